What follows belongs to an exercise in optimizing a design on an open flow for small area; a production flow would make more cautious choices.
At most, simulation tests tie the RTL to the original design; equivalence was not proved.
Runs are listed by start time; runs that overlapped did not see each other's results, and the first one shown may already differ from the original design.
Not every run is shown, and edits may drop behaviour that the tests do not exercise.
Only the layout flow was run in runs 4 to 6, 8 and 18; the RTL was not checked for function there.
The clock cells of run 20 come from the design's own scripts or RTL, not from TritonCTS.
The clock input has no modelled driver; a real chip could not lean on it and would need a root buffer or a full tree.
Power is estimated from default activity; no workload was simulated.

$ cat config.mk
export PLATFORM = sky130hd
export DESIGN_NAME = snes_host_top
export DESIGN_NICKNAME = snes_host_top
export VERILOG_FILES = /design/flow/design.v
export SDC_FILE = /design/flow/constraint.sdc
export NUM_CORES = 4
export LEC_CHECK = 0
export CAP_MARGIN = 20
export CORE_MARGIN = 2
export CORE_UTILIZATION = 40
export SLEW_MARGIN = 20
$ cat constraint.sdc
create_clock -name core_clock -period 13.5 [get_ports {clk_74a}]
set_input_delay 2.7000 -clock core_clock [delete_from_list [all_inputs] [get_ports {clk_74a}]]
set_output_delay 2.7000 -clock core_clock [all_outputs]
set_load 0.01 [all_outputs]
$ cat design.v
package snes_host_pkg;
  localparam logic [31:0] addr_rom_size         = 32'h0000_0004;
  localparam logic [31:0] addr_rom_type         = 32'h0000_0008;
  localparam logic [31:0] addr_ram_size         = 32'h0000_000C;
  localparam logic [31:0] addr_pal              = 32'h0000_0010;
  localparam logic [31:0] addr_reset            = 32'h0000_0050;
  localparam logic [31:0] addr_cpu_turbo        = 32'h0000_0080;
  localparam logic [31:0] addr_gsu_turbo        = 32'h0000_0084;
  localparam logic [31:0] addr_multitap         = 32'h0000_0100;
  localparam logic [31:0] addr_lightgun         = 32'h0000_0104;
  localparam logic [31:0] addr_aim_speed        = 32'h0000_0108;
  localparam logic [31:0] addr_deadzone         = 32'h0000_010C;
  localparam logic [31:0] addr_square_pixels    = 32'h0000_0200;
  localparam logic [31:0] addr_blend            = 32'h0000_0204;
  localparam logic [31:0] addr_color_correction = 32'h0000_0208;
  localparam int reset_pulse_cycles = 32;
  localparam int reset_cnt_w        = 6;
  localparam int stick_center       = 128;
  localparam int corr_gain_r = 234;
  localparam int corr_gain_g = 258;
  localparam int corr_gain_b = 304;
  localparam int chan_max    = 255;
  typedef struct packed {
    logic        wr;
    logic [31:0] addr;
    logic [31:0] data;
  } bridge_wr_t;
  typedef struct packed {
    logic [7:0] rom_type;
    logic [3:0] rom_size;
    logic [3:0] ram_size;
    logic       pal;
  } cart_info_t;
  typedef struct packed {
    logic       cpu_turbo;
    logic       gsu_turbo;
    logic       multitap;
    logic       lightgun;
    logic       lightgun_type;
    logic       mouse;
    logic       blend;
    logic [7:0] aim_speed;
  } core_settings_t;
  typedef struct packed {
    logic       square_pixels;
    logic [7:0] color_correction;
  } video_settings_t;
  typedef struct packed {
    logic [15:0] keys;
    logic [7:0]  stick_x;
    logic [7:0]  stick_y;
  } pad_state_t;
  typedef struct packed {
    logic [7:0] r;
    logic [7:0] g;
    logic [7:0] b;
  } pixel_t;
  typedef struct packed {
    logic [8:0]  pad_hi;
    logic        tall_frame_n;
    logic        square_pixels;
    logic [12:0] pad_lo;
  } ctrl_word_t;
  typedef logic [23:0] video_word_u;
  typedef struct packed {
    logic        vs;
    logic        hs;
    logic        de;
    logic        tall_frame;
    video_word_u rgb;
  } video_in_t;
  typedef struct packed {
    logic        vs;
    logic        hs;
    logic        de;
    video_word_u word;
  } video_out_t;
endpackage
import snes_host_pkg::*;
module bridge_settings
(
  input  logic            clk_74a,
  input  logic            pll_core_locked,
  input  snes_host_pkg::bridge_wr_t      bridge_in,
  output snes_host_pkg::cart_info_t      cart_info,
  output snes_host_pkg::core_settings_t  core_settings,
  output snes_host_pkg::video_settings_t video_settings,
  output logic [7:0]      deadzone,
  output logic            core_reset
);
  logic [reset_cnt_w-1:0] reset_cnt;
  logic                   reset_hit;
  assign reset_hit = bridge_in.wr && (bridge_in.addr == addr_reset);
  always_ff @(posedge clk_74a or negedge pll_core_locked) begin
    if (!pll_core_locked) begin
      cart_info      <= '0;
      core_settings  <= '0;
      video_settings <= '0;
      deadzone       <= '0;
    end else if (bridge_in.wr) begin
      case (bridge_in.addr)
        addr_rom_size: begin
          cart_info.rom_size <= bridge_in.data[3:0];
        end
        addr_rom_type: begin
          cart_info.rom_type <= bridge_in.data[7:0];
        end
        addr_ram_size: begin
          cart_info.ram_size <= bridge_in.data[3:0];
        end
        addr_pal: begin
          cart_info.pal <= bridge_in.data[0];
        end
        addr_cpu_turbo: begin
          core_settings.cpu_turbo <= bridge_in.data[0];
        end
        addr_gsu_turbo: begin
          core_settings.gsu_turbo <= bridge_in.data[0];
        end
        addr_multitap: begin
          core_settings.multitap <= bridge_in.data[0];
        end
        addr_lightgun: begin
          core_settings.lightgun      <= bridge_in.data[0];
          core_settings.lightgun_type <= bridge_in.data[1];
          core_settings.mouse         <= bridge_in.data[2];
        end
        addr_aim_speed: begin
          core_settings.aim_speed <= bridge_in.data[7:0];
        end
        addr_deadzone: begin
          deadzone <= bridge_in.data[7:0];
        end
        addr_square_pixels: begin
          video_settings.square_pixels <= bridge_in.data[0];
        end
        addr_blend: begin
          core_settings.blend <= bridge_in.data[0];
        end
        addr_color_correction: begin
          video_settings.color_correction <= bridge_in.data[7:0];
        end
        default: begin
        end
      endcase
    end
  end
  always_ff @(posedge clk_74a or negedge pll_core_locked) begin
    if (!pll_core_locked) begin
      reset_cnt <= '0;
    end else if (reset_hit) begin
      reset_cnt <= reset_cnt_w'(reset_pulse_cycles);
    end else if (reset_cnt != '0) begin
      reset_cnt <= reset_cnt - 1'b1;
    end
  end
  assign core_reset = (reset_cnt != '0);
endmodule
import snes_host_pkg::*;
module stick_deadzone
(
  input  logic        clk_74a,
  input  logic        pll_core_locked,
  input  logic [15:0] cont1_key,
  input  logic [31:0] cont1_joy,
  input  logic [7:0]  deadzone,
  output snes_host_pkg::pad_state_t  pad_state
);
  logic [7:0] joy_x;
  logic [7:0] joy_y;
  logic [7:0] dist_x;
  logic [7:0] dist_y;
  logic [8:0] dist_sum;
  logic       outside;
  function automatic logic [7:0] axis_dist(input logic [7:0] axis);
    if (axis[7]) begin
      axis_dist = {1'b0, axis[6:0]};
    end else begin
      axis_dist = 8'd128 - {1'b0, axis[6:0]};
    end
  endfunction
  assign joy_x    = cont1_joy[7:0];
  assign joy_y    = cont1_joy[15:8];
  assign dist_x   = axis_dist(joy_x);
  assign dist_y   = axis_dist(joy_y);
  assign dist_sum = {1'b0, dist_x} + {1'b0, dist_y};
  assign outside  = dist_sum > {1'b0, deadzone};
  always_ff @(posedge clk_74a or negedge pll_core_locked) begin
    if (!pll_core_locked) begin
      pad_state.keys    <= '0;
      pad_state.stick_x <= 8'(stick_center);
      pad_state.stick_y <= 8'(stick_center);
    end else begin
      pad_state.keys    <= cont1_key;
      pad_state.stick_x <= outside ? joy_x : 8'(stick_center);
      pad_state.stick_y <= outside ? joy_y : 8'(stick_center);
    end
  end
endmodule
import snes_host_pkg::*;
module video_color_out
(
  input  logic            clk_74a,
  input  logic            pll_core_locked,
  input  snes_host_pkg::video_in_t       video_in,
  input  snes_host_pkg::video_settings_t video_settings,
  output snes_host_pkg::video_out_t      video_out
);
  logic        tall_latched;
  logic        de_q;
  logic        hs_q;
  logic        vs_q;
  logic [23:0] word_q;
  snes_host_pkg::pixel_t pix_word;
  snes_host_pkg::ctrl_word_t ctrl_word;
  snes_host_pkg::pixel_t pix_in;
  logic        line_end;
  function automatic logic [7:0] correct_chan(input logic [7:0] c,
                                              input logic [8:0] gain,
                                              input logic [7:0] k);
    logic [17:0] scaled;
    logic [17:0] mix;
    scaled = ({10'd0, c} * {9'd0, gain}) >> 8;
    mix    = {10'd0, c} * {10'd0, 8'd255 - k};
    mix    = (mix + scaled * {10'd0, k}) >> 8;
    if (mix > 18'(chan_max)) begin
      correct_chan = 8'(chan_max);
    end else begin
      correct_chan = mix[7:0];
    end
  endfunction
  assign pix_in = video_in.rgb;
  always_comb begin
    pix_word.r = correct_chan(pix_in.r, 9'(corr_gain_r),
                              video_settings.color_correction);
    pix_word.g = correct_chan(pix_in.g, 9'(corr_gain_g),
                              video_settings.color_correction);
    pix_word.b = correct_chan(pix_in.b, 9'(corr_gain_b),
                              video_settings.color_correction);
  end
  always_comb begin
    ctrl_word               = '0;
    ctrl_word.tall_frame_n  = ~tall_latched;
    ctrl_word.square_pixels = video_settings.square_pixels;
  end
  assign line_end = !video_in.de && de_q;
  always_ff @(posedge clk_74a or negedge pll_core_locked) begin
    if (!pll_core_locked) begin
      tall_latched <= 1'b0;
      de_q         <= 1'b0;
      hs_q         <= 1'b0;
      vs_q         <= 1'b0;
    end else begin
      de_q <= video_in.de;
      hs_q <= video_in.hs;
      vs_q <= video_in.vs;
      if (video_in.vs && !vs_q) begin
        tall_latched <= video_in.tall_frame;
      end
    end
  end
  always_ff @(posedge clk_74a) begin
    if (video_in.de) begin
      word_q <= pix_word;
    end else if (line_end) begin
      word_q <= ctrl_word;
    end
  end
  assign video_out = {vs_q, hs_q, de_q, word_q};
endmodule
import snes_host_pkg::*;
module snes_host_top
(
  input  logic           clk_74a,
  input  logic           pll_core_locked,
  input  logic [64:0]    bridge_in,
  input  logic [15:0]    cont1_key,
  input  logic [31:0]    cont1_joy,
  input  logic [27:0]    video_in,
  output logic [16:0]    cart_info,
  output logic [14:0]    core_settings,
  output logic           core_reset,
  output logic [31:0]    pad_state,
  output logic [26:0]    video_out
);
  snes_host_pkg::video_settings_t video_settings;
  logic [7:0]      deadzone;
  snes_host_pkg::bridge_wr_t      bridge_s;
  snes_host_pkg::video_in_t       video_in_s;
  snes_host_pkg::cart_info_t      cart_info_s;
  snes_host_pkg::core_settings_t  core_settings_s;
  snes_host_pkg::pad_state_t      pad_state_s;
  snes_host_pkg::video_out_t      video_out_s;
  assign bridge_s      = bridge_in;
  assign video_in_s    = video_in;
  assign cart_info     = cart_info_s;
  assign core_settings = core_settings_s;
  assign pad_state     = pad_state_s;
  assign video_out     = video_out_s;
  bridge_settings u_bridge_settings (
    .clk_74a        (clk_74a),
    .pll_core_locked(pll_core_locked),
    .bridge_in      (bridge_s),
    .cart_info      (cart_info_s),
    .core_settings  (core_settings_s),
    .video_settings (video_settings),
    .deadzone       (deadzone),
    .core_reset     (core_reset)
  );
  stick_deadzone u_stick_deadzone (
    .clk_74a        (clk_74a),
    .pll_core_locked(pll_core_locked),
    .cont1_key      (cont1_key),
    .cont1_joy      (cont1_joy),
    .deadzone       (deadzone),
    .pad_state      (pad_state_s)
  );
  video_color_out u_video_color_out (
    .clk_74a        (clk_74a),
    .pll_core_locked(pll_core_locked),
    .video_in       (video_in_s),
    .video_settings (video_settings),
    .video_out      (video_out_s)
  );
endmodule
$ cat run.sh
#!/bin/bash
# synth_recipe.tcl (not shown) runs the flow's synth.tcl, then flattens the netlist and writes it again
# the make line also repeats each setting of config.mk as NAME=value (left out here)
make -C /OpenROAD-flow-scripts/flow DESIGN_CONFIG=/design/flow/config.mk WORK_HOME=/design/flow/orfs CLKGATE_MAP_FILE= SYNTH_SCRIPT=/design/flow/synth_recipe.tcl finish
==> impl_metrics.csv, run 1 <==
group,metric,value,unit
worst_setup_path,rr_worst_depth,26,
timing,finalCritPeriodShare,0.860,
timing,setup_viol,0,
clock_tree,cts_htree_levels,4,
floorplanning,ioPinCount,235,
timing,hold_viol_final,0,
timing,worst_slew_pin_slew,0.832,ns
timing,setup_ws,1.89,ns
placement,hpwl,36.7,mm
power,ir_worst_vdd,0.000117,V
routing,ant_nets,0,
layout,fin_area,23300,um^2
logic_synthesis,postSynthRegisterBits,115,
logic_synthesis,synth.distinct_cells,62,
logic_synthesis,ys_seq_area_frac,0.149,
layout,final_cells,2987,
clock_tree,max-clock-path-buffers,2,
job,maxCapViolCount,0,
placement,place_inst,2955,
layout,ff_latch_area,3000,um^2
routing,vias,14660,
timing,fin_skew,0.0202,ns
placement,placed_area,22700,um^2
layout,utilization,0.468,
worst_setup_path,cpMostUsedCell,"inv_1",
floorplanning,fp.dieArea,52000,um^2
timing,maxSlewViolCount,0,
floorplanning,initial_core_util,0.403,
logic_synthesis,yosysTopAreaCell,"fa_1",
placement,io_buffers,194,
logic_synthesis,netlist_top_cells_count,"inv_1, ha_1, fa_1",
worst_setup_path,r2r-start,"u_bridge_settings.video_settings[3]",
clock_tree,postCtsSetupRepairBufs,0,
layout,drive_gt1_frac,0.0484,
worst_hold_path,hold_depth,1,
logic_synthesis,synthTopCellsByArea,"fa_1, ha_1, dfrtp_1",
layout,multiInputGateArea,15200,um^2
routing,drc,0,
routing,firstDrtPassIters,4,
worst_hold_path,min_from,"u_bridge_settings.video_settings[0]",
logic_synthesis,synth_ff_type,"dfrtp_1",
logic_synthesis,synth_top_area_share,0.286,
power,p_leak,11.6,nW
timing,timing.setup.tns,0,ns
logic_synthesis,netlist_area,20100,um^2
logic_synthesis,syn_avg_cell_area,9.41,um^2
clock_tree,clk_pin_slew_worst_paths,0.06,ns
worst_setup_path,cp_slowest_cell,"clkdlybuf4s50_1",
floorplanning,num_rows,82,
routing,wire_per_inst,15.8,um
floorplanning,die_height,228,um
timing,max_freq,86.1,MHz
timing,fin_crit,11.61,ns
logic_synthesis,yosys_warnings,3,
routing,finalWirelength,47.1,mm
clock_tree,tritoncts,"done",
clock_tree,clock_latency,0.48,ns
worst_setup_path,critPathKind,"input port to register",
clock_tree,cts_root_buf,"clkbuf_16",
worst_setup_path,crit_required,13.83,ns
placement,place.gp.congestion,0.848,
routing,viasPerCell,4.91,
worst_hold_path,hp-class,"register to register",
timing,slew_headroom,0.443,
grt,grt_pass1_wl,80.7,mm
grt,grt_max_degree,52,
timing,hold_ws,0.507,ns
worst_setup_path,cpPeakStageDelay,0.74,ns
grt,gr-usage-all-layers,0.193,
logic_synthesis,synthCells,2133,
logic_synthesis,ys_async_sr_fraction,0.791,
clock_tree,cts_buffers,17,
worst_setup_path,end_kind,"register",
worst_setup_path,startpoint,"video_in[19]",
timing,rsz0062_at_grt,"no",
clock_tree,clock_sinks,115,
layout,fill_cells,4798,
grt,antenna_found_initial,0,
power,p_total,3.67,mW
worst_setup_path,cp-start-kind,"input port",
worst_setup_path,crit_fanout,8,
worst_setup_path,arrival,11.94,ns
layout,fin_nets,3020,
floorplanning,core_area,49900,um^2
clock_tree,post_cts_resize_count,0,
placement,dpl_worst_slack,1.42,ns
layout,area_growth,16.2,%
floorplanning,chipWidth,228,um
run_status,status,"complete, no violations",
layout,diodes,0,
routing,drt_iter0_drc,496,
power,p_per_area,157,nW/um^2
grt,grt_pass1_vias,16067,
clock_tree,hold_buffers,0,
logic_synthesis,yosysMostFrequentCell,"inv_1",
grt,grt-ovfl-total,0,
logic_synthesis,synth_edf_count,24,
worst paths after layout:
path / to / slack [ns]
max: u_video_color_out.word_q[16] / 1.89
min: u_bridge_settings.video_settings[0] / 0.51
max reg2reg: u_video_color_out.word_q[14] / 4.74
min reg2reg: u_bridge_settings.video_settings[0] / 0.51
max in group asynchronous: u_bridge_settings.video_settings[1] / 10.12
min in group asynchronous: u_stick_deadzone.pad_state[12] / 2.19
critical path: cells and delay by family:
kind / cells / cell delay (ns)
buf+inv: 9 / 1.36
fa+ha+maj: 10 / 4.43
xor+xnor: 1 / 0.52
compound gates: 11 / 2.77
simple gates: 1 / 0.16
registers in the layout, summed over array words and instances, names as in the netlist, 6 cells and up:
| name | flops |
|---|---|
| u_bridge_settings.cart_info | 17 |
| u_bridge_settings.core_settings | 15 |
| u_bridge_settings.deadzone | 8 |
| u_bridge_settings.video_settings | 9 |
| u_video_color_out.word_q | 24 |
| u_stick_deadzone.pad_state | 32 |
| u_bridge_settings.reset_cnt | 6 |
power by group:
part           internal, mW  switching [mW]  total (mW)
clock network         0.261           0.217       0.478
registers             0.418         0.00978       0.428
logic                  1.20            1.56        2.76
layer usage:
metal,global-route usage,up-vias,wire (um),part of all wire
li1,-,6991,-,-
met1,0.243,7322,21000,0.44
met2,0.330,306,22700,0.48
met3,0.0445,41,2730,0.058
met4,0.0582,0,753,0.016
met5,0,-,0,0
area by class of cell:
type / count / area share
multi-input combinational: 1527 / 0.652
sequential: 115 / 0.129
timing repair buffer: 210 / 0.0883
inverter: 431 / 0.0694
tap: 672 / 0.0361
clock buffer: 17 / 0.0182
clock inverter: 15 / 0.00681
cell usage in the layout (no fill, tap or decap), types with 88 or more instances in the layout:
| master | netlist | layout |
|---|---|---|
| dfrtp_1 | 89 | 88 |
| ha_1 | 288 | 288 |
| nor2_1 | 102 | 102 |
| nand2_1 | 140 | 140 |
| nand2b_1 | 98 | 98 |
| and2_1 | 102 | 102 |
| clkdlybuf4s50_1 | 0 | 193 |
| nor2b_1 | 93 | 93 |
| inv_1 | 429 | 429 |
| fa_1 | 287 | 287 |
logic make-up (layout without fill, tap and decap cells):
kind of cell	Yosys count	after routing	synth area share
buf+inv	491	673	0.0926
mux	51	51	0.0289
flops	115	115	0.149
fa+ha+maj	575	575	0.466
simple gates	620	620	0.162
compound gates	192	192	0.0621
xor+xnor	89	89	0.0392
==> inputs of run 2 (changes only) <==
--- a/design.v
+++ b/design.v
@@ -211,39 +211,32 @@
   logic        hs_q;
   logic        vs_q;
   logic [23:0] word_q;
-  snes_host_pkg::pixel_t pix_word;
-  snes_host_pkg::ctrl_word_t ctrl_word;
-  snes_host_pkg::pixel_t pix_in;
-  logic        line_end;
-  function automatic logic [7:0] correct_chan(input logic [7:0] c,
-                                              input logic [8:0] gain,
-                                              input logic [7:0] k);
-    logic [17:0] scaled;
-    logic [17:0] mix;
-    scaled = ({10'd0, c} * {9'd0, gain}) >> 8;
-    mix    = {10'd0, c} * {10'd0, 8'd255 - k};
-    mix    = (mix + scaled * {10'd0, k}) >> 8;
-    if (mix > 18'(chan_max)) begin
-      correct_chan = 8'(chan_max);
-    end else begin
-      correct_chan = mix[7:0];
-    end
-  endfunction
-  assign pix_in = video_in.rgb;
-  always_comb begin
-    pix_word.r = correct_chan(pix_in.r, 9'(corr_gain_r),
-                              video_settings.color_correction);
-    pix_word.g = correct_chan(pix_in.g, 9'(corr_gain_g),
-                              video_settings.color_correction);
-    pix_word.b = correct_chan(pix_in.b, 9'(corr_gain_b),
-                              video_settings.color_correction);
-  end
-  always_comb begin
-    ctrl_word               = '0;
-    ctrl_word.tall_frame_n  = ~tall_latched;
-    ctrl_word.square_pixels = video_settings.square_pixels;
-  end
-  assign line_end = !video_in.de && de_q;
+  logic [7:0]  k;
+  logic [7:0]  cr, cg, cb;
+  logic [7:0]  out_r, out_g, out_b;
+  assign k  = video_settings.color_correction;
+  assign cr = video_in.rgb[23:16];
+  assign cg = video_in.rgb[15:8];
+  assign cb = video_in.rgb[7:0];
+  logic [12:0] e_r_sum;
+  logic [4:0]  e_r;
+  logic [12:0] p_r;
+  logic [12:0] t_r;
+  assign e_r_sum = {1'b0, cr, 4'd0} + {3'd0, cr, 2'd0} + {4'd0, cr, 1'b0} + 13'd255;
+  assign e_r     = e_r_sum[12:8];
+  assign p_r     = {5'd0, k} * {8'd0, e_r};
+  assign t_r     = {5'd0, cr} + p_r;
+  assign out_r   = cr - {3'd0, t_r[12:8]} - {7'd0, (t_r[7:0] != 8'd0)};
+  assign out_g = cg - {7'd0, (cg > (k & {8{cg[7]}}))};
+  logic [9:0]  d_b_sum;
+  logic [5:0]  d_b;
+  logic [16:0] p_b;
+  logic [16:0] t_b;
+  assign d_b_sum = {1'b0, cb, 1'b0} + {2'd0, cb};
+  assign d_b     = d_b_sum[9:4];
+  assign p_b     = {9'd0, k} * {11'd0, d_b};
+  assign t_b     = {1'b0, cb, 8'd0} - {9'd0, cb} + p_b;
+  assign out_b   = t_b[15:8] | {8{t_b[16]}};
   always_ff @(posedge clk_74a or negedge pll_core_locked) begin
     if (!pll_core_locked) begin
       tall_latched <= 1'b0;
@@ -261,9 +254,9 @@
   end
   always_ff @(posedge clk_74a) begin
     if (video_in.de) begin
-      word_q <= pix_word;
-    end else if (line_end) begin
-      word_q <= ctrl_word;
+      word_q <= {out_r, out_g, out_b};
+    end else if (de_q) begin
+      word_q <= {9'd0, ~tall_latched, video_settings.square_pixels, 13'd0};
     end
   end
   assign video_out = {vs_q, hs_q, de_q, word_q};
==> impl_metrics.csv, run 2 <==
group,metric,value,unit
logic_synthesis,postSynthRegisterBits,115,
timing,fin_crit,10.99,ns
timing,finalCritPeriodShare,0.814,
worst_setup_path,cp_num_buf_inv,3,
worst_setup_path,cp_slowest_cell,"xnor2_1",
routing,viasPerCell,4.93,
timing,setup_viol,0,
layout,top_register,"u_stick_deadzone.pad_state",
clock_tree,postCtsSetupRepairBufs,0,
clock_tree,tritoncts,"done",
logic_synthesis,yosys_warnings,3,
logic_synthesis,synth_ff_type,"dfrtp_1",
logic_synthesis,yosysMostFrequentCell,"inv_1",
timing,worst_slew_pin_slew,0.895,ns
power,p_leak,6.19,nW
timing,max_freq,91.0,MHz
routing,vias,7693,
worst_setup_path,path_delay_family,"compound AO/OA/AOI/OAI gates",
floorplanning,die_height,163,um
logic_synthesis,netlist_area,10100,um^2
clock_tree,clk_pin_slew_worst_paths,0.06,ns
worst_setup_path,end_kind,"register",
grt,grt-ovfl-total,0,
logic_synthesis,synth_edf_count,24,
timing,fin_skew,0.0201,ns
timing,maxSlewViolCount,0,
layout,final_common_cell,"clkdlybuf4s50_1",
placement,place.gp.congestion,0.817,
clock_tree,clock_latency,0.42,ns
run_status,status,"complete, no violations",
layout,fin_nets,1551,
layout,top_regs,"u_stick_deadzone.pad_state: 32 flops, u_video_color_out.word_q: 24 flops, u_bridge_settings.cart_info: 17 flops",
clock_tree,clock_sinks,115,
layout,diodes,0,
logic_synthesis,ys_seq_area_frac,0.297,
logic_synthesis,synthCells,1027,
clock_tree,cts_buffers,17,
power,p_per_area,87.2,nW/um^2
logic_synthesis,synthTopCellsByArea,"dfrtp_1, ha_1, fa_1",
logic_synthesis,syn_avg_cell_area,9.83,um^2
clock_tree,post_cts_resize_count,0,
grt,antenna_found_initial,0,
layout,area_growth,27.9,%
routing,firstDrtPassIters,4,
placement,hpwl,19.3,mm
logic_synthesis,yosysTopAreaCell,"dfrtp_1",
routing,ant_nets,0,
layout,layout_common_cells,"clkdlybuf4s50_1, inv_1, ha_1, dfrtp_1, nand2_1",
clock_tree,hold_buffers,0,
worst_hold_path,hp-class,"register to register",
layout,fill_cells,2391,
worst_setup_path,cp-start-kind,"input port",
power,ir_worst_vdd,0.0000733,V
grt,grt_pass1_vias,7986,
clock_tree,cts_root_buf,"clkbuf_16",
worst_setup_path,arrival,11.27,ns
worst_setup_path,r2r-start,"u_bridge_settings.video_settings[1]",
timing,rsz0062_at_grt,"no",
logic_synthesis,synth.distinct_cells,62,
routing,finalWirelength,24.0,mm
logic_synthesis,synth_top_area_share,0.221,
placement,io_buffers,194,
clock_tree,max-clock-path-buffers,2,
logic_synthesis,ys_async_sr_fraction,0.791,
routing,drt_iter0_drc,249,
floorplanning,core_area,25000,um^2
worst_setup_path,critPathKind,"input port to register",
grt,grt_pass1_wl,40.0,mm
placement,dpl_worst_slack,2.23,ns
worst_setup_path,cpPeakStageDelay,0.72,ns
worst_setup_path,crit_cells,31,
worst_setup_path,rr_worst_depth,23,
floorplanning,fp.dieArea,26500,um^2
worst_setup_path,rrSetupSlack,6.65,ns
worst_setup_path,r2r_end,"u_video_color_out.word_q[3]",
floorplanning,chipWidth,163,um
timing,slew_headroom,0.399,
logic_synthesis,netlist_top_cells_count,"inv_1, ha_1, dfrtp_1",
worst_setup_path,crit_required,13.78,ns
floorplanning,initial_core_util,0.404,
grt,grt_max_degree,58,
routing,drc,0,
grt,gr-usage-all-layers,0.191,
timing,setup_ws,2.51,ns
timing,hold_viol_final,0,
layout,largest_register_ffs,32,
floorplanning,num_rows,58,
timing,hold_ws,0.505,ns
job,maxCapViolCount,0,
worst_setup_path,crit_fanout,8,
worst_setup_path,startpoint,"video_in[3]",
clock_tree,cts_htree_levels,4,
timing,timing.setup.tns,0,ns
layout,utilization,0.517,
layout,drive_gt1_frac,0.0813,
worst_setup_path,crit_end,"u_video_color_out.word_q[3]",
routing,wire_per_inst,15.4,um
floorplanning,ioPinCount,235,
run 2: changes by cell type after synthesis, moves of 13 or more:
cell	delta
nand2b_1	-86
clkbuf_1	-33
nand2_1	-63
inv_1	-273
xnor2_1	-22
nor2_1	-67
a21oi_1	-13
fa_1	-228
ha_1	-156
nor2b_1	-83
and2_1	-32
o21a_1	-23
run 2: area by class of cell:
type / count / area, um^2 / area share
well taps: 330 / 413 / 0.0320
inverters: 156 / 586 / 0.0453
repair buffers: 196 / 1950 / 0.151
flip-flops and latches: 115 / 3000 / 0.232
multi-input cells: 731 / 6400 / 0.496
clock buffers: 18 / 429 / 0.0332
clock inverters: 14 / 128 / 0.00988
run 2: metal layers:
layer	global-route usage	part of all wire
met3	0.0547	0.077
met1	0.241	0.44
met4	0.0459	0.0072
met2	0.324	0.48
met5	0	0
run 2: worst min-delay path by stage:
| stage | to | from | slack [ns] | cells past startpoint |
|---|---|---|---|---|
| 2_1_floorplan | u_bridge_settings.deadzone[1] | u_bridge_settings.deadzone[1] | 0.48 | 1 |
| 3_3_place_gp | u_bridge_settings.core_settings[11] | u_bridge_settings.core_settings[11] | 0.49 | 1 |
| 3_5_place_dp | u_bridge_settings.deadzone[6] | u_bridge_settings.deadzone[6] | 0.49 | 1 |
| 4_1_cts | u_bridge_settings.core_settings[6] | u_bridge_settings.core_settings[6] | 0.51 | 1 |
| 5_1_grt | u_bridge_settings.core_settings[6] | u_bridge_settings.core_settings[6] | 0.52 | 1 |
| 6_report | u_bridge_settings.core_settings[6] | u_bridge_settings.core_settings[6] | 0.50 | 1 |
run 2: cells by family (layout without fill, tap and decap cells):
family                   after synthesis  in the layout  synth area share
AND/OR/NAND/NOR                      287            287             0.153
flip-flops                           115            115             0.297
AO/OA/AOI/OAI                        139            139            0.0884
XOR/XNOR                              55             55            0.0477
adder cells (fa/ha/maj)              191            191             0.281
multiplexers                          59             59            0.0651
buffers and inverters                181            384            0.0684
run 2: report_power, final:
group	total, mW	internal, mW	switching, mW
Combinational	0.297	0.142	0.155
Sequential	0.389	0.383	0.00636
Clock	0.439	0.256	0.184
run 2: metrics by stage:
stage / instance area (um^2) / cells / total power [mW]
2_1_floorplan: 10100 / 1027 / 0.559
3_3_place_gp: 12400 / 1528 / 0.691
3_5_place_dp: 12400 / 1528 / 0.695
4_1_cts: 12900 / 1560 / 1.14
5_1_grt: 12900 / 1560 / 1.19
6_report: 12900 / 1560 / 1.13
==> inputs of run 3 (changes only) <==
--- a/design.v
+++ b/design.v
@@ -168,23 +168,51 @@
 );
   logic [7:0] joy_x;
   logic [7:0] joy_y;
-  logic [7:0] dist_x;
-  logic [7:0] dist_y;
-  logic [8:0] dist_sum;
+  logic [6:0] fx;
+  logic [6:0] fy;
   logic       outside;
-  function automatic logic [7:0] axis_dist(input logic [7:0] axis);
-    if (axis[7]) begin
-      axis_dist = {1'b0, axis[6:0]};
-    end else begin
-      axis_dist = 8'd128 - {1'b0, axis[6:0]};
-    end
-  endfunction
-  assign joy_x    = cont1_joy[7:0];
-  assign joy_y    = cont1_joy[15:8];
-  assign dist_x   = axis_dist(joy_x);
-  assign dist_y   = axis_dist(joy_y);
-  assign dist_sum = {1'b0, dist_x} + {1'b0, dist_y};
-  assign outside  = dist_sum > {1'b0, deadzone};
+  assign joy_x = cont1_joy[7:0];
+  assign joy_y = cont1_joy[15:8];
+  assign fx = joy_x[6:0] ^ {7{~joy_x[7]}};
+  assign fy = joy_y[6:0] ^ {7{~joy_y[7]}};
+  logic dz_s1;
+  logic dz_c2;
+  logic dz_c4;
+  logic dz_s5;
+  logic dz_c6;
+  logic dz_c8;
+  logic dz_s9;
+  logic dz_c10;
+  logic dz_c12;
+  logic dz_s13;
+  logic dz_c14;
+  logic dz_c16;
+  logic dz_s17;
+  logic dz_c18;
+  logic dz_c20;
+  logic dz_s21;
+  logic dz_c22;
+  logic dz_c24;
+  logic dz_s25;
+  logic dz_c26;
+  logic dz_c28;
+  logic dz_c30;
+  fa_cell u_dz_s1 (.a(fx[0]), .b(fy[0]), .ci((~joy_x[7])), .s(dz_s1), .co(dz_c2));
+  assign dz_c4 = ((~joy_y[7]) & (~deadzone[0])) | (dz_s1 & ((~joy_y[7]) | (~deadzone[0])));
+  fa_cell u_dz_s5 (.a(fx[1]), .b(fy[1]), .ci((~deadzone[1])), .s(dz_s5), .co(dz_c6));
+  assign dz_c8 = (dz_c2 & dz_c4) | (dz_s5 & (dz_c2 | dz_c4));
+  fa_cell u_dz_s9 (.a(fx[2]), .b(fy[2]), .ci((~deadzone[2])), .s(dz_s9), .co(dz_c10));
+  assign dz_c12 = (dz_c6 & dz_c8) | (dz_s9 & (dz_c6 | dz_c8));
+  fa_cell u_dz_s13 (.a(fx[3]), .b(fy[3]), .ci((~deadzone[3])), .s(dz_s13), .co(dz_c14));
+  assign dz_c16 = (dz_c10 & dz_c12) | (dz_s13 & (dz_c10 | dz_c12));
+  fa_cell u_dz_s17 (.a(fx[4]), .b(fy[4]), .ci((~deadzone[4])), .s(dz_s17), .co(dz_c18));
+  assign dz_c20 = (dz_c14 & dz_c16) | (dz_s17 & (dz_c14 | dz_c16));
+  fa_cell u_dz_s21 (.a(fx[5]), .b(fy[5]), .ci((~deadzone[5])), .s(dz_s21), .co(dz_c22));
+  assign dz_c24 = (dz_c18 & dz_c20) | (dz_s21 & (dz_c18 | dz_c20));
+  fa_cell u_dz_s25 (.a(fx[6]), .b(fy[6]), .ci((~deadzone[6])), .s(dz_s25), .co(dz_c26));
+  assign dz_c28 = (dz_c22 & dz_c24) | (dz_s25 & (dz_c22 | dz_c24));
+  assign dz_c30 = ((~deadzone[7]) & dz_c26) | (dz_c28 & ((~deadzone[7]) | dz_c26));
+  assign outside = dz_c30;
   always_ff @(posedge clk_74a or negedge pll_core_locked) begin
     if (!pll_core_locked) begin
       pad_state.keys    <= '0;
@@ -218,25 +246,424 @@
   assign cr = video_in.rgb[23:16];
   assign cg = video_in.rgb[15:8];
   assign cb = video_in.rgb[7:0];
-  logic [12:0] e_r_sum;
-  logic [4:0]  e_r;
-  logic [12:0] p_r;
-  logic [12:0] t_r;
-  assign e_r_sum = {1'b0, cr, 4'd0} + {3'd0, cr, 2'd0} + {4'd0, cr, 1'b0} + 13'd255;
-  assign e_r     = e_r_sum[12:8];
-  assign p_r     = {5'd0, k} * {8'd0, e_r};
-  assign t_r     = {5'd0, cr} + p_r;
-  assign out_r   = cr - {3'd0, t_r[12:8]} - {7'd0, (t_r[7:0] != 8'd0)};
+  logic ar_c8;
+  logic ar_s11;
+  logic ar_c12;
+  logic ar_c20;
+  logic ar_c26;
+  logic ar_c32;
+  logic ar_s83;
+  logic ar_c84;
+  logic ar_s143;
+  logic ar_c144;
+  logic ar_s145;
+  logic ar_c146;
+  logic ar_s147;
+  logic ar_c170;
+  logic ar_c176;
+  logic ar_s181;
+  logic ar_c182;
+  logic ar_s191;
+  logic ar_c192;
+  logic ar_s203;
+  logic ar_c204;
+  logic ar_s249;
+  logic ar_c250;
+  logic ar_s285;
+  logic ar_s288;
+  logic ar_s2;
+  logic ar_c3;
+  logic ar_s5;
+  logic ar_c6;
+  logic ar_s9;
+  logic ar_c10;
+  logic ar_c14;
+  logic ar_s15;
+  logic ar_c16;
+  logic ar_s17;
+  logic ar_c18;
+  logic ar_s21;
+  logic ar_c22;
+  logic ar_s23;
+  logic ar_c24;
+  logic ar_s27;
+  logic ar_c28;
+  logic ar_s29;
+  logic ar_c30;
+  logic ar_s33;
+  logic ar_c34;
+  logic ar_s35;
+  logic ar_c36;
+  logic ar_s37;
+  logic ar_c38;
+  logic ar_s39;
+  logic ar_c40;
+  logic ar_s41;
+  logic ar_c42;
+  logic ar_s43;
+  logic ar_c44;
+  logic ar_s45;
+  logic ar_c46;
+  logic ar_c48;
+  logic ar_s49;
+  logic ar_c50;
+  logic ar_c52;
+  logic ar_s53;
+  logic ar_c54;
+  logic ar_s55;
+  logic ar_c56;
+  logic ar_c58;
+  logic ar_s59;
+  logic ar_c60;
+  logic ar_s61;
+  logic ar_c62;
+  logic ar_s63;
+  logic ar_c64;
+  logic ar_c66;
+  logic ar_s67;
+  logic ar_c68;
+  logic ar_s69;
+  logic ar_c70;
+  logic ar_s71;
+  logic ar_c72;
+  logic ar_s73;
+  logic ar_c74;
+  logic ar_c76;
+  logic ar_s77;
+  logic ar_c78;
+  logic ar_s79;
+  logic ar_c80;
+  logic ar_s81;
+  logic ar_c82;
+  logic ar_s85;
+  logic ar_c86;
+  logic ar_c88;
+  logic ar_s89;
+  logic ar_c90;
+  logic ar_s91;
+  logic ar_c92;
+  logic ar_s93;
+  logic ar_c94;
+  logic ar_s95;
+  logic ar_c96;
+  logic ar_s97;
+  logic ar_c98;
+  logic ar_c100;
+  logic ar_s101;
+  logic ar_c102;
+  logic ar_s103;
+  logic ar_c104;
+  logic ar_s105;
+  logic ar_c106;
+  logic ar_s107;
+  logic ar_c108;
+  logic ar_s109;
+  logic ar_c110;
+  logic ar_c112;
+  logic ar_s113;
+  logic ar_c114;
+  logic ar_s115;
+  logic ar_c116;
+  logic ar_s117;
+  logic ar_c118;
+  logic ar_s119;
+  logic ar_c120;
+  logic ar_s121;
+  logic ar_c122;
+  logic ar_s123;
+  logic ar_c124;
+  logic ar_s125;
+  logic ar_c126;
+  logic ar_s127;
+  logic ar_c128;
+  logic ar_s129;
+  logic ar_c130;
+  logic ar_s131;
+  logic ar_c132;
+  logic ar_s133;
+  logic ar_c134;
+  logic ar_s135;
+  logic ar_c136;
+  logic ar_s137;
+  logic ar_c138;
+  logic ar_s139;
+  logic ar_c140;
+  logic ar_s141;
+  logic ar_c142;
+  logic ar_c150;
+  logic ar_c152;
+  logic ar_c154;
+  logic ar_s155;
+  logic ar_c156;
+  logic ar_s157;
+  logic ar_c158;
+  logic ar_s159;
+  logic ar_c160;
+  logic ar_s161;
+  logic ar_c162;
+  logic ar_s163;
+  logic ar_c164;
+  logic ar_c166;
+  logic ar_s167;
+  logic ar_c168;
+  logic ar_s171;
+  logic ar_c172;
+  logic ar_s173;
+  logic ar_c174;
+  logic ar_s177;
+  logic ar_c178;
+  logic ar_s179;
+  logic ar_c180;
+  logic ar_c184;
+  logic ar_s185;
+  logic ar_c186;
+  logic ar_s187;
+  logic ar_c188;
+  logic ar_s189;
+  logic ar_c190;
+  logic ar_c194;
+  logic ar_s195;
+  logic ar_c196;
+  logic ar_s197;
+  logic ar_c198;
+  logic ar_s199;
+  logic ar_c200;
+  logic ar_s201;
+  logic ar_c202;
+  logic ar_c206;
+  logic ar_s207;
+  logic ar_c208;
+  logic ar_s209;
+  logic ar_c210;
+  logic ar_s211;
+  logic ar_c212;
+  logic ar_s213;
+  logic ar_c214;
+  logic ar_s215;
+  logic ar_c216;
+  logic ar_c218;
+  logic ar_s219;
+  logic ar_c220;
+  logic ar_s221;
+  logic ar_c222;
+  logic ar_s223;
+  logic ar_c224;
+  logic ar_s225;
+  logic ar_c226;
+  logic ar_s227;
+  logic ar_c228;
+  logic ar_c230;
+  logic ar_s231;
+  logic ar_c232;
+  logic ar_s233;
+  logic ar_c234;
+  logic ar_s235;
+  logic ar_c236;
+  logic ar_s237;
+  logic ar_c238;
+  logic ar_s239;
+  logic ar_c240;
+  logic ar_s241;
+  logic ar_c242;
+  logic ar_s243;
+  logic ar_c244;
+  logic ar_s245;
+  logic ar_c246;
+  logic ar_s247;
+  logic ar_c248;
+  logic ar_s251;
+  logic ar_c252;
+  logic ar_s253;
+  logic ar_c254;
+  logic ar_s255;
+  logic ar_c256;
+  logic ar_s257;
+  logic ar_c258;
+  logic ar_s259;
+  logic ar_c260;
+  logic ar_s261;
+  logic ar_c262;
+  logic ar_s263;
+  logic ar_c264;
+  logic ar_s265;
+  logic ar_c266;
+  logic ar_s267;
+  logic ar_c268;
+  logic ar_s269;
+  logic ar_c270;
+  logic ar_s271;
+  logic ar_c272;
+  logic ar_s273;
+  logic ar_c274;
+  logic ar_s275;
+  logic ar_c276;
+  logic ar_s277;
+  logic ar_c278;
+  logic ar_s279;
+  logic ar_c280;
+  logic ar_s281;
+  logic ar_c282;
+  logic ar_s283;
+  logic ar_c284;
+  logic ar_s286;
+  logic ar_c287;
+  logic ar_s289;
+  assign ar_c8 = ar_s2 | ar_s5;
+  assign ar_s11 = ~(ar_c6 ^ ar_c8);
+  assign ar_c12 = ar_c6 | ar_c8;
+  assign ar_c20 = ar_s15 | ar_s17;
+  assign ar_c26 = ar_s21 | ar_s23;
+  assign ar_c32 = ar_s27 | ar_s29;
+  assign ar_s83 = ~(ar_c74 ^ ar_c76);
+  assign ar_c84 = ar_c74 | ar_c76;
+  assign ar_s143 = ~(cr[5] ^ ar_c142);
+  assign ar_c144 = cr[5] | ar_c142;
+  assign ar_s145 = ~(cr[6] ^ ar_c144);
+  assign ar_c146 = cr[6] | ar_c144;
+  assign ar_s147 = ~(cr[7] ^ ar_c146);
+  assign ar_c170 = ar_c166 | ar_s167;
+  assign ar_c176 = ar_s171 | ar_s173;
+  assign ar_s181 = ~(ar_c174 ^ ar_c176);
+  assign ar_c182 = ar_c174 | ar_c176;
+  assign ar_s191 = ~(ar_c184 ^ ar_s185);
+  assign ar_c192 = ar_c184 | ar_s185;
+  assign ar_s203 = ~(ar_s195 ^ ar_s197);
+  assign ar_c204 = ar_s195 | ar_s197;
+  assign ar_s249 = ~(ar_c240 ^ ar_c242);
+  assign ar_c250 = ar_c240 | ar_c242;
+  assign ar_s285 = ~ar_s283;
+  assign ar_s288 = ~ar_s286;
+  fa_cell u_ar_s2 (.a(cr[0]), .b(cr[1]), .ci(cr[0]), .s(ar_s2), .co(ar_c3));
+  fa_cell u_ar_s5 (.a(cr[1]), .b(cr[2]), .ci(ar_c3), .s(ar_s5), .co(ar_c6));
+  fa_cell u_ar_s9 (.a(cr[0]), .b(cr[2]), .ci(cr[3]), .s(ar_s9), .co(ar_c10));
+  assign ar_c14 = ar_s9 & ar_s11;
+  fa_cell u_ar_s15 (.a(cr[1]), .b(cr[3]), .ci(cr[4]), .s(ar_s15), .co(ar_c16));
+  fa_cell u_ar_s17 (.a(ar_c10), .b(ar_c12), .ci(ar_c14), .s(ar_s17), .co(ar_c18));
+  fa_cell u_ar_s21 (.a(cr[2]), .b(cr[4]), .ci(cr[5]), .s(ar_s21), .co(ar_c22));
+  fa_cell u_ar_s23 (.a(ar_c16), .b(ar_c18), .ci(ar_c20), .s(ar_s23), .co(ar_c24));
+  fa_cell u_ar_s27 (.a(cr[3]), .b(cr[5]), .ci(cr[6]), .s(ar_s27), .co(ar_c28));
+  fa_cell u_ar_s29 (.a(ar_c22), .b(ar_c24), .ci(ar_c26), .s(ar_s29), .co(ar_c30));
+  fa_cell u_ar_s33 (.a(cr[4]), .b(cr[6]), .ci(cr[7]), .s(ar_s33), .co(ar_c34));
+  fa_cell u_ar_s35 (.a(ar_c28), .b(ar_c30), .ci(ar_c32), .s(ar_s35), .co(ar_c36));
+  ha_cell u_ar_s37 (.a(ar_s33), .b(ar_s35), .s(ar_s37), .co(ar_c38));
+  fa_cell u_ar_s39 (.a(cr[5]), .b(cr[7]), .ci(ar_c34), .s(ar_s39), .co(ar_c40));
+  fa_cell u_ar_s41 (.a(ar_c36), .b(ar_c38), .ci(ar_s39), .s(ar_s41), .co(ar_c42));
+  fa_cell u_ar_s43 (.a(cr[6]), .b(ar_c40), .ci(ar_c42), .s(ar_s43), .co(ar_c44));
+  ha_cell u_ar_s45 (.a(cr[7]), .b(ar_c44), .s(ar_s45), .co(ar_c46));
+  assign ar_c48 = (~cr[0]) & (~(ar_s37 & k[0]));
+  fa_cell u_ar_s49 (.a((~cr[1])), .b((~(ar_s37 & k[1]))), .ci((~(ar_s41 & k[0]))), .s(ar_s49), .co(ar_c50));
+  assign ar_c52 = ar_c48 & ar_s49;
+  fa_cell u_ar_s53 (.a((~cr[2])), .b((~(ar_s37 & k[2]))), .ci((~(ar_s41 & k[1]))), .s(ar_s53), .co(ar_c54));
+  fa_cell u_ar_s55 (.a((~(ar_s43 & k[0]))), .b(ar_c50), .ci(ar_c52), .s(ar_s55), .co(ar_c56));
+  assign ar_c58 = ar_s53 & ar_s55;
+  fa_cell u_ar_s59 (.a((~cr[3])), .b((~(ar_s37 & k[3]))), .ci((~(ar_s41 & k[2]))), .s(ar_s59), .co(ar_c60));
+  fa_cell u_ar_s61 (.a((~(ar_s43 & k[1]))), .b((~(ar_s45 & k[0]))), .ci(ar_c54), .s(ar_s61), .co(ar_c62));
+  fa_cell u_ar_s63 (.a(ar_c56), .b(ar_c58), .ci(ar_s59), .s(ar_s63), .co(ar_c64));
+  assign ar_c66 = ar_s61 & ar_s63;
+  fa_cell u_ar_s67 (.a((~cr[4])), .b((~(ar_s37 & k[4]))), .ci((~(ar_s41 & k[3]))), .s(ar_s67), .co(ar_c68));
+  fa_cell u_ar_s69 (.a((~(ar_s43 & k[2]))), .b((~(ar_s45 & k[1]))), .ci((~(ar_c46 & k[0]))), .s(ar_s69), .co(ar_c70));
+  fa_cell u_ar_s71 (.a(ar_c60), .b(ar_c62), .ci(ar_c64), .s(ar_s71), .co(ar_c72));
+  fa_cell u_ar_s73 (.a(ar_c66), .b(ar_s67), .ci(ar_s69), .s(ar_s73), .co(ar_c74));
+  assign ar_c76 = ar_s71 & ar_s73;
+  fa_cell u_ar_s77 (.a((~cr[5])), .b((~(ar_s37 & k[5]))), .ci((~(ar_s41 & k[4]))), .s(ar_s77), .co(ar_c78));
+  fa_cell u_ar_s79 (.a((~(ar_s43 & k[3]))), .b((~(ar_s45 & k[2]))), .ci((~(ar_c46 & k[1]))), .s(ar_s79), .co(ar_c80));
+  fa_cell u_ar_s81 (.a(ar_c68), .b(ar_c70), .ci(ar_c72), .s(ar_s81), .co(ar_c82));
+  fa_cell u_ar_s85 (.a(ar_s77), .b(ar_s79), .ci(ar_s81), .s(ar_s85), .co(ar_c86));
+  assign ar_c88 = ar_s83 & ar_s85;
+  fa_cell u_ar_s89 (.a((~cr[6])), .b((~(ar_s37 & k[6]))), .ci((~(ar_s41 & k[5]))), .s(ar_s89), .co(ar_c90));
+  fa_cell u_ar_s91 (.a((~(ar_s43 & k[4]))), .b((~(ar_s45 & k[3]))), .ci((~(ar_c46 & k[2]))), .s(ar_s91), .co(ar_c92));
+  fa_cell u_ar_s93 (.a(ar_c78), .b(ar_c80), .ci(ar_c82), .s(ar_s93), .co(ar_c94));
+  fa_cell u_ar_s95 (.a(ar_c84), .b(ar_c86), .ci(ar_c88), .s(ar_s95), .co(ar_c96));
+  fa_cell u_ar_s97 (.a(ar_s89), .b(ar_s91), .ci(ar_s93), .s(ar_s97), .co(ar_c98));
+  assign ar_c100 = ar_s95 & ar_s97;
+  fa_cell u_ar_s101 (.a((~cr[7])), .b((~(ar_s37 & k[7]))), .ci((~(ar_s41 & k[6]))), .s(ar_s101), .co(ar_c102));
+  fa_cell u_ar_s103 (.a((~(ar_s43 & k[5]))), .b((~(ar_s45 & k[4]))), .ci((~(ar_c46 & k[3]))), .s(ar_s103), .co(ar_c104));
+  fa_cell u_ar_s105 (.a(ar_c90), .b(ar_c92), .ci(ar_c94), .s(ar_s105), .co(ar_c106));
+  fa_cell u_ar_s107 (.a(ar_c96), .b(ar_c98), .ci(ar_c100), .s(ar_s107), .co(ar_c108));
+  fa_cell u_ar_s109 (.a(ar_s101), .b(ar_s103), .ci(ar_s105), .s(ar_s109), .co(ar_c110));
+  assign ar_c112 = ar_s107 & ar_s109;
+  fa_cell u_ar_s113 (.a(cr[0]), .b((~(ar_s41 & k[7]))), .ci((~(ar_s43 & k[6]))), .s(ar_s113), .co(ar_c114));
+  fa_cell u_ar_s115 (.a((~(ar_s45 & k[5]))), .b((~(ar_c46 & k[4]))), .ci(ar_c102), .s(ar_s115), .co(ar_c116));
+  fa_cell u_ar_s117 (.a(ar_c104), .b(ar_c106), .ci(ar_c108), .s(ar_s117), .co(ar_c118));
+  fa_cell u_ar_s119 (.a(ar_c110), .b(ar_c112), .ci(ar_s113), .s(ar_s119), .co(ar_c120));
+  fa_cell u_ar_s121 (.a(ar_s115), .b(ar_s117), .ci(ar_s119), .s(ar_s121), .co(ar_c122));
+  fa_cell u_ar_s123 (.a(cr[1]), .b((~(ar_s43 & k[7]))), .ci((~(ar_s45 & k[6]))), .s(ar_s123), .co(ar_c124));
+  fa_cell u_ar_s125 (.a((~(ar_c46 & k[5]))), .b(ar_c114), .ci(ar_c116), .s(ar_s125), .co(ar_c126));
+  fa_cell u_ar_s127 (.a(ar_c118), .b(ar_c120), .ci(ar_c122), .s(ar_s127), .co(ar_c128));
+  fa_cell u_ar_s129 (.a(ar_s123), .b(ar_s125), .ci(ar_s127), .s(ar_s129), .co(ar_c130));
+  fa_cell u_ar_s131 (.a(cr[2]), .b((~(ar_s45 & k[7]))), .ci((~(ar_c46 & k[6]))), .s(ar_s131), .co(ar_c132));
+  fa_cell u_ar_s133 (.a(ar_c124), .b(ar_c126), .ci(ar_c128), .s(ar_s133), .co(ar_c134));
+  fa_cell u_ar_s135 (.a(ar_c130), .b(ar_s131), .ci(ar_s133), .s(ar_s135), .co(ar_c136));
+  fa_cell u_ar_s137 (.a(cr[3]), .b((~(ar_c46 & k[7]))), .ci(ar_c132), .s(ar_s137), .co(ar_c138));
+  fa_cell u_ar_s139 (.a(ar_c134), .b(ar_c136), .ci(ar_s137), .s(ar_s139), .co(ar_c140));
+  fa_cell u_ar_s141 (.a(cr[4]), .b(ar_c138), .ci(ar_c140), .s(ar_s141), .co(ar_c142));
+  assign ar_c150 = cb[0] & cb[1];
+  assign ar_c152 = (cb[1] & cb[2]) | (ar_c150 & (cb[1] | cb[2]));
+  assign ar_c154 = (cb[2] & cb[3]) | (ar_c152 & (cb[2] | cb[3]));
+  fa_cell u_ar_s155 (.a(cb[3]), .b(cb[4]), .ci(ar_c154), .s(ar_s155), .co(ar_c156));
+  fa_cell u_ar_s157 (.a(cb[4]), .b(cb[5]), .ci(ar_c156), .s(ar_s157), .co(ar_c158));
+  fa_cell u_ar_s159 (.a(cb[5]), .b(cb[6]), .ci(ar_c158), .s(ar_s159), .co(ar_c160));
+  fa_cell u_ar_s161 (.a(cb[6]), .b(cb[7]), .ci(ar_c160), .s(ar_s161), .co(ar_c162));
+  ha_cell u_ar_s163 (.a(cb[7]), .b(ar_c162), .s(ar_s163), .co(ar_c164));
+  assign ar_c166 = cb[0] & (~(ar_s155 & k[0]));
+  fa_cell u_ar_s167 (.a(cb[1]), .b((~(ar_s155 & k[1]))), .ci((~(ar_s157 & k[0]))), .s(ar_s167), .co(ar_c168));
+  fa_cell u_ar_s171 (.a(cb[2]), .b((~(ar_s155 & k[2]))), .ci((~(ar_s157 & k[1]))), .s(ar_s171), .co(ar_c172));
+  fa_cell u_ar_s173 (.a((~(ar_s159 & k[0]))), .b(ar_c168), .ci(ar_c170), .s(ar_s173), .co(ar_c174));
+  fa_cell u_ar_s177 (.a(cb[3]), .b((~(ar_s155 & k[3]))), .ci((~(ar_s157 & k[2]))), .s(ar_s177), .co(ar_c178));
+  fa_cell u_ar_s179 (.a((~(ar_s159 & k[1]))), .b((~(ar_s161 & k[0]))), .ci(ar_c172), .s(ar_s179), .co(ar_c180));
+  assign ar_c184 = (ar_s177 & ar_s179) | (ar_s181 & (ar_s177 | ar_s179));
+  fa_cell u_ar_s185 (.a(cb[4]), .b((~(ar_s155 & k[4]))), .ci((~(ar_s157 & k[3]))), .s(ar_s185), .co(ar_c186));
+  fa_cell u_ar_s187 (.a((~(ar_s159 & k[2]))), .b((~(ar_s161 & k[1]))), .ci((~(ar_s163 & k[0]))), .s(ar_s187), .co(ar_c188));
+  fa_cell u_ar_s189 (.a(ar_c178), .b(ar_c180), .ci(ar_c182), .s(ar_s189), .co(ar_c190));
+  assign ar_c194 = (ar_s187 & ar_s189) | (ar_s191 & (ar_s187 | ar_s189));
+  fa_cell u_ar_s195 (.a(cb[5]), .b((~(ar_s155 & k[5]))), .ci((~(ar_s157 & k[4]))), .s(ar_s195), .co(ar_c196));
+  fa_cell u_ar_s197 (.a((~(ar_s159 & k[3]))), .b((~(ar_s161 & k[2]))), .ci((~(ar_s163 & k[1]))), .s(ar_s197), .co(ar_c198));
+  fa_cell u_ar_s199 (.a((~(ar_c164 & k[0]))), .b(ar_c186), .ci(ar_c188), .s(ar_s199), .co(ar_c200));
+  fa_cell u_ar_s201 (.a(ar_c190), .b(ar_c192), .ci(ar_c194), .s(ar_s201), .co(ar_c202));
+  assign ar_c206 = (ar_s199 & ar_s201) | (ar_s203 & (ar_s199 | ar_s201));
+  fa_cell u_ar_s207 (.a(cb[6]), .b((~(ar_s155 & k[6]))), .ci((~(ar_s157 & k[5]))), .s(ar_s207), .co(ar_c208));
+  fa_cell u_ar_s209 (.a((~(ar_s159 & k[4]))), .b((~(ar_s161 & k[3]))), .ci((~(ar_s163 & k[2]))), .s(ar_s209), .co(ar_c210));
+  fa_cell u_ar_s211 (.a((~(ar_c164 & k[1]))), .b(ar_c196), .ci(ar_c198), .s(ar_s211), .co(ar_c212));
+  fa_cell u_ar_s213 (.a(ar_c200), .b(ar_c202), .ci(ar_c204), .s(ar_s213), .co(ar_c214));
+  fa_cell u_ar_s215 (.a(ar_c206), .b(ar_s207), .ci(ar_s209), .s(ar_s215), .co(ar_c216));
+  assign ar_c218 = (ar_s211 & ar_s213) | (ar_s215 & (ar_s211 | ar_s213));
+  fa_cell u_ar_s219 (.a(cb[7]), .b((~(ar_s155 & k[7]))), .ci((~(ar_s157 & k[6]))), .s(ar_s219), .co(ar_c220));
+  fa_cell u_ar_s221 (.a((~(ar_s159 & k[5]))), .b((~(ar_s161 & k[4]))), .ci((~(ar_s163 & k[3]))), .s(ar_s221), .co(ar_c222));
+  fa_cell u_ar_s223 (.a((~(ar_c164 & k[2]))), .b(ar_c208), .ci(ar_c210), .s(ar_s223), .co(ar_c224));
+  fa_cell u_ar_s225 (.a(ar_c212), .b(ar_c214), .ci(ar_c216), .s(ar_s225), .co(ar_c226));
+  fa_cell u_ar_s227 (.a(ar_c218), .b(ar_s219), .ci(ar_s221), .s(ar_s227), .co(ar_c228));
+  assign ar_c230 = (ar_s223 & ar_s225) | (ar_s227 & (ar_s223 | ar_s225));
+  fa_cell u_ar_s231 (.a((~cb[0])), .b((~(ar_s157 & k[7]))), .ci((~(ar_s159 & k[6]))), .s(ar_s231), .co(ar_c232));
+  fa_cell u_ar_s233 (.a((~(ar_s161 & k[5]))), .b((~(ar_s163 & k[4]))), .ci((~(ar_c164 & k[3]))), .s(ar_s233), .co(ar_c234));
+  fa_cell u_ar_s235 (.a(ar_c220), .b(ar_c222), .ci(ar_c224), .s(ar_s235), .co(ar_c236));
+  fa_cell u_ar_s237 (.a(ar_c226), .b(ar_c228), .ci(ar_c230), .s(ar_s237), .co(ar_c238));
+  fa_cell u_ar_s239 (.a(ar_s231), .b(ar_s233), .ci(ar_s235), .s(ar_s239), .co(ar_c240));
+  ha_cell u_ar_s241 (.a(ar_s237), .b(ar_s239), .s(ar_s241), .co(ar_c242));
+  fa_cell u_ar_s243 (.a((~cb[1])), .b((~(ar_s159 & k[7]))), .ci((~(ar_s161 & k[6]))), .s(ar_s243), .co(ar_c244));
+  fa_cell u_ar_s245 (.a((~(ar_s163 & k[5]))), .b((~(ar_c164 & k[4]))), .ci(ar_c232), .s(ar_s245), .co(ar_c246));
+  fa_cell u_ar_s247 (.a(ar_c234), .b(ar_c236), .ci(ar_c238), .s(ar_s247), .co(ar_c248));
+  fa_cell u_ar_s251 (.a(ar_s243), .b(ar_s245), .ci(ar_s247), .s(ar_s251), .co(ar_c252));
+  ha_cell u_ar_s253 (.a(ar_s249), .b(ar_s251), .s(ar_s253), .co(ar_c254));
+  fa_cell u_ar_s255 (.a((~cb[2])), .b((~(ar_s161 & k[7]))), .ci((~(ar_s163 & k[6]))), .s(ar_s255), .co(ar_c256));
+  fa_cell u_ar_s257 (.a((~(ar_c164 & k[5]))), .b(ar_c244), .ci(ar_c246), .s(ar_s257), .co(ar_c258));
+  fa_cell u_ar_s259 (.a(ar_c248), .b(ar_c250), .ci(ar_c252), .s(ar_s259), .co(ar_c260));
+  fa_cell u_ar_s261 (.a(ar_c254), .b(ar_s255), .ci(ar_s257), .s(ar_s261), .co(ar_c262));
+  ha_cell u_ar_s263 (.a(ar_s259), .b(ar_s261), .s(ar_s263), .co(ar_c264));
+  fa_cell u_ar_s265 (.a((~cb[3])), .b((~(ar_s163 & k[7]))), .ci((~(ar_c164 & k[6]))), .s(ar_s265), .co(ar_c266));
+  fa_cell u_ar_s267 (.a(ar_c256), .b(ar_c258), .ci(ar_c260), .s(ar_s267), .co(ar_c268));
+  fa_cell u_ar_s269 (.a(ar_c262), .b(ar_c264), .ci(ar_s265), .s(ar_s269), .co(ar_c270));
+  ha_cell u_ar_s271 (.a(ar_s267), .b(ar_s269), .s(ar_s271), .co(ar_c272));
+  fa_cell u_ar_s273 (.a((~cb[4])), .b((~(ar_c164 & k[7]))), .ci(ar_c266), .s(ar_s273), .co(ar_c274));
+  fa_cell u_ar_s275 (.a(ar_c268), .b(ar_c270), .ci(ar_c272), .s(ar_s275), .co(ar_c276));
+  ha_cell u_ar_s277 (.a(ar_s273), .b(ar_s275), .s(ar_s277), .co(ar_c278));
+  fa_cell u_ar_s279 (.a((~cb[5])), .b(ar_c274), .ci(ar_c276), .s(ar_s279), .co(ar_c280));
+  ha_cell u_ar_s281 (.a(ar_c278), .b(ar_s279), .s(ar_s281), .co(ar_c282));
+  fa_cell u_ar_s283 (.a((~cb[6])), .b(ar_c280), .ci(ar_c282), .s(ar_s283), .co(ar_c284));
+  fa_cell u_ar_s286 (.a((~cb[7])), .b(ar_c284), .ci(ar_s283), .s(ar_s286), .co(ar_c287));
+  assign ar_s289 = ar_c287 ^ ar_s286;
+  assign out_r = {ar_s147, ar_s145, ar_s143, ar_s141, ar_s139, ar_s135, ar_s129, ar_s121};
+  assign out_b = {~(ar_s288 & ar_s289), ~(ar_s285 & ar_s289), ~(ar_s281 & ar_s289), ~(ar_s277 & ar_s289), ~(ar_s271 & ar_s289), ~(ar_s263 & ar_s289), ~(ar_s253 & ar_s289), ~(ar_s241 & ar_s289)};
   assign out_g = cg - {7'd0, (cg > (k & {8{cg[7]}}))};
-  logic [9:0]  d_b_sum;
-  logic [5:0]  d_b;
-  logic [16:0] p_b;
-  logic [16:0] t_b;
-  assign d_b_sum = {1'b0, cb, 1'b0} + {2'd0, cb};
-  assign d_b     = d_b_sum[9:4];
-  assign p_b     = {9'd0, k} * {11'd0, d_b};
-  assign t_b     = {1'b0, cb, 8'd0} - {9'd0, cb} + p_b;
-  assign out_b   = t_b[15:8] | {8{t_b[16]}};
   always_ff @(posedge clk_74a or negedge pll_core_locked) begin
     if (!pll_core_locked) begin
       tall_latched <= 1'b0;
@@ -261,6 +688,27 @@
   end
   assign video_out = {vs_q, hs_q, de_q, word_q};
 endmodule
+module fa_cell
+(
+  input  logic a,
+  input  logic b,
+  input  logic ci,
+  output logic s,
+  output logic co
+);
+  assign s  = a ^ b ^ ci;
+  assign co = (a & b) | (ci & (a ^ b));
+endmodule
+module ha_cell
+(
+  input  logic a,
+  input  logic b,
+  output logic s,
+  output logic co
+);
+  assign s  = a ^ b;
+  assign co = a & b;
+endmodule
 import snes_host_pkg::*;
 module snes_host_top
 (
--- a/config.mk
+++ b/config.mk
@@ -9,3 +9,4 @@
 export CORE_MARGIN = 2
 export CORE_UTILIZATION = 40
 export SLEW_MARGIN = 20
+export SYNTH_HIERARCHICAL = 1
==> impl_metrics.csv, run 3 <==
group,metric,value,unit
run_status,status,"failed layout checks",
run_status,check.faults,"negative setup slack",
clock_tree,clk_pin_slew_worst_paths,0.06,ns
logic_synthesis,postSynthRegisterBits,115,
logic_synthesis,yosys.area_share.simple,0.147,
placement,place.gp.congestion,0.807,
timing,worst_slew_pin_slew,0.967,ns
grt,grt_pass1_vias,6716,
timing,hold_ws,0.505,ns
logic_synthesis,synth_ff_type,"dfrtp_1",
floorplanning,die_height,148,um
logic_synthesis,synthAdderAreaFrac,0.306,
logic_synthesis,synth_compound_area_frac,0.0461,
logic_synthesis,syn_avg_cell_area,12.1,um^2
clock_tree,cts_buffers,17,
routing,viasPerCell,4.98,
routing,vias,5878,
clock_tree,clock_latency,0.41,ns
routing,ant_nets,0,
worst_setup_path,critPathKind,"input port to register",
power,clockPowerShare,0.409,
timing,fin_skew,0.0102,ns
layout,fin_nets,1176,
power,power.switching,0.329,mW
routing,wire_per_inst,17.5,um
timing,max_freq,68.0,MHz
timing,finalCritPeriodShare,1.09,
worst_setup_path,arrival,14.87,ns
layout,utilization,0.563,
grt,grt_max_degree,72,
layout,layout_common_cells,"clkdlybuf4s50_1, nand2_1, fa_1, dfrtp_1, mux2_2",
worst_setup_path,path_delay_family,"adder cells",
grt,grt-ovfl-total,0,
timing,fin_crit,14.71,ns
timing,setup_ws,-1.21,ns
job,maxCapViolCount,0,
placement,place_inst,1146,
worst_setup_path,crit_fanout,3,
logic_synthesis,synth_top_area_share,0.270,
floorplanning,initial_core_util,0.408,
power,seq_power_share,0.332,
layout,largest_register_ffs,32,
layout,final_common_cell,"clkdlybuf4s50_1",
worst_setup_path,cp_slowest_cell,"fa_1",
power,cell_internal_pwr,0.826,mW
logic_synthesis,ys_async_sr_fraction,0.791,
clock_tree,clock_sinks,115,
timing,hold_viol_final,0,
routing,drc,0,
worst_setup_path,crit_required,13.66,ns
worst_setup_path,cp-start-kind,"input port",
routing,firstDrtPassIters,5,
floorplanning,fp.dieArea,21800,um^2
layout,top_regs,"u_stick_deadzone.pad_state: 32 flops, u_video_color_out.word_q: 24 flops, u_bridge_settings.cart_info: 17 flops",
layout,final_cells,1180,
worst_setup_path,cp_num_buf_inv,3,
logic_synthesis,synthCells,684,
grt,gr-usage-all-layers,0.202,
timing,maxSlewViolCount,0,
timing,slew_headroom,0.355,
clock_tree,cts_htree_levels,4,
worst_setup_path,cpMostUsedCell,"fa_1",
logic_synthesis,synth.distinct_cells,60,
logic_synthesis,synthTopCellsByArea,"dfrtp_1, fa_1, edfxtp_1",
layout,drive_gt1_frac,0.215,
logic_synthesis,netlist_area,8250,um^2
power,p_per_area,101,nW/um^2
logic_synthesis,yosysMostFrequentCell,"nand2_1",
floorplanning,num_rows,52,
placement,hpwl,16.2,mm
grt,antenna_found_initial,0,
logic_synthesis,synthMuxAreaShare,0.0743,
clock_tree,hold_buffers,0,
floorplanning,ioPinCount,235,
layout,top_register,"u_stick_deadzone.pad_state",
clock_tree,cts_root_buf,"clkbuf_16",
floorplanning,core_area,20200,um^2
logic_synthesis,yosys_warnings,9,
power,swShare,0.285,
routing,finalWirelength,20.6,mm
timing,setup_viol,13,
floorplanning,chipWidth,148,um
worst_hold_path,hp-class,"register to register",
worst_setup_path,cpPeakStageDelay,0.54,ns
clock_tree,tritoncts,"done",
logic_synthesis,synth_xor_area_frac,0.0244,
logic_synthesis,synth_comb_area_leader,"adder cells",
logic_synthesis,yosysTopAreaCell,"dfrtp_1",
power,p_leak,4.39,nW
layout,area_growth,38.1,%
worst_setup_path,end_kind,"register",
placement,io_buffers,194,
grt,grt_pass1_wl,34.5,mm
timing,rsz0062_at_grt,"yes",
logic_synthesis,synth_edf_count,24,
clock_tree,max-clock-path-buffers,2,
power,ir_worst_vdd,0.0000917,V
layout,fill_cells,1677,
logic_synthesis,netlist_top_cells_count,"nand2_1, fa_1, dfrtp_1",
power,combPwrFrac,0.259,
logic_synthesis,ys_seq_area_frac,0.364,
layout,diodes,0,
routing,drt_iter0_drc,248,
run 3: modules after synthesis (local to each module, per instance), excerpt:
module / cells inside / copies in the design / cell area [um^2]
video_color_out: 283 / 1 / 2180
stick_deadzone: 108 / 1 / 1310
ha_cell: 1 / 9 / 12.5
bridge_settings: 177 / 1 / 2510
fa_cell: 1 / 107 / 20.0
run 3: power by group through the flow:
stage               logic (mW)  registers [mW]  clock network (mW)
finish                   0.299           0.384               0.472
global route             0.329           0.386               0.498
CTS                      0.300           0.384               0.482
detailed placement       0.286           0.390                   0
global placement         0.279           0.390                   0
floorplan                0.140           0.398                   0
run 3: metrics by stage:
stage               TNS (ns)  worst slack [ns]  power, mW  area [um^2]
finish                 -5.73             -1.21       1.15        11400
global route          -10.91             -1.52       1.21        11400
CTS                    -5.11             -1.25       1.17        11400
detailed placement    -20.31             -2.40      0.676        10700
global placement      -17.45             -2.21      0.669        10700
floorplan              -7.00             -1.51      0.538         8370
run 3: repair_timing:
action	CTS	global route
gates resized for setup	40	8
pin swaps	19	12
cloned	0	0
setup buffers	2	0
endpoints found under the setup margin	15	15
run 3: routing by layer:
metal / track usage / wire length (um) / vias to the layer above
met5: 0 / 0 / -
met4: 0.0692 / 536 / 0
met3: 0.0679 / 1560 / 32
met2: 0.335 / 10400 / 200
met1: 0.247 / 8150 / 2955
li1: - / - / 2691
run 3: final cells by class:
| class | count | area (um^2) | share of cell area |
|---|---|---|---|
| Tap cell | 270 | 338 | 0.0296 |
| Timing Repair Buffer | 226 | 2160 | 0.190 |
| Inverter | 44 | 168 | 0.0147 |
| Sequential cell | 115 | 3000 | 0.263 |
| Multi-Input combinational cell | 493 | 5090 | 0.447 |
| Clock buffer | 20 | 489 | 0.0429 |
| Clock inverter | 12 | 143 | 0.0125 |
run 3: path summary, 6_finish.rpt:
check	start	endpoint	slack, ns	cells after the start
worst min register to register	u_bridge_settings.deadzone[1]	u_bridge_settings.deadzone[1]	0.50	1
min in group asynchronous	pll_core_locked	u_stick_deadzone.pad_state[17]	2.15	1
worst max-delay path	video_in[16]	u_video_color_out.word_q[23]	-1.21	42
worst min-delay path	u_bridge_settings.deadzone[1]	u_bridge_settings.deadzone[1]	0.50	1
max in group asynchronous	pll_core_locked	u_bridge_settings.reset_cnt[4]	10.14	2
worst max register to register	u_bridge_settings.video_settings[0]	u_video_color_out.word_q[3]	2.59	34
run 3: logic make-up after synthesis:
kind of cell	count (synthesis)
buffers and inverters	76
XOR/XNOR	23
adder cells (fa/ha/maj)	138
flip-flops	115
AO/OA/AOI/OAI	50
multiplexers	52
AND/OR/NAND/NOR	230
==> inputs of run 4 (changes only) <==
==> design.v (replaced) <==
package snes_host_pkg;
  localparam logic [31:0] addr_rom_size         = 32'h0000_0004;
  localparam logic [31:0] addr_rom_type         = 32'h0000_0008;
  localparam logic [31:0] addr_ram_size         = 32'h0000_000C;
  localparam logic [31:0] addr_pal              = 32'h0000_0010;
  localparam logic [31:0] addr_reset            = 32'h0000_0050;
  localparam logic [31:0] addr_cpu_turbo        = 32'h0000_0080;
  localparam logic [31:0] addr_gsu_turbo        = 32'h0000_0084;
  localparam logic [31:0] addr_multitap         = 32'h0000_0100;
  localparam logic [31:0] addr_lightgun         = 32'h0000_0104;
  localparam logic [31:0] addr_aim_speed        = 32'h0000_0108;
  localparam logic [31:0] addr_deadzone         = 32'h0000_010C;
  localparam logic [31:0] addr_square_pixels    = 32'h0000_0200;
  localparam logic [31:0] addr_blend            = 32'h0000_0204;
  localparam logic [31:0] addr_color_correction = 32'h0000_0208;
  localparam int reset_pulse_cycles = 32;
  localparam int reset_cnt_w        = 6;
  localparam int stick_center       = 128;
  localparam int corr_gain_r = 234;
  localparam int corr_gain_g = 258;
  localparam int corr_gain_b = 304;
  localparam int chan_max    = 255;
  typedef struct packed {
    logic        wr;
    logic [31:0] addr;
    logic [31:0] data;
  } bridge_wr_t;
  typedef struct packed {
    logic [7:0] rom_type;
    logic [3:0] rom_size;
    logic [3:0] ram_size;
    logic       pal;
  } cart_info_t;
  typedef struct packed {
    logic       cpu_turbo;
    logic       gsu_turbo;
    logic       multitap;
    logic       lightgun;
    logic       lightgun_type;
    logic       mouse;
    logic       blend;
    logic [7:0] aim_speed;
  } core_settings_t;
  typedef struct packed {
    logic       square_pixels;
    logic [7:0] color_correction;
  } video_settings_t;
  typedef struct packed {
    logic [15:0] keys;
    logic [7:0]  stick_x;
    logic [7:0]  stick_y;
  } pad_state_t;
  typedef struct packed {
    logic [7:0] r;
    logic [7:0] g;
    logic [7:0] b;
  } pixel_t;
  typedef struct packed {
    logic [8:0]  pad_hi;
    logic        tall_frame_n;
    logic        square_pixels;
    logic [12:0] pad_lo;
  } ctrl_word_t;
  typedef logic [23:0] video_word_u;
  typedef struct packed {
    logic        vs;
    logic        hs;
    logic        de;
    logic        tall_frame;
    video_word_u rgb;
  } video_in_t;
  typedef struct packed {
    logic        vs;
    logic        hs;
    logic        de;
    video_word_u word;
  } video_out_t;
endpackage
import snes_host_pkg::*;
module bridge_settings
(
  input  logic            clk_74a,
  input  logic            pll_core_locked,
  input  snes_host_pkg::bridge_wr_t      bridge_in,
  output snes_host_pkg::cart_info_t      cart_info,
  output snes_host_pkg::core_settings_t  core_settings,
  output snes_host_pkg::video_settings_t video_settings,
  output logic [7:0]      deadzone,
  output logic            core_reset
);
  logic [reset_cnt_w-1:0] reset_cnt;
  logic                   reset_hit;
  assign reset_hit = bridge_in.wr && (bridge_in.addr == addr_reset);
  always_ff @(posedge clk_74a or negedge pll_core_locked) begin
    if (!pll_core_locked) begin
      cart_info      <= '0;
      core_settings  <= '0;
      video_settings <= '0;
      deadzone       <= '0;
    end else if (bridge_in.wr) begin
      case (bridge_in.addr)
        addr_rom_size: begin
          cart_info.rom_size <= bridge_in.data[3:0];
        end
        addr_rom_type: begin
          cart_info.rom_type <= bridge_in.data[7:0];
        end
        addr_ram_size: begin
          cart_info.ram_size <= bridge_in.data[3:0];
        end
        addr_pal: begin
          cart_info.pal <= bridge_in.data[0];
        end
        addr_cpu_turbo: begin
          core_settings.cpu_turbo <= bridge_in.data[0];
        end
        addr_gsu_turbo: begin
          core_settings.gsu_turbo <= bridge_in.data[0];
        end
        addr_multitap: begin
          core_settings.multitap <= bridge_in.data[0];
        end
        addr_lightgun: begin
          core_settings.lightgun      <= bridge_in.data[0];
          core_settings.lightgun_type <= bridge_in.data[1];
          core_settings.mouse         <= bridge_in.data[2];
        end
        addr_aim_speed: begin
          core_settings.aim_speed <= bridge_in.data[7:0];
        end
        addr_deadzone: begin
          deadzone <= bridge_in.data[7:0];
        end
        addr_square_pixels: begin
          video_settings.square_pixels <= bridge_in.data[0];
        end
        addr_blend: begin
          core_settings.blend <= bridge_in.data[0];
        end
        addr_color_correction: begin
          video_settings.color_correction <= bridge_in.data[7:0];
        end
        default: begin
        end
      endcase
    end
  end
  always_ff @(posedge clk_74a or negedge pll_core_locked) begin
    if (!pll_core_locked) begin
      reset_cnt <= '0;
    end else if (reset_hit) begin
      reset_cnt <= reset_cnt_w'(reset_pulse_cycles);
    end else if (reset_cnt != '0) begin
      reset_cnt <= reset_cnt - 1'b1;
    end
  end
  assign core_reset = (reset_cnt != '0);
endmodule
import snes_host_pkg::*;
module stick_deadzone
(
  input  logic        clk_74a,
  input  logic        pll_core_locked,
  input  logic [15:0] cont1_key,
  input  logic [31:0] cont1_joy,
  input  logic [7:0]  deadzone,
  output snes_host_pkg::pad_state_t  pad_state
);
  logic [7:0] joy_x;
  logic [7:0] joy_y;
  logic [6:0] fx;
  logic [6:0] fy;
  logic       outside;
  assign joy_x = cont1_joy[7:0];
  assign joy_y = cont1_joy[15:8];
  assign fx = joy_x[6:0] ^ {7{~joy_x[7]}};
  assign fy = joy_y[6:0] ^ {7{~joy_y[7]}};
  logic dz_s1;
  logic dz_c2;
  logic dz_c4;
  logic dz_s5;
  logic dz_c6;
  logic dz_c8;
  logic dz_s9;
  logic dz_c10;
  logic dz_c12;
  logic dz_s13;
  logic dz_c14;
  logic dz_c16;
  logic dz_s17;
  logic dz_c18;
  logic dz_c20;
  logic dz_s21;
  logic dz_c22;
  logic dz_c24;
  logic dz_s25;
  logic dz_c26;
  logic dz_c28;
  logic dz_c30;
  fa_cell u_dz_s1 (.a(fx[0]), .b(fy[0]), .ci((~joy_x[7])), .s(dz_s1), .co(dz_c2));
  assign dz_c4 = ((~joy_y[7]) & (~deadzone[0])) | (dz_s1 & ((~joy_y[7]) | (~deadzone[0])));
  fa_cell u_dz_s5 (.a(fx[1]), .b(fy[1]), .ci((~deadzone[1])), .s(dz_s5), .co(dz_c6));
  assign dz_c8 = (dz_c2 & dz_c4) | (dz_s5 & (dz_c2 | dz_c4));
  fa_cell u_dz_s9 (.a(fx[2]), .b(fy[2]), .ci((~deadzone[2])), .s(dz_s9), .co(dz_c10));
  assign dz_c12 = (dz_c6 & dz_c8) | (dz_s9 & (dz_c6 | dz_c8));
  fa_cell u_dz_s13 (.a(fx[3]), .b(fy[3]), .ci((~deadzone[3])), .s(dz_s13), .co(dz_c14));
  assign dz_c16 = (dz_c10 & dz_c12) | (dz_s13 & (dz_c10 | dz_c12));
  fa_cell u_dz_s17 (.a(fx[4]), .b(fy[4]), .ci((~deadzone[4])), .s(dz_s17), .co(dz_c18));
  assign dz_c20 = (dz_c14 & dz_c16) | (dz_s17 & (dz_c14 | dz_c16));
  fa_cell u_dz_s21 (.a(fx[5]), .b(fy[5]), .ci((~deadzone[5])), .s(dz_s21), .co(dz_c22));
  assign dz_c24 = (dz_c18 & dz_c20) | (dz_s21 & (dz_c18 | dz_c20));
  fa_cell u_dz_s25 (.a(fx[6]), .b(fy[6]), .ci((~deadzone[6])), .s(dz_s25), .co(dz_c26));
  assign dz_c28 = (dz_c22 & dz_c24) | (dz_s25 & (dz_c22 | dz_c24));
  assign dz_c30 = ((~deadzone[7]) & dz_c26) | (dz_c28 & ((~deadzone[7]) | dz_c26));
  assign outside = dz_c30;
  always_ff @(posedge clk_74a or negedge pll_core_locked) begin
    if (!pll_core_locked) begin
      pad_state.keys    <= '0;
      pad_state.stick_x <= 8'(stick_center);
      pad_state.stick_y <= 8'(stick_center);
    end else begin
      pad_state.keys    <= cont1_key;
      pad_state.stick_x <= outside ? joy_x : 8'(stick_center);
      pad_state.stick_y <= outside ? joy_y : 8'(stick_center);
    end
  end
endmodule
import snes_host_pkg::*;
module video_color_out
(
  input  logic            clk_74a,
  input  logic            pll_core_locked,
  input  snes_host_pkg::video_in_t       video_in,
  input  snes_host_pkg::video_settings_t video_settings,
  output snes_host_pkg::video_out_t      video_out
);
  logic        tall_latched;
  logic        de_q;
  logic        hs_q;
  logic        vs_q;
  logic [23:0] word_q;
  logic [7:0]  k;
  logic [7:0]  cr, cg, cb;
  logic [7:0]  out_r, out_g, out_b;
  assign k  = video_settings.color_correction;
  assign cr = video_in.rgb[23:16];
  assign cg = video_in.rgb[15:8];
  assign cb = video_in.rgb[7:0];
  logic [4:0] e_r;
  always_comb begin
    case (cr)
      8'd0: e_r = 5'd0;
      8'd1: e_r = 5'd1;
      8'd2: e_r = 5'd1;
      8'd3: e_r = 5'd1;
      8'd4: e_r = 5'd1;
      8'd5: e_r = 5'd1;
      8'd6: e_r = 5'd1;
      8'd7: e_r = 5'd1;
      8'd8: e_r = 5'd1;
      8'd9: e_r = 5'd1;
      8'd10: e_r = 5'd1;
      8'd11: e_r = 5'd1;
      8'd12: e_r = 5'd2;
      8'd13: e_r = 5'd2;
      8'd14: e_r = 5'd2;
      8'd15: e_r = 5'd2;
      8'd16: e_r = 5'd2;
      8'd17: e_r = 5'd2;
      8'd18: e_r = 5'd2;
      8'd19: e_r = 5'd2;
      8'd20: e_r = 5'd2;
      8'd21: e_r = 5'd2;
      8'd22: e_r = 5'd2;
      8'd23: e_r = 5'd2;
      8'd24: e_r = 5'd3;
      8'd25: e_r = 5'd3;
      8'd26: e_r = 5'd3;
      8'd27: e_r = 5'd3;
      8'd28: e_r = 5'd3;
      8'd29: e_r = 5'd3;
      8'd30: e_r = 5'd3;
      8'd31: e_r = 5'd3;
      8'd32: e_r = 5'd3;
      8'd33: e_r = 5'd3;
      8'd34: e_r = 5'd3;
      8'd35: e_r = 5'd4;
      8'd36: e_r = 5'd4;
      8'd37: e_r = 5'd4;
      8'd38: e_r = 5'd4;
      8'd39: e_r = 5'd4;
      8'd40: e_r = 5'd4;
      8'd41: e_r = 5'd4;
      8'd42: e_r = 5'd4;
      8'd43: e_r = 5'd4;
      8'd44: e_r = 5'd4;
      8'd45: e_r = 5'd4;
      8'd46: e_r = 5'd4;
      8'd47: e_r = 5'd5;
      8'd48: e_r = 5'd5;
      8'd49: e_r = 5'd5;
      8'd50: e_r = 5'd5;
      8'd51: e_r = 5'd5;
      8'd52: e_r = 5'd5;
      8'd53: e_r = 5'd5;
      8'd54: e_r = 5'd5;
      8'd55: e_r = 5'd5;
      8'd56: e_r = 5'd5;
      8'd57: e_r = 5'd5;
      8'd58: e_r = 5'd5;
      8'd59: e_r = 5'd6;
      8'd60: e_r = 5'd6;
      8'd61: e_r = 5'd6;
      8'd62: e_r = 5'd6;
      8'd63: e_r = 5'd6;
      8'd64: e_r = 5'd6;
      8'd65: e_r = 5'd6;
      8'd66: e_r = 5'd6;
      8'd67: e_r = 5'd6;
      8'd68: e_r = 5'd6;
      8'd69: e_r = 5'd6;
      8'd70: e_r = 5'd7;
      8'd71: e_r = 5'd7;
      8'd72: e_r = 5'd7;
      8'd73: e_r = 5'd7;
      8'd74: e_r = 5'd7;
      8'd75: e_r = 5'd7;
      8'd76: e_r = 5'd7;
      8'd77: e_r = 5'd7;
      8'd78: e_r = 5'd7;
      8'd79: e_r = 5'd7;
      8'd80: e_r = 5'd7;
      8'd81: e_r = 5'd7;
      8'd82: e_r = 5'd8;
      8'd83: e_r = 5'd8;
      8'd84: e_r = 5'd8;
      8'd85: e_r = 5'd8;
      8'd86: e_r = 5'd8;
      8'd87: e_r = 5'd8;
      8'd88: e_r = 5'd8;
      8'd89: e_r = 5'd8;
      8'd90: e_r = 5'd8;
      8'd91: e_r = 5'd8;
      8'd92: e_r = 5'd8;
      8'd93: e_r = 5'd8;
      8'd94: e_r = 5'd9;
      8'd95: e_r = 5'd9;
      8'd96: e_r = 5'd9;
      8'd97: e_r = 5'd9;
      8'd98: e_r = 5'd9;
      8'd99: e_r = 5'd9;
      8'd100: e_r = 5'd9;
      8'd101: e_r = 5'd9;
      8'd102: e_r = 5'd9;
      8'd103: e_r = 5'd9;
      8'd104: e_r = 5'd9;
      8'd105: e_r = 5'd10;
      8'd106: e_r = 5'd10;
      8'd107: e_r = 5'd10;
      8'd108: e_r = 5'd10;
      8'd109: e_r = 5'd10;
      8'd110: e_r = 5'd10;
      8'd111: e_r = 5'd10;
      8'd112: e_r = 5'd10;
      8'd113: e_r = 5'd10;
      8'd114: e_r = 5'd10;
      8'd115: e_r = 5'd10;
      8'd116: e_r = 5'd10;
      8'd117: e_r = 5'd11;
      8'd118: e_r = 5'd11;
      8'd119: e_r = 5'd11;
      8'd120: e_r = 5'd11;
      8'd121: e_r = 5'd11;
      8'd122: e_r = 5'd11;
      8'd123: e_r = 5'd11;
      8'd124: e_r = 5'd11;
      8'd125: e_r = 5'd11;
      8'd126: e_r = 5'd11;
      8'd127: e_r = 5'd11;
      8'd128: e_r = 5'd11;
      8'd129: e_r = 5'd12;
      8'd130: e_r = 5'd12;
      8'd131: e_r = 5'd12;
      8'd132: e_r = 5'd12;
      8'd133: e_r = 5'd12;
      8'd134: e_r = 5'd12;
      8'd135: e_r = 5'd12;
      8'd136: e_r = 5'd12;
      8'd137: e_r = 5'd12;
      8'd138: e_r = 5'd12;
      8'd139: e_r = 5'd12;
      8'd140: e_r = 5'd13;
      8'd141: e_r = 5'd13;
      8'd142: e_r = 5'd13;
      8'd143: e_r = 5'd13;
      8'd144: e_r = 5'd13;
      8'd145: e_r = 5'd13;
      8'd146: e_r = 5'd13;
      8'd147: e_r = 5'd13;
      8'd148: e_r = 5'd13;
      8'd149: e_r = 5'd13;
      8'd150: e_r = 5'd13;
      8'd151: e_r = 5'd13;
      8'd152: e_r = 5'd14;
      8'd153: e_r = 5'd14;
      8'd154: e_r = 5'd14;
      8'd155: e_r = 5'd14;
      8'd156: e_r = 5'd14;
      8'd157: e_r = 5'd14;
      8'd158: e_r = 5'd14;
      8'd159: e_r = 5'd14;
      8'd160: e_r = 5'd14;
      8'd161: e_r = 5'd14;
      8'd162: e_r = 5'd14;
      8'd163: e_r = 5'd15;
      8'd164: e_r = 5'd15;
      8'd165: e_r = 5'd15;
      8'd166: e_r = 5'd15;
      8'd167: e_r = 5'd15;
      8'd168: e_r = 5'd15;
      8'd169: e_r = 5'd15;
      8'd170: e_r = 5'd15;
      8'd171: e_r = 5'd15;
      8'd172: e_r = 5'd15;
      8'd173: e_r = 5'd15;
      8'd174: e_r = 5'd15;
      8'd175: e_r = 5'd16;
      8'd176: e_r = 5'd16;
      8'd177: e_r = 5'd16;
      8'd178: e_r = 5'd16;
      8'd179: e_r = 5'd16;
      8'd180: e_r = 5'd16;
      8'd181: e_r = 5'd16;
      8'd182: e_r = 5'd16;
      8'd183: e_r = 5'd16;
      8'd184: e_r = 5'd16;
      8'd185: e_r = 5'd16;
      8'd186: e_r = 5'd16;
      8'd187: e_r = 5'd17;
      8'd188: e_r = 5'd17;
      8'd189: e_r = 5'd17;
      8'd190: e_r = 5'd17;
      8'd191: e_r = 5'd17;
      8'd192: e_r = 5'd17;
      8'd193: e_r = 5'd17;
      8'd194: e_r = 5'd17;
      8'd195: e_r = 5'd17;
      8'd196: e_r = 5'd17;
      8'd197: e_r = 5'd17;
      8'd198: e_r = 5'd18;
      8'd199: e_r = 5'd18;
      8'd200: e_r = 5'd18;
      8'd201: e_r = 5'd18;
      8'd202: e_r = 5'd18;
      8'd203: e_r = 5'd18;
      8'd204: e_r = 5'd18;
      8'd205: e_r = 5'd18;
      8'd206: e_r = 5'd18;
      8'd207: e_r = 5'd18;
      8'd208: e_r = 5'd18;
      8'd209: e_r = 5'd18;
      8'd210: e_r = 5'd19;
      8'd211: e_r = 5'd19;
      8'd212: e_r = 5'd19;
      8'd213: e_r = 5'd19;
      8'd214: e_r = 5'd19;
      8'd215: e_r = 5'd19;
      8'd216: e_r = 5'd19;
      8'd217: e_r = 5'd19;
      8'd218: e_r = 5'd19;
      8'd219: e_r = 5'd19;
      8'd220: e_r = 5'd19;
      8'd221: e_r = 5'd19;
      8'd222: e_r = 5'd20;
      8'd223: e_r = 5'd20;
      8'd224: e_r = 5'd20;
      8'd225: e_r = 5'd20;
      8'd226: e_r = 5'd20;
      8'd227: e_r = 5'd20;
      8'd228: e_r = 5'd20;
      8'd229: e_r = 5'd20;
      8'd230: e_r = 5'd20;
      8'd231: e_r = 5'd20;
      8'd232: e_r = 5'd20;
      8'd233: e_r = 5'd21;
      8'd234: e_r = 5'd21;
      8'd235: e_r = 5'd21;
      8'd236: e_r = 5'd21;
      8'd237: e_r = 5'd21;
      8'd238: e_r = 5'd21;
      8'd239: e_r = 5'd21;
      8'd240: e_r = 5'd21;
      8'd241: e_r = 5'd21;
      8'd242: e_r = 5'd21;
      8'd243: e_r = 5'd21;
      8'd244: e_r = 5'd21;
      8'd245: e_r = 5'd22;
      8'd246: e_r = 5'd22;
      8'd247: e_r = 5'd22;
      8'd248: e_r = 5'd22;
      8'd249: e_r = 5'd22;
      8'd250: e_r = 5'd22;
      8'd251: e_r = 5'd22;
      8'd252: e_r = 5'd22;
      8'd253: e_r = 5'd22;
      8'd254: e_r = 5'd22;
      8'd255: e_r = 5'd22;
      default: e_r = '0;
    endcase
  end
  logic [5:0] d_b;
  always_comb begin
    case (cb)
      8'd0: d_b = 6'd0;
      8'd1: d_b = 6'd0;
      8'd2: d_b = 6'd0;
      8'd3: d_b = 6'd0;
      8'd4: d_b = 6'd0;
      8'd5: d_b = 6'd0;
      8'd6: d_b = 6'd1;
      8'd7: d_b = 6'd1;
      8'd8: d_b = 6'd1;
      8'd9: d_b = 6'd1;
      8'd10: d_b = 6'd1;
      8'd11: d_b = 6'd2;
      8'd12: d_b = 6'd2;
      8'd13: d_b = 6'd2;
      8'd14: d_b = 6'd2;
      8'd15: d_b = 6'd2;
      8'd16: d_b = 6'd3;
      8'd17: d_b = 6'd3;
      8'd18: d_b = 6'd3;
      8'd19: d_b = 6'd3;
      8'd20: d_b = 6'd3;
      8'd21: d_b = 6'd3;
      8'd22: d_b = 6'd4;
      8'd23: d_b = 6'd4;
      8'd24: d_b = 6'd4;
      8'd25: d_b = 6'd4;
      8'd26: d_b = 6'd4;
      8'd27: d_b = 6'd5;
      8'd28: d_b = 6'd5;
      8'd29: d_b = 6'd5;
      8'd30: d_b = 6'd5;
      8'd31: d_b = 6'd5;
      8'd32: d_b = 6'd6;
      8'd33: d_b = 6'd6;
      8'd34: d_b = 6'd6;
      8'd35: d_b = 6'd6;
      8'd36: d_b = 6'd6;
      8'd37: d_b = 6'd6;
      8'd38: d_b = 6'd7;
      8'd39: d_b = 6'd7;
      8'd40: d_b = 6'd7;
      8'd41: d_b = 6'd7;
      8'd42: d_b = 6'd7;
      8'd43: d_b = 6'd8;
      8'd44: d_b = 6'd8;
      8'd45: d_b = 6'd8;
      8'd46: d_b = 6'd8;
      8'd47: d_b = 6'd8;
      8'd48: d_b = 6'd9;
      8'd49: d_b = 6'd9;
      8'd50: d_b = 6'd9;
      8'd51: d_b = 6'd9;
      8'd52: d_b = 6'd9;
      8'd53: d_b = 6'd9;
      8'd54: d_b = 6'd10;
      8'd55: d_b = 6'd10;
      8'd56: d_b = 6'd10;
      8'd57: d_b = 6'd10;
      8'd58: d_b = 6'd10;
      8'd59: d_b = 6'd11;
      8'd60: d_b = 6'd11;
      8'd61: d_b = 6'd11;
      8'd62: d_b = 6'd11;
      8'd63: d_b = 6'd11;
      8'd64: d_b = 6'd12;
      8'd65: d_b = 6'd12;
      8'd66: d_b = 6'd12;
      8'd67: d_b = 6'd12;
      8'd68: d_b = 6'd12;
      8'd69: d_b = 6'd12;
      8'd70: d_b = 6'd13;
      8'd71: d_b = 6'd13;
      8'd72: d_b = 6'd13;
      8'd73: d_b = 6'd13;
      8'd74: d_b = 6'd13;
      8'd75: d_b = 6'd14;
      8'd76: d_b = 6'd14;
      8'd77: d_b = 6'd14;
      8'd78: d_b = 6'd14;
      8'd79: d_b = 6'd14;
      8'd80: d_b = 6'd15;
      8'd81: d_b = 6'd15;
      8'd82: d_b = 6'd15;
      8'd83: d_b = 6'd15;
      8'd84: d_b = 6'd15;
      8'd85: d_b = 6'd15;
      8'd86: d_b = 6'd16;
      8'd87: d_b = 6'd16;
      8'd88: d_b = 6'd16;
      8'd89: d_b = 6'd16;
      8'd90: d_b = 6'd16;
      8'd91: d_b = 6'd17;
      8'd92: d_b = 6'd17;
      8'd93: d_b = 6'd17;
      8'd94: d_b = 6'd17;
      8'd95: d_b = 6'd17;
      8'd96: d_b = 6'd18;
      8'd97: d_b = 6'd18;
      8'd98: d_b = 6'd18;
      8'd99: d_b = 6'd18;
      8'd100: d_b = 6'd18;
      8'd101: d_b = 6'd18;
      8'd102: d_b = 6'd19;
      8'd103: d_b = 6'd19;
      8'd104: d_b = 6'd19;
      8'd105: d_b = 6'd19;
      8'd106: d_b = 6'd19;
      8'd107: d_b = 6'd20;
      8'd108: d_b = 6'd20;
      8'd109: d_b = 6'd20;
      8'd110: d_b = 6'd20;
      8'd111: d_b = 6'd20;
      8'd112: d_b = 6'd21;
      8'd113: d_b = 6'd21;
      8'd114: d_b = 6'd21;
      8'd115: d_b = 6'd21;
      8'd116: d_b = 6'd21;
      8'd117: d_b = 6'd21;
      8'd118: d_b = 6'd22;
      8'd119: d_b = 6'd22;
      8'd120: d_b = 6'd22;
      8'd121: d_b = 6'd22;
      8'd122: d_b = 6'd22;
      8'd123: d_b = 6'd23;
      8'd124: d_b = 6'd23;
      8'd125: d_b = 6'd23;
      8'd126: d_b = 6'd23;
      8'd127: d_b = 6'd23;
      8'd128: d_b = 6'd24;
      8'd129: d_b = 6'd24;
      8'd130: d_b = 6'd24;
      8'd131: d_b = 6'd24;
      8'd132: d_b = 6'd24;
      8'd133: d_b = 6'd24;
      8'd134: d_b = 6'd25;
      8'd135: d_b = 6'd25;
      8'd136: d_b = 6'd25;
      8'd137: d_b = 6'd25;
      8'd138: d_b = 6'd25;
      8'd139: d_b = 6'd26;
      8'd140: d_b = 6'd26;
      8'd141: d_b = 6'd26;
      8'd142: d_b = 6'd26;
      8'd143: d_b = 6'd26;
      8'd144: d_b = 6'd27;
      8'd145: d_b = 6'd27;
      8'd146: d_b = 6'd27;
      8'd147: d_b = 6'd27;
      8'd148: d_b = 6'd27;
      8'd149: d_b = 6'd27;
      8'd150: d_b = 6'd28;
      8'd151: d_b = 6'd28;
      8'd152: d_b = 6'd28;
      8'd153: d_b = 6'd28;
      8'd154: d_b = 6'd28;
      8'd155: d_b = 6'd29;
      8'd156: d_b = 6'd29;
      8'd157: d_b = 6'd29;
      8'd158: d_b = 6'd29;
      8'd159: d_b = 6'd29;
      8'd160: d_b = 6'd30;
      8'd161: d_b = 6'd30;
      8'd162: d_b = 6'd30;
      8'd163: d_b = 6'd30;
      8'd164: d_b = 6'd30;
      8'd165: d_b = 6'd30;
      8'd166: d_b = 6'd31;
      8'd167: d_b = 6'd31;
      8'd168: d_b = 6'd31;
      8'd169: d_b = 6'd31;
      8'd170: d_b = 6'd31;
      8'd171: d_b = 6'd32;
      8'd172: d_b = 6'd32;
      8'd173: d_b = 6'd32;
      8'd174: d_b = 6'd32;
      8'd175: d_b = 6'd32;
      8'd176: d_b = 6'd33;
      8'd177: d_b = 6'd33;
      8'd178: d_b = 6'd33;
      8'd179: d_b = 6'd33;
      8'd180: d_b = 6'd33;
      8'd181: d_b = 6'd33;
      8'd182: d_b = 6'd34;
      8'd183: d_b = 6'd34;
      8'd184: d_b = 6'd34;
      8'd185: d_b = 6'd34;
      8'd186: d_b = 6'd34;
      8'd187: d_b = 6'd35;
      8'd188: d_b = 6'd35;
      8'd189: d_b = 6'd35;
      8'd190: d_b = 6'd35;
      8'd191: d_b = 6'd35;
      8'd192: d_b = 6'd36;
      8'd193: d_b = 6'd36;
      8'd194: d_b = 6'd36;
      8'd195: d_b = 6'd36;
      8'd196: d_b = 6'd36;
      8'd197: d_b = 6'd36;
      8'd198: d_b = 6'd37;
      8'd199: d_b = 6'd37;
      8'd200: d_b = 6'd37;
      8'd201: d_b = 6'd37;
      8'd202: d_b = 6'd37;
      8'd203: d_b = 6'd38;
      8'd204: d_b = 6'd38;
      8'd205: d_b = 6'd38;
      8'd206: d_b = 6'd38;
      8'd207: d_b = 6'd38;
      8'd208: d_b = 6'd39;
      8'd209: d_b = 6'd39;
      8'd210: d_b = 6'd39;
      8'd211: d_b = 6'd39;
      8'd212: d_b = 6'd39;
      8'd213: d_b = 6'd39;
      8'd214: d_b = 6'd40;
      8'd215: d_b = 6'd40;
      8'd216: d_b = 6'd40;
      8'd217: d_b = 6'd40;
      8'd218: d_b = 6'd40;
      8'd219: d_b = 6'd41;
      8'd220: d_b = 6'd41;
      8'd221: d_b = 6'd41;
      8'd222: d_b = 6'd41;
      8'd223: d_b = 6'd41;
      8'd224: d_b = 6'd42;
      8'd225: d_b = 6'd42;
      8'd226: d_b = 6'd42;
      8'd227: d_b = 6'd42;
      8'd228: d_b = 6'd42;
      8'd229: d_b = 6'd42;
      8'd230: d_b = 6'd43;
      8'd231: d_b = 6'd43;
      8'd232: d_b = 6'd43;
      8'd233: d_b = 6'd43;
      8'd234: d_b = 6'd43;
      8'd235: d_b = 6'd44;
      8'd236: d_b = 6'd44;
      8'd237: d_b = 6'd44;
      8'd238: d_b = 6'd44;
      8'd239: d_b = 6'd44;
      8'd240: d_b = 6'd45;
      8'd241: d_b = 6'd45;
      8'd242: d_b = 6'd45;
      8'd243: d_b = 6'd45;
      8'd244: d_b = 6'd45;
      8'd245: d_b = 6'd45;
      8'd246: d_b = 6'd46;
      8'd247: d_b = 6'd46;
      8'd248: d_b = 6'd46;
      8'd249: d_b = 6'd46;
      8'd250: d_b = 6'd46;
      8'd251: d_b = 6'd47;
      8'd252: d_b = 6'd47;
      8'd253: d_b = 6'd47;
      8'd254: d_b = 6'd47;
      8'd255: d_b = 6'd47;
      default: d_b = '0;
    endcase
  end
  logic ar_s96;
  logic ar_c97;
  logic ar_s98;
  logic ar_c99;
  logic ar_s100;
  logic ar_c107;
  logic ar_c113;
  logic ar_c121;
  logic ar_c131;
  logic ar_c143;
  logic ar_s190;
  logic ar_s221;
  logic ar_s224;
  logic ar_c2;
  logic ar_s3;
  logic ar_c4;
  logic ar_c6;
  logic ar_s7;
  logic ar_c8;
  logic ar_s9;
  logic ar_c10;
  logic ar_c12;
  logic ar_s13;
  logic ar_c14;
  logic ar_s15;
  logic ar_c16;
  logic ar_s17;
  logic ar_c18;
  logic ar_c20;
  logic ar_s21;
  logic ar_c22;
  logic ar_s23;
  logic ar_c24;
  logic ar_s25;
  logic ar_c26;
  logic ar_s27;
  logic ar_c28;
  logic ar_c30;
  logic ar_s31;
  logic ar_c32;
  logic ar_s33;
  logic ar_c34;
  logic ar_s35;
  logic ar_c36;
  logic ar_s37;
  logic ar_c38;
  logic ar_s39;
  logic ar_c40;
  logic ar_s42;
  logic ar_c43;
  logic ar_s44;
  logic ar_c45;
  logic ar_s46;
  logic ar_c47;
  logic ar_s48;
  logic ar_c49;
  logic ar_s50;
  logic ar_c51;
  logic ar_c53;
  logic ar_s54;
  logic ar_c55;
  logic ar_s56;
  logic ar_c57;
  logic ar_s58;
  logic ar_c59;
  logic ar_s60;
  logic ar_c61;
  logic ar_s62;
  logic ar_c63;
  logic ar_c65;
  logic ar_s66;
  logic ar_c67;
  logic ar_s68;
  logic ar_c69;
  logic ar_s70;
  logic ar_c71;
  logic ar_s72;
  logic ar_c73;
  logic ar_s74;
  logic ar_c75;
  logic ar_s76;
  logic ar_c77;
  logic ar_s78;
  logic ar_c79;
  logic ar_s80;
  logic ar_c81;
  logic ar_s82;
  logic ar_c83;
  logic ar_s84;
  logic ar_c85;
  logic ar_s86;
  logic ar_c87;
  logic ar_s88;
  logic ar_c89;
  logic ar_s90;
  logic ar_c91;
  logic ar_s92;
  logic ar_c93;
  logic ar_s94;
  logic ar_c95;
  logic ar_c103;
  logic ar_s104;
  logic ar_c105;
  logic ar_s108;
  logic ar_c109;
  logic ar_s110;
  logic ar_c111;
  logic ar_s114;
  logic ar_c115;
  logic ar_s116;
  logic ar_c117;
  logic ar_s118;
  logic ar_c119;
  logic ar_s122;
  logic ar_c123;
  logic ar_s124;
  logic ar_c125;
  logic ar_s126;
  logic ar_c127;
  logic ar_s128;
  logic ar_c129;
  logic ar_s132;
  logic ar_c133;
  logic ar_s134;
  logic ar_c135;
  logic ar_s136;
  logic ar_c137;
  logic ar_s138;
  logic ar_c139;
  logic ar_s140;
  logic ar_c141;
  logic ar_s144;
  logic ar_c145;
  logic ar_s146;
  logic ar_c147;
  logic ar_s148;
  logic ar_c149;
  logic ar_s150;
  logic ar_c151;
  logic ar_s152;
  logic ar_c153;
  logic ar_c155;
  logic ar_s156;
  logic ar_c157;
  logic ar_s158;
  logic ar_c159;
  logic ar_s160;
  logic ar_c161;
  logic ar_s162;
  logic ar_c163;
  logic ar_s164;
  logic ar_c165;
  logic ar_c167;
  logic ar_s168;
  logic ar_c169;
  logic ar_s170;
  logic ar_c171;
  logic ar_s172;
  logic ar_c173;
  logic ar_s174;
  logic ar_c175;
  logic ar_s176;
  logic ar_c177;
  logic ar_s178;
  logic ar_c179;
  logic ar_s180;
  logic ar_c181;
  logic ar_s182;
  logic ar_c183;
  logic ar_s184;
  logic ar_c185;
  logic ar_s186;
  logic ar_c187;
  logic ar_s188;
  logic ar_c189;
  logic ar_s191;
  logic ar_c192;
  logic ar_s193;
  logic ar_c194;
  logic ar_s195;
  logic ar_c196;
  logic ar_s197;
  logic ar_c198;
  logic ar_s199;
  logic ar_c200;
  logic ar_s201;
  logic ar_c202;
  logic ar_s203;
  logic ar_c204;
  logic ar_s205;
  logic ar_c206;
  logic ar_s207;
  logic ar_c208;
  logic ar_s209;
  logic ar_c210;
  logic ar_s211;
  logic ar_c212;
  logic ar_s213;
  logic ar_c214;
  logic ar_s215;
  logic ar_c216;
  logic ar_s217;
  logic ar_c218;
  logic ar_s219;
  logic ar_c220;
  logic ar_s222;
  logic ar_c223;
  logic ar_s225;
  assign ar_s96 = ~(cr[5] ^ ar_c95);
  assign ar_c97 = cr[5] | ar_c95;
  assign ar_s98 = ~(cr[6] ^ ar_c97);
  assign ar_c99 = cr[6] | ar_c97;
  assign ar_s100 = ~(cr[7] ^ ar_c99);
  assign ar_c107 = ar_c103 | ar_s104;
  assign ar_c113 = ar_c107 | ar_s110;
  assign ar_c121 = ar_c113 | ar_s118;
  assign ar_c131 = ar_c121 | ar_s128;
  assign ar_c143 = ar_c131 | ar_s140;
  assign ar_s190 = ~ar_s188;
  assign ar_s221 = ~ar_s219;
  assign ar_s224 = ~ar_s222;
  assign ar_c2 = (~cr[0]) & (~(e_r[0] & k[0]));
  fa_cell u_ar_s3 (.a((~cr[1])), .b((~(e_r[0] & k[1]))), .ci((~(e_r[1] & k[0]))), .s(ar_s3), .co(ar_c4));
  assign ar_c6 = ar_c2 & ar_s3;
  fa_cell u_ar_s7 (.a((~cr[2])), .b((~(e_r[0] & k[2]))), .ci((~(e_r[1] & k[1]))), .s(ar_s7), .co(ar_c8));
  fa_cell u_ar_s9 (.a((~(e_r[2] & k[0]))), .b(ar_c4), .ci(ar_s7), .s(ar_s9), .co(ar_c10));
  assign ar_c12 = ar_c6 & ar_s9;
  fa_cell u_ar_s13 (.a((~cr[3])), .b((~(e_r[0] & k[3]))), .ci((~(e_r[1] & k[2]))), .s(ar_s13), .co(ar_c14));
  fa_cell u_ar_s15 (.a((~(e_r[2] & k[1]))), .b((~(e_r[3] & k[0]))), .ci(ar_c8), .s(ar_s15), .co(ar_c16));
  fa_cell u_ar_s17 (.a(ar_s13), .b(ar_c10), .ci(ar_s15), .s(ar_s17), .co(ar_c18));
  assign ar_c20 = ar_c12 & ar_s17;
  fa_cell u_ar_s21 (.a((~cr[4])), .b((~(e_r[0] & k[4]))), .ci((~(e_r[1] & k[3]))), .s(ar_s21), .co(ar_c22));
  fa_cell u_ar_s23 (.a((~(e_r[2] & k[2]))), .b((~(e_r[3] & k[1]))), .ci((~(e_r[4] & k[0]))), .s(ar_s23), .co(ar_c24));
  fa_cell u_ar_s25 (.a(ar_c14), .b(ar_s21), .ci(ar_s23), .s(ar_s25), .co(ar_c26));
  fa_cell u_ar_s27 (.a(ar_c16), .b(ar_s25), .ci(ar_c18), .s(ar_s27), .co(ar_c28));
  assign ar_c30 = ar_c20 & ar_s27;
  fa_cell u_ar_s31 (.a((~cr[5])), .b((~(e_r[0] & k[5]))), .ci((~(e_r[1] & k[4]))), .s(ar_s31), .co(ar_c32));
  fa_cell u_ar_s33 (.a((~(e_r[2] & k[3]))), .b((~(e_r[3] & k[2]))), .ci((~(e_r[4] & k[1]))), .s(ar_s33), .co(ar_c34));
  fa_cell u_ar_s35 (.a(ar_c22), .b(ar_c24), .ci(ar_s31), .s(ar_s35), .co(ar_c36));
  fa_cell u_ar_s37 (.a(ar_s33), .b(ar_c26), .ci(ar_s35), .s(ar_s37), .co(ar_c38));
  fa_cell u_ar_s39 (.a(ar_s37), .b(ar_c28), .ci(ar_c30), .s(ar_s39), .co(ar_c40));
  fa_cell u_ar_s42 (.a((~cr[6])), .b((~(e_r[0] & k[6]))), .ci((~(e_r[1] & k[5]))), .s(ar_s42), .co(ar_c43));
  fa_cell u_ar_s44 (.a((~(e_r[2] & k[4]))), .b((~(e_r[3] & k[3]))), .ci((~(e_r[4] & k[2]))), .s(ar_s44), .co(ar_c45));
  fa_cell u_ar_s46 (.a(ar_c32), .b(ar_c34), .ci(ar_s42), .s(ar_s46), .co(ar_c47));
  fa_cell u_ar_s48 (.a(ar_s44), .b(ar_c36), .ci(ar_s46), .s(ar_s48), .co(ar_c49));
  fa_cell u_ar_s50 (.a(ar_c38), .b(ar_s48), .ci(ar_c40), .s(ar_s50), .co(ar_c51));
  assign ar_c53 = ar_s39 & ar_s50;
  fa_cell u_ar_s54 (.a((~cr[7])), .b((~(e_r[0] & k[7]))), .ci((~(e_r[1] & k[6]))), .s(ar_s54), .co(ar_c55));
  fa_cell u_ar_s56 (.a((~(e_r[2] & k[5]))), .b((~(e_r[3] & k[4]))), .ci((~(e_r[4] & k[3]))), .s(ar_s56), .co(ar_c57));
  fa_cell u_ar_s58 (.a(ar_c43), .b(ar_c45), .ci(ar_s54), .s(ar_s58), .co(ar_c59));
  fa_cell u_ar_s60 (.a(ar_s56), .b(ar_c47), .ci(ar_s58), .s(ar_s60), .co(ar_c61));
  fa_cell u_ar_s62 (.a(ar_c49), .b(ar_s60), .ci(ar_c51), .s(ar_s62), .co(ar_c63));
  assign ar_c65 = ar_c53 & ar_s62;
  fa_cell u_ar_s66 (.a(cr[0]), .b((~(e_r[1] & k[7]))), .ci((~(e_r[2] & k[6]))), .s(ar_s66), .co(ar_c67));
  fa_cell u_ar_s68 (.a((~(e_r[3] & k[5]))), .b((~(e_r[4] & k[4]))), .ci(ar_c55), .s(ar_s68), .co(ar_c69));
  fa_cell u_ar_s70 (.a(ar_c57), .b(ar_s66), .ci(ar_c59), .s(ar_s70), .co(ar_c71));
  fa_cell u_ar_s72 (.a(ar_s68), .b(ar_c61), .ci(ar_s70), .s(ar_s72), .co(ar_c73));
  fa_cell u_ar_s74 (.a(ar_s72), .b(ar_c63), .ci(ar_c65), .s(ar_s74), .co(ar_c75));
  fa_cell u_ar_s76 (.a(cr[1]), .b((~(e_r[2] & k[7]))), .ci((~(e_r[3] & k[6]))), .s(ar_s76), .co(ar_c77));
  fa_cell u_ar_s78 (.a((~(e_r[4] & k[5]))), .b(ar_c67), .ci(ar_s76), .s(ar_s78), .co(ar_c79));
  fa_cell u_ar_s80 (.a(ar_c69), .b(ar_s78), .ci(ar_c71), .s(ar_s80), .co(ar_c81));
  fa_cell u_ar_s82 (.a(ar_s80), .b(ar_c73), .ci(ar_c75), .s(ar_s82), .co(ar_c83));
  fa_cell u_ar_s84 (.a(cr[2]), .b((~(e_r[3] & k[7]))), .ci((~(e_r[4] & k[6]))), .s(ar_s84), .co(ar_c85));
  fa_cell u_ar_s86 (.a(ar_c77), .b(ar_s84), .ci(ar_c79), .s(ar_s86), .co(ar_c87));
  fa_cell u_ar_s88 (.a(ar_s86), .b(ar_c81), .ci(ar_c83), .s(ar_s88), .co(ar_c89));
  fa_cell u_ar_s90 (.a(cr[3]), .b((~(e_r[4] & k[7]))), .ci(ar_c85), .s(ar_s90), .co(ar_c91));
  fa_cell u_ar_s92 (.a(ar_s90), .b(ar_c87), .ci(ar_c89), .s(ar_s92), .co(ar_c93));
  fa_cell u_ar_s94 (.a(cr[4]), .b(ar_c91), .ci(ar_c93), .s(ar_s94), .co(ar_c95));
  assign ar_c103 = cb[0] & (~(d_b[0] & k[0]));
  fa_cell u_ar_s104 (.a(cb[1]), .b((~(d_b[0] & k[1]))), .ci((~(d_b[1] & k[0]))), .s(ar_s104), .co(ar_c105));
  fa_cell u_ar_s108 (.a(cb[2]), .b((~(d_b[0] & k[2]))), .ci((~(d_b[1] & k[1]))), .s(ar_s108), .co(ar_c109));
  fa_cell u_ar_s110 (.a((~(d_b[2] & k[0]))), .b(ar_c105), .ci(ar_s108), .s(ar_s110), .co(ar_c111));
  fa_cell u_ar_s114 (.a(cb[3]), .b((~(d_b[0] & k[3]))), .ci((~(d_b[1] & k[2]))), .s(ar_s114), .co(ar_c115));
  fa_cell u_ar_s116 (.a((~(d_b[2] & k[1]))), .b((~(d_b[3] & k[0]))), .ci(ar_c109), .s(ar_s116), .co(ar_c117));
  fa_cell u_ar_s118 (.a(ar_s114), .b(ar_c111), .ci(ar_s116), .s(ar_s118), .co(ar_c119));
  fa_cell u_ar_s122 (.a(cb[4]), .b((~(d_b[0] & k[4]))), .ci((~(d_b[1] & k[3]))), .s(ar_s122), .co(ar_c123));
  fa_cell u_ar_s124 (.a((~(d_b[2] & k[2]))), .b((~(d_b[3] & k[1]))), .ci((~(d_b[4] & k[0]))), .s(ar_s124), .co(ar_c125));
  fa_cell u_ar_s126 (.a(ar_c115), .b(ar_s122), .ci(ar_s124), .s(ar_s126), .co(ar_c127));
  fa_cell u_ar_s128 (.a(ar_c117), .b(ar_s126), .ci(ar_c119), .s(ar_s128), .co(ar_c129));
  fa_cell u_ar_s132 (.a(cb[5]), .b((~(d_b[0] & k[5]))), .ci((~(d_b[1] & k[4]))), .s(ar_s132), .co(ar_c133));
  fa_cell u_ar_s134 (.a((~(d_b[2] & k[3]))), .b((~(d_b[3] & k[2]))), .ci((~(d_b[4] & k[1]))), .s(ar_s134), .co(ar_c135));
  fa_cell u_ar_s136 (.a((~(d_b[5] & k[0]))), .b(ar_c123), .ci(ar_c125), .s(ar_s136), .co(ar_c137));
  fa_cell u_ar_s138 (.a(ar_s132), .b(ar_s134), .ci(ar_c127), .s(ar_s138), .co(ar_c139));
  fa_cell u_ar_s140 (.a(ar_s136), .b(ar_s138), .ci(ar_c129), .s(ar_s140), .co(ar_c141));
  fa_cell u_ar_s144 (.a(cb[6]), .b((~(d_b[0] & k[6]))), .ci((~(d_b[1] & k[5]))), .s(ar_s144), .co(ar_c145));
  fa_cell u_ar_s146 (.a((~(d_b[2] & k[4]))), .b((~(d_b[3] & k[3]))), .ci((~(d_b[4] & k[2]))), .s(ar_s146), .co(ar_c147));
  fa_cell u_ar_s148 (.a((~(d_b[5] & k[1]))), .b(ar_c133), .ci(ar_c135), .s(ar_s148), .co(ar_c149));
  fa_cell u_ar_s150 (.a(ar_s144), .b(ar_s146), .ci(ar_c137), .s(ar_s150), .co(ar_c151));
  fa_cell u_ar_s152 (.a(ar_s148), .b(ar_c139), .ci(ar_s150), .s(ar_s152), .co(ar_c153));
  assign ar_c155 = (ar_s152 & ar_c141) | (ar_c143 & (ar_s152 | ar_c141));
  fa_cell u_ar_s156 (.a(cb[7]), .b((~(d_b[0] & k[7]))), .ci((~(d_b[1] & k[6]))), .s(ar_s156), .co(ar_c157));
  fa_cell u_ar_s158 (.a((~(d_b[2] & k[5]))), .b((~(d_b[3] & k[4]))), .ci((~(d_b[4] & k[3]))), .s(ar_s158), .co(ar_c159));
  fa_cell u_ar_s160 (.a((~(d_b[5] & k[2]))), .b(ar_c145), .ci(ar_c147), .s(ar_s160), .co(ar_c161));
  fa_cell u_ar_s162 (.a(ar_s156), .b(ar_s158), .ci(ar_c149), .s(ar_s162), .co(ar_c163));
  fa_cell u_ar_s164 (.a(ar_s160), .b(ar_c151), .ci(ar_s162), .s(ar_s164), .co(ar_c165));
  assign ar_c167 = (ar_c153 & ar_s164) | (ar_c155 & (ar_c153 | ar_s164));
  fa_cell u_ar_s168 (.a((~cb[0])), .b((~(d_b[1] & k[7]))), .ci((~(d_b[2] & k[6]))), .s(ar_s168), .co(ar_c169));
  fa_cell u_ar_s170 (.a((~(d_b[3] & k[5]))), .b((~(d_b[4] & k[4]))), .ci((~(d_b[5] & k[3]))), .s(ar_s170), .co(ar_c171));
  fa_cell u_ar_s172 (.a(ar_c157), .b(ar_c159), .ci(ar_s168), .s(ar_s172), .co(ar_c173));
  fa_cell u_ar_s174 (.a(ar_s170), .b(ar_c161), .ci(ar_s172), .s(ar_s174), .co(ar_c175));
  fa_cell u_ar_s176 (.a(ar_c163), .b(ar_s174), .ci(ar_c165), .s(ar_s176), .co(ar_c177));
  ha_cell u_ar_s178 (.a(ar_c167), .b(ar_s176), .s(ar_s178), .co(ar_c179));
  fa_cell u_ar_s180 (.a((~cb[1])), .b((~(d_b[2] & k[7]))), .ci((~(d_b[3] & k[6]))), .s(ar_s180), .co(ar_c181));
  fa_cell u_ar_s182 (.a((~(d_b[4] & k[5]))), .b((~(d_b[5] & k[4]))), .ci(ar_c169), .s(ar_s182), .co(ar_c183));
  fa_cell u_ar_s184 (.a(ar_c171), .b(ar_s180), .ci(ar_c173), .s(ar_s184), .co(ar_c185));
  fa_cell u_ar_s186 (.a(ar_s182), .b(ar_c175), .ci(ar_s184), .s(ar_s186), .co(ar_c187));
  fa_cell u_ar_s188 (.a(ar_s186), .b(ar_c177), .ci(ar_c179), .s(ar_s188), .co(ar_c189));
  fa_cell u_ar_s191 (.a((~cb[2])), .b((~(d_b[3] & k[7]))), .ci((~(d_b[4] & k[6]))), .s(ar_s191), .co(ar_c192));
  fa_cell u_ar_s193 (.a((~(d_b[5] & k[5]))), .b(ar_c181), .ci(ar_s191), .s(ar_s193), .co(ar_c194));
  fa_cell u_ar_s195 (.a(ar_c183), .b(ar_s193), .ci(ar_c185), .s(ar_s195), .co(ar_c196));
  fa_cell u_ar_s197 (.a(ar_s195), .b(ar_c187), .ci(ar_c189), .s(ar_s197), .co(ar_c198));
  ha_cell u_ar_s199 (.a(ar_s188), .b(ar_s197), .s(ar_s199), .co(ar_c200));
  fa_cell u_ar_s201 (.a((~cb[3])), .b((~(d_b[4] & k[7]))), .ci((~(d_b[5] & k[6]))), .s(ar_s201), .co(ar_c202));
  fa_cell u_ar_s203 (.a(ar_c192), .b(ar_s201), .ci(ar_c194), .s(ar_s203), .co(ar_c204));
  fa_cell u_ar_s205 (.a(ar_s203), .b(ar_c196), .ci(ar_c198), .s(ar_s205), .co(ar_c206));
  ha_cell u_ar_s207 (.a(ar_c200), .b(ar_s205), .s(ar_s207), .co(ar_c208));
  fa_cell u_ar_s209 (.a((~cb[4])), .b((~(d_b[5] & k[7]))), .ci(ar_c202), .s(ar_s209), .co(ar_c210));
  fa_cell u_ar_s211 (.a(ar_s209), .b(ar_c204), .ci(ar_c206), .s(ar_s211), .co(ar_c212));
  ha_cell u_ar_s213 (.a(ar_c208), .b(ar_s211), .s(ar_s213), .co(ar_c214));
  fa_cell u_ar_s215 (.a((~cb[5])), .b(ar_c210), .ci(ar_c212), .s(ar_s215), .co(ar_c216));
  ha_cell u_ar_s217 (.a(ar_c214), .b(ar_s215), .s(ar_s217), .co(ar_c218));
  fa_cell u_ar_s219 (.a((~cb[6])), .b(ar_c216), .ci(ar_c218), .s(ar_s219), .co(ar_c220));
  fa_cell u_ar_s222 (.a((~cb[7])), .b(ar_c220), .ci(ar_s219), .s(ar_s222), .co(ar_c223));
  assign ar_s225 = ar_c223 ^ ar_s222;
  assign out_r = {ar_s100, ar_s98, ar_s96, ar_s94, ar_s92, ar_s88, ar_s82, ar_s74};
  assign out_b = {~(ar_s224 & ar_s225), ~(ar_s221 & ar_s225), ~(ar_s217 & ar_s225), ~(ar_s213 & ar_s225), ~(ar_s207 & ar_s225), ~(ar_s199 & ar_s225), ~(ar_s190 & ar_s225), ~(ar_s178 & ar_s225)};
  assign out_g = cg - {7'd0, (cg > (k & {8{cg[7]}}))};
  always_ff @(posedge clk_74a or negedge pll_core_locked) begin
    if (!pll_core_locked) begin
      tall_latched <= 1'b0;
      de_q         <= 1'b0;
      hs_q         <= 1'b0;
      vs_q         <= 1'b0;
    end else begin
      de_q <= video_in.de;
      hs_q <= video_in.hs;
      vs_q <= video_in.vs;
      if (video_in.vs && !vs_q) begin
        tall_latched <= video_in.tall_frame;
      end
    end
  end
  always_ff @(posedge clk_74a) begin
    if (video_in.de) begin
      word_q <= {out_r, out_g, out_b};
    end else if (de_q) begin
      word_q <= {9'd0, ~tall_latched, video_settings.square_pixels, 13'd0};
    end
  end
  assign video_out = {vs_q, hs_q, de_q, word_q};
endmodule
module fa_cell
(
  input  logic a,
  input  logic b,
  input  logic ci,
  output logic s,
  output logic co
);
  assign s  = a ^ b ^ ci;
  assign co = (a & b) | (ci & (a ^ b));
endmodule
module ha_cell
(
  input  logic a,
  input  logic b,
  output logic s,
  output logic co
);
  assign s  = a ^ b;
  assign co = a & b;
endmodule
import snes_host_pkg::*;
module snes_host_top
(
  input  logic           clk_74a,
  input  logic           pll_core_locked,
  input  logic [64:0]    bridge_in,
  input  logic [15:0]    cont1_key,
  input  logic [31:0]    cont1_joy,
  input  logic [27:0]    video_in,
  output logic [16:0]    cart_info,
  output logic [14:0]    core_settings,
  output logic           core_reset,
  output logic [31:0]    pad_state,
  output logic [26:0]    video_out
);
  snes_host_pkg::video_settings_t video_settings;
  logic [7:0]      deadzone;
  snes_host_pkg::bridge_wr_t      bridge_s;
  snes_host_pkg::video_in_t       video_in_s;
  snes_host_pkg::cart_info_t      cart_info_s;
  snes_host_pkg::core_settings_t  core_settings_s;
  snes_host_pkg::pad_state_t      pad_state_s;
  snes_host_pkg::video_out_t      video_out_s;
  assign bridge_s      = bridge_in;
  assign video_in_s    = video_in;
  assign cart_info     = cart_info_s;
  assign core_settings = core_settings_s;
  assign pad_state     = pad_state_s;
  assign video_out     = video_out_s;
  bridge_settings u_bridge_settings (
    .clk_74a        (clk_74a),
    .pll_core_locked(pll_core_locked),
    .bridge_in      (bridge_s),
    .cart_info      (cart_info_s),
    .core_settings  (core_settings_s),
    .video_settings (video_settings),
    .deadzone       (deadzone),
    .core_reset     (core_reset)
  );
  stick_deadzone u_stick_deadzone (
    .clk_74a        (clk_74a),
    .pll_core_locked(pll_core_locked),
    .cont1_key      (cont1_key),
    .cont1_joy      (cont1_joy),
    .deadzone       (deadzone),
    .pad_state      (pad_state_s)
  );
  video_color_out u_video_color_out (
    .clk_74a        (clk_74a),
    .pll_core_locked(pll_core_locked),
    .video_in       (video_in_s),
    .video_settings (video_settings),
    .video_out      (video_out_s)
  );
endmodule
==> impl_metrics.csv, run 4 <==
group,metric,value,unit
placement,place.gp.congestion,0.797,
logic_synthesis,netlist_area,8240,um^2
placement,place_inst,1138,
logic_synthesis,synthMuxAreaShare,0.0781,
layout,final_cells,1170,
worst_setup_path,cp-start-kind,"input port",
power,ir_worst_vdd,0.0000838,V
logic_synthesis,synth_compound_area_frac,0.0813,
worst_setup_path,rrSetupSlack,5.50,ns
timing,fin_crit,11.34,ns
power,seq_power_share,0.379,
timing,worst_slew_pin_slew,1.03,ns
clock_tree,postCtsSetupRepairBufs,0,
grt,grt-ovfl-total,0,
logic_synthesis,yosysTopAreaCell,"dfrtp_1",
grt,antenna_found_initial,0,
routing,firstDrtPassIters,5,
logic_synthesis,ys_async_sr_fraction,0.791,
routing,viasPerCell,5.19,
floorplanning,ioPinCount,235,
clock_tree,clk_pin_slew_worst_paths,0.05,ns
worst_setup_path,crit_fanout,8,
routing,finalWirelength,20.8,mm
layout,top_regs,"u_stick_deadzone.pad_state: 32 flops, u_video_color_out.word_q: 24 flops, u_bridge_settings.cart_info: 17 flops",
power,cell_internal_pwr,0.741,mW
job,maxCapViolCount,0,
logic_synthesis,synth_ff_type,"dfrtp_1",
power,power.switching,0.259,mW
layout,layout_common_cells,"clkdlybuf4s50_1, nand2_1, fa_1, dfrtp_1, mux2_2",
timing,setup_viol,0,
layout,largest_register_ffs,32,
logic_synthesis,synth_edf_count,24,
clock_tree,clock_sinks,115,
grt,grt_pass1_wl,34.1,mm
logic_synthesis,synthCells,701,
layout,drive_gt1_frac,0.133,
logic_synthesis,postSynthRegisterBits,115,
layout,diodes,0,
logic_synthesis,synthTopCellsByArea,"dfrtp_1, fa_1, edfxtp_1",
grt,gr-usage-all-layers,0.200,
logic_synthesis,yosysMostFrequentCell,"nand2_1",
grt,grt_max_degree,77,
placement,io_buffers,194,
timing,hold_viol_final,0,
logic_synthesis,synth.distinct_cells,74,
placement,dpl_worst_slack,1.79,ns
run_status,status,"complete, no violations",
logic_synthesis,syn_avg_cell_area,11.7,um^2
logic_synthesis,synth_xor_area_frac,0.0316,
worst_setup_path,end_kind,"register",
timing,timing.setup.tns,0,ns
power,swShare,0.259,
floorplanning,fp.dieArea,21800,um^2
logic_synthesis,netlist_top_cells_count,"nand2_1, fa_1, dfrtp_1",
power,combPwrFrac,0.188,
grt,grt_pass1_vias,6565,
routing,drc,0,
floorplanning,num_rows,52,
clock_tree,cts_htree_levels,4,
timing,max_freq,88.2,MHz
routing,vias,6073,
layout,top_register,"u_stick_deadzone.pad_state",
routing,drt_iter0_drc,285,
timing,rsz0062_at_grt,"no",
clock_tree,tritoncts,"done",
clock_tree,hold_buffers,0,
worst_setup_path,cpPeakStageDelay,0.60,ns
timing,fin_skew,0.00891,ns
power,clockPowerShare,0.433,
layout,final_common_cell,"clkdlybuf4s50_1",
clock_tree,max-clock-path-buffers,2,
routing,ant_nets,0,
floorplanning,initial_core_util,0.407,
layout,fin_nets,1143,
worst_setup_path,crit_required,13.65,ns
logic_synthesis,synth_top_area_share,0.270,
worst_setup_path,cpMostUsedCell,"fa_1",
logic_synthesis,yosys.area_share.simple,0.154,
clock_tree,clock_latency,0.41,ns
timing,finalCritPeriodShare,0.840,
layout,area_growth,32.8,%
clock_tree,post_cts_resize_count,0,
worst_setup_path,critPathKind,"input port to register",
floorplanning,die_height,147,um
timing,setup_ws,2.16,ns
logic_synthesis,ys_seq_area_frac,0.364,
power,p_per_area,91.4,nW/um^2
worst_hold_path,hp-class,"register to register",
placement,hpwl,16.1,mm
timing,maxSlewViolCount,0,
timing,slew_headroom,0.308,
worst_setup_path,arrival,11.49,ns
worst_setup_path,cp_slowest_cell,"xnor2_1",
logic_synthesis,synthAdderAreaFrac,0.257,
floorplanning,core_area,20200,um^2
logic_synthesis,synth_comb_area_leader,"adder cells",
logic_synthesis,yosys_warnings,9,
floorplanning,chipWidth,147,um
routing,wire_per_inst,17.8,um
clock_tree,cts_buffers,17,
clock_tree,cts_root_buf,"clkbuf_16",
power,p_leak,4.11,nW
## run 4: stage by stage
step | total power [mW] | instance area (um^2) | hold slack (ns) | utilization
finish | 0.999 | 10900 | 0.501 | 0.541
global route | 1.04 | 10900 | 0.510 | 0.541
CTS | 1.01 | 10900 | 0.506 | 0.541
detailed placement | 0.574 | 10400 | 0.494 | 0.512
global placement | 0.570 | 10400 | 0.490 | 0.512
floorplan | 0.479 | 8240 | 0.480 | -
## run 4: final timing paths
path / cells past startpoint / end / from
setup / recovery: 29 / u_video_color_out.word_q[3] / video_in[1]
max in group asynchronous: 2 / u_stick_deadzone.pad_state[25] / pll_core_locked
hold / removal: 1 / u_bridge_settings.cart_info[9] / u_bridge_settings.cart_info[9]
hold reg to reg: 1 / u_bridge_settings.cart_info[9] / u_bridge_settings.cart_info[9]
min in group asynchronous: 1 / u_stick_deadzone.pad_state[18] / pll_core_locked
setup reg to reg: 23 / u_video_color_out.word_q[3] / u_bridge_settings.video_settings[2]
## run 4: Yosys stat by module, one instance, submodules excluded, a selection
module,cells,flip-flops and latches,copies in the design,area (um^2)
bridge_settings,177,55,1,2510
ha_cell,1,0,5,12.5
fa_cell,1,0,94,20.0
stick_deadzone,108,32,1,1310
video_color_out,317,28,1,2470
## run 4: cell type report
class | count | area [um^2]
Multi-Input combinational cell | 528 | 4960
Sequential cell | 115 | 3000
Clock inverter | 8 | 73.8
Fill cell | 1751 | 9300
Inverter | 30 | 113
Tap cell | 270 | 338
Clock buffer | 24 | 503
Timing Repair Buffer | 195 | 1950
## run 4: power groups by stage
stage	Sequential, mW	Combinational (mW)	Clock (mW)
finish	0.379	0.188	0.433
global route	0.380	0.206	0.457
CTS	0.379	0.190	0.443
detailed placement	0.385	0.189	0
global placement	0.385	0.185	0
floorplan	0.392	0.0873	0
## run 4: metal layers
metal,part of all wire,global-route usage
met3,0.079,0.0639
met4,0.010,0.0553
met1,0.41,0.253
met5,0,0
met2,0.50,0.332
## run 4: critical path: cells and delay by family
family,cells,cell delay [ns]
fa+ha+maj,15,5.91
simple gates,7,0.88
compound gates,3,0.72
buf+inv,3,0.65
xor+xnor,1,0.60
## run 4: cell families (layout without fill, tap and decap cells)
group	count (synthesis)	count (layout)
and+or+nand+nor	242	242
adders and majority gates	113	113
DFF	115	115
AOI/OAI and AO/OA	90	90
buffers and inverters	58	257
xor gates and xnor gates	28	28
muxes	55	55
==> inputs of run 5 (changes only) <==
==> flow/run.sh (new file) <==
#!/bin/bash
# Layout: the standard ORFS flow, with two changes to how the layout
# is built: the port buffers are the smallest buffer cell (buf_1) instead
# of the flow's default pick, and the clock tree uses no dummy loads.
set -euo pipefail
export BUFFER_PORTS_ARGS="-buffer_cell sky130_fd_sc_hd__buf_1"
export CTS_ARGS="-sink_clustering_enable -repair_clock_nets -dont_use_dummy_load"
bash standard.sh > orfs_make.log 2>&1
==> standard.sh (new file) <==
#!/bin/bash
# synth_recipe.tcl (not shown) runs the flow's synth.tcl, then flattens the netlist and writes it again
# the make line also repeats each setting of config.mk as NAME=value (left out here)
make -C /OpenROAD-flow-scripts/flow DESIGN_CONFIG=/design/flow/config.mk WORK_HOME=/design/flow/orfs CLKGATE_MAP_FILE= SYNTH_SCRIPT=/design/flow/synth_recipe.tcl "${@:-finish}"
removed: run.sh
==> impl_metrics.csv, run 5 <==
group,metric,value,unit
run_status,status,"complete, no violations",
logic_synthesis,ys_seq_area_frac,0.364,
logic_synthesis,ys_async_sr_fraction,0.791,
logic_synthesis,synthMuxAreaShare,0.0781,
worst_setup_path,rrSetupSlack,5.60,ns
layout,drive_gt1_frac,0.123,
worst_hold_path,whs_endpoint,"u_bridge_settings.cart_info[5]",
timing,slew_headroom,0.303,
grt,grt_pass1_wl,32.3,mm
logic_synthesis,synthCells,701,
worst_setup_path,critPathKind,"input port to register",
clock_tree,clock_latency,0.41,ns
logic_synthesis,synth_ff_type,"dfrtp_1",
layout,area_growth,16.4,%
clock_tree,max-clock-path-buffers,2,
power,combPwrFrac,0.170,
logic_synthesis,synthAdderAreaFrac,0.257,
floorplanning,die_height,147,um
logic_synthesis,postSynthRegisterBits,115,
placement,io_buffers,194,
job,maxCapViolCount,0,
grt,grt_max_degree,74,
worst_setup_path,cpMostUsedCell,"fa_1",
timing,fin_skew,0.0161,ns
placement,hpwl,15.0,mm
grt,antenna_found_initial,1,
worst_setup_path,r2r-start,"u_bridge_settings.video_settings[2]",
floorplanning,fp.dieArea,21800,um^2
layout,final_common_cell,"buf_1",
clock_tree,cts_buffers,17,
layout,layout_common_cells,"buf_1, nand2_1, fa_1, dfrtp_1, mux2_2",
routing,ant_nets,0,
logic_synthesis,synth_top_area_share,0.270,
power,p_leak,3.54,nW
grt,grt-ovfl-total,0,
power,p_per_area,91.2,nW/um^2
worst_setup_path,startpoint,"video_in[1]",
worst_setup_path,r2r_end,"u_video_color_out.word_q[0]",
placement,place.gp.congestion,0.817,
floorplanning,core_area,20200,um^2
worst_setup_path,crit_fanout,8,
logic_synthesis,netlist_area,8240,um^2
worst_setup_path,rr_worst_depth,23,
routing,drc,0,
power,ir_worst_vdd,0.0000767,V
timing,maxSlewViolCount,0,
worst_setup_path,end_kind,"register",
worst_setup_path,cp_slowest_cell,"xnor2_1",
power,p_total,0.874,mW
layout,fill_cells,1902,
clock_tree,clock_sinks,115,
power,seq_power_share,0.434,
timing,hold_viol_final,0,
layout,fin_nets,1144,
worst_hold_path,min_from,"u_bridge_settings.cart_info[5]",
timing,timing.setup.tns,0,ns
worst_setup_path,cpPeakStageDelay,0.59,ns
logic_synthesis,synth.distinct_cells,74,
logic_synthesis,netlist_top_cells_count,"nand2_1, fa_1, dfrtp_1",
timing,finalCritPeriodShare,0.802,
logic_synthesis,synth_xor_area_frac,0.0316,
logic_synthesis,syn_avg_cell_area,11.7,um^2
routing,viasPerCell,5.12,
clock_tree,cts_root_buf,"clkbuf_16",
clock_tree,postCtsSetupRepairBufs,0,
timing,setup_viol,0,
routing,firstDrtPassIters,4,
logic_synthesis,yosysTopAreaCell,"dfrtp_1",
floorplanning,initial_core_util,0.407,
worst_setup_path,cp-start-kind,"input port",
logic_synthesis,synth_comb_area_leader,"adder cells",
worst_hold_path,hp-class,"register to register",
routing,finalWirelength,19.3,mm
clock_tree,cts_htree_levels,4,
grt,gr-usage-all-layers,0.190,
layout,largest_register_ffs,32,
clock_tree,clk_pin_slew_worst_paths,0.05,ns
layout,top_register,"u_stick_deadzone.pad_state",
logic_synthesis,synth_compound_area_frac,0.0813,
logic_synthesis,synthTopCellsByArea,"dfrtp_1, fa_1, edfxtp_1",
worst_setup_path,arrival,10.98,ns
floorplanning,ioPinCount,235,
routing,drt_iter0_drc,234,
clock_tree,hold_buffers,0,
floorplanning,num_rows,52,
routing,wire_per_inst,16.7,um
power,clockPowerShare,0.397,
floorplanning,chipWidth,147,um
timing,max_freq,92.4,MHz
routing,vias,5922,
clock_tree,tritoncts,"done",
logic_synthesis,yosys_warnings,9,
timing,fin_crit,10.82,ns
power,power.switching,0.233,mW
worst_hold_path,hold_depth,1,
logic_synthesis,yosysMostFrequentCell,"nand2_1",
layout,top_regs,"u_stick_deadzone.pad_state: 32 flops, u_video_color_out.word_q: 24 flops, u_bridge_settings.cart_info: 17 flops",
grt,grt_pass1_vias,6343,
clock_tree,post_cts_resize_count,0,
worst_setup_path,crit_required,13.65,ns
logic_synthesis,synth_edf_count,24,
timing,worst_slew_pin_slew,1.04,ns
power,cell_internal_pwr,0.642,mW
timing,rsz0062_at_grt,"no",
logic_synthesis,yosys.area_share.simple,0.154,
power,swShare,0.266,
==> run 5: cell count changes in the layout (fill, tap and decap cells not counted), sizes merged <==
cell / change
buf: +193
bufinv: -1
clkbuf: -6
clkdlybuf4s50: -193
clkinv: -5
clkinvlp: -2
diode: +1
==> run 5: kinds of logic after synthesis <==
kind of cell	Yosys count
buf+inv	58
flops	115
simple gates	242
fa+ha+maj	113
compound gates	90
mux	55
xor+xnor	28
==> run 5: Yosys stat by module (local to each module, per instance), excerpt <==
| module | area (um^2) | cells | flops+latches | times used |
|---|---|---|---|---|
| ha_cell | 12.5 | 1 | 0 | 5 |
| bridge_settings | 2510 | 177 | 55 | 1 |
| stick_deadzone | 1310 | 108 | 32 | 1 |
| video_color_out | 2470 | 317 | 28 | 1 |
| fa_cell | 20.0 | 1 | 0 | 94 |
==> run 5: worst max-delay path: cells and delay by family <==
kind	cells	cell delay, ns
adders and majority gates	15	5.83
and+or+nand+nor	7	0.84
AOI/OAI and AO/OA	3	0.69
xor gates and xnor gates	1	0.59
buffers and inverters	3	0.29
==> run 5: cell type report <==
| type | count | area, um^2 | share of cell area |
|---|---|---|---|
| Antenna cell | 1 | 2.50 | 0.000261 |
| Clock buffer | 17 | 425 | 0.0444 |
| Inverter | 30 | 113 | 0.0117 |
| Multi-Input combinational cell | 528 | 4960 | 0.518 |
| Sequential cell | 115 | 3000 | 0.313 |
| Tap cell | 270 | 338 | 0.0352 |
| Timing Repair Buffer | 196 | 747 | 0.0779 |
==> run 5: per-layer routing <==
| layer | GRT usage | up-vias | part of all wire |
|---|---|---|---|
| met4 | 0.0587 | 0 | 0.018 |
| met1 | 0.251 | 2958 | 0.45 |
| met3 | 0.0481 | 19 | 0.059 |
| met5 | 0 | - | 0 |
| met2 | 0.311 | 184 | 0.48 |
| li1 | - | 2761 | - |
==> run 5: power by group through the flow <==
stage	clock, mW	combinational [mW]	sequential [mW]
2_1_floorplan	0	0.0873	0.392
3_3_place_gp	0	0.149	0.385
3_5_place_dp	0	0.150	0.385
4_1_cts	0.356	0.150	0.379
5_1_grt	0.369	0.168	0.380
6_report	0.347	0.148	0.379
==> run 5: worst max-delay path by stage <==
| stage | end | slack (ns) | depth (start not counted) |
|---|---|---|---|
| floorplan | u_video_color_out.word_q[6] | 3.13 | 27 |
| global placement | u_video_color_out.word_q[4] | 2.33 | 29 |
| detailed placement | u_video_color_out.word_q[0] | 2.26 | 29 |
| CTS | u_video_color_out.word_q[0] | 2.70 | 29 |
| global route | u_video_color_out.word_q[3] | 2.22 | 29 |
| finish | u_video_color_out.word_q[0] | 2.68 | 29 |
==> run 5: through the flow <==
stage          cell area [um^2]  utilization  hold WS (ns)  worst slack (ns)  instances
4_1_cts                    9590        0.474         0.504              2.70       1156
6_report                   9590        0.474         0.499              2.68       1157
3_3_place_gp               9160        0.453         0.487              2.33       1139
5_1_grt                    9590        0.474         0.514              2.22       1157
3_5_place_dp               9160        0.453         0.492              2.26       1139
2_1_floorplan              8240            -         0.480              3.13        701
==> inputs of run 6 (changes only) <==
--- a/design.v
+++ b/design.v
@@ -90,59 +90,50 @@
 );
   logic [reset_cnt_w-1:0] reset_cnt;
   logic                   reset_hit;
-  assign reset_hit = bridge_in.wr && (bridge_in.addr == addr_reset);
+  logic       wr_base;
+  logic [3:0] a_hi;
+  logic [3:0] a_lo;
+  logic       hi0, hi1, hi2, hi4, hi8;
+  logic       lo0, lo1, lo2, lo3, lo4;
+  assign wr_base = bridge_in.wr && (bridge_in.addr[31:10] == '0) &&
+                   (bridge_in.addr[1:0] == '0);
+  assign a_hi = bridge_in.addr[9:6];
+  assign a_lo = bridge_in.addr[5:2];
+  assign hi0  = wr_base && (a_hi == 4'h0);
+  assign hi1  = wr_base && (a_hi == 4'h1);
+  assign hi2  = wr_base && (a_hi == 4'h2);
+  assign hi4  = wr_base && (a_hi == 4'h4);
+  assign hi8  = wr_base && (a_hi == 4'h8);
+  assign lo0  = (a_lo == 4'h0);
+  assign lo1  = (a_lo == 4'h1);
+  assign lo2  = (a_lo == 4'h2);
+  assign lo3  = (a_lo == 4'h3);
+  assign lo4  = (a_lo == 4'h4);
+  assign reset_hit = hi1 && lo4;    
   always_ff @(posedge clk_74a or negedge pll_core_locked) begin
     if (!pll_core_locked) begin
       cart_info      <= '0;
       core_settings  <= '0;
       video_settings <= '0;
       deadzone       <= '0;
-    end else if (bridge_in.wr) begin
-      case (bridge_in.addr)
-        addr_rom_size: begin
-          cart_info.rom_size <= bridge_in.data[3:0];
-        end
-        addr_rom_type: begin
-          cart_info.rom_type <= bridge_in.data[7:0];
-        end
-        addr_ram_size: begin
-          cart_info.ram_size <= bridge_in.data[3:0];
-        end
-        addr_pal: begin
-          cart_info.pal <= bridge_in.data[0];
-        end
-        addr_cpu_turbo: begin
-          core_settings.cpu_turbo <= bridge_in.data[0];
-        end
-        addr_gsu_turbo: begin
-          core_settings.gsu_turbo <= bridge_in.data[0];
-        end
-        addr_multitap: begin
-          core_settings.multitap <= bridge_in.data[0];
-        end
-        addr_lightgun: begin
-          core_settings.lightgun      <= bridge_in.data[0];
-          core_settings.lightgun_type <= bridge_in.data[1];
-          core_settings.mouse         <= bridge_in.data[2];
-        end
-        addr_aim_speed: begin
-          core_settings.aim_speed <= bridge_in.data[7:0];
-        end
-        addr_deadzone: begin
-          deadzone <= bridge_in.data[7:0];
-        end
-        addr_square_pixels: begin
-          video_settings.square_pixels <= bridge_in.data[0];
-        end
-        addr_blend: begin
-          core_settings.blend <= bridge_in.data[0];
-        end
-        addr_color_correction: begin
-          video_settings.color_correction <= bridge_in.data[7:0];
-        end
-        default: begin
-        end
-      endcase
+    end else begin
+      if (hi0 && lo1) cart_info.rom_size <= bridge_in.data[3:0];         
+      if (hi0 && lo2) cart_info.rom_type <= bridge_in.data[7:0];         
+      if (hi0 && lo3) cart_info.ram_size <= bridge_in.data[3:0];         
+      if (hi0 && lo4) cart_info.pal <= bridge_in.data[0];                
+      if (hi2 && lo0) core_settings.cpu_turbo <= bridge_in.data[0];      
+      if (hi2 && lo1) core_settings.gsu_turbo <= bridge_in.data[0];      
+      if (hi4 && lo0) core_settings.multitap <= bridge_in.data[0];       
+      if (hi4 && lo1) begin                                              
+        core_settings.lightgun      <= bridge_in.data[0];
+        core_settings.lightgun_type <= bridge_in.data[1];
+        core_settings.mouse         <= bridge_in.data[2];
+      end
+      if (hi4 && lo2) core_settings.aim_speed <= bridge_in.data[7:0];    
+      if (hi4 && lo3) deadzone <= bridge_in.data[7:0];                   
+      if (hi8 && lo0) video_settings.square_pixels <= bridge_in.data[0]; 
+      if (hi8 && lo1) core_settings.blend <= bridge_in.data[0];          
+      if (hi8 && lo2) video_settings.color_correction <= bridge_in.data[7:0];  
     end
   end
   always_ff @(posedge clk_74a or negedge pll_core_locked) begin
--- a/flow/run.sh
+++ b/flow/run.sh
@@ -4,5 +4,5 @@
 # of the flow's default pick, and the clock tree uses no dummy loads.
 set -euo pipefail
 export BUFFER_PORTS_ARGS="-buffer_cell sky130_fd_sc_hd__buf_1"
-export CTS_ARGS="-sink_clustering_enable -repair_clock_nets -dont_use_dummy_load"
+export CTS_ARGS="-sink_clustering_enable -repair_clock_nets -dont_use_dummy_load -buf_list {sky130_fd_sc_hd__clkbuf_2 sky130_fd_sc_hd__clkbuf_4} -root_buf sky130_fd_sc_hd__clkbuf_4 -sink_clustering_size 30 -sink_clustering_max_diameter 100"
 bash standard.sh > orfs_make.log 2>&1
==> impl_metrics.csv, run 6 <==
group,metric,value,unit
placement,io_buffers,194,
layout,largest_register_ffs,32,
grt,grt_max_degree,63,
clock_tree,tritoncts,"done",
logic_synthesis,yosysTopAreaCell,"dfrtp_1",
grt,grt_pass1_wl,32.6,mm
floorplanning,core_area,20200,um^2
floorplanning,fp.dieArea,21800,um^2
logic_synthesis,netlist_top_cells_count,"nand2_1, fa_1, dfrtp_1",
clock_tree,max-clock-path-buffers,2,
floorplanning,ioPinCount,235,
logic_synthesis,synth_ff_type,"dfrtp_1",
timing,setup_viol,0,
layout,fin_nets,1145,
clock_tree,cts_buffers,17,
routing,drc,0,
worst_setup_path,cpPeakStageDelay,0.73,ns
routing,ant_nets,0,
worst_hold_path,hp-class,"register to register",
logic_synthesis,postSynthRegisterBits,115,
logic_synthesis,synth_top_area_share,0.270,
timing,hold_viol_final,0,
worst_setup_path,cp_slowest_cell,"xnor2_1",
clock_tree,clock_latency,0.51,ns
timing,finalCritPeriodShare,0.805,
timing,max_freq,92.0,MHz
layout,area_growth,12.6,%
worst_setup_path,cpMostUsedCell,"fa_1",
layout,drive_gt1_frac,0.120,
placement,place_inst,1139,
layout,final_common_cell,"buf_1",
logic_synthesis,netlist_area,8240,um^2
power,p_per_area,75.2,nW/um^2
power,ir_worst_vdd,0.0000654,V
logic_synthesis,synthCells,706,
timing,fin_crit,10.87,ns
grt,gr-usage-all-layers,0.192,
floorplanning,initial_core_util,0.407,
worst_setup_path,crit_fanout,8,
routing,viasPerCell,5.19,
routing,drt_iter0_drc,213,
logic_synthesis,syn_avg_cell_area,11.7,um^2
placement,place.gp.congestion,0.795,
clock_tree,clk_pin_slew_worst_paths,0.11,ns
clock_tree,clock_sinks,115,
floorplanning,chipWidth,148,um
routing,vias,6013,
timing,maxSlewViolCount,0,
worst_setup_path,crit_required,13.76,ns
routing,firstDrtPassIters,4,
routing,wire_per_inst,17.4,um
worst_setup_path,critPathKind,"input port to register",
clock_tree,hold_buffers,0,
job,maxCapViolCount,0,
timing,slew_headroom,0.387,
layout,top_regs,"u_stick_deadzone.pad_state: 32 flops, u_video_color_out.word_q: 24 flops, u_bridge_settings.cart_info: 17 flops",
grt,grt-ovfl-total,0,
floorplanning,num_rows,52,
layout,final_cells,1159,
logic_synthesis,synthTopCellsByArea,"dfrtp_1, fa_1, edfxtp_1",
timing,fin_skew,0.0402,ns
grt,grt_pass1_vias,6253,
clock_tree,cts_htree_levels,4,
routing,finalWirelength,20.1,mm
clock_tree,post_cts_resize_count,0,
layout,layout_common_cells,"buf_1, nand2_1, fa_1, dfrtp_1, mux2_2",
worst_setup_path,cp-start-kind,"input port",
logic_synthesis,ys_seq_area_frac,0.364,
placement,hpwl,15.5,mm
logic_synthesis,synth.distinct_cells,62,
logic_synthesis,ys_async_sr_fraction,0.791,
worst_setup_path,end_kind,"register",
run_status,status,"complete, no violations",
timing,rsz0062_at_grt,"no",
power,p_leak,3.44,nW
layout,top_register,"u_stick_deadzone.pad_state",
clock_tree,cts_root_buf,"clkbuf_4",
floorplanning,die_height,148,um
logic_synthesis,synth_edf_count,24,
timing,worst_slew_pin_slew,0.919,ns
logic_synthesis,yosysMostFrequentCell,"nand2_1",
grt,antenna_found_initial,2,
logic_synthesis,yosys_warnings,9,
clock_tree,postCtsSetupRepairBufs,0,
timing,timing.setup.tns,0,ns
worst_setup_path,arrival,11.13,ns
## run 6: per-layer routing
metal  part of all wire  wire length (um)  global-route usage  vias to the layer above
li1                   -                 -                   -                     2764
met1               0.42              8520               0.244                     3044
met2               0.51             10300               0.332                      189
met3              0.055              1100              0.0407                       16
met4              0.011               212              0.0534                        0
met5                  0                 0                   0                        -
## run 6: final cells by class
class,instances,area (um^2)
antenna,2,5.00
inverter,30,113
tap,270,338
fill,1904,11000
sequential,115,3000
timing repair buffer,197,758
multi-input combinational,528,4930
clock buffer,17,128
## run 6: cells by family after synthesis
| group | Yosys count | synth area share |
|---|---|---|
| AND/OR/NAND/NOR | 243 | 0.155 |
| multiplexers | 55 | 0.0744 |
| AO/OA/AOI/OAI | 90 | 0.0828 |
| flip-flops | 115 | 0.364 |
| buffers and inverters | 63 | 0.0377 |
| XOR/XNOR | 26 | 0.0276 |
| adder cells (fa/ha/maj) | 114 | 0.259 |
## run 6: per-module statistics from Yosys, one instance, submodules excluded, a selection
module	flip-flops and latches	cells inside	copies in the design
bridge_settings	55	170	1
ha_cell	0	1	5
stick_deadzone	32	108	1
fa_cell	0	1	94
video_color_out	28	329	1
## run 6: metrics by stage
stage                     power, mW  hold WS (ns)  instance area (um^2)   util  worst slack (ns)
after floorplan               0.482         0.480                  8240      -              2.96
after global placement        0.536         0.490                  9130  0.451              2.13
after detailed placement      0.537         0.495                  9130  0.451              2.12
after CTS                     0.709         0.517                  9250  0.457              2.65
after global routing          0.741         0.527                  9270  0.458              2.08
final                         0.697         0.509                  9270  0.458              2.63
## run 6: final timing paths
kind	from	end	slack, ns	cells past startpoint
min in group asynchronous	pll_core_locked	u_video_color_out.de_q	2.13	1
max	video_in[1]	u_video_color_out.word_q[4]	2.63	29
min	u_bridge_settings.video_settings[8]	u_bridge_settings.video_settings[8]	0.51	1
max in group asynchronous	pll_core_locked	u_bridge_settings.video_settings[0]	10.15	2
min reg2reg	u_bridge_settings.video_settings[8]	u_bridge_settings.video_settings[8]	0.51	1
max reg2reg	u_bridge_settings.video_settings[2]	u_video_color_out.word_q[4]	5.44	24
## run 6: worst max-delay path: cells and delay by family
family / cells / cell delay, ns
adders and majority gates: 15 / 6.00
buffers and inverters: 3 / 0.29
and+or+nand+nor: 6 / 0.77
xor gates and xnor gates: 1 / 0.73
AOI/OAI and AO/OA: 4 / 0.64
## run 6: power breakdown
group / internal, mW / total [mW] / switching [mW]
sequential: 0.373 / 0.377 / 0.00487
combinational: 0.0522 / 0.150 / 0.0982
clock: 0.0576 / 0.169 / 0.112
==> inputs of run 7 (changes only) <==
==> design.v (replaced) <==
package snes_host_pkg;
  localparam logic [31:0] addr_rom_size         = 32'h0000_0004;
  localparam logic [31:0] addr_rom_type         = 32'h0000_0008;
  localparam logic [31:0] addr_ram_size         = 32'h0000_000C;
  localparam logic [31:0] addr_pal              = 32'h0000_0010;
  localparam logic [31:0] addr_reset            = 32'h0000_0050;
  localparam logic [31:0] addr_cpu_turbo        = 32'h0000_0080;
  localparam logic [31:0] addr_gsu_turbo        = 32'h0000_0084;
  localparam logic [31:0] addr_multitap         = 32'h0000_0100;
  localparam logic [31:0] addr_lightgun         = 32'h0000_0104;
  localparam logic [31:0] addr_aim_speed        = 32'h0000_0108;
  localparam logic [31:0] addr_deadzone         = 32'h0000_010C;
  localparam logic [31:0] addr_square_pixels    = 32'h0000_0200;
  localparam logic [31:0] addr_blend            = 32'h0000_0204;
  localparam logic [31:0] addr_color_correction = 32'h0000_0208;
  localparam int reset_pulse_cycles = 32;
  localparam int reset_cnt_w        = 6;
  localparam int stick_center       = 128;
  localparam int corr_gain_r = 234;
  localparam int corr_gain_g = 258;
  localparam int corr_gain_b = 304;
  localparam int chan_max    = 255;
  typedef struct packed {
    logic        wr;
    logic [31:0] addr;
    logic [31:0] data;
  } bridge_wr_t;
  typedef struct packed {
    logic [7:0] rom_type;
    logic [3:0] rom_size;
    logic [3:0] ram_size;
    logic       pal;
  } cart_info_t;
  typedef struct packed {
    logic       cpu_turbo;
    logic       gsu_turbo;
    logic       multitap;
    logic       lightgun;
    logic       lightgun_type;
    logic       mouse;
    logic       blend;
    logic [7:0] aim_speed;
  } core_settings_t;
  typedef struct packed {
    logic       square_pixels;
    logic [7:0] color_correction;
  } video_settings_t;
  typedef struct packed {
    logic [15:0] keys;
    logic [7:0]  stick_x;
    logic [7:0]  stick_y;
  } pad_state_t;
  typedef struct packed {
    logic [7:0] r;
    logic [7:0] g;
    logic [7:0] b;
  } pixel_t;
  typedef struct packed {
    logic [8:0]  pad_hi;
    logic        tall_frame_n;
    logic        square_pixels;
    logic [12:0] pad_lo;
  } ctrl_word_t;
  typedef logic [23:0] video_word_u;
  typedef struct packed {
    logic        vs;
    logic        hs;
    logic        de;
    logic        tall_frame;
    video_word_u rgb;
  } video_in_t;
  typedef struct packed {
    logic        vs;
    logic        hs;
    logic        de;
    video_word_u word;
  } video_out_t;
endpackage
import snes_host_pkg::*;
module bridge_settings
(
  input  logic            clk_74a,
  input  logic            pll_core_locked,
  input  snes_host_pkg::bridge_wr_t      bridge_in,
  output snes_host_pkg::cart_info_t      cart_info,
  output snes_host_pkg::core_settings_t  core_settings,
  output snes_host_pkg::video_settings_t video_settings,
  output logic [7:0]      deadzone,
  output logic            core_reset
);
  logic [reset_cnt_w-1:0] reset_cnt;
  logic                   reset_hit;
  logic       wr_base;
  logic [3:0] a_hi;
  logic [3:0] a_lo;
  logic       hi0, hi1, hi2, hi4, hi8;
  logic       lo0, lo1, lo2, lo3, lo4;
  assign wr_base = bridge_in.wr && (bridge_in.addr[31:10] == '0) &&
                   (bridge_in.addr[1:0] == '0);
  assign a_hi = bridge_in.addr[9:6];
  assign a_lo = bridge_in.addr[5:2];
  assign hi0  = wr_base && (a_hi == 4'h0);
  assign hi1  = wr_base && (a_hi == 4'h1);
  assign hi2  = wr_base && (a_hi == 4'h2);
  assign hi4  = wr_base && (a_hi == 4'h4);
  assign hi8  = wr_base && (a_hi == 4'h8);
  assign lo0  = (a_lo == 4'h0);
  assign lo1  = (a_lo == 4'h1);
  assign lo2  = (a_lo == 4'h2);
  assign lo3  = (a_lo == 4'h3);
  assign lo4  = (a_lo == 4'h4);
  assign reset_hit = hi1 && lo4;    
  always_ff @(posedge clk_74a or negedge pll_core_locked) begin
    if (!pll_core_locked) begin
      cart_info      <= '0;
      core_settings  <= '0;
      video_settings <= '0;
      deadzone       <= '0;
    end else begin
      if (hi0 && lo1) cart_info.rom_size <= bridge_in.data[3:0];         
      if (hi0 && lo2) cart_info.rom_type <= bridge_in.data[7:0];         
      if (hi0 && lo3) cart_info.ram_size <= bridge_in.data[3:0];         
      if (hi0 && lo4) cart_info.pal <= bridge_in.data[0];                
      if (hi2 && lo0) core_settings.cpu_turbo <= bridge_in.data[0];      
      if (hi2 && lo1) core_settings.gsu_turbo <= bridge_in.data[0];      
      if (hi4 && lo0) core_settings.multitap <= bridge_in.data[0];       
      if (hi4 && lo1) begin                                              
        core_settings.lightgun      <= bridge_in.data[0];
        core_settings.lightgun_type <= bridge_in.data[1];
        core_settings.mouse         <= bridge_in.data[2];
      end
      if (hi4 && lo2) core_settings.aim_speed <= bridge_in.data[7:0];    
      if (hi4 && lo3) deadzone <= bridge_in.data[7:0];                   
      if (hi8 && lo0) video_settings.square_pixels <= bridge_in.data[0]; 
      if (hi8 && lo1) core_settings.blend <= bridge_in.data[0];          
      if (hi8 && lo2) video_settings.color_correction <= bridge_in.data[7:0];  
    end
  end
  always_ff @(posedge clk_74a or negedge pll_core_locked) begin
    if (!pll_core_locked) begin
      reset_cnt <= '0;
    end else if (reset_hit) begin
      reset_cnt <= reset_cnt_w'(reset_pulse_cycles);
    end else if (reset_cnt != '0) begin
      reset_cnt <= reset_cnt - 1'b1;
    end
  end
  assign core_reset = (reset_cnt != '0);
endmodule
import snes_host_pkg::*;
module stick_deadzone
(
  input  logic        clk_74a,
  input  logic        pll_core_locked,
  input  logic [15:0] cont1_key,
  input  logic [31:0] cont1_joy,
  input  logic [7:0]  deadzone,
  output snes_host_pkg::pad_state_t  pad_state
);
  logic [7:0] joy_x;
  logic [7:0] joy_y;
  logic [6:0] fx;
  logic [6:0] fy;
  logic       outside;
  assign joy_x = cont1_joy[7:0];
  assign joy_y = cont1_joy[15:8];
  assign fx = joy_x[6:0] ^ {7{~joy_x[7]}};
  assign fy = joy_y[6:0] ^ {7{~joy_y[7]}};
  logic dz_s1;
  logic dz_c2;
  logic dz_c4;
  logic dz_s5;
  logic dz_c6;
  logic dz_c8;
  logic dz_s9;
  logic dz_c10;
  logic dz_c12;
  logic dz_s13;
  logic dz_c14;
  logic dz_c16;
  logic dz_s17;
  logic dz_c18;
  logic dz_c20;
  logic dz_s21;
  logic dz_c22;
  logic dz_c24;
  logic dz_s25;
  logic dz_c26;
  logic dz_c28;
  logic dz_c30;
  fa_cell u_dz_s1 (.a(fx[0]), .b(fy[0]), .ci((~joy_x[7])), .s(dz_s1), .co(dz_c2));
  assign dz_c4 = ((~joy_y[7]) & (~deadzone[0])) | (dz_s1 & ((~joy_y[7]) | (~deadzone[0])));
  fa_cell u_dz_s5 (.a(fx[1]), .b(fy[1]), .ci((~deadzone[1])), .s(dz_s5), .co(dz_c6));
  assign dz_c8 = (dz_c2 & dz_s5) | (dz_c4 & (dz_c2 | dz_s5));
  fa_cell u_dz_s9 (.a(fx[2]), .b(fy[2]), .ci((~deadzone[2])), .s(dz_s9), .co(dz_c10));
  assign dz_c12 = (dz_c6 & dz_s9) | (dz_c8 & (dz_c6 | dz_s9));
  fa_cell u_dz_s13 (.a(fx[3]), .b(fy[3]), .ci((~deadzone[3])), .s(dz_s13), .co(dz_c14));
  assign dz_c16 = (dz_c10 & dz_s13) | (dz_c12 & (dz_c10 | dz_s13));
  fa_cell u_dz_s17 (.a(fx[4]), .b(fy[4]), .ci((~deadzone[4])), .s(dz_s17), .co(dz_c18));
  assign dz_c20 = (dz_c14 & dz_s17) | (dz_c16 & (dz_c14 | dz_s17));
  fa_cell u_dz_s21 (.a(fx[5]), .b(fy[5]), .ci((~deadzone[5])), .s(dz_s21), .co(dz_c22));
  assign dz_c24 = (dz_c18 & dz_s21) | (dz_c20 & (dz_c18 | dz_s21));
  fa_cell u_dz_s25 (.a(fx[6]), .b(fy[6]), .ci((~deadzone[6])), .s(dz_s25), .co(dz_c26));
  assign dz_c28 = (dz_c22 & dz_s25) | (dz_c24 & (dz_c22 | dz_s25));
  assign dz_c30 = ((~deadzone[7]) & dz_c26) | (dz_c28 & ((~deadzone[7]) | dz_c26));
  assign outside = dz_c30;
  always_ff @(posedge clk_74a or negedge pll_core_locked) begin
    if (!pll_core_locked) begin
      pad_state.keys    <= '0;
      pad_state.stick_x <= 8'(stick_center);
      pad_state.stick_y <= 8'(stick_center);
    end else begin
      pad_state.keys    <= cont1_key;
      pad_state.stick_x <= outside ? joy_x : 8'(stick_center);
      pad_state.stick_y <= outside ? joy_y : 8'(stick_center);
    end
  end
endmodule
import snes_host_pkg::*;
module video_color_out
(
  input  logic            clk_74a,
  input  logic            pll_core_locked,
  input  snes_host_pkg::video_in_t       video_in,
  input  snes_host_pkg::video_settings_t video_settings,
  output snes_host_pkg::video_out_t      video_out
);
  logic        tall_latched;
  logic        de_q;
  logic        hs_q;
  logic        vs_q;
  logic [23:0] word_q;
  logic [7:0]  k;
  logic [7:0]  cr, cg, cb;
  logic [7:0]  out_r, out_g, out_b;
  assign k  = video_settings.color_correction;
  assign cr = video_in.rgb[23:16];
  assign cg = video_in.rgb[15:8];
  assign cb = video_in.rgb[7:0];
  logic [5:0] e_r_s;
  logic e_r_t;
  always_comb begin
    case (cr)
      8'd0: {e_r_t, e_r_s} = 7'd0;
      8'd1: {e_r_t, e_r_s} = 7'd1;
      8'd2: {e_r_t, e_r_s} = 7'd1;
      8'd3: {e_r_t, e_r_s} = 7'd1;
      8'd4: {e_r_t, e_r_s} = 7'd1;
      8'd5: {e_r_t, e_r_s} = 7'd1;
      8'd6: {e_r_t, e_r_s} = 7'd1;
      8'd7: {e_r_t, e_r_s} = 7'd1;
      8'd8: {e_r_t, e_r_s} = 7'd1;
      8'd9: {e_r_t, e_r_s} = 7'd1;
      8'd10: {e_r_t, e_r_s} = 7'd1;
      8'd11: {e_r_t, e_r_s} = 7'd1;
      8'd12: {e_r_t, e_r_s} = 7'd2;
      8'd13: {e_r_t, e_r_s} = 7'd2;
      8'd14: {e_r_t, e_r_s} = 7'd2;
      8'd15: {e_r_t, e_r_s} = 7'd2;
      8'd16: {e_r_t, e_r_s} = 7'd2;
      8'd17: {e_r_t, e_r_s} = 7'd2;
      8'd18: {e_r_t, e_r_s} = 7'd2;
      8'd19: {e_r_t, e_r_s} = 7'd2;
      8'd20: {e_r_t, e_r_s} = 7'd2;
      8'd21: {e_r_t, e_r_s} = 7'd2;
      8'd22: {e_r_t, e_r_s} = 7'd2;
      8'd23: {e_r_t, e_r_s} = 7'd2;
      8'd24: {e_r_t, e_r_s} = 7'd4;
      8'd25: {e_r_t, e_r_s} = 7'd4;
      8'd26: {e_r_t, e_r_s} = 7'd4;
      8'd27: {e_r_t, e_r_s} = 7'd4;
      8'd28: {e_r_t, e_r_s} = 7'd4;
      8'd29: {e_r_t, e_r_s} = 7'd4;
      8'd30: {e_r_t, e_r_s} = 7'd4;
      8'd31: {e_r_t, e_r_s} = 7'd4;
      8'd32: {e_r_t, e_r_s} = 7'd4;
      8'd33: {e_r_t, e_r_s} = 7'd4;
      8'd34: {e_r_t, e_r_s} = 7'd4;
      8'd35: {e_r_t, e_r_s} = 7'd8;
      8'd36: {e_r_t, e_r_s} = 7'd8;
      8'd37: {e_r_t, e_r_s} = 7'd8;
      8'd38: {e_r_t, e_r_s} = 7'd8;
      8'd39: {e_r_t, e_r_s} = 7'd8;
      8'd40: {e_r_t, e_r_s} = 7'd8;
      8'd41: {e_r_t, e_r_s} = 7'd8;
      8'd42: {e_r_t, e_r_s} = 7'd8;
      8'd43: {e_r_t, e_r_s} = 7'd8;
      8'd44: {e_r_t, e_r_s} = 7'd8;
      8'd45: {e_r_t, e_r_s} = 7'd8;
      8'd46: {e_r_t, e_r_s} = 7'd8;
      8'd47: {e_r_t, e_r_s} = 7'd9;
      8'd48: {e_r_t, e_r_s} = 7'd9;
      8'd49: {e_r_t, e_r_s} = 7'd9;
      8'd50: {e_r_t, e_r_s} = 7'd9;
      8'd51: {e_r_t, e_r_s} = 7'd9;
      8'd52: {e_r_t, e_r_s} = 7'd9;
      8'd53: {e_r_t, e_r_s} = 7'd9;
      8'd54: {e_r_t, e_r_s} = 7'd9;
      8'd55: {e_r_t, e_r_s} = 7'd9;
      8'd56: {e_r_t, e_r_s} = 7'd9;
      8'd57: {e_r_t, e_r_s} = 7'd9;
      8'd58: {e_r_t, e_r_s} = 7'd9;
      8'd59: {e_r_t, e_r_s} = 7'd10;
      8'd60: {e_r_t, e_r_s} = 7'd10;
      8'd61: {e_r_t, e_r_s} = 7'd10;
      8'd62: {e_r_t, e_r_s} = 7'd10;
      8'd63: {e_r_t, e_r_s} = 7'd10;
      8'd64: {e_r_t, e_r_s} = 7'd10;
      8'd65: {e_r_t, e_r_s} = 7'd10;
      8'd66: {e_r_t, e_r_s} = 7'd10;
      8'd67: {e_r_t, e_r_s} = 7'd10;
      8'd68: {e_r_t, e_r_s} = 7'd10;
      8'd69: {e_r_t, e_r_s} = 7'd10;
      8'd70: {e_r_t, e_r_s} = 7'd12;
      8'd71: {e_r_t, e_r_s} = 7'd12;
      8'd72: {e_r_t, e_r_s} = 7'd12;
      8'd73: {e_r_t, e_r_s} = 7'd12;
      8'd74: {e_r_t, e_r_s} = 7'd12;
      8'd75: {e_r_t, e_r_s} = 7'd12;
      8'd76: {e_r_t, e_r_s} = 7'd12;
      8'd77: {e_r_t, e_r_s} = 7'd12;
      8'd78: {e_r_t, e_r_s} = 7'd12;
      8'd79: {e_r_t, e_r_s} = 7'd12;
      8'd80: {e_r_t, e_r_s} = 7'd12;
      8'd81: {e_r_t, e_r_s} = 7'd12;
      8'd82: {e_r_t, e_r_s} = 7'd16;
      8'd83: {e_r_t, e_r_s} = 7'd16;
      8'd84: {e_r_t, e_r_s} = 7'd16;
      8'd85: {e_r_t, e_r_s} = 7'd16;
      8'd86: {e_r_t, e_r_s} = 7'd16;
      8'd87: {e_r_t, e_r_s} = 7'd16;
      8'd88: {e_r_t, e_r_s} = 7'd16;
      8'd89: {e_r_t, e_r_s} = 7'd16;
      8'd90: {e_r_t, e_r_s} = 7'd16;
      8'd91: {e_r_t, e_r_s} = 7'd16;
      8'd92: {e_r_t, e_r_s} = 7'd16;
      8'd93: {e_r_t, e_r_s} = 7'd16;
      8'd94: {e_r_t, e_r_s} = 7'd17;
      8'd95: {e_r_t, e_r_s} = 7'd17;
      8'd96: {e_r_t, e_r_s} = 7'd17;
      8'd97: {e_r_t, e_r_s} = 7'd17;
      8'd98: {e_r_t, e_r_s} = 7'd17;
      8'd99: {e_r_t, e_r_s} = 7'd17;
      8'd100: {e_r_t, e_r_s} = 7'd17;
      8'd101: {e_r_t, e_r_s} = 7'd17;
      8'd102: {e_r_t, e_r_s} = 7'd17;
      8'd103: {e_r_t, e_r_s} = 7'd17;
      8'd104: {e_r_t, e_r_s} = 7'd17;
      8'd105: {e_r_t, e_r_s} = 7'd18;
      8'd106: {e_r_t, e_r_s} = 7'd18;
      8'd107: {e_r_t, e_r_s} = 7'd18;
      8'd108: {e_r_t, e_r_s} = 7'd18;
      8'd109: {e_r_t, e_r_s} = 7'd18;
      8'd110: {e_r_t, e_r_s} = 7'd18;
      8'd111: {e_r_t, e_r_s} = 7'd18;
      8'd112: {e_r_t, e_r_s} = 7'd18;
      8'd113: {e_r_t, e_r_s} = 7'd18;
      8'd114: {e_r_t, e_r_s} = 7'd18;
      8'd115: {e_r_t, e_r_s} = 7'd18;
      8'd116: {e_r_t, e_r_s} = 7'd18;
      8'd117: {e_r_t, e_r_s} = 7'd20;
      8'd118: {e_r_t, e_r_s} = 7'd20;
      8'd119: {e_r_t, e_r_s} = 7'd20;
      8'd120: {e_r_t, e_r_s} = 7'd20;
      8'd121: {e_r_t, e_r_s} = 7'd20;
      8'd122: {e_r_t, e_r_s} = 7'd20;
      8'd123: {e_r_t, e_r_s} = 7'd20;
      8'd124: {e_r_t, e_r_s} = 7'd20;
      8'd125: {e_r_t, e_r_s} = 7'd20;
      8'd126: {e_r_t, e_r_s} = 7'd20;
      8'd127: {e_r_t, e_r_s} = 7'd20;
      8'd128: {e_r_t, e_r_s} = 7'd20;
      8'd129: {e_r_t, e_r_s} = 7'd32;
      8'd130: {e_r_t, e_r_s} = 7'd32;
      8'd131: {e_r_t, e_r_s} = 7'd32;
      8'd132: {e_r_t, e_r_s} = 7'd32;
      8'd133: {e_r_t, e_r_s} = 7'd32;
      8'd134: {e_r_t, e_r_s} = 7'd32;
      8'd135: {e_r_t, e_r_s} = 7'd32;
      8'd136: {e_r_t, e_r_s} = 7'd32;
      8'd137: {e_r_t, e_r_s} = 7'd32;
      8'd138: {e_r_t, e_r_s} = 7'd32;
      8'd139: {e_r_t, e_r_s} = 7'd32;
      8'd140: {e_r_t, e_r_s} = 7'd33;
      8'd141: {e_r_t, e_r_s} = 7'd33;
      8'd142: {e_r_t, e_r_s} = 7'd33;
      8'd143: {e_r_t, e_r_s} = 7'd33;
      8'd144: {e_r_t, e_r_s} = 7'd33;
      8'd145: {e_r_t, e_r_s} = 7'd33;
      8'd146: {e_r_t, e_r_s} = 7'd33;
      8'd147: {e_r_t, e_r_s} = 7'd33;
      8'd148: {e_r_t, e_r_s} = 7'd33;
      8'd149: {e_r_t, e_r_s} = 7'd33;
      8'd150: {e_r_t, e_r_s} = 7'd33;
      8'd151: {e_r_t, e_r_s} = 7'd33;
      8'd152: {e_r_t, e_r_s} = 7'd34;
      8'd153: {e_r_t, e_r_s} = 7'd34;
      8'd154: {e_r_t, e_r_s} = 7'd34;
      8'd155: {e_r_t, e_r_s} = 7'd34;
      8'd156: {e_r_t, e_r_s} = 7'd34;
      8'd157: {e_r_t, e_r_s} = 7'd34;
      8'd158: {e_r_t, e_r_s} = 7'd34;
      8'd159: {e_r_t, e_r_s} = 7'd34;
      8'd160: {e_r_t, e_r_s} = 7'd34;
      8'd161: {e_r_t, e_r_s} = 7'd34;
      8'd162: {e_r_t, e_r_s} = 7'd34;
      8'd163: {e_r_t, e_r_s} = 7'd36;
      8'd164: {e_r_t, e_r_s} = 7'd36;
      8'd165: {e_r_t, e_r_s} = 7'd36;
      8'd166: {e_r_t, e_r_s} = 7'd36;
      8'd167: {e_r_t, e_r_s} = 7'd36;
      8'd168: {e_r_t, e_r_s} = 7'd36;
      8'd169: {e_r_t, e_r_s} = 7'd36;
      8'd170: {e_r_t, e_r_s} = 7'd36;
      8'd171: {e_r_t, e_r_s} = 7'd36;
      8'd172: {e_r_t, e_r_s} = 7'd36;
      8'd173: {e_r_t, e_r_s} = 7'd36;
      8'd174: {e_r_t, e_r_s} = 7'd36;
      8'd175: {e_r_t, e_r_s} = 7'd64;
      8'd176: {e_r_t, e_r_s} = 7'd64;
      8'd177: {e_r_t, e_r_s} = 7'd64;
      8'd178: {e_r_t, e_r_s} = 7'd64;
      8'd179: {e_r_t, e_r_s} = 7'd64;
      8'd180: {e_r_t, e_r_s} = 7'd64;
      8'd181: {e_r_t, e_r_s} = 7'd64;
      8'd182: {e_r_t, e_r_s} = 7'd64;
      8'd183: {e_r_t, e_r_s} = 7'd64;
      8'd184: {e_r_t, e_r_s} = 7'd64;
      8'd185: {e_r_t, e_r_s} = 7'd64;
      8'd186: {e_r_t, e_r_s} = 7'd64;
      8'd187: {e_r_t, e_r_s} = 7'd65;
      8'd188: {e_r_t, e_r_s} = 7'd65;
      8'd189: {e_r_t, e_r_s} = 7'd65;
      8'd190: {e_r_t, e_r_s} = 7'd65;
      8'd191: {e_r_t, e_r_s} = 7'd65;
      8'd192: {e_r_t, e_r_s} = 7'd65;
      8'd193: {e_r_t, e_r_s} = 7'd65;
      8'd194: {e_r_t, e_r_s} = 7'd65;
      8'd195: {e_r_t, e_r_s} = 7'd65;
      8'd196: {e_r_t, e_r_s} = 7'd65;
      8'd197: {e_r_t, e_r_s} = 7'd65;
      8'd198: {e_r_t, e_r_s} = 7'd66;
      8'd199: {e_r_t, e_r_s} = 7'd66;
      8'd200: {e_r_t, e_r_s} = 7'd66;
      8'd201: {e_r_t, e_r_s} = 7'd66;
      8'd202: {e_r_t, e_r_s} = 7'd66;
      8'd203: {e_r_t, e_r_s} = 7'd66;
      8'd204: {e_r_t, e_r_s} = 7'd66;
      8'd205: {e_r_t, e_r_s} = 7'd66;
      8'd206: {e_r_t, e_r_s} = 7'd66;
      8'd207: {e_r_t, e_r_s} = 7'd66;
      8'd208: {e_r_t, e_r_s} = 7'd66;
      8'd209: {e_r_t, e_r_s} = 7'd66;
      8'd210: {e_r_t, e_r_s} = 7'd68;
      8'd211: {e_r_t, e_r_s} = 7'd68;
      8'd212: {e_r_t, e_r_s} = 7'd68;
      8'd213: {e_r_t, e_r_s} = 7'd68;
      8'd214: {e_r_t, e_r_s} = 7'd68;
      8'd215: {e_r_t, e_r_s} = 7'd68;
      8'd216: {e_r_t, e_r_s} = 7'd68;
      8'd217: {e_r_t, e_r_s} = 7'd68;
      8'd218: {e_r_t, e_r_s} = 7'd68;
      8'd219: {e_r_t, e_r_s} = 7'd68;
      8'd220: {e_r_t, e_r_s} = 7'd68;
      8'd221: {e_r_t, e_r_s} = 7'd68;
      8'd222: {e_r_t, e_r_s} = 7'd72;
      8'd223: {e_r_t, e_r_s} = 7'd72;
      8'd224: {e_r_t, e_r_s} = 7'd72;
      8'd225: {e_r_t, e_r_s} = 7'd72;
      8'd226: {e_r_t, e_r_s} = 7'd72;
      8'd227: {e_r_t, e_r_s} = 7'd72;
      8'd228: {e_r_t, e_r_s} = 7'd72;
      8'd229: {e_r_t, e_r_s} = 7'd72;
      8'd230: {e_r_t, e_r_s} = 7'd72;
      8'd231: {e_r_t, e_r_s} = 7'd72;
      8'd232: {e_r_t, e_r_s} = 7'd72;
      8'd233: {e_r_t, e_r_s} = 7'd73;
      8'd234: {e_r_t, e_r_s} = 7'd73;
      8'd235: {e_r_t, e_r_s} = 7'd73;
      8'd236: {e_r_t, e_r_s} = 7'd73;
      8'd237: {e_r_t, e_r_s} = 7'd73;
      8'd238: {e_r_t, e_r_s} = 7'd73;
      8'd239: {e_r_t, e_r_s} = 7'd73;
      8'd240: {e_r_t, e_r_s} = 7'd73;
      8'd241: {e_r_t, e_r_s} = 7'd73;
      8'd242: {e_r_t, e_r_s} = 7'd73;
      8'd243: {e_r_t, e_r_s} = 7'd73;
      8'd244: {e_r_t, e_r_s} = 7'd73;
      8'd245: {e_r_t, e_r_s} = 7'd74;
      8'd246: {e_r_t, e_r_s} = 7'd74;
      8'd247: {e_r_t, e_r_s} = 7'd74;
      8'd248: {e_r_t, e_r_s} = 7'd74;
      8'd249: {e_r_t, e_r_s} = 7'd74;
      8'd250: {e_r_t, e_r_s} = 7'd74;
      8'd251: {e_r_t, e_r_s} = 7'd74;
      8'd252: {e_r_t, e_r_s} = 7'd74;
      8'd253: {e_r_t, e_r_s} = 7'd74;
      8'd254: {e_r_t, e_r_s} = 7'd74;
      8'd255: {e_r_t, e_r_s} = 7'd74;
      default: {e_r_t, e_r_s} = '0;
    endcase
  end
  logic [8:0] d_b_s;
  always_comb begin
    case (cb)
      8'd0: d_b_s = 9'd0;
      8'd1: d_b_s = 9'd0;
      8'd2: d_b_s = 9'd0;
      8'd3: d_b_s = 9'd0;
      8'd4: d_b_s = 9'd0;
      8'd5: d_b_s = 9'd0;
      8'd6: d_b_s = 9'd1;
      8'd7: d_b_s = 9'd1;
      8'd8: d_b_s = 9'd1;
      8'd9: d_b_s = 9'd1;
      8'd10: d_b_s = 9'd1;
      8'd11: d_b_s = 9'd2;
      8'd12: d_b_s = 9'd2;
      8'd13: d_b_s = 9'd2;
      8'd14: d_b_s = 9'd2;
      8'd15: d_b_s = 9'd2;
      8'd16: d_b_s = 9'd4;
      8'd17: d_b_s = 9'd4;
      8'd18: d_b_s = 9'd4;
      8'd19: d_b_s = 9'd4;
      8'd20: d_b_s = 9'd4;
      8'd21: d_b_s = 9'd4;
      8'd22: d_b_s = 9'd8;
      8'd23: d_b_s = 9'd8;
      8'd24: d_b_s = 9'd8;
      8'd25: d_b_s = 9'd8;
      8'd26: d_b_s = 9'd8;
      8'd27: d_b_s = 9'd9;
      8'd28: d_b_s = 9'd9;
      8'd29: d_b_s = 9'd9;
      8'd30: d_b_s = 9'd9;
      8'd31: d_b_s = 9'd9;
      8'd32: d_b_s = 9'd10;
      8'd33: d_b_s = 9'd10;
      8'd34: d_b_s = 9'd10;
      8'd35: d_b_s = 9'd10;
      8'd36: d_b_s = 9'd10;
      8'd37: d_b_s = 9'd10;
      8'd38: d_b_s = 9'd12;
      8'd39: d_b_s = 9'd12;
      8'd40: d_b_s = 9'd12;
      8'd41: d_b_s = 9'd12;
      8'd42: d_b_s = 9'd12;
      8'd43: d_b_s = 9'd16;
      8'd44: d_b_s = 9'd16;
      8'd45: d_b_s = 9'd16;
      8'd46: d_b_s = 9'd16;
      8'd47: d_b_s = 9'd16;
      8'd48: d_b_s = 9'd17;
      8'd49: d_b_s = 9'd17;
      8'd50: d_b_s = 9'd17;
      8'd51: d_b_s = 9'd17;
      8'd52: d_b_s = 9'd17;
      8'd53: d_b_s = 9'd17;
      8'd54: d_b_s = 9'd18;
      8'd55: d_b_s = 9'd18;
      8'd56: d_b_s = 9'd18;
      8'd57: d_b_s = 9'd18;
      8'd58: d_b_s = 9'd18;
      8'd59: d_b_s = 9'd20;
      8'd60: d_b_s = 9'd20;
      8'd61: d_b_s = 9'd20;
      8'd62: d_b_s = 9'd20;
      8'd63: d_b_s = 9'd20;
      8'd64: d_b_s = 9'd32;
      8'd65: d_b_s = 9'd32;
      8'd66: d_b_s = 9'd32;
      8'd67: d_b_s = 9'd32;
      8'd68: d_b_s = 9'd32;
      8'd69: d_b_s = 9'd32;
      8'd70: d_b_s = 9'd33;
      8'd71: d_b_s = 9'd33;
      8'd72: d_b_s = 9'd33;
      8'd73: d_b_s = 9'd33;
      8'd74: d_b_s = 9'd33;
      8'd75: d_b_s = 9'd34;
      8'd76: d_b_s = 9'd34;
      8'd77: d_b_s = 9'd34;
      8'd78: d_b_s = 9'd34;
      8'd79: d_b_s = 9'd34;
      8'd80: d_b_s = 9'd36;
      8'd81: d_b_s = 9'd36;
      8'd82: d_b_s = 9'd36;
      8'd83: d_b_s = 9'd36;
      8'd84: d_b_s = 9'd36;
      8'd85: d_b_s = 9'd36;
      8'd86: d_b_s = 9'd64;
      8'd87: d_b_s = 9'd64;
      8'd88: d_b_s = 9'd64;
      8'd89: d_b_s = 9'd64;
      8'd90: d_b_s = 9'd64;
      8'd91: d_b_s = 9'd65;
      8'd92: d_b_s = 9'd65;
      8'd93: d_b_s = 9'd65;
      8'd94: d_b_s = 9'd65;
      8'd95: d_b_s = 9'd65;
      8'd96: d_b_s = 9'd66;
      8'd97: d_b_s = 9'd66;
      8'd98: d_b_s = 9'd66;
      8'd99: d_b_s = 9'd66;
      8'd100: d_b_s = 9'd66;
      8'd101: d_b_s = 9'd66;
      8'd102: d_b_s = 9'd68;
      8'd103: d_b_s = 9'd68;
      8'd104: d_b_s = 9'd68;
      8'd105: d_b_s = 9'd68;
      8'd106: d_b_s = 9'd68;
      8'd107: d_b_s = 9'd72;
      8'd108: d_b_s = 9'd72;
      8'd109: d_b_s = 9'd72;
      8'd110: d_b_s = 9'd72;
      8'd111: d_b_s = 9'd72;
      8'd112: d_b_s = 9'd73;
      8'd113: d_b_s = 9'd73;
      8'd114: d_b_s = 9'd73;
      8'd115: d_b_s = 9'd73;
      8'd116: d_b_s = 9'd73;
      8'd117: d_b_s = 9'd73;
      8'd118: d_b_s = 9'd74;
      8'd119: d_b_s = 9'd74;
      8'd120: d_b_s = 9'd74;
      8'd121: d_b_s = 9'd74;
      8'd122: d_b_s = 9'd74;
      8'd123: d_b_s = 9'd76;
      8'd124: d_b_s = 9'd76;
      8'd125: d_b_s = 9'd76;
      8'd126: d_b_s = 9'd76;
      8'd127: d_b_s = 9'd76;
      8'd128: d_b_s = 9'd80;
      8'd129: d_b_s = 9'd80;
      8'd130: d_b_s = 9'd80;
      8'd131: d_b_s = 9'd80;
      8'd132: d_b_s = 9'd80;
      8'd133: d_b_s = 9'd80;
      8'd134: d_b_s = 9'd81;
      8'd135: d_b_s = 9'd81;
      8'd136: d_b_s = 9'd81;
      8'd137: d_b_s = 9'd81;
      8'd138: d_b_s = 9'd81;
      8'd139: d_b_s = 9'd82;
      8'd140: d_b_s = 9'd82;
      8'd141: d_b_s = 9'd82;
      8'd142: d_b_s = 9'd82;
      8'd143: d_b_s = 9'd82;
      8'd144: d_b_s = 9'd84;
      8'd145: d_b_s = 9'd84;
      8'd146: d_b_s = 9'd84;
      8'd147: d_b_s = 9'd84;
      8'd148: d_b_s = 9'd84;
      8'd149: d_b_s = 9'd84;
      8'd150: d_b_s = 9'd96;
      8'd151: d_b_s = 9'd96;
      8'd152: d_b_s = 9'd96;
      8'd153: d_b_s = 9'd96;
      8'd154: d_b_s = 9'd96;
      8'd155: d_b_s = 9'd97;
      8'd156: d_b_s = 9'd97;
      8'd157: d_b_s = 9'd97;
      8'd158: d_b_s = 9'd97;
      8'd159: d_b_s = 9'd97;
      8'd160: d_b_s = 9'd98;
      8'd161: d_b_s = 9'd98;
      8'd162: d_b_s = 9'd98;
      8'd163: d_b_s = 9'd98;
      8'd164: d_b_s = 9'd98;
      8'd165: d_b_s = 9'd98;
      8'd166: d_b_s = 9'd100;
      8'd167: d_b_s = 9'd100;
      8'd168: d_b_s = 9'd100;
      8'd169: d_b_s = 9'd100;
      8'd170: d_b_s = 9'd100;
      8'd171: d_b_s = 9'd128;
      8'd172: d_b_s = 9'd128;
      8'd173: d_b_s = 9'd128;
      8'd174: d_b_s = 9'd128;
      8'd175: d_b_s = 9'd128;
      8'd176: d_b_s = 9'd129;
      8'd177: d_b_s = 9'd129;
      8'd178: d_b_s = 9'd129;
      8'd179: d_b_s = 9'd129;
      8'd180: d_b_s = 9'd129;
      8'd181: d_b_s = 9'd129;
      8'd182: d_b_s = 9'd130;
      8'd183: d_b_s = 9'd130;
      8'd184: d_b_s = 9'd130;
      8'd185: d_b_s = 9'd130;
      8'd186: d_b_s = 9'd130;
      8'd187: d_b_s = 9'd132;
      8'd188: d_b_s = 9'd132;
      8'd189: d_b_s = 9'd132;
      8'd190: d_b_s = 9'd132;
      8'd191: d_b_s = 9'd132;
      8'd192: d_b_s = 9'd136;
      8'd193: d_b_s = 9'd136;
      8'd194: d_b_s = 9'd136;
      8'd195: d_b_s = 9'd136;
      8'd196: d_b_s = 9'd136;
      8'd197: d_b_s = 9'd136;
      8'd198: d_b_s = 9'd137;
      8'd199: d_b_s = 9'd137;
      8'd200: d_b_s = 9'd137;
      8'd201: d_b_s = 9'd137;
      8'd202: d_b_s = 9'd137;
      8'd203: d_b_s = 9'd138;
      8'd204: d_b_s = 9'd138;
      8'd205: d_b_s = 9'd138;
      8'd206: d_b_s = 9'd138;
      8'd207: d_b_s = 9'd138;
      8'd208: d_b_s = 9'd140;
      8'd209: d_b_s = 9'd140;
      8'd210: d_b_s = 9'd140;
      8'd211: d_b_s = 9'd140;
      8'd212: d_b_s = 9'd140;
      8'd213: d_b_s = 9'd140;
      8'd214: d_b_s = 9'd144;
      8'd215: d_b_s = 9'd144;
      8'd216: d_b_s = 9'd144;
      8'd217: d_b_s = 9'd144;
      8'd218: d_b_s = 9'd144;
      8'd219: d_b_s = 9'd145;
      8'd220: d_b_s = 9'd145;
      8'd221: d_b_s = 9'd145;
      8'd222: d_b_s = 9'd145;
      8'd223: d_b_s = 9'd145;
      8'd224: d_b_s = 9'd146;
      8'd225: d_b_s = 9'd146;
      8'd226: d_b_s = 9'd146;
      8'd227: d_b_s = 9'd146;
      8'd228: d_b_s = 9'd146;
      8'd229: d_b_s = 9'd146;
      8'd230: d_b_s = 9'd148;
      8'd231: d_b_s = 9'd148;
      8'd232: d_b_s = 9'd148;
      8'd233: d_b_s = 9'd148;
      8'd234: d_b_s = 9'd148;
      8'd235: d_b_s = 9'd160;
      8'd236: d_b_s = 9'd160;
      8'd237: d_b_s = 9'd160;
      8'd238: d_b_s = 9'd160;
      8'd239: d_b_s = 9'd160;
      8'd240: d_b_s = 9'd161;
      8'd241: d_b_s = 9'd161;
      8'd242: d_b_s = 9'd161;
      8'd243: d_b_s = 9'd161;
      8'd244: d_b_s = 9'd161;
      8'd245: d_b_s = 9'd161;
      8'd246: d_b_s = 9'd162;
      8'd247: d_b_s = 9'd162;
      8'd248: d_b_s = 9'd162;
      8'd249: d_b_s = 9'd162;
      8'd250: d_b_s = 9'd162;
      8'd251: d_b_s = 9'd164;
      8'd252: d_b_s = 9'd164;
      8'd253: d_b_s = 9'd164;
      8'd254: d_b_s = 9'd164;
      8'd255: d_b_s = 9'd164;
      default: d_b_s = '0;
    endcase
  end
  logic ar_m17;
  logic ar_m18;
  logic ar_m19;
  logic ar_m20;
  logic ar_m21;
  logic ar_m22;
  logic ar_m23;
  logic ar_m24;
  logic ar_m25;
  logic ar_m26;
  logic ar_s108;
  logic ar_c109;
  logic ar_s116;
  logic ar_c117;
  logic ar_s128;
  logic ar_c129;
  logic ar_s132;
  logic ar_c133;
  logic ar_s136;
  logic ar_c137;
  logic ar_s138;
  logic ar_c177;
  logic ar_c187;
  logic ar_s212;
  logic ar_s227;
  logic ar_s234;
  logic ar_s245;
  logic ar_s252;
  logic ar_s1;
  logic ar_c2;
  logic ar_s3;
  logic ar_c4;
  logic ar_s5;
  logic ar_c6;
  logic ar_s7;
  logic ar_c8;
  logic ar_s9;
  logic ar_c10;
  logic ar_s11;
  logic ar_c12;
  logic ar_s13;
  logic ar_c14;
  logic ar_s15;
  logic ar_c16;
  logic ar_c56;
  logic ar_s57;
  logic ar_c58;
  logic ar_s60;
  logic ar_c61;
  logic ar_s62;
  logic ar_c63;
  logic ar_s65;
  logic ar_c66;
  logic ar_s67;
  logic ar_c68;
  logic ar_c70;
  logic ar_s71;
  logic ar_c72;
  logic ar_s73;
  logic ar_c74;
  logic ar_s75;
  logic ar_c76;
  logic ar_s78;
  logic ar_c79;
  logic ar_s80;
  logic ar_c81;
  logic ar_s82;
  logic ar_c83;
  logic ar_c85;
  logic ar_s86;
  logic ar_c87;
  logic ar_s88;
  logic ar_c89;
  logic ar_s90;
  logic ar_c91;
  logic ar_c93;
  logic ar_s94;
  logic ar_c95;
  logic ar_s96;
  logic ar_c97;
  logic ar_s98;
  logic ar_c99;
  logic ar_c101;
  logic ar_s102;
  logic ar_c103;
  logic ar_s104;
  logic ar_c105;
  logic ar_s106;
  logic ar_c107;
  logic ar_s110;
  logic ar_c111;
  logic ar_s112;
  logic ar_c113;
  logic ar_s114;
  logic ar_c115;
  logic ar_s118;
  logic ar_c119;
  logic ar_s120;
  logic ar_c121;
  logic ar_s122;
  logic ar_c123;
  logic ar_s124;
  logic ar_c125;
  logic ar_s126;
  logic ar_c127;
  logic ar_s130;
  logic ar_c131;
  logic ar_s134;
  logic ar_c135;
  logic ar_c171;
  logic ar_c173;
  logic ar_s174;
  logic ar_c175;
  logic ar_s178;
  logic ar_c179;
  logic ar_c181;
  logic ar_s182;
  logic ar_c183;
  logic ar_s184;
  logic ar_c185;
  logic ar_s188;
  logic ar_c189;
  logic ar_s190;
  logic ar_c191;
  logic ar_c193;
  logic ar_s194;
  logic ar_c195;
  logic ar_s196;
  logic ar_c197;
  logic ar_c199;
  logic ar_s200;
  logic ar_c201;
  logic ar_s202;
  logic ar_c203;
  logic ar_c205;
  logic ar_s206;
  logic ar_c207;
  logic ar_s208;
  logic ar_c209;
  logic ar_s210;
  logic ar_c211;
  logic ar_s213;
  logic ar_c214;
  logic ar_s215;
  logic ar_c216;
  logic ar_s217;
  logic ar_c218;
  logic ar_s219;
  logic ar_c220;
  logic ar_s221;
  logic ar_c222;
  logic ar_s223;
  logic ar_c224;
  logic ar_s225;
  logic ar_c226;
  logic ar_s228;
  logic ar_c229;
  logic ar_s230;
  logic ar_c231;
  logic ar_s232;
  logic ar_c233;
  logic ar_s235;
  logic ar_c236;
  logic ar_s237;
  logic ar_c238;
  logic ar_s239;
  logic ar_c240;
  logic ar_s241;
  logic ar_c242;
  logic ar_s243;
  logic ar_c244;
  logic ar_s246;
  logic ar_c247;
  logic ar_s248;
  logic ar_c249;
  logic ar_s250;
  logic ar_c251;
  logic ar_s253;
  assign ar_m17 = k[0];
  assign ar_m18 = ar_s1;
  assign ar_m19 = ar_s3;
  assign ar_m20 = ar_s5;
  assign ar_m21 = ar_s7;
  assign ar_m22 = ar_s9;
  assign ar_m23 = ar_s11;
  assign ar_m24 = ar_s13;
  assign ar_m25 = ar_s15;
  assign ar_m26 = ar_c16;
  assign ar_s108 = ~(ar_c101 ^ ar_s106);
  assign ar_c109 = ar_c101 | ar_s106;
  assign ar_s116 = ~(ar_c109 ^ ar_s114);
  assign ar_c117 = ar_c109 | ar_s114;
  assign ar_s128 = ~(ar_s126 ^ ar_c123);
  assign ar_c129 = ar_s126 | ar_c123;
  assign ar_s132 = ~(ar_s130 ^ ar_c129);
  assign ar_c133 = ar_s130 | ar_c129;
  assign ar_s136 = ~(cr[6] ^ ar_c135);
  assign ar_c137 = cr[6] | ar_c135;
  assign ar_s138 = ~(cr[7] ^ ar_c137);
  assign ar_c177 = ar_s174 | ar_c173;
  assign ar_c187 = ar_s184 | ar_c181;
  assign ar_s212 = ~ar_s210;
  assign ar_s227 = ~ar_s225;
  assign ar_s234 = ~ar_s232;
  assign ar_s245 = ~ar_s243;
  assign ar_s252 = ~ar_s250;
  ha_cell u_ar_s1 (.a(k[0]), .b(k[1]), .s(ar_s1), .co(ar_c2));
  fa_cell u_ar_s3 (.a(k[1]), .b(k[2]), .ci(ar_c2), .s(ar_s3), .co(ar_c4));
  fa_cell u_ar_s5 (.a(k[2]), .b(k[3]), .ci(ar_c4), .s(ar_s5), .co(ar_c6));
  fa_cell u_ar_s7 (.a(k[3]), .b(k[4]), .ci(ar_c6), .s(ar_s7), .co(ar_c8));
  fa_cell u_ar_s9 (.a(k[4]), .b(k[5]), .ci(ar_c8), .s(ar_s9), .co(ar_c10));
  fa_cell u_ar_s11 (.a(k[5]), .b(k[6]), .ci(ar_c10), .s(ar_s11), .co(ar_c12));
  fa_cell u_ar_s13 (.a(k[6]), .b(k[7]), .ci(ar_c12), .s(ar_s13), .co(ar_c14));
  ha_cell u_ar_s15 (.a(k[7]), .b(ar_c14), .s(ar_s15), .co(ar_c16));
  assign ar_c56 = (~cr[0]) & ar_pp27;
  fa_cell u_ar_s57 (.a((~cr[1])), .b(ar_pp28), .ci(ar_c56), .s(ar_s57), .co(ar_c58));
  fa_cell u_ar_s60 (.a((~cr[2])), .b(ar_pp29), .ci(ar_pp37), .s(ar_s60), .co(ar_c61));
  fa_cell u_ar_s62 (.a(ar_s60), .b(ar_c58), .ci(ar_s57), .s(ar_s62), .co(ar_c63));
  fa_cell u_ar_s65 (.a((~cr[3])), .b(ar_pp30), .ci(ar_pp38), .s(ar_s65), .co(ar_c66));
  fa_cell u_ar_s67 (.a(ar_c61), .b(ar_s65), .ci(ar_c63), .s(ar_s67), .co(ar_c68));
  assign ar_c70 = ar_s62 & ar_s67;
  fa_cell u_ar_s71 (.a((~cr[4])), .b(ar_pp47), .ci(ar_pp31), .s(ar_s71), .co(ar_c72));
  fa_cell u_ar_s73 (.a(ar_pp39), .b(ar_c66), .ci(ar_s71), .s(ar_s73), .co(ar_c74));
  fa_cell u_ar_s75 (.a(ar_s73), .b(ar_c68), .ci(ar_c70), .s(ar_s75), .co(ar_c76));
  fa_cell u_ar_s78 (.a((~cr[5])), .b(ar_pp48), .ci(ar_pp32), .s(ar_s78), .co(ar_c79));
  fa_cell u_ar_s80 (.a(ar_pp40), .b(ar_c72), .ci(ar_s78), .s(ar_s80), .co(ar_c81));
  fa_cell u_ar_s82 (.a(ar_c74), .b(ar_s80), .ci(ar_c76), .s(ar_s82), .co(ar_c83));
  assign ar_c85 = ar_s75 & ar_s82;
  fa_cell u_ar_s86 (.a((~cr[6])), .b(ar_pp49), .ci(ar_pp33), .s(ar_s86), .co(ar_c87));
  fa_cell u_ar_s88 (.a(ar_pp41), .b(ar_c79), .ci(ar_s86), .s(ar_s88), .co(ar_c89));
  fa_cell u_ar_s90 (.a(ar_c81), .b(ar_s88), .ci(ar_c83), .s(ar_s90), .co(ar_c91));
  assign ar_c93 = ar_c85 & ar_s90;
  fa_cell u_ar_s94 (.a((~cr[7])), .b(ar_pp50), .ci(ar_pp34), .s(ar_s94), .co(ar_c95));
  fa_cell u_ar_s96 (.a(ar_pp42), .b(ar_c87), .ci(ar_s94), .s(ar_s96), .co(ar_c97));
  fa_cell u_ar_s98 (.a(ar_c89), .b(ar_s96), .ci(ar_c91), .s(ar_s98), .co(ar_c99));
  assign ar_c101 = ar_c93 & ar_s98;
  fa_cell u_ar_s102 (.a(cr[0]), .b(ar_pp51), .ci(ar_pp35), .s(ar_s102), .co(ar_c103));
  fa_cell u_ar_s104 (.a(ar_pp43), .b(ar_c95), .ci(ar_s102), .s(ar_s104), .co(ar_c105));
  fa_cell u_ar_s106 (.a(ar_c97), .b(ar_s104), .ci(ar_c99), .s(ar_s106), .co(ar_c107));
  fa_cell u_ar_s110 (.a(cr[1]), .b(ar_pp52), .ci(ar_pp36), .s(ar_s110), .co(ar_c111));
  fa_cell u_ar_s112 (.a(ar_pp44), .b(ar_c103), .ci(ar_s110), .s(ar_s112), .co(ar_c113));
  fa_cell u_ar_s114 (.a(ar_c105), .b(ar_s112), .ci(ar_c107), .s(ar_s114), .co(ar_c115));
  fa_cell u_ar_s118 (.a(cr[2]), .b(ar_pp53), .ci(ar_pp45), .s(ar_s118), .co(ar_c119));
  fa_cell u_ar_s120 (.a(ar_c111), .b(ar_s118), .ci(ar_c113), .s(ar_s120), .co(ar_c121));
  fa_cell u_ar_s122 (.a(ar_s120), .b(ar_c115), .ci(ar_c117), .s(ar_s122), .co(ar_c123));
  fa_cell u_ar_s124 (.a(cr[3]), .b(ar_pp54), .ci(ar_pp46), .s(ar_s124), .co(ar_c125));
  fa_cell u_ar_s126 (.a(ar_c119), .b(ar_s124), .ci(ar_c121), .s(ar_s126), .co(ar_c127));
  fa_cell u_ar_s130 (.a(cr[4]), .b(ar_c125), .ci(ar_c127), .s(ar_s130), .co(ar_c131));
  fa_cell u_ar_s134 (.a(cr[5]), .b(ar_c131), .ci(ar_c133), .s(ar_s134), .co(ar_c135));
  assign ar_c171 = cb[0] & ar_pp140;
  assign ar_c173 = (cb[1] & ar_pp141) | (ar_c171 & (cb[1] | ar_pp141));
  fa_cell u_ar_s174 (.a(cb[2]), .b(ar_pp142), .ci(ar_pp150), .s(ar_s174), .co(ar_c175));
  fa_cell u_ar_s178 (.a(cb[3]), .b(ar_pp143), .ci(ar_pp151), .s(ar_s178), .co(ar_c179));
  assign ar_c181 = (ar_c175 & ar_s178) | (ar_c177 & (ar_c175 | ar_s178));
  fa_cell u_ar_s182 (.a(cb[4]), .b(ar_pp144), .ci(ar_pp152), .s(ar_s182), .co(ar_c183));
  fa_cell u_ar_s184 (.a(ar_pp160), .b(ar_c179), .ci(ar_s182), .s(ar_s184), .co(ar_c185));
  fa_cell u_ar_s188 (.a(cb[5]), .b(ar_pp145), .ci(ar_pp153), .s(ar_s188), .co(ar_c189));
  fa_cell u_ar_s190 (.a(ar_pp161), .b(ar_c183), .ci(ar_s188), .s(ar_s190), .co(ar_c191));
  assign ar_c193 = (ar_c185 & ar_s190) | (ar_c187 & (ar_c185 | ar_s190));
  fa_cell u_ar_s194 (.a(cb[6]), .b(ar_pp146), .ci(ar_pp154), .s(ar_s194), .co(ar_c195));
  fa_cell u_ar_s196 (.a(ar_pp162), .b(ar_c189), .ci(ar_s194), .s(ar_s196), .co(ar_c197));
  assign ar_c199 = (ar_c191 & ar_s196) | (ar_c193 & (ar_c191 | ar_s196));
  fa_cell u_ar_s200 (.a(cb[7]), .b(ar_pp147), .ci(ar_pp155), .s(ar_s200), .co(ar_c201));
  fa_cell u_ar_s202 (.a(ar_pp163), .b(ar_c195), .ci(ar_s200), .s(ar_s202), .co(ar_c203));
  assign ar_c205 = (ar_c197 & ar_s202) | (ar_c199 & (ar_c197 | ar_s202));
  fa_cell u_ar_s206 (.a((~cb[0])), .b(ar_pp148), .ci(ar_pp156), .s(ar_s206), .co(ar_c207));
  fa_cell u_ar_s208 (.a(ar_pp164), .b(ar_c201), .ci(ar_s206), .s(ar_s208), .co(ar_c209));
  fa_cell u_ar_s210 (.a(ar_c203), .b(ar_s208), .ci(ar_c205), .s(ar_s210), .co(ar_c211));
  fa_cell u_ar_s213 (.a((~cb[1])), .b(ar_pp149), .ci(ar_pp157), .s(ar_s213), .co(ar_c214));
  fa_cell u_ar_s215 (.a(ar_pp165), .b(ar_c207), .ci(ar_s213), .s(ar_s215), .co(ar_c216));
  fa_cell u_ar_s217 (.a(ar_c209), .b(ar_s215), .ci(ar_c211), .s(ar_s217), .co(ar_c218));
  ha_cell u_ar_s219 (.a(ar_s210), .b(ar_s217), .s(ar_s219), .co(ar_c220));
  fa_cell u_ar_s221 (.a((~cb[2])), .b(ar_pp158), .ci(ar_pp166), .s(ar_s221), .co(ar_c222));
  fa_cell u_ar_s223 (.a(ar_c214), .b(ar_s221), .ci(ar_c216), .s(ar_s223), .co(ar_c224));
  fa_cell u_ar_s225 (.a(ar_s223), .b(ar_c218), .ci(ar_c220), .s(ar_s225), .co(ar_c226));
  fa_cell u_ar_s228 (.a((~cb[3])), .b(ar_pp159), .ci(ar_pp167), .s(ar_s228), .co(ar_c229));
  fa_cell u_ar_s230 (.a(ar_c222), .b(ar_s228), .ci(ar_c224), .s(ar_s230), .co(ar_c231));
  fa_cell u_ar_s232 (.a(ar_s230), .b(ar_c226), .ci(ar_s225), .s(ar_s232), .co(ar_c233));
  fa_cell u_ar_s235 (.a((~cb[4])), .b(ar_pp168), .ci(ar_c229), .s(ar_s235), .co(ar_c236));
  fa_cell u_ar_s237 (.a(ar_s235), .b(ar_c231), .ci(ar_c233), .s(ar_s237), .co(ar_c238));
  ha_cell u_ar_s239 (.a(ar_s232), .b(ar_s237), .s(ar_s239), .co(ar_c240));
  fa_cell u_ar_s241 (.a((~cb[5])), .b(ar_pp169), .ci(ar_c236), .s(ar_s241), .co(ar_c242));
  fa_cell u_ar_s243 (.a(ar_s241), .b(ar_c238), .ci(ar_c240), .s(ar_s243), .co(ar_c244));
  fa_cell u_ar_s246 (.a((~cb[6])), .b(ar_c242), .ci(ar_c244), .s(ar_s246), .co(ar_c247));
  ha_cell u_ar_s248 (.a(ar_s243), .b(ar_s246), .s(ar_s248), .co(ar_c249));
  fa_cell u_ar_s250 (.a((~cb[7])), .b(ar_c247), .ci(ar_c249), .s(ar_s250), .co(ar_c251));
  assign ar_s253 = ar_c251 ^ ar_s250;
  logic ar_pp27;
  logic ar_pp28;
  logic ar_pp29;
  logic ar_pp30;
  logic ar_pp31;
  logic ar_pp32;
  logic ar_pp33;
  logic ar_pp34;
  logic ar_pp35;
  logic ar_pp36;
  logic ar_pp37;
  logic ar_pp38;
  logic ar_pp39;
  logic ar_pp40;
  logic ar_pp41;
  logic ar_pp42;
  logic ar_pp43;
  logic ar_pp44;
  logic ar_pp45;
  logic ar_pp46;
  logic ar_pp47;
  logic ar_pp48;
  logic ar_pp49;
  logic ar_pp50;
  logic ar_pp51;
  logic ar_pp52;
  logic ar_pp53;
  logic ar_pp54;
  logic ar_pp140;
  logic ar_pp141;
  logic ar_pp142;
  logic ar_pp143;
  logic ar_pp144;
  logic ar_pp145;
  logic ar_pp146;
  logic ar_pp147;
  logic ar_pp148;
  logic ar_pp149;
  logic ar_pp150;
  logic ar_pp151;
  logic ar_pp152;
  logic ar_pp153;
  logic ar_pp154;
  logic ar_pp155;
  logic ar_pp156;
  logic ar_pp157;
  logic ar_pp158;
  logic ar_pp159;
  logic ar_pp160;
  logic ar_pp161;
  logic ar_pp162;
  logic ar_pp163;
  logic ar_pp164;
  logic ar_pp165;
  logic ar_pp166;
  logic ar_pp167;
  logic ar_pp168;
  logic ar_pp169;
  assign ar_pp27 = ~((e_r_s[0] & k[0]) | (e_r_s[2] & ar_m17));
  aoi222_cell u_ar_pp28 (.a1(e_r_s[0]), .a2(k[1]), .b1(e_r_s[1]), .b2(k[0]), .c1(e_r_s[2]), .c2(ar_m18), .y(ar_pp28));
  aoi222_cell u_ar_pp29 (.a1(e_r_s[0]), .a2(k[2]), .b1(e_r_s[1]), .b2(k[1]), .c1(e_r_s[2]), .c2(ar_m19), .y(ar_pp29));
  aoi222_cell u_ar_pp30 (.a1(e_r_s[0]), .a2(k[3]), .b1(e_r_s[1]), .b2(k[2]), .c1(e_r_s[2]), .c2(ar_m20), .y(ar_pp30));
  aoi222_cell u_ar_pp31 (.a1(e_r_s[0]), .a2(k[4]), .b1(e_r_s[1]), .b2(k[3]), .c1(e_r_s[2]), .c2(ar_m21), .y(ar_pp31));
  aoi222_cell u_ar_pp32 (.a1(e_r_s[0]), .a2(k[5]), .b1(e_r_s[1]), .b2(k[4]), .c1(e_r_s[2]), .c2(ar_m22), .y(ar_pp32));
  aoi222_cell u_ar_pp33 (.a1(e_r_s[0]), .a2(k[6]), .b1(e_r_s[1]), .b2(k[5]), .c1(e_r_s[2]), .c2(ar_m23), .y(ar_pp33));
  aoi222_cell u_ar_pp34 (.a1(e_r_s[0]), .a2(k[7]), .b1(e_r_s[1]), .b2(k[6]), .c1(e_r_s[2]), .c2(ar_m24), .y(ar_pp34));
  assign ar_pp35 = ~((e_r_s[1] & k[7]) | (e_r_s[2] & ar_m25));
  assign ar_pp36 = ~(e_r_s[2] & ar_m26);
  assign ar_pp37 = ~((e_r_s[3] & k[0]) | (e_r_s[5] & ar_m17));
  aoi222_cell u_ar_pp38 (.a1(e_r_s[3]), .a2(k[1]), .b1(e_r_s[4]), .b2(k[0]), .c1(e_r_s[5]), .c2(ar_m18), .y(ar_pp38));
  aoi222_cell u_ar_pp39 (.a1(e_r_s[3]), .a2(k[2]), .b1(e_r_s[4]), .b2(k[1]), .c1(e_r_s[5]), .c2(ar_m19), .y(ar_pp39));
  aoi222_cell u_ar_pp40 (.a1(e_r_s[3]), .a2(k[3]), .b1(e_r_s[4]), .b2(k[2]), .c1(e_r_s[5]), .c2(ar_m20), .y(ar_pp40));
  aoi222_cell u_ar_pp41 (.a1(e_r_s[3]), .a2(k[4]), .b1(e_r_s[4]), .b2(k[3]), .c1(e_r_s[5]), .c2(ar_m21), .y(ar_pp41));
  aoi222_cell u_ar_pp42 (.a1(e_r_s[3]), .a2(k[5]), .b1(e_r_s[4]), .b2(k[4]), .c1(e_r_s[5]), .c2(ar_m22), .y(ar_pp42));
  aoi222_cell u_ar_pp43 (.a1(e_r_s[3]), .a2(k[6]), .b1(e_r_s[4]), .b2(k[5]), .c1(e_r_s[5]), .c2(ar_m23), .y(ar_pp43));
  aoi222_cell u_ar_pp44 (.a1(e_r_s[3]), .a2(k[7]), .b1(e_r_s[4]), .b2(k[6]), .c1(e_r_s[5]), .c2(ar_m24), .y(ar_pp44));
  assign ar_pp45 = ~((e_r_s[4] & k[7]) | (e_r_s[5] & ar_m25));
  assign ar_pp46 = ~(e_r_s[5] & ar_m26);
  assign ar_pp47 = ~(e_r_t & k[0]);
  assign ar_pp48 = ~(e_r_t & k[1]);
  assign ar_pp49 = ~(e_r_t & k[2]);
  assign ar_pp50 = ~(e_r_t & k[3]);
  assign ar_pp51 = ~(e_r_t & k[4]);
  assign ar_pp52 = ~(e_r_t & k[5]);
  assign ar_pp53 = ~(e_r_t & k[6]);
  assign ar_pp54 = ~(e_r_t & k[7]);
  assign ar_pp140 = ~((d_b_s[0] & k[0]) | (d_b_s[2] & ar_m17));
  aoi222_cell u_ar_pp141 (.a1(d_b_s[0]), .a2(k[1]), .b1(d_b_s[1]), .b2(k[0]), .c1(d_b_s[2]), .c2(ar_m18), .y(ar_pp141));
  aoi222_cell u_ar_pp142 (.a1(d_b_s[0]), .a2(k[2]), .b1(d_b_s[1]), .b2(k[1]), .c1(d_b_s[2]), .c2(ar_m19), .y(ar_pp142));
  aoi222_cell u_ar_pp143 (.a1(d_b_s[0]), .a2(k[3]), .b1(d_b_s[1]), .b2(k[2]), .c1(d_b_s[2]), .c2(ar_m20), .y(ar_pp143));
  aoi222_cell u_ar_pp144 (.a1(d_b_s[0]), .a2(k[4]), .b1(d_b_s[1]), .b2(k[3]), .c1(d_b_s[2]), .c2(ar_m21), .y(ar_pp144));
  aoi222_cell u_ar_pp145 (.a1(d_b_s[0]), .a2(k[5]), .b1(d_b_s[1]), .b2(k[4]), .c1(d_b_s[2]), .c2(ar_m22), .y(ar_pp145));
  aoi222_cell u_ar_pp146 (.a1(d_b_s[0]), .a2(k[6]), .b1(d_b_s[1]), .b2(k[5]), .c1(d_b_s[2]), .c2(ar_m23), .y(ar_pp146));
  aoi222_cell u_ar_pp147 (.a1(d_b_s[0]), .a2(k[7]), .b1(d_b_s[1]), .b2(k[6]), .c1(d_b_s[2]), .c2(ar_m24), .y(ar_pp147));
  assign ar_pp148 = ~((d_b_s[1] & k[7]) | (d_b_s[2] & ar_m25));
  assign ar_pp149 = ~(d_b_s[2] & ar_m26);
  assign ar_pp150 = ~((d_b_s[3] & k[0]) | (d_b_s[5] & ar_m17));
  aoi222_cell u_ar_pp151 (.a1(d_b_s[3]), .a2(k[1]), .b1(d_b_s[4]), .b2(k[0]), .c1(d_b_s[5]), .c2(ar_m18), .y(ar_pp151));
  aoi222_cell u_ar_pp152 (.a1(d_b_s[3]), .a2(k[2]), .b1(d_b_s[4]), .b2(k[1]), .c1(d_b_s[5]), .c2(ar_m19), .y(ar_pp152));
  aoi222_cell u_ar_pp153 (.a1(d_b_s[3]), .a2(k[3]), .b1(d_b_s[4]), .b2(k[2]), .c1(d_b_s[5]), .c2(ar_m20), .y(ar_pp153));
  aoi222_cell u_ar_pp154 (.a1(d_b_s[3]), .a2(k[4]), .b1(d_b_s[4]), .b2(k[3]), .c1(d_b_s[5]), .c2(ar_m21), .y(ar_pp154));
  aoi222_cell u_ar_pp155 (.a1(d_b_s[3]), .a2(k[5]), .b1(d_b_s[4]), .b2(k[4]), .c1(d_b_s[5]), .c2(ar_m22), .y(ar_pp155));
  aoi222_cell u_ar_pp156 (.a1(d_b_s[3]), .a2(k[6]), .b1(d_b_s[4]), .b2(k[5]), .c1(d_b_s[5]), .c2(ar_m23), .y(ar_pp156));
  aoi222_cell u_ar_pp157 (.a1(d_b_s[3]), .a2(k[7]), .b1(d_b_s[4]), .b2(k[6]), .c1(d_b_s[5]), .c2(ar_m24), .y(ar_pp157));
  assign ar_pp158 = ~((d_b_s[4] & k[7]) | (d_b_s[5] & ar_m25));
  assign ar_pp159 = ~(d_b_s[5] & ar_m26);
  assign ar_pp160 = ~((d_b_s[6] & k[0]) | (d_b_s[8] & ar_m17));
  aoi222_cell u_ar_pp161 (.a1(d_b_s[6]), .a2(k[1]), .b1(d_b_s[7]), .b2(k[0]), .c1(d_b_s[8]), .c2(ar_m18), .y(ar_pp161));
  aoi222_cell u_ar_pp162 (.a1(d_b_s[6]), .a2(k[2]), .b1(d_b_s[7]), .b2(k[1]), .c1(d_b_s[8]), .c2(ar_m19), .y(ar_pp162));
  aoi222_cell u_ar_pp163 (.a1(d_b_s[6]), .a2(k[3]), .b1(d_b_s[7]), .b2(k[2]), .c1(d_b_s[8]), .c2(ar_m20), .y(ar_pp163));
  aoi222_cell u_ar_pp164 (.a1(d_b_s[6]), .a2(k[4]), .b1(d_b_s[7]), .b2(k[3]), .c1(d_b_s[8]), .c2(ar_m21), .y(ar_pp164));
  aoi222_cell u_ar_pp165 (.a1(d_b_s[6]), .a2(k[5]), .b1(d_b_s[7]), .b2(k[4]), .c1(d_b_s[8]), .c2(ar_m22), .y(ar_pp165));
  aoi222_cell u_ar_pp166 (.a1(d_b_s[6]), .a2(k[6]), .b1(d_b_s[7]), .b2(k[5]), .c1(d_b_s[8]), .c2(ar_m23), .y(ar_pp166));
  aoi222_cell u_ar_pp167 (.a1(d_b_s[6]), .a2(k[7]), .b1(d_b_s[7]), .b2(k[6]), .c1(d_b_s[8]), .c2(ar_m24), .y(ar_pp167));
  assign ar_pp168 = ~((d_b_s[7] & k[7]) | (d_b_s[8] & ar_m25));
  assign ar_pp169 = ~(d_b_s[8] & ar_m26);
  assign out_r = {ar_s138, ar_s136, ar_s134, ar_s132, ar_s128, ar_s122, ar_s116, ar_s108};
  assign out_b = {~(ar_s252 & ar_s253), ~(ar_s248 & ar_s253), ~(ar_s245 & ar_s253), ~(ar_s239 & ar_s253), ~(ar_s234 & ar_s253), ~(ar_s227 & ar_s253), ~(ar_s219 & ar_s253), ~(ar_s212 & ar_s253)};
  assign out_g = cg - {7'd0, (cg > (k & {8{cg[7]}}))};
  always_ff @(posedge clk_74a or negedge pll_core_locked) begin
    if (!pll_core_locked) begin
      tall_latched <= 1'b0;
      de_q         <= 1'b0;
      hs_q         <= 1'b0;
      vs_q         <= 1'b0;
    end else begin
      de_q <= video_in.de;
      hs_q <= video_in.hs;
      vs_q <= video_in.vs;
      if (video_in.vs && !vs_q) begin
        tall_latched <= video_in.tall_frame;
      end
    end
  end
  always_ff @(posedge clk_74a) begin
    if (video_in.de) begin
      word_q <= {out_r, out_g, out_b};
    end else if (de_q) begin
      word_q <= {9'd0, ~tall_latched, video_settings.square_pixels, 13'd0};
    end
  end
  assign video_out = {vs_q, hs_q, de_q, word_q};
endmodule
module fa_cell
(
  input  logic a,
  input  logic b,
  input  logic ci,
  output logic s,
  output logic co
);
  assign s  = a ^ b ^ ci;
  assign co = (a & b) | (ci & (a ^ b));
endmodule
module ha_cell
(
  input  logic a,
  input  logic b,
  output logic s,
  output logic co
);
  assign s  = a ^ b;
  assign co = a & b;
endmodule
module aoi222_cell
(
  input  logic a1, a2, b1, b2, c1, c2,
  output logic y
);
  assign y = ~((a1 & a2) | (b1 & b2) | (c1 & c2));
endmodule
module aoi22_cell
(
  input  logic a1, a2, b1, b2,
  output logic y
);
  assign y = ~((a1 & a2) | (b1 & b2));
endmodule
import snes_host_pkg::*;
module snes_host_top
(
  input  logic           clk_74a,
  input  logic           pll_core_locked,
  input  logic [64:0]    bridge_in,
  input  logic [15:0]    cont1_key,
  input  logic [31:0]    cont1_joy,
  input  logic [27:0]    video_in,
  output logic [16:0]    cart_info,
  output logic [14:0]    core_settings,
  output logic           core_reset,
  output logic [31:0]    pad_state,
  output logic [26:0]    video_out
);
  snes_host_pkg::video_settings_t video_settings;
  logic [7:0]      deadzone;
  snes_host_pkg::bridge_wr_t      bridge_s;
  snes_host_pkg::video_in_t       video_in_s;
  snes_host_pkg::cart_info_t      cart_info_s;
  snes_host_pkg::core_settings_t  core_settings_s;
  snes_host_pkg::pad_state_t      pad_state_s;
  snes_host_pkg::video_out_t      video_out_s;
  assign bridge_s      = bridge_in;
  assign video_in_s    = video_in;
  assign cart_info     = cart_info_s;
  assign core_settings = core_settings_s;
  assign pad_state     = pad_state_s;
  assign video_out     = video_out_s;
  bridge_settings u_bridge_settings (
    .clk_74a        (clk_74a),
    .pll_core_locked(pll_core_locked),
    .bridge_in      (bridge_s),
    .cart_info      (cart_info_s),
    .core_settings  (core_settings_s),
    .video_settings (video_settings),
    .deadzone       (deadzone),
    .core_reset     (core_reset)
  );
  stick_deadzone u_stick_deadzone (
    .clk_74a        (clk_74a),
    .pll_core_locked(pll_core_locked),
    .cont1_key      (cont1_key),
    .cont1_joy      (cont1_joy),
    .deadzone       (deadzone),
    .pad_state      (pad_state_s)
  );
  video_color_out u_video_color_out (
    .clk_74a        (clk_74a),
    .pll_core_locked(pll_core_locked),
    .video_in       (video_in_s),
    .video_settings (video_settings),
    .video_out      (video_out_s)
  );
endmodule
==> impl_metrics.csv, run 7 <==
group,metric,value,unit
logic_synthesis,ys_seq_area_frac,0.368,
clock_tree,cts_root_buf,"clkbuf_4",
clock_tree,hold_buffers,0,
logic_synthesis,ys_async_sr_fraction,0.791,
routing,drc,0,
clock_tree,post_cts_resize_count,0,
run_status,status,"complete, no violations",
logic_synthesis,syn_avg_cell_area,11.8,um^2
logic_synthesis,netlist_area,8160,um^2
floorplanning,chipWidth,147,um
layout,fin_area,9240,um^2
worst_setup_path,end_kind,"register",
timing,maxSlewViolCount,0,
timing,finalCritPeriodShare,0.795,
clock_tree,clock_sinks,115,
worst_setup_path,cpPeakStageDelay,0.49,ns
layout,layout_common_cells,"buf_1, dfrtp_1, fa_1, nand2_1, mux2_2",
logic_synthesis,synth_top_area_share,0.273,
placement,hpwl,15.0,mm
power,p_leak,3.64,nW
logic_synthesis,netlist_top_cells_count,"dfrtp_1, fa_1, nand2_1",
logic_synthesis,synth_edf_count,24,
grt,grt_pass1_wl,32.8,mm
timing,rsz0062_at_grt,"no",
routing,finalWirelength,20.0,mm
layout,area_growth,13.2,%
worst_setup_path,cp_num_buf_inv,3,
routing,wire_per_inst,17.3,um
layout,drive_gt1_frac,0.129,
clock_tree,cts_buffers,17,
clock_tree,tritoncts,"done",
worst_setup_path,cp_slowest_cell,"fa_1",
routing,vias,6249,
timing,fin_crit,10.73,ns
power,p_total,0.756,mW
grt,grt_pass1_vias,6315,
clock_tree,clock_latency,0.51,ns
grt,gr-usage-all-layers,0.192,
logic_synthesis,synth.distinct_cells,77,
timing,worst_slew_pin_slew,1.04,ns
logic_synthesis,synthTopCellsByArea,"dfrtp_1, fa_1, edfxtp_1",
layout,largest_register_ffs,32,
floorplanning,num_rows,52,
worst_hold_path,hp-class,"register to register",
timing,slew_headroom,0.302,
power,ir_worst_vdd,0.0000496,V
worst_setup_path,path_delay_family,"adder cells",
grt,grt-ovfl-total,0,
logic_synthesis,yosysTopAreaCell,"dfrtp_1",
layout,top_register,"u_stick_deadzone.pad_state",
worst_setup_path,cpMostUsedCell,"fa_1",
grt,antenna_found_initial,1,
clock_tree,cts_htree_levels,4,
power,p_per_area,81.9,nW/um^2
routing,drt_iter0_drc,512,
clock_tree,max-clock-path-buffers,2,
placement,placed_area,9100,um^2
timing,hold_ws,0.507,ns
placement,io_buffers,194,
routing,ant_nets,0,
layout,final_cells,1156,
clock_tree,clk_pin_slew_worst_paths,0.07,ns
logic_synthesis,synthCells,690,
job,maxCapViolCount,0,
timing,fin_skew,0.0355,ns
layout,fill_cells,1905,
floorplanning,fp.dieArea,21600,um^2
floorplanning,ioPinCount,235,
clock_tree,postCtsSetupRepairBufs,0,
logic_synthesis,synth_ff_type,"dfrtp_1",
placement,place.gp.congestion,0.855,
routing,firstDrtPassIters,11,
worst_setup_path,cp-start-kind,"input port",
worst_setup_path,crit_required,13.74,ns
timing,max_freq,93.2,MHz
timing,hold_viol_final,0,
logic_synthesis,yosys_warnings,9,
worst_setup_path,critPathKind,"input port to register",
worst_setup_path,arrival,10.97,ns
routing,viasPerCell,5.41,
logic_synthesis,yosysMostFrequentCell,"dfrtp_1",
floorplanning,die_height,147,um
layout,final_common_cell,"buf_1",
layout,top_regs,"u_stick_deadzone.pad_state: 32 flops, u_video_color_out.word_q: 24 flops, u_bridge_settings.cart_info: 17 flops",
logic_synthesis,postSynthRegisterBits,115,
timing,timing.setup.tns,0,ns
layout,fin_nets,1122,
floorplanning,core_area,20100,um^2
floorplanning,initial_core_util,0.406,
worst_setup_path,crit_fanout,11,
grt,grt_max_degree,74,
placement,place_inst,1137,
timing,setup_viol,0,
[run 7: layer usage]
layer | up-vias | track usage | wire (um)
li1 | 2918 | - | -
met1 | 3075 | 0.249 | 8360
met2 | 242 | 0.323 | 9920
met3 | 14 | 0.0457 | 1480
met4 | 0 | 0.0519 | 191
met5 | - | 0 | 0
[run 7: worst reg2reg max path, delay by kind of cell, from the launching register on]
kind / cells / cell delay (ns)
and+or+nand+nor: 1 / 0.11
DFF: 1 / 0.63
buffers and inverters: 1 / 0.04
AOI/OAI and AO/OA: 3 / 0.82
adders and majority gates: 21 / 8.22
[run 7: area by class of cell]
| cell class | count | area [um^2] | area share |
|---|---|---|---|
| flip-flops and latches | 115 | 3000 | 0.325 |
| inverters | 39 | 146 | 0.0159 |
| diodes | 2 | 5.00 | 0.000542 |
| well taps | 270 | 338 | 0.0366 |
| repair buffers | 197 | 754 | 0.0817 |
| multi-input cells | 516 | 4860 | 0.527 |
| clock buffers | 17 | 128 | 0.0138 |
[run 7: through the flow]
stage          setup WS [ns]   util
6_report                2.77  0.459
5_1_grt                 2.31  0.459
4_1_cts                 2.77  0.459
2_1_floorplan           3.10      -
3_5_place_dp            2.22  0.453
3_3_place_gp            2.29  0.453
[run 7: worst paths after layout]
| check | from | to | slack (ns) | depth (start not counted) |
|---|---|---|---|---|
| worst max-delay path | video_in[4] | u_video_color_out.word_q[0] | 2.77 | 28 |
| worst min-delay path | u_bridge_settings.deadzone[6] | u_bridge_settings.deadzone[6] | 0.51 | 1 |
| worst max register to register | u_bridge_settings.video_settings[1] | u_video_color_out.word_q[0] | 3.42 | 26 |
| worst min register to register | u_bridge_settings.deadzone[6] | u_bridge_settings.deadzone[6] | 0.51 | 1 |
| max in group asynchronous | pll_core_locked | u_stick_deadzone.pad_state[20] | 10.20 | 2 |
| min in group asynchronous | pll_core_locked | u_video_color_out.hs_q | 2.08 | 1 |
[run 7: per-module statistics from Yosys (local to each module, per instance), a selection]
| module | cell area, um^2 | copies in the design | flip-flops and latches |
|---|---|---|---|
| aoi222_cell | 10.0 | 35 | 0 |
| bridge_settings | 2460 | 1 | 55 |
| stick_deadzone | 1370 | 1 | 32 |
| video_color_out | 2490 | 1 | 28 |
| fa_cell | 20.0 | 71 | 0 |
| ha_cell | 12.5 | 5 | 0 |
[run 7: cells by family (layout without fill, tap and decap cells)]
logic type,Yosys count,after routing,synth area share
AOI/OAI and AO/OA,150,150,0.152
other,2,10,0.000921
buffers and inverters,65,253,0.0388
muxes,56,56,0.0768
adders and majority gates,94,94,0.209
DFF,115,115,0.368
and+or+nand+nor,184,184,0.129
xor gates and xnor gates,24,24,0.0258
[run 7: power breakdown]
part | switching (mW) | internal [mW] | total (mW)
combinational | 0.126 | 0.0698 | 0.195
clock | 0.114 | 0.0575 | 0.172
sequential | 0.00701 | 0.382 | 0.389
total | 0.247 | 0.509 | 0.756
==> inputs of run 8 (changes only) <==
--- a/design.v
+++ b/design.v
@@ -88,7 +88,6 @@
   output logic [7:0]      deadzone,
   output logic            core_reset
 );
-  logic [reset_cnt_w-1:0] reset_cnt;
   logic                   reset_hit;
   logic       wr_base;
   logic [3:0] a_hi;
@@ -136,16 +135,23 @@
       if (hi8 && lo2) video_settings.color_correction <= bridge_in.data[7:0];  
     end
   end
+  logic       pulse_on;
+  logic [4:0] pulse_cnt;
   always_ff @(posedge clk_74a or negedge pll_core_locked) begin
     if (!pll_core_locked) begin
-      reset_cnt <= '0;
+      pulse_on  <= 1'b0;
+      pulse_cnt <= '0;
     end else if (reset_hit) begin
-      reset_cnt <= reset_cnt_w'(reset_pulse_cycles);
-    end else if (reset_cnt != '0) begin
-      reset_cnt <= reset_cnt - 1'b1;
+      pulse_on  <= 1'b1;
+      pulse_cnt <= '0;
+    end else if (pulse_on) begin
+      pulse_cnt <= pulse_cnt + 1'b1;
+      if (pulse_cnt == 5'd31) begin
+        pulse_on <= 1'b0;
+      end
     end
   end
-  assign core_reset = (reset_cnt != '0);
+  assign core_reset = pulse_on;
 endmodule
 import snes_host_pkg::*;
 module stick_deadzone
@@ -1167,7 +1173,19 @@
   assign ar_pp169 = ~(d_b_s[8] & ar_m26);
   assign out_r = {ar_s138, ar_s136, ar_s134, ar_s132, ar_s128, ar_s122, ar_s116, ar_s108};
   assign out_b = {~(ar_s252 & ar_s253), ~(ar_s248 & ar_s253), ~(ar_s245 & ar_s253), ~(ar_s239 & ar_s253), ~(ar_s234 & ar_s253), ~(ar_s227 & ar_s253), ~(ar_s219 & ar_s253), ~(ar_s212 & ar_s253)};
-  assign out_g = cg - {7'd0, (cg > (k & {8{cg[7]}}))};
+  logic [8:0] g_gt;
+  logic [7:0] g_nm;
+  logic [7:0] g_z;
+  assign g_nm    = ~(k & {8{cg[7]}});
+  assign g_gt[0] = 1'b0;
+  for (genvar i = 0; i < 8; i++) begin : g_cmp
+    assign g_gt[i + 1] = (cg[i] & g_nm[i]) | (g_gt[i] & (cg[i] | g_nm[i]));
+  end
+  assign g_z[0] = g_gt[8];
+  for (genvar i = 1; i < 8; i++) begin : g_dec
+    assign g_z[i] = g_z[i - 1] & ~cg[i - 1];
+  end
+  assign out_g = cg ^ g_z;
   always_ff @(posedge clk_74a or negedge pll_core_locked) begin
     if (!pll_core_locked) begin
       tall_latched <= 1'b0;
==> flow/run.sh (replaced) <==
#!/bin/bash
# Layout: the standard ORFS flow (standard.sh), with three changes to
# how the layout is built:
#  - the port buffers are the smallest buffer cell (buf_1) instead of the
#    flow's default pick;
#  - the clock tree is built from clkbuf_2/clkbuf_4 with no dummy loads;
#  - after floorplan every cell is set to the smallest drive strength of
#    its kind (flow/downsize.tcl); the later repair steps size up where
#    slew, capacitance or timing need it.
# make's full output goes to orfs_make.log here; each ORFS step keeps its
# own log under orfs/logs/.
set -euo pipefail
here=$(pwd)
export BUFFER_PORTS_ARGS="-buffer_cell sky130_fd_sc_hd__buf_1"
export CTS_ARGS="-sink_clustering_enable -repair_clock_nets -dont_use_dummy_load -buf_list {sky130_fd_sc_hd__clkbuf_4 sky130_fd_sc_hd__clkbuf_8} -root_buf sky130_fd_sc_hd__clkbuf_8"
export POST_FLOORPLAN_TCL="$here/flow/downsize.tcl"
bash standard.sh > orfs_make.log 2>&1
==> flow/downsize.tcl (new file) <==
# Area recovery after floorplan: give every cell the smallest-area drive
# strength of its own kind (same function and pins). The repair steps that
# follow (repair_design at placement, repair_timing at CTS and global
# route) size up again wherever slew, capacitance or timing need it.
set db [ord::get_db]
set block [ord::get_db_block]
set swapped 0
set saved 0.0
foreach inst [$block getInsts] {
  set master [$inst getMaster]
  set name [$master getName]
  if {![regexp {^(sky130_fd_sc_hd__[a-z0-9]+)_([0-9]+)$} $name -> base drive]} {
    continue
  }
  set cur_area [expr {[$master getWidth] * [$master getHeight]}]
  set best $name
  set best_area $cur_area
  foreach d {0 1 2 3 4 6 8 12 16} {
    set m [$db findMaster ${base}_$d]
    if {$m eq "NULL" || $m eq ""} { continue }
    set a [expr {[$m getWidth] * [$m getHeight]}]
    if {$a < $best_area} {
      set best ${base}_$d
      set best_area $a
    }
  }
  if {$best ne $name} {
    replace_cell [$inst getName] $best
    incr swapped
    set saved [expr {$saved + ($cur_area - $best_area) / 1e6}]
  }
}
puts "downsize: $swapped cells swapped to a smaller drive, [format %.1f $saved] um2 saved"
==> impl_metrics.csv, run 8 <==
group,metric,value,unit
grt,grt_pass1_vias,6222,
power,p_per_area,88.5,nW/um^2
grt,grt_pass1_wl,32.2,mm
logic_synthesis,syn_avg_cell_area,11.9,um^2
worst_hold_path,hp-class,"register to register",
floorplanning,num_rows,51,
worst_setup_path,arrival,11.36,ns
placement,place.gp.congestion,0.816,
timing,slew_headroom,0.307,
timing,finalCritPeriodShare,0.829,
timing,maxSlewViolCount,0,
power,seq_power_share,0.487,
worst_setup_path,critPathKind,"input port to register",
worst_setup_path,cp_num_buf_inv,4,
clock_tree,postCtsSetupRepairBufs,0,
clock_tree,cts_root_buf,"clkbuf_8",
placement,place_inst,1121,
power,clockPowerShare,0.291,
power,power.switching,0.243,mW
timing,worst_slew_pin_slew,1.04,ns
layout,layout_common_cells,"buf_1, dfrtp_1, fa_1, nand2_1, mux2_2",
layout,fin_nets,1109,
clock_tree,max-clock-path-buffers,2,
floorplanning,die_height,145,um
floorplanning,fp.dieArea,21200,um^2
clock_tree,clock_sinks,115,
floorplanning,initial_core_util,0.410,
logic_synthesis,yosysMostFrequentCell,"dfrtp_1",
worst_setup_path,path_delay_family,"adder cells",
timing,hold_viol_final,0,
logic_synthesis,synth_edf_count,24,
grt,grt-ovfl-total,0,
logic_synthesis,postSynthRegisterBits,115,
timing,timing.setup.tns,0,ns
logic_synthesis,synth_ff_type,"dfrtp_1",
power,swShare,0.304,
grt,gr-usage-all-layers,0.191,
logic_synthesis,netlist_area,8000,um^2
layout,top_regs,"u_stick_deadzone.pad_state: 32 flops, u_video_color_out.word_q: 24 flops, u_bridge_settings.cart_info: 17 flops",
layout,drive_gt1_frac,0.0962,
power,cell_internal_pwr,0.555,mW
layout,largest_register_ffs,32,
logic_synthesis,yosys_warnings,9,
clock_tree,clk_pin_slew_worst_paths,0.06,ns
run_status,status,"complete, no violations",
logic_synthesis,ys_async_sr_fraction,0.791,
floorplanning,ioPinCount,235,
logic_synthesis,synth.distinct_cells,71,
logic_synthesis,synth_top_area_share,0.278,
routing,ant_nets,0,
timing,rsz0062_at_grt,"no",
routing,drt_iter0_drc,652,
worst_setup_path,end_kind,"register",
logic_synthesis,yosysTopAreaCell,"dfrtp_1",
floorplanning,chipWidth,145,um
layout,diodes,0,
layout,multiInputGateArea,4510,um^2
layout,final_cells,1138,
clock_tree,cts_buffers,17,
clock_tree,hold_buffers,0,
timing,setup_viol,0,
layout,fill_cells,1923,
worst_setup_path,cpMostUsedCell,"fa_1",
grt,grt_max_degree,68,
clock_tree,clock_latency,0.44,ns
routing,drc,0,
routing,finalWirelength,19.7,mm
worst_setup_path,cpPeakStageDelay,0.51,ns
floorplanning,core_area,19500,um^2
routing,firstDrtPassIters,11,
worst_setup_path,crit_fanout,11,
logic_synthesis,ys_seq_area_frac,0.375,
routing,wire_per_inst,17.3,um
grt,antenna_found_initial,0,
power,p_leak,3.52,nW
logic_synthesis,netlist_top_cells_count,"dfrtp_1, fa_1, nand2_1",
routing,viasPerCell,5.40,
timing,fin_skew,0.0346,ns
placement,io_buffers,194,
logic_synthesis,synthTopCellsByArea,"dfrtp_1, fa_1, edfxtp_1",
power,combPwrFrac,0.221,
layout,ff_latch_area,3000,um^2
job,maxCapViolCount,0,
timing,fin_crit,11.20,ns
clock_tree,cts_htree_levels,4,
clock_tree,tritoncts,"done",
power,ir_worst_vdd,0.0000643,V
worst_setup_path,cp-start-kind,"input port",
layout,top_register,"u_stick_deadzone.pad_state",
timing,max_freq,89.3,MHz
layout,final_common_cell,"buf_1",
worst_setup_path,crit_required,13.67,ns
logic_synthesis,synthCells,674,
worst_setup_path,cp_slowest_cell,"fa_1",
layout,utilization,0.462,
routing,vias,6145,
clock_tree,post_cts_resize_count,0,
power,p_total,0.798,mW
layout,area_growth,12.7,%
placement,hpwl,14.7,mm
==> run 8: routing by layer <==
layer  track usage  vias up  wire (um)
met5             0        -          0
li1              -     2859          -
met4        0.0564        0        240
met2         0.314      291       9530
met3        0.0536       20       1750
met1         0.248     2975       8160
==> run 8: path summary, 6_finish.rpt <==
path | start | end | slack, ns | cells after the start
min in group asynchronous | pll_core_locked | u_stick_deadzone.pad_state[8] | 2.19 | 1
worst min-delay path | u_bridge_settings.deadzone[5] | u_bridge_settings.deadzone[5] | 0.50 | 1
worst min register to register | u_bridge_settings.deadzone[5] | u_bridge_settings.deadzone[5] | 0.50 | 1
max in group asynchronous | pll_core_locked | u_bridge_settings.cart_info[0] | 10.11 | 2
worst max-delay path | video_in[4] | u_video_color_out.word_q[1] | 2.30 | 29
worst max register to register | u_bridge_settings.video_settings[1] | u_video_color_out.word_q[1] | 3.40 | 26
==> run 8: cells by family (layout without fill, tap and decap cells) <==
group | after synthesis | count (layout) | share of synthesized area
buffers and inverters | 68 | 261 | 0.0400
and+or+nand+nor | 176 | 176 | 0.127
DFF | 115 | 115 | 0.375
other | 2 | 8 | 0.000938
xor gates and xnor gates | 20 | 20 | 0.0219
AOI/OAI and AO/OA | 141 | 141 | 0.142
adders and majority gates | 92 | 92 | 0.210
muxes | 60 | 60 | 0.0832
==> run 8: metrics by stage <==
step	setup slack (ns)	cell area (um^2)	hold WS [ns]
4_1_cts	2.35	9020	0.506
5_1_grt	1.86	9020	0.523
3_5_place_dp	1.92	8790	0.494
2_1_floorplan	2.85	8030	0.480
6_report	2.30	9020	0.502
3_3_place_gp	1.92	8790	0.489
==> run 8: per-module statistics from Yosys (local to each module, per instance), a selection <==
module           flops+latches  copies in the design  cells  cell area (um^2)
video_color_out             28                     1    279              2370
ha_cell                      0                     5      1              12.5
stick_deadzone              32                     1    122              1370
aoi222_cell                  0                    35      1              10.0
fa_cell                      0                    71      1              20.0
bridge_settings             55                     1    162              2420
==> run 8: final cells by class <==
class                      instances  share of cell area
inverter                          43              0.0179
timing repair buffer             201              0.0870
clock buffer                      17              0.0259
sequential                       115               0.333
multi-input combinational        497               0.500
tap                              265              0.0368
==> run 8: power groups by stage <==
stage / registers (mW) / logic, mW / clock network (mW)
6_report: 0.389 / 0.177 / 0.232
5_1_grt: 0.392 / 0.201 / 0.255
4_1_cts: 0.390 / 0.178 / 0.240
3_5_place_dp: 0.396 / 0.177 / 0
3_3_place_gp: 0.396 / 0.176 / 0
2_1_floorplan: 0.406 / 0.110 / 0
==> run 8: worst reg2reg max path, cell delays in order (launching register included) <==
cell,delay (ns)
dfrtp_1,0.62
ha_1,0.33
fa_1,0.38
fa_1,0.38
fa_1,0.38
fa_1,0.39
fa_1,0.39
fa_1,0.56
a222oi_1,0.42
fa_1,0.50
fa_1,0.45
maj3_1,0.38
fa_1,0.39
fa_1,0.44
ha_1,0.21
fa_1,0.47
fa_1,0.39
fa_1,0.44
ha_1,0.20
fa_1,0.38
fa_1,0.45
ha_1,0.21
fa_1,0.48
inv_1,0.04
ha_1,0.35
inv_1,0.11
a21boi_0,0.09
==> inputs of run 9 (changes only) <==
==> design.v (replaced) <==
package snes_host_pkg;
  localparam logic [31:0] addr_rom_size         = 32'h0000_0004;
  localparam logic [31:0] addr_rom_type         = 32'h0000_0008;
  localparam logic [31:0] addr_ram_size         = 32'h0000_000C;
  localparam logic [31:0] addr_pal              = 32'h0000_0010;
  localparam logic [31:0] addr_reset            = 32'h0000_0050;
  localparam logic [31:0] addr_cpu_turbo        = 32'h0000_0080;
  localparam logic [31:0] addr_gsu_turbo        = 32'h0000_0084;
  localparam logic [31:0] addr_multitap         = 32'h0000_0100;
  localparam logic [31:0] addr_lightgun         = 32'h0000_0104;
  localparam logic [31:0] addr_aim_speed        = 32'h0000_0108;
  localparam logic [31:0] addr_deadzone         = 32'h0000_010C;
  localparam logic [31:0] addr_square_pixels    = 32'h0000_0200;
  localparam logic [31:0] addr_blend            = 32'h0000_0204;
  localparam logic [31:0] addr_color_correction = 32'h0000_0208;
  localparam int reset_pulse_cycles = 32;
  localparam int reset_cnt_w        = 6;
  localparam int stick_center       = 128;
  localparam int corr_gain_r = 234;
  localparam int corr_gain_g = 258;
  localparam int corr_gain_b = 304;
  localparam int chan_max    = 255;
  typedef struct packed {
    logic        wr;
    logic [31:0] addr;
    logic [31:0] data;
  } bridge_wr_t;
  typedef struct packed {
    logic [7:0] rom_type;
    logic [3:0] rom_size;
    logic [3:0] ram_size;
    logic       pal;
  } cart_info_t;
  typedef struct packed {
    logic       cpu_turbo;
    logic       gsu_turbo;
    logic       multitap;
    logic       lightgun;
    logic       lightgun_type;
    logic       mouse;
    logic       blend;
    logic [7:0] aim_speed;
  } core_settings_t;
  typedef struct packed {
    logic       square_pixels;
    logic [7:0] color_correction;
  } video_settings_t;
  typedef struct packed {
    logic [15:0] keys;
    logic [7:0]  stick_x;
    logic [7:0]  stick_y;
  } pad_state_t;
  typedef struct packed {
    logic [7:0] r;
    logic [7:0] g;
    logic [7:0] b;
  } pixel_t;
  typedef struct packed {
    logic [8:0]  pad_hi;
    logic        tall_frame_n;
    logic        square_pixels;
    logic [12:0] pad_lo;
  } ctrl_word_t;
  typedef logic [23:0] video_word_u;
  typedef struct packed {
    logic        vs;
    logic        hs;
    logic        de;
    logic        tall_frame;
    video_word_u rgb;
  } video_in_t;
  typedef struct packed {
    logic        vs;
    logic        hs;
    logic        de;
    video_word_u word;
  } video_out_t;
endpackage
import snes_host_pkg::*;
module bridge_settings
(
  input  logic            clk_74a,
  input  logic            pll_core_locked,
  input  snes_host_pkg::bridge_wr_t      bridge_in,
  output snes_host_pkg::cart_info_t      cart_info,
  output snes_host_pkg::core_settings_t  core_settings,
  output snes_host_pkg::video_settings_t video_settings,
  output logic [7:0]      deadzone,
  output logic            core_reset
);
  logic                   reset_hit;
  logic       wr_base;
  logic [3:0] a_hi;
  logic [3:0] a_lo;
  logic       hi0, hi1, hi2, hi4, hi8;
  logic       lo0, lo1, lo2, lo3, lo4;
  assign wr_base = bridge_in.wr && (bridge_in.addr[31:10] == '0) &&
                   (bridge_in.addr[1:0] == '0);
  assign a_hi = bridge_in.addr[9:6];
  assign a_lo = bridge_in.addr[5:2];
  assign hi0  = wr_base && (a_hi == 4'h0);
  assign hi1  = wr_base && (a_hi == 4'h1);
  assign hi2  = wr_base && (a_hi == 4'h2);
  assign hi4  = wr_base && (a_hi == 4'h4);
  assign hi8  = wr_base && (a_hi == 4'h8);
  assign lo0  = (a_lo == 4'h0);
  assign lo1  = (a_lo == 4'h1);
  assign lo2  = (a_lo == 4'h2);
  assign lo3  = (a_lo == 4'h3);
  assign lo4  = (a_lo == 4'h4);
  assign reset_hit = hi1 && lo4;    
  always_ff @(posedge clk_74a or negedge pll_core_locked) begin
    if (!pll_core_locked) begin
      cart_info      <= '0;
      core_settings  <= '0;
      video_settings <= '0;
      deadzone       <= '0;
    end else begin
      if (hi0 && lo1) cart_info.rom_size <= bridge_in.data[3:0];         
      if (hi0 && lo2) cart_info.rom_type <= bridge_in.data[7:0];         
      if (hi0 && lo3) cart_info.ram_size <= bridge_in.data[3:0];         
      if (hi0 && lo4) cart_info.pal <= bridge_in.data[0];                
      if (hi2 && lo0) core_settings.cpu_turbo <= bridge_in.data[0];      
      if (hi2 && lo1) core_settings.gsu_turbo <= bridge_in.data[0];      
      if (hi4 && lo0) core_settings.multitap <= bridge_in.data[0];       
      if (hi4 && lo1) begin                                              
        core_settings.lightgun      <= bridge_in.data[0];
        core_settings.lightgun_type <= bridge_in.data[1];
        core_settings.mouse         <= bridge_in.data[2];
      end
      if (hi4 && lo2) core_settings.aim_speed <= bridge_in.data[7:0];    
      if (hi4 && lo3) deadzone <= bridge_in.data[7:0];                   
      if (hi8 && lo0) video_settings.square_pixels <= bridge_in.data[0]; 
      if (hi8 && lo1) core_settings.blend <= bridge_in.data[0];          
      if (hi8 && lo2) video_settings.color_correction <= bridge_in.data[7:0];  
    end
  end
  logic       pulse_on;
  logic [4:0] pulse_cnt;
  always_ff @(posedge clk_74a or negedge pll_core_locked) begin
    if (!pll_core_locked) begin
      pulse_on  <= 1'b0;
      pulse_cnt <= '0;
    end else if (reset_hit) begin
      pulse_on  <= 1'b1;
      pulse_cnt <= '0;
    end else if (pulse_on) begin
      pulse_cnt <= pulse_cnt + 1'b1;
      if (pulse_cnt == 5'd31) begin
        pulse_on <= 1'b0;
      end
    end
  end
  assign core_reset = pulse_on;
endmodule
import snes_host_pkg::*;
module stick_deadzone
(
  input  logic        clk_74a,
  input  logic        pll_core_locked,
  input  logic [15:0] cont1_key,
  input  logic [31:0] cont1_joy,
  input  logic [7:0]  deadzone,
  output snes_host_pkg::pad_state_t  pad_state
);
  logic [7:0] joy_x;
  logic [7:0] joy_y;
  logic [6:0] fx;
  logic [6:0] fy;
  logic       outside;
  assign joy_x = cont1_joy[7:0];
  assign joy_y = cont1_joy[15:8];
  assign fx = joy_x[6:0] ^ {7{~joy_x[7]}};
  assign fy = joy_y[6:0] ^ {7{~joy_y[7]}};
  logic dz_s1;
  logic dz_c2;
  logic dz_c4;
  logic dz_s5;
  logic dz_c6;
  logic dz_c8;
  logic dz_s9;
  logic dz_c10;
  logic dz_c12;
  logic dz_s13;
  logic dz_c14;
  logic dz_c16;
  logic dz_s17;
  logic dz_c18;
  logic dz_c20;
  logic dz_s21;
  logic dz_c22;
  logic dz_c24;
  logic dz_s25;
  logic dz_c26;
  logic dz_c28;
  logic dz_c30;
  fa_cell u_dz_s1 (.a(fx[0]), .b(fy[0]), .ci((~joy_x[7])), .s(dz_s1), .co(dz_c2));
  assign dz_c4 = ((~joy_y[7]) & (~deadzone[0])) | (dz_s1 & ((~joy_y[7]) | (~deadzone[0])));
  fa_cell u_dz_s5 (.a(fx[1]), .b(fy[1]), .ci((~deadzone[1])), .s(dz_s5), .co(dz_c6));
  assign dz_c8 = (dz_c2 & dz_s5) | (dz_c4 & (dz_c2 | dz_s5));
  fa_cell u_dz_s9 (.a(fx[2]), .b(fy[2]), .ci((~deadzone[2])), .s(dz_s9), .co(dz_c10));
  assign dz_c12 = (dz_c6 & dz_s9) | (dz_c8 & (dz_c6 | dz_s9));
  fa_cell u_dz_s13 (.a(fx[3]), .b(fy[3]), .ci((~deadzone[3])), .s(dz_s13), .co(dz_c14));
  assign dz_c16 = (dz_c10 & dz_s13) | (dz_c12 & (dz_c10 | dz_s13));
  fa_cell u_dz_s17 (.a(fx[4]), .b(fy[4]), .ci((~deadzone[4])), .s(dz_s17), .co(dz_c18));
  assign dz_c20 = (dz_c14 & dz_s17) | (dz_c16 & (dz_c14 | dz_s17));
  fa_cell u_dz_s21 (.a(fx[5]), .b(fy[5]), .ci((~deadzone[5])), .s(dz_s21), .co(dz_c22));
  assign dz_c24 = (dz_c18 & dz_s21) | (dz_c20 & (dz_c18 | dz_s21));
  fa_cell u_dz_s25 (.a(fx[6]), .b(fy[6]), .ci((~deadzone[6])), .s(dz_s25), .co(dz_c26));
  assign dz_c28 = (dz_c22 & dz_s25) | (dz_c24 & (dz_c22 | dz_s25));
  assign dz_c30 = ((~deadzone[7]) & dz_c26) | (dz_c28 & ((~deadzone[7]) | dz_c26));
  assign outside = dz_c30;
  always_ff @(posedge clk_74a or negedge pll_core_locked) begin
    if (!pll_core_locked) begin
      pad_state.keys    <= '0;
      pad_state.stick_x <= 8'(stick_center);
      pad_state.stick_y <= 8'(stick_center);
    end else begin
      pad_state.keys    <= cont1_key;
      pad_state.stick_x <= outside ? joy_x : 8'(stick_center);
      pad_state.stick_y <= outside ? joy_y : 8'(stick_center);
    end
  end
endmodule
import snes_host_pkg::*;
module video_color_out
(
  input  logic            clk_74a,
  input  logic            pll_core_locked,
  input  snes_host_pkg::video_in_t       video_in,
  input  snes_host_pkg::video_settings_t video_settings,
  output snes_host_pkg::video_out_t      video_out
);
  logic        tall_latched;
  logic        de_q;
  logic        hs_q;
  logic        vs_q;
  logic [23:0] word_q;
  logic [7:0]  k;
  logic [7:0]  cr, cg, cb;
  logic [7:0]  out_r, out_g, out_b;
  assign k  = video_settings.color_correction;
  assign cr = video_in.rgb[23:16];
  assign cg = video_in.rgb[15:8];
  assign cb = video_in.rgb[7:0];
  logic [4:0] e_r;
  logic [5:0] d_b;
  rom_e u_rom_e (.c(cr), .e(e_r));
  rom_d u_rom_d (.c(cb), .d(d_b));
  logic [5:0] e_r_s;
  logic e_r_t;
  logic [8:0] d_b_s;
  assign e_r_s[0] = e_r[0] & ~e_r[1];
  assign e_r_s[1] = ~e_r[0] & e_r[1];
  assign e_r_s[2] = e_r[0] & e_r[1];
  assign e_r_s[3] = e_r[2] & ~e_r[3];
  assign e_r_s[4] = ~e_r[2] & e_r[3];
  assign e_r_s[5] = e_r[2] & e_r[3];
  assign d_b_s[0] = d_b[0] & ~d_b[1];
  assign d_b_s[1] = ~d_b[0] & d_b[1];
  assign d_b_s[2] = d_b[0] & d_b[1];
  assign d_b_s[3] = d_b[2] & ~d_b[3];
  assign d_b_s[4] = ~d_b[2] & d_b[3];
  assign d_b_s[5] = d_b[2] & d_b[3];
  assign d_b_s[6] = d_b[4] & ~d_b[5];
  assign d_b_s[7] = ~d_b[4] & d_b[5];
  assign d_b_s[8] = d_b[4] & d_b[5];
  assign e_r_t = e_r[4];
  logic ar_m17;
  logic ar_m18;
  logic ar_m19;
  logic ar_m20;
  logic ar_m21;
  logic ar_m22;
  logic ar_m23;
  logic ar_m24;
  logic ar_m25;
  logic ar_m26;
  logic ar_s108;
  logic ar_c109;
  logic ar_s116;
  logic ar_c117;
  logic ar_s128;
  logic ar_c129;
  logic ar_s132;
  logic ar_c133;
  logic ar_s136;
  logic ar_c137;
  logic ar_s138;
  logic ar_c176;
  logic ar_c186;
  logic ar_s211;
  logic ar_s226;
  logic ar_s233;
  logic ar_s246;
  logic ar_s249;
  logic ar_s1;
  logic ar_c2;
  logic ar_s3;
  logic ar_c4;
  logic ar_s5;
  logic ar_c6;
  logic ar_s7;
  logic ar_c8;
  logic ar_s9;
  logic ar_c10;
  logic ar_s11;
  logic ar_c12;
  logic ar_s13;
  logic ar_c14;
  logic ar_s15;
  logic ar_c16;
  logic ar_c56;
  logic ar_s57;
  logic ar_c58;
  logic ar_s60;
  logic ar_c61;
  logic ar_s62;
  logic ar_c63;
  logic ar_s65;
  logic ar_c66;
  logic ar_s67;
  logic ar_c68;
  logic ar_c70;
  logic ar_s71;
  logic ar_c72;
  logic ar_s73;
  logic ar_c74;
  logic ar_s75;
  logic ar_c76;
  logic ar_s78;
  logic ar_c79;
  logic ar_s80;
  logic ar_c81;
  logic ar_s82;
  logic ar_c83;
  logic ar_c85;
  logic ar_s86;
  logic ar_c87;
  logic ar_s88;
  logic ar_c89;
  logic ar_s90;
  logic ar_c91;
  logic ar_c93;
  logic ar_s94;
  logic ar_c95;
  logic ar_s96;
  logic ar_c97;
  logic ar_s98;
  logic ar_c99;
  logic ar_c101;
  logic ar_s102;
  logic ar_c103;
  logic ar_s104;
  logic ar_c105;
  logic ar_s106;
  logic ar_c107;
  logic ar_s110;
  logic ar_c111;
  logic ar_s112;
  logic ar_c113;
  logic ar_s114;
  logic ar_c115;
  logic ar_s118;
  logic ar_c119;
  logic ar_s120;
  logic ar_c121;
  logic ar_s122;
  logic ar_c123;
  logic ar_s124;
  logic ar_c125;
  logic ar_s126;
  logic ar_c127;
  logic ar_s130;
  logic ar_c131;
  logic ar_s134;
  logic ar_c135;
  logic ar_c170;
  logic ar_c172;
  logic ar_s173;
  logic ar_c174;
  logic ar_s177;
  logic ar_c178;
  logic ar_c180;
  logic ar_s181;
  logic ar_c182;
  logic ar_s183;
  logic ar_c184;
  logic ar_s187;
  logic ar_c188;
  logic ar_s189;
  logic ar_c190;
  logic ar_c192;
  logic ar_s193;
  logic ar_c194;
  logic ar_s195;
  logic ar_c196;
  logic ar_c198;
  logic ar_s199;
  logic ar_c200;
  logic ar_s201;
  logic ar_c202;
  logic ar_c204;
  logic ar_s205;
  logic ar_c206;
  logic ar_s207;
  logic ar_c208;
  logic ar_s209;
  logic ar_c210;
  logic ar_s212;
  logic ar_c213;
  logic ar_s214;
  logic ar_c215;
  logic ar_s216;
  logic ar_c217;
  logic ar_s218;
  logic ar_c219;
  logic ar_s220;
  logic ar_c221;
  logic ar_s222;
  logic ar_c223;
  logic ar_s224;
  logic ar_c225;
  logic ar_s227;
  logic ar_c228;
  logic ar_s229;
  logic ar_c230;
  logic ar_s231;
  logic ar_c232;
  logic ar_s234;
  logic ar_c235;
  logic ar_s236;
  logic ar_c237;
  logic ar_s238;
  logic ar_c239;
  logic ar_s240;
  logic ar_c241;
  logic ar_s242;
  logic ar_c243;
  logic ar_s244;
  logic ar_c245;
  logic ar_s247;
  logic ar_c248;
  logic ar_s250;
  assign ar_m17 = k[0];
  assign ar_m18 = ar_s1;
  assign ar_m19 = ar_s3;
  assign ar_m20 = ar_s5;
  assign ar_m21 = ar_s7;
  assign ar_m22 = ar_s9;
  assign ar_m23 = ar_s11;
  assign ar_m24 = ar_s13;
  assign ar_m25 = ar_s15;
  assign ar_m26 = ar_c16;
  assign ar_s108 = ~(ar_c101 ^ ar_s106);
  assign ar_c109 = ar_c101 | ar_s106;
  assign ar_s116 = ~(ar_c109 ^ ar_s114);
  assign ar_c117 = ar_c109 | ar_s114;
  assign ar_s128 = ~(ar_s126 ^ ar_c123);
  assign ar_c129 = ar_s126 | ar_c123;
  assign ar_s132 = ~(ar_s130 ^ ar_c129);
  assign ar_c133 = ar_s130 | ar_c129;
  assign ar_s136 = ~(cr[6] ^ ar_c135);
  assign ar_c137 = cr[6] | ar_c135;
  assign ar_s138 = ~(cr[7] ^ ar_c137);
  assign ar_c176 = ar_s173 | ar_c172;
  assign ar_c186 = ar_s183 | ar_c180;
  assign ar_s211 = ~ar_s209;
  assign ar_s226 = ~ar_s224;
  assign ar_s233 = ~ar_s231;
  assign ar_s246 = ~ar_s244;
  assign ar_s249 = ~ar_s247;
  ha_cell u_ar_s1 (.a(k[0]), .b(k[1]), .s(ar_s1), .co(ar_c2));
  fa_cell u_ar_s3 (.a(k[1]), .b(k[2]), .ci(ar_c2), .s(ar_s3), .co(ar_c4));
  fa_cell u_ar_s5 (.a(k[2]), .b(k[3]), .ci(ar_c4), .s(ar_s5), .co(ar_c6));
  fa_cell u_ar_s7 (.a(k[3]), .b(k[4]), .ci(ar_c6), .s(ar_s7), .co(ar_c8));
  fa_cell u_ar_s9 (.a(k[4]), .b(k[5]), .ci(ar_c8), .s(ar_s9), .co(ar_c10));
  fa_cell u_ar_s11 (.a(k[5]), .b(k[6]), .ci(ar_c10), .s(ar_s11), .co(ar_c12));
  fa_cell u_ar_s13 (.a(k[6]), .b(k[7]), .ci(ar_c12), .s(ar_s13), .co(ar_c14));
  ha_cell u_ar_s15 (.a(k[7]), .b(ar_c14), .s(ar_s15), .co(ar_c16));
  assign ar_c56 = (~cr[0]) & ar_pp27;
  fa_cell u_ar_s57 (.a((~cr[1])), .b(ar_pp28), .ci(ar_c56), .s(ar_s57), .co(ar_c58));
  fa_cell u_ar_s60 (.a((~cr[2])), .b(ar_pp29), .ci(ar_pp37), .s(ar_s60), .co(ar_c61));
  fa_cell u_ar_s62 (.a(ar_s60), .b(ar_c58), .ci(ar_s57), .s(ar_s62), .co(ar_c63));
  fa_cell u_ar_s65 (.a((~cr[3])), .b(ar_pp30), .ci(ar_pp38), .s(ar_s65), .co(ar_c66));
  fa_cell u_ar_s67 (.a(ar_c61), .b(ar_s65), .ci(ar_c63), .s(ar_s67), .co(ar_c68));
  assign ar_c70 = ar_s62 & ar_s67;
  fa_cell u_ar_s71 (.a((~cr[4])), .b(ar_pp47), .ci(ar_pp31), .s(ar_s71), .co(ar_c72));
  fa_cell u_ar_s73 (.a(ar_pp39), .b(ar_c66), .ci(ar_s71), .s(ar_s73), .co(ar_c74));
  fa_cell u_ar_s75 (.a(ar_s73), .b(ar_c68), .ci(ar_c70), .s(ar_s75), .co(ar_c76));
  fa_cell u_ar_s78 (.a((~cr[5])), .b(ar_pp48), .ci(ar_pp32), .s(ar_s78), .co(ar_c79));
  fa_cell u_ar_s80 (.a(ar_pp40), .b(ar_c72), .ci(ar_s78), .s(ar_s80), .co(ar_c81));
  fa_cell u_ar_s82 (.a(ar_c74), .b(ar_s80), .ci(ar_c76), .s(ar_s82), .co(ar_c83));
  assign ar_c85 = ar_s75 & ar_s82;
  fa_cell u_ar_s86 (.a((~cr[6])), .b(ar_pp49), .ci(ar_pp33), .s(ar_s86), .co(ar_c87));
  fa_cell u_ar_s88 (.a(ar_pp41), .b(ar_c79), .ci(ar_s86), .s(ar_s88), .co(ar_c89));
  fa_cell u_ar_s90 (.a(ar_c81), .b(ar_s88), .ci(ar_c83), .s(ar_s90), .co(ar_c91));
  assign ar_c93 = ar_c85 & ar_s90;
  fa_cell u_ar_s94 (.a((~cr[7])), .b(ar_pp50), .ci(ar_pp34), .s(ar_s94), .co(ar_c95));
  fa_cell u_ar_s96 (.a(ar_pp42), .b(ar_c87), .ci(ar_s94), .s(ar_s96), .co(ar_c97));
  fa_cell u_ar_s98 (.a(ar_c89), .b(ar_s96), .ci(ar_c91), .s(ar_s98), .co(ar_c99));
  assign ar_c101 = ar_c93 & ar_s98;
  fa_cell u_ar_s102 (.a(cr[0]), .b(ar_pp51), .ci(ar_pp35), .s(ar_s102), .co(ar_c103));
  fa_cell u_ar_s104 (.a(ar_pp43), .b(ar_c95), .ci(ar_s102), .s(ar_s104), .co(ar_c105));
  fa_cell u_ar_s106 (.a(ar_c97), .b(ar_s104), .ci(ar_c99), .s(ar_s106), .co(ar_c107));
  fa_cell u_ar_s110 (.a(cr[1]), .b(ar_pp52), .ci(ar_pp36), .s(ar_s110), .co(ar_c111));
  fa_cell u_ar_s112 (.a(ar_pp44), .b(ar_c103), .ci(ar_s110), .s(ar_s112), .co(ar_c113));
  fa_cell u_ar_s114 (.a(ar_c105), .b(ar_s112), .ci(ar_c107), .s(ar_s114), .co(ar_c115));
  fa_cell u_ar_s118 (.a(cr[2]), .b(ar_pp53), .ci(ar_pp45), .s(ar_s118), .co(ar_c119));
  fa_cell u_ar_s120 (.a(ar_c111), .b(ar_s118), .ci(ar_c113), .s(ar_s120), .co(ar_c121));
  fa_cell u_ar_s122 (.a(ar_s120), .b(ar_c115), .ci(ar_c117), .s(ar_s122), .co(ar_c123));
  fa_cell u_ar_s124 (.a(cr[3]), .b(ar_pp54), .ci(ar_pp46), .s(ar_s124), .co(ar_c125));
  fa_cell u_ar_s126 (.a(ar_c119), .b(ar_s124), .ci(ar_c121), .s(ar_s126), .co(ar_c127));
  fa_cell u_ar_s130 (.a(cr[4]), .b(ar_c125), .ci(ar_c127), .s(ar_s130), .co(ar_c131));
  fa_cell u_ar_s134 (.a(cr[5]), .b(ar_c131), .ci(ar_c133), .s(ar_s134), .co(ar_c135));
  assign ar_c170 = cb[0] & ar_pp140;
  assign ar_c172 = (cb[1] & ar_pp141) | (ar_c170 & (cb[1] | ar_pp141));
  fa_cell u_ar_s173 (.a(cb[2]), .b(ar_pp142), .ci(ar_pp150), .s(ar_s173), .co(ar_c174));
  fa_cell u_ar_s177 (.a(cb[3]), .b(ar_pp143), .ci(ar_pp151), .s(ar_s177), .co(ar_c178));
  assign ar_c180 = (ar_c174 & ar_s177) | (ar_c176 & (ar_c174 | ar_s177));
  fa_cell u_ar_s181 (.a(cb[4]), .b(ar_pp144), .ci(ar_pp152), .s(ar_s181), .co(ar_c182));
  fa_cell u_ar_s183 (.a(ar_pp160), .b(ar_c178), .ci(ar_s181), .s(ar_s183), .co(ar_c184));
  fa_cell u_ar_s187 (.a(cb[5]), .b(ar_pp145), .ci(ar_pp153), .s(ar_s187), .co(ar_c188));
  fa_cell u_ar_s189 (.a(ar_pp161), .b(ar_c182), .ci(ar_s187), .s(ar_s189), .co(ar_c190));
  assign ar_c192 = (ar_c184 & ar_s189) | (ar_c186 & (ar_c184 | ar_s189));
  fa_cell u_ar_s193 (.a(cb[6]), .b(ar_pp146), .ci(ar_pp154), .s(ar_s193), .co(ar_c194));
  fa_cell u_ar_s195 (.a(ar_pp162), .b(ar_c188), .ci(ar_s193), .s(ar_s195), .co(ar_c196));
  assign ar_c198 = (ar_c190 & ar_s195) | (ar_c192 & (ar_c190 | ar_s195));
  fa_cell u_ar_s199 (.a(cb[7]), .b(ar_pp147), .ci(ar_pp155), .s(ar_s199), .co(ar_c200));
  fa_cell u_ar_s201 (.a(ar_pp163), .b(ar_c194), .ci(ar_s199), .s(ar_s201), .co(ar_c202));
  assign ar_c204 = (ar_c196 & ar_s201) | (ar_c198 & (ar_c196 | ar_s201));
  fa_cell u_ar_s205 (.a((~cb[0])), .b(ar_pp148), .ci(ar_pp156), .s(ar_s205), .co(ar_c206));
  fa_cell u_ar_s207 (.a(ar_pp164), .b(ar_c200), .ci(ar_s205), .s(ar_s207), .co(ar_c208));
  fa_cell u_ar_s209 (.a(ar_c202), .b(ar_s207), .ci(ar_c204), .s(ar_s209), .co(ar_c210));
  fa_cell u_ar_s212 (.a((~cb[1])), .b(ar_pp149), .ci(ar_pp157), .s(ar_s212), .co(ar_c213));
  fa_cell u_ar_s214 (.a(ar_pp165), .b(ar_c206), .ci(ar_s212), .s(ar_s214), .co(ar_c215));
  fa_cell u_ar_s216 (.a(ar_c208), .b(ar_s214), .ci(ar_c210), .s(ar_s216), .co(ar_c217));
  ha_cell u_ar_s218 (.a(ar_s209), .b(ar_s216), .s(ar_s218), .co(ar_c219));
  fa_cell u_ar_s220 (.a((~cb[2])), .b(ar_pp158), .ci(ar_pp166), .s(ar_s220), .co(ar_c221));
  fa_cell u_ar_s222 (.a(ar_c213), .b(ar_s220), .ci(ar_c215), .s(ar_s222), .co(ar_c223));
  fa_cell u_ar_s224 (.a(ar_s222), .b(ar_c217), .ci(ar_c219), .s(ar_s224), .co(ar_c225));
  fa_cell u_ar_s227 (.a((~cb[3])), .b(ar_pp159), .ci(ar_pp167), .s(ar_s227), .co(ar_c228));
  fa_cell u_ar_s229 (.a(ar_c221), .b(ar_s227), .ci(ar_c223), .s(ar_s229), .co(ar_c230));
  fa_cell u_ar_s231 (.a(ar_s229), .b(ar_c225), .ci(ar_s224), .s(ar_s231), .co(ar_c232));
  fa_cell u_ar_s234 (.a((~cb[4])), .b(ar_pp168), .ci(ar_c228), .s(ar_s234), .co(ar_c235));
  fa_cell u_ar_s236 (.a(ar_s234), .b(ar_c230), .ci(ar_c232), .s(ar_s236), .co(ar_c237));
  ha_cell u_ar_s238 (.a(ar_s231), .b(ar_s236), .s(ar_s238), .co(ar_c239));
  fa_cell u_ar_s240 (.a((~cb[5])), .b(ar_c235), .ci(ar_c237), .s(ar_s240), .co(ar_c241));
  ha_cell u_ar_s242 (.a(ar_c239), .b(ar_s240), .s(ar_s242), .co(ar_c243));
  fa_cell u_ar_s244 (.a((~cb[6])), .b(ar_c241), .ci(ar_c243), .s(ar_s244), .co(ar_c245));
  fa_cell u_ar_s247 (.a((~cb[7])), .b(ar_c245), .ci(ar_s244), .s(ar_s247), .co(ar_c248));
  assign ar_s250 = ar_c248 ^ ar_s247;
  logic ar_pp27;
  logic ar_pp28;
  logic ar_pp29;
  logic ar_pp30;
  logic ar_pp31;
  logic ar_pp32;
  logic ar_pp33;
  logic ar_pp34;
  logic ar_pp35;
  logic ar_pp36;
  logic ar_pp37;
  logic ar_pp38;
  logic ar_pp39;
  logic ar_pp40;
  logic ar_pp41;
  logic ar_pp42;
  logic ar_pp43;
  logic ar_pp44;
  logic ar_pp45;
  logic ar_pp46;
  logic ar_pp47;
  logic ar_pp48;
  logic ar_pp49;
  logic ar_pp50;
  logic ar_pp51;
  logic ar_pp52;
  logic ar_pp53;
  logic ar_pp54;
  logic ar_pp140;
  logic ar_pp141;
  logic ar_pp142;
  logic ar_pp143;
  logic ar_pp144;
  logic ar_pp145;
  logic ar_pp146;
  logic ar_pp147;
  logic ar_pp148;
  logic ar_pp149;
  logic ar_pp150;
  logic ar_pp151;
  logic ar_pp152;
  logic ar_pp153;
  logic ar_pp154;
  logic ar_pp155;
  logic ar_pp156;
  logic ar_pp157;
  logic ar_pp158;
  logic ar_pp159;
  logic ar_pp160;
  logic ar_pp161;
  logic ar_pp162;
  logic ar_pp163;
  logic ar_pp164;
  logic ar_pp165;
  logic ar_pp166;
  logic ar_pp167;
  logic ar_pp168;
  assign ar_pp27 = ~((e_r_s[0] & k[0]) | (e_r_s[2] & ar_m17));
  aoi222_cell u_ar_pp28 (.a1(e_r_s[0]), .a2(k[1]), .b1(e_r_s[1]), .b2(k[0]), .c1(e_r_s[2]), .c2(ar_m18), .y(ar_pp28));
  aoi222_cell u_ar_pp29 (.a1(e_r_s[0]), .a2(k[2]), .b1(e_r_s[1]), .b2(k[1]), .c1(e_r_s[2]), .c2(ar_m19), .y(ar_pp29));
  aoi222_cell u_ar_pp30 (.a1(e_r_s[0]), .a2(k[3]), .b1(e_r_s[1]), .b2(k[2]), .c1(e_r_s[2]), .c2(ar_m20), .y(ar_pp30));
  aoi222_cell u_ar_pp31 (.a1(e_r_s[0]), .a2(k[4]), .b1(e_r_s[1]), .b2(k[3]), .c1(e_r_s[2]), .c2(ar_m21), .y(ar_pp31));
  aoi222_cell u_ar_pp32 (.a1(e_r_s[0]), .a2(k[5]), .b1(e_r_s[1]), .b2(k[4]), .c1(e_r_s[2]), .c2(ar_m22), .y(ar_pp32));
  aoi222_cell u_ar_pp33 (.a1(e_r_s[0]), .a2(k[6]), .b1(e_r_s[1]), .b2(k[5]), .c1(e_r_s[2]), .c2(ar_m23), .y(ar_pp33));
  aoi222_cell u_ar_pp34 (.a1(e_r_s[0]), .a2(k[7]), .b1(e_r_s[1]), .b2(k[6]), .c1(e_r_s[2]), .c2(ar_m24), .y(ar_pp34));
  assign ar_pp35 = ~((e_r_s[1] & k[7]) | (e_r_s[2] & ar_m25));
  assign ar_pp36 = ~(e_r_s[2] & ar_m26);
  assign ar_pp37 = ~((e_r_s[3] & k[0]) | (e_r_s[5] & ar_m17));
  aoi222_cell u_ar_pp38 (.a1(e_r_s[3]), .a2(k[1]), .b1(e_r_s[4]), .b2(k[0]), .c1(e_r_s[5]), .c2(ar_m18), .y(ar_pp38));
  aoi222_cell u_ar_pp39 (.a1(e_r_s[3]), .a2(k[2]), .b1(e_r_s[4]), .b2(k[1]), .c1(e_r_s[5]), .c2(ar_m19), .y(ar_pp39));
  aoi222_cell u_ar_pp40 (.a1(e_r_s[3]), .a2(k[3]), .b1(e_r_s[4]), .b2(k[2]), .c1(e_r_s[5]), .c2(ar_m20), .y(ar_pp40));
  aoi222_cell u_ar_pp41 (.a1(e_r_s[3]), .a2(k[4]), .b1(e_r_s[4]), .b2(k[3]), .c1(e_r_s[5]), .c2(ar_m21), .y(ar_pp41));
  aoi222_cell u_ar_pp42 (.a1(e_r_s[3]), .a2(k[5]), .b1(e_r_s[4]), .b2(k[4]), .c1(e_r_s[5]), .c2(ar_m22), .y(ar_pp42));
  aoi222_cell u_ar_pp43 (.a1(e_r_s[3]), .a2(k[6]), .b1(e_r_s[4]), .b2(k[5]), .c1(e_r_s[5]), .c2(ar_m23), .y(ar_pp43));
  aoi222_cell u_ar_pp44 (.a1(e_r_s[3]), .a2(k[7]), .b1(e_r_s[4]), .b2(k[6]), .c1(e_r_s[5]), .c2(ar_m24), .y(ar_pp44));
  assign ar_pp45 = ~((e_r_s[4] & k[7]) | (e_r_s[5] & ar_m25));
  assign ar_pp46 = ~(e_r_s[5] & ar_m26);
  assign ar_pp47 = ~(e_r_t & k[0]);
  assign ar_pp48 = ~(e_r_t & k[1]);
  assign ar_pp49 = ~(e_r_t & k[2]);
  assign ar_pp50 = ~(e_r_t & k[3]);
  assign ar_pp51 = ~(e_r_t & k[4]);
  assign ar_pp52 = ~(e_r_t & k[5]);
  assign ar_pp53 = ~(e_r_t & k[6]);
  assign ar_pp54 = ~(e_r_t & k[7]);
  assign ar_pp140 = ~((d_b_s[0] & k[0]) | (d_b_s[2] & ar_m17));
  aoi222_cell u_ar_pp141 (.a1(d_b_s[0]), .a2(k[1]), .b1(d_b_s[1]), .b2(k[0]), .c1(d_b_s[2]), .c2(ar_m18), .y(ar_pp141));
  aoi222_cell u_ar_pp142 (.a1(d_b_s[0]), .a2(k[2]), .b1(d_b_s[1]), .b2(k[1]), .c1(d_b_s[2]), .c2(ar_m19), .y(ar_pp142));
  aoi222_cell u_ar_pp143 (.a1(d_b_s[0]), .a2(k[3]), .b1(d_b_s[1]), .b2(k[2]), .c1(d_b_s[2]), .c2(ar_m20), .y(ar_pp143));
  aoi222_cell u_ar_pp144 (.a1(d_b_s[0]), .a2(k[4]), .b1(d_b_s[1]), .b2(k[3]), .c1(d_b_s[2]), .c2(ar_m21), .y(ar_pp144));
  aoi222_cell u_ar_pp145 (.a1(d_b_s[0]), .a2(k[5]), .b1(d_b_s[1]), .b2(k[4]), .c1(d_b_s[2]), .c2(ar_m22), .y(ar_pp145));
  aoi222_cell u_ar_pp146 (.a1(d_b_s[0]), .a2(k[6]), .b1(d_b_s[1]), .b2(k[5]), .c1(d_b_s[2]), .c2(ar_m23), .y(ar_pp146));
  aoi222_cell u_ar_pp147 (.a1(d_b_s[0]), .a2(k[7]), .b1(d_b_s[1]), .b2(k[6]), .c1(d_b_s[2]), .c2(ar_m24), .y(ar_pp147));
  assign ar_pp148 = ~((d_b_s[1] & k[7]) | (d_b_s[2] & ar_m25));
  assign ar_pp149 = ~(d_b_s[2] & ar_m26);
  assign ar_pp150 = ~((d_b_s[3] & k[0]) | (d_b_s[5] & ar_m17));
  aoi222_cell u_ar_pp151 (.a1(d_b_s[3]), .a2(k[1]), .b1(d_b_s[4]), .b2(k[0]), .c1(d_b_s[5]), .c2(ar_m18), .y(ar_pp151));
  aoi222_cell u_ar_pp152 (.a1(d_b_s[3]), .a2(k[2]), .b1(d_b_s[4]), .b2(k[1]), .c1(d_b_s[5]), .c2(ar_m19), .y(ar_pp152));
  aoi222_cell u_ar_pp153 (.a1(d_b_s[3]), .a2(k[3]), .b1(d_b_s[4]), .b2(k[2]), .c1(d_b_s[5]), .c2(ar_m20), .y(ar_pp153));
  aoi222_cell u_ar_pp154 (.a1(d_b_s[3]), .a2(k[4]), .b1(d_b_s[4]), .b2(k[3]), .c1(d_b_s[5]), .c2(ar_m21), .y(ar_pp154));
  aoi222_cell u_ar_pp155 (.a1(d_b_s[3]), .a2(k[5]), .b1(d_b_s[4]), .b2(k[4]), .c1(d_b_s[5]), .c2(ar_m22), .y(ar_pp155));
  aoi222_cell u_ar_pp156 (.a1(d_b_s[3]), .a2(k[6]), .b1(d_b_s[4]), .b2(k[5]), .c1(d_b_s[5]), .c2(ar_m23), .y(ar_pp156));
  aoi222_cell u_ar_pp157 (.a1(d_b_s[3]), .a2(k[7]), .b1(d_b_s[4]), .b2(k[6]), .c1(d_b_s[5]), .c2(ar_m24), .y(ar_pp157));
  assign ar_pp158 = ~((d_b_s[4] & k[7]) | (d_b_s[5] & ar_m25));
  assign ar_pp159 = ~(d_b_s[5] & ar_m26);
  assign ar_pp160 = ~(d_b_s[6] & k[0]);
  assign ar_pp161 = ~((d_b_s[6] & k[1]) | (d_b_s[7] & k[0]));
  assign ar_pp162 = ~((d_b_s[6] & k[2]) | (d_b_s[7] & k[1]));
  assign ar_pp163 = ~((d_b_s[6] & k[3]) | (d_b_s[7] & k[2]));
  assign ar_pp164 = ~((d_b_s[6] & k[4]) | (d_b_s[7] & k[3]));
  assign ar_pp165 = ~((d_b_s[6] & k[5]) | (d_b_s[7] & k[4]));
  assign ar_pp166 = ~((d_b_s[6] & k[6]) | (d_b_s[7] & k[5]));
  assign ar_pp167 = ~((d_b_s[6] & k[7]) | (d_b_s[7] & k[6]));
  assign ar_pp168 = ~(d_b_s[7] & k[7]);
  assign out_r = {ar_s138, ar_s136, ar_s134, ar_s132, ar_s128, ar_s122, ar_s116, ar_s108};
  assign out_b = {~(ar_s249 & ar_s250), ~(ar_s246 & ar_s250), ~(ar_s242 & ar_s250), ~(ar_s238 & ar_s250), ~(ar_s233 & ar_s250), ~(ar_s226 & ar_s250), ~(ar_s218 & ar_s250), ~(ar_s211 & ar_s250)};
  logic [8:0] g_gt;
  logic [7:0] g_nm;
  logic [7:0] g_z;
  assign g_nm    = ~(k & {8{cg[7]}});
  assign g_gt[0] = 1'b0;
  for (genvar i = 0; i < 8; i++) begin : g_cmp
    assign g_gt[i + 1] = (cg[i] & g_nm[i]) | (g_gt[i] & (cg[i] | g_nm[i]));
  end
  assign g_z[0] = g_gt[8];
  for (genvar i = 1; i < 8; i++) begin : g_dec
    assign g_z[i] = g_z[i - 1] & ~cg[i - 1];
  end
  assign out_g = cg ^ g_z;
  always_ff @(posedge clk_74a or negedge pll_core_locked) begin
    if (!pll_core_locked) begin
      tall_latched <= 1'b0;
      de_q         <= 1'b0;
      hs_q         <= 1'b0;
      vs_q         <= 1'b0;
    end else begin
      de_q <= video_in.de;
      hs_q <= video_in.hs;
      vs_q <= video_in.vs;
      if (video_in.vs && !vs_q) begin
        tall_latched <= video_in.tall_frame;
      end
    end
  end
  always_ff @(posedge clk_74a) begin
    if (video_in.de) begin
      word_q <= {out_r, out_g, out_b};
    end else if (de_q) begin
      word_q <= {9'd0, ~tall_latched, video_settings.square_pixels, 13'd0};
    end
  end
  assign video_out = {vs_q, hs_q, de_q, word_q};
endmodule
module fa_cell
(
  input  logic a,
  input  logic b,
  input  logic ci,
  output logic s,
  output logic co
);
  assign s  = a ^ b ^ ci;
  assign co = (a & b) | (ci & (a ^ b));
endmodule
module ha_cell
(
  input  logic a,
  input  logic b,
  output logic s,
  output logic co
);
  assign s  = a ^ b;
  assign co = a & b;
endmodule
module aoi222_cell
(
  input  logic a1, a2, b1, b2, c1, c2,
  output logic y
);
  assign y = ~((a1 & a2) | (b1 & b2) | (c1 & c2));
endmodule
module aoi22_cell
(
  input  logic a1, a2, b1, b2,
  output logic y
);
  assign y = ~((a1 & a2) | (b1 & b2));
endmodule
module rom_e
(
  input  logic [7:0] c,
  output logic [4:0] e
);
  always_comb begin
    case (c)
      8'd0: e = 5'd0;
      8'd1: e = 5'd1;
      8'd2: e = 5'd1;
      8'd3: e = 5'd1;
      8'd4: e = 5'd1;
      8'd5: e = 5'd1;
      8'd6: e = 5'd1;
      8'd7: e = 5'd1;
      8'd8: e = 5'd1;
      8'd9: e = 5'd1;
      8'd10: e = 5'd1;
      8'd11: e = 5'd1;
      8'd12: e = 5'd2;
      8'd13: e = 5'd2;
      8'd14: e = 5'd2;
      8'd15: e = 5'd2;
      8'd16: e = 5'd2;
      8'd17: e = 5'd2;
      8'd18: e = 5'd2;
      8'd19: e = 5'd2;
      8'd20: e = 5'd2;
      8'd21: e = 5'd2;
      8'd22: e = 5'd2;
      8'd23: e = 5'd2;
      8'd24: e = 5'd3;
      8'd25: e = 5'd3;
      8'd26: e = 5'd3;
      8'd27: e = 5'd3;
      8'd28: e = 5'd3;
      8'd29: e = 5'd3;
      8'd30: e = 5'd3;
      8'd31: e = 5'd3;
      8'd32: e = 5'd3;
      8'd33: e = 5'd3;
      8'd34: e = 5'd3;
      8'd35: e = 5'd4;
      8'd36: e = 5'd4;
      8'd37: e = 5'd4;
      8'd38: e = 5'd4;
      8'd39: e = 5'd4;
      8'd40: e = 5'd4;
      8'd41: e = 5'd4;
      8'd42: e = 5'd4;
      8'd43: e = 5'd4;
      8'd44: e = 5'd4;
      8'd45: e = 5'd4;
      8'd46: e = 5'd4;
      8'd47: e = 5'd5;
      8'd48: e = 5'd5;
      8'd49: e = 5'd5;
      8'd50: e = 5'd5;
      8'd51: e = 5'd5;
      8'd52: e = 5'd5;
      8'd53: e = 5'd5;
      8'd54: e = 5'd5;
      8'd55: e = 5'd5;
      8'd56: e = 5'd5;
      8'd57: e = 5'd5;
      8'd58: e = 5'd5;
      8'd59: e = 5'd6;
      8'd60: e = 5'd6;
      8'd61: e = 5'd6;
      8'd62: e = 5'd6;
      8'd63: e = 5'd6;
      8'd64: e = 5'd6;
      8'd65: e = 5'd6;
      8'd66: e = 5'd6;
      8'd67: e = 5'd6;
      8'd68: e = 5'd6;
      8'd69: e = 5'd6;
      8'd70: e = 5'd7;
      8'd71: e = 5'd7;
      8'd72: e = 5'd7;
      8'd73: e = 5'd7;
      8'd74: e = 5'd7;
      8'd75: e = 5'd7;
      8'd76: e = 5'd7;
      8'd77: e = 5'd7;
      8'd78: e = 5'd7;
      8'd79: e = 5'd7;
      8'd80: e = 5'd7;
      8'd81: e = 5'd7;
      8'd82: e = 5'd8;
      8'd83: e = 5'd8;
      8'd84: e = 5'd8;
      8'd85: e = 5'd8;
      8'd86: e = 5'd8;
      8'd87: e = 5'd8;
      8'd88: e = 5'd8;
      8'd89: e = 5'd8;
      8'd90: e = 5'd8;
      8'd91: e = 5'd8;
      8'd92: e = 5'd8;
      8'd93: e = 5'd8;
      8'd94: e = 5'd9;
      8'd95: e = 5'd9;
      8'd96: e = 5'd9;
      8'd97: e = 5'd9;
      8'd98: e = 5'd9;
      8'd99: e = 5'd9;
      8'd100: e = 5'd9;
      8'd101: e = 5'd9;
      8'd102: e = 5'd9;
      8'd103: e = 5'd9;
      8'd104: e = 5'd9;
      8'd105: e = 5'd10;
      8'd106: e = 5'd10;
      8'd107: e = 5'd10;
      8'd108: e = 5'd10;
      8'd109: e = 5'd10;
      8'd110: e = 5'd10;
      8'd111: e = 5'd10;
      8'd112: e = 5'd10;
      8'd113: e = 5'd10;
      8'd114: e = 5'd10;
      8'd115: e = 5'd10;
      8'd116: e = 5'd10;
      8'd117: e = 5'd11;
      8'd118: e = 5'd11;
      8'd119: e = 5'd11;
      8'd120: e = 5'd11;
      8'd121: e = 5'd11;
      8'd122: e = 5'd11;
      8'd123: e = 5'd11;
      8'd124: e = 5'd11;
      8'd125: e = 5'd11;
      8'd126: e = 5'd11;
      8'd127: e = 5'd11;
      8'd128: e = 5'd11;
      8'd129: e = 5'd12;
      8'd130: e = 5'd12;
      8'd131: e = 5'd12;
      8'd132: e = 5'd12;
      8'd133: e = 5'd12;
      8'd134: e = 5'd12;
      8'd135: e = 5'd12;
      8'd136: e = 5'd12;
      8'd137: e = 5'd12;
      8'd138: e = 5'd12;
      8'd139: e = 5'd12;
      8'd140: e = 5'd13;
      8'd141: e = 5'd13;
      8'd142: e = 5'd13;
      8'd143: e = 5'd13;
      8'd144: e = 5'd13;
      8'd145: e = 5'd13;
      8'd146: e = 5'd13;
      8'd147: e = 5'd13;
      8'd148: e = 5'd13;
      8'd149: e = 5'd13;
      8'd150: e = 5'd13;
      8'd151: e = 5'd13;
      8'd152: e = 5'd14;
      8'd153: e = 5'd14;
      8'd154: e = 5'd14;
      8'd155: e = 5'd14;
      8'd156: e = 5'd14;
      8'd157: e = 5'd14;
      8'd158: e = 5'd14;
      8'd159: e = 5'd14;
      8'd160: e = 5'd14;
      8'd161: e = 5'd14;
      8'd162: e = 5'd14;
      8'd163: e = 5'd15;
      8'd164: e = 5'd15;
      8'd165: e = 5'd15;
      8'd166: e = 5'd15;
      8'd167: e = 5'd15;
      8'd168: e = 5'd15;
      8'd169: e = 5'd15;
      8'd170: e = 5'd15;
      8'd171: e = 5'd15;
      8'd172: e = 5'd15;
      8'd173: e = 5'd15;
      8'd174: e = 5'd15;
      8'd175: e = 5'd16;
      8'd176: e = 5'd16;
      8'd177: e = 5'd16;
      8'd178: e = 5'd16;
      8'd179: e = 5'd16;
      8'd180: e = 5'd16;
      8'd181: e = 5'd16;
      8'd182: e = 5'd16;
      8'd183: e = 5'd16;
      8'd184: e = 5'd16;
      8'd185: e = 5'd16;
      8'd186: e = 5'd16;
      8'd187: e = 5'd17;
      8'd188: e = 5'd17;
      8'd189: e = 5'd17;
      8'd190: e = 5'd17;
      8'd191: e = 5'd17;
      8'd192: e = 5'd17;
      8'd193: e = 5'd17;
      8'd194: e = 5'd17;
      8'd195: e = 5'd17;
      8'd196: e = 5'd17;
      8'd197: e = 5'd17;
      8'd198: e = 5'd18;
      8'd199: e = 5'd18;
      8'd200: e = 5'd18;
      8'd201: e = 5'd18;
      8'd202: e = 5'd18;
      8'd203: e = 5'd18;
      8'd204: e = 5'd18;
      8'd205: e = 5'd18;
      8'd206: e = 5'd18;
      8'd207: e = 5'd18;
      8'd208: e = 5'd18;
      8'd209: e = 5'd18;
      8'd210: e = 5'd19;
      8'd211: e = 5'd19;
      8'd212: e = 5'd19;
      8'd213: e = 5'd19;
      8'd214: e = 5'd19;
      8'd215: e = 5'd19;
      8'd216: e = 5'd19;
      8'd217: e = 5'd19;
      8'd218: e = 5'd19;
      8'd219: e = 5'd19;
      8'd220: e = 5'd19;
      8'd221: e = 5'd19;
      8'd222: e = 5'd20;
      8'd223: e = 5'd20;
      8'd224: e = 5'd20;
      8'd225: e = 5'd20;
      8'd226: e = 5'd20;
      8'd227: e = 5'd20;
      8'd228: e = 5'd20;
      8'd229: e = 5'd20;
      8'd230: e = 5'd20;
      8'd231: e = 5'd20;
      8'd232: e = 5'd20;
      8'd233: e = 5'd21;
      8'd234: e = 5'd21;
      8'd235: e = 5'd21;
      8'd236: e = 5'd21;
      8'd237: e = 5'd21;
      8'd238: e = 5'd21;
      8'd239: e = 5'd21;
      8'd240: e = 5'd21;
      8'd241: e = 5'd21;
      8'd242: e = 5'd21;
      8'd243: e = 5'd21;
      8'd244: e = 5'd21;
      8'd245: e = 5'd22;
      8'd246: e = 5'd22;
      8'd247: e = 5'd22;
      8'd248: e = 5'd22;
      8'd249: e = 5'd22;
      8'd250: e = 5'd22;
      8'd251: e = 5'd22;
      8'd252: e = 5'd22;
      8'd253: e = 5'd22;
      8'd254: e = 5'd22;
      8'd255: e = 5'd22;
      default: e = '0;
    endcase
  end
endmodule
module rom_d
(
  input  logic [7:0] c,
  output logic [5:0] d
);
  always_comb begin
    case (c)
      8'd0: d = 6'd0;
      8'd1: d = 6'd0;
      8'd2: d = 6'd0;
      8'd3: d = 6'd0;
      8'd4: d = 6'd0;
      8'd5: d = 6'd0;
      8'd6: d = 6'd1;
      8'd7: d = 6'd1;
      8'd8: d = 6'd1;
      8'd9: d = 6'd1;
      8'd10: d = 6'd1;
      8'd11: d = 6'd2;
      8'd12: d = 6'd2;
      8'd13: d = 6'd2;
      8'd14: d = 6'd2;
      8'd15: d = 6'd2;
      8'd16: d = 6'd3;
      8'd17: d = 6'd3;
      8'd18: d = 6'd3;
      8'd19: d = 6'd3;
      8'd20: d = 6'd3;
      8'd21: d = 6'd3;
      8'd22: d = 6'd4;
      8'd23: d = 6'd4;
      8'd24: d = 6'd4;
      8'd25: d = 6'd4;
      8'd26: d = 6'd4;
      8'd27: d = 6'd5;
      8'd28: d = 6'd5;
      8'd29: d = 6'd5;
      8'd30: d = 6'd5;
      8'd31: d = 6'd5;
      8'd32: d = 6'd6;
      8'd33: d = 6'd6;
      8'd34: d = 6'd6;
      8'd35: d = 6'd6;
      8'd36: d = 6'd6;
      8'd37: d = 6'd6;
      8'd38: d = 6'd7;
      8'd39: d = 6'd7;
      8'd40: d = 6'd7;
      8'd41: d = 6'd7;
      8'd42: d = 6'd7;
      8'd43: d = 6'd8;
      8'd44: d = 6'd8;
      8'd45: d = 6'd8;
      8'd46: d = 6'd8;
      8'd47: d = 6'd8;
      8'd48: d = 6'd9;
      8'd49: d = 6'd9;
      8'd50: d = 6'd9;
      8'd51: d = 6'd9;
      8'd52: d = 6'd9;
      8'd53: d = 6'd9;
      8'd54: d = 6'd10;
      8'd55: d = 6'd10;
      8'd56: d = 6'd10;
      8'd57: d = 6'd10;
      8'd58: d = 6'd10;
      8'd59: d = 6'd11;
      8'd60: d = 6'd11;
      8'd61: d = 6'd11;
      8'd62: d = 6'd11;
      8'd63: d = 6'd11;
      8'd64: d = 6'd12;
      8'd65: d = 6'd12;
      8'd66: d = 6'd12;
      8'd67: d = 6'd12;
      8'd68: d = 6'd12;
      8'd69: d = 6'd12;
      8'd70: d = 6'd13;
      8'd71: d = 6'd13;
      8'd72: d = 6'd13;
      8'd73: d = 6'd13;
      8'd74: d = 6'd13;
      8'd75: d = 6'd14;
      8'd76: d = 6'd14;
      8'd77: d = 6'd14;
      8'd78: d = 6'd14;
      8'd79: d = 6'd14;
      8'd80: d = 6'd15;
      8'd81: d = 6'd15;
      8'd82: d = 6'd15;
      8'd83: d = 6'd15;
      8'd84: d = 6'd15;
      8'd85: d = 6'd15;
      8'd86: d = 6'd16;
      8'd87: d = 6'd16;
      8'd88: d = 6'd16;
      8'd89: d = 6'd16;
      8'd90: d = 6'd16;
      8'd91: d = 6'd17;
      8'd92: d = 6'd17;
      8'd93: d = 6'd17;
      8'd94: d = 6'd17;
      8'd95: d = 6'd17;
      8'd96: d = 6'd18;
      8'd97: d = 6'd18;
      8'd98: d = 6'd18;
      8'd99: d = 6'd18;
      8'd100: d = 6'd18;
      8'd101: d = 6'd18;
      8'd102: d = 6'd19;
      8'd103: d = 6'd19;
      8'd104: d = 6'd19;
      8'd105: d = 6'd19;
      8'd106: d = 6'd19;
      8'd107: d = 6'd20;
      8'd108: d = 6'd20;
      8'd109: d = 6'd20;
      8'd110: d = 6'd20;
      8'd111: d = 6'd20;
      8'd112: d = 6'd21;
      8'd113: d = 6'd21;
      8'd114: d = 6'd21;
      8'd115: d = 6'd21;
      8'd116: d = 6'd21;
      8'd117: d = 6'd21;
      8'd118: d = 6'd22;
      8'd119: d = 6'd22;
      8'd120: d = 6'd22;
      8'd121: d = 6'd22;
      8'd122: d = 6'd22;
      8'd123: d = 6'd23;
      8'd124: d = 6'd23;
      8'd125: d = 6'd23;
      8'd126: d = 6'd23;
      8'd127: d = 6'd23;
      8'd128: d = 6'd24;
      8'd129: d = 6'd24;
      8'd130: d = 6'd24;
      8'd131: d = 6'd24;
      8'd132: d = 6'd24;
      8'd133: d = 6'd24;
      8'd134: d = 6'd25;
      8'd135: d = 6'd25;
      8'd136: d = 6'd25;
      8'd137: d = 6'd25;
      8'd138: d = 6'd25;
      8'd139: d = 6'd26;
      8'd140: d = 6'd26;
      8'd141: d = 6'd26;
      8'd142: d = 6'd26;
      8'd143: d = 6'd26;
      8'd144: d = 6'd27;
      8'd145: d = 6'd27;
      8'd146: d = 6'd27;
      8'd147: d = 6'd27;
      8'd148: d = 6'd27;
      8'd149: d = 6'd27;
      8'd150: d = 6'd28;
      8'd151: d = 6'd28;
      8'd152: d = 6'd28;
      8'd153: d = 6'd28;
      8'd154: d = 6'd28;
      8'd155: d = 6'd29;
      8'd156: d = 6'd29;
      8'd157: d = 6'd29;
      8'd158: d = 6'd29;
      8'd159: d = 6'd29;
      8'd160: d = 6'd30;
      8'd161: d = 6'd30;
      8'd162: d = 6'd30;
      8'd163: d = 6'd30;
      8'd164: d = 6'd30;
      8'd165: d = 6'd30;
      8'd166: d = 6'd31;
      8'd167: d = 6'd31;
      8'd168: d = 6'd31;
      8'd169: d = 6'd31;
      8'd170: d = 6'd31;
      8'd171: d = 6'd32;
      8'd172: d = 6'd32;
      8'd173: d = 6'd32;
      8'd174: d = 6'd32;
      8'd175: d = 6'd32;
      8'd176: d = 6'd33;
      8'd177: d = 6'd33;
      8'd178: d = 6'd33;
      8'd179: d = 6'd33;
      8'd180: d = 6'd33;
      8'd181: d = 6'd33;
      8'd182: d = 6'd34;
      8'd183: d = 6'd34;
      8'd184: d = 6'd34;
      8'd185: d = 6'd34;
      8'd186: d = 6'd34;
      8'd187: d = 6'd35;
      8'd188: d = 6'd35;
      8'd189: d = 6'd35;
      8'd190: d = 6'd35;
      8'd191: d = 6'd35;
      8'd192: d = 6'd36;
      8'd193: d = 6'd36;
      8'd194: d = 6'd36;
      8'd195: d = 6'd36;
      8'd196: d = 6'd36;
      8'd197: d = 6'd36;
      8'd198: d = 6'd37;
      8'd199: d = 6'd37;
      8'd200: d = 6'd37;
      8'd201: d = 6'd37;
      8'd202: d = 6'd37;
      8'd203: d = 6'd38;
      8'd204: d = 6'd38;
      8'd205: d = 6'd38;
      8'd206: d = 6'd38;
      8'd207: d = 6'd38;
      8'd208: d = 6'd39;
      8'd209: d = 6'd39;
      8'd210: d = 6'd39;
      8'd211: d = 6'd39;
      8'd212: d = 6'd39;
      8'd213: d = 6'd39;
      8'd214: d = 6'd40;
      8'd215: d = 6'd40;
      8'd216: d = 6'd40;
      8'd217: d = 6'd40;
      8'd218: d = 6'd40;
      8'd219: d = 6'd41;
      8'd220: d = 6'd41;
      8'd221: d = 6'd41;
      8'd222: d = 6'd41;
      8'd223: d = 6'd41;
      8'd224: d = 6'd42;
      8'd225: d = 6'd42;
      8'd226: d = 6'd42;
      8'd227: d = 6'd42;
      8'd228: d = 6'd42;
      8'd229: d = 6'd42;
      8'd230: d = 6'd43;
      8'd231: d = 6'd43;
      8'd232: d = 6'd43;
      8'd233: d = 6'd43;
      8'd234: d = 6'd43;
      8'd235: d = 6'd44;
      8'd236: d = 6'd44;
      8'd237: d = 6'd44;
      8'd238: d = 6'd44;
      8'd239: d = 6'd44;
      8'd240: d = 6'd45;
      8'd241: d = 6'd45;
      8'd242: d = 6'd45;
      8'd243: d = 6'd45;
      8'd244: d = 6'd45;
      8'd245: d = 6'd45;
      8'd246: d = 6'd46;
      8'd247: d = 6'd46;
      8'd248: d = 6'd46;
      8'd249: d = 6'd46;
      8'd250: d = 6'd46;
      8'd251: d = 6'd47;
      8'd252: d = 6'd47;
      8'd253: d = 6'd47;
      8'd254: d = 6'd47;
      8'd255: d = 6'd47;
      default: d = '0;
    endcase
  end
endmodule
import snes_host_pkg::*;
module snes_host_top
(
  input  logic           clk_74a,
  input  logic           pll_core_locked,
  input  logic [64:0]    bridge_in,
  input  logic [15:0]    cont1_key,
  input  logic [31:0]    cont1_joy,
  input  logic [27:0]    video_in,
  output logic [16:0]    cart_info,
  output logic [14:0]    core_settings,
  output logic           core_reset,
  output logic [31:0]    pad_state,
  output logic [26:0]    video_out
);
  snes_host_pkg::video_settings_t video_settings;
  logic [7:0]      deadzone;
  snes_host_pkg::bridge_wr_t      bridge_s;
  snes_host_pkg::video_in_t       video_in_s;
  snes_host_pkg::cart_info_t      cart_info_s;
  snes_host_pkg::core_settings_t  core_settings_s;
  snes_host_pkg::pad_state_t      pad_state_s;
  snes_host_pkg::video_out_t      video_out_s;
  assign bridge_s      = bridge_in;
  assign video_in_s    = video_in;
  assign cart_info     = cart_info_s;
  assign core_settings = core_settings_s;
  assign pad_state     = pad_state_s;
  assign video_out     = video_out_s;
  bridge_settings u_bridge_settings (
    .clk_74a        (clk_74a),
    .pll_core_locked(pll_core_locked),
    .bridge_in      (bridge_s),
    .cart_info      (cart_info_s),
    .core_settings  (core_settings_s),
    .video_settings (video_settings),
    .deadzone       (deadzone),
    .core_reset     (core_reset)
  );
  stick_deadzone u_stick_deadzone (
    .clk_74a        (clk_74a),
    .pll_core_locked(pll_core_locked),
    .cont1_key      (cont1_key),
    .cont1_joy      (cont1_joy),
    .deadzone       (deadzone),
    .pad_state      (pad_state_s)
  );
  video_color_out u_video_color_out (
    .clk_74a        (clk_74a),
    .pll_core_locked(pll_core_locked),
    .video_in       (video_in_s),
    .video_settings (video_settings),
    .video_out      (video_out_s)
  );
endmodule
==> impl_metrics.csv, run 9 <==
group,metric,value,unit
run_status,status,"complete, no violations",
layout,top_register,"u_stick_deadzone.pad_state",
logic_synthesis,synthTopCellsByArea,"dfrtp_1, fa_1, edfxtp_1",
floorplanning,initial_core_util,0.411,
floorplanning,chipWidth,146,um
logic_synthesis,synth_top_area_share,0.277,
grt,grt_pass1_vias,6250,
routing,drt_iter0_drc,539,
routing,drc,0,
layout,largest_register_ffs,32,
worst_setup_path,crit_required,13.65,ns
logic_synthesis,yosysTopAreaCell,"dfrtp_1",
clock_tree,clk_pin_slew_worst_paths,0.05,ns
worst_setup_path,cpPeakStageDelay,0.56,ns
placement,place_inst,1106,
worst_setup_path,cpMostUsedCell,"fa_1",
clock_tree,clock_sinks,115,
clock_tree,cts_root_buf,"clkbuf_8",
routing,ant_nets,0,
layout,fin_nets,1093,
layout,layout_common_cells,"buf_1, dfrtp_1, fa_1, nand2_1, mux2_2",
placement,io_buffers,194,
clock_tree,cts_htree_levels,4,
worst_hold_path,hp-class,"register to register",
routing,wire_per_inst,17.4,um
layout,fill_cells,1910,
layout,final_cells,1123,
worst_setup_path,cp-start-kind,"input port",
worst_setup_path,cp_slowest_cell,"fa_1",
grt,grt-ovfl-total,0,
clock_tree,post_cts_resize_count,0,
logic_synthesis,synthCells,672,
timing,slew_headroom,0.215,
logic_synthesis,yosys_warnings,11,
worst_setup_path,crit_fanout,8,
clock_tree,clock_latency,0.45,ns
power,ir_worst_vdd,0.0000547,V
logic_synthesis,postSynthRegisterBits,115,
grt,grt_max_degree,80,
layout,drive_gt1_frac,0.0979,
floorplanning,fp.dieArea,21300,um^2
grt,grt_pass1_wl,32.3,mm
layout,top_regs,"u_stick_deadzone.pad_state: 32 flops, u_video_color_out.word_q: 24 flops, u_bridge_settings.cart_info: 17 flops",
layout,area_growth,11.4,%
timing,timing.setup.tns,0,ns
power,seq_power_share,0.487,
power,cell_internal_pwr,0.551,mW
logic_synthesis,ys_seq_area_frac,0.373,
power,power.switching,0.240,mW
floorplanning,die_height,146,um
power,swShare,0.304,
grt,antenna_found_initial,1,
logic_synthesis,synth.distinct_cells,79,
floorplanning,core_area,19600,um^2
timing,max_freq,90.9,MHz
worst_setup_path,arrival,11.16,ns
worst_setup_path,end_kind,"register",
floorplanning,num_rows,51,
timing,maxSlewViolCount,0,
clock_tree,hold_buffers,0,
power,p_leak,3.51,nW
clock_tree,tritoncts,"done",
timing,finalCritPeriodShare,0.815,
timing,fin_crit,11.00,ns
floorplanning,ioPinCount,235,
power,p_per_area,88.3,nW/um^2
layout,final_common_cell,"buf_1",
routing,vias,5979,
clock_tree,cts_buffers,17,
power,clockPowerShare,0.298,
power,combPwrFrac,0.216,
layout,diodes,0,
logic_synthesis,netlist_area,8050,um^2
clock_tree,postCtsSetupRepairBufs,0,
grt,gr-usage-all-layers,0.190,
logic_synthesis,netlist_top_cells_count,"dfrtp_1, fa_1, nand2_1",
placement,hpwl,14.8,mm
timing,setup_viol,0,
placement,place.gp.congestion,0.833,
job,maxCapViolCount,0,
logic_synthesis,yosysMostFrequentCell,"dfrtp_1",
logic_synthesis,ys_async_sr_fraction,0.791,
timing,hold_viol_final,0,
routing,finalWirelength,19.5,mm
worst_setup_path,critPathKind,"input port to register",
logic_synthesis,synth_ff_type,"dfrtp_1",
logic_synthesis,synth_edf_count,24,
routing,firstDrtPassIters,11,
routing,viasPerCell,5.32,
clock_tree,max-clock-path-buffers,2,
timing,worst_slew_pin_slew,1.17,ns
logic_synthesis,syn_avg_cell_area,12.0,um^2
timing,rsz0062_at_grt,"no",
timing,fin_skew,0.0287,ns
## run 9: cell count changes after synthesis, sizes merged, moves of 5 or more
cell    previous run  this run
a21o               9         3
nor3               9         4
nor2b             18        27
o21ai             28        22
a222oi            35        28
## run 9: power by group through the flow
| stage | logic, mW | registers [mW] | clock network [mW] |
|---|---|---|---|
| CTS | 0.172 | 0.386 | 0.244 |
| floorplan | 0.109 | 0.404 | 0 |
| global placement | 0.170 | 0.392 | 0 |
| detailed placement | 0.171 | 0.392 | 0 |
| finish | 0.171 | 0.385 | 0.236 |
| global route | 0.195 | 0.387 | 0.257 |
## run 9: final timing paths
check                      cells after the start                                 from                                   to  slack, ns
max                                           26                          video_in[4]          u_video_color_out.word_q[4]       2.50
min                                            1  u_bridge_settings.video_settings[8]  u_bridge_settings.video_settings[8]       0.50
max reg2reg                                   25  u_bridge_settings.video_settings[0]          u_video_color_out.word_q[4]       3.50
min reg2reg                                    1  u_bridge_settings.video_settings[8]  u_bridge_settings.video_settings[8]       0.50
max in group asynchronous                      2                      pll_core_locked  u_bridge_settings.video_settings[0]      10.41
min in group asynchronous                      1                      pll_core_locked  u_bridge_settings.core_settings[10]       2.10
## run 9: cell families (layout without fill, tap and decap cells)
logic type                 Yosys count  count (layout)  share of synthesized area
and+or+nand+nor                    182             182                      0.136
AOI/OAI and AO/OA                  126             126                      0.129
DFF                                115             115                      0.373
adders and majority gates           93              93                      0.209
buffers and inverters               74             260                     0.0468
muxes                               59              59                     0.0817
xor gates and xnor gates            23              23                     0.0250
## run 9: worst max-delay path: cells and delay by family
kind                     cells  cell delay (ns)
AO/OA/AOI/OAI                6             1.16
XOR/XNOR                     1             0.34
adder cells (fa/ha/maj)     15             6.05
AND/OR/NAND/NOR              1             0.52
buffers and inverters        3             0.37
## run 9: layout make-up
class / instances / area [um^2] / area share
Multi-Input combinational cell: 483 / 4470 / 0.499
Clock buffer: 17 / 234 / 0.0261
Inverter: 46 / 173 / 0.0192
Tap cell: 265 / 332 / 0.0370
Sequential cell: 115 / 3000 / 0.334
Timing Repair Buffer: 197 / 759 / 0.0847
## run 9: routing by layer
metal / vias to the layer above / part of all wire / GRT usage
li1: 2784 / - / -
met1: 2929 / 0.43 / 0.245
met2: 244 / 0.49 / 0.314
met3: 22 / 0.070 / 0.0564
met4: 0 / 0.0099 / 0.0505
met5: - / 0 / 0
## run 9: metrics by stage
stage | cell area (um^2) | total power [mW] | util | hold WS, ns | setup slack [ns]
6_report | 8970 | 0.792 | 0.458 | 0.504 | 2.50
5_1_grt | 8970 | 0.840 | 0.458 | 0.526 | 2.09
4_1_cts | 8940 | 0.801 | 0.457 | 0.510 | 2.57
3_5_place_dp | 8710 | 0.563 | 0.445 | 0.493 | 2.14
3_3_place_gp | 8710 | 0.562 | 0.445 | 0.489 | 2.17
2_1_floorplan | 8050 | 0.513 | - | 0.480 | 3.14
## run 9: modules after synthesis (local to each module, per instance), excerpt
module | flip-flops and latches | cells inside | times used | area (um^2)
bridge_settings | 55 | 162 | 1 | 2420
aoi222_cell | 0 | 1 | 28 | 10.0
fa_cell | 0 | 1 | 70 | 20.0
video_color_out | 28 | 193 | 1 | 1890
ha_cell | 0 | 1 | 5 | 12.5
rom_e | 0 | 67 | 1 | 450
stick_deadzone | 32 | 122 | 1 | 1370
rom_d | 0 | 25 | 1 | 173
==> inputs of run 10 (changes only) <==
--- a/flow/run.sh
+++ b/flow/run.sh
@@ -3,7 +3,9 @@
 # how the layout is built:
 #  - the port buffers are the smallest buffer cell (buf_1) instead of the
 #    flow's default pick;
-#  - the clock tree is built from clkbuf_2/clkbuf_4 with no dummy loads;
+#  - the clock tree is built from clkbuf_4/clkbuf_8 with no dummy loads,
+#    and after CTS a clock buffer with few sinks is set to clkbuf_4
+#    (flow/clkresize.tcl);
 #  - after floorplan every cell is set to the smallest drive strength of
 #    its kind (flow/downsize.tcl); the later repair steps size up where
 #    slew, capacitance or timing need it.
@@ -14,4 +16,5 @@
 export BUFFER_PORTS_ARGS="-buffer_cell sky130_fd_sc_hd__buf_1"
 export CTS_ARGS="-sink_clustering_enable -repair_clock_nets -dont_use_dummy_load -buf_list {sky130_fd_sc_hd__clkbuf_4 sky130_fd_sc_hd__clkbuf_8} -root_buf sky130_fd_sc_hd__clkbuf_8"
 export POST_FLOORPLAN_TCL="$here/flow/downsize.tcl"
+export POST_CTS_TCL="$here/flow/clkresize.tcl"
 bash standard.sh > orfs_make.log 2>&1
==> flow/clkresize.tcl (new file) <==
# Clock tree area: CTS builds the tree from clkbuf_8; a clock buffer that
# drives only a few sinks gets the smaller clkbuf_4 instead (same place,
# a smaller footprint, so placement stays legal).
set db [ord::get_db]
set block [ord::get_db_block]
set max_fanout 9
set swapped 0
foreach inst [$block getInsts] {
  if {[[$inst getMaster] getName] ne "sky130_fd_sc_hd__clkbuf_8"} { continue }
  set fanout -1
  foreach it [$inst getITerms] {
    if {[$it isOutputSignal]} {
      set net [$it getNet]
      if {$net ne "NULL" && $net ne ""} {
        set fanout [expr {[llength [$net getITerms]] - 1}]
      }
    }
  }
  if {$fanout >= 1 && $fanout <= $max_fanout} {
    replace_cell [$inst getName] sky130_fd_sc_hd__clkbuf_4
    incr swapped
  }
}
puts "clkresize: $swapped clock buffers set to clkbuf_4"
==> impl_metrics.csv, run 10 <==
group,metric,value,unit
run_status,status,"complete, no violations",
timing,rsz0062_at_grt,"no",
floorplanning,ioPinCount,235,
logic_synthesis,synth.distinct_cells,79,
logic_synthesis,postSynthRegisterBits,115,
grt,grt_max_degree,80,
layout,drive_gt1_frac,0.0979,
logic_synthesis,yosys_warnings,11,
routing,drc,0,
routing,drt_iter0_drc,524,
worst_setup_path,r2r_end,"u_video_color_out.word_q[4]",
clock_tree,clock_latency,0.42,ns
floorplanning,initial_core_util,0.411,
worst_hold_path,hp-class,"register to register",
placement,place.gp.congestion,0.833,
routing,wire_per_inst,17.4,um
power,p_leak,3.47,nW
grt,gr-usage-all-layers,0.190,
grt,antenna_found_initial,1,
grt,grt-ovfl-total,0,
layout,fin_nets,1093,
power,ir_worst_vdd,0.0000495,V
timing,slew_headroom,0.223,
clock_tree,tritoncts,"done",
power,p_total,0.746,mW
layout,final_common_cell,"buf_1",
worst_setup_path,cp-start-kind,"input port",
timing,fin_crit,10.99,ns
layout,top_regs,"u_stick_deadzone.pad_state: 32 flops, u_video_color_out.word_q: 24 flops, u_bridge_settings.cart_info: 17 flops",
logic_synthesis,synth_ff_type,"dfrtp_1",
logic_synthesis,netlist_top_cells_count,"dfrtp_1, fa_1, nand2_1",
layout,largest_register_ffs,32,
timing,timing.setup.tns,0,ns
worst_setup_path,end_kind,"register",
timing,finalCritPeriodShare,0.814,
timing,maxSlewViolCount,0,
clock_tree,clock_sinks,115,
logic_synthesis,yosysMostFrequentCell,"dfrtp_1",
routing,vias,5955,
logic_synthesis,netlist_area,8050,um^2
worst_setup_path,crit_required,13.64,ns
worst_hold_path,min_from,"u_bridge_settings.video_settings[8]",
floorplanning,fp.dieArea,21300,um^2
routing,firstDrtPassIters,9,
timing,max_freq,91.0,MHz
timing,setup_viol,0,
routing,viasPerCell,5.30,
layout,diodes,0,
layout,fin_area,8890,um^2
placement,placed_area,8710,um^2
floorplanning,num_rows,51,
logic_synthesis,syn_avg_cell_area,12.0,um^2
worst_setup_path,startpoint,"video_in[4]",
logic_synthesis,synthTopCellsByArea,"dfrtp_1, fa_1, edfxtp_1",
layout,area_growth,10.4,%
job,maxCapViolCount,0,
timing,hold_viol_final,0,
worst_setup_path,critPathKind,"input port to register",
logic_synthesis,synth_edf_count,24,
logic_synthesis,ys_seq_area_frac,0.373,
grt,grt_pass1_wl,32.2,mm
worst_setup_path,rr_worst_depth,26,
placement,hpwl,14.8,mm
routing,ant_nets,0,
logic_synthesis,ys_async_sr_fraction,0.791,
timing,worst_slew_pin_slew,1.16,ns
layout,layout_common_cells,"buf_1, dfrtp_1, fa_1, nand2_1, mux2_2",
floorplanning,core_area,19600,um^2
floorplanning,die_height,146,um
routing,finalWirelength,19.5,mm
logic_synthesis,synthCells,672,
worst_hold_path,hold_depth,1,
placement,io_buffers,194,
logic_synthesis,yosysTopAreaCell,"dfrtp_1",
floorplanning,chipWidth,146,um
power,p_per_area,83.9,nW/um^2
timing,fin_skew,0.0328,ns
layout,top_register,"u_stick_deadzone.pad_state",
clock_tree,clk_pin_slew_worst_paths,0.07,ns
grt,grt_pass1_vias,6251,
worst_setup_path,rrSetupSlack,3.49,ns
worst_setup_path,crit_fanout,8,
worst_setup_path,arrival,11.13,ns
worst_setup_path,r2r-start,"u_bridge_settings.video_settings[0]",
logic_synthesis,synth_top_area_share,0.277,
worst_hold_path,whs_endpoint,"u_bridge_settings.video_settings[8]",
## run 10: layout make-up
type | instances | area (um^2)
Clock buffer | 17 | 153
Timing Repair Buffer | 197 | 759
Multi-Input combinational cell | 483 | 4470
Fill cell | 1920 | 10700
Inverter | 46 | 173
Sequential cell | 115 | 3000
Tap cell | 265 | 332
## run 10: modules after synthesis, one instance, submodules excluded, excerpt
module / cell area [um^2] / cells / flip-flops and latches / times used
bridge_settings: 2420 / 162 / 55 / 1
video_color_out: 1890 / 193 / 28 / 1
stick_deadzone: 1370 / 122 / 32 / 1
rom_e: 450 / 67 / 0 / 1
rom_d: 173 / 25 / 0 / 1
fa_cell: 20.0 / 1 / 0 / 70
ha_cell: 12.5 / 1 / 0 / 5
aoi222_cell: 10.0 / 1 / 0 / 28
## run 10: metrics by stage
step	setup slack (ns)	utilization	std cells	hold slack, ns
after detailed placement	2.14	0.445	1106	0.493
after global routing	2.08	0.454	1123	0.533
after global placement	2.17	0.445	1106	0.489
final	2.51	0.454	1123	0.509
after floorplan	3.14	-	672	0.480
## run 10: how the worst max path moves through the flow
stage / slack, ns / to
6_report: 2.51 / u_video_color_out.word_q[4]
3_3_place_gp: 2.17 / u_video_color_out.word_q[3]
2_1_floorplan: 3.14 / u_video_color_out.word_q[2]
5_1_grt: 2.08 / u_video_color_out.word_q[5]
3_5_place_dp: 2.14 / u_video_color_out.word_q[1]
## run 10: kinds of logic (layout without fill, tap and decap cells)
family | after synthesis | in the layout | share of synthesized area
AO/OA/AOI/OAI | 126 | 126 | 0.129
XOR/XNOR | 23 | 23 | 0.0250
adder cells (fa/ha/maj) | 93 | 93 | 0.209
buffers and inverters | 74 | 260 | 0.0468
flip-flops | 115 | 115 | 0.373
multiplexers | 59 | 59 | 0.0817
AND/OR/NAND/NOR | 182 | 182 | 0.136
## run 10: worst max-delay path, stage by stage
cell and delay, ns:
buf_1 0.20, a211oi_1 0.42, o211ai_1 0.19, xnor2_1 0.34, nor2b_1 0.50, a222oi_1 0.22, fa_1 0.56, fa_1 0.44
maj3_1 0.36, a21oi_1 0.12, o32ai_1 0.11, maj3_1 0.43, fa_1 0.41, fa_1 0.44, ha_1 0.20, fa_1 0.48
fa_1 0.40, fa_1 0.39, fa_1 0.45, ha_1 0.20, fa_1 0.47, fa_1 0.49, inv_1 0.04, ha_1 0.34
inv_1 0.12, a21boi_0 0.09
## run 10: per-layer routing
metal / vias up / wire (um) / global-route usage
met5: - / 0 / 0
li1: 2788 / - / -
met1: 2898 / 8380 / 0.244
met4: 0 / 198 / 0.0505
met2: 250 / 9450 / 0.314
met3: 19 / 1470 / 0.0564
## run 10: power by group
part           leakage, nW  switching, mW  total [mW]  internal, mW
combinational         1.97          0.109       0.170        0.0613
clock               0.0886          0.119       0.190        0.0710
sequential            1.41        0.00552       0.385         0.379
==> inputs of run 11 (changes only) <==
--- a/design.v
+++ b/design.v
@@ -194,22 +194,22 @@
   logic dz_c26;
   logic dz_c28;
   logic dz_c30;
-  fa_cell u_dz_s1 (.a(fx[0]), .b(fy[0]), .ci((~joy_x[7])), .s(dz_s1), .co(dz_c2));
-  assign dz_c4 = ((~joy_y[7]) & (~deadzone[0])) | (dz_s1 & ((~joy_y[7]) | (~deadzone[0])));
-  fa_cell u_dz_s5 (.a(fx[1]), .b(fy[1]), .ci((~deadzone[1])), .s(dz_s5), .co(dz_c6));
+  fa_cell u_dz_s1 (.a((~fx[0])), .b((~fy[0])), .ci(joy_x[7]), .s(dz_s1), .co(dz_c2));
+  assign dz_c4 = (joy_y[7] & deadzone[0]) | (dz_s1 & (joy_y[7] | deadzone[0]));
+  fa_cell u_dz_s5 (.a((~fx[1])), .b((~fy[1])), .ci(deadzone[1]), .s(dz_s5), .co(dz_c6));
   assign dz_c8 = (dz_c2 & dz_s5) | (dz_c4 & (dz_c2 | dz_s5));
-  fa_cell u_dz_s9 (.a(fx[2]), .b(fy[2]), .ci((~deadzone[2])), .s(dz_s9), .co(dz_c10));
+  fa_cell u_dz_s9 (.a((~fx[2])), .b((~fy[2])), .ci(deadzone[2]), .s(dz_s9), .co(dz_c10));
   assign dz_c12 = (dz_c6 & dz_s9) | (dz_c8 & (dz_c6 | dz_s9));
-  fa_cell u_dz_s13 (.a(fx[3]), .b(fy[3]), .ci((~deadzone[3])), .s(dz_s13), .co(dz_c14));
+  fa_cell u_dz_s13 (.a((~fx[3])), .b((~fy[3])), .ci(deadzone[3]), .s(dz_s13), .co(dz_c14));
   assign dz_c16 = (dz_c10 & dz_s13) | (dz_c12 & (dz_c10 | dz_s13));
-  fa_cell u_dz_s17 (.a(fx[4]), .b(fy[4]), .ci((~deadzone[4])), .s(dz_s17), .co(dz_c18));
+  fa_cell u_dz_s17 (.a((~fx[4])), .b((~fy[4])), .ci(deadzone[4]), .s(dz_s17), .co(dz_c18));
   assign dz_c20 = (dz_c14 & dz_s17) | (dz_c16 & (dz_c14 | dz_s17));
-  fa_cell u_dz_s21 (.a(fx[5]), .b(fy[5]), .ci((~deadzone[5])), .s(dz_s21), .co(dz_c22));
+  fa_cell u_dz_s21 (.a((~fx[5])), .b((~fy[5])), .ci(deadzone[5]), .s(dz_s21), .co(dz_c22));
   assign dz_c24 = (dz_c18 & dz_s21) | (dz_c20 & (dz_c18 | dz_s21));
-  fa_cell u_dz_s25 (.a(fx[6]), .b(fy[6]), .ci((~deadzone[6])), .s(dz_s25), .co(dz_c26));
+  fa_cell u_dz_s25 (.a((~fx[6])), .b((~fy[6])), .ci(deadzone[6]), .s(dz_s25), .co(dz_c26));
   assign dz_c28 = (dz_c22 & dz_s25) | (dz_c24 & (dz_c22 | dz_s25));
-  assign dz_c30 = ((~deadzone[7]) & dz_c26) | (dz_c28 & ((~deadzone[7]) | dz_c26));
-  assign outside = dz_c30;
+  assign dz_c30 = (deadzone[7] & dz_c26) | (dz_c28 & (deadzone[7] | dz_c26));
+  assign outside = ~dz_c30;
   always_ff @(posedge clk_74a or negedge pll_core_locked) begin
     if (!pll_core_locked) begin
       pad_state.keys    <= '0;
@@ -694,12 +694,16 @@
       end
     end
   end
+  logic        word_hold;
+  logic        word_ctrl;
+  logic [23:0] ctrl_word;
+  assign word_hold = ~video_in.de & ~de_q;
+  assign word_ctrl = ~video_in.de & de_q;
+  assign ctrl_word = {9'd0, ~tall_latched, video_settings.square_pixels, 13'd0};
   always_ff @(posedge clk_74a) begin
-    if (video_in.de) begin
-      word_q <= {out_r, out_g, out_b};
-    end else if (de_q) begin
-      word_q <= {9'd0, ~tall_latched, video_settings.square_pixels, 13'd0};
-    end
+    word_q <= ({24{video_in.de}} & {out_r, out_g, out_b}) |
+              ({24{word_ctrl}} & ctrl_word) |
+              ({24{word_hold}} & word_q);
   end
   assign video_out = {vs_q, hs_q, de_q, word_q};
 endmodule
==> impl_metrics.csv, run 11 <==
group,metric,value,unit
placement,placed_area,8430,um^2
timing,finalCritPeriodShare,0.817,
clock_tree,clk_pin_slew_worst_paths,0.07,ns
placement,place.gp.congestion,0.851,
logic_synthesis,synth_ff_type,"dfrtp_1",
timing,fin_crit,11.02,ns
floorplanning,die_height,143,um
routing,ant_nets,0,
floorplanning,initial_core_util,0.409,
routing,drt_iter0_drc,460,
placement,place_inst,1110,
job,maxCapViolCount,0,
timing,worst_slew_pin_slew,1.00,ns
layout,final_cells,1127,
worst_setup_path,startpoint,"video_in[4]",
layout,area_growth,11.5,%
floorplanning,ioPinCount,235,
routing,finalWirelength,19.0,mm
worst_setup_path,critPathKind,"input port to register",
grt,grt_pass1_wl,31.0,mm
worst_hold_path,whs_endpoint,"u_video_color_out.word_q[11]",
layout,fin_area,8600,um^2
worst_setup_path,rrSetupSlack,3.56,ns
worst_setup_path,r2r-start,"u_bridge_settings.video_settings[0]",
worst_setup_path,rr_worst_depth,26,
timing,setup_viol,0,
logic_synthesis,synth_top_area_share,0.289,
routing,firstDrtPassIters,9,
worst_hold_path,hold_depth,2,
logic_synthesis,netlist_area,7710,um^2
worst_setup_path,crit_required,13.77,ns
routing,wire_per_inst,16.8,um
grt,antenna_found_initial,0,
logic_synthesis,ys_seq_area_frac,0.358,
timing,fin_skew,0.0241,ns
layout,top_regs,"u_stick_deadzone.pad_state: 32 flops, u_video_color_out.word_q: 24 flops, u_bridge_settings.cart_info: 17 flops",
grt,grt_max_degree,62,
layout,fill_cells,1869,
routing,drc,0,
logic_synthesis,yosysMostFrequentCell,"dfrtp_1",
worst_setup_path,cp-start-kind,"input port",
worst_setup_path,arrival,11.30,ns
worst_setup_path,path_delay_family,"adder cells",
layout,drive_gt1_frac,0.0934,
worst_setup_path,cpMostUsedCell,"fa_1",
floorplanning,chipWidth,143,um
timing,slew_headroom,0.326,
floorplanning,num_rows,50,
logic_synthesis,synthCells,681,
logic_synthesis,yosys_warnings,11,
power,p_leak,3.44,nW
grt,gr-usage-all-layers,0.194,
worst_hold_path,min_from,"u_video_color_out.word_q[11]",
worst_setup_path,crit_fanout,8,
logic_synthesis,synth.distinct_cells,69,
placement,hpwl,14.3,mm
clock_tree,clock_latency,0.41,ns
worst_hold_path,hp-class,"register to register",
floorplanning,core_area,18800,um^2
clock_tree,tritoncts,"done",
worst_setup_path,cp_slowest_cell,"fa_1",
worst_setup_path,cpPeakStageDelay,0.55,ns
run_status,status,"complete, no violations",
timing,timing.setup.tns,0,ns
floorplanning,fp.dieArea,20400,um^2
worst_setup_path,r2r_end,"u_video_color_out.word_q[1]",
layout,layout_common_cells,"buf_1, dfrtp_1, fa_1, nand2_1, mux2_2",
timing,rsz0062_at_grt,"no",
timing,maxSlewViolCount,0,
power,p_per_area,82.5,nW/um^2
logic_synthesis,netlist_top_cells_count,"dfrtp_1, fa_1, nand2_1",
logic_synthesis,postSynthRegisterBits,115,
placement,io_buffers,194,
worst_setup_path,cp_num_buf_inv,2,
logic_synthesis,yosysTopAreaCell,"dfrtp_1",
logic_synthesis,ys_async_sr_fraction,0.791,
logic_synthesis,synth_edf_count,0,
layout,final_common_cell,"buf_1",
logic_synthesis,synthTopCellsByArea,"dfrtp_1, fa_1, mux2_2",
routing,vias,6033,
logic_synthesis,syn_avg_cell_area,11.3,um^2
timing,hold_viol_final,0,
worst_setup_path,end_kind,"register",
timing,max_freq,90.7,MHz
layout,diodes,0,
power,ir_worst_vdd,0.0000491,V
routing,viasPerCell,5.35,
layout,largest_register_ffs,32,
layout,fin_nets,1102,
grt,grt-ovfl-total,0,
clock_tree,clock_sinks,115,
grt,grt_pass1_vias,6024,
layout,top_register,"u_stick_deadzone.pad_state",
## run 11: cell types whose count changed after synthesis, moves of 5 or more
cell / previous run / this run
o21ai_2: 10 / 0
o21ai_0: 10 / 22
xnor2_1: 18 / 6
a21oi_1: 15 / 34
nor2b_1: 26 / 15
nor2_1: 24 / 39
xor2_1: 5 / 17
a21boi_0: 6 / 1
dfxtp_1: 0 / 24
edfxtp_1: 24 / 0
## run 11: area by class of cell
cell class,count,area (um^2),area share
well taps,260,325,0.0378
flip-flops and latches,115,2760,0.321
inverters,43,161,0.0188
repair buffers,198,762,0.0886
multi-input cells,494,4440,0.516
clock buffers,17,153,0.0178
## run 11: kinds of logic (layout without fill, tap and decap cells)
kind of cell             Yosys count  after routing  synth area share
AND/OR/NAND/NOR                  181            181             0.136
AO/OA/AOI/OAI                    140            140             0.133
flip-flops                       115            115             0.358
adder cells (fa/ha/maj)           93             93             0.218
buffers and inverters             72            258            0.0459
multiplexers                      57             57            0.0828
XOR/XNOR                          23             23            0.0261
## run 11: how the worst max path moves through the flow
stage / endpoint / slack (ns) / depth (start not counted)
2_1_floorplan: u_video_color_out.word_q[0] / 3.15 / 25
3_3_place_gp: u_video_color_out.word_q[3] / 2.14 / 26
3_5_place_dp: u_video_color_out.word_q[5] / 2.05 / 26
5_1_grt: u_video_color_out.word_q[0] / 1.95 / 26
6_report: u_video_color_out.word_q[1] / 2.48 / 26
## run 11: where the power goes
group	total (mW)	internal (mW)	switching, mW
registers	0.371	0.363	0.00857
logic	0.152	0.0541	0.0980
clock network	0.186	0.0710	0.115
total	0.709	0.488	0.221
## run 11: Yosys stat by module, one instance, submodules excluded, excerpt
module / cells / flops+latches / area [um^2] / times used
bridge_settings: 162 / 55 / 2420 / 1
rom_e: 67 / 0 / 450 / 1
stick_deadzone: 92 / 32 / 1170 / 1
ha_cell: 1 / 0 / 12.5 / 5
rom_d: 25 / 0 / 173 / 1
video_color_out: 232 / 28 / 1740 / 1
fa_cell: 1 / 0 / 20.0 / 70
aoi222_cell: 1 / 0 / 10.0 / 28
## run 11: metrics by stage
| step | setup WS [ns] | power [mW] | utilization | hold slack [ns] |
|---|---|---|---|---|
| after global placement | 2.14 | 0.531 | 0.448 | 0.437 |
| final | 2.48 | 0.709 | 0.457 | 0.457 |
| after floorplan | 3.15 | 0.474 | - | 0.482 |
| after global routing | 1.95 | 0.756 | 0.457 | 0.479 |
| after detailed placement | 2.05 | 0.532 | 0.448 | 0.444 |
## run 11: worst reg2reg max path, delay by kind of cell (launching register included)
family | cells | cell delay, ns
flops | 1 | 0.59
simple gates | 1 | 0.36
buf+inv | 1 | 0.04
compound gates | 4 | 0.83
fa+ha+maj | 20 | 8.00
## run 11: metal layers
metal,part of all wire,GRT usage
met5,0,0
met4,0.023,0.0667
met3,0.086,0.0607
met2,0.45,0.295
met1,0.44,0.263
==> inputs of run 12 (changes only) <==
--- a/design.v
+++ b/design.v
@@ -137,18 +137,15 @@
   end
   logic       pulse_on;
   logic [4:0] pulse_cnt;
+  logic       pulse_run;
+  assign pulse_run = pulse_on && !reset_hit;
   always_ff @(posedge clk_74a or negedge pll_core_locked) begin
     if (!pll_core_locked) begin
       pulse_on  <= 1'b0;
       pulse_cnt <= '0;
-    end else if (reset_hit) begin
-      pulse_on  <= 1'b1;
-      pulse_cnt <= '0;
-    end else if (pulse_on) begin
-      pulse_cnt <= pulse_cnt + 1'b1;
-      if (pulse_cnt == 5'd31) begin
-        pulse_on <= 1'b0;
-      end
+    end else begin
+      pulse_on  <= reset_hit || (pulse_on && (pulse_cnt != 5'd31));
+      pulse_cnt <= (pulse_cnt + 1'b1) & {5{pulse_run}};
     end
   end
   assign core_reset = pulse_on;
@@ -276,19 +273,6 @@
   logic ar_m24;
   logic ar_m25;
   logic ar_m26;
-  logic ar_s108;
-  logic ar_c109;
-  logic ar_s116;
-  logic ar_c117;
-  logic ar_s128;
-  logic ar_c129;
-  logic ar_s132;
-  logic ar_c133;
-  logic ar_s136;
-  logic ar_c137;
-  logic ar_s138;
-  logic ar_c176;
-  logic ar_c186;
   logic ar_s211;
   logic ar_s226;
   logic ar_s233;
@@ -355,12 +339,16 @@
   logic ar_c105;
   logic ar_s106;
   logic ar_c107;
+  logic ar_s108;
+  logic ar_c109;
   logic ar_s110;
   logic ar_c111;
   logic ar_s112;
   logic ar_c113;
   logic ar_s114;
   logic ar_c115;
+  logic ar_s116;
+  logic ar_c117;
   logic ar_s118;
   logic ar_c119;
   logic ar_s120;
@@ -371,14 +359,22 @@
   logic ar_c125;
   logic ar_s126;
   logic ar_c127;
+  logic ar_s128;
+  logic ar_c129;
   logic ar_s130;
   logic ar_c131;
+  logic ar_s132;
+  logic ar_c133;
   logic ar_s134;
   logic ar_c135;
+  logic ar_s136;
+  logic ar_c137;
+  logic ar_s138;
   logic ar_c170;
   logic ar_c172;
   logic ar_s173;
   logic ar_c174;
+  logic ar_c176;
   logic ar_s177;
   logic ar_c178;
   logic ar_c180;
@@ -386,6 +382,7 @@
   logic ar_c182;
   logic ar_s183;
   logic ar_c184;
+  logic ar_c186;
   logic ar_s187;
   logic ar_c188;
   logic ar_s189;
@@ -452,19 +449,6 @@
   assign ar_m24 = ar_s13;
   assign ar_m25 = ar_s15;
   assign ar_m26 = ar_c16;
-  assign ar_s108 = ~(ar_c101 ^ ar_s106);
-  assign ar_c109 = ar_c101 | ar_s106;
-  assign ar_s116 = ~(ar_c109 ^ ar_s114);
-  assign ar_c117 = ar_c109 | ar_s114;
-  assign ar_s128 = ~(ar_s126 ^ ar_c123);
-  assign ar_c129 = ar_s126 | ar_c123;
-  assign ar_s132 = ~(ar_s130 ^ ar_c129);
-  assign ar_c133 = ar_s130 | ar_c129;
-  assign ar_s136 = ~(cr[6] ^ ar_c135);
-  assign ar_c137 = cr[6] | ar_c135;
-  assign ar_s138 = ~(cr[7] ^ ar_c137);
-  assign ar_c176 = ar_s173 | ar_c172;
-  assign ar_c186 = ar_s183 | ar_c180;
   assign ar_s211 = ~ar_s209;
   assign ar_s226 = ~ar_s224;
   assign ar_s233 = ~ar_s231;
@@ -503,23 +487,36 @@
   fa_cell u_ar_s102 (.a(cr[0]), .b(ar_pp51), .ci(ar_pp35), .s(ar_s102), .co(ar_c103));
   fa_cell u_ar_s104 (.a(ar_pp43), .b(ar_c95), .ci(ar_s102), .s(ar_s104), .co(ar_c105));
   fa_cell u_ar_s106 (.a(ar_c97), .b(ar_s104), .ci(ar_c99), .s(ar_s106), .co(ar_c107));
+  xnor_cell u_ar_s108 (.a(ar_c101), .b(ar_s106), .y(ar_s108));
+  assign ar_c109 = ar_c101 | ar_s106;
   fa_cell u_ar_s110 (.a(cr[1]), .b(ar_pp52), .ci(ar_pp36), .s(ar_s110), .co(ar_c111));
   fa_cell u_ar_s112 (.a(ar_pp44), .b(ar_c103), .ci(ar_s110), .s(ar_s112), .co(ar_c113));
   fa_cell u_ar_s114 (.a(ar_c105), .b(ar_s112), .ci(ar_c107), .s(ar_s114), .co(ar_c115));
+  xnor_cell u_ar_s116 (.a(ar_c109), .b(ar_s114), .y(ar_s116));
+  assign ar_c117 = ar_c109 | ar_s114;
   fa_cell u_ar_s118 (.a(cr[2]), .b(ar_pp53), .ci(ar_pp45), .s(ar_s118), .co(ar_c119));
   fa_cell u_ar_s120 (.a(ar_c111), .b(ar_s118), .ci(ar_c113), .s(ar_s120), .co(ar_c121));
   fa_cell u_ar_s122 (.a(ar_s120), .b(ar_c115), .ci(ar_c117), .s(ar_s122), .co(ar_c123));
   fa_cell u_ar_s124 (.a(cr[3]), .b(ar_pp54), .ci(ar_pp46), .s(ar_s124), .co(ar_c125));
   fa_cell u_ar_s126 (.a(ar_c119), .b(ar_s124), .ci(ar_c121), .s(ar_s126), .co(ar_c127));
+  xnor_cell u_ar_s128 (.a(ar_s126), .b(ar_c123), .y(ar_s128));
+  assign ar_c129 = ar_s126 | ar_c123;
   fa_cell u_ar_s130 (.a(cr[4]), .b(ar_c125), .ci(ar_c127), .s(ar_s130), .co(ar_c131));
+  xnor_cell u_ar_s132 (.a(ar_s130), .b(ar_c129), .y(ar_s132));
+  assign ar_c133 = ar_s130 | ar_c129;
   fa_cell u_ar_s134 (.a(cr[5]), .b(ar_c131), .ci(ar_c133), .s(ar_s134), .co(ar_c135));
+  xnor_cell u_ar_s136 (.a(cr[6]), .b(ar_c135), .y(ar_s136));
+  assign ar_c137 = cr[6] | ar_c135;
+  assign ar_s138 = ~(cr[7] ^ ar_c137);
   assign ar_c170 = cb[0] & ar_pp140;
   assign ar_c172 = (cb[1] & ar_pp141) | (ar_c170 & (cb[1] | ar_pp141));
   fa_cell u_ar_s173 (.a(cb[2]), .b(ar_pp142), .ci(ar_pp150), .s(ar_s173), .co(ar_c174));
+  assign ar_c176 = ar_s173 | ar_c172;
   fa_cell u_ar_s177 (.a(cb[3]), .b(ar_pp143), .ci(ar_pp151), .s(ar_s177), .co(ar_c178));
   assign ar_c180 = (ar_c174 & ar_s177) | (ar_c176 & (ar_c174 | ar_s177));
   fa_cell u_ar_s181 (.a(cb[4]), .b(ar_pp144), .ci(ar_pp152), .s(ar_s181), .co(ar_c182));
   fa_cell u_ar_s183 (.a(ar_pp160), .b(ar_c178), .ci(ar_s181), .s(ar_s183), .co(ar_c184));
+  assign ar_c186 = ar_s183 | ar_c180;
   fa_cell u_ar_s187 (.a(cb[5]), .b(ar_pp145), .ci(ar_pp153), .s(ar_s187), .co(ar_c188));
   fa_cell u_ar_s189 (.a(ar_pp161), .b(ar_c182), .ci(ar_s187), .s(ar_s189), .co(ar_c190));
   assign ar_c192 = (ar_c184 & ar_s189) | (ar_c186 & (ar_c184 | ar_s189));
@@ -718,6 +715,14 @@
   assign s  = a ^ b ^ ci;
   assign co = (a & b) | (ci & (a ^ b));
 endmodule
+module xnor_cell
+(
+  input  logic a,
+  input  logic b,
+  output logic y
+);
+  assign y = ~(a ^ b);
+endmodule
 module ha_cell
 (
   input  logic a,
==> impl_metrics.csv, run 12 <==
group,metric,value,unit
power,cell_internal_pwr,0.490,mW
worst_setup_path,end_kind,"register",
routing,drt_iter0_drc,469,
logic_synthesis,synthTopCellsByArea,"dfrtp_1, fa_1, mux2_2",
routing,drc,0,
power,clockPowerShare,0.253,
layout,area_growth,11.0,%
clock_tree,clock_sinks,115,
clock_tree,clock_latency,0.40,ns
layout,diodes,0,
power,p_per_area,82.4,nW/um^2
grt,grt_max_degree,67,
timing,maxSlewViolCount,0,
floorplanning,core_area,18800,um^2
worst_setup_path,cpPeakStageDelay,0.56,ns
worst_setup_path,crit_required,13.75,ns
logic_synthesis,synthCells,679,
placement,placed_area,8420,um^2
layout,final_common_cell,"buf_1",
timing,worst_slew_pin_slew,0.977,ns
worst_setup_path,path_delay_family,"adder cells",
logic_synthesis,yosysMostFrequentCell,"dfrtp_1",
logic_synthesis,netlist_area,7730,um^2
timing,max_freq,89.4,MHz
logic_synthesis,synth_edf_count,0,
routing,wire_per_inst,17.0,um
worst_setup_path,cp_slowest_cell,"fa_1",
timing,fin_skew,0.0274,ns
layout,utilization,0.456,
timing,setup_viol,0,
worst_setup_path,crit_fanout,8,
logic_synthesis,ys_seq_area_frac,0.357,
layout,top_register,"u_stick_deadzone.pad_state",
grt,antenna_found_initial,0,
timing,finalCritPeriodShare,0.828,
logic_synthesis,ys_async_sr_fraction,0.791,
clock_tree,tritoncts,"done",
routing,ant_nets,0,
logic_synthesis,postSynthRegisterBits,115,
worst_setup_path,cp_num_buf_inv,2,
timing,fin_crit,11.18,ns
layout,top_regs,"u_stick_deadzone.pad_state: 32 flops, u_video_color_out.word_q: 24 flops, u_bridge_settings.cart_info: 17 flops",
routing,viasPerCell,5.35,
grt,grt-ovfl-total,0,
worst_setup_path,arrival,11.43,ns
placement,hpwl,14.5,mm
layout,fill_cells,1852,
logic_synthesis,synth_top_area_share,0.288,
worst_setup_path,cpMostUsedCell,"fa_1",
logic_synthesis,yosysTopAreaCell,"dfrtp_1",
worst_setup_path,r2r-start,"u_bridge_settings.video_settings[1]",
logic_synthesis,synth.distinct_cells,76,
worst_setup_path,rrSetupSlack,3.42,ns
layout,layout_common_cells,"buf_1, dfrtp_1, fa_1, nand2_1, mux2_2",
worst_hold_path,min_from,"u_video_color_out.word_q[23]",
timing,rsz0062_at_grt,"no",
logic_synthesis,synth_ff_type,"dfrtp_1",
worst_setup_path,critPathKind,"input port to register",
floorplanning,die_height,143,um
placement,place.gp.congestion,0.853,
worst_setup_path,rr_worst_depth,26,
worst_setup_path,cp-start-kind,"input port",
routing,vias,6026,
logic_synthesis,yosys_warnings,11,
power,combPwrFrac,0.221,
layout,fin_nets,1096,
grt,gr-usage-all-layers,0.195,
power,seq_power_share,0.527,
grt,grt_pass1_vias,6126,
power,p_leak,3.40,nW
worst_hold_path,whs_endpoint,"u_video_color_out.word_q[23]",
routing,finalWirelength,19.1,mm
job,maxCapViolCount,0,
power,ir_worst_vdd,0.0000624,V
clock_tree,clk_pin_slew_worst_paths,0.08,ns
floorplanning,ioPinCount,235,
power,p_total,0.708,mW
worst_hold_path,hold_depth,2,
grt,grt_pass1_wl,31.1,mm
layout,fin_area,8580,um^2
worst_setup_path,r2r_end,"u_video_color_out.word_q[3]",
floorplanning,chipWidth,143,um
timing,timing.setup.tns,0,ns
run_status,status,"complete, no violations",
logic_synthesis,syn_avg_cell_area,11.4,um^2
timing,slew_headroom,0.343,
floorplanning,fp.dieArea,20500,um^2
logic_synthesis,netlist_top_cells_count,"dfrtp_1, fa_1, nand2_1",
worst_hold_path,hp-class,"register to register",
power,swShare,0.308,
timing,hold_viol_final,0,
routing,firstDrtPassIters,6,
layout,drive_gt1_frac,0.0912,
floorplanning,num_rows,50,
placement,io_buffers,194,
floorplanning,initial_core_util,0.411,
power,power.switching,0.218,mW
layout,largest_register_ffs,32,
[run 12: cell types whose count changed after synthesis, sizes merged, moves of 3 or more]
cell and change:
a21oi -4, a22o -3, buf +3, clkbuf -4, ha -5, inv -8, nand2 +7, xnor2 +4
[run 12: Yosys stat by module (local to each module, per instance), a selection]
module / copies in the design / cell area (um^2) / cells
bridge_settings: 1 / 2460 / 160
video_color_out: 1 / 1690 / 226
stick_deadzone: 1 / 1170 / 92
rom_e: 1 / 450 / 67
rom_d: 1 / 178 / 26
fa_cell: 70 / 20.0 / 1
ha_cell: 5 / 12.5 / 1
aoi222_cell: 28 / 10.0 / 1
xnor_cell: 5 / 8.76 / 1
[run 12: power groups by stage]
stage / Sequential, mW / Combinational (mW) / Clock, mW
floorplan: 0.386 / 0.0904 / 0
global placement: 0.380 / 0.154 / 0
detailed placement: 0.380 / 0.157 / 0
global route: 0.375 / 0.177 / 0.202
finish: 0.373 / 0.156 / 0.179
[run 12: worst max path at each step]
stage            startpoint                      endpoint  slack [ns]  cells after the start
6_report        video_in[4]   u_video_color_out.word_q[3]        2.32                     26
5_1_grt         video_in[4]   u_video_color_out.word_q[3]        1.91                     26
3_5_place_dp    video_in[4]   u_video_color_out.word_q[0]        1.98                     26
3_3_place_gp    video_in[4]   u_video_color_out.word_q[3]        2.08                     26
2_1_floorplan  video_in[17]  u_video_color_out.word_q[23]        3.21                     25
[run 12: worst min-delay path: cells and delay by family, from the launching register on]
family           cells  cell delay (ns)
AO/OA/AOI/OAI        1             0.05
flip-flops           1             0.33
AND/OR/NAND/NOR      1             0.04
[run 12: area by class of cell]
type / count / area (um^2) / share of cell area
Clock buffer: 17 / 153 / 0.0178
Inverter: 35 / 131 / 0.0153
Timing Repair Buffer: 198 / 762 / 0.0888
Sequential cell: 115 / 2760 / 0.322
Tap cell: 260 / 325 / 0.0379
Multi-Input combinational cell: 501 / 4450 / 0.519
[run 12: kinds of logic after synthesis]
| group | synth area share |
|---|---|
| buf+inv | 0.0409 |
| compound gates | 0.133 |
| xor+xnor | 0.0306 |
| mux | 0.0838 |
| simple gates | 0.144 |
| fa+ha+maj | 0.211 |
| flops | 0.357 |
[run 12: metrics by stage]
| stage | instances | setup WS, ns | hold WS (ns) |
|---|---|---|---|
| floorplan | 679 | 3.21 | 0.432 |
| global placement | 1109 | 2.08 | 0.436 |
| detailed placement | 1109 | 1.98 | 0.441 |
| global route | 1126 | 1.91 | 0.506 |
| finish | 1126 | 2.32 | 0.453 |
[run 12: routing by layer]
| metal | global-route usage | wire (um) | part of all wire |
|---|---|---|---|
| met3 | 0.0463 | 1240 | 0.065 |
| met5 | 0 | 0 | 0 |
| met1 | 0.257 | 8170 | 0.43 |
| met4 | 0.0589 | 339 | 0.018 |
| met2 | 0.319 | 9380 | 0.49 |
==> inputs of run 13 (changes only) <==
--- a/design.v
+++ b/design.v
@@ -747,273 +747,282 @@
 );
   assign y = ~((a1 & a2) | (b1 & b2));
 endmodule
-module rom_e
+module rom_f
 (
   input  logic [7:0] c,
-  output logic [4:0] e
+  output logic [2:0] f
 );
   always_comb begin
     case (c)
-      8'd0: e = 5'd0;
-      8'd1: e = 5'd1;
-      8'd2: e = 5'd1;
-      8'd3: e = 5'd1;
-      8'd4: e = 5'd1;
-      8'd5: e = 5'd1;
-      8'd6: e = 5'd1;
-      8'd7: e = 5'd1;
-      8'd8: e = 5'd1;
-      8'd9: e = 5'd1;
-      8'd10: e = 5'd1;
-      8'd11: e = 5'd1;
-      8'd12: e = 5'd2;
-      8'd13: e = 5'd2;
-      8'd14: e = 5'd2;
-      8'd15: e = 5'd2;
-      8'd16: e = 5'd2;
-      8'd17: e = 5'd2;
-      8'd18: e = 5'd2;
-      8'd19: e = 5'd2;
-      8'd20: e = 5'd2;
-      8'd21: e = 5'd2;
-      8'd22: e = 5'd2;
-      8'd23: e = 5'd2;
-      8'd24: e = 5'd3;
-      8'd25: e = 5'd3;
-      8'd26: e = 5'd3;
-      8'd27: e = 5'd3;
-      8'd28: e = 5'd3;
-      8'd29: e = 5'd3;
-      8'd30: e = 5'd3;
-      8'd31: e = 5'd3;
-      8'd32: e = 5'd3;
-      8'd33: e = 5'd3;
-      8'd34: e = 5'd3;
-      8'd35: e = 5'd4;
-      8'd36: e = 5'd4;
-      8'd37: e = 5'd4;
-      8'd38: e = 5'd4;
-      8'd39: e = 5'd4;
-      8'd40: e = 5'd4;
-      8'd41: e = 5'd4;
-      8'd42: e = 5'd4;
-      8'd43: e = 5'd4;
-      8'd44: e = 5'd4;
-      8'd45: e = 5'd4;
-      8'd46: e = 5'd4;
-      8'd47: e = 5'd5;
-      8'd48: e = 5'd5;
-      8'd49: e = 5'd5;
-      8'd50: e = 5'd5;
-      8'd51: e = 5'd5;
-      8'd52: e = 5'd5;
-      8'd53: e = 5'd5;
-      8'd54: e = 5'd5;
-      8'd55: e = 5'd5;
-      8'd56: e = 5'd5;
-      8'd57: e = 5'd5;
-      8'd58: e = 5'd5;
-      8'd59: e = 5'd6;
-      8'd60: e = 5'd6;
-      8'd61: e = 5'd6;
-      8'd62: e = 5'd6;
-      8'd63: e = 5'd6;
-      8'd64: e = 5'd6;
-      8'd65: e = 5'd6;
-      8'd66: e = 5'd6;
-      8'd67: e = 5'd6;
-      8'd68: e = 5'd6;
-      8'd69: e = 5'd6;
-      8'd70: e = 5'd7;
-      8'd71: e = 5'd7;
-      8'd72: e = 5'd7;
-      8'd73: e = 5'd7;
-      8'd74: e = 5'd7;
-      8'd75: e = 5'd7;
-      8'd76: e = 5'd7;
-      8'd77: e = 5'd7;
-      8'd78: e = 5'd7;
-      8'd79: e = 5'd7;
-      8'd80: e = 5'd7;
-      8'd81: e = 5'd7;
-      8'd82: e = 5'd8;
-      8'd83: e = 5'd8;
-      8'd84: e = 5'd8;
-      8'd85: e = 5'd8;
-      8'd86: e = 5'd8;
-      8'd87: e = 5'd8;
-      8'd88: e = 5'd8;
-      8'd89: e = 5'd8;
-      8'd90: e = 5'd8;
-      8'd91: e = 5'd8;
-      8'd92: e = 5'd8;
-      8'd93: e = 5'd8;
-      8'd94: e = 5'd9;
-      8'd95: e = 5'd9;
-      8'd96: e = 5'd9;
-      8'd97: e = 5'd9;
-      8'd98: e = 5'd9;
-      8'd99: e = 5'd9;
-      8'd100: e = 5'd9;
-      8'd101: e = 5'd9;
-      8'd102: e = 5'd9;
-      8'd103: e = 5'd9;
-      8'd104: e = 5'd9;
-      8'd105: e = 5'd10;
-      8'd106: e = 5'd10;
-      8'd107: e = 5'd10;
-      8'd108: e = 5'd10;
-      8'd109: e = 5'd10;
-      8'd110: e = 5'd10;
-      8'd111: e = 5'd10;
-      8'd112: e = 5'd10;
-      8'd113: e = 5'd10;
-      8'd114: e = 5'd10;
-      8'd115: e = 5'd10;
-      8'd116: e = 5'd10;
-      8'd117: e = 5'd11;
-      8'd118: e = 5'd11;
-      8'd119: e = 5'd11;
-      8'd120: e = 5'd11;
-      8'd121: e = 5'd11;
-      8'd122: e = 5'd11;
-      8'd123: e = 5'd11;
-      8'd124: e = 5'd11;
-      8'd125: e = 5'd11;
-      8'd126: e = 5'd11;
-      8'd127: e = 5'd11;
-      8'd128: e = 5'd11;
-      8'd129: e = 5'd12;
-      8'd130: e = 5'd12;
-      8'd131: e = 5'd12;
-      8'd132: e = 5'd12;
-      8'd133: e = 5'd12;
-      8'd134: e = 5'd12;
-      8'd135: e = 5'd12;
-      8'd136: e = 5'd12;
-      8'd137: e = 5'd12;
-      8'd138: e = 5'd12;
-      8'd139: e = 5'd12;
-      8'd140: e = 5'd13;
-      8'd141: e = 5'd13;
-      8'd142: e = 5'd13;
-      8'd143: e = 5'd13;
-      8'd144: e = 5'd13;
-      8'd145: e = 5'd13;
-      8'd146: e = 5'd13;
-      8'd147: e = 5'd13;
-      8'd148: e = 5'd13;
-      8'd149: e = 5'd13;
-      8'd150: e = 5'd13;
-      8'd151: e = 5'd13;
-      8'd152: e = 5'd14;
-      8'd153: e = 5'd14;
-      8'd154: e = 5'd14;
-      8'd155: e = 5'd14;
-      8'd156: e = 5'd14;
-      8'd157: e = 5'd14;
-      8'd158: e = 5'd14;
-      8'd159: e = 5'd14;
-      8'd160: e = 5'd14;
-      8'd161: e = 5'd14;
-      8'd162: e = 5'd14;
-      8'd163: e = 5'd15;
-      8'd164: e = 5'd15;
-      8'd165: e = 5'd15;
-      8'd166: e = 5'd15;
-      8'd167: e = 5'd15;
-      8'd168: e = 5'd15;
-      8'd169: e = 5'd15;
-      8'd170: e = 5'd15;
-      8'd171: e = 5'd15;
-      8'd172: e = 5'd15;
-      8'd173: e = 5'd15;
-      8'd174: e = 5'd15;
-      8'd175: e = 5'd16;
-      8'd176: e = 5'd16;
-      8'd177: e = 5'd16;
-      8'd178: e = 5'd16;
-      8'd179: e = 5'd16;
-      8'd180: e = 5'd16;
-      8'd181: e = 5'd16;
-      8'd182: e = 5'd16;
-      8'd183: e = 5'd16;
-      8'd184: e = 5'd16;
-      8'd185: e = 5'd16;
-      8'd186: e = 5'd16;
-      8'd187: e = 5'd17;
-      8'd188: e = 5'd17;
-      8'd189: e = 5'd17;
-      8'd190: e = 5'd17;
-      8'd191: e = 5'd17;
-      8'd192: e = 5'd17;
-      8'd193: e = 5'd17;
-      8'd194: e = 5'd17;
-      8'd195: e = 5'd17;
-      8'd196: e = 5'd17;
-      8'd197: e = 5'd17;
-      8'd198: e = 5'd18;
-      8'd199: e = 5'd18;
-      8'd200: e = 5'd18;
-      8'd201: e = 5'd18;
-      8'd202: e = 5'd18;
-      8'd203: e = 5'd18;
-      8'd204: e = 5'd18;
-      8'd205: e = 5'd18;
-      8'd206: e = 5'd18;
-      8'd207: e = 5'd18;
-      8'd208: e = 5'd18;
-      8'd209: e = 5'd18;
-      8'd210: e = 5'd19;
-      8'd211: e = 5'd19;
-      8'd212: e = 5'd19;
-      8'd213: e = 5'd19;
-      8'd214: e = 5'd19;
-      8'd215: e = 5'd19;
-      8'd216: e = 5'd19;
-      8'd217: e = 5'd19;
-      8'd218: e = 5'd19;
-      8'd219: e = 5'd19;
-      8'd220: e = 5'd19;
-      8'd221: e = 5'd19;
-      8'd222: e = 5'd20;
-      8'd223: e = 5'd20;
-      8'd224: e = 5'd20;
-      8'd225: e = 5'd20;
-      8'd226: e = 5'd20;
-      8'd227: e = 5'd20;
-      8'd228: e = 5'd20;
-      8'd229: e = 5'd20;
-      8'd230: e = 5'd20;
-      8'd231: e = 5'd20;
-      8'd232: e = 5'd20;
-      8'd233: e = 5'd21;
-      8'd234: e = 5'd21;
-      8'd235: e = 5'd21;
-      8'd236: e = 5'd21;
-      8'd237: e = 5'd21;
-      8'd238: e = 5'd21;
-      8'd239: e = 5'd21;
-      8'd240: e = 5'd21;
-      8'd241: e = 5'd21;
-      8'd242: e = 5'd21;
-      8'd243: e = 5'd21;
-      8'd244: e = 5'd21;
-      8'd245: e = 5'd22;
-      8'd246: e = 5'd22;
-      8'd247: e = 5'd22;
-      8'd248: e = 5'd22;
-      8'd249: e = 5'd22;
-      8'd250: e = 5'd22;
-      8'd251: e = 5'd22;
-      8'd252: e = 5'd22;
-      8'd253: e = 5'd22;
-      8'd254: e = 5'd22;
-      8'd255: e = 5'd22;
-      default: e = '0;
+      8'd0: f = 3'd0;
+      8'd1: f = 3'd1;
+      8'd2: f = 3'd1;
+      8'd3: f = 3'd1;
+      8'd4: f = 3'd1;
+      8'd5: f = 3'd1;
+      8'd6: f = 3'd1;
+      8'd7: f = 3'd1;
+      8'd8: f = 3'd1;
+      8'd9: f = 3'd1;
+      8'd10: f = 3'd1;
+      8'd11: f = 3'd1;
+      8'd12: f = 3'd2;
+      8'd13: f = 3'd2;
+      8'd14: f = 3'd2;
+      8'd15: f = 3'd2;
+      8'd16: f = 3'd1;
+      8'd17: f = 3'd1;
+      8'd18: f = 3'd1;
+      8'd19: f = 3'd1;
+      8'd20: f = 3'd1;
+      8'd21: f = 3'd1;
+      8'd22: f = 3'd1;
+      8'd23: f = 3'd1;
+      8'd24: f = 3'd2;
+      8'd25: f = 3'd2;
+      8'd26: f = 3'd2;
+      8'd27: f = 3'd2;
+      8'd28: f = 3'd2;
+      8'd29: f = 3'd2;
+      8'd30: f = 3'd2;
+      8'd31: f = 3'd2;
+      8'd32: f = 3'd1;
+      8'd33: f = 3'd1;
+      8'd34: f = 3'd1;
+      8'd35: f = 3'd2;
+      8'd36: f = 3'd2;
+      8'd37: f = 3'd2;
+      8'd38: f = 3'd2;
+      8'd39: f = 3'd2;
+      8'd40: f = 3'd2;
+      8'd41: f = 3'd2;
+      8'd42: f = 3'd2;
+      8'd43: f = 3'd2;
+      8'd44: f = 3'd2;
+      8'd45: f = 3'd2;
+      8'd46: f = 3'd2;
+      8'd47: f = 3'd3;
+      8'd48: f = 3'd2;
+      8'd49: f = 3'd2;
+      8'd50: f = 3'd2;
+      8'd51: f = 3'd2;
+      8'd52: f = 3'd2;
+      8'd53: f = 3'd2;
+      8'd54: f = 3'd2;
+      8'd55: f = 3'd2;
+      8'd56: f = 3'd2;
+      8'd57: f = 3'd2;
+      8'd58: f = 3'd2;
+      8'd59: f = 3'd3;
+      8'd60: f = 3'd3;
+      8'd61: f = 3'd3;
+      8'd62: f = 3'd3;
+      8'd63: f = 3'd3;
+      8'd64: f = 3'd2;
+      8'd65: f = 3'd2;
+      8'd66: f = 3'd2;
+      8'd67: f = 3'd2;
+      8'd68: f = 3'd2;
+      8'd69: f = 3'd2;
+      8'd70: f = 3'd3;
+      8'd71: f = 3'd3;
+      8'd72: f = 3'd3;
+      8'd73: f = 3'd3;
+      8'd74: f = 3'd3;
+      8'd75: f = 3'd3;
+      8'd76: f = 3'd3;
+      8'd77: f = 3'd3;
+      8'd78: f = 3'd3;
+      8'd79: f = 3'd3;
+      8'd80: f = 3'd2;
+      8'd81: f = 3'd2;
+      8'd82: f = 3'd3;
+      8'd83: f = 3'd3;
+      8'd84: f = 3'd3;
+      8'd85: f = 3'd3;
+      8'd86: f = 3'd3;
+      8'd87: f = 3'd3;
+      8'd88: f = 3'd3;
+      8'd89: f = 3'd3;
+      8'd90: f = 3'd3;
+      8'd91: f = 3'd3;
+      8'd92: f = 3'd3;
+      8'd93: f = 3'd3;
+      8'd94: f = 3'd4;
+      8'd95: f = 3'd4;
+      8'd96: f = 3'd3;
+      8'd97: f = 3'd3;
+      8'd98: f = 3'd3;
+      8'd99: f = 3'd3;
+      8'd100: f = 3'd3;
+      8'd101: f = 3'd3;
+      8'd102: f = 3'd3;
+      8'd103: f = 3'd3;
+      8'd104: f = 3'd3;
+      8'd105: f = 3'd4;
+      8'd106: f = 3'd4;
+      8'd107: f = 3'd4;
+      8'd108: f = 3'd4;
+      8'd109: f = 3'd4;
+      8'd110: f = 3'd4;
+      8'd111: f = 3'd4;
+      8'd112: f = 3'd3;
+      8'd113: f = 3'd3;
+      8'd114: f = 3'd3;
+      8'd115: f = 3'd3;
+      8'd116: f = 3'd3;
+      8'd117: f = 3'd4;
+      8'd118: f = 3'd4;
+      8'd119: f = 3'd4;
+      8'd120: f = 3'd4;
+      8'd121: f = 3'd4;
+      8'd122: f = 3'd4;
+      8'd123: f = 3'd4;
+      8'd124: f = 3'd4;
+      8'd125: f = 3'd4;
+      8'd126: f = 3'd4;
+      8'd127: f = 3'd4;
+      8'd128: f = 3'd3;
+      8'd129: f = 3'd4;
+      8'd130: f = 3'd4;
+      8'd131: f = 3'd4;
+      8'd132: f = 3'd4;
+      8'd133: f = 3'd4;
+      8'd134: f = 3'd4;
+      8'd135: f = 3'd4;
+      8'd136: f = 3'd4;
+      8'd137: f = 3'd4;
+      8'd138: f = 3'd4;
+      8'd139: f = 3'd4;
+      8'd140: f = 3'd5;
+      8'd141: f = 3'd5;
+      8'd142: f = 3'd5;
+      8'd143: f = 3'd5;
+      8'd144: f = 3'd4;
+      8'd145: f = 3'd4;
+      8'd146: f = 3'd4;
+      8'd147: f = 3'd4;
+      8'd148: f = 3'd4;
+      8'd149: f = 3'd4;
+      8'd150: f = 3'd4;
+      8'd151: f = 3'd4;
+      8'd152: f = 3'd5;
+      8'd153: f = 3'd5;
+      8'd154: f = 3'd5;
+      8'd155: f = 3'd5;
+      8'd156: f = 3'd5;
+      8'd157: f = 3'd5;
+      8'd158: f = 3'd5;
+      8'd159: f = 3'd5;
+      8'd160: f = 3'd4;
+      8'd161: f = 3'd4;
+      8'd162: f = 3'd4;
+      8'd163: f = 3'd5;
+      8'd164: f = 3'd5;
+      8'd165: f = 3'd5;
+      8'd166: f = 3'd5;
+      8'd167: f = 3'd5;
+      8'd168: f = 3'd5;
+      8'd169: f = 3'd5;
+      8'd170: f = 3'd5;
+      8'd171: f = 3'd5;
+      8'd172: f = 3'd5;
+      8'd173: f = 3'd5;
+      8'd174: f = 3'd5;
+      8'd175: f = 3'd6;
+      8'd176: f = 3'd5;
+      8'd177: f = 3'd5;
+      8'd178: f = 3'd5;
+      8'd179: f = 3'd5;
+      8'd180: f = 3'd5;
+      8'd181: f = 3'd5;
+      8'd182: f = 3'd5;
+      8'd183: f = 3'd5;
+      8'd184: f = 3'd5;
+      8'd185: f = 3'd5;
+      8'd186: f = 3'd5;
+      8'd187: f = 3'd6;
+      8'd188: f = 3'd6;
+      8'd189: f = 3'd6;
+      8'd190: f = 3'd6;
+      8'd191: f = 3'd6;
+      8'd192: f = 3'd5;
+      8'd193: f = 3'd5;
+      8'd194: f = 3'd5;
+      8'd195: f = 3'd5;
+      8'd196: f = 3'd5;
+      8'd197: f = 3'd5;
+      8'd198: f = 3'd6;
+      8'd199: f = 3'd6;
+      8'd200: f = 3'd6;
+      8'd201: f = 3'd6;
+      8'd202: f = 3'd6;
+      8'd203: f = 3'd6;
+      8'd204: f = 3'd6;
+      8'd205: f = 3'd6;
+      8'd206: f = 3'd6;
+      8'd207: f = 3'd6;
+      8'd208: f = 3'd5;
+      8'd209: f = 3'd5;
+      8'd210: f = 3'd6;
+      8'd211: f = 3'd6;
+      8'd212: f = 3'd6;
+      8'd213: f = 3'd6;
+      8'd214: f = 3'd6;
+      8'd215: f = 3'd6;
+      8'd216: f = 3'd6;
+      8'd217: f = 3'd6;
+      8'd218: f = 3'd6;
+      8'd219: f = 3'd6;
+      8'd220: f = 3'd6;
+      8'd221: f = 3'd6;
+      8'd222: f = 3'd7;
+      8'd223: f = 3'd7;
+      8'd224: f = 3'd6;
+      8'd225: f = 3'd6;
+      8'd226: f = 3'd6;
+      8'd227: f = 3'd6;
+      8'd228: f = 3'd6;
+      8'd229: f = 3'd6;
+      8'd230: f = 3'd6;
+      8'd231: f = 3'd6;
+      8'd232: f = 3'd6;
+      8'd233: f = 3'd7;
+      8'd234: f = 3'd7;
+      8'd235: f = 3'd7;
+      8'd236: f = 3'd7;
+      8'd237: f = 3'd7;
+      8'd238: f = 3'd7;
+      8'd239: f = 3'd7;
+      8'd240: f = 3'd6;
+      8'd241: f = 3'd6;
+      8'd242: f = 3'd6;
+      8'd243: f = 3'd6;
+      8'd244: f = 3'd6;
+      8'd245: f = 3'd7;
+      8'd246: f = 3'd7;
+      8'd247: f = 3'd7;
+      8'd248: f = 3'd7;
+      8'd249: f = 3'd7;
+      8'd250: f = 3'd7;
+      8'd251: f = 3'd7;
+      8'd252: f = 3'd7;
+      8'd253: f = 3'd7;
+      8'd254: f = 3'd7;
+      8'd255: f = 3'd7;
+      default: f = '0;
     endcase
   end
 endmodule
+module rom_e
+(
+  input  logic [7:0] c,
+  output logic [4:0] e
+);
+  logic [2:0] f;
+  rom_f u_rom_f (.c(c), .f(f));
+  assign e = {1'b0, c[7:4]} + {2'd0, f};
+endmodule
 module rom_d
 (
   input  logic [7:0] c,
==> impl_metrics.csv, run 13 <==
group,metric,value,unit
run_status,status,"complete, no violations",
worst_hold_path,hp-class,"register to register",
placement,place_inst,1071,
routing,vias,5865,
timing,rsz0062_at_grt,"no",
layout,layout_common_cells,"buf_1, dfrtp_1, fa_1, nand2_1, mux2_2",
floorplanning,ioPinCount,235,
logic_synthesis,synth_comb_area_leader,"adder cells",
power,p_leak,3.40,nW
worst_setup_path,crit_required,13.77,ns
layout,final_cells,1088,
layout,ff_latch_area,2760,um^2
timing,slew_headroom,0.304,
floorplanning,chipWidth,142,um
layout,multiInputGateArea,4430,um^2
floorplanning,core_area,18700,um^2
timing,fin_skew,0.0366,ns
layout,utilization,0.456,
routing,finalWirelength,18.8,mm
layout,diodes,0,
grt,grt-ovfl-total,0,
grt,grt_max_degree,71,
clock_tree,tritoncts,"done",
layout,area_growth,11.5,%
logic_synthesis,synthTopCellsByArea,"dfrtp_1, fa_1, mux2_2",
timing,maxSlewViolCount,0,
floorplanning,fp.dieArea,20200,um^2
logic_synthesis,synthMuxAreaShare,0.0834,
logic_synthesis,ys_seq_area_frac,0.361,
logic_synthesis,netlist_area,7650,um^2
timing,hold_ws,0.459,ns
worst_setup_path,crit_fanout,12,
placement,hpwl,14.3,mm
worst_setup_path,cp-start-kind,"input port",
grt,antenna_found_initial,0,
logic_synthesis,syn_avg_cell_area,11.5,um^2
logic_synthesis,yosys_warnings,11,
logic_synthesis,yosysTopAreaCell,"dfrtp_1",
timing,hold_viol_final,0,
worst_setup_path,critPathKind,"input port to register",
layout,top_regs,"u_stick_deadzone.pad_state: 32 flops, u_video_color_out.word_q: 24 flops, u_bridge_settings.cart_info: 17 flops",
layout,largest_register_ffs,32,
grt,grt_pass1_vias,6089,
logic_synthesis,yosys.area_share.simple,0.137,
logic_synthesis,synthCells,663,
routing,wire_per_inst,17.3,um
clock_tree,clock_latency,0.40,ns
timing,setup_viol,0,
routing,drt_iter0_drc,500,
routing,ant_nets,0,
placement,place.gp.congestion,0.834,
floorplanning,die_height,142,um
logic_synthesis,synth_edf_count,0,
power,ir_worst_vdd,0.0000690,V
clock_tree,clk_pin_slew_worst_paths,0.09,ns
timing,timing.setup.tns,0,ns
layout,fill_cells,1797,
grt,gr-usage-all-layers,0.195,
clock_tree,clock_sinks,115,
job,maxCapViolCount,0,
placement,io_buffers,194,
routing,firstDrtPassIters,10,
logic_synthesis,synth_ff_type,"dfrtp_1",
grt,grt_pass1_wl,31.1,mm
logic_synthesis,yosysMostFrequentCell,"dfrtp_1",
logic_synthesis,synthAdderAreaFrac,0.222,
timing,finalCritPeriodShare,0.843,
logic_synthesis,synth_top_area_share,0.291,
logic_synthesis,synth.distinct_cells,71,
layout,drive_gt1_frac,0.0937,
timing,max_freq,87.9,MHz
layout,top_register,"u_stick_deadzone.pad_state",
power,p_per_area,83.8,nW/um^2
logic_synthesis,postSynthRegisterBits,115,
timing,fin_crit,11.38,ns
worst_setup_path,rrSetupSlack,3.44,ns
worst_setup_path,end_kind,"register",
logic_synthesis,synth_xor_area_frac,0.0321,
logic_synthesis,netlist_top_cells_count,"dfrtp_1, fa_1, nand2_1",
timing,worst_slew_pin_slew,1.03,ns
logic_synthesis,synth_compound_area_frac,0.129,
floorplanning,num_rows,50,
routing,drc,0,
layout,final_common_cell,"buf_1",
power,p_total,0.715,mW
floorplanning,initial_core_util,0.409,
routing,viasPerCell,5.39,
logic_synthesis,ys_async_sr_fraction,0.791,
worst_setup_path,arrival,11.65,ns
layout,fin_nets,1088,
run 13: final timing paths:
check	start	to	cells after the start
worst max register to register	u_bridge_settings.video_settings[0]	u_video_color_out.word_q[6]	26
worst max-delay path	video_in[18]	u_video_color_out.word_q[23]	28
worst min register to register	u_video_color_out.word_q[9]	u_video_color_out.word_q[9]	2
min in group asynchronous	pll_core_locked	u_stick_deadzone.pad_state[13]	1
worst min-delay path	u_video_color_out.word_q[9]	u_video_color_out.word_q[9]	2
max in group asynchronous	pll_core_locked	u_bridge_settings.pulse_cnt[4]	2
run 13: metal layers:
metal  share of wire  vias up  track usage
li1                -     2766            -
met1            0.43     2876        0.262
met2            0.50      215        0.322
met3           0.068        8       0.0454
met4          0.0045        0       0.0469
met5               0        -            0
run 13: critical path, stage by stage:
cell and delay, ns:
buf_1 0.24, maj3_1 0.43, or3_1 0.33, a311o_1 0.36, o211ai_1 0.09, ha_1 0.19
inv_1 0.06, fa_1 0.47, inv_1 0.07, and2_1 0.26, a222oi_1 0.43, fa_1 0.52
fa_1 0.46, fa_1 0.43, and2_1 0.16, fa_1 0.39, fa_1 0.40, fa_1 0.40
fa_1 0.39, fa_1 0.40, fa_1 0.49, or3_1 0.39, fa_1 0.43, or3_1 0.40
fa_1 0.41, nor2_1 0.13, xnor2_1 0.13, o21ai_0 0.09
run 13: layout make-up:
cell class,count,area share
well taps,234,0.0343
flip-flops and latches,115,0.324
multi-input cells,487,0.520
clock buffers,17,0.0179
repair buffers,196,0.0876
inverters,39,0.0172
run 13: cells by family (layout without fill, tap and decap cells):
family	after synthesis	after routing
AOI/OAI and AO/OA	132	132
xor gates and xnor gates	28	28
adders and majority gates	94	94
buffers and inverters	61	252
DFF	115	115
muxes	54	54
and+or+nand+nor	179	179
run 13: per-stage QoR:
stage | area, um^2 | setup slack [ns]
finish | 8530 | 2.12
global route | 8530 | 1.77
detailed placement | 8370 | 1.73
global placement | 8370 | 1.79
floorplan | 7650 | 2.48
run 13: report_power, final:
part | switching, mW | internal (mW)
clock network | 0.108 | 0.0710
logic | 0.105 | 0.0588
registers | 0.00964 | 0.363
total | 0.223 | 0.492
run 13: per-module statistics from Yosys, one instance, submodules excluded, excerpt:
module	cells inside	flip-flops and latches	area, um^2	copies in the design
aoi222_cell	1	0	10.0	28
bridge_settings	160	55	2460	1
fa_cell	1	0	20.0	70
ha_cell	1	0	12.5	5
rom_d	26	0	178	1
rom_e	14	0	120	1
rom_f	37	0	246	1
stick_deadzone	92	32	1170	1
video_color_out	226	28	1690	1
xnor_cell	1	0	8.76	5
==> inputs of run 14 (changes only) <==
--- a/design.v
+++ b/design.v
@@ -697,10 +697,20 @@
   assign word_hold = ~video_in.de & ~de_q;
   assign word_ctrl = ~video_in.de & de_q;
   assign ctrl_word = {9'd0, ~tall_latched, video_settings.square_pixels, 13'd0};
+  logic [23:0] word_d;
+  logic [23:0] pix_word;
+  assign pix_word = {out_r, out_g, out_b};
+  for (genvar i = 0; i < 24; i++) begin : g_word
+    if (i == 13 || i == 14) begin : g_ctrl
+      assign word_d[i] = (video_in.de & pix_word[i]) | (word_ctrl & ctrl_word[i]) |
+                         (word_hold & word_q[i]);
+    end else begin : g_pix
+      ao22_cell u_word_ao (.a1(video_in.de), .a2(pix_word[i]), .b1(word_hold), .b2(word_q[i]),
+                           .y(word_d[i]));
+    end
+  end
   always_ff @(posedge clk_74a) begin
-    word_q <= ({24{video_in.de}} & {out_r, out_g, out_b}) |
-              ({24{word_ctrl}} & ctrl_word) |
-              ({24{word_hold}} & word_q);
+    word_q <= word_d;
   end
   assign video_out = {vs_q, hs_q, de_q, word_q};
 endmodule
@@ -723,6 +733,13 @@
 );
   assign y = ~(a ^ b);
 endmodule
+module ao22_cell
+(
+  input  logic a1, a2, b1, b2,
+  output logic y
+);
+  assign y = (a1 & a2) | (b1 & b2);
+endmodule
 module ha_cell
 (
   input  logic a,
==> impl_metrics.csv, run 14 <==
group,metric,value,unit
run_status,status,"complete, no violations",
power,p_per_area,85.4,nW/um^2
floorplanning,num_rows,50,
timing,timing.setup.tns,0,ns
clock_tree,clk_pin_slew_worst_paths,0.08,ns
clock_tree,tritoncts,"done",
timing,setup_ws,2.09,ns
worst_setup_path,crit_required,13.79,ns
logic_synthesis,postSynthRegisterBits,115,
floorplanning,initial_core_util,0.407,
layout,diodes,0,
grt,grt_max_degree,58,
logic_synthesis,synth.distinct_cells,73,
worst_hold_path,whs_endpoint,"u_bridge_settings.pulse_cnt[0]",
timing,max_freq,87.7,MHz
routing,viasPerCell,5.50,
grt,grt_pass1_wl,31.4,mm
timing,fin_crit,11.41,ns
floorplanning,fp.dieArea,20200,um^2
logic_synthesis,synth_edf_count,0,
worst_hold_path,hp-class,"register to register",
routing,firstDrtPassIters,8,
worst_setup_path,rr_worst_depth,26,
logic_synthesis,synth_top_area_share,0.292,
timing,setup_viol,0,
routing,finalWirelength,19.3,mm
power,p_leak,3.44,nW
layout,top_register,"u_stick_deadzone.pad_state",
routing,ant_nets,0,
worst_setup_path,end_kind,"register",
logic_synthesis,ys_async_sr_fraction,0.791,
logic_synthesis,syn_avg_cell_area,12.0,um^2
worst_setup_path,cp-start-kind,"input port",
floorplanning,chipWidth,142,um
timing,fin_skew,0.0329,ns
routing,wire_per_inst,18.0,um
timing,finalCritPeriodShare,0.845,
logic_synthesis,yosysMostFrequentCell,"dfrtp_1",
logic_synthesis,synthTopCellsByArea,"dfrtp_1, fa_1, dfxtp_1",
logic_synthesis,netlist_area,7610,um^2
layout,fin_nets,1068,
worst_setup_path,cpPeakStageDelay,0.53,ns
clock_tree,clock_sinks,115,
floorplanning,ioPinCount,235,
grt,grt-ovfl-total,0,
worst_hold_path,hold_depth,1,
worst_setup_path,r2r-start,"u_bridge_settings.video_settings[1]",
worst_setup_path,startpoint,"video_in[18]",
worst_setup_path,path_delay_family,"adder cells",
logic_synthesis,yosys_warnings,11,
timing,worst_slew_pin_slew,1.01,ns
logic_synthesis,synth_ff_type,"dfrtp_1",
worst_setup_path,rrSetupSlack,3.37,ns
layout,drive_gt1_frac,0.0983,
logic_synthesis,netlist_top_cells_count,"dfrtp_1, fa_1, nand2_1",
logic_synthesis,ys_seq_area_frac,0.362,
placement,dpl_worst_slack,1.66,ns
grt,grt_pass1_vias,6145,
worst_setup_path,cp_slowest_cell,"fa_1",
logic_synthesis,yosysTopAreaCell,"dfrtp_1",
routing,drc,0,
floorplanning,core_area,18700,um^2
logic_synthesis,synthCells,634,
layout,layout_common_cells,"buf_1, dfrtp_1, fa_1, nand2_1, mux2_2",
timing,slew_headroom,0.322,
worst_setup_path,crit_fanout,12,
clock_tree,clock_latency,0.41,ns
job,maxCapViolCount,0,
grt,gr-usage-all-layers,0.201,
placement,place.gp.congestion,0.854,
layout,largest_register_ffs,32,
timing,maxSlewViolCount,0,
power,ir_worst_vdd,0.0000613,V
placement,io_buffers,194,
worst_setup_path,cp_num_buf_inv,3,
worst_hold_path,min_from,"u_bridge_settings.pulse_cnt[0]",
worst_setup_path,r2r_end,"u_video_color_out.word_q[6]",
routing,drt_iter0_drc,424,
grt,antenna_found_initial,0,
placement,hpwl,14.6,mm
timing,rsz0062_at_grt,"no",
worst_setup_path,arrival,11.69,ns
timing,hold_viol_final,0,
worst_setup_path,cpMostUsedCell,"fa_1",
worst_setup_path,critPathKind,"input port to register",
layout,top_regs,"u_stick_deadzone.pad_state: 32 flops, u_video_color_out.word_q: 24 flops, u_bridge_settings.cart_info: 17 flops",
layout,area_growth,12.3,%
floorplanning,die_height,142,um
layout,final_common_cell,"buf_1",
routing,vias,5873,
==> run 14: cell types whose count changed after synthesis, sizes merged, moves of 5 or more <==
cell	change
o21ai	-11
a21oi	-18
a22o	+23
nand2	-20
nor2	-5
==> run 14: worst max path at each step <==
stage | to | cells after the start | slack (ns)
after floorplan | u_video_color_out.word_q[23] | 28 | 2.42
after global placement | u_video_color_out.word_q[23] | 28 | 1.72
after detailed placement | u_video_color_out.word_q[23] | 28 | 1.66
after global routing | u_video_color_out.word_q[23] | 28 | 1.70
final | u_video_color_out.word_q[23] | 28 | 2.09
==> run 14: where the power goes <==
group	internal (mW)	total (mW)	switching (mW)
sequential	0.364	0.373	0.00893
clock	0.0710	0.183	0.112
combinational	0.0682	0.175	0.107
==> run 14: layer usage <==
layer | share of wire | vias to the layer above | track usage
met1 | 0.41 | 2889 | 0.253
met5 | 0 | - | 0
met3 | 0.071 | 34 | 0.0542
li1 | - | 2715 | -
met4 | 0.022 | 0 | 0.0647
met2 | 0.49 | 235 | 0.339
==> run 14: cells by family after synthesis <==
| family | count (synthesis) | share of synthesized area |
|---|---|---|
| and+or+nand+nor | 160 | 0.130 |
| AOI/OAI and AO/OA | 129 | 0.140 |
| DFF | 115 | 0.362 |
| adders and majority gates | 94 | 0.223 |
| buffers and inverters | 57 | 0.0320 |
| muxes | 51 | 0.0792 |
| xor gates and xnor gates | 28 | 0.0322 |
==> run 14: cell type report <==
type,instances,area [um^2]
inverter,41,154
multi-input combinational,462,4420
clock buffer,17,153
fill,1785,10200
tap,234,293
sequential,115,2760
timing repair buffer,199,769
==> run 14: per-module statistics from Yosys (local to each module, per instance), a selection <==
module	cell area (um^2)	copies in the design	flip-flops and latches
fa_cell	20.0	70	0
aoi222_cell	10.0	28	0
rom_f	246	1	0
rom_d	178	1	0
bridge_settings	2460	1	55
ha_cell	12.5	5	0
rom_e	120	1	0
==> run 14: through the flow <==
stage / area (um^2) / utilization / hold slack, ns / std cells / power (mW)
finish: 8550 / 0.457 / 0.463 / 1068 / 0.731
global route: 8550 / 0.457 / 0.495 / 1068 / 0.779
detailed placement: 8390 / 0.448 / 0.455 / 1051 / 0.556
floorplan: 7610 / - / 0.432 / 634 / 0.492
global placement: 8380 / 0.448 / 0.454 / 1051 / 0.554
==> inputs of run 15 (changes only) <==
--- a/design.v
+++ b/design.v
@@ -89,25 +89,14 @@
   output logic            core_reset
 );
   logic                   reset_hit;
-  logic       wr_base;
-  logic [3:0] a_hi;
-  logic [3:0] a_lo;
   logic       hi0, hi1, hi2, hi4, hi8;
   logic       lo0, lo1, lo2, lo3, lo4;
-  assign wr_base = bridge_in.wr && (bridge_in.addr[31:10] == '0) &&
-                   (bridge_in.addr[1:0] == '0);
-  assign a_hi = bridge_in.addr[9:6];
-  assign a_lo = bridge_in.addr[5:2];
-  assign hi0  = wr_base && (a_hi == 4'h0);
-  assign hi1  = wr_base && (a_hi == 4'h1);
-  assign hi2  = wr_base && (a_hi == 4'h2);
-  assign hi4  = wr_base && (a_hi == 4'h4);
-  assign hi8  = wr_base && (a_hi == 4'h8);
-  assign lo0  = (a_lo == 4'h0);
-  assign lo1  = (a_lo == 4'h1);
-  assign lo2  = (a_lo == 4'h2);
-  assign lo3  = (a_lo == 4'h3);
-  assign lo4  = (a_lo == 4'h4);
+  addr_decode u_addr_decode (
+    .wr  (bridge_in.wr),
+    .addr(bridge_in.addr),
+    .hi  ({hi8, hi4, hi2, hi1, hi0}),
+    .lo  ({lo4, lo3, lo2, lo1, lo0})
+  );
   assign reset_hit = hi1 && lo4;    
   always_ff @(posedge clk_74a or negedge pll_core_locked) begin
     if (!pll_core_locked) begin
@@ -141,15 +130,40 @@
   assign pulse_run = pulse_on && !reset_hit;
   always_ff @(posedge clk_74a or negedge pll_core_locked) begin
     if (!pll_core_locked) begin
-      pulse_on  <= 1'b0;
-      pulse_cnt <= '0;
+      pulse_on <= 1'b0;
     end else begin
-      pulse_on  <= reset_hit || (pulse_on && (pulse_cnt != 5'd31));
-      pulse_cnt <= (pulse_cnt + 1'b1) & {5{pulse_run}};
+      pulse_on <= reset_hit || (pulse_on && (pulse_cnt != 5'd31));
     end
   end
+  always_ff @(posedge clk_74a) begin
+    pulse_cnt <= (pulse_cnt + 1'b1) & {5{pulse_run}};
+  end
   assign core_reset = pulse_on;
 endmodule
+module addr_decode
+(
+  input  logic        wr,
+  input  logic [31:0] addr,
+  output logic [4:0]  hi,
+  output logic [4:0]  lo
+);
+  logic       wr_base;
+  logic [3:0] a_hi;
+  logic [3:0] a_lo;
+  assign wr_base = wr && (addr[31:10] == '0) && (addr[1:0] == '0);
+  assign a_hi = addr[9:6];
+  assign a_lo = addr[5:2];
+  assign hi[0] = wr_base && (a_hi == 4'h0);
+  assign hi[1] = wr_base && (a_hi == 4'h1);
+  assign hi[2] = wr_base && (a_hi == 4'h2);
+  assign hi[3] = wr_base && (a_hi == 4'h4);
+  assign hi[4] = wr_base && (a_hi == 4'h8);
+  assign lo[0] = (a_lo == 4'h0);
+  assign lo[1] = (a_lo == 4'h1);
+  assign lo[2] = (a_lo == 4'h2);
+  assign lo[3] = (a_lo == 4'h3);
+  assign lo[4] = (a_lo == 4'h4);
+endmodule
 import snes_host_pkg::*;
 module stick_deadzone
 (
--- a/flow/run.sh
+++ b/flow/run.sh
@@ -4,8 +4,8 @@
 #  - the port buffers are the smallest buffer cell (buf_1) instead of the
 #    flow's default pick;
 #  - the clock tree is built from clkbuf_4/clkbuf_8 with no dummy loads,
-#    and after CTS a clock buffer with few sinks is set to clkbuf_4
-#    (flow/clkresize.tcl);
+#    and after CTS the root and every clock buffer with few sinks are set
+#    to clkbuf_4 (flow/clkresize.tcl);
 #  - after floorplan every cell is set to the smallest drive strength of
 #    its kind (flow/downsize.tcl); the later repair steps size up where
 #    slew, capacitance or timing need it.
==> flow/clkresize.tcl (replaced) <==
# Clock tree area: CTS builds the tree from clkbuf_8; a clock buffer that
# drives only a few sinks (up to 10 flip-flops, or the root, whose loads
# are the leaf buffers) gets the smaller clkbuf_4 instead (same place, a
# smaller footprint, so placement stays legal).
set db [ord::get_db]
set block [ord::get_db_block]
set max_fanout 10
set swapped 0
foreach inst [$block getInsts] {
  if {[[$inst getMaster] getName] ne "sky130_fd_sc_hd__clkbuf_8"} { continue }
  set fanout -1
  foreach it [$inst getITerms] {
    if {[$it isOutputSignal]} {
      set net [$it getNet]
      if {$net ne "NULL" && $net ne ""} {
        set fanout [expr {[llength [$net getITerms]] - 1}]
      }
    }
  }
  set is_root [string match "clkbuf_0_*" [$inst getName]]
  if {$is_root || ($fanout >= 1 && $fanout <= $max_fanout)} {
    replace_cell [$inst getName] sky130_fd_sc_hd__clkbuf_4
    incr swapped
  }
}
puts "clkresize: $swapped clock buffers set to clkbuf_4"
==> impl_metrics.csv, run 15 <==
group,metric,value,unit
run_status,status,"complete, no violations",
placement,place.gp.congestion,0.852,
clock_tree,clock_latency,0.52,ns
worst_setup_path,cpPeakStageDelay,0.51,ns
grt,grt_pass1_wl,31.5,mm
placement,dpl_worst_slack,1.74,ns
routing,drt_iter0_drc,411,
clock_tree,tritoncts,"done",
logic_synthesis,synth.distinct_cells,70,
layout,area_growth,14.0,%
timing,worst_slew_pin_slew,0.807,ns
logic_synthesis,syn_avg_cell_area,11.7,um^2
timing,finalCritPeriodShare,0.835,
floorplanning,ioPinCount,235,
timing,timing.setup.tns,0,ns
layout,utilization,0.467,
logic_synthesis,yosys_warnings,11,
timing,slew_headroom,0.457,
layout,fin_nets,1069,
logic_synthesis,synth_top_area_share,0.284,
power,seq_power_share,0.510,
floorplanning,initial_core_util,0.410,
layout,top_regs,"u_stick_deadzone.pad_state: 32 flops, u_video_color_out.word_q: 24 flops, u_bridge_settings.cart_info: 17 flops",
layout,diodes,0,
clock_tree,clock_sinks,115,
routing,firstDrtPassIters,23,
worst_setup_path,path_delay_family,"adder cells",
power,power.switching,0.231,mW
job,maxCapViolCount,0,
worst_setup_path,cp_num_buf_inv,3,
floorplanning,chipWidth,140,um
worst_setup_path,cp_slowest_cell,"fa_1",
floorplanning,die_height,140,um
timing,hold_viol_final,0,
worst_setup_path,arrival,11.66,ns
worst_setup_path,end_kind,"register",
timing,fin_skew,0.0225,ns
worst_hold_path,hp-class,"register to register",
routing,ant_nets,0,
routing,wire_per_inst,18.2,um
timing,setup_viol,0,
routing,finalWirelength,19.3,mm
grt,grt_max_degree,53,
worst_setup_path,cp-start-kind,"input port",
layout,final_cells,1064,
routing,viasPerCell,5.47,
logic_synthesis,netlist_area,7410,um^2
worst_setup_path,crit_fanout,12,
routing,vias,5820,
grt,gr-usage-all-layers,0.204,
layout,layout_common_cells,"buf_1, dfrtp_1, fa_1, nand2_1, mux2_2",
logic_synthesis,yosysTopAreaCell,"dfrtp_1",
power,p_per_area,86.3,nW/um^2
power,cell_internal_pwr,0.498,mW
floorplanning,core_area,18100,um^2
logic_synthesis,synth_ff_type,"dfrtp_1",
logic_synthesis,synth_edf_count,0,
placement,place_inst,1047,
layout,drive_gt1_frac,0.102,
grt,antenna_found_initial,1,
layout,top_register,"u_stick_deadzone.pad_state",
routing,drc,0,
placement,hpwl,14.6,mm
power,swShare,0.317,
layout,largest_register_ffs,32,
grt,grt_pass1_vias,6027,
power,combPwrFrac,0.241,
logic_synthesis,yosysMostFrequentCell,"dfrtp_1",
power,p_leak,3.42,nW
worst_setup_path,critPathKind,"input port to register",
placement,io_buffers,194,
clock_tree,clk_pin_slew_worst_paths,0.08,ns
worst_setup_path,cpMostUsedCell,"fa_1",
floorplanning,fp.dieArea,19600,um^2
power,p_total,0.730,mW
timing,max_freq,88.8,MHz
logic_synthesis,netlist_top_cells_count,"dfrtp_1, fa_1, nand2_1",
floorplanning,num_rows,49,
logic_synthesis,ys_async_sr_fraction,0.748,
timing,maxSlewViolCount,0,
worst_setup_path,crit_required,13.89,ns
timing,setup_ws,2.23,ns
logic_synthesis,synthCells,633,
timing,fin_crit,11.27,ns
logic_synthesis,synthTopCellsByArea,"dfrtp_1, fa_1, dfxtp_1",
logic_synthesis,ys_seq_area_frac,0.369,
grt,grt-ovfl-total,0,
timing,rsz0062_at_grt,"no",
layout,final_common_cell,"buf_1",
layout,fill_cells,1728,
logic_synthesis,postSynthRegisterBits,115,
power,clockPowerShare,0.249,
power,ir_worst_vdd,0.0000704,V
run 15: changes by cell type after synthesis, sizes merged, moves of 4 or more:
cell	previous run	this run
dfxtp	24	29
dfrtp	89	84
nor2	28	24
nand2	46	61
nor4	18	11
run 15: cells by family after synthesis:
logic type	Yosys count	share of synthesized area
and+or+nand+nor	164	0.118
AOI/OAI and AO/OA	128	0.143
adders and majority gates	94	0.230
xor gates and xnor gates	28	0.0331
DFF	115	0.369
muxes	51	0.0773
buffers and inverters	53	0.0307
run 15: worst paths after layout:
kind / from / end / slack (ns) / cells after the start
worst max register to register: u_bridge_settings.video_settings[1] / u_video_color_out.word_q[0] / 3.42 / 26
max in group asynchronous: pll_core_locked / u_bridge_settings.video_settings[8] / 10.30 / 2
worst min-delay path: u_bridge_settings.pulse_cnt[0] / u_bridge_settings.pulse_cnt[0] / 0.46 / 1
worst max-delay path: video_in[18] / u_video_color_out.word_q[23] / 2.23 / 28
min in group asynchronous: pll_core_locked / u_stick_deadzone.pad_state[30] / 2.17 / 1
worst min register to register: u_bridge_settings.pulse_cnt[0] / u_bridge_settings.pulse_cnt[0] / 0.46 / 1
run 15: stage by stage:
step / hold slack [ns] / area (um^2)
floorplan: 0.418 / 7410
global placement: 0.435 / 8310
detailed placement: 0.453 / 8310
global route: 0.494 / 8450
finish: 0.459 / 8450
run 15: worst register-to-register path, cell delays in order (launching register included):
cell and delay, ns:
dfrtp_1 0.60, ha_1 0.32, fa_1 0.38, fa_1 0.39, fa_1 0.38, fa_1 0.38
fa_1 0.52, a222oi_1 0.42, fa_1 0.50, fa_1 0.47, a221oi_1 0.28, a22oi_1 0.11
maj3_1 0.38, fa_1 0.38, fa_1 0.44, ha_1 0.20, fa_1 0.47, fa_1 0.39
fa_1 0.40, fa_1 0.45, ha_1 0.21, fa_1 0.47, fa_1 0.49, inv_1 0.04
ha_1 0.36, or2_2 0.34, a22o_1 0.21
run 15: power groups by stage:
stage	clock network, mW	registers, mW	logic [mW]
3_3_place_gp	0	0.379	0.175
6_report	0.181	0.372	0.176
2_1_floorplan	0	0.388	0.102
5_1_grt	0.206	0.375	0.199
3_5_place_dp	0	0.379	0.176
run 15: modules after synthesis (local to each module, per instance), a selection:
module / cell area, um^2 / cells / times used / flip-flops and latches
xnor_cell: 8.76 / 1 / 5 / 0
aoi222_cell: 10.0 / 1 / 28 / 0
addr_decode: 194 / 26 / 1 / 0
rom_e: 120 / 14 / 1 / 0
ao22_cell: 8.76 / 1 / 22 / 0
rom_d: 178 / 26 / 1 / 0
run 15: cell type report:
class / instances / area [um^2] / area share
clock buffer: 17 / 146 / 0.0173
timing repair buffer: 199 / 769 / 0.0910
sequential: 115 / 2740 / 0.324
inverter: 39 / 146 / 0.0173
tap: 229 / 287 / 0.0339
multi-input combinational: 465 / 4370 / 0.517
run 15: layer usage:
| metal | vias to the layer above | wire length [um] | part of all wire | GRT usage |
|---|---|---|---|---|
| met3 | 14 | 1650 | 0.085 | 0.0677 |
| met1 | 2842 | 7970 | 0.41 | 0.261 |
| li1 | 2703 | - | - | - |
| met4 | 0 | 184 | 0.0095 | 0.0441 |
| met5 | - | 0 | 0 | 0 |
| met2 | 261 | 9540 | 0.49 | 0.341 |
==> inputs of run 16 (changes only) <==
--- a/config.mk
+++ b/config.mk
@@ -5,8 +5,8 @@
 export SDC_FILE = /design/flow/constraint.sdc
 export NUM_CORES = 4
 export LEC_CHECK = 0
-export CAP_MARGIN = 20
+export CAP_MARGIN = 0
 export CORE_MARGIN = 2
 export CORE_UTILIZATION = 40
-export SLEW_MARGIN = 20
+export SLEW_MARGIN = 0
 export SYNTH_HIERARCHICAL = 1
==> impl_metrics.csv, run 16 <==
group,metric,value,unit
worst_setup_path,arrival,11.66,ns
layout,diodes,0,
logic_synthesis,netlist_top_cells_count,"dfrtp_1, fa_1, nand2_1",
grt,grt_max_degree,53,
logic_synthesis,postSynthRegisterBits,115,
floorplanning,core_area,18100,um^2
grt,antenna_found_initial,1,
routing,vias,5820,
logic_synthesis,yosysTopAreaCell,"dfrtp_1",
logic_synthesis,yosys_warnings,11,
logic_synthesis,synth.distinct_cells,70,
worst_setup_path,crit_required,13.89,ns
layout,layout_common_cells,"buf_1, dfrtp_1, fa_1, nand2_1, mux2_2",
routing,firstDrtPassIters,23,
clock_tree,clock_sinks,115,
layout,top_regs,"u_stick_deadzone.pad_state: 32 flops, u_video_color_out.word_q: 24 flops, u_bridge_settings.cart_info: 17 flops",
routing,finalWirelength,19.3,mm
worst_setup_path,cp-start-kind,"input port",
logic_synthesis,synth_compound_area_frac,0.143,
job,maxCapViolCount,0,
logic_synthesis,ys_async_sr_fraction,0.748,
timing,max_freq,88.8,MHz
grt,grt_pass1_wl,31.5,mm
logic_synthesis,synth_xor_area_frac,0.0331,
logic_synthesis,synth_comb_area_leader,"adder cells",
layout,fin_nets,1069,
logic_synthesis,synth_top_area_share,0.284,
logic_synthesis,synth_ff_type,"dfrtp_1",
placement,io_buffers,194,
logic_synthesis,yosys.area_share.simple,0.118,
routing,drc,0,
timing,fin_crit,11.27,ns
clock_tree,tritoncts,"done",
logic_synthesis,synthCells,633,
routing,viasPerCell,5.47,
timing,fin_skew,0.0225,ns
timing,maxSlewViolCount,0,
logic_synthesis,netlist_area,7410,um^2
layout,drive_gt1_frac,0.102,
timing,worst_slew_pin_slew,0.807,ns
timing,hold_viol_final,0,
clock_tree,clock_latency,0.52,ns
timing,hold_ws,0.459,ns
placement,place.gp.congestion,0.852,
layout,top_register,"u_stick_deadzone.pad_state",
layout,ff_latch_area,2740,um^2
logic_synthesis,synthMuxAreaShare,0.0773,
power,p_leak,3.42,nW
run_status,status,"complete, no violations",
layout,final_common_cell,"buf_1",
grt,grt-ovfl-total,0,
floorplanning,fp.dieArea,19600,um^2
routing,drt_iter0_drc,411,
layout,fill_cells,1728,
routing,ant_nets,0,
placement,hpwl,14.6,mm
grt,grt_pass1_vias,6027,
worst_setup_path,critPathKind,"input port to register",
timing,slew_headroom,0.457,
floorplanning,ioPinCount,235,
floorplanning,initial_core_util,0.410,
timing,setup_viol,0,
power,p_total,0.730,mW
grt,gr-usage-all-layers,0.204,
floorplanning,chipWidth,140,um
logic_synthesis,synthAdderAreaFrac,0.230,
logic_synthesis,synthTopCellsByArea,"dfrtp_1, fa_1, dfxtp_1",
logic_synthesis,syn_avg_cell_area,11.7,um^2
power,ir_worst_vdd,0.0000704,V
worst_setup_path,end_kind,"register",
timing,timing.setup.tns,0,ns
worst_hold_path,hp-class,"register to register",
floorplanning,num_rows,49,
clock_tree,clk_pin_slew_worst_paths,0.08,ns
layout,largest_register_ffs,32,
routing,wire_per_inst,18.2,um
worst_setup_path,crit_fanout,12,
logic_synthesis,yosysMostFrequentCell,"dfrtp_1",
floorplanning,die_height,140,um
logic_synthesis,ys_seq_area_frac,0.369,
timing,rsz0062_at_grt,"no",
power,p_per_area,86.3,nW/um^2
timing,finalCritPeriodShare,0.835,
layout,area_growth,14.0,%
logic_synthesis,synth_edf_count,0,
layout,multiInputGateArea,4370,um^2
run 16: area by class of cell:
type	instances	area share
multi-input cells	465	0.517
flip-flops and latches	115	0.324
inverters	39	0.0173
clock buffers	17	0.0173
repair buffers	199	0.0910
well taps	229	0.0339
run 16: critical path, stage by stage:
cell and delay [ns]:
buf_1 0.24, maj3_1 0.43, or3_1 0.33, a311o_1 0.35, o211ai_1 0.09, ha_1 0.20, inv_1 0.06, fa_1 0.48
inv_1 0.06, and2_1 0.26, a222oi_1 0.43, fa_1 0.51, fa_1 0.45, fa_1 0.42, and2_1 0.16, fa_1 0.38
fa_1 0.39, fa_1 0.39, fa_1 0.40, fa_1 0.40, fa_1 0.47, or3_1 0.40, fa_1 0.42, or3_1 0.40
fa_1 0.41, nor2_1 0.13, xnor2_1 0.08, a22o_1 0.20
run 16: metal layers:
layer | GRT usage | wire length (um) | part of all wire | vias up
met5 | 0 | 0 | 0 | -
met4 | 0.0441 | 184 | 0.0095 | 0
met3 | 0.0677 | 1650 | 0.085 | 14
met2 | 0.341 | 9540 | 0.49 | 261
met1 | 0.261 | 7970 | 0.41 | 2842
li1 | - | - | - | 2703
run 16: cells by family after synthesis:
kind of cell | Yosys count
simple gates | 164
xor+xnor | 28
flops | 115
compound gates | 128
mux | 51
fa+ha+maj | 94
buf+inv | 53
run 16: where the power goes:
part	leakage [nW]	total (mW)	internal, mW	switching, mW
Clock	0.0860	0.181	0.0667	0.115
Sequential	1.36	0.372	0.363	0.00880
Combinational	1.97	0.176	0.0684	0.108
run 16: per-module statistics from Yosys (local to each module, per instance), excerpt:
module,copies in the design,flip-flops and latches,area [um^2],cells inside
addr_decode,1,0,194,26
fa_cell,70,0,20.0,1
rom_f,1,0,246,37
bridge_settings,1,55,2060,133
video_color_out,1,28,1460,175
xnor_cell,5,0,8.76,1
run 16: stage by stage:
stage          instances  utilization  cell area, um^2  setup slack, ns
2_1_floorplan        633            -             7410             2.42
3_3_place_gp        1047        0.459             8310             1.77
3_5_place_dp        1047        0.459             8310             1.74
5_1_grt             1064        0.467             8450             1.87
6_report            1064        0.467             8450             2.23
run 16: worst paths after layout:
kind / from / endpoint / slack [ns] / cells after the start
worst min-delay path: u_bridge_settings.pulse_cnt[0] / u_bridge_settings.pulse_cnt[0] / 0.46 / 1
worst max register to register: u_bridge_settings.video_settings[1] / u_video_color_out.word_q[0] / 3.42 / 26
worst min register to register: u_bridge_settings.pulse_cnt[0] / u_bridge_settings.pulse_cnt[0] / 0.46 / 1
max in group asynchronous: pll_core_locked / u_bridge_settings.video_settings[8] / 10.30 / 2
min in group asynchronous: pll_core_locked / u_stick_deadzone.pad_state[30] / 2.17 / 1
worst max-delay path: video_in[18] / u_video_color_out.word_q[23] / 2.23 / 28
==> inputs of run 17 (changes only) <==
--- a/design.v
+++ b/design.v
@@ -711,20 +711,10 @@
   assign word_hold = ~video_in.de & ~de_q;
   assign word_ctrl = ~video_in.de & de_q;
   assign ctrl_word = {9'd0, ~tall_latched, video_settings.square_pixels, 13'd0};
-  logic [23:0] word_d;
-  logic [23:0] pix_word;
-  assign pix_word = {out_r, out_g, out_b};
-  for (genvar i = 0; i < 24; i++) begin : g_word
-    if (i == 13 || i == 14) begin : g_ctrl
-      assign word_d[i] = (video_in.de & pix_word[i]) | (word_ctrl & ctrl_word[i]) |
-                         (word_hold & word_q[i]);
-    end else begin : g_pix
-      ao22_cell u_word_ao (.a1(video_in.de), .a2(pix_word[i]), .b1(word_hold), .b2(word_q[i]),
-                           .y(word_d[i]));
-    end
-  end
   always_ff @(posedge clk_74a) begin
-    word_q <= word_d;
+    word_q <= ({24{video_in.de}} & {out_r, out_g, out_b}) |
+              ({24{word_ctrl}} & ctrl_word) |
+              ({24{word_hold}} & word_q);
   end
   assign video_out = {vs_q, hs_q, de_q, word_q};
 endmodule
--- a/config.mk
+++ b/config.mk
@@ -5,8 +5,8 @@
 export SDC_FILE = /design/flow/constraint.sdc
 export NUM_CORES = 4
 export LEC_CHECK = 0
-export CAP_MARGIN = 0
+export CAP_MARGIN = 20
 export CORE_MARGIN = 2
 export CORE_UTILIZATION = 40
-export SLEW_MARGIN = 0
+export SLEW_MARGIN = 20
 export SYNTH_HIERARCHICAL = 1
==> impl_metrics.csv, run 17 <==
group,metric,value,unit
floorplanning,chipWidth,140,um
floorplanning,ioPinCount,235,
logic_synthesis,syn_avg_cell_area,11.3,um^2
timing,max_freq,88.4,MHz
layout,area_growth,13.5,%
worst_setup_path,rr_worst_depth,25,
clock_tree,tritoncts,"done",
power,clockPowerShare,0.242,
grt,grt_busiest_layer,"met2",
routing,drt_iter0_drc,627,
logic_synthesis,postSynthRegisterBits,115,
worst_setup_path,critPathKind,"input port to register",
clock_tree,clock_sinks,115,
worst_setup_path,rrSetupSlack,3.51,ns
layout,drive_gt1_frac,0.0992,
floorplanning,initial_core_util,0.410,
timing,setup_ws,2.19,ns
clock_tree,clk_pin_slew_worst_paths,0.08,ns
routing,wire_per_inst,17.5,um
worst_hold_path,hp-class,"register to register",
power,ir_worst_vdd,0.0000695,V
layout,final_cells,1087,
power,combPwrFrac,0.230,
layout,fin_nets,1091,
logic_synthesis,netlist_top_cells_count,"dfrtp_1, nand2_1, fa_1",
power,power.switching,0.221,mW
timing,hold_viol_final,0,
placement,dpl_worst_slack,1.64,ns
worst_setup_path,path_delay_family,"adder cells",
timing,timing.setup.tns,0,ns
grt,grt_pass1_wl,31.3,mm
worst_hold_path,hold_depth,1,
grt,grt_max_degree,87,
timing,setup_viol,0,
grt,grt_pass1_vias,6180,
worst_setup_path,crit_end,"u_video_color_out.word_q[23]",
logic_synthesis,synthCells,662,
placement,io_buffers,194,
logic_synthesis,synthTopCellsByArea,"dfrtp_1, fa_1, mux2_2",
floorplanning,num_rows,49,
logic_synthesis,yosys_warnings,11,
worst_setup_path,arrival,11.67,ns
routing,ant_nets,0,
logic_synthesis,synth_edf_count,0,
timing,rsz0062_at_grt,"no",
logic_synthesis,yosysMostFrequentCell,"dfrtp_1",
worst_setup_path,cp_num_buf_inv,3,
worst_setup_path,cp-start-kind,"input port",
worst_setup_path,r2r_end,"u_video_color_out.word_q[3]",
grt,grtUsageMet1,0.264,
worst_setup_path,crit_required,13.86,ns
worst_setup_path,crit_fanout,12,
timing,worst_slew_pin_slew,0.774,ns
power,swShare,0.315,
timing,finalCritPeriodShare,0.838,
layout,top_register,"u_stick_deadzone.pad_state",
layout,largest_register_ffs,32,
routing,drc,0,
routing,vias,5864,
grt,antenna_found_initial,1,
grt,gr-usage-all-layers,0.199,
grt,grt-ovfl-total,0,
timing,fin_crit,11.31,ns
routing,viasPerCell,5.39,
timing,maxSlewViolCount,0,
placement,place_inst,1069,
worst_setup_path,cpMostUsedCell,"fa_1",
logic_synthesis,synth_top_area_share,0.282,
worst_setup_path,startpoint,"video_in[18]",
logic_synthesis,yosysTopAreaCell,"dfrtp_1",
worst_hold_path,min_from,"u_bridge_settings.pulse_cnt[0]",
clock_tree,clock_latency,0.50,ns
placement,hpwl,14.4,mm
routing,finalWirelength,19.0,mm
job,maxCapViolCount,0,
timing,slew_headroom,0.484,
logic_synthesis,netlist_area,7450,um^2
power,p_leak,3.40,nW
floorplanning,die_height,140,um
worst_setup_path,r2r-start,"u_bridge_settings.video_settings[1]",
worst_setup_path,cpPeakStageDelay,0.51,ns
layout,final_common_cell,"buf_1",
power,p_per_area,83.2,nW/um^2
power,cell_internal_pwr,0.482,mW
power,seq_power_share,0.528,
logic_synthesis,synth_ff_type,"dfrtp_1",
layout,top_regs,"u_stick_deadzone.pad_state: 32 flops, u_video_color_out.word_q: 24 flops, u_bridge_settings.cart_info: 17 flops",
worst_setup_path,end_kind,"register",
worst_setup_path,crit_cells,28,
run_status,status,"complete, no violations",
timing,fin_skew,0.0167,ns
grt,met3_usage,0.0643,
placement,place.gp.congestion,0.814,
logic_synthesis,ys_async_sr_fraction,0.748,
worst_setup_path,cp_slowest_cell,"fa_1",
layout,layout_common_cells,"buf_1, dfrtp_1, nand2_1, fa_1, mux2_2",
logic_synthesis,ys_seq_area_frac,0.367,
grt,use_met2,0.317,
floorplanning,core_area,18100,um^2
floorplanning,fp.dieArea,19700,um^2
logic_synthesis,synth.distinct_cells,69,
routing,firstDrtPassIters,8,
[run 17: cell types whose count changed in the layout (fill, tap and decap cells not counted), sizes merged, moves of 2 or more]
cell	before	now
a21oi	10	28
a221oi	2	0
a22o	25	2
a22oi	10	8
inv	39	36
mux2	50	54
nand2	61	81
nand2b	7	5
nor2	24	29
o21ai	16	27
o2bb2ai	2	0
or2	9	5
[run 17: metal layers]
metal	wire, um	vias up	share of wire
li1	-	2756	-
met1	8230	2856	0.43
met4	136	0	0.0072
met5	0	-	0
met3	1640	12	0.086
met2	8980	240	0.47
[run 17: stage by stage]
step | power [mW] | util | area [um^2] | hold WS, ns
global route | 0.750 | 0.466 | 8450 | 0.487
finish | 0.703 | 0.466 | 8450 | 0.455
global placement | 0.540 | 0.458 | 8310 | 0.434
floorplan | 0.479 | - | 7450 | 0.418
detailed placement | 0.540 | 0.458 | 8310 | 0.445
[run 17: modules after synthesis (local to each module, per instance), a selection]
module	area, um^2	copies in the design
addr_decode	194	1
aoi222_cell	10.0	28
fa_cell	20.0	70
ha_cell	12.5	5
rom_e	120	1
rom_f	246	1
video_color_out	1690	1
[run 17: layout make-up]
type | instances | area [um^2]
Fill cell | 1812 | 9700
Multi-Input combinational cell | 490 | 4390
Sequential cell | 115 | 2740
Timing Repair Buffer | 198 | 766
Tap cell | 229 | 287
Inverter | 37 | 139
Clock buffer | 17 | 134
Antenna cell | 1 | 2.50
[run 17: worst min-delay path by stage]
stage,slack (ns),end
2_1_floorplan,0.42,u_bridge_settings.pulse_cnt[0]
3_3_place_gp,0.43,u_bridge_settings.pulse_cnt[0]
3_5_place_dp,0.44,u_bridge_settings.pulse_cnt[0]
5_1_grt,0.49,u_bridge_settings.pulse_cnt[0]
6_report,0.46,u_bridge_settings.pulse_cnt[0]
[run 17: worst reg2reg max path: stages (launching register included)]
cell      delay (ns)
dfrtp_1         0.61
ha_1            0.32
fa_1            0.38
fa_1            0.39
fa_1            0.38
fa_1            0.39
fa_1            0.39
fa_1            0.55
a222oi_1        0.39
fa_1            0.50
fa_1            0.44
maj3_1          0.39
fa_1            0.40
fa_1            0.44
ha_1            0.20
fa_1            0.47
fa_1            0.41
fa_1            0.41
fa_1            0.46
ha_1            0.21
fa_1            0.48
fa_1            0.50
inv_1           0.04
ha_1            0.27
nor2_1          0.34
a21oi_1         0.13
[run 17: power groups by stage]
stage,combinational (mW),clock (mW),sequential (mW)
after detailed placement,0.162,0,0.378
after global placement,0.161,0,0.379
after global routing,0.185,0.192,0.373
final,0.162,0.170,0.371
after floorplan,0.0932,0,0.386
[run 17: cell families (layout without fill, tap and decap cells)]
logic type | Yosys count | after routing | share of synthesized area
compound gates | 131 | 131 | 0.131
xor+xnor | 28 | 28 | 0.0329
fa+ha+maj | 94 | 94 | 0.228
buf+inv | 57 | 252 | 0.0339
flops | 115 | 115 | 0.367
mux | 54 | 54 | 0.0816
other cells | 0 | 1 | 0
simple gates | 183 | 183 | 0.125
==> inputs of run 18 (changes only) <==
--- a/design.v
+++ b/design.v
@@ -368,7 +368,6 @@
   logic ar_s120;
   logic ar_c121;
   logic ar_s122;
-  logic ar_c123;
   logic ar_s124;
   logic ar_c125;
   logic ar_s126;
@@ -498,27 +497,27 @@
   fa_cell u_ar_s96 (.a(ar_pp42), .b(ar_c87), .ci(ar_s94), .s(ar_s96), .co(ar_c97));
   fa_cell u_ar_s98 (.a(ar_c89), .b(ar_s96), .ci(ar_c91), .s(ar_s98), .co(ar_c99));
   assign ar_c101 = ar_c93 & ar_s98;
-  fa_cell u_ar_s102 (.a(cr[0]), .b(ar_pp51), .ci(ar_pp35), .s(ar_s102), .co(ar_c103));
-  fa_cell u_ar_s104 (.a(ar_pp43), .b(ar_c95), .ci(ar_s102), .s(ar_s104), .co(ar_c105));
-  fa_cell u_ar_s106 (.a(ar_c97), .b(ar_s104), .ci(ar_c99), .s(ar_s106), .co(ar_c107));
-  xnor_cell u_ar_s108 (.a(ar_c101), .b(ar_s106), .y(ar_s108));
-  assign ar_c109 = ar_c101 | ar_s106;
-  fa_cell u_ar_s110 (.a(cr[1]), .b(ar_pp52), .ci(ar_pp36), .s(ar_s110), .co(ar_c111));
-  fa_cell u_ar_s112 (.a(ar_pp44), .b(ar_c103), .ci(ar_s110), .s(ar_s112), .co(ar_c113));
-  fa_cell u_ar_s114 (.a(ar_c105), .b(ar_s112), .ci(ar_c107), .s(ar_s114), .co(ar_c115));
-  xnor_cell u_ar_s116 (.a(ar_c109), .b(ar_s114), .y(ar_s116));
-  assign ar_c117 = ar_c109 | ar_s114;
-  fa_cell u_ar_s118 (.a(cr[2]), .b(ar_pp53), .ci(ar_pp45), .s(ar_s118), .co(ar_c119));
-  fa_cell u_ar_s120 (.a(ar_c111), .b(ar_s118), .ci(ar_c113), .s(ar_s120), .co(ar_c121));
-  fa_cell u_ar_s122 (.a(ar_s120), .b(ar_c115), .ci(ar_c117), .s(ar_s122), .co(ar_c123));
-  fa_cell u_ar_s124 (.a(cr[3]), .b(ar_pp54), .ci(ar_pp46), .s(ar_s124), .co(ar_c125));
-  fa_cell u_ar_s126 (.a(ar_c119), .b(ar_s124), .ci(ar_c121), .s(ar_s126), .co(ar_c127));
-  xnor_cell u_ar_s128 (.a(ar_s126), .b(ar_c123), .y(ar_s128));
-  assign ar_c129 = ar_s126 | ar_c123;
-  fa_cell u_ar_s130 (.a(cr[4]), .b(ar_c125), .ci(ar_c127), .s(ar_s130), .co(ar_c131));
-  xnor_cell u_ar_s132 (.a(ar_s130), .b(ar_c129), .y(ar_s132));
-  assign ar_c133 = ar_s130 | ar_c129;
-  fa_cell u_ar_s134 (.a(cr[5]), .b(ar_c131), .ci(ar_c133), .s(ar_s134), .co(ar_c135));
+  fa_cell u_ar_s102 (.a(ar_pp51), .b(ar_pp35), .ci(ar_pp43), .s(ar_s102), .co(ar_c103));
+  fa_cell u_ar_s104 (.a(ar_c95), .b(ar_s102), .ci(ar_c97), .s(ar_s104), .co(ar_c105));
+  fa_cell u_ar_s106 (.a(ar_s104), .b(ar_c99), .ci(ar_c101), .s(ar_s106), .co(ar_c107));
+  fa_cell u_ar_s108 (.a(ar_pp52), .b(ar_pp36), .ci(ar_pp44), .s(ar_s108), .co(ar_c109));
+  fa_cell u_ar_s110 (.a(ar_c103), .b(ar_s108), .ci(ar_c105), .s(ar_s110), .co(ar_c111));
+  xnor_cell u_ar_s112 (.a(ar_s110), .b(ar_c107), .y(ar_s112));
+  assign ar_c113 = ar_s110 | ar_c107;
+  fa_cell u_ar_s114 (.a(ar_pp53), .b(ar_pp45), .ci(ar_c109), .s(ar_s114), .co(ar_c115));
+  fa_cell u_ar_s116 (.a(ar_s114), .b(ar_c111), .ci(ar_c113), .s(ar_s116), .co(ar_c117));
+  fa_cell u_ar_s118 (.a(ar_pp54), .b(ar_pp46), .ci(ar_c115), .s(ar_s118), .co(ar_c119));
+  xnor_cell u_ar_s120 (.a(ar_s118), .b(ar_c117), .y(ar_s120));
+  assign ar_c121 = ar_s118 | ar_c117;
+  assign ar_s122 = ~(ar_c119 ^ ar_c121);
+  xnor_cell u_ar_s124 (.a(cr[0]), .b(ar_s106), .y(ar_s124));
+  assign ar_c125 = cr[0] | ar_s106;
+  fa_cell u_ar_s126 (.a(cr[1]), .b(ar_s112), .ci(ar_c125), .s(ar_s126), .co(ar_c127));
+  fa_cell u_ar_s128 (.a(cr[2]), .b(ar_s116), .ci(ar_c127), .s(ar_s128), .co(ar_c129));
+  fa_cell u_ar_s130 (.a(cr[3]), .b(ar_s120), .ci(ar_c129), .s(ar_s130), .co(ar_c131));
+  fa_cell u_ar_s132 (.a(cr[4]), .b(ar_s122), .ci(ar_c131), .s(ar_s132), .co(ar_c133));
+  xnor_cell u_ar_s134 (.a(cr[5]), .b(ar_c133), .y(ar_s134));
+  assign ar_c135 = cr[5] | ar_c133;
   xnor_cell u_ar_s136 (.a(cr[6]), .b(ar_c135), .y(ar_s136));
   assign ar_c137 = cr[6] | ar_c135;
   assign ar_s138 = ~(cr[7] ^ ar_c137);
@@ -675,7 +674,7 @@
   assign ar_pp166 = ~((d_b_s[6] & k[6]) | (d_b_s[7] & k[5]));
   assign ar_pp167 = ~((d_b_s[6] & k[7]) | (d_b_s[7] & k[6]));
   assign ar_pp168 = ~(d_b_s[7] & k[7]);
-  assign out_r = {ar_s138, ar_s136, ar_s134, ar_s132, ar_s128, ar_s122, ar_s116, ar_s108};
+  assign out_r = {ar_s138, ar_s136, ar_s134, ar_s132, ar_s130, ar_s128, ar_s126, ar_s124};
   assign out_b = {~(ar_s249 & ar_s250), ~(ar_s246 & ar_s250), ~(ar_s242 & ar_s250), ~(ar_s238 & ar_s250), ~(ar_s233 & ar_s250), ~(ar_s226 & ar_s250), ~(ar_s218 & ar_s250), ~(ar_s211 & ar_s250)};
   logic [8:0] g_gt;
   logic [7:0] g_nm;
@@ -711,10 +710,20 @@
   assign word_hold = ~video_in.de & ~de_q;
   assign word_ctrl = ~video_in.de & de_q;
   assign ctrl_word = {9'd0, ~tall_latched, video_settings.square_pixels, 13'd0};
+  logic [23:0] word_d;
+  logic [23:0] pix_word;
+  assign pix_word = {out_r, out_g, out_b};
+  for (genvar i = 0; i < 24; i++) begin : g_word
+    if (i == 13 || i == 14) begin : g_ctrl
+      assign word_d[i] = (video_in.de & pix_word[i]) | (word_ctrl & ctrl_word[i]) |
+                         (word_hold & word_q[i]);
+    end else begin : g_pix
+      ao22_cell u_word_ao (.a1(video_in.de), .a2(pix_word[i]), .b1(word_hold), .b2(word_q[i]),
+                           .y(word_d[i]));
+    end
+  end
   always_ff @(posedge clk_74a) begin
-    word_q <= ({24{video_in.de}} & {out_r, out_g, out_b}) |
-              ({24{word_ctrl}} & ctrl_word) |
-              ({24{word_hold}} & word_q);
+    word_q <= word_d;
   end
   assign video_out = {vs_q, hs_q, de_q, word_q};
 endmodule
==> impl_metrics.csv, run 18 <==
group,metric,value,unit
worst_setup_path,r2r-start,"u_bridge_settings.video_settings[1]",
grt,grt_max_degree,87,
layout,top_regs,"u_stick_deadzone.pad_state: 32 flops, u_video_color_out.word_q: 24 flops, u_bridge_settings.cart_info: 17 flops",
floorplanning,initial_core_util,0.409,
worst_setup_path,r2r_end,"u_video_color_out.word_q[2]",
clock_tree,clock_latency,0.53,ns
worst_setup_path,cpMostUsedCell,"fa_1",
floorplanning,chipWidth,140,um
grt,gr-usage-all-layers,0.192,
timing,fin_skew,0.0319,ns
floorplanning,num_rows,49,
routing,finalWirelength,18.2,mm
worst_setup_path,cp-start-kind,"input port",
placement,place_inst,1046,
timing,setup_ws,1.83,ns
timing,timing.setup.tns,0,ns
worst_setup_path,end_kind,"register",
worst_setup_path,crit_end,"u_video_color_out.word_q[23]",
logic_synthesis,netlist_area,7400,um^2
worst_setup_path,rrSetupSlack,3.52,ns
logic_synthesis,synth_top_area_share,0.284,
floorplanning,die_height,140,um
grt,grt_pass1_wl,29.8,mm
logic_synthesis,synth_ff_type,"dfrtp_1",
job,maxCapViolCount,0,
timing,setup_viol,0,
layout,fill_cells,1736,
logic_synthesis,ys_seq_area_frac,0.370,
layout,largest_register_ffs,32,
logic_synthesis,ys_async_sr_fraction,0.748,
logic_synthesis,netlist_top_cells_count,"dfrtp_1, fa_1, nand2_1",
worst_setup_path,critPathKind,"input port to register",
timing,fin_crit,11.67,ns
power,ir_worst_vdd,0.0000722,V
layout,top_register,"u_stick_deadzone.pad_state",
layout,final_cells,1063,
worst_setup_path,crit_fanout,12,
worst_setup_path,crit_required,13.90,ns
placement,place.gp.congestion,0.835,
layout,area_growth,13.8,%
power,p_leak,3.39,nW
worst_hold_path,hp-class,"register to register",
clock_tree,tritoncts,"done",
placement,io_buffers,194,
worst_setup_path,startpoint,"video_in[18]",
worst_setup_path,rr_worst_depth,26,
layout,fin_area,8420,um^2
timing,worst_slew_pin_slew,0.833,ns
clock_tree,clk_pin_slew_worst_paths,0.08,ns
layout,diodes,0,
logic_synthesis,postSynthRegisterBits,115,
grt,grt_pass1_vias,5865,
timing,max_freq,85.7,MHz
routing,drt_iter0_drc,418,
layout,multiInputGateArea,4360,um^2
grt,antenna_found_initial,0,
logic_synthesis,synthCells,633,
placement,hpwl,13.9,mm
worst_setup_path,cpPeakStageDelay,0.52,ns
routing,vias,5772,
clock_tree,clock_sinks,115,
placement,dpl_worst_slack,1.27,ns
logic_synthesis,synthTopCellsByArea,"dfrtp_1, fa_1, dfxtp_1",
layout,ff_latch_area,2740,um^2
timing,slew_headroom,0.445,
timing,rsz0062_at_grt,"no",
floorplanning,ioPinCount,235,
layout,layout_common_cells,"buf_1, dfrtp_1, fa_1, nand2_1, mux2_2",
routing,firstDrtPassIters,23,
routing,ant_nets,0,
logic_synthesis,yosys_warnings,11,
logic_synthesis,synth.distinct_cells,70,
layout,utilization,0.466,
timing,hold_ws,0.449,ns
timing,maxSlewViolCount,0,
layout,drive_gt1_frac,0.103,
power,p_per_area,83.9,nW/um^2
floorplanning,fp.dieArea,19600,um^2
logic_synthesis,synth_edf_count,0,
layout,final_common_cell,"buf_1",
logic_synthesis,yosysMostFrequentCell,"dfrtp_1",
worst_hold_path,hold_depth,1,
routing,viasPerCell,5.43,
power,p_total,0.707,mW
timing,hold_viol_final,0,
layout,fin_nets,1067,
routing,drc,0,
worst_setup_path,arrival,12.07,ns
worst_setup_path,cp_slowest_cell,"fa_1",
timing,finalCritPeriodShare,0.864,
run_status,status,"complete, no violations",
floorplanning,core_area,18100,um^2
logic_synthesis,syn_avg_cell_area,11.7,um^2
grt,grt-ovfl-total,0,
placement,placed_area,8290,um^2
routing,wire_per_inst,17.2,um
logic_synthesis,yosysTopAreaCell,"dfrtp_1",
==> run 18: cell types whose count changed after synthesis, moves of 5 or more <==
cell and change:
o21ai_0 -11, or2_2 +5, a22o_1 +23, a21oi_1 -16, nand2_1 -20
==> run 18: logic make-up after synthesis <==
| group | synth area share |
|---|---|
| mux | 0.0774 |
| buf+inv | 0.0308 |
| flops | 0.370 |
| compound gates | 0.143 |
| fa+ha+maj | 0.227 |
| simple gates | 0.118 |
| xor+xnor | 0.0343 |
==> run 18: where the power goes <==
| group | internal [mW] | switching, mW |
|---|---|---|
| Clock | 0.0573 | 0.107 |
| Sequential | 0.363 | 0.00908 |
| Combinational | 0.0670 | 0.103 |
| Total | 0.488 | 0.219 |
==> run 18: worst min-delay path by stage <==
stage                                    from                              to
3_5_place_dp   u_bridge_settings.pulse_cnt[0]  u_bridge_settings.pulse_cnt[0]
5_1_grt        u_bridge_settings.pulse_cnt[0]  u_bridge_settings.pulse_cnt[0]
2_1_floorplan  u_bridge_settings.pulse_cnt[0]  u_bridge_settings.pulse_cnt[0]
6_report       u_bridge_settings.pulse_cnt[0]  u_bridge_settings.pulse_cnt[0]
3_3_place_gp   u_bridge_settings.pulse_cnt[0]  u_bridge_settings.pulse_cnt[0]
==> run 18: Yosys stat by module (local to each module, per instance), excerpt <==
| module | flip-flops and latches | times used |
|---|---|---|
| rom_e | 0 | 1 |
| video_color_out | 28 | 1 |
| ao22_cell | 0 | 22 |
| addr_decode | 0 | 1 |
| rom_f | 0 | 1 |
| aoi222_cell | 0 | 28 |
| rom_d | 0 | 1 |
==> run 18: per-layer routing <==
metal,vias up,part of all wire,global-route usage
li1,2703,-,-
met1,2842,0.42,0.245
met2,214,0.49,0.322
met3,13,0.079,0.0574
met4,0,0.010,0.0468
met5,-,0,0
==> run 18: area by class of cell <==
type / instances / share of cell area
multi-input cells: 465 / 0.518
flip-flops and latches: 115 / 0.325
repair buffers: 198 / 0.0909
well taps: 229 / 0.0340
inverters: 39 / 0.0174
clock buffers: 17 / 0.0152
==> run 18: worst max-delay path, delay by kind of cell <==
family	cells	cell delay (ns)
AOI/OAI and AO/OA	4	1.09
xor gates and xnor gates	1	0.08
adders and majority gates	15	6.14
buffers and inverters	3	0.37
and+or+nand+nor	7	1.71
==> inputs of run 19 (changes only) <==
--- a/design.v
+++ b/design.v
@@ -710,20 +710,10 @@
   assign word_hold = ~video_in.de & ~de_q;
   assign word_ctrl = ~video_in.de & de_q;
   assign ctrl_word = {9'd0, ~tall_latched, video_settings.square_pixels, 13'd0};
-  logic [23:0] word_d;
-  logic [23:0] pix_word;
-  assign pix_word = {out_r, out_g, out_b};
-  for (genvar i = 0; i < 24; i++) begin : g_word
-    if (i == 13 || i == 14) begin : g_ctrl
-      assign word_d[i] = (video_in.de & pix_word[i]) | (word_ctrl & ctrl_word[i]) |
-                         (word_hold & word_q[i]);
-    end else begin : g_pix
-      ao22_cell u_word_ao (.a1(video_in.de), .a2(pix_word[i]), .b1(word_hold), .b2(word_q[i]),
-                           .y(word_d[i]));
-    end
-  end
   always_ff @(posedge clk_74a) begin
-    word_q <= word_d;
+    word_q <= ({24{video_in.de}} & {out_r, out_g, out_b}) |
+              ({24{word_ctrl}} & ctrl_word) |
+              ({24{word_hold}} & word_q);
   end
   assign video_out = {vs_q, hs_q, de_q, word_q};
 endmodule
==> impl_metrics.csv, run 19 <==
group,metric,value,unit
layout,area_growth,13.4,%
clock_tree,clock_latency,0.52,ns
placement,io_buffers,194,
grt,antenna_found_initial,1,
worst_setup_path,cp_slowest_cell,"fa_1",
timing,setup_viol,0,
layout,top_regs,"u_stick_deadzone.pad_state: 32 flops, u_video_color_out.word_q: 24 flops, u_bridge_settings.cart_info: 17 flops",
floorplanning,chipWidth,140,um
worst_hold_path,min_from,"u_bridge_settings.pulse_cnt[0]",
floorplanning,die_height,140,um
worst_hold_path,whs_endpoint,"u_bridge_settings.pulse_cnt[0]",
layout,final_common_cell,"buf_1",
worst_setup_path,path_delay_family,"adder cells",
worst_setup_path,cpMostUsedCell,"fa_1",
logic_synthesis,synth.distinct_cells,69,
power,seq_power_share,0.527,
worst_setup_path,cp_num_buf_inv,3,
power,clockPowerShare,0.247,
run_status,status,"complete, no violations",
floorplanning,fp.dieArea,19700,um^2
routing,drt_iter0_drc,761,
grt,grt_max_degree,63,
power,swShare,0.318,
logic_synthesis,syn_avg_cell_area,11.2,um^2
placement,place_inst,1068,
logic_synthesis,netlist_top_cells_count,"dfrtp_1, nand2_1, fa_1",
worst_setup_path,rr_worst_depth,25,
logic_synthesis,yosysMostFrequentCell,"dfrtp_1",
grt,gr-usage-all-layers,0.198,
worst_setup_path,cpPeakStageDelay,0.52,ns
worst_setup_path,crit_required,13.86,ns
power,ir_worst_vdd,0.0000518,V
routing,vias,5877,
worst_setup_path,end_kind,"register",
timing,finalCritPeriodShare,0.868,
power,combPwrFrac,0.226,
worst_setup_path,rrSetupSlack,3.41,ns
routing,finalWirelength,19.0,mm
worst_setup_path,arrival,12.07,ns
worst_setup_path,r2r-start,"u_bridge_settings.video_settings[0]",
routing,wire_per_inst,17.5,um
worst_setup_path,cp-start-kind,"input port",
grt,grt-ovfl-total,0,
worst_hold_path,hold_depth,1,
worst_hold_path,hp-class,"register to register",
layout,drive_gt1_frac,0.100,
routing,viasPerCell,5.41,
clock_tree,tritoncts,"done",
timing,timing.setup.tns,0,ns
routing,ant_nets,0,
timing,max_freq,85.4,MHz
grt,use_met2,0.326,
logic_synthesis,synthTopCellsByArea,"dfrtp_1, fa_1, mux2_2",
grt,grt_pass1_vias,6071,
timing,slew_headroom,0.479,
floorplanning,core_area,18100,um^2
logic_synthesis,ys_seq_area_frac,0.368,
timing,fin_skew,0.0288,ns
timing,maxSlewViolCount,0,
placement,place.gp.congestion,0.826,
layout,fin_nets,1089,
power,p_leak,3.37,nW
clock_tree,clock_sinks,115,
logic_synthesis,ys_async_sr_fraction,0.748,
logic_synthesis,synth_ff_type,"dfrtp_1",
timing,rsz0062_at_grt,"no",
power,power.switching,0.224,mW
logic_synthesis,synth_top_area_share,0.283,
layout,layout_common_cells,"buf_1, dfrtp_1, nand2_1, fa_1, mux2_2",
placement,hpwl,14.5,mm
grt,grt_pass1_wl,30.8,mm
logic_synthesis,yosys_warnings,11,
worst_setup_path,r2r_end,"u_video_color_out.word_q[0]",
layout,largest_register_ffs,32,
routing,firstDrtPassIters,11,
power,p_per_area,83.5,nW/um^2
worst_setup_path,critPathKind,"input port to register",
grt,grt_busiest_layer,"met2",
layout,final_cells,1086,
routing,drc,0,
timing,fin_crit,11.72,ns
worst_setup_path,crit_fanout,10,
timing,hold_viol_final,0,
logic_synthesis,netlist_area,7430,um^2
timing,worst_slew_pin_slew,0.775,ns
logic_synthesis,postSynthRegisterBits,115,
layout,top_register,"u_stick_deadzone.pad_state",
logic_synthesis,yosysTopAreaCell,"dfrtp_1",
floorplanning,ioPinCount,235,
power,cell_internal_pwr,0.480,mW
grt,grtUsageMet1,0.250,
logic_synthesis,synthCells,662,
logic_synthesis,synth_edf_count,0,
floorplanning,initial_core_util,0.411,
floorplanning,num_rows,49,
job,maxCapViolCount,0,
clock_tree,clk_pin_slew_worst_paths,0.08,ns
grt,met3_usage,0.0670,
==> run 19: cell count changes after synthesis, moves of 3 or more <==
cell,delta
a22o_1,-23
nand2_1,+20
a21oi_1,+16
o21ai_0,+11
nor2_1,+5
mux2_2,+4
or2_2,-4
inv_1,-3
==> run 19: through the flow <==
stage	instance area (um^2)	total power, mW	util	worst slack [ns]	hold slack [ns]
global placement	8290	0.535	0.458	1.36	0.433
detailed placement	8290	0.537	0.459	1.23	0.444
finish	8430	0.704	0.466	1.78	0.447
floorplan	7430	0.477	-	2.01	0.418
global route	8430	0.753	0.466	1.39	0.475
==> run 19: per-module statistics from Yosys (local to each module, per instance), excerpt <==
module	cell area, um^2	copies in the design
bridge_settings	2060	1
video_color_out	1690	1
stick_deadzone	1170	1
rom_f	246	1
addr_decode	194	1
rom_d	178	1
rom_e	120	1
fa_cell	20.0	69
ha_cell	12.5	5
aoi222_cell	10.0	28
xnor_cell	8.76	5
==> run 19: final cells by class <==
cell class | count | area (um^2)
tap | 229 | 287
inverter | 37 | 139
fill | 1738 | 9660
clock buffer | 17 | 134
multi-input combinational | 490 | 4380
timing repair buffer | 197 | 754
sequential | 115 | 2740
antenna | 1 | 2.50
==> run 19: cell families (layout without fill, tap and decap cells) <==
kind of cell | count (synthesis) | count (layout) | share of synthesized area
AOI/OAI and AO/OA | 131 | 131 | 0.131
xor gates and xnor gates | 29 | 29 | 0.0342
adders and majority gates | 93 | 93 | 0.226
buffers and inverters | 57 | 251 | 0.0340
DFF | 115 | 115 | 0.368
muxes | 54 | 54 | 0.0818
other | 0 | 1 | 0
and+or+nand+nor | 183 | 183 | 0.125
==> run 19: worst max-delay path by stage <==
stage	start	to	cells after the start
6_report	video_in[20]	u_video_color_out.word_q[23]	30
5_1_grt	video_in[19]	u_video_color_out.word_q[23]	29
3_5_place_dp	video_in[18]	u_video_color_out.word_q[23]	30
3_3_place_gp	video_in[20]	u_video_color_out.word_q[23]	30
2_1_floorplan	video_in[18]	u_video_color_out.word_q[23]	30
==> run 19: per-layer routing <==
metal / routed length (um) / up-vias / part of all wire
met1: 7920 / 2860 / 0.42
met2: 9150 / 245 / 0.48
met4: 249 / 0 / 0.013
li1: - / 2751 / -
met5: 0 / - / 0
met3: 1680 / 21 / 0.089
==> run 19: power by group through the flow <==
stage | Sequential, mW | Combinational (mW) | Clock, mW
after floorplan | 0.386 | 0.0912 | 0
after global placement | 0.378 | 0.157 | 0
after detailed placement | 0.378 | 0.159 | 0
after global routing | 0.373 | 0.181 | 0.199
final | 0.371 | 0.159 | 0.174
==> inputs of run 20 (changes only) <==
==> flow/run.sh (replaced) <==
#!/bin/bash
# Layout: the standard ORFS flow (standard.sh), with three changes to
# how the layout is built:
#  - the port buffers are the smallest buffer cell (buf_1) instead of the
#    flow's default pick;
#  - after CTS the clock tree is rebuilt as one root clkbuf_4 feeding 8
#    clkbuf_8, each driving a group of nearby flip-flops of about equal
#    size (flow/clktree.tcl);
#  - after floorplan every cell is set to the smallest drive strength of
#    its kind (flow/downsize.tcl); the later repair steps size up where
#    slew, capacitance or timing need it.
# make's full output goes to orfs_make.log here; each ORFS step keeps its
# own log under orfs/logs/.
set -euo pipefail
here=$(pwd)
export BUFFER_PORTS_ARGS="-buffer_cell sky130_fd_sc_hd__buf_1"
export CTS_ARGS="-sink_clustering_enable -repair_clock_nets -dont_use_dummy_load -buf_list {sky130_fd_sc_hd__clkbuf_4 sky130_fd_sc_hd__clkbuf_8} -root_buf sky130_fd_sc_hd__clkbuf_8"
export POST_FLOORPLAN_TCL="$here/flow/downsize.tcl"
export POST_CTS_TCL="$here/flow/clktree.tcl"
bash standard.sh > orfs_make.log 2>&1
==> flow/clktree.tcl (new file) <==
# Clock tree: after CTS, replace its tree with a two-level one: the clock
# port feeds one root clkbuf_4, which feeds 8 clkbuf_8, one per group of
# nearby flip-flops (groups of equal size, at most ceil(n/8), found by
# k-means on the flip-flop positions with each flip-flop going to the
# nearest group centre that still has room). Then legalize placement.
set db [ord::get_db]
set block [ord::get_db_block]
set ngroups 8
set leaf_cell sky130_fd_sc_hd__clkbuf_8
set root_cell sky130_fd_sc_hd__clkbuf_4
set buf_master [$db findMaster $leaf_cell]
set port_net [$block findNet clk_74a]

# flip-flop clock pins
set sinks {}
foreach inst [$block getInsts] {
  set m [[$inst getMaster] getName]
  if {![regexp {__(df|edf|sdf)} $m]} { continue }
  set it [$inst findITerm CLK]
  if {$it eq "NULL" || $it eq ""} { continue }
  lappend sinks $it
}

# the CTS buffers: every buffer on the clock between the port and the sinks
set old_bufs {}
set old_nets {}
foreach inst [$block getInsts] {
  set m [[$inst getMaster] getName]
  if {![string match "sky130_fd_sc_hd__clkbuf_*" $m]} { continue }
  set out [$inst findITerm X]
  set net [$out getNet]
  if {$net eq "NULL" || $net eq ""} { continue }
  if {[$net getSigType] ne "CLOCK"} { continue }
  lappend old_bufs $inst
  lappend old_nets $net
}
foreach it $sinks { $it disconnect }
foreach inst $old_bufs { odb::dbInst_destroy $inst }
foreach net $old_nets {
  if {$net ne $port_net} { catch {odb::dbNet_destroy $net} }
}

# k-means on the sink positions
set pts {}
foreach it $sinks {
  set inst [$it getInst]
  set bb [$inst getBBox]
  lappend pts [list [expr {([$bb xMin] + [$bb xMax]) / 2}] [expr {([$bb yMin] + [$bb yMax]) / 2}]]
}
set sorted [lsort -real -index 0 $pts]
set n [llength $pts]
set cents {}
for {set g 0} {$g < $ngroups} {incr g} {
  lappend cents [lindex $sorted [expr {int(($g + 0.5) * $n / $ngroups)}]]
}
set cap [expr {int(ceil(double($n) / $ngroups))}]
for {set iter 0} {$iter < 50} {incr iter} {
  # all (distance, point, group) pairs, assigned closest first within capacity
  set pairs {}
  set pi 0
  foreach p $pts {
    for {set g 0} {$g < $ngroups} {incr g} {
      set c [lindex $cents $g]
      lappend pairs [list [expr {pow([lindex $p 0] - [lindex $c 0], 2) + pow([lindex $p 1] - [lindex $c 1], 2)}] $pi $g]
    }
    incr pi
  }
  set pairs [lsort -real -index 0 $pairs]
  array unset asg
  array unset used
  for {set g 0} {$g < $ngroups} {incr g} { set used($g) 0 }
  foreach pr $pairs {
    lassign $pr d pi g
    if {[info exists asg($pi)]} continue
    if {$used($g) >= $cap} continue
    set asg($pi) $g
    incr used($g)
  }
  set assign {}
  for {set i 0} {$i < $n} {incr i} { lappend assign $asg($i) }
  set newc {}
  for {set g 0} {$g < $ngroups} {incr g} {
    set sx 0; set sy 0; set k 0
    foreach p $pts a $assign {
      if {$a == $g} { set sx [expr {$sx + [lindex $p 0]}]; set sy [expr {$sy + [lindex $p 1]}]; incr k }
    }
    if {$k > 0} { lappend newc [list [expr {$sx / $k}] [expr {$sy / $k}]] } else { lappend newc [lindex $cents $g] }
  }
  set cents $newc
}

set feed_net $port_net
if {$ngroups > 4} {
  set sx 0; set sy 0
  foreach c $cents { set sx [expr {$sx + [lindex $c 0]}]; set sy [expr {$sy + [lindex $c 1]}] }
  set root [odb::dbInst_create $block [$db findMaster $root_cell] "clkbuf_grp_root"]
  set feed_net [odb::dbNet_create $block "clk_grp_root"]
  $feed_net setSigType CLOCK
  $root setLocation [expr {int($sx / $ngroups)}] [expr {int($sy / $ngroups)}]
  $root setPlacementStatus PLACED
  [$root findITerm A] connect $port_net
  [$root findITerm X] connect $feed_net
}

# one buffer per group
for {set g 0} {$g < $ngroups} {incr g} {
  set inst [odb::dbInst_create $block $buf_master "clkbuf_grp_$g"]
  set net [odb::dbNet_create $block "clk_grp_$g"]
  $net setSigType CLOCK
  set c [lindex $cents $g]
  $inst setLocation [expr {int([lindex $c 0])}] [expr {int([lindex $c 1])}]
  $inst setPlacementStatus PLACED
  [$inst findITerm A] connect $feed_net
  [$inst findITerm X] connect $net
  set k 0
  foreach it $sinks a $assign {
    if {$a == $g} { $it connect $net; incr k }
  }
  puts "clktree: group $g, $k flip-flops"
}
detailed_placement
check_placement -verbose
removed: flow/clkresize.tcl
==> impl_metrics.csv, run 20 <==
group,metric,value,unit
timing,hold_ws,0.450,ns
logic_synthesis,synth_ff_type,"dfrtp_1",
logic_synthesis,synth_edf_count,0,
timing,max_freq,85.4,MHz
power,combPwrFrac,0.229,
power,seq_power_share,0.534,
logic_synthesis,synthTopCellsByArea,"dfrtp_1, fa_1, mux2_2",
power,p_leak,3.35,nW
placement,place_inst,1068,
routing,drt_iter0_drc,614,
worst_hold_path,hold_depth,1,
logic_synthesis,ys_async_sr_fraction,0.748,
worst_hold_path,hp-class,"register to register",
grt,antenna_found_initial,1,
worst_setup_path,crit_required,13.89,ns
worst_setup_path,r2r-start,"u_bridge_settings.video_settings[0]",
layout,utilization,0.465,
placement,placed_area,8290,um^2
timing,finalCritPeriodShare,0.867,
routing,firstDrtPassIters,7,
logic_synthesis,netlist_area,7430,um^2
floorplanning,die_height,140,um
placement,io_buffers,194,
logic_synthesis,yosysTopAreaCell,"dfrtp_1",
placement,place.gp.congestion,0.826,
worst_setup_path,cp_slowest_cell,"fa_1",
worst_setup_path,r2r_end,"u_video_color_out.word_q[4]",
grt,grt-ovfl-total,0,
layout,area_growth,13.2,%
logic_synthesis,ys_seq_area_frac,0.368,
timing,slew_headroom,0.481,
logic_synthesis,synthCells,662,
clock_tree,clock_latency,0.52,ns
layout,largest_register_ffs,32,
timing,timing.setup.tns,0,ns
timing,maxSlewViolCount,0,
power,p_total,0.694,mW
power,ir_worst_vdd,0.0000823,V
placement,hpwl,14.5,mm
clock_tree,clock_sinks,115,
floorplanning,core_area,18100,um^2
logic_synthesis,yosys_warnings,11,
worst_setup_path,crit_fanout,10,
timing,fin_crit,11.71,ns
power,swShare,0.315,
worst_hold_path,min_from,"u_bridge_settings.pulse_cnt[0]",
logic_synthesis,postSynthRegisterBits,115,
timing,setup_viol,0,
layout,top_register,"u_stick_deadzone.pad_state",
routing,finalWirelength,18.8,mm
logic_synthesis,synth.distinct_cells,69,
worst_setup_path,cp-start-kind,"input port",
layout,final_cells,1078,
routing,viasPerCell,5.40,
worst_setup_path,cpMostUsedCell,"fa_1",
logic_synthesis,syn_avg_cell_area,11.2,um^2
worst_setup_path,rrSetupSlack,3.44,ns
worst_setup_path,cpPeakStageDelay,0.52,ns
worst_setup_path,rr_worst_depth,25,
timing,fin_skew,0.0149,ns
timing,worst_slew_pin_slew,0.779,ns
layout,layout_common_cells,"buf_1, dfrtp_1, nand2_1, fa_1, mux2_2",
floorplanning,ioPinCount,235,
worst_setup_path,startpoint,"video_in[20]",
grt,grt_pass1_vias,5991,
routing,ant_nets,0,
logic_synthesis,synth_top_area_share,0.283,
floorplanning,fp.dieArea,19700,um^2
worst_hold_path,whs_endpoint,"u_bridge_settings.pulse_cnt[0]",
routing,wire_per_inst,17.5,um
timing,rsz0062_at_grt,"no",
job,maxCapViolCount,0,
logic_synthesis,yosysMostFrequentCell,"dfrtp_1",
clock_tree,clk_pin_slew_worst_paths,0.09,ns
worst_setup_path,arrival,12.10,ns
layout,final_common_cell,"buf_1",
floorplanning,chipWidth,140,um
placement,dpl_worst_slack,1.23,ns
power,p_per_area,82.5,nW/um^2
routing,drc,0,
power,cell_internal_pwr,0.475,mW
grt,grt_pass1_wl,30.5,mm
run_status,status,"complete, no violations",
worst_setup_path,end_kind,"register",
floorplanning,num_rows,49,
floorplanning,initial_core_util,0.411,
layout,fin_nets,1081,
timing,hold_viol_final,0,
grt,grt_max_degree,63,
grt,gr-usage-all-layers,0.190,
layout,fin_area,8410,um^2
logic_synthesis,netlist_top_cells_count,"dfrtp_1, nand2_1, fa_1",
power,clockPowerShare,0.237,
worst_setup_path,critPathKind,"input port to register",
routing,vias,5822,
power,power.switching,0.219,mW
layout,drive_gt1_frac,0.0920,
layout,top_regs,"u_stick_deadzone.pad_state: 32 flops, u_video_color_out.word_q: 24 flops, u_bridge_settings.cart_info: 17 flops",
timing,setup_ws,1.79,ns
run 20: worst max-delay path by stage:
stage / to / slack, ns
3_3_place_gp: u_video_color_out.word_q[23] / 1.36
6_report: u_video_color_out.word_q[23] / 1.79
2_1_floorplan: u_video_color_out.word_q[23] / 2.01
3_5_place_dp: u_video_color_out.word_q[23] / 1.23
5_1_grt: u_video_color_out.word_q[23] / 1.41
run 20: cell families after synthesis:
logic type                 share of synthesized area
and+or+nand+nor                                0.125
AOI/OAI and AO/OA                              0.131
DFF                                            0.368
adders and majority gates                      0.226
buffers and inverters                         0.0340
muxes                                         0.0818
xor gates and xnor gates                      0.0342
run 20: power by group through the flow:
stage          clock network, mW  registers [mW]  logic (mW)
2_1_floorplan                  0           0.386      0.0912
3_3_place_gp                   0           0.378       0.157
3_5_place_dp                   0           0.378       0.159
5_1_grt                    0.184           0.373       0.181
6_report                   0.165           0.371       0.159
run 20: layout make-up:
class / instances / area (um^2)
antenna: 1 / 2.50
tap: 229 / 287
inverter: 37 / 139
buffer: 9 / 118
timing repair buffer: 197 / 754
fill: 1728 / 9670
multi-input combinational: 490 / 4380
sequential: 115 / 2740
run 20: critical path, delay by kind of cell:
| kind | cells | cell delay [ns] |
|---|---|---|
| adders and majority gates | 15 | 6.14 |
| buffers and inverters | 3 | 0.37 |
| and+or+nand+nor | 7 | 1.72 |
| xor gates and xnor gates | 1 | 0.13 |
| AOI/OAI and AO/OA | 4 | 1.02 |
run 20: routing by layer:
layer / share of wire / vias to the layer above / track usage / routed length [um]
met5: 0 / - / 0 / 0
met1: 0.42 / 2847 / 0.247 / 7900
met4: 0.018 / 0 / 0.0393 / 338
met3: 0.079 / 21 / 0.0462 / 1500
met2: 0.48 / 223 / 0.325 / 9090
li1: - / 2731 / - / -
run 20: Yosys stat by module, one instance, submodules excluded, a selection:
module,times used,flops+latches
aoi222_cell,28,0
xnor_cell,5,0
ha_cell,5,0
stick_deadzone,1,32
bridge_settings,1,55
fa_cell,69,0
video_color_out,1,28
rom_d,1,0
rom_e,1,0
rom_f,1,0
addr_decode,1,0

-- re-timing with driven ports --
In the flow no input, the clock included, has a driving cell. The finished layouts below were timed again as built, in two steps.
Step 1: set_driving_cell puts a clkbuf_16 on clk_74a and a buf_2 on each other input, an assumption about the parent block.
Step 2 moves the port delays by t, midway between the first and last clock arrival at a register: inputs arrive t later, outputs are due t later. That takes back most of the time a late clock gives input paths.
Slacks: ideal / step 1 / step 2; pairs: ideal / step 1.
run	shift t [ns]	setup slack, ns	worst setup path after step 2	worst register clock-pin slew, ns
run 1	0.530	1.892 / 1.921 / 1.391	input to register	0.08 / 0.08
run 2	0.458	2.512 / 2.534 / 2.076	input to register	0.07 / 0.07
run 3	0.453	-1.209 / -1.205 / -1.657	input to register	0.06 / 0.06
run 4	0.444	2.158 / 2.174 / 1.730	input to register	0.06 / 0.06
run 5	0.443	2.678 / 2.695 / 2.252	input to register	0.05 / 0.05
run 6	0.524	2.635 / 2.643 / 2.119	input to register	0.11 / 0.11
run 7	0.536	2.771 / 2.780 / 2.244	input to register	0.12 / 0.12
run 8	0.460	2.302 / 2.315 / 1.855	input to register	0.08 / 0.08
run 9	0.466	2.495 / 2.503 / 2.037	input to register	0.09 / 0.09
run 10	0.442	2.511 / 2.520 / 2.079	input to register	0.10 / 0.10
run 11	0.437	2.475 / 2.487 / 2.050	input to register	0.10 / 0.10
run 12	0.418	2.320 / 2.328 / 1.909	input to register	0.09 / 0.09
run 13	0.416	2.120 / 2.133 / 1.716	input to register	0.10 / 0.10
run 14	0.433	2.095 / 2.111 / 1.677	input to register	0.10 / 0.10
run 15	0.542	2.233 / 2.244 / 1.703	input to register	0.09 / 0.09
run 16	0.542	2.233 / 2.244 / 1.703	input to register	0.09 / 0.09
run 17	0.530	2.193 / 2.198 / 1.669	input to register	0.10 / 0.10
run 18	0.536	1.833 / 1.845 / 1.309	input to register	0.11 / 0.11
run 19	0.542	1.784 / 1.802 / 1.259	input to register	0.10 / 0.10
run 20	0.548	1.789 / 1.803 / 1.255	input to register	0.10 / 0.10
The setup slack of run 20, which loses most, moves by +0.014 ns with the drivers and by -0.534 ns with both steps.
